Context: an optimization exercise on an open-source flow, tuned for small area, a short achievable clock period and few clock cycles per item. The choices shown serve that exercise and are no tape-out recipe.
RTL that was checked went through simulation tests only; none was proved equivalent to the original.
Runs are listed by start time; runs that overlapped did not see each other's results, and the first one shown may already differ from the original design.
Some runs may be left out. An edit can pass the tests and still lose a function that they never use.
The RTL of runs 2 to 5, 7, 8, 13, 19 to 27 and 30 was laid out without a check of its function.
Power figures rest on the tool's default switching activity, not on a simulated workload.

## flow/config.mk

```make
export PLATFORM = sky130hd
export DESIGN_NAME = linear_probe_hash_set
export DESIGN_NICKNAME = linear_probe_hash_set
export VERILOG_FILES = /design/flow/design.v
export SDC_FILE = /design/flow/constraint.sdc
export NUM_CORES = 4
export LEC_CHECK = 0
export CAP_MARGIN = 20
export CORE_MARGIN = 2
export CORE_UTILIZATION = 40
export SLEW_MARGIN = 20
```

## flow/constraint.sdc

```tcl
create_clock -name core_clock -period 6.0 [get_ports {clock}]
set_input_delay 1.2000 -clock core_clock [delete_from_list [all_inputs] [get_ports {clock}]]
set_output_delay 1.2000 -clock core_clock [all_outputs]
set_load 0.01 [all_outputs]
```

## flow/design.v

```verilog
`timescale 1ns / 1ps
package lphs_pkg;
   localparam int SLOTS       = 16;
   localparam int CMD_W       = 2;
   localparam int REQ_KEY_W   = 32;
   localparam int STATUS_W    = 2;
   localparam int RSP_SLOT_W  = 4;
   localparam int RSP_COUNT_W = 5;
   localparam int MAX_W       = 5;
   localparam int CSR_ADDR_W  = 3;
   localparam int CSR_DATA_W  = 32;
   localparam logic [MAX_W-1:0] MAX_ENTRIES_RESET = MAX_W'(SLOTS * 7 / 10);
   localparam logic [CMD_W-1:0] CMD_INSERT = 2'd0;
   localparam logic [CMD_W-1:0] CMD_REMOVE = 2'd1;
   localparam logic [CMD_W-1:0] CMD_FIND   = 2'd2;
   localparam logic [STATUS_W-1:0] ST_OK        = 2'd0;
   localparam logic [STATUS_W-1:0] ST_NOT_FOUND = 2'd1;
   localparam logic [STATUS_W-1:0] ST_FULL      = 2'd2;
endpackage
`timescale 1ns / 1ps
module lphs_datapath (
   input  logic                                clock,
   input  logic                                reset,
   input  logic                                accept,
   input  logic [lphs_pkg::CMD_W-1:0]          cmd,
   input  logic [lphs_pkg::REQ_KEY_W-1:0]      key,
   input  logic [lphs_pkg::MAX_W-1:0]          max_entries,
   output logic                                res_valid,
   output logic [lphs_pkg::STATUS_W-1:0]       res_status,
   output logic [lphs_pkg::RSP_SLOT_W-1:0]     res_slot,
   output logic [lphs_pkg::RSP_COUNT_W-1:0]    res_count
);
   localparam int N = lphs_pkg::SLOTS;
   logic [31:0] key_q [N];
   logic [N-1:0] used_q, empty_q;
   logic [4:0]   count_q;
   logic         v_q;
   logic [1:0]   cmd_q;
   logic [31:0]  rkey_q;
   logic [N-1:0] eq_q;
   logic         eq_k;
   logic [N-1:0] eq_in;
   assign eq_k = (key == rkey_q);
   always_comb begin
      for (int s = 0; s < N; s++) begin
         eq_in[s] = used_q[s] ? (key == key_q[s]) : eq_k;
      end
   end
   logic         is_ins, is_rem, is_rf;
   logic [3:0]   h;
   logic [N-1:0] stopv, m, hi, first;
   logic [N:0]   p_hi, p_v;
   logic         any_free, at_limit, ins_ok, hit, ok;
   logic [3:0]   enc;
   assign is_ins = (cmd_q == lphs_pkg::CMD_INSERT);
   assign is_rem = (cmd_q == lphs_pkg::CMD_REMOVE);
   assign is_rf  = (cmd_q == lphs_pkg::CMD_REMOVE) || (cmd_q == lphs_pkg::CMD_FIND);
   assign h      = rkey_q[3:0];
   always_comb begin
      stopv = is_ins ? ~used_q : (empty_q | (used_q & eq_q));
      for (int s = 0; s < N; s++) begin
         m[s] = (4'(s) >= h);
      end
      hi = stopv & m;
      p_hi[0] = 1'b0;
      p_v[0]  = 1'b0;
      for (int s = 0; s < N; s++) begin
         p_hi[s+1] = p_hi[s] | hi[s];
         p_v[s+1]  = p_v[s] | stopv[s];
      end
      for (int s = 0; s < N; s++) begin
         first[s] = stopv[s] & (m[s] ? !p_hi[s] : !(p_hi[N] | p_v[s]));
      end
      enc = '0;
      for (int s = 0; s < N; s++) begin
         enc = enc | ({4{first[s]}} & 4'(s));
      end
   end
   assign any_free = !(&used_q);
   assign at_limit = (count_q >= max_entries) || count_q[4];
   assign ins_ok   = is_ins && !at_limit && any_free;
   assign hit      = |(first & used_q);
   assign ok       = is_ins ? ins_ok : (is_rf && hit);
   logic [4:0] count_next;
   always_comb begin
      count_next = count_q;
      if (v_q && ins_ok) begin
         count_next = count_q + 5'd1;
      end else if (v_q && is_rem && hit) begin
         count_next = count_q - 5'd1;
      end
   end
   always_ff @(posedge clock) begin
      if (reset) begin
         v_q     <= 1'b0;
         used_q  <= '0;
         empty_q <= '1;
         count_q <= '0;
      end else begin
         v_q     <= accept;
         count_q <= count_next;
         if (v_q && ins_ok) begin
            used_q  <= used_q | first;
            empty_q <= empty_q & ~first;
         end else if (v_q && is_rem) begin
            used_q  <= used_q & ~first;
         end
      end
   end
   always_ff @(posedge clock) begin
      cmd_q  <= cmd;
      rkey_q <= key;
      eq_q   <= eq_in;
      for (int s = 0; s < N; s++) begin
         if (!used_q[s]) begin
            key_q[s] <= rkey_q;
         end
      end
   end
   assign res_valid  = v_q;
   assign res_status = ok ? lphs_pkg::ST_OK : (is_ins ? lphs_pkg::ST_FULL : lphs_pkg::ST_NOT_FOUND);
   assign res_slot   = ok ? enc : 4'd0;
   assign res_count  = count_next;
endmodule
`timescale 1ns / 1ps
module linear_probe_hash_set (
   input  logic                                clock,
   input  logic                                reset,
   input  logic                                req_valid,
   output logic                                req_stall,
   input  logic [lphs_pkg::CMD_W-1:0]          req_cmd,
   input  logic [lphs_pkg::REQ_KEY_W-1:0]      req_key,
   output logic                                rsp_valid,
   input  logic                                rsp_stall,
   output logic [lphs_pkg::STATUS_W-1:0]       rsp_status,
   output logic [lphs_pkg::RSP_SLOT_W-1:0]     rsp_slot,
   output logic [lphs_pkg::RSP_COUNT_W-1:0]    rsp_count,
   input  logic                                psel,
   input  logic                                penable,
   input  logic                                pwrite,
   input  logic [lphs_pkg::CSR_ADDR_W-1:0]     paddr,
   input  logic [lphs_pkg::CSR_DATA_W-1:0]     pwdata,
   output logic [lphs_pkg::CSR_DATA_W-1:0]     prdata,
   output logic                                pready
);
   localparam int RW = lphs_pkg::STATUS_W + lphs_pkg::RSP_SLOT_W + lphs_pkg::RSP_COUNT_W;
   logic [lphs_pkg::MAX_W-1:0] max_q;
   logic                       accept;
   logic                       res_valid;
   logic [RW-1:0]              res;
   assign pready = 1'b1;
   assign prdata = paddr[2] ? '0 : lphs_pkg::CSR_DATA_W'(max_q);
   always_ff @(posedge clock) begin
      if (reset) begin
         max_q <= lphs_pkg::MAX_ENTRIES_RESET;
      end else if (psel && penable && pwrite && !paddr[2]) begin
         max_q <= pwdata[lphs_pkg::MAX_W-1:0];
      end
   end
   logic [RW-1:0] q_q [3];
   logic [1:0]    qn_q;
   logic          pop;
   logic [1:0]    wpos;
   assign rsp_valid = (qn_q != 2'd0);
   assign pop       = rsp_valid && !rsp_stall;
   assign wpos      = qn_q - 2'(pop);
   assign {rsp_status, rsp_slot, rsp_count} = q_q[0];
   assign req_stall = (qn_q == 2'd3) || (res_valid && qn_q == 2'd2);
   assign accept    = req_valid && !req_stall;
   always_ff @(posedge clock) begin
      if (reset) begin
         qn_q <= '0;
      end else begin
         qn_q <= qn_q + 2'(res_valid) - 2'(pop);
      end
   end
   always_ff @(posedge clock) begin
      for (int i = 0; i < 3; i++) begin
         if (res_valid && wpos == 2'(i)) begin
            q_q[i] <= res;
         end else if (pop && i < 2) begin
            q_q[i] <= q_q[i+1];
         end
      end
   end
   lphs_datapath u_dp (
      .clock       (clock),
      .reset       (reset),
      .accept      (accept),
      .cmd         (req_cmd),
      .key         (req_key),
      .max_entries (max_q),
      .res_valid   (res_valid),
      .res_status  (res[RW-1 -: lphs_pkg::STATUS_W]),
      .res_slot    (res[lphs_pkg::RSP_COUNT_W +: lphs_pkg::RSP_SLOT_W]),
      .res_count   (res[lphs_pkg::RSP_COUNT_W-1:0])
   );
endmodule
```

## flow/run.sh

```bash
#!/bin/bash
# synth_recipe.tcl (not shown) runs the flow's synth.tcl, then flattens the netlist and writes it again
# the make line also repeats each setting of config.mk as NAME=value (left out here)
make -C /OpenROAD-flow-scripts/flow DESIGN_CONFIG=/design/flow/config.mk WORK_HOME=/design/flow/orfs CLKGATE_MAP_FILE= SYNTH_SCRIPT=/design/flow/synth_recipe.tcl finish
```

==> metrics.md, run 1 <==
| Metric | Value |
|---|---|
| Htree depth | 3 |
| Grt total ovfl | 0 |
| CTS Hold Bufs | 0 |
| Most common cell after layout, fill and taps aside | edfxtp_1 |
| Max Cap Viol | 0 |
| GRT Total Usage | around a quarter |
| Crit-path max FO | 40 |
| Syn avg cell area | 14.13 um2 |
| Initial antenna violation count | 2 |
| Final setup viols | 0 |
| Final hold slack | 0.4364 ns |
| Row count | 96 |
| Layout Area Growth over Synthesis | 15.24% |
| Post-synthesis cell area | 27700 um2 |
| DR vias/cell | 5.481 |
| Num CTS Buffers | 71 |
| Die W | approximately 270 um |
| Slew @ Worst Pin | 1.109 ns |
| Tot Pwr | 10.41 mW |
| Final wirelength | 85060 um |
| Crit share post-route | 74.88% |
| Sequential area share after synthesis | 65.95% |
| Commonest cells after routing, fill and taps aside | 545 x edfxtp_1, 309 x xnor2_1, 241 x xor2_1, 100 x nand4_1, 95 x dfxtp_1 |
| Hold Crit Class | register to register |
| TritonCTS clock tree | done |
| Port bufs | 64 |
| Data arrival, critical path | 4.97 ns |
| Detail Route Antenna Nets | 0 |
| Setup TNS | 0 ns |
| DR WL/cell | 27.60 um |
| Initial core utilization | 40.39% |
| Slew margin rel. | 25.86% |
| Root Driver | clkbuf_16 |
| Pin count of the biggest net entering global routing | 46 |
| FMAX | between 200 and 250 MHz |
| Final Util | 46.54% |
| Pre-CTS setup slack | 1.552 ns |
| First-pass DRT Iterations | 7 |
| Synth Instances | 1960 |
| Ys Warns | 4 |
| Pleak | approximately 11 nW |
| Max-slew violations | 0 |
| M1 WL | around 35000 um |
| CTS sink cnt | 640 |
| First-pass GRT wire length | ~120000 um |
| Synth async-reset ratio | 0% |
| Die area | just over 70000 um2 |
| RSZ-0062 raised after global routing | no |
| Max clock buf depth | 3 |
| Final Net Count | 2180 |
| Post-CTS Setup Inserts | 0 |
| Final hold viol count | 0 |
| Core Region | ~69000 um2 |
| Number of synthesized flops with an enable pin | 545 |
| Status | finished clean |
| DRC | 0 |
| Clock Latency Late Sink | between 0.6 and 0.7 ns |
| Met2 WL | 42020 um |
| Final worst slack | around 1.5 ns |
| Via count | ~17000 |
| Top routing layer in use | met4 |
| Final Skew | 0.02427 ns |
| Worst VDD drop | 0.1983 mV |
| Nature of the critical path endpoint | register |
| Yosys cell types | 76 |
| Die height | roughly 270 um |
| Post-CTS sizing | 0 |
| Routed length on met3 | 5313 um |
| Vias in the first global route | 16570 |
| Share of cells above drive strength 1 | 11.21% |
| Critical Path Start Type | register |
| Min cycle time layout | 4.493 ns |
| Crit path kind | register to register |
| Yosys reg bits | 640 |
| I/O pin total | roughly 120 |
| P per Cell Area | 326.2 nW/um2 |
| Clock transition at the registers of the reported paths | 0.06 ns |
| GP Congestion | ~0.85 |
| Hpwl dp | 51670 um |
| Worst EP required | around 6.5 ns |
| Drt first-iter violations | between 1000 and 1500 |
| Synth Flop Type | edfxtp_1 |
## flip-flops by register name, summed over array words and instances (netlist names), named ones only
signal,cells
max_q,5
q_q,33
qn_q,2
u_dp.cmd_q,2
u_dp.count_q,5
u_dp.empty_q,16
u_dp.eq_q,16
u_dp.key_q,512
u_dp.rkey_q,32
u_dp.v_q,1
## metal layers
metal | global-route usage (%) | vias to the layer above
met5 | 0 | -
met4 | 8.731 | 0
met3 | 3.494 | 170
met2 | 41.14 | 670
met1 | 30.67 | 8693
li1 | - | 7360
## worst max-delay path, stage by stage, from the launching register on
cell and delay [ns]:
dfxtp_1 0.30, inv_1 0.07, ha_1 0.14, buf_4 0.42
inv_1 0.33, o21ai_0 0.56, nand3_1 0.35, or3_1 0.57
or3_1 0.40, a2111oi_4 0.52, nor3_1 0.09, a31oi_1 0.37
mux2_2 0.23
## through the flow
stage                     std cells  area [um2]
after CTS                      3080       31910
after global placement         2950       29690
after global routing           3080       31920
after detailed placement       2950       29690
after floorplan                1986       27800
final                          3082       31920
## cells in the mapped netlist (all sizes together) (3+ instances only)
library cell    n  share of area, %
a2111oi         4              0.19
a211o          16              0.57
a211oi          5              0.15
a21o           27              0.73
a21oi          32              0.58
a22oi           7              0.26
a31oi           8              0.20
and2            6              0.14
and3            5              0.11
buf            44               1.1
clkbuf         81               1.1
dfxtp          95               6.9
edfxtp        545                59
ha             12              0.54
inv            40              0.54
mux2           17              0.69
mux2i           4              0.14
nand2          79               1.1
nand2b          9              0.20
nand3          28              0.51
nand4         100               2.3
nor2           40              0.55
nor2b           6              0.14
nor3           27              0.49
nor4           75               1.7
o2111ai         3             0.095
o211ai          5              0.15
o21ai          19              0.34
o22ai          19              0.52
o31ai           7              0.19
o41ai           3              0.15
or2             5              0.11
or3             5              0.11
or4             4              0.11
xnor2         309               9.8
xor2          241               7.6
## layout make-up
class / instances / area [um2]
Antenna cell: 2 / 5.005
Multi-Input combinational cell: 1181 / 8771
Clock buffer: 87 / 1908
Timing Repair Buffer: 158 / 1346
Fill cell: 5964 / 36670
Sequential cell: 640 / 18270
Inverter: 40 / 150.1
Clock inverter: 43 / 307.8
Tap cell: 931 / 1165
## path summary, 6_finish.rpt
path / to / cells after the start / slack (ns) / from
min: u_dp.key_q[8][31] / 0 / 0.44 / u_dp.rkey_q[31]
max: q_q[0][6] / 12 / 1.51 / u_dp.cmd_q[1]
max reg2reg: q_q[0][6] / 12 / 1.51 / u_dp.cmd_q[1]
min reg2reg: u_dp.key_q[8][31] / 0 / 0.44 / u_dp.rkey_q[31]
## cells by family (layout without fill, tap and decap cells)
logic type	Yosys count	count (layout)	synth area share [%]
AOI/OAI and AO/OA	172	172	4.698
xor gates and xnor gates	550	550	17.39
other	2	30	0.02711
buffers and inverters	165	328	2.764
and+or+nand+nor	398	398	7.796
muxes	21	21	0.8356
adders and majority gates	12	12	0.5420
DFF	640	640	65.95
## power breakdown
group	switching, mW	internal [mW]
combinational	0.610	0.406
sequential	0.115	5.11
clock	1.83	2.33
Testbench counts, summed over its fixed seeds: cycles 2,416, items 2,400.
==> run 2: changes to the inputs <==
--- a/flow/design.v
+++ b/flow/design.v
@@ -27,2 +27,3 @@
    input  logic [lphs_pkg::MAX_W-1:0]          max_entries,
+   output logic                                pipe_v,
    output logic                                res_valid,
@@ -33,7 +34,9 @@
    localparam int N = lphs_pkg::SLOTS;
-   logic [31:0] key_q [N];
+   logic [31:0]  key_q [N];
    logic [N-1:0] used_q, empty_q;
    logic [4:0]   count_q;
-   logic         v_q;
-   logic [1:0]   cmd_q;
+   logic         a_v;
+   logic [1:0]   a_cmd;
+   logic [31:0]  a_key;
+   logic         v_q, ins_q, rem_q, rf_q;
    logic [31:0]  rkey_q;
@@ -42,29 +45,30 @@
    logic [N-1:0] eq_in;
-   assign eq_k = (key == rkey_q);
-   always_comb begin
-      for (int s = 0; s < N; s++) begin
-         eq_in[s] = used_q[s] ? (key == key_q[s]) : eq_k;
-      end
-   end
-   logic         is_ins, is_rem, is_rf;
-   logic [3:0]   h;
-   logic [N-1:0] stopv, m, hi, first;
-   logic [N:0]   p_hi, p_v;
-   logic         any_free, at_limit, ins_ok, hit, ok;
+   assign eq_k = (a_key == rkey_q);
+   always_comb begin
+      for (int s = 0; s < N; s++) begin
+         eq_in[s] = used_q[s] ? (a_key == key_q[s]) : eq_k;
+      end
+   end
+   logic [N-1:0] m, match, stopv, first, hi, ehi, reach, smask;
+   logic [N:0]   p_hi, p_v, p_ehi, p_e;
+   logic         any_free, at_limit, ins_ok, hit;
    logic [3:0]   enc;
-   assign is_ins = (cmd_q == lphs_pkg::CMD_INSERT);
-   assign is_rem = (cmd_q == lphs_pkg::CMD_REMOVE);
-   assign is_rf  = (cmd_q == lphs_pkg::CMD_REMOVE) || (cmd_q == lphs_pkg::CMD_FIND);
-   assign h      = rkey_q[3:0];
-   always_comb begin
-      stopv = is_ins ? ~used_q : (empty_q | (used_q & eq_q));
-      for (int s = 0; s < N; s++) begin
-         m[s] = (4'(s) >= h);
-      end
-      hi = stopv & m;
-      p_hi[0] = 1'b0;
-      p_v[0]  = 1'b0;
-      for (int s = 0; s < N; s++) begin
-         p_hi[s+1] = p_hi[s] | hi[s];
-         p_v[s+1]  = p_v[s] | stopv[s];
+   logic [4:0]   cnt_inc, cnt_dec, count_next;
+   always_comb begin
+      for (int s = 0; s < N; s++) begin
+         m[s] = (4'(s) >= rkey_q[3:0]);
+      end
+      match = used_q & eq_q;
+      stopv = ins_q ? ~used_q : (empty_q | match);
+      hi    = stopv & m;
+      ehi   = empty_q & m;
+      p_hi[0]  = 1'b0;
+      p_v[0]   = 1'b0;
+      p_ehi[0] = 1'b0;
+      p_e[0]   = 1'b0;
+      for (int s = 0; s < N; s++) begin
+         p_hi[s+1]  = p_hi[s] | hi[s];
+         p_v[s+1]   = p_v[s] | stopv[s];
+         p_ehi[s+1] = p_ehi[s] | ehi[s];
+         p_e[s+1]   = p_e[s] | empty_q[s];
       end
@@ -72,6 +76,3 @@
          first[s] = stopv[s] & (m[s] ? !p_hi[s] : !(p_hi[N] | p_v[s]));
-      end
-      enc = '0;
-      for (int s = 0; s < N; s++) begin
-         enc = enc | ({4{first[s]}} & 4'(s));
+         reach[s] = m[s] ? !p_ehi[s] : !(p_ehi[N] | p_e[s]);
       end
@@ -80,17 +81,21 @@
    assign at_limit = (count_q >= max_entries) || count_q[4];
-   assign ins_ok   = is_ins && !at_limit && any_free;
-   assign hit      = |(first & used_q);
-   assign ok       = is_ins ? ins_ok : (is_rf && hit);
-   logic [4:0] count_next;
-   always_comb begin
-      count_next = count_q;
-      if (v_q && ins_ok) begin
-         count_next = count_q + 5'd1;
-      end else if (v_q && is_rem && hit) begin
-         count_next = count_q - 5'd1;
-      end
-   end
+   assign ins_ok   = ins_q && !at_limit && any_free;
+   assign hit      = rf_q && |(match & reach);
+   always_comb begin
+      smask = ({N{ins_ok}}) | ({N{rf_q}} & used_q);
+      enc = '0;
+      for (int s = 0; s < N; s++) begin
+         enc = enc | ({4{first[s] & smask[s]}} & 4'(s));
+      end
+   end
+   assign cnt_inc    = count_q + 5'd1;
+   assign cnt_dec    = count_q - 5'd1;
+   assign count_next = ins_ok ? cnt_inc : ((rem_q && hit) ? cnt_dec : count_q);
    always_ff @(posedge clock) begin
       if (reset) begin
+         a_v     <= 1'b0;
          v_q     <= 1'b0;
+         ins_q   <= 1'b0;
+         rem_q   <= 1'b0;
+         rf_q    <= 1'b0;
          used_q  <= '0;
@@ -99,9 +104,15 @@
       end else begin
-         v_q     <= accept;
+         a_v     <= accept;
+         v_q     <= a_v;
+         ins_q   <= a_v && (a_cmd == lphs_pkg::CMD_INSERT);
+         rem_q   <= a_v && (a_cmd == lphs_pkg::CMD_REMOVE);
+         rf_q    <= a_v && (a_cmd == lphs_pkg::CMD_REMOVE || a_cmd == lphs_pkg::CMD_FIND);
          count_q <= count_next;
-         if (v_q && ins_ok) begin
-            used_q  <= used_q | first;
-            empty_q <= empty_q & ~first;
-         end else if (v_q && is_rem) begin
-            used_q  <= used_q & ~first;
+         for (int s = 0; s < N; s++) begin
+            if (ins_ok && first[s]) begin
+               used_q[s]  <= 1'b1;
+               empty_q[s] <= 1'b0;
+            end else if (rem_q && first[s]) begin
+               used_q[s]  <= 1'b0;
+            end
          end
@@ -110,4 +121,5 @@
    always_ff @(posedge clock) begin
-      cmd_q  <= cmd;
-      rkey_q <= key;
+      a_cmd  <= cmd;
+      a_key  <= key;
+      rkey_q <= a_key;
       eq_q   <= eq_in;
@@ -119,5 +131,7 @@
    end
+   assign pipe_v     = a_v;
    assign res_valid  = v_q;
-   assign res_status = ok ? lphs_pkg::ST_OK : (is_ins ? lphs_pkg::ST_FULL : lphs_pkg::ST_NOT_FOUND);
-   assign res_slot   = ok ? enc : 4'd0;
+   assign res_status = (ins_q && !ins_ok) ? lphs_pkg::ST_FULL :
+                       ((ins_q || hit) ? lphs_pkg::ST_OK : lphs_pkg::ST_NOT_FOUND);
+   assign res_slot   = enc;
    assign res_count  = count_next;
@@ -159,24 +173,40 @@
    end
-   logic [RW-1:0] q_q [3];
-   logic [1:0]    qn_q;
-   logic          pop;
-   logic [1:0]    wpos;
-   assign rsp_valid = (qn_q != 2'd0);
-   assign pop       = rsp_valid && !rsp_stall;
-   assign wpos      = qn_q - 2'(pop);
+   logic [RW-1:0] q_q [4];
+   logic [3:0]    occ_q, occ_in;
+   logic [3:0]    wsel;
+   logic          pop, stall_q, pipe_v;
+   logic [4:0]    occ_x;
+   assign rsp_valid = occ_q[0];
+   assign pop       = occ_q[0] && !rsp_stall;
+   assign occ_x     = {1'b0, occ_q};
    assign {rsp_status, rsp_slot, rsp_count} = q_q[0];
-   assign req_stall = (qn_q == 2'd3) || (res_valid && qn_q == 2'd2);
-   assign accept    = req_valid && !req_stall;
+   always_comb begin
+      for (int i = 0; i < 4; i++) begin
+         wsel[i] = res_valid && (pop ? (occ_x[i] && !occ_x[i+1])
+                                     : (!occ_x[i] && (i == 0 || occ_x[i-1])));
+      end
+      occ_in = occ_q;
+      if (res_valid && !pop) begin
+         occ_in = {occ_q[2:0], 1'b1};
+      end else if (pop && !res_valid) begin
+         occ_in = {1'b0, occ_q[3:1]};
+      end
+   end
+   assign req_stall = stall_q;
+   assign accept    = req_valid && !stall_q;
    always_ff @(posedge clock) begin
       if (reset) begin
-         qn_q <= '0;
+         occ_q   <= '0;
+         stall_q <= 1'b0;
       end else begin
-         qn_q <= qn_q + 2'(res_valid) - 2'(pop);
-      end
-   end
-   always_ff @(posedge clock) begin
-      for (int i = 0; i < 3; i++) begin
-         if (res_valid && wpos == 2'(i)) begin
+         occ_q   <= occ_in;
+         stall_q <= occ_in[3] || (occ_in[2] && (accept || pipe_v)) ||
+                    (occ_in[1] && accept && pipe_v);
+      end
+   end
+   always_ff @(posedge clock) begin
+      for (int i = 0; i < 4; i++) begin
+         if (wsel[i]) begin
             q_q[i] <= res;
-         end else if (pop && i < 2) begin
+         end else if (pop && i < 3) begin
             q_q[i] <= q_q[i+1];
@@ -192,2 +222,3 @@
       .max_entries (max_q),
+      .pipe_v      (pipe_v),
       .res_valid   (res_valid),
--- a/flow/config.mk
+++ b/flow/config.mk
@@ -7,5 +7,7 @@
 export LEC_CHECK = 0
+export ABC_CLOCK_PERIOD_IN_PS = 2500
 export CAP_MARGIN = 20
 export CORE_MARGIN = 2
-export CORE_UTILIZATION = 40
+export CORE_UTILIZATION = 60
+export SETUP_SLACK_MARGIN = 3.0
 export SLEW_MARGIN = 20
==> run 2 against run 1 <==
Still clean on timing, DRC and antenna. Die area is 28% lower. Combinational power decreased by 17%. Maximum frequency grew 51%. Via count is 16% higher. Area after synthesis increased by 8.1%. Non-clock buffer count increased by 41. Wire length rose by 5.4%. Critical path type unchanged. Largest cell class unchanged.
==> metrics.md, run 2 <==
| Metric | Value |
|---|---|
| Status | finished clean |
| Worst EP required | 6.37 ns (-0.10 ns) |
| Min cycle time layout | 2.977 ns (-1.516 ns) |
| Register area | 19410 um2 (+6.3%) |
| Post-synthesis cell area | 29940 um2 (+8.1%) |
| Yosys cell types | 86 (+13%) |
| Hpwl dp | 53880 um (+4.3%) |
| Final wirelength | 89670 um (+5.4%) |
| Pin count of the biggest net entering global routing | 51 (+11%) |
| DRC | 0 (unchanged) |
| Crit-path max FO | 7 (-83%) |
| Crit share post-route | 49.62% (-25 points) |
| Family with the most delay on the worst path | compound AO/OA/AOI/OAI gates |
| Vias in the first global route | 18720 (+13%) |
| Flop pwr share | 50.5% (+0.3 points) |
| GRT Total Usage | 35.02% (+11 points) |
| Max FFs per register | 512 (unchanged) |
| Die height | 227.4 um (-15%) |
| Initial core utilization | 61.03% (+21 points) |
| Sw frac | 22.69% (-1.9 points) |
| Critical path, cell by cell | buf_12, buf_12, o211ai_1, and2_4, nor4_2, a41o_2, o41ai_4, nand3_2, a31o_4 |
| Most frequent cell after synthesis | edfxtp_1 |
| Htree depth | 3 (unchanged) |
| Slowest cell delay on critical path | 0.63 ns (+0.06 ns) |
| Syn avg cell area | 13.50 um2 (-4.5%) |
| Final Skew | 0.02213 ns (-0.002141 ns) |
| Pleak | 12.39 nW (+11%) |
| Die W | 227.4 um (-15%) |
| Register with the most flip-flops | u_dp.key_q |
| FMAX | 335.9 MHz (+51%) |
| Final Util | 71.31% (+25 points) |
| Drt first-iter violations | 2702 (+85%) |
| Setup TNS | 0 ns (unchanged) |
| Final hold viol count | 0 (unchanged) |
| Clock network power share | 41.8% (+1.8 points) |
| Final setup viols | 0 (unchanged) |
| I/O pin total | 122 (unchanged) |
| Placed Instance Area | 31470 um2 (+6.0%) |
| Tot Pwr | 10.89 mW (+4.6%) |
| DR vias/cell | 6.361 (+16%) |
| Most common cell after layout, fill and taps aside | edfxtp_1 |
| Synth async-reset ratio | 0% (unchanged) |
| Number of diodes | 0 (-2) |
| Row count | 81 (-16%) |
| Post-synth top cells | 556 x edfxtp_1, 306 x xnor2_1, 240 x xor2_1, 134 x dfxtp_1, 108 x nand4_1 |
| Root Driver | clkbuf_16 |
| Fillcell total | 3352 (-44%) |
| Max clock buf depth | 3 (unchanged) |
| Crit-path most repeated cell | buf_12 |
| Area contributors post-synth | edfxtp_1 56%, dfxtp_1 9.0%, xnor2_1 9.0% |
| Via count | 19650 (+16%) |
| Worst VDD drop | 0.3323 mV (+68%) |
| Final non-filler cell area | 34980 um2 (+9.6%) |
| RSZ-0062 raised after global routing | yes |
| First-pass DRT Iterations | 5 (-2) |
| Port bufs | 64 (unchanged) |
| Detail Route Antenna Nets | 0 (unchanged) |
| Max Cap Viol | 0 (unchanged) |
| Logic gate share of total power | 7.7% (-2.1 points) |
| Largest area contributor in the netlist | edfxtp_1 |
| Slew @ Worst Pin | 1.146 ns (+0.03689 ns) |
| Post-synth top area share | 55.77% (-3.3 points) |
| Layout Area Growth over Synthesis | 16.85% |
| Slew margin rel. | 23.63% (-2.2 points) |
| Max-slew violations | 0 (unchanged) |
| First-pass GRT wire length | 126500 um (+5.6%) |
| Number of synthesized flops with an enable pin | 556 (+2.0%) |
| Crit-path slowest cell | o41ai_4 |
| Ys Warns | 5 (+1) |
| Crit path kind | register to register |
| Sequential area share after synthesis | 64.73% (-1.2 points) |
| Hold Crit Class | register to register |
| Core Region | 49050 um2 (-28%) |
| Share of cells above drive strength 1 | 14.92% (+3.7 points) |
| Data arrival, critical path | 3.35 ns (-1.62 ns) |
| Num CTS Buffers | 71 (unchanged) |
| CTS Hold Bufs | 0 (unchanged) |
| Final Net Count | 2456 (+13%) |
| Area of the multi-input gates | 10390 um2 (+18%) |
| Die area | 51700 um2 (-28%) |
| Critical Path Start Type | register |
| TritonCTS clock tree | done |
| Grt total ovfl | 0 (unchanged) |
| Nature of the critical path endpoint | register |
| Initial antenna violation count | 4 (+2) |
| Crit path buffers/inverters | 2 (-1) |
| Synth Flop Type | edfxtp_1 |
| Synth Instances | 2217 (+13%) |
| GP Congestion | 0.9197 (+7.6%) |
| CTS sink cnt | 690 (+7.8%) |
| Cells after DPL | 2911 (-1.3%) |
| Commonest cells after routing, fill and taps aside | 556 x edfxtp_1, 306 x xnor2_1, 240 x xor2_1, 121 x dfxtp_1, 119 x buf_4 |
| Biggest regs | u_dp.key_q x512, q_q x44 |
| Non-filler cells, final | 3090 (+0.26%) |
| DR WL/cell | 29.02 um (+5.1%) |
| Clock transition at the registers of the reported paths | 0.06 ns (about the same) |
| Clock Latency Late Sink | 0.61 ns (-0.02 ns) |
| NetSw | 2.471 mW (-3.5%) |
| P per Cell Area | 311.2 nW/um2 (-4.6%) |
| Yosys reg bits | 690 (+7.8%) |
| Power Internal | 8.416 mW (+7.2%) |
## run 2: cell types whose count changed after synthesis, moves of 15 or more
cell      previous run  this run
a21oi_1             32        60
and2_1               6        21
clkbuf_1            81       103
dfxtp_1             95       134
nand3_1             28        59
nor2_1              39        72
o21ai_0             17        33
## run 2: what timing repair did
item                       4_1_cts  5_1_grt
setup buffers                   26       22
pin swaps                       18       35
cloned                           1        0
setup endpoints to repair      101       54
resized for setup               93       64
## run 2: logic make-up (layout without fill, tap and decap cells)
| logic type | after synthesis | in the layout | synth area share, % |
|---|---|---|---|
| flip-flops | 690 | 690 | 64.73 |
| XOR/XNOR | 546 | 546 | 15.97 |
| AND/OR/NAND/NOR | 512 | 512 | 9.325 |
| AO/OA/AOI/OAI | 259 | 259 | 6.265 |
| buffers and inverters | 186 | 369 | 2.830 |
| adder cells (fa/ha/maj) | 11 | 11 | 0.4597 |
| multiplexers | 11 | 11 | 0.3887 |
| other | 2 | 28 | 0.02509 |
## run 2: layout make-up
type | instances | share of cell area (%)
clock buffers | 106 | 6.045
clock inverters | 24 | 0.8442
multi-input cells | 1367 | 29.69
repair buffers | 199 | 5.115
inverters | 40 | 0.4400
flip-flops and latches | 690 | 55.49
well taps | 664 | 2.375
## run 2: per-layer routing
metal  wire length [um]  track usage, %
met3               9409           5.872
met2              40710           53.83
met5                  0               0
met1              35600           49.59
met4               3941           15.35
## run 2: path summary, 6_finish.rpt
check,startpoint,endpoint,slack [ns],cells after the start
worst max-delay path,u_dp.rkey_q[0],q_q[0][0],3.02,9
worst min-delay path,u_dp.a_key[14],u_dp.rkey_q[14],0.38,0
worst max register to register,u_dp.rkey_q[0],q_q[0][0],3.02,9
worst min register to register,u_dp.a_key[14],u_dp.rkey_q[14],0.38,0
## run 2: power groups by stage
stage / logic, mW / registers, mW / clock network [mW]
final: 0.843 / 5.49 / 4.55
after global routing: 0.885 / 5.51 / 4.77
after CTS: 0.809 / 5.49 / 4.58
after detailed placement: 0.768 / 5.60 / 0
after global placement: 0.749 / 5.59 / 0
after floorplan: 0.474 / 5.58 / 0
## run 2: worst reg2reg max path: cells and delay by family, from the launching register on
kind | cells | cell delay, ns
AOI/OAI and AO/OA | 4 | 1.52
and+or+nand+nor | 3 | 0.56
buffers and inverters | 2 | 0.27
DFF | 1 | 0.38
## run 2: per-stage QoR
stage / worst slack [ns] / hold slack [ns]
after floorplan: 3.070 / 0.3290
after global placement: 1.896 / 0.3694
after detailed placement: 1.926 / 0.3739
after CTS: 2.961 / 0.3821
after global routing: 2.956 / 0.3902
final: 3.023 / 0.3813
==> run 3: changes to the inputs <==
--- a/flow/config.mk
+++ b/flow/config.mk
@@ -11,2 +11,5 @@
 export CORE_UTILIZATION = 60
+export CTS_BUF_LIST = sky130_fd_sc_hd__clkbuf_8 sky130_fd_sc_hd__clkbuf_16
+export CTS_CLUSTER_DIAMETER = 60
+export CTS_CLUSTER_SIZE = 16
 export SETUP_SLACK_MARGIN = 3.0
==> run 3 against run 2 <==
Register-to-register slack hardly changed. Die area stayed put. Core utilization is 1.5 points lower. Critical path depth is 1 higher. Flip-flop and latch count stayed put. Worst setup slack better by 0.0022 ns. Synthesized cell count stayed put. Via count is 0.95% lower. Largest cell class unchanged. Still clean. Sequential share of layout area is 1.2 points higher. Critical endpoint is now q_q[0][5]. Global-route usage is 0.46 points lower.
==> metrics.md, run 3 <==
| Metric | Value |
|---|---|
| Setup TNS | 0 ns (unchanged) |
| Num CTS Buffers | 53 (-25%) |
| Crit share post-route | 49.58% (about the same) |
| Synth async-reset ratio | 0% (unchanged) |
| Largest area contributor in the netlist | edfxtp_1 |
| Detail Route Antenna Nets | 0 (unchanged) |
| Reg-to-reg endpoint | q_q[0][5] |
| DR WL/cell | 29.01 um (about the same) |
| CTS sink cnt | 690 (unchanged) |
| Most frequent cell after synthesis | edfxtp_1 |
| Final Skew | 0.04321 ns (+0.02109 ns) |
| Pin count of the biggest net entering global routing | 51 (unchanged) |
| Drt first-iter violations | 2359 (-13%) |
| Max FFs per register | 512 (unchanged) |
| Worst Hold Endpoint | u_dp.rkey_q[14] |
| Synth Flop Type | edfxtp_1 |
| Grt total ovfl | 0 (unchanged) |
| Pleak | 12.13 nW (-2.1%) |
| Via count | 19470 (-0.95%) |
| P per Cell Area | 284.4 nW/um2 (-8.6%) |
| Worst EP required | 6.34 ns (-0.03 ns) |
| Post-synthesis cell area | 29940 um2 (unchanged) |
| Yosys cell types | 86 (unchanged) |
| Synth Instances | 2217 (unchanged) |
| Core Region | 49050 um2 (unchanged) |
| GRT Total Usage | 34.56% (-0.46 points) |
| Ys Warns | 5 (unchanged) |
| Worst VDD drop | 0.3225 mV (-3.0%) |
| DRC | 0 (unchanged) |
| Crit-path max FO | 9 (+2) |
| Non-filler cells, final | 3065 (-0.81%) |
| Htree depth | 2 (-1) |
| GP Congestion | 0.9197 (unchanged) |
| Data arrival, critical path | 3.32 ns (-0.03 ns) |
| Max-slew violations | 0 (unchanged) |
| Post-synth top cells | 556 x edfxtp_1, 306 x xnor2_1, 240 x xor2_1, 134 x dfxtp_1, 108 x nand4_1 |
| Hpwl dp | 53880 um (unchanged) |
| Area contributors post-synth | edfxtp_1 56%, dfxtp_1 9.0%, xnor2_1 9.0% |
| Combinational family with the most area after synthesis | XOR/XNOR gates |
| Final hold viol count | 0 (unchanged) |
| Yosys reg bits | 690 (unchanged) |
| Initial core utilization | 61.03% (unchanged) |
| Number of synthesized flops with an enable pin | 556 (unchanged) |
| Vias in the first global route | 18510 (-1.1%) |
| Cells after DPL | 2911 (unchanged) |
| Worst reg-to-reg setup slack | 3.03 ns (about the same) |
| Post-synth top area share | 55.77% (unchanged) |
| XOR/XNOR Fraction of Synth Area | 15.97% (unchanged) |
| Sequential area share after synthesis | 64.73% (unchanged) |
| Initial antenna violation count | 1 (-3) |
| Mux cell area share after synthesis | 0.3887% (unchanged) |
| Compound-cell area share of the yosys netlist | 6.265% (unchanged) |
| Commonest cells after routing, fill and taps aside | 556 x edfxtp_1, 306 x xnor2_1, 240 x xor2_1, 121 x dfxtp_1, 121 x buf_4 |
| DR vias/cell | 6.352 (-0.14%) |
| Critical Path Start Type | register |
| Status | finished clean |
| Die area | 51700 um2 (unchanged) |
| Biggest regs | u_dp.key_q x512, q_q x44 |
| Most common cell after layout, fill and taps aside | edfxtp_1 |
| Nature of the critical path endpoint | register |
| Register with the most flip-flops | u_dp.key_q |
| Max clock buf depth | 3 (unchanged) |
| Adder-cell area share of the yosys netlist | 0.4598% (unchanged) |
| Crit path kind | register to register |
| Min cycle time layout | 2.975 ns (-0.002240 ns) |
| Syn avg cell area | 13.50 um2 (unchanged) |
| Final Net Count | 2442 (-0.57%) |
| Layout Area Growth over Synthesis | 14.40% |
| Slew @ Worst Pin | 1.130 ns (-0.01541 ns) |
| Simple-Gate Fraction of Synth Area | 9.325% (unchanged) |
| Die W | 227.4 um (unchanged) |
| Root Driver | clkbuf_16 |
| Row count | 81 (unchanged) |
| Max Cap Viol | 0 (unchanged) |
| Slew margin rel. | 24.66% (+1.0 points) |
| Hold Path Depth | 0 (unchanged) |
| Hold Crit Class | register to register |
| First-pass DRT Iterations | 6 (+1) |
| FF-to-FF Start | u_dp.rkey_q[3] |
| Clock Latency Late Sink | 0.65 ns (+0.04 ns) |
| Hold path start | u_dp.a_key[14] |
| Port bufs | 64 (unchanged) |
| First-pass GRT wire length | 125100 um (-1.1%) |
| FMAX | 336.2 MHz (about the same) |
| Cells on worst reg2reg path | 10 (+1) |
| Share of cells above drive strength 1 | 13.71% (-1.2 points) |
| Clock transition at the registers of the reported paths | 0.07 ns (about the same) |
| TritonCTS clock tree | done |
| Final setup viols | 0 (unchanged) |
| RSZ-0062 raised after global routing | yes |
| Final wirelength | 88920 um (-0.83%) |
| I/O pin total | 122 (unchanged) |
| Die height | 227.4 um (unchanged) |
[run 3: cell counts after synthesis]
No cell type changed its count.
[run 3: final cells by class]
cell class	instances	area, um2
multi-input cells	1368	10360
well taps	664	830.8
diodes	1	2.502
fillers	3471	14810
repair buffers	202	1832
flip-flops and latches	690	19410
inverters	40	153.9
clock buffers	56	1379
clock inverters	44	277.8
[run 3: power breakdown]
group | switching (mW) | leakage, nW | internal, mW
registers | 0.115 | 6.94 | 5.37
logic | 0.510 | 4.27 | 0.332
clock network | 1.69 | 0.912 | 1.72
total | 2.31 | 12.1 | 7.43
[run 3: cells by family after synthesis]
family	count (synthesis)
flip-flops	690
XOR/XNOR	546
AND/OR/NAND/NOR	512
AO/OA/AOI/OAI	259
buffers and inverters	186
adder cells (fa/ha/maj)	11
multiplexers	11
other	2
[run 3: worst max path at each step]
stage | startpoint | cells past startpoint | end | slack, ns
5_1_grt | u_dp.rkey_q[3] | 11 | q_q[0][7] | 2.95
3_5_place_dp | u_dp.ins_q | 9 | q_q[0][7] | 1.93
3_3_place_gp | u_dp.ins_q | 9 | q_q[0][7] | 1.90
2_1_floorplan | u_dp.rkey_q[3] | 10 | u_dp.count_q[2] | 3.07
4_1_cts | u_dp.ins_q | 10 | q_q[0][8] | 2.94
6_report | u_dp.rkey_q[3] | 10 | q_q[0][5] | 3.03
[run 3: metrics by stage]
stage               utilization (%)  hold WS [ns]  worst slack [ns]  instance area, um2  power (mW)
floorplan                         -        0.3290             3.070               30030       6.058
global placement              64.13        0.3694             1.896               31460       6.339
detailed placement            64.16        0.3739             1.926               31470       6.368
CTS                           68.81        0.3837             2.944               33750       9.728
global route                  69.81        0.3923             2.954               34240       9.994
finish                        69.82        0.3845             3.025               34250       9.740
[run 3: worst max-delay path, cell delays in order, from the launching register on]
cell and delay, ns:
dfxtp_4 0.41, buf_12 0.17, nor2_4 0.25, nand3_2 0.22
nand4_4 0.30, nor3_2 0.10, buf_4 0.19, a31oi_2 0.30
nor2_1 0.14, nor4_4 0.43, a31oi_1 0.17
[run 3: routing by layer]
layer / up-vias / global-route usage [%] / share of wire (%)
li1: 8348 / - / -
met1: 9755 / 49.40 / 40
met2: 1145 / 53.87 / 45
met3: 218 / 5.240 / 11
met4: 2 / 13.35 / 3.9
met5: - / 0 / 0.010
[run 3: repair_timing]
action,in CTS,in global routing
setup buffers,28,23
pin swaps,19,36
hold endpoints to repair,0,0
hold buffers,0,0
endpoints found under the setup margin,103,54
resized for setup,89,67
cloned,1,1
==> run 4: changes to the inputs <==
--- a/flow/design.v
+++ b/flow/design.v
@@ -27,3 +27,2 @@
    input  logic [lphs_pkg::MAX_W-1:0]          max_entries,
-   output logic                                pipe_v,
    output logic                                res_valid,
@@ -37,5 +36,2 @@
    logic [4:0]   count_q;
-   logic         a_v;
-   logic [1:0]   a_cmd;
-   logic [31:0]  a_key;
    logic         v_q, ins_q, rem_q, rf_q;
@@ -45,6 +41,6 @@
    logic [N-1:0] eq_in;
-   assign eq_k = (a_key == rkey_q);
-   always_comb begin
-      for (int s = 0; s < N; s++) begin
-         eq_in[s] = used_q[s] ? (a_key == key_q[s]) : eq_k;
+   assign eq_k = (key == rkey_q);
+   always_comb begin
+      for (int s = 0; s < N; s++) begin
+         eq_in[s] = used_q[s] ? (key == key_q[s]) : eq_k;
       end
@@ -95,3 +91,2 @@
       if (reset) begin
-         a_v     <= 1'b0;
          v_q     <= 1'b0;
@@ -104,7 +99,6 @@
       end else begin
-         a_v     <= accept;
-         v_q     <= a_v;
-         ins_q   <= a_v && (a_cmd == lphs_pkg::CMD_INSERT);
-         rem_q   <= a_v && (a_cmd == lphs_pkg::CMD_REMOVE);
-         rf_q    <= a_v && (a_cmd == lphs_pkg::CMD_REMOVE || a_cmd == lphs_pkg::CMD_FIND);
+         v_q     <= accept;
+         ins_q   <= accept && (cmd == lphs_pkg::CMD_INSERT);
+         rem_q   <= accept && (cmd == lphs_pkg::CMD_REMOVE);
+         rf_q    <= accept && (cmd == lphs_pkg::CMD_REMOVE || cmd == lphs_pkg::CMD_FIND);
          count_q <= count_next;
@@ -121,5 +115,3 @@
    always_ff @(posedge clock) begin
-      a_cmd  <= cmd;
-      a_key  <= key;
-      rkey_q <= a_key;
+      rkey_q <= key;
       eq_q   <= eq_in;
@@ -131,3 +123,2 @@
    end
-   assign pipe_v     = a_v;
    assign res_valid  = v_q;
@@ -173,7 +164,7 @@
    end
-   logic [RW-1:0] q_q [4];
-   logic [3:0]    occ_q, occ_in;
-   logic [3:0]    wsel;
-   logic          pop, stall_q, pipe_v;
-   logic [4:0]    occ_x;
+   logic [RW-1:0] q_q [3];
+   logic [2:0]    occ_q, occ_in;
+   logic [2:0]    wsel;
+   logic          pop, stall_q;
+   logic [3:0]    occ_x;
    assign rsp_valid = occ_q[0];
@@ -183,3 +174,3 @@
    always_comb begin
-      for (int i = 0; i < 4; i++) begin
+      for (int i = 0; i < 3; i++) begin
          wsel[i] = res_valid && (pop ? (occ_x[i] && !occ_x[i+1])
@@ -189,5 +180,5 @@
       if (res_valid && !pop) begin
-         occ_in = {occ_q[2:0], 1'b1};
+         occ_in = {occ_q[1:0], 1'b1};
       end else if (pop && !res_valid) begin
-         occ_in = {1'b0, occ_q[3:1]};
+         occ_in = {1'b0, occ_q[2:1]};
       end
@@ -202,11 +193,10 @@
          occ_q   <= occ_in;
-         stall_q <= occ_in[3] || (occ_in[2] && (accept || pipe_v)) ||
-                    (occ_in[1] && accept && pipe_v);
-      end
-   end
-   always_ff @(posedge clock) begin
-      for (int i = 0; i < 4; i++) begin
+         stall_q <= occ_in[2] || (occ_in[1] && accept);
+      end
+   end
+   always_ff @(posedge clock) begin
+      for (int i = 0; i < 3; i++) begin
          if (wsel[i]) begin
             q_q[i] <= res;
-         end else if (pop && i < 3) begin
+         end else if (pop && i < 2) begin
             q_q[i] <= q_q[i+1];
@@ -222,3 +212,2 @@
       .max_entries (max_q),
-      .pipe_v      (pipe_v),
       .res_valid   (res_valid),
--- a/flow/config.mk
+++ b/flow/config.mk
@@ -7,3 +7,3 @@
 export LEC_CHECK = 0
-export ABC_CLOCK_PERIOD_IN_PS = 2500
+export ABC_CLOCK_PERIOD_IN_PS = 2000
 export CAP_MARGIN = 20
@@ -11,6 +11,6 @@
 export CORE_UTILIZATION = 60
-export CTS_BUF_LIST = sky130_fd_sc_hd__clkbuf_8 sky130_fd_sc_hd__clkbuf_16
+export CTS_BUF_LIST = sky130_fd_sc_hd__clkbuf_8
 export CTS_CLUSTER_DIAMETER = 60
 export CTS_CLUSTER_SIZE = 16
-export SETUP_SLACK_MARGIN = 3.0
+export SETUP_SLACK_MARGIN = 3.3
 export SLEW_MARGIN = 20
==> run 4 against run 3 <==
Still clean on timing, DRC and antenna. Global-route usage grew 0.99 points. Worst setup slack lost 0.11 ns. Clock skew fell by 0.0010 ns. Maximum frequency down 3.6%. Wire length fell by 1.6%. Clock power is 28% lower. Non-clock buffer count increased by 68. Combinational power grew 8.0%. Flip-flop and latch count is 47 lower. Critical path depth up 2. First-iteration DRC count down 9.6%. Critical path type unchanged. Largest cell class unchanged.
==> metrics.md, run 4 <==
| Metric | Value |
|---|---|
| Met2 WL | 42670 um (+5.5%) |
| Area contributors post-synth | edfxtp_1 58%, xnor2_1 9.0%, xor2_1 8.0% |
| Clock network power share | 28.8% (-6.2 points) |
| Power Internal | 6.365 mW (-14%) |
| Top routing layer in use | met4 |
| DRC | 0 (unchanged) |
| Register with the most flip-flops | u_dp.key_q |
| First-pass DRT Iterations | 5 (-1) |
| Crit-path max FO | 8 (-1) |
| Family with the most delay on the worst path | simple AND/OR/NAND/NOR gates |
| Syn avg cell area | 13.64 um2 (+0.99%) |
| Hold Path Depth | 1 (+1) |
| Layout Area Growth over Synthesis | 17.47% |
| Slew margin rel. | 17.39% (-7.3 points) |
| Ys Warns | 5 (unchanged) |
| Worst VDD drop | 0.2855 mV (-11%) |
| Yosys cell types | 83 (-3.5%) |
| Critical path, cell by cell | buf_6, nor2_4, nand2_2, o221ai_4, nor3_2, buf_6, buf_12, a31o_4, and3_1, nor4_4, nand4_1, mux2_4 |
| Detail Route Antenna Nets | 0 (unchanged) |
| Most frequent cell after synthesis | edfxtp_1 |
| Die W | 221.1 um (-2.8%) |
| Number of synthesized flops with an enable pin | 545 (-2.0%) |
| Nature of the critical path endpoint | register |
| First-pass GRT wire length | 124100 um (-0.86%) |
| Reg-to-reg endpoint | q_q[0][6] |
| I/O pin total | 122 (unchanged) |
| Routed length on met3 | 7595 um (-20%) |
| RSZ-0062 raised after global routing | yes |
| Initial core utilization | 60.72% (-0.31 points) |
| Crit-path slowest cell | dfxtp_4 |
| Cells on worst reg2reg path | 12 (+2) |
| Critical Path Start Type | register |
| Crit path kind | register to register |
| Die area | 48870 um2 (-5.5%) |
| Max FFs per register | 512 (unchanged) |
| Most common cell after layout, fill and taps aside | edfxtp_1 |
| CTS sink cnt | 643 (-6.8%) |
| Min cycle time layout | 3.085 ns (+0.1105 ns) |
| Slowest cell delay on critical path | 0.40 ns (-0.03 ns) |
| Synth Flop Type | edfxtp_1 |
| Compound-cell area share of the yosys netlist | 5.143% (-1.1 points) |
| Setup TNS | 0 ns (unchanged) |
| Pin count of the biggest net entering global routing | 48 (-5.9%) |
| Non-filler cells, final | 2936 (-4.2%) |
| Row count | 79 (-2.5%) |
| Initial antenna violation count | 1 (unchanged) |
| TritonCTS clock tree | done |
| Sw frac | 25.16% (+1.4 points) |
| Final Net Count | 2377 (-2.7%) |
| Pleak | 12.03 nW (-0.86%) |
| Max clock buf depth | 3 (unchanged) |
| Data arrival, critical path | 3.51 ns (+0.19 ns) |
| Post-synthesis cell area | 28270 um2 (-5.6%) |
| Final hold slack | 0.4692 ns (+0.08476 ns) |
| Cells after DPL | 2732 (-6.1%) |
| Hpwl dp | 52960 um (-1.7%) |
| Crit path buffers/inverters | 3 (+1) |
| Number of diodes | 0 (-1) |
| Tot Pwr | 8.504 mW (-13%) |
| Origin of the worst setup path | u_dp.rkey_q[0] |
| Placed Instance Area | 29880 um2 (-5.1%) |
| Final Util | 71.32% (+1.5 points) |
| Max-slew violations | 0 (unchanged) |
| FMAX | 324.1 MHz (-3.6%) |
| Crit-path most repeated cell | buf_6 |
| Hold path start | max_q[1] |
| Adder-cell area share of the yosys netlist | 0.4869% (+0.027 points) |
| Final worst slack | 2.915 ns (-0.1105 ns) |
| Final wirelength | 87500 um (-1.6%) |
| Via count | 18340 (-5.8%) |
| Clock Latency Late Sink | 0.71 ns (+0.06 ns) |
| NetSw | 2.139 mW (-7.6%) |
| GP Congestion | 0.9021 (-1.9%) |
| Final setup viols | 0 (unchanged) |
| Core Region | 46560 um2 (-5.1%) |
| M1 WL | 32260 um (-9.1%) |
| GRT Total Usage | 35.54% (+0.99 points) |
| Crit share post-route | 51.42% (+1.8 points) |
| Synth async-reset ratio | 0% (unchanged) |
| Slew @ Worst Pin | 1.238 ns (+0.1074 ns) |
| Flop pwr share | 60.5% (+4.1 points) |
| XOR/XNOR Fraction of Synth Area | 16.95% (+0.97 points) |
| Max Cap Viol | 0 (unchanged) |
| Grt total ovfl | 0 (unchanged) |
| DR vias/cell | 6.247 (-1.6%) |
| Final non-filler cell area | 33210 um2 (-3.0%) |
| Status | finished clean |
| Final Skew | 0.04218 ns (-0.001032 ns) |
| Mux cell area share after synthesis | 0.5002% (+0.11 points) |
| Worst Hold Endpoint | max_q[1] |
| Yosys reg bits | 643 (-6.8%) |
| Port bufs | 64 (unchanged) |
| FF-to-FF Start | u_dp.rkey_q[0] |
| Num CTS Buffers | 51 (-3.8%) |
| Biggest regs | u_dp.key_q x512, q_q x33, u_dp.rkey_q x32 |
| Die height | 221.1 um (-2.8%) |
| Simple-Gate Fraction of Synth Area | 9.100% (-0.22 points) |
| Sequential area share after synthesis | 64.83% (+0.10 points) |
| Post-synth top area share | 57.89% (+2.1 points) |
| DR WL/cell | 29.80 um (+2.7%) |
| Commonest cells after routing, fill and taps aside | 545 x edfxtp_1, 289 x xnor2_1, 256 x xor2_1, 154 x buf_4, 102 x nand4_1 |
| Largest area contributor in the netlist | edfxtp_1 |
| Final hold viol count | 0 (unchanged) |
| Combinational family with the most area after synthesis | XOR/XNOR gates |
| Share of cells above drive strength 1 | 21.08% (+7.4 points) |
| Logic gate share of total power | 10.7% (+2.1 points) |
| Clock transition at the registers of the reported paths | 0.10 ns (+0.03 ns) |
| Post-synth top cells | 545 x edfxtp_1, 290 x xnor2_1, 257 x xor2_1, 102 x nand4_1 |
| Worst reg-to-reg setup slack | 2.91 ns (-0.11 ns) |
| P per Cell Area | 256.1 nW/um2 (-9.9%) |
| Hold Crit Class | register to register |
| Synth Instances | 2073 (-6.5%) |
| Drt first-iter violations | 2132 (-9.6%) |
| Htree depth | 2 (unchanged) |
| Root Driver | clkbuf_8 |
| Vias in the first global route | 17960 (-3.0%) |
| Worst EP required | 6.43 ns (+0.09 ns) |
| Pre-CTS setup slack | 1.713 ns (-0.2123 ns) |
[run 4: cell types whose count changed in the layout (fill, tap and decap cells not counted), moves of 16 or more]
cell / before / now
xnor2_1: 306 / 289
clkbuf_8: 2 / 51
nand3_1: 56 / 23
xor2_1: 240 / 256
dfxtp_1: 121 / 73
a21oi_1: 53 / 32
clkbuf_16: 54 / 1
dlygate4sd2_1: 0 / 17
clkdlybuf4s50_1: 57 / 21
nor2_1: 70 / 38
buf_6: 5 / 28
buf_4: 121 / 154
[run 4: how the worst max path moves through the flow]
stage | to | slack [ns] | depth (start not counted)
after floorplan | q_q[1][5] | 3.30 | 10
after global placement | u_dp.eq_q[15] | 1.68 | 7
after detailed placement | u_dp.eq_q[3] | 1.71 | 7
after CTS | q_q[0][5] | 2.94 | 12
after global routing | q_q[0][6] | 2.84 | 13
final | q_q[0][6] | 2.91 | 12
[run 4: layer usage]
metal / vias to the layer above / GRT usage (%)
li1: 7916 / -
met1: 9213 / 44.85
met2: 964 / 59.39
met3: 249 / 6.307
met4: 0 / 17.95
met5: - / 0
[run 4: cell families (layout without fill, tap and decap cells)]
group / Yosys count / in the layout
adder cells (fa/ha/maj): 11 / 11
other: 2 / 28
multiplexers: 13 / 13
buffers and inverters: 177 / 407
flip-flops: 643 / 643
AO/OA/AOI/OAI: 209 / 209
XOR/XNOR: 547 / 547
AND/OR/NAND/NOR: 471 / 471
[run 4: power by group through the flow]
stage	clock network [mW]	logic, mW	registers, mW
after global placement	0	0.777	5.25
after floorplan	0	0.479	5.25
after global routing	2.62	0.954	5.17
after detailed placement	0	0.788	5.26
final	2.45	0.909	5.15
after CTS	2.48	0.878	5.14
[run 4: layout make-up]
cell class / count / area (um2)
inverters: 45 / 171.4
multi-input cells: 1279 / 10280
flip-flops and latches: 643 / 18390
clock buffers: 51 / 701.9
repair buffers: 270 / 2606
well taps: 607 / 759.5
clock inverters: 41 / 304.0
fillers: 3101 / 13350
[run 4: timing repair]
| action | in CTS | in global routing |
|---|---|---|
| hold buffers | 0 | 0 |
| setup buffers | 86 | 22 |
| pin swaps | 77 | 60 |
| gates cloned | 3 | 1 |
| endpoints found under the setup margin | 99 | 75 |
| gates resized for setup | 331 | 76 |
| hold endpoints to repair | 0 | 0 |
[run 4: worst register-to-register path, delay by kind of cell, from the launching register on]
kind                   cells  cell delay, ns
AO/OA/AOI/OAI              2            0.52
flip-flops                 1            0.40
multiplexers               1            0.34
AND/OR/NAND/NOR            6            1.12
buffers and inverters      3            0.45
==> run 5: changes to the inputs <==
--- a/flow/config.mk
+++ b/flow/config.mk
@@ -7,3 +7,3 @@
 export LEC_CHECK = 0
-export ABC_CLOCK_PERIOD_IN_PS = 2000
+export ABC_CLOCK_PERIOD_IN_PS = 2500
 export CAP_MARGIN = 20
@@ -14,3 +14,3 @@
 export CTS_CLUSTER_SIZE = 16
-export SETUP_SLACK_MARGIN = 3.3
+export SETUP_SLACK_MARGIN = 3.0
 export SLEW_MARGIN = 20
==> run 5 against run 4 <==
Worst setup slack worse by 0.031 ns. Die area did not move. Flip-flop and latch count unchanged. Hold slack better by 0.0035 ns. Critical endpoint unchanged. First-iteration DRC count is 7.4% lower.
==> metrics.md, run 5 <==
| Metric | Value |
|---|---|
| Status | finished clean |
| Final Skew | 0.05399 ns (+0.01181 ns) |
| Core Region | 46560 um2 (unchanged) |
| Clock Latency Late Sink | 0.70 ns (about the same) |
| Reg-to-reg endpoint | q_q[0][6] |
| Via count | 18120 (-1.2%) |
| Biggest regs | u_dp.key_q x512, q_q x33, u_dp.rkey_q x32 |
| Min cycle time layout | 3.117 ns (+0.03130 ns) |
| DR vias/cell | 6.276 (+0.46%) |
| Largest area contributor in the netlist | edfxtp_1 |
| Ys Warns | 5 (unchanged) |
| First-pass DRT Iterations | 7 (+2) |
| DR WL/cell | 30.38 um (+1.9%) |
| Most common cell after layout, fill and taps aside | edfxtp_1 |
| CTS sink cnt | 643 (unchanged) |
| Die W | 221.1 um (unchanged) |
| I/O pin total | 122 (unchanged) |
| Layout Area Growth over Synthesis | 14.07% |
| Syn avg cell area | 13.64 um2 (unchanged) |
| Number of synthesized flops with an enable pin | 545 (unchanged) |
| Final Net Count | 2325 (-2.2%) |
| Tot Pwr | 8.330 mW (-2.1%) |
| Most frequent cell after synthesis | edfxtp_1 |
| Commonest cells after routing, fill and taps aside | 545 x edfxtp_1, 289 x xnor2_1, 256 x xor2_1, 129 x buf_4, 102 x nand4_1 |
| Detail Route Antenna Nets | 0 (unchanged) |
| Sequential area share after synthesis | 64.83% (unchanged) |
| FMAX | 320.9 MHz (-1.0%) |
| Port bufs | 64 (unchanged) |
| Htree depth | 2 (unchanged) |
| Pleak | 11.51 nW (-4.3%) |
| Area of the multi-input gates | 9952 um2 (-3.2%) |
| Max clock buf depth | 3 (unchanged) |
| Worst VDD drop | 0.2325 mV (-19%) |
| First-pass GRT wire length | 122800 um (-1.0%) |
| Hpwl dp | 52510 um (-0.85%) |
| Crit-path slowest cell | dfxtp_4 |
| Nature of the critical path endpoint | register |
| DRC | 0 (unchanged) |
| Hold path start | max_q[3] |
| Data arrival, critical path | 3.54 ns (+0.03 ns) |
| Fillcell total | 3268 (+5.4%) |
| FF-to-FF Start | u_dp.rkey_q[1] |
| Row count | 79 (unchanged) |
| Post-synth top area share | 57.89% (unchanged) |
| GP Congestion | 0.8858 (-1.8%) |
| Pre-CTS setup slack | 1.790 ns (+0.07624 ns) |
| Worst reg-to-reg setup slack | 2.88 ns (-0.03 ns) |
| Slowest cell delay on critical path | 0.41 ns (about the same) |
| Yosys reg bits | 643 (unchanged) |
| Vias in the first global route | 17470 (-2.7%) |
| Max-slew violations | 0 (unchanged) |
| Final hold viol count | 0 (unchanged) |
| Critical Path Start Type | register |
| Crit path kind | register to register |
| Num CTS Buffers | 50 (-2.0%) |
| Max FFs per register | 512 (unchanged) |
| GRT Total Usage | 35.29% (-0.25 points) |
| Root Driver | clkbuf_8 |
| Slew @ Worst Pin | 1.064 ns (-0.1731 ns) |
| Hold Crit Class | register to register |
| Clock transition at the registers of the reported paths | 0.10 ns (about the same) |
| Synth Instances | 2073 (unchanged) |
| Post-synthesis cell area | 28270 um2 (unchanged) |
| Share of cells above drive strength 1 | 16.67% (-4.4 points) |
| Die height | 221.1 um (unchanged) |
| Max Cap Viol | 0 (unchanged) |
| Critical path, cell by cell | clkbuf_16, nor2_4, nand2_2, o221ai_4, nor3_4, buf_6, a21oi_2, nand2_1, o41ai_2, nand4_1, buf_4, mux2_2 |
| Worst EP required | 6.42 ns (about the same) |
| Synth async-reset ratio | 0% (unchanged) |
| Register with the most flip-flops | u_dp.key_q |
| Post-synth top cells | 545 x edfxtp_1, 290 x xnor2_1, 257 x xor2_1, 102 x nand4_1 |
| Final setup viols | 0 (unchanged) |
| Initial antenna violation count | 1 (unchanged) |
| Drt first-iter violations | 1974 (-7.4%) |
| Final worst slack | 2.883 ns (-0.03130 ns) |
| Register area | 18390 um2 (about the same) |
| Grt total ovfl | 0 (unchanged) |
| Cells on worst reg2reg path | 12 (unchanged) |
| Crit share post-route | 51.94% (+0.52 points) |
| Die area | 48870 um2 (unchanged) |
| Pin count of the biggest net entering global routing | 48 (unchanged) |
| Hold Path Depth | 1 (unchanged) |
| Initial core utilization | 60.72% (unchanged) |
| Origin of the worst setup path | u_dp.rkey_q[1] |
| P per Cell Area | 258.3 nW/um2 (+0.86%) |
| TritonCTS clock tree | done |
| Synth Flop Type | edfxtp_1 |
| Worst Hold Endpoint | max_q[3] |
| Number of diodes | 0 (unchanged) |
| Final wirelength | 87700 um (+0.23%) |
| RSZ-0062 raised after global routing | yes |
| Setup TNS | 0 ns (unchanged) |
| Yosys cell types | 83 (unchanged) |
| Crit-path max FO | 7 (-1) |
| Slew margin rel. | 29.04% (+12 points) |
| Area contributors post-synth | edfxtp_1 58%, xnor2_1 9.0%, xor2_1 8.0% |
## run 5: cell count changes in the layout (fill, tap and decap cells not counted), sizes merged, moves of 2 or more
cell	delta
clkinvlp	+4
clkdlybuf4s50	+24
bufinv	-3
clkbuf	+3
dlygate4sd2	-9
buf	-60
inv	+2
clkdlybuf4s15	-11
## run 5: through the flow
| stage | cells | instance area (um2) | hold WS [ns] | utilization [%] |
|---|---|---|---|---|
| global route | 2887 | 32240 | 0.5065 | 69.26 |
| finish | 2887 | 32240 | 0.4727 | 69.26 |
| CTS | 2868 | 31740 | 0.4771 | 68.17 |
| global placement | 2735 | 29820 | 0.4473 | 64.06 |
| floorplan | 2099 | 28370 | 0.4354 | - |
| detailed placement | 2735 | 29820 | 0.4535 | 64.06 |
## run 5: worst max-delay path: cells and delay by family, from the launching register on
| family | cells | cell delay [ns] |
|---|---|---|
| flops | 1 | 0.41 |
| mux | 1 | 0.28 |
| buf+inv | 3 | 0.52 |
| compound gates | 3 | 0.92 |
| simple gates | 5 | 0.73 |
## run 5: cell type report
type                            instances  area share (%)
Clock buffer                           51           2.177
Sequential cell                       643           57.03
Inverter                               45          0.5355
Multi-Input combinational cell       1279           30.86
Clock inverter                         43          0.7373
Tap cell                              607           2.355
Timing Repair Buffer                  219           6.298
## run 5: power by group
part	leakage, nW	internal, mW	switching (mW)
sequential	6.53	5.04	0.100
combinational	4.40	0.341	0.538
clock	0.576	0.827	1.48
total	11.5	6.21	2.12
## run 5: kinds of logic (layout without fill, tap and decap cells)
group | after synthesis | count (layout) | synth area share [%]
AO/OA/AOI/OAI | 209 | 209 | 5.143
XOR/XNOR | 547 | 547 | 16.95
adder cells (fa/ha/maj) | 11 | 11 | 0.4869
buffers and inverters | 177 | 358 | 2.961
flip-flops | 643 | 643 | 64.83
multiplexers | 13 | 13 | 0.5002
other | 2 | 28 | 0.02657
AND/OR/NAND/NOR | 471 | 471 | 9.100
## run 5: how the worst max path moves through the flow
stage,depth (start not counted),end,slack [ns]
6_report,12,q_q[0][6],2.88
5_1_grt,11,q_q[0][8],2.82
4_1_cts,11,q_q[0][8],2.93
3_5_place_dp,6,u_dp.eq_q[1],1.79
3_3_place_gp,6,u_dp.eq_q[1],1.81
2_1_floorplan,10,q_q[0][3],3.09
## run 5: layer usage
metal | global-route usage [%] | wire [um] | part of all wire [%] | vias up
met1 | 46.39 | 33430 | 38 | 9178
met3 | 4.634 | 6877 | 7.8 | 234
met2 | 59.24 | 42500 | 48 | 895
li1 | - | - | - | 7812
met4 | 15.48 | 4897 | 5.6 | 0
met5 | 0 | 0 | 0 | -
## run 5: timing repair
item / in CTS / in global routing
hold endpoints to repair: 0 / 0
endpoints found under the setup margin: 81 / 40
gates cloned: 3 / 3
pin swaps: 25 / 36
resized for setup: 173 / 67
hold buffers: 0 / 0
setup buffers: 36 / 16
==> run 6: changes to the inputs <==
--- a/flow/design.v
+++ b/flow/design.v
@@ -47,4 +47,31 @@
    end
-   logic [N-1:0] m, match, stopv, first, hi, ehi, reach, smask;
-   logic [N:0]   p_hi, p_v, p_ehi, p_e;
+   function automatic logic [N-1:0] circ_first(input logic [N-1:0] v, input logic [N-1:0] m);
+      logic [N-1:0] vh;
+      logic [N:0]   p_h, p_v;
+      vh     = v & m;
+      p_h[0] = 1'b0;
+      p_v[0] = 1'b0;
+      for (int s = 0; s < N; s++) begin
+         p_h[s+1] = p_h[s] | vh[s];
+         p_v[s+1] = p_v[s] | v[s];
+      end
+      for (int s = 0; s < N; s++) begin
+         circ_first[s] = v[s] & (m[s] ? !p_h[s] : !(p_h[N] | p_v[s]));
+      end
+   endfunction
+   function automatic logic [N-1:0] circ_before(input logic [N-1:0] v, input logic [N-1:0] m);
+      logic [N-1:0] vh;
+      logic [N:0]   p_h, p_v;
+      vh     = v & m;
+      p_h[0] = 1'b0;
+      p_v[0] = 1'b0;
+      for (int s = 0; s < N; s++) begin
+         p_h[s+1] = p_h[s] | vh[s];
+         p_v[s+1] = p_v[s] | v[s];
+      end
+      for (int s = 0; s < N; s++) begin
+         circ_before[s] = m[s] ? !p_h[s] : !(p_h[N] | p_v[s]);
+      end
+   endfunction
+   logic [N-1:0] m_in, m_q, match, first_ins, first_rf, reach, sel;
    logic         any_free, at_limit, ins_ok, hit;
@@ -54,23 +81,9 @@
       for (int s = 0; s < N; s++) begin
-         m[s] = (4'(s) >= rkey_q[3:0]);
-      end
-      match = used_q & eq_q;
-      stopv = ins_q ? ~used_q : (empty_q | match);
-      hi    = stopv & m;
-      ehi   = empty_q & m;
-      p_hi[0]  = 1'b0;
-      p_v[0]   = 1'b0;
-      p_ehi[0] = 1'b0;
-      p_e[0]   = 1'b0;
-      for (int s = 0; s < N; s++) begin
-         p_hi[s+1]  = p_hi[s] | hi[s];
-         p_v[s+1]   = p_v[s] | stopv[s];
-         p_ehi[s+1] = p_ehi[s] | ehi[s];
-         p_e[s+1]   = p_e[s] | empty_q[s];
-      end
-      for (int s = 0; s < N; s++) begin
-         first[s] = stopv[s] & (m[s] ? !p_hi[s] : !(p_hi[N] | p_v[s]));
-         reach[s] = m[s] ? !p_ehi[s] : !(p_ehi[N] | p_e[s]);
-      end
-   end
+         m_in[s] = (4'(s) >= key[3:0]);
+      end
+   end
+   assign match     = used_q & eq_q;
+   assign first_ins = circ_first(~used_q, m_q);
+   assign first_rf  = circ_first(empty_q | match, m_q);
+   assign reach     = circ_before(empty_q, m_q);
    assign any_free = !(&used_q);
@@ -80,6 +93,6 @@
    always_comb begin
-      smask = ({N{ins_ok}}) | ({N{rf_q}} & used_q);
+      sel = ({N{ins_ok}} & first_ins) | ({N{rf_q}} & used_q & first_rf);
       enc = '0;
       for (int s = 0; s < N; s++) begin
-         enc = enc | ({4{first[s] & smask[s]}} & 4'(s));
+         enc = enc | ({4{sel[s]}} & 4'(s));
       end
@@ -105,6 +118,6 @@
          for (int s = 0; s < N; s++) begin
-            if (ins_ok && first[s]) begin
+            if (ins_ok && first_ins[s]) begin
                used_q[s]  <= 1'b1;
                empty_q[s] <= 1'b0;
-            end else if (rem_q && first[s]) begin
+            end else if (rem_q && first_rf[s]) begin
                used_q[s]  <= 1'b0;
@@ -116,2 +129,3 @@
       rkey_q <= key;
+      m_q    <= m_in;
       eq_q   <= eq_in;
==> run 6 against run 5 <==
Core utilization fell by 1.8 points. Largest power group unchanged. Flip-flop and latch count rose by 15. Clock-buffer cell count rose by 5.
==> metrics.md, run 6 <==
| Metric | Value |
|---|---|
| Worst EP required | 6.63 ns (+0.21 ns) |
| Max Cap Viol | 0 (unchanged) |
| Die area | 49760 um2 (+1.8%) |
| Drt first-iter violations | 2226 (+13%) |
| GRT Total Usage | 34.95% (-0.34 points) |
| I/O pin total | 122 (unchanged) |
| Die W | 223.1 um (+0.91%) |
| Placed Instance Area | 30310 um2 (+1.6%) |
| Row count | 80 (+1.3%) |
| NetSw | 2.131 mW (+0.39%) |
| Post-synthesis cell area | 28800 um2 (+1.9%) |
| Post-synth top cells | 545 x edfxtp_1, 309 x xnor2_1, 232 x xor2_1, 113 x dfxtp_1, 102 x nand4_1 |
| Yosys reg bits | 658 (+2.3%) |
| Flop pwr share | 62.0% (+0.3 points) |
| Initial antenna violation count | 3 (+2) |
| Ys Warns | 5 (unchanged) |
| Critical path, cell by cell | clkdlybuf4s50_1, buf_4, buf_4, xnor2_1, nand4_1, nor4_1, nand4_1, o22ai_1 |
| Register with the most flip-flops | u_dp.key_q |
| Sequential area share after synthesis | 64.69% (-0.15 points) |
| Vias in the first global route | 17460 (-0.057%) |
| Min cycle time layout | 3.014 ns (-0.1025 ns) |
| Share of cells above drive strength 1 | 14.12% (-2.5 points) |
| Final hold slack | 0.4452 ns (-0.02755 ns) |
| Pleak | 11.40 nW (-0.92%) |
| Pin count of the biggest net entering global routing | 47 (-2.1%) |
| Slowest cell delay on critical path | 0.71 ns (+0.30 ns) |
| Clock transition at the registers of the reported paths | 0.10 ns (about the same) |
| Most frequent cell after synthesis | edfxtp_1 |
| Most common cell after layout, fill and taps aside | edfxtp_1 |
| Slew @ Worst Pin | 1.152 ns (+0.08739 ns) |
| Tot Pwr | 8.479 mW (+1.8%) |
| Combinational family with the most area after synthesis | XOR/XNOR gates |
| FMAX | 331.8 MHz (+3.4%) |
| Port bufs | 64 (unchanged) |
| Layout Area Growth over Synthesis | 11.34% |
| Slew margin rel. | 23.11% (-5.9 points) |
| CTS Hold Bufs | 0 (unchanged) |
| Critical Path Start Type | input pin |
| Syn avg cell area | 13.67 um2 (+0.27%) |
| DR vias/cell | 6.350 (+1.2%) |
| Post-synth top area share | 56.83% (-1.1 points) |
| Register area | 18720 um2 (+1.8%) |
| Max clock buf depth | 3 (unchanged) |
| Hold Crit Class | register to register |
| DR WL/cell | 29.95 um (-1.4%) |
| Data arrival, critical path | 3.64 ns (+0.10 ns) |
| RSZ-0062 raised after global routing | no |
| Final setup viols | 0 (unchanged) |
| Pre-CTS setup slack | 1.730 ns (-0.05970 ns) |
| Mux cell area share after synthesis | 0.6040% (+0.10 points) |
| Final wirelength | 86590 um (-1.3%) |
| Largest area contributor in the netlist | edfxtp_1 |
| Logic gate share of total power | 9.6% (-0.9 points) |
| Status | finished clean |
| Crit-path slowest cell | clkdlybuf4s50_1 |
| Biggest regs | u_dp.key_q x512, q_q x33, u_dp.rkey_q x32 |
| Power Internal | 6.348 mW (+2.3%) |
| Core Region | 47550 um2 (+2.1%) |
| Non-filler cells, final | 2891 (+0.14%) |
| Final Skew | 0.03482 ns (-0.01917 ns) |
| Final non-filler cell area | 32060 um2 (-0.57%) |
| First-pass GRT wire length | 122200 um (-0.53%) |
| First-pass DRT Iterations | 6 (-1) |
| Initial core utilization | 60.57% (-0.15 points) |
| Area contributors post-synth | edfxtp_1 57%, xnor2_1 9.4%, dfxtp_1 7.9% |
| Htree depth | 2 (unchanged) |
| DRC | 0 (unchanged) |
| Yosys cell types | 83 (unchanged) |
| Crit path kind | input pin to register |
| Final hold viol count | 0 (unchanged) |
| Compound-cell area share of the yosys netlist | 5.488% (+0.34 points) |
| Die height | 223.1 um (+0.91%) |
| Final worst slack | 2.986 ns (+0.1025 ns) |
| Setup TNS | 0 ns (unchanged) |
| Worst VDD drop | 0.2748 mV (+18%) |
| Nature of the critical path endpoint | register |
| Hpwl dp | 53870 um (+2.6%) |
| CTS sink cnt | 658 (+2.3%) |
| Clock Latency Late Sink | 0.71 ns (about the same) |
| Crit-path max FO | 10 (+3) |
| Fillcell total | 3467 (+6.1%) |
| XOR/XNOR Fraction of Synth Area | 16.45% (-0.49 points) |
| Number of synthesized flops with an enable pin | 545 (unchanged) |
| Commonest cells after routing, fill and taps aside | 545 x edfxtp_1, 308 x xnor2_1, 229 x xor2_1, 114 x buf_4, 102 x nand4_1 |
| Sw frac | 25.13% (-0.35 points) |
| Synth async-reset ratio | 0% (unchanged) |
| Simple-Gate Fraction of Synth Area | 9.211% (+0.11 points) |
| Clock network power share | 28.4% (+0.7 points) |
| Max-slew violations | 0 (unchanged) |
| Via count | 18360 (+1.3%) |
| Detail Route Antenna Nets | 0 (unchanged) |
| TritonCTS clock tree | done |
| GP Congestion | 0.9274 (+4.7%) |
| Root Driver | clkbuf_8 |
| Area of the multi-input gates | 9769 um2 (-1.8%) |
| Adder-cell area share of the yosys netlist | 0.4779% (-0.0089 points) |
| Num CTS Buffers | 51 (+2.0%) |
| Final Net Count | 2318 (-0.30%) |
| Synth Instances | 2106 (+1.6%) |
| P per Cell Area | 264.5 nW/um2 (+2.4%) |
| Max FFs per register | 512 (unchanged) |
| Crit share post-route | 50.24% (-1.7 points) |
| Cells after DPL | 2763 (+1.0%) |
| Grt total ovfl | 0 (unchanged) |
| Final Util | 67.43% (-1.8 points) |
| Synth Flop Type | edfxtp_1 |
-- run 6: cell types whose count changed in the layout (fill, tap and decap cells not counted), sizes merged, moves of 7 or more --
cell / previous run / this run
a211o: 15 / 8
a21o: 15 / 28
a22oi: 6 / 13
and2: 19 / 10
buf: 153 / 126
dfxtp: 98 / 113
nand2: 98 / 62
nand3: 32 / 49
nor2b: 6 / 13
nor3: 42 / 31
o211ai: 5 / 12
xnor2: 290 / 309
xor2: 257 / 232
-- run 6: critical path, delay by kind of cell --
| family | cells | cell delay (ns) |
|---|---|---|
| xor gates and xnor gates | 1 | 0.14 |
| buffers and inverters | 3 | 1.32 |
| and+or+nand+nor | 3 | 0.81 |
| AOI/OAI and AO/OA | 1 | 0.16 |
-- run 6: cells by family (layout without fill, tap and decap cells) --
logic type                 after synthesis  in the layout
and+or+nand+nor                        456            456
buffers and inverters                  193            334
xor gates and xnor gates               541            541
other                                    2             31
AOI/OAI and AO/OA                      229            229
muxes                                   16             16
DFF                                    658            658
adders and majority gates               11             11
-- run 6: final cells by class --
cell class	count	area share (%)
inverter	53	0.6556
tap	615	2.400
antenna	3	0.02342
sequential	658	58.37
multi-input combinational	1281	30.47
timing repair buffer	186	5.046
clock buffer	56	2.404
clock inverter	39	0.6244
-- run 6: power by group through the flow --
stage                     registers [mW]  clock network (mW)  logic, mW
after global placement              5.36                   0      0.770
after global routing                5.28                2.59      0.856
final                               5.26                2.41      0.813
after CTS                           5.26                2.43      0.797
after floorplan                     5.35                   0      0.483
after detailed placement            5.37                   0      0.781
-- run 6: final timing paths --
kind	startpoint	end	slack, ns	depth (start not counted)
max reg2reg	u_dp.used_q[9]	q_q[0][7]	3.04	8
max	req_key[4]	u_dp.eq_q[6]	2.99	8
min reg2reg	u_dp.rkey_q[16]	u_dp.key_q[1][16]	0.45	0
min	u_dp.rkey_q[16]	u_dp.key_q[1][16]	0.45	0
-- run 6: per-layer routing --
| metal | vias to the layer above | GRT usage, % | routed length [um] |
|---|---|---|---|
| met3 | 206 | 4.214 | 7377 |
| met1 | 9252 | 45.59 | 32580 |
| li1 | 7915 | - | - |
| met4 | 0 | 16.82 | 4458 |
| met2 | 984 | 58.74 | 42170 |
| met5 | - | 0 | 0 |
-- run 6: repair_timing --
item,4_1_cts,5_1_grt
hold endpoints to repair,0,0
pin swaps,19,29
setup buffers,12,18
gates resized for setup,109,55
endpoints found under the setup margin,59,45
Testbench counts for the RTL of run 6, summed over its fixed seeds: cycles 2,416, items 2,400.
==> run 7: changes to the inputs <==
--- a/flow/design.v
+++ b/flow/design.v
@@ -178,2 +178,4 @@
    end
+   logic          r_v, r_move, r_v_in;
+   logic [RW-1:0] r_q;
    logic [RW-1:0] q_q [3];
@@ -187,11 +189,13 @@
    assign {rsp_status, rsp_slot, rsp_count} = q_q[0];
+   assign r_move = r_v && (!occ_q[2] || pop);
+   assign r_v_in = res_valid || (r_v && !r_move);
    always_comb begin
       for (int i = 0; i < 3; i++) begin
-         wsel[i] = res_valid && (pop ? (occ_x[i] && !occ_x[i+1])
-                                     : (!occ_x[i] && (i == 0 || occ_x[i-1])));
+         wsel[i] = r_move && (pop ? (occ_x[i] && !occ_x[i+1])
+                                  : (!occ_x[i] && (i == 0 || occ_x[i-1])));
       end
       occ_in = occ_q;
-      if (res_valid && !pop) begin
+      if (r_move && !pop) begin
          occ_in = {occ_q[1:0], 1'b1};
-      end else if (pop && !res_valid) begin
+      end else if (pop && !r_move) begin
          occ_in = {1'b0, occ_q[2:1]};
@@ -203,2 +207,3 @@
       if (reset) begin
+         r_v     <= 1'b0;
          occ_q   <= '0;
@@ -206,10 +211,14 @@
       end else begin
+         r_v     <= r_v_in;
          occ_q   <= occ_in;
-         stall_q <= occ_in[2] || (occ_in[1] && accept);
-      end
-   end
-   always_ff @(posedge clock) begin
+         stall_q <= (occ_in[2] && (accept || r_v_in)) || (occ_in[1] && accept && r_v_in);
+      end
+   end
+   always_ff @(posedge clock) begin
+      if (res_valid) begin
+         r_q <= res;
+      end
       for (int i = 0; i < 3; i++) begin
          if (wsel[i]) begin
-            q_q[i] <= res;
+            q_q[i] <= r_q;
          end else if (pop && i < 2) begin
--- a/flow/config.mk
+++ b/flow/config.mk
@@ -7,3 +7,3 @@
 export LEC_CHECK = 0
-export ABC_CLOCK_PERIOD_IN_PS = 2500
+export ABC_CLOCK_PERIOD_IN_PS = 2000
 export CAP_MARGIN = 20
@@ -14,3 +14,3 @@
 export CTS_CLUSTER_SIZE = 16
-export SETUP_SLACK_MARGIN = 3.0
+export SETUP_SLACK_MARGIN = 3.7
 export SLEW_MARGIN = 20
==> run 7 against run 6 <==
First-iteration DRC count is 15% higher. Area after synthesis is 0.41% higher. Register-to-register slack better by 0.14 ns. Largest power group unchanged. Global-route usage is 0.66 points higher. Still clean. Die area is 0.40% higher. Non-clock buffer count is 77 higher. Hold slack better by 0.017 ns. Clock power hardly changed. Flip-flop and latch count is 12 higher. Critical path type is now register to register. Core utilization is 3.4 points higher. Critical endpoint is now r_q[7]. Clock skew is 0.0048 ns higher. Total power is 2.3% higher.
==> metrics.md, run 7 <==
| Metric | Value |
|---|---|
| Via count | 18500 (+0.77%) |
| Pin count of the biggest net entering global routing | 50 (+6.4%) |
| Data arrival, critical path | 3.32 ns (-0.32 ns) |
| GRT Total Usage | 35.61% (+0.66 points) |
| Post-synthesis cell area | 28910 um2 (+0.41%) |
| CTS sink cnt | 670 (+1.8%) |
| Synth Flop Type | edfxtp_1 |
| Pleak | 12.32 nW (+8.1%) |
| DR vias/cell | 6.290 (-0.94%) |
| Cells on worst reg2reg path | 9 (+1) |
| Reg-to-reg endpoint | r_q[7] |
| Final worst slack | 3.185 ns (+0.1988 ns) |
| Htree depth | 2 (unchanged) |
| Worst reg-to-reg setup slack | 3.18 ns (+0.14 ns) |
| Port bufs | 64 (unchanged) |
| Area contributors post-synth | edfxtp_1 58%, xnor2_1 9.3%, dfxtp_1 7.9% |
| Origin of the worst setup path | u_dp.eq_q[2] |
| Most frequent cell after synthesis | edfxtp_1 |
| Final hold viol count | 0 (unchanged) |
| Max clock buf depth | 3 (unchanged) |
| Hpwl dp | 53060 um (-1.5%) |
| Critical Path Start Type | register |
| Min cycle time layout | 2.815 ns (-0.1988 ns) |
| Crit path kind | register to register |
| Crit-path max FO | 6 (-4) |
| DR WL/cell | 30.13 um (+0.59%) |
| DRC | 0 (unchanged) |
| First-pass GRT wire length | 124800 um (+2.1%) |
| Die height | 223.5 um (+0.20%) |
| Final setup viols | 0 (unchanged) |
| Max-slew violations | 0 (unchanged) |
| Crit share post-route | 46.92% (-3.3 points) |
| Slew margin rel. | 28.89% (+5.8 points) |
| Max Cap Viol | 0 (unchanged) |
| Clock transition at the registers of the reported paths | 0.10 ns (about the same) |
| Core Region | 47650 um2 (+0.21%) |
| Initial antenna violation count | 3 (unchanged) |
| Placed Instance Area | 30740 um2 (+1.4%) |
| Yosys reg bits | 670 (+1.8%) |
| Crit-path slowest cell | or4_4 |
| Setup TNS | 0 ns (unchanged) |
| I/O pin total | 122 (unchanged) |
| Critical path, cell by cell | a21o_1, a222oi_1, buf_4, nand3_4, or4_4, o41ai_4, and4_1, nor3_2, nand4_1 |
| Register with the most flip-flops | u_dp.key_q |
| RSZ-0062 raised after global routing | yes |
| Die W | 223.5 um (+0.20%) |
| Clock Latency Late Sink | 0.69 ns (-0.02 ns) |
| TritonCTS clock tree | done |
| Yosys cell types | 78 (-6.0%) |
| Commonest cells after routing, fill and taps aside | 556 x edfxtp_1, 288 x xnor2_1, 242 x xor2_1, 166 x buf_4, 106 x nand4_1 |
| Number of synthesized flops with an enable pin | 556 (+2.0%) |
| Die area | 49960 um2 (+0.40%) |
| Nature of the critical path endpoint | register |
| Grt total ovfl | 0 (unchanged) |
| Worst VDD drop | 0.2208 mV (-20%) |
| Post-synth top area share | 57.74% (+0.91 points) |
| Drt first-iter violations | 2569 (+15%) |
| Synth async-reset ratio | 0% (unchanged) |
| Detail Route Antenna Nets | 0 (unchanged) |
| Final Net Count | 2372 (+2.3%) |
| CTS Hold Bufs | 0 (unchanged) |
| FF-to-FF Start | u_dp.eq_q[2] |
| Largest area contributor in the netlist | edfxtp_1 |
| Ys Warns | 5 (unchanged) |
| Hold Crit Class | register to register |
| Num CTS Buffers | 51 (unchanged) |
| Vias in the first global route | 17790 (+1.9%) |
| Root Driver | clkbuf_8 |
| CP endpoint | r_q[7] |
| Post-synth top cells | 556 x edfxtp_1, 307 x xnor2_1, 242 x xor2_1, 114 x dfxtp_1, 106 x nand4_1 |
| Worst EP required | 6.50 ns (-0.13 ns) |
| Initial core utilization | 60.69% (+0.12 points) |
| Final hold slack | 0.4621 ns (+0.01687 ns) |
| Sequential area share after synthesis | 65.64% (+0.95 points) |
| Most common cell after layout, fill and taps aside | edfxtp_1 |
| Layout Area Growth over Synthesis | 16.79% |
| Synth Instances | 2081 (-1.2%) |
| Slowest cell delay on critical path | 0.51 ns (-0.20 ns) |
| Syn avg cell area | 13.89 um2 (+1.6%) |
| First-pass DRT Iterations | 6 (unchanged) |
| Final wirelength | 88600 um (+2.3%) |
| Status | finished clean |
| Row count | 80 (unchanged) |
| Pre-CTS setup slack | 1.671 ns (-0.05890 ns) |
| Biggest regs | u_dp.key_q x512, q_q x33, u_dp.rkey_q x32 |
| FMAX | 355.2 MHz (+7.1%) |
| Share of cells above drive strength 1 | 23.31% (+9.2 points) |
| GP Congestion | 0.8697 (-6.2%) |
| Final non-filler cell area | 33770 um2 (+5.3%) |
| P per Cell Area | 256.8 nW/um2 (-2.9%) |
| Tot Pwr | 8.671 mW (+2.3%) |
| Final Skew | 0.03964 ns (+0.004821 ns) |
| Max FFs per register | 512 (unchanged) |
| Slew @ Worst Pin | 1.067 ns (-0.08518 ns) |
[run 7: layer usage]
layer	GRT usage, %	vias up	share of wire (%)
li1	-	7956	-
met3	6.137	195	9.4
met2	58.82	986	48
met5	0	-	0
met1	47.16	9362	38
met4	14.56	0	4.5
[run 7: worst max-delay path: cells and delay by family, from the launching register on]
kind / cells / cell delay (ns)
AND/OR/NAND/NOR: 5 / 1.12
AO/OA/AOI/OAI: 3 / 0.87
buffers and inverters: 1 / 0.20
flip-flops: 1 / 0.43
[run 7: power breakdown]
part	switching (mW)	internal (mW)
combinational	0.537	0.375
sequential	0.126	5.24
clock	1.52	0.869
[run 7: cells by family (layout without fill, tap and decap cells)]
group,Yosys count,in the layout,synth area share [%]
AND/OR/NAND/NOR,437,437,8.430
multiplexers,27,27,1.034
AO/OA/AOI/OAI,199,199,4.916
flip-flops,670,670,65.64
adder cells (fa/ha/maj),11,11,0.4760
buffers and inverters,186,404,2.852
other,2,29,0.02597
XOR/XNOR,549,549,16.63
[run 7: through the flow]
| stage | cells | util (%) |
|---|---|---|
| 4_1_cts | 2921 | 70.01 |
| 3_3_place_gp | 2728 | 64.52 |
| 3_5_place_dp | 2729 | 64.52 |
| 5_1_grt | 2941 | 70.87 |
| 2_1_floorplan | 2107 | - |
| 6_report | 2941 | 70.87 |
[run 7: final cells by class]
type	instances	area [um2]
timing repair buffer	263	2425
multi-input combinational	1251	10300
timing repair inverter	5	25.02
fill	3216	13880
clock inverter	38	192.7
clock buffer	55	757.0
inverter	43	180.2
antenna	1	2.502
tap	615	769.5
sequential	670	19110
[run 7: what timing repair did]
item / in CTS / in global routing
hold endpoints to repair: 0 / 0
setup endpoints to repair: 123 / 78
setup buffers: 91 / 18
gates cloned: 8 / 1
resized for setup: 417 / 71
pin swaps: 69 / 60
[run 7: worst min path at each step]
stage                         start                  to  slack [ns]  depth (start not counted)
floorplan                  max_q[1]            max_q[1]        0.44                          1
global placement    u_dp.rkey_q[21]  u_dp.key_q[13][21]        0.42                          0
detailed placement  u_dp.rkey_q[21]  u_dp.key_q[13][21]        0.43                          0
CTS                 u_dp.rkey_q[21]  u_dp.key_q[13][21]        0.46                          0
global route        u_dp.rkey_q[21]  u_dp.key_q[13][21]        0.47                          0
finish              u_dp.rkey_q[21]  u_dp.key_q[13][21]        0.46                          0
==> run 8: changes to the inputs <==
--- a/flow/config.mk
+++ b/flow/config.mk
@@ -14,3 +14,3 @@
 export CTS_CLUSTER_SIZE = 16
-export SETUP_SLACK_MARGIN = 3.7
+export SETUP_SLACK_MARGIN = 3.4
 export SLEW_MARGIN = 20
==> run 8 against run 7 <==
Via count down 1.1%. Total power rose by 0.16%. First-iteration DRC count down 17%. Combinational power fell by 6.1%. Sequential share of layout area rose by 1.0 points. Worst setup slack got worse by 0.070 ns. Critical path type unchanged. Largest cell class unchanged.
==> metrics.md, run 8 <==
| Metric | Value |
|---|---|
| Status | finished clean |
| Die W | 223.5 um (unchanged) |
| Detail Route Antenna Nets | 0 (unchanged) |
| Sequential area share after synthesis | 65.64% (unchanged) |
| Nature of the critical path endpoint | register |
| Worst EP required | 6.50 ns (about the same) |
| Clock Latency Late Sink | 0.70 ns (about the same) |
| Final wirelength | 85760 um (-3.2%) |
| DR WL/cell | 29.46 um (-2.2%) |
| Final Net Count | 2340 (-1.3%) |
| Ys Warns | 5 (unchanged) |
| Final hold viol count | 0 (unchanged) |
| I/O pin total | 122 (unchanged) |
| Grt total ovfl | 0 (unchanged) |
| Largest area contributor in the netlist | edfxtp_1 |
| Setup TNS | 0 ns (unchanged) |
| Slew margin rel. | 29.03% (+0.14 points) |
| Layout Area Growth over Synthesis | 14.44% |
| Htree depth | 2 (unchanged) |
| Share of cells above drive strength 1 | 18.82% (-4.5 points) |
| Yosys reg bits | 670 (unchanged) |
| Biggest regs | u_dp.key_q x512, q_q x33, u_dp.rkey_q x32 |
| Data arrival, critical path | 3.39 ns (+0.07 ns) |
| TritonCTS clock tree | done |
| Register area | 19080 um2 (-0.20%) |
| CTS sink cnt | 670 (unchanged) |
| Row count | 80 (unchanged) |
| Port bufs | 64 (unchanged) |
| Most frequent cell after synthesis | edfxtp_1 |
| Drt first-iter violations | 2139 (-17%) |
| Max Cap Viol | 0 (unchanged) |
| CTS Hold Bufs | 0 (unchanged) |
| Clock transition at the registers of the reported paths | 0.11 ns (about the same) |
| DRC | 0 (unchanged) |
| GRT Total Usage | 34.50% (-1.1 points) |
| Vias in the first global route | 17670 (-0.68%) |
| Number of synthesized flops with an enable pin | 556 (unchanged) |
| Synth Instances | 2081 (unchanged) |
| Synth Flop Type | edfxtp_1 |
| Critical Path Start Type | register |
| Core Region | 47650 um2 (unchanged) |
| Via count | 18300 (-1.1%) |
| Syn avg cell area | 13.89 um2 (unchanged) |
| Initial antenna violation count | 3 (unchanged) |
| Fillcell total | 3333 (+3.6%) |
| Crit-path max FO | 6 (unchanged) |
| Most common cell after layout, fill and taps aside | edfxtp_1 |
| Final Skew | 0.05220 ns (+0.01256 ns) |
| Min cycle time layout | 2.885 ns (+0.06993 ns) |
| First-pass DRT Iterations | 5 (-1) |
| Max FFs per register | 512 (unchanged) |
| Final setup viols | 0 (unchanged) |
| Hpwl dp | 52020 um (-2.0%) |
| Pleak | 11.94 nW (-3.1%) |
| Max-slew violations | 0 (unchanged) |
| Area of the multi-input gates | 9947 um2 (-3.4%) |
| DR vias/cell | 6.287 (about the same) |
| RSZ-0062 raised after global routing | yes |
| Die area | 49960 um2 (unchanged) |
| Area contributors post-synth | edfxtp_1 58%, xnor2_1 9.3%, dfxtp_1 7.9% |
| Root Driver | clkbuf_8 |
| Register with the most flip-flops | u_dp.key_q |
| P per Cell Area | 262.5 nW/um2 (+2.2%) |
| First-pass GRT wire length | 121800 um (-2.4%) |
| FMAX | 346.6 MHz (-2.4%) |
| Worst VDD drop | 0.2375 mV (+7.6%) |
| Post-synth top cells | 556 x edfxtp_1, 307 x xnor2_1, 242 x xor2_1, 114 x dfxtp_1, 106 x nand4_1 |
| Crit path kind | register to register |
| Slew @ Worst Pin | 1.063 ns (-0.003558 ns) |
| Hold Crit Class | register to register |
| Synth async-reset ratio | 0% (unchanged) |
| GP Congestion | 0.8959 (+3.0%) |
| Crit share post-route | 48.09% (+1.2 points) |
| Pin count of the biggest net entering global routing | 50 (unchanged) |
| Tot Pwr | 8.685 mW (+0.16%) |
| Yosys cell types | 78 (unchanged) |
| Post-synthesis cell area | 28910 um2 (unchanged) |
| Die height | 223.5 um (unchanged) |
| Post-synth top area share | 57.74% (unchanged) |
| Initial core utilization | 60.69% (unchanged) |
| Max clock buf depth | 3 (unchanged) |
| Commonest cells after routing, fill and taps aside | 556 x edfxtp_1, 303 x xnor2_1, 242 x xor2_1, 138 x buf_4, 106 x nand4_1 |
| Num CTS Buffers | 53 (+3.9%) |
| Number of diodes | 0 (-1) |
-- run 8: layout make-up --
class / instances / share of cell area (%)
flip-flops and latches: 670 / 57.66
multi-input cells: 1251 / 30.06
repair buffers: 231 / 6.319
well taps: 615 / 2.326
clock buffers: 54 / 2.246
clock inverters: 44 / 0.8130
inverters: 43 / 0.5332
repair inverters: 3 / 0.04538
-- run 8: cells by family after synthesis --
group	Yosys count	share of synthesized area, %
and+or+nand+nor	437	8.430
AOI/OAI and AO/OA	199	4.916
muxes	27	1.034
other	2	0.02597
xor gates and xnor gates	549	16.63
buffers and inverters	186	2.852
DFF	670	65.64
adders and majority gates	11	0.4760
-- run 8: report_power, final --
part | internal (mW) | switching (mW) | leakage, nW | total (mW)
Sequential | 5.24 | 0.121 | 6.78 | 5.36
Clock | 0.917 | 1.55 | 0.601 | 2.47
Combinational | 0.341 | 0.515 | 4.56 | 0.856
-- run 8: stage by stage --
stage               setup slack (ns)  area (um2)  hold slack (ns)  util (%)  instances
floorplan                      3.223       29150           0.4354         -       2107
global placement               1.737       30430           0.4156     63.86       2728
detailed placement             1.738       30430           0.4365     63.86       2728
CTS                            3.247       32600           0.4590     68.42       2889
global route                   3.089       33090           0.4675     69.45       2911
finish                         3.115       33090           0.4578     69.45       2911
-- run 8: final timing paths --
path / endpoint / cells past startpoint / slack, ns / from
setup / recovery: r_q[5] / 8 / 3.11 / u_dp.eq_q[11]
hold / removal: u_dp.key_q[13][2] / 0 / 0.46 / u_dp.rkey_q[2]
setup reg to reg: r_q[5] / 8 / 3.11 / u_dp.eq_q[11]
hold reg to reg: u_dp.key_q[13][2] / 0 / 0.46 / u_dp.rkey_q[2]
-- run 8: metal layers --
metal	up-vias	track usage, %	share of wire [%]
li1	7889	-	-
met1	9264	46.18	38
met2	932	57.01	48
met3	214	4.794	8.9
met4	2	14.77	4.7
met5	-	0	0.015
-- run 8: critical path, cell delays in order (launching register included) --
cell and delay [ns]:
dfxtp_1 0.44, a21o_1 0.22, a222oi_1 0.27, buf_4 0.18
nand4_1 0.12, or4_4 0.64, o31a_1 0.31, o311a_1 0.33
nand4_1 0.17
-- run 8: timing repair --
item	CTS	global route
setup buffers	60	22
cloned	3	0
pin swaps	39	31
setup endpoints to repair	82	71
gates resized for setup	239	85
==> run 9: changes to the inputs <==
--- a/flow/design.v
+++ b/flow/design.v
@@ -178,4 +178,2 @@
    end
-   logic          r_v, r_move, r_v_in;
-   logic [RW-1:0] r_q;
    logic [RW-1:0] q_q [3];
@@ -189,13 +187,11 @@
    assign {rsp_status, rsp_slot, rsp_count} = q_q[0];
-   assign r_move = r_v && (!occ_q[2] || pop);
-   assign r_v_in = res_valid || (r_v && !r_move);
    always_comb begin
       for (int i = 0; i < 3; i++) begin
-         wsel[i] = r_move && (pop ? (occ_x[i] && !occ_x[i+1])
-                                  : (!occ_x[i] && (i == 0 || occ_x[i-1])));
+         wsel[i] = res_valid && (pop ? (occ_x[i] && !occ_x[i+1])
+                                     : (!occ_x[i] && (i == 0 || occ_x[i-1])));
       end
       occ_in = occ_q;
-      if (r_move && !pop) begin
+      if (res_valid && !pop) begin
          occ_in = {occ_q[1:0], 1'b1};
-      end else if (pop && !r_move) begin
+      end else if (pop && !res_valid) begin
          occ_in = {1'b0, occ_q[2:1]};
@@ -207,3 +203,2 @@
       if (reset) begin
-         r_v     <= 1'b0;
          occ_q   <= '0;
@@ -211,14 +206,10 @@
       end else begin
-         r_v     <= r_v_in;
          occ_q   <= occ_in;
-         stall_q <= (occ_in[2] && (accept || r_v_in)) || (occ_in[1] && accept && r_v_in);
-      end
-   end
-   always_ff @(posedge clock) begin
-      if (res_valid) begin
-         r_q <= res;
-      end
+         stall_q <= occ_in[2] || (occ_in[1] && accept);
+      end
+   end
+   always_ff @(posedge clock) begin
       for (int i = 0; i < 3; i++) begin
          if (wsel[i]) begin
-            q_q[i] <= r_q;
+            q_q[i] <= res;
          end else if (pop && i < 2) begin
==> run 9 against run 8 <==
Still clean. Clock skew is essentially flat. Sequential share of layout area shrank 1.4 points. Clock-buffer cell count shrank 1. Final cell count grew 1.7%. Worst setup slack gained 0.036 ns. Maximum frequency grew 1.3%. Final area grew 0.91%. Largest power group unchanged. Highest routed layer is now met4.
==> metrics.md, run 9 <==
| Metric | Value |
|---|---|
| Setup TNS | 0 ns (unchanged) |
| Synth Instances | 2106 (+1.2%) |
| Final Skew | 0.05238 ns (+0.0001804 ns) |
| Post-synthesis cell area | 28800 um2 (-0.41%) |
| Max FFs per register | 512 (unchanged) |
| Die W | 223.1 um (-0.20%) |
| Cells on worst reg2reg path | 9 (+1) |
| Port bufs | 64 (unchanged) |
| Slowest cell delay on critical path | 0.58 ns (-0.06 ns) |
| Critical Path Start Type | register |
| Crit-path most repeated cell | or4_4 |
| Ys Warns | 5 (unchanged) |
| Register area | 18770 um2 (-1.6%) |
| Number of synthesized flops with an enable pin | 545 (-2.0%) |
| RSZ-0062 raised after global routing | yes |
| Die height | 223.1 um (-0.20%) |
| Fillcell total | 3265 (-2.0%) |
| Most common cell after layout, fill and taps aside | edfxtp_1 |
| Adder-cell area share of the yosys netlist | 0.4779% (+0.0019 points) |
| Max clock buf depth | 3 (unchanged) |
| DR WL/cell | 30.35 um (+3.0%) |
| Register with the most flip-flops | u_dp.key_q |
| Initial core utilization | 60.57% (-0.12 points) |
| Family with the most delay on the worst path | simple AND/OR/NAND/NOR gates |
| Layout Area Growth over Synthesis | 15.95% |
| Compound-cell area share of the yosys netlist | 5.488% (+0.57 points) |
| Syn avg cell area | 13.67 um2 (-1.6%) |
| Share of cells above drive strength 1 | 21.93% (+3.1 points) |
| Crit path kind | register to register |
| Grt total ovfl | 0 (unchanged) |
| Largest area contributor in the netlist | edfxtp_1 |
| Data arrival, critical path | 3.29 ns (-0.10 ns) |
| Mux cell area share after synthesis | 0.6040% (-0.43 points) |
| GRT Total Usage | 36.05% (+1.6 points) |
| Clock Latency Late Sink | 0.72 ns (+0.02 ns) |
| Pleak | 12.00 nW (+0.48%) |
| Critical path, cell by cell | a21o_1, buf_4, or4_4, or2_4, nor3_2, a31o_1, a311o_2, or4_4, mux2_4 |
| Commonest cells after routing, fill and taps aside | 545 x edfxtp_1, 308 x xnor2_1, 225 x xor2_1, 168 x buf_4, 102 x nand4_1 |
| Root Driver | clkbuf_8 |
| Status | finished clean |
| Crit path buffers/inverters | 1 (unchanged) |
| WP depth | 9 (+1) |
| GP Congestion | 0.9682 (+8.1%) |
| First-pass DRT Iterations | 5 (unchanged) |
| Post-synth top cells | 545 x edfxtp_1, 309 x xnor2_1, 232 x xor2_1, 113 x dfxtp_1, 102 x nand4_1 |
| Slew @ Worst Pin | 1.125 ns (+0.06204 ns) |
| Biggest regs | u_dp.key_q x512, q_q x33, u_dp.rkey_q x32 |
| P per Cell Area | 255.1 nW/um2 (-2.8%) |
| Final setup viols | 0 (unchanged) |
| Detail Route Antenna Nets | 0 (unchanged) |
| Initial antenna violation count | 3 (unchanged) |
| CTS sink cnt | 658 (-1.8%) |
| Sequential area share after synthesis | 64.69% (-0.95 points) |
| Hpwl dp | 54850 um (+5.4%) |
| Max-slew violations | 0 (unchanged) |
| Min cycle time layout | 2.849 ns (-0.03593 ns) |
| Vias in the first global route | 18110 (+2.5%) |
| Yosys cell types | 83 (+6.4%) |
| Max Cap Viol | 0 (unchanged) |
| Final hold viol count | 0 (unchanged) |
| Hold Path Depth | 1 (+1) |
| Combinational family with the most area after synthesis | XOR/XNOR gates |
| FMAX | 351.0 MHz (+1.3%) |
| Worst EP required | 6.44 ns (-0.06 ns) |
| Die area | 49760 um2 (-0.40%) |
| Drt first-iter violations | 2356 (+10%) |
| Final non-filler cell area | 33390 um2 (+0.91%) |
| Post-synth top area share | 56.83% (-0.91 points) |
| First-pass GRT wire length | 126100 um (+3.5%) |
| Area contributors post-synth | edfxtp_1 57%, xnor2_1 9.4%, dfxtp_1 7.9% |
| Nature of the critical path endpoint | register |
| Synth async-reset ratio | 0% (unchanged) |
| XOR/XNOR Fraction of Synth Area | 16.45% (-0.18 points) |
| Yosys reg bits | 658 (-1.8%) |
| DRC | 0 (unchanged) |
| Area of the multi-input gates | 10370 um2 (+4.2%) |
| Via count | 18820 (+2.8%) |
| Placed Instance Area | 30280 um2 (-0.49%) |
| Simple-Gate Fraction of Synth Area | 9.211% (+0.78 points) |
| I/O pin total | 122 (unchanged) |
| Crit-path slowest cell | or4_4 |
| TritonCTS clock tree | done |
| Num CTS Buffers | 50 (-5.7%) |
| Htree depth | 2 (unchanged) |
| Pin count of the biggest net entering global routing | 47 (-6.0%) |
| Slew margin rel. | 24.89% (-4.1 points) |
| Final Net Count | 2389 (+2.1%) |
| Synth Flop Type | edfxtp_1 |
| Final wirelength | 89840 um (+4.8%) |
| Crit share post-route | 47.49% (-0.60 points) |
| Hold Crit Class | register to register |
| Most frequent cell after synthesis | edfxtp_1 |
| Final Util | 70.23% (+0.78 points) |
| Worst VDD drop | 0.2619 mV (+10%) |
| Row count | 80 (unchanged) |
| Crit-path max FO | 5 (-1) |
| DR vias/cell | 6.358 (+1.1%) |
| Core Region | 47550 um2 (-0.21%) |
| Clock transition at the registers of the reported paths | 0.11 ns (about the same) |
==> run 9: cell count changes after synthesis, sizes merged, moves of 6 or more <==
cell and change:
o211ai +6, xor2 -10, nor2 +9, edfxtp -11, inv +9, buf +10
a22oi +6, o21ai +17, clkbuf -13, a21oi +9, o31ai -7, mux2 -12
==> run 9: final cells by class <==
class	count	area share (%)
Antenna cell	1	0.007495
Clock buffer	53	2.185
Clock inverter	41	0.6970
Inverter	53	0.6670
Multi-Input combinational cell	1281	31.05
Sequential cell	658	56.22
Tap cell	615	2.305
Timing Repair Buffer	255	6.813
Timing Repair inverter	3	0.05246
==> run 9: logic make-up after synthesis <==
| logic type | Yosys count |
|---|---|
| other | 2 |
| XOR/XNOR | 541 |
| multiplexers | 16 |
| buffers and inverters | 193 |
| adder cells (fa/ha/maj) | 11 |
| flip-flops | 658 |
| AND/OR/NAND/NOR | 456 |
| AO/OA/AOI/OAI | 229 |
==> run 9: worst paths after layout <==
check             slack (ns)         to          from
hold reg to reg         0.47   max_q[1]      max_q[1]
setup reg to reg        3.15  q_q[1][7]  u_dp.eq_q[6]
setup / recovery        3.15  q_q[1][7]  u_dp.eq_q[6]
hold / removal          0.47   max_q[1]      max_q[1]
==> run 9: repair_timing <==
action | 4_1_cts | 5_1_grt
gates cloned | 3 | 0
resized for setup | 337 | 128
pin swaps | 55 | 52
setup endpoints to repair | 126 | 72
hold buffers | 0 | 0
setup buffers | 90 | 20
==> run 9: power by group <==
part	internal (mW)	switching (mW)	leakage (nW)
sequential	5.14	0.117	6.67
clock	0.888	1.52	0.599
combinational	0.340	0.519	4.73
==> run 9: routing by layer <==
layer | part of all wire (%) | vias to the layer above | GRT usage (%)
met1 | 37 | 9481 | 46.16
met4 | 6.0 | 0 | 18.34
met2 | 48 | 1020 | 59.94
li1 | - | 8057 | -
met5 | 0 | - | 0
met3 | 8.9 | 261 | 5.834
==> run 9: metrics by stage <==
stage               instances  worst slack [ns]  power [mW]  hold WS, ns
CTS                      2939             3.173       8.499       0.4655
global placement         2752             1.558       6.128       0.4456
finish                   2960             3.151       8.518       0.4664
floorplan                2132             3.099       5.846       0.4354
detailed placement       2752             1.528       6.152       0.4500
global route             2960             3.063       8.756       0.4839
Testbench counts for the RTL of run 9, summed over its fixed seeds: cycles 2,416, items 2,400.
==> run 10: changes to the inputs <==
--- a/flow/config.mk
+++ b/flow/config.mk
@@ -10,3 +10,3 @@
 export CORE_MARGIN = 2
-export CORE_UTILIZATION = 60
+export CORE_UTILIZATION = 72
 export CTS_BUF_LIST = sky130_fd_sc_hd__clkbuf_8
==> run 10 against run 9 <==
Synthesized cell count unchanged. Critical path depth fell by 1. Flip-flop and latch count unchanged. Register-to-register slack got worse by 0.07 ns. Die area decreased by 16%. Final area is 1.1% lower. Via count grew 5.5%. Sequential share of layout area is 0.54 points higher. Largest cell class unchanged. Largest power group unchanged.
==> metrics.md, run 10 <==
| Metric | Value |
|---|---|
| Status | finished clean |
| Synth Flop Type | edfxtp_1 |
| Final Util | 83.33% (+13 points) |
| I/O pin total | 122 (unchanged) |
| Largest area contributor in the netlist | edfxtp_1 |
| Post-synthesis cell area | 28800 um2 (unchanged) |
| RSZ-0062 raised after global routing | yes |
| Via count | 19850 (+5.5%) |
| Worst reg-to-reg setup slack | 3.08 ns (-0.07 ns) |
| Max Cap Viol | 0 (unchanged) |
| Final hold slack | 0.4730 ns (+0.006569 ns) |
| Clock Latency Late Sink | 0.71 ns (about the same) |
| Final Skew | 0.03819 ns (-0.01419 ns) |
| Max clock buf depth | 3 (unchanged) |
| CTS sink cnt | 658 (unchanged) |
| Slew @ Worst Pin | 1.152 ns (+0.02709 ns) |
| Hold Path Depth | 1 (unchanged) |
| Clock transition at the registers of the reported paths | 0.10 ns (about the same) |
| Final setup viols | 0 (unchanged) |
| Crit path kind | register to register |
| Pin count of the biggest net entering global routing | 47 (unchanged) |
| Vias in the first global route | 19090 (+5.4%) |
| Critical Path Start Type | register |
| Area contributors post-synth | edfxtp_1 57%, xnor2_1 9.4%, dfxtp_1 7.9% |
| Simple-Gate Fraction of Synth Area | 9.211% (unchanged) |
| GR peak layer | met2 |
| DR WL/cell | 32.02 um (+5.5%) |
| GP Congestion | 0.9385 (-3.1%) |
| Port bufs | 64 (unchanged) |
| First-pass DRT Iterations | 5 (unchanged) |
| Reg-to-reg endpoint | q_q[0][6] |
| DRC | 0 (unchanged) |
| Met1 usage | 53.05% (+6.9 points) |
| FMAX | 343.0 MHz (-2.3%) |
| Commonest cells after routing, fill and taps aside | 545 x edfxtp_1, 308 x xnor2_1, 229 x xor2_1, 171 x buf_4, 102 x nand4_1 |
| Placed Instance Area | 30190 um2 (-0.28%) |
| Most frequent cell after synthesis | edfxtp_1 |
| Worst VDD drop | 0.2685 mV (+2.5%) |
| Hpwl dp | 52800 um (-3.7%) |
| Share of cells above drive strength 1 | 20.81% (-1.1 points) |
| Initial core utilization | 72.64% (+12 points) |
| Pre-CTS setup slack | 1.744 ns (+0.2156 ns) |
| Yosys cell types | 83 (unchanged) |
| DR vias/cell | 6.896 (+8.5%) |
| Combinational family with the most area after synthesis | XOR/XNOR gates |
| Fillcell total | 1965 (-40%) |
| XOR/XNOR Fraction of Synth Area | 16.45% (unchanged) |
| Nature of the critical path endpoint | register |
| CTS Hold Bufs | 0 (unchanged) |
| Adder-cell area share of the yosys netlist | 0.4779% (unchanged) |
| Syn avg cell area | 13.67 um2 (unchanged) |
| Register with the most flip-flops | u_dp.key_q |
| Detail Route Antenna Nets | 0 (unchanged) |
| Worst Hold Endpoint | max_q[1] |
| Row count | 73 (-8.8%) |
| Hold Crit Class | register to register |
| Cells on worst reg2reg path | 8 (-1) |
| Die W | 204.0 um (-8.6%) |
| Routing usage on met2 | 71.22% (+11 points) |
| Most common cell after layout, fill and taps aside | edfxtp_1 |
| Synth Instances | 2106 (unchanged) |
| Max-slew violations | 0 (unchanged) |
| Post-synth top cells | 545 x edfxtp_1, 309 x xnor2_1, 232 x xor2_1, 113 x dfxtp_1, 102 x nand4_1 |
| Core Region | 39640 um2 (-17%) |
| Final wirelength | 92160 um (+2.6%) |
| Slew margin rel. | 22.76% (-2.1 points) |
| Drt first-iter violations | 2582 (+9.6%) |
| Data arrival, critical path | 3.47 ns (+0.18 ns) |
| Post-synth top area share | 56.83% (unchanged) |
| Crit share post-route | 48.60% (+1.1 points) |
| Final worst slack | 3.084 ns (-0.06639 ns) |
| Root Driver | clkbuf_8 |
| Setup TNS | 0 ns (unchanged) |
| TritonCTS clock tree | done |
| Die area | 41610 um2 (-16%) |
| First-pass GRT wire length | 127700 um (+1.2%) |
| Hold path start | max_q[1] |
| Pleak | 11.99 nW (about the same) |
| Yosys reg bits | 658 (unchanged) |
| Die height | 204.0 um (-8.6%) |
| Worst EP required | 6.55 ns (+0.11 ns) |
| GRT Total Usage | 43.89% (+7.8 points) |
| Initial antenna violation count | 3 (unchanged) |
| Grt met3 use | 8.801% (+3.0 points) |
| Htree depth | 2 (unchanged) |
| Max FFs per register | 512 (unchanged) |
| Synth async-reset ratio | 0% (unchanged) |
| Final non-filler cell area | 33030 um2 (-1.1%) |
| Num CTS Buffers | 48 (-4.0%) |
| Sequential area share after synthesis | 64.69% (unchanged) |
| Number of synthesized flops with an enable pin | 545 (unchanged) |
| Final Net Count | 2397 (+0.33%) |
| Layout Area Growth over Synthesis | 14.71% |
| Grt total ovfl | 0 (unchanged) |
| Mux cell area share after synthesis | 0.6040% (unchanged) |
| Ys Warns | 5 (unchanged) |
| Biggest regs | u_dp.key_q x512, q_q x33, u_dp.rkey_q x32 |
| P per Cell Area | 254.7 nW/um2 (-0.17%) |
| FF-to-FF Start | u_dp.used_q[0] |
| Final hold viol count | 0 (unchanged) |
| Compound-cell area share of the yosys netlist | 5.488% (unchanged) |
| Min cycle time layout | 2.916 ns (+0.06639 ns) |
| Crit-path max FO | 4 (-1) |
-- run 10: cell count changes in the layout (fill, tap and decap cells not counted), sizes merged --
cell           before  now
inv                77   80
dlymetal6s2s        2    1
clkdlybuf4s50      14   16
clkbuf             54   57
dlygate4sd2         3   14
diode               1    3
clkdlybuf4s18       1    0
clkdlybuf4s15      18    5
buf               216  221
clkinvlp            9   11
bufinv              1    0
clkinv             10    6
-- run 10: final cells by class --
class	count	area [um2]	area share, %
Sequential cell	658	18750	56.76
Clock buffer	50	688.2	2.083
Timing Repair Buffer	264	2268	6.867
Antenna cell	3	7.507	0.02273
Timing Repair inverter	4	20.02	0.06061
Inverter	53	222.7	0.6742
Multi-Input combinational cell	1281	10240	31.01
Clock inverter	40	177.7	0.5379
Tap cell	525	656.9	1.989
-- run 10: worst max-delay path: stages (launching register included) --
cell and delay [ns]:
dfxtp_4 0.37, and2b_4 0.20, nor4_4 0.47, nand4b_4 0.14
or4_4 0.58, o41a_1 0.38, nand4_1 0.26, nand4bb_4 0.21
mux2_2 0.17
-- run 10: cells by family (layout without fill, tap and decap cells) --
logic type | Yosys count | after routing
DFF | 658 | 658
xor gates and xnor gates | 541 | 541
and+or+nand+nor | 456 | 456
AOI/OAI and AO/OA | 229 | 229
buffers and inverters | 193 | 411
muxes | 16 | 16
adders and majority gates | 11 | 11
other | 2 | 31
-- run 10: timing repair --
| action | in CTS | in global routing |
|---|---|---|
| setup buffers | 83 | 33 |
| gates cloned | 4 | 0 |
| pin swaps | 47 | 49 |
| resized for setup | 279 | 137 |
| endpoints found under the setup margin | 115 | 77 |
-- run 10: through the flow --
stage,std cells,power [mW]
2_1_floorplan,2132,5.846
3_3_place_gp,2665,6.104
3_5_place_dp,2665,6.148
4_1_cts,2842,8.298
5_1_grt,2875,8.580
6_report,2878,8.412
-- run 10: worst max-delay path by stage --
stage | startpoint | to | slack [ns] | cells after the start
CTS | u_dp.used_q[5] | q_q[1][3] | 3.10 | 9
finish | u_dp.used_q[0] | q_q[0][6] | 3.08 | 8
global route | u_dp.used_q[5] | q_q[0][2] | 2.97 | 11
floorplan | u_dp.used_q[8] | q_q[0][5] | 3.10 | 8
global placement | req_key[6] | u_dp.eq_q[5] | 1.77 | 7
detailed placement | req_key[6] | u_dp.eq_q[5] | 1.74 | 7
-- run 10: where the power goes --
part / internal [mW] / switching (mW)
registers: 5.14 / 0.129
clock network: 0.790 / 1.46
logic: 0.342 / 0.551
total: 6.27 / 2.14
-- run 10: layer usage --
layer / up-vias / part of all wire, %
li1: 8070 / -
met1: 9544 / 31
met2: 1715 / 47
met3: 515 / 13
met4: 2 / 9.3
met5: - / 0.017
==> run 11: changes to the inputs <==
--- a/flow/config.mk
+++ b/flow/config.mk
@@ -10,3 +10,3 @@
 export CORE_MARGIN = 2
-export CORE_UTILIZATION = 72
+export CORE_UTILIZATION = 60
 export CTS_BUF_LIST = sky130_fd_sc_hd__clkbuf_8
@@ -14,2 +14,3 @@
 export CTS_CLUSTER_SIZE = 16
+export PLACE_DENSITY = 0.75
 export SETUP_SLACK_MARGIN = 3.4
==> run 11 against run 10 <==
Sequential share of layout area is essentially flat. Largest power group unchanged. Critical endpoint is now q_q[0][7]. Critical path depth rose by 1. Clock power grew 7%. Final cell count up 2.2%. Critical path type unchanged. Register-to-register slack worse by 0.02 ns.
==> metrics.md, run 11 <==
| Metric | Value |
|---|---|
| Status | finished clean |
| Final Skew | 0.06948 ns (+0.03129 ns) |
| Flop pwr share | 61.9% (-0.8 points) |
| Slew margin rel. | 18.29% (-4.5 points) |
| GRT Total Usage | 34.73% (-9.2 points) |
| Drt first-iter violations | 2439 (-5.5%) |
| Crit-path slowest cell | or4_4 |
| Register area | 18740 um2 (about the same) |
| Htree depth | 2 (unchanged) |
| Crit path kind | register to register |
| Sequential area share after synthesis | 64.69% (unchanged) |
| Hold path start | max_q[1] |
| Post-synthesis cell area | 28800 um2 (unchanged) |
| Family with the most delay on the worst path | compound AO/OA/AOI/OAI gates |
| Pre-CTS setup slack | 1.774 ns (+0.02989 ns) |
| Num CTS Buffers | 51 (+6.3%) |
| Largest area contributor in the netlist | edfxtp_1 |
| Ys Warns | 5 (unchanged) |
| First-pass GRT wire length | 122900 um (-3.8%) |
| Crit path buffers/inverters | 1 (+1) |
| Critical Path Start Type | register |
| I/O pin total | 122 (unchanged) |
| Grt total ovfl | 0 (unchanged) |
| Worst Hold Endpoint | max_q[1] |
| Die height | 223.1 um (+9.4%) |
| Critical path, cell by cell | buf_6, nand3_2, nor3_4, and3_4, o211ai_1, o32ai_2, a311o_2, or4_4, mux2_4 |
| RSZ-0062 raised after global routing | yes |
| Initial core utilization | 60.57% (-12 points) |
| Biggest regs | u_dp.key_q x512, q_q x33, u_dp.rkey_q x32 |
| First-pass DRT Iterations | 6 (+1) |
| Share of cells above drive strength 1 | 20.31% (-0.50 points) |
| Logic gate share of total power | 9.9% (-0.7 points) |
| Most frequent cell after synthesis | edfxtp_1 |
| Final setup viols | 0 (unchanged) |
| Cells on worst reg2reg path | 9 (+1) |
| Max clock buf depth | 3 (unchanged) |
| Slew @ Worst Pin | 1.224 ns (+0.07174 ns) |
| Synth Instances | 2106 (unchanged) |
| Final worst slack | 3.064 ns (-0.02025 ns) |
| FMAX | 340.6 MHz (-0.69%) |
| DR vias/cell | 6.453 (-6.4%) |
| Worst EP required | 6.46 ns (-0.09 ns) |
| Row count | 80 (+9.6%) |
| Root Driver | clkbuf_8 |
| Sw frac | 25.19% (-0.23 points) |
| Syn avg cell area | 13.67 um2 (unchanged) |
| CTS sink cnt | 658 (unchanged) |
| Pin count of the biggest net entering global routing | 47 (unchanged) |
| Clock Latency Late Sink | 0.73 ns (+0.02 ns) |
| Fillcell total | 3222 (+64%) |
| CTS Hold Bufs | 0 (unchanged) |
| Slowest cell delay on critical path | 0.54 ns (-0.04 ns) |
| Max FFs per register | 512 (unchanged) |
| Max Cap Viol | 0 (unchanged) |
| Register with the most flip-flops | u_dp.key_q |
| Nature of the critical path endpoint | register |
| P per Cell Area | 257.5 nW/um2 (+1.1%) |
| Worst VDD drop | 0.2572 mV (-4.2%) |
| Yosys reg bits | 658 (unchanged) |
| Worst reg-to-reg setup slack | 3.06 ns (-0.02 ns) |
| Vias in the first global route | 18140 (-5.0%) |
| Crit-path max FO | 10 (+6) |
| Die W | 223.1 um (+9.4%) |
| Reg-to-reg endpoint | q_q[0][7] |
| GP Congestion | 0.9557 (+1.8%) |
| Post-synth top cells | 545 x edfxtp_1, 309 x xnor2_1, 232 x xor2_1, 113 x dfxtp_1, 102 x nand4_1 |
| Synth async-reset ratio | 0% (unchanged) |
| DR WL/cell | 29.66 um (-7.4%) |
| Power Internal | 6.361 mW (+1.4%) |
| Core Region | 47550 um2 (+20%) |
| Pleak | 11.82 nW (-1.4%) |
| Via count | 18990 (-4.3%) |
| Hold Crit Class | register to register |
| Clock transition at the registers of the reported paths | 0.10 ns (about the same) |
| Post-synth top area share | 56.83% (unchanged) |
| Hpwl dp | 52800 um (about the same) |
| Most common cell after layout, fill and taps aside | edfxtp_1 |
| Crit share post-route | 48.93% (+0.34 points) |
| FF-to-FF Start | u_dp.used_q[6] |
| Min cycle time layout | 2.936 ns (+0.02025 ns) |
| Final wirelength | 87250 um (-5.3%) |
| Port bufs | 64 (unchanged) |
| Final hold viol count | 0 (unchanged) |
| TritonCTS clock tree | done |
| Hold Path Depth | 1 (unchanged) |
| Final Net Count | 2373 (-1.0%) |
| Commonest cells after routing, fill and taps aside | 545 x edfxtp_1, 307 x xnor2_1, 231 x xor2_1, 150 x buf_4, 102 x nand4_1 |
| Die area | 49760 um2 (+20%) |
| NetSw | 2.142 mW (+0.18%) |
| Yosys cell types | 83 (unchanged) |
| Area of the multi-input gates | 10210 um2 (-0.31%) |
| Initial antenna violation count | 2 (-1) |
| Detail Route Antenna Nets | 0 (unchanged) |
| Layout Area Growth over Synthesis | 14.66% (about the same) |
| Number of synthesized flops with an enable pin | 545 (unchanged) |
| DRC | 0 (unchanged) |
| Synth Flop Type | edfxtp_1 |
| Data arrival, critical path | 3.39 ns (-0.08 ns) |
| Clock network power share | 28.2% (+1.5 points) |
| Setup TNS | 0 ns (unchanged) |
| Area contributors post-synth | edfxtp_1 57%, xnor2_1 9.4%, dfxtp_1 7.9% |
| Max-slew violations | 0 (unchanged) |
[run 11: area by class of cell]
type / instances / area share, %
Timing Repair inverter: 4 / 0.06063
Tap cell: 615 / 2.330
Sequential cell: 658 / 56.77
Clock buffer: 52 / 2.167
Inverter: 53 / 0.6745
Antenna cell: 3 / 0.02274
Clock inverter: 39 / 0.7579
Timing Repair Buffer: 237 / 6.294
Multi-Input combinational cell: 1281 / 30.92
[run 11: logic make-up after synthesis]
group	count (synthesis)	share of synthesized area [%]
flip-flops	658	64.69
XOR/XNOR	541	16.45
AND/OR/NAND/NOR	456	9.211
AO/OA/AOI/OAI	229	5.488
buffers and inverters	193	3.050
multiplexers	16	0.6040
adder cells (fa/ha/maj)	11	0.4779
other	2	0.02608
[run 11: layer usage]
metal	GRT usage, %	up-vias	part of all wire [%]
met4	17.36	0	5.8
met2	56.43	1188	47
met1	46.00	9507	37
met5	0	-	0
li1	-	8017	-
met3	5.334	273	10
[run 11: worst max path at each step]
stage                    from  depth (start not counted)           end
2_1_floorplan  u_dp.used_q[8]                          8     q_q[0][5]
3_3_place_gp      req_key[31]                          7  u_dp.eq_q[4]
3_5_place_dp      req_key[31]                          7  u_dp.eq_q[4]
4_1_cts              max_q[2]                         10     q_q[0][7]
5_1_grt        u_dp.used_q[5]                         10     q_q[0][2]
6_report       u_dp.used_q[6]                          9     q_q[0][7]
[run 11: power by group through the flow]
stage                     Combinational (mW)  Clock (mW)  Sequential (mW)
after global routing                   0.884        2.56             5.28
after floorplan                        0.491           0             5.35
after CTS                              0.807        2.41             5.26
final                                  0.843        2.40             5.26
after detailed placement               0.769           0             5.37
after global placement                 0.752           0             5.35
[run 11: worst register-to-register path: cells and delay by family, from the launching register on]
kind	cells	cell delay, ns
AO/OA/AOI/OAI	3	0.99
AND/OR/NAND/NOR	4	0.89
flip-flops	1	0.36
multiplexers	1	0.30
buffers and inverters	1	0.15
[run 11: stage by stage]
step           total power [mW]  area [um2]  util, %  cells  hold WS [ns]
2_1_floorplan             5.846       29030        -   2132        0.4354
3_3_place_gp              6.107       30270    63.66   2750        0.4515
3_5_place_dp              6.136       30270    63.66   2750        0.4689
4_1_cts                   8.476       32270    67.88   2904        0.4957
5_1_grt                   8.724       33010    69.44   2940        0.4999
6_report                  8.503       33020    69.45   2942        0.4852
[run 11: repair_timing]
item	4_1_cts	5_1_grt
setup endpoints to repair	112	79
pin swaps	43	55
setup buffers	58	34
cloned	5	1
gates resized for setup	267	160
==> run 12: changes to the inputs <==
--- a/flow/config.mk
+++ b/flow/config.mk
@@ -8,3 +8,3 @@
 export ABC_CLOCK_PERIOD_IN_PS = 2000
-export CAP_MARGIN = 20
+export CAP_MARGIN = 5
 export CORE_MARGIN = 2
@@ -14,4 +14,3 @@
 export CTS_CLUSTER_SIZE = 16
-export PLACE_DENSITY = 0.75
 export SETUP_SLACK_MARGIN = 3.4
-export SLEW_MARGIN = 20
+export SLEW_MARGIN = 5
==> run 12 against run 11 <==
Total power grew 1.0%. Worst setup slack gained 0.10 ns. Clock skew shrank 0.019 ns. Die area is the same. Final cell count grew 0.58%. Sequential share of layout area shrank 0.56 points. Largest cell class unchanged. Global-route usage grew 1.0 points. Clock power grew 3%. Hold slack lost 0.0075 ns.
==> metrics.md, run 12 <==
| Metric | Value |
|---|---|
| Synth Instances | 2106 (unchanged) |
| TritonCTS clock tree | done |
| Final Net Count | 2387 (+0.59%) |
| Clock Latency Late Sink | 0.71 ns (-0.02 ns) |
| Setup TNS | 0 ns (unchanged) |
| Fillcell total | 3242 (+0.62%) |
| Power Internal | 6.449 mW (+1.4%) |
| Worst EP required | 6.44 ns (-0.02 ns) |
| Core Region | 47550 um2 (unchanged) |
| Logic gate share of total power | 10.0% (about the same) |
| Max FFs per register | 512 (unchanged) |
| Syn avg cell area | 13.67 um2 (unchanged) |
| Detail Route Antenna Nets | 0 (unchanged) |
| Ys Warns | 5 (unchanged) |
| Yosys reg bits | 658 (unchanged) |
| Final wirelength | 89260 um (+2.3%) |
| Grt met3 use | 5.426% (+0.092 points) |
| Htree depth | 2 (unchanged) |
| Pin count of the biggest net entering global routing | 47 (unchanged) |
| Min cycle time layout | 2.832 ns (-0.1036 ns) |
| First-pass GRT wire length | 125100 um (+1.8%) |
| DRC | 0 (unchanged) |
| Initial antenna violation count | 4 (+2) |
| CTS Hold Bufs | 0 (unchanged) |
| Largest area contributor in the netlist | edfxtp_1 |
| Max-slew violations | 0 (unchanged) |
| Post-synth top area share | 56.83% (unchanged) |
| Crit path kind | register to register |
| FF-to-FF Start | u_dp.used_q[10] |
| Final hold slack | 0.4777 ns (-0.007538 ns) |
| Post-synth top cells | 545 x edfxtp_1, 309 x xnor2_1, 232 x xor2_1, 113 x dfxtp_1, 102 x nand4_1 |
| Via count | 18710 (-1.5%) |
| DR vias/cell | 6.322 (-2.0%) |
| Crit-path max FO | 6 (-4) |
| Layout Area Growth over Synthesis | 16.03% |
| Commonest cells after routing, fill and taps aside | 545 x edfxtp_1, 308 x xnor2_1, 226 x xor2_1, 165 x buf_4, 102 x nand4_1 |
| Number of synthesized flops with an enable pin | 545 (unchanged) |
| Data arrival, critical path | 3.28 ns (-0.11 ns) |
| Synth async-reset ratio | 0% (unchanged) |
| Most frequent cell after synthesis | edfxtp_1 |
| GRT Total Usage | 35.76% (+1.0 points) |
| DR WL/cell | 30.17 um (+1.7%) |
| Vias in the first global route | 18050 (-0.46%) |
| Sequential area share after synthesis | 64.69% (unchanged) |
| Port bufs | 64 (unchanged) |
| Yosys cell types | 83 (unchanged) |
| Post-synthesis cell area | 28800 um2 (unchanged) |
| CTS sink cnt | 658 (unchanged) |
| GR peak layer | met2 |
| Final Skew | 0.05016 ns (-0.01933 ns) |
| Crit share post-route | 47.21% (-1.7 points) |
| Pleak | 11.98 nW (+1.4%) |
| Biggest regs | u_dp.key_q x512, q_q x33, u_dp.rkey_q x32 |
| Final setup viols | 0 (unchanged) |
| Max Cap Viol | 0 (unchanged) |
| Register with the most flip-flops | u_dp.key_q |
| Die W | 223.1 um (unchanged) |
| I/O pin total | 122 (unchanged) |
| Routing usage on met2 | 60.01% (+3.6 points) |
| Initial core utilization | 60.57% (unchanged) |
| Share of cells above drive strength 1 | 21.90% (+1.6 points) |
| Area contributors post-synth | edfxtp_1 57%, xnor2_1 9.4%, dfxtp_1 7.9% |
| Drt first-iter violations | 2268 (-7.0%) |
| Critical Path Start Type | register |
| Grt total ovfl | 0 (unchanged) |
| Slew @ Worst Pin | 1.261 ns (+0.03725 ns) |
| Worst VDD drop | 0.2637 mV (+2.5%) |
| FMAX | 353.1 MHz (+3.7%) |
| Hold Crit Class | register to register |
| Synth Flop Type | edfxtp_1 |
| Met1 usage | 45.85% (-0.16 points) |
| NetSw | 2.140 mW (about the same) |
| Die height | 223.1 um (unchanged) |
| Flop pwr share | 61.2% (-0.7 points) |
| Clock transition at the registers of the reported paths | 0.10 ns (about the same) |
| Final hold viol count | 0 (unchanged) |
| Max clock buf depth | 3 (unchanged) |
| First-pass DRT Iterations | 6 (unchanged) |
| Die area | 49760 um2 (unchanged) |
| Origin of the worst setup path | u_dp.used_q[10] |
| Status | finished clean |
| Num CTS Buffers | 50 (-2.0%) |
| RSZ-0062 raised after global routing | yes |
| Slew margin rel. | 15.83% (-2.5 points) |
| Hold path start | u_dp.rkey_q[29] |
| P per Cell Area | 257.1 nW/um2 (-0.18%) |
| Sw frac | 24.92% (-0.27 points) |
| Clock network power share | 28.9% (+0.7 points) |
| GP Congestion | 0.9682 (+1.3%) |
| Most common cell after layout, fill and taps aside | edfxtp_1 |
| Hpwl dp | 54530 um (+3.3%) |
| Nature of the critical path endpoint | register |
| Row count | 80 (unchanged) |
| Root Driver | clkbuf_8 |
run 12: cell counts after synthesis:
Identical to the previous run, type by type.
run 12: worst max-delay path, stage by stage, from the launching register on:
cell and delay, ns:
dfxtp_4 0.38, buf_12 0.14, nor2b_4 0.17, a2111oi_4 0.07, buf_4 0.18, and3_1 0.19, nand4_1 0.13, o31a_1 0.27
o211ai_1 0.19, or4_4 0.60, mux2_2 0.28
run 12: per-stage QoR:
stage / cell area, um2 / cells / power, mW / setup WS [ns] / util, %
6_report: 33410 / 2959 / 8.589 / 3.168 / 70.27
5_1_grt: 33410 / 2958 / 8.825 / 3.065 / 70.27
4_1_cts: 32920 / 2943 / 8.581 / 3.173 / 69.23
3_5_place_dp: 30280 / 2752 / 6.151 / 1.509 / 63.69
3_3_place_gp: 30280 / 2752 / 6.128 / 1.558 / 63.69
2_1_floorplan: 29030 / 2132 / 5.846 / 3.099 / -
run 12: metal layers:
metal | vias to the layer above | share of wire, %
li1 | 8052 | -
met1 | 9405 | 37
met2 | 1023 | 49
met3 | 228 | 8.5
met4 | 0 | 5.5
met5 | - | 0
run 12: logic make-up after synthesis:
kind of cell,count (synthesis),synth area share (%)
XOR/XNOR,541,16.45
AND/OR/NAND/NOR,456,9.211
adder cells (fa/ha/maj),11,0.4779
multiplexers,16,0.6040
flip-flops,658,64.69
other,2,0.02608
AO/OA/AOI/OAI,229,5.488
buffers and inverters,193,3.050
run 12: power by group through the flow:
stage | registers, mW | clock network (mW) | logic (mW)
detailed placement | 5.37 | 0 | 0.784
CTS | 5.25 | 2.50 | 0.826
global route | 5.27 | 2.66 | 0.895
finish | 5.25 | 2.48 | 0.856
global placement | 5.36 | 0 | 0.773
floorplan | 5.35 | 0 | 0.491
run 12: layout make-up:
class	count	area, um2	share of cell area, %
Timing Repair Buffer	253	2240	6.703
Tap cell	615	769.5	2.303
Antenna cell	2	5.005	0.01498
Inverter	53	222.7	0.6666
Timing Repair inverter	3	15.01	0.04494
Multi-Input combinational cell	1281	10370	31.03
Clock buffer	53	729.5	2.183
Sequential cell	658	18780	56.21
Clock inverter	41	282.8	0.8463
run 12: final timing paths:
kind                             end  slack [ns]  cells after the start
setup reg to reg           q_q[1][7]        3.17                     10
setup / recovery           q_q[1][7]        3.17                     10
hold / removal    u_dp.key_q[12][29]        0.48                      0
hold reg to reg   u_dp.key_q[12][29]        0.48                      0
run 12: what timing repair did:
action,CTS,global route
endpoints found under the setup margin,126,77
gates cloned,3,0
setup buffers,94,14
pin swaps,66,44
resized for setup,357,117
==> run 13: changes to the inputs <==
--- a/flow/design.v
+++ b/flow/design.v
@@ -61,17 +61,3 @@
    endfunction
-   function automatic logic [N-1:0] circ_before(input logic [N-1:0] v, input logic [N-1:0] m);
-      logic [N-1:0] vh;
-      logic [N:0]   p_h, p_v;
-      vh     = v & m;
-      p_h[0] = 1'b0;
-      p_v[0] = 1'b0;
-      for (int s = 0; s < N; s++) begin
-         p_h[s+1] = p_h[s] | vh[s];
-         p_v[s+1] = p_v[s] | v[s];
-      end
-      for (int s = 0; s < N; s++) begin
-         circ_before[s] = m[s] ? !p_h[s] : !(p_h[N] | p_v[s]);
-      end
-   endfunction
-   logic [N-1:0] m_in, m_q, match, first_ins, first_rf, reach, sel;
+   logic [N-1:0] m_in, m_q, match, first_ins, first_rf, sel;
    logic         any_free, at_limit, ins_ok, hit;
@@ -87,3 +73,2 @@
    assign first_rf  = circ_first(empty_q | match, m_q);
-   assign reach     = circ_before(empty_q, m_q);
    assign any_free = !(&used_q);
@@ -91,3 +76,3 @@
    assign ins_ok   = ins_q && !at_limit && any_free;
-   assign hit      = rf_q && |(match & reach);
+   assign hit      = rf_q && |(first_rf & used_q);
    always_comb begin
--- a/flow/config.mk
+++ b/flow/config.mk
@@ -8,3 +8,3 @@
 export ABC_CLOCK_PERIOD_IN_PS = 2000
-export CAP_MARGIN = 5
+export CAP_MARGIN = 20
 export CORE_MARGIN = 2
@@ -15,2 +15,2 @@
 export SETUP_SLACK_MARGIN = 3.4
-export SLEW_MARGIN = 5
+export SLEW_MARGIN = 20
==> run 13 against run 12 <==
Worst setup slack got worse by 0.46 ns. Largest cell class unchanged. Global-route usage increased by 0.26 points. Clock-buffer cell count decreased by 1. Critical path depth increased by 2. Combinational power about the same. Register-to-register slack got worse by 0.46 ns. Core utilization increased by 0.26 points. Final area increased by 0.16%. Sequential share of layout area decreased by 0.26 points.
==> metrics.md, run 13 <==
| Metric | Value |
|---|---|
| Status | finished clean |
| Die area | 49610 um2 (-0.31%) |
| GR peak layer | met2 |
| Clock Latency Late Sink | 0.71 ns (about the same) |
| GRT Total Usage | 36.02% (+0.26 points) |
| Final hold viol count | 0 (unchanged) |
| Synth Instances | 2093 (-0.62%) |
| Most common cell after layout, fill and taps aside | edfxtp_1 |
| Slew margin rel. | 24.95% (+9.1 points) |
| First-pass GRT wire length | 126600 um (+1.2%) |
| Num CTS Buffers | 51 (+2.0%) |
| DR WL/cell | 29.93 um (-0.79%) |
| Cells on worst reg2reg path | 12 (+2) |
| Biggest regs | u_dp.key_q x512, q_q x33, u_dp.rkey_q x32 |
| Register area | 18720 um2 (-0.31%) |
| I/O pin total | 122 (unchanged) |
| Commonest cells after routing, fill and taps aside | 545 x edfxtp_1, 306 x xnor2_1, 237 x xor2_1, 168 x buf_4, 101 x nand4_1 |
| Crit-path most repeated cell | buf_4 |
| Reg-to-reg endpoint | q_q[0][1] |
| Port bufs | 64 (unchanged) |
| Yosys reg bits | 658 (unchanged) |
| Register with the most flip-flops | u_dp.key_q |
| Crit-path slowest cell | a222oi_1 |
| Slowest cell delay on critical path | 0.75 ns (+0.15 ns) |
| TritonCTS clock tree | done |
| Hold Crit Class | register to register |
| Share of cells above drive strength 1 | 21.03% (-0.87 points) |
| Die W | 222.7 um (-0.16%) |
| Pin count of the biggest net entering global routing | 48 (+2.1%) |
| Final Util | 70.54% (+0.26 points) |
| Routing usage on met2 | 59.74% (-0.27 points) |
| Slew @ Worst Pin | 1.126 ns (-0.1354 ns) |
| Htree depth | 2 (unchanged) |
| Initial core utilization | 60.50% (-0.065 points) |
| Core Region | 47450 um2 (-0.21%) |
| Hpwl dp | 55330 um (+1.5%) |
| Max FFs per register | 512 (unchanged) |
| Post-synthesis cell area | 28710 um2 (-0.32%) |
| Crit path kind | register to register |
| Pleak | 11.99 nW (about the same) |
| Yosys cell types | 79 (-4.8%) |
| Most frequent cell after synthesis | edfxtp_1 |
| Max-slew violations | 0 (unchanged) |
| Max Cap Viol | 0 (unchanged) |
| Worst VDD drop | 0.3801 mV (+44%) |
| Root Driver | clkbuf_8 |
| CTS sink cnt | 658 (unchanged) |
| Worst Hold Endpoint | u_dp.key_q[15][1] |
| Post-synth top area share | 57.01% (+0.18 points) |
| Layout Area Growth over Synthesis | 16.59% |
| Hold path start | u_dp.rkey_q[1] |
| Number of synthesized flops with an enable pin | 545 (unchanged) |
| Final setup viols | 0 (unchanged) |
| Final Skew | 0.05004 ns (-0.0001148 ns) |
| Row count | 80 (unchanged) |
| Final Net Count | 2395 (+0.34%) |
| Initial antenna violation count | 3 (-1) |
| Nature of the critical path endpoint | register |
| Detail Route Antenna Nets | 0 (unchanged) |
| FF-to-FF Start | u_dp.eq_q[1] |
| Area of the multi-input gates | 10310 um2 (-0.52%) |
| Syn avg cell area | 13.71 um2 (+0.30%) |
| Largest area contributor in the netlist | edfxtp_1 |
| RSZ-0062 raised after global routing | yes |
| CTS Hold Bufs | 0 (unchanged) |
| Synth async-reset ratio | 0% (unchanged) |
| GP Congestion | 0.9246 (-4.5%) |
| Die height | 222.7 um (-0.16%) |
| Sequential area share after synthesis | 64.89% (+0.21 points) |
| Ys Warns | 5 (unchanged) |
| Vias in the first global route | 18430 (+2.1%) |
| Crit-path max FO | 5 (-1) |
| Via count | 18910 (+1.1%) |
| DRC | 0 (unchanged) |
| Tot Pwr | 8.556 mW (-0.39%) |
| Final wirelength | 88830 um (-0.49%) |
| Crit share post-route | 54.94% (+7.7 points) |
| Data arrival, critical path | 3.71 ns (+0.43 ns) |
| Min cycle time layout | 3.296 ns (+0.4639 ns) |
| Worst reg-to-reg setup slack | 2.70 ns (-0.46 ns) |
| Max clock buf depth | 3 (unchanged) |
| Met1 usage | 46.97% (+1.1 points) |
| Grt total ovfl | 0 (unchanged) |
| Clock transition at the registers of the reported paths | 0.10 ns (about the same) |
| FMAX | 303.4 MHz (-14%) |
| Critical path, cell by cell | a21o_4, buf_4, buf_6, nor4_4, buf_4, nand4_1, o31ai_4, a222oi_1, nand4_4, o21bai_4, mux2i_4, a31oi_2 |
| Drt first-iter violations | 2307 (+1.7%) |
| Setup TNS | 0 ns (unchanged) |
| Post-synth top cells | 545 x edfxtp_1, 306 x xnor2_1, 237 x xor2_1, 113 x dfxtp_1, 101 x nand4_1 |
| Grt met3 use | 6.123% (+0.70 points) |
| DR vias/cell | 6.372 (+0.78%) |
| Critical Path Start Type | register |
| Fillcell total | 3280 (+1.2%) |
| P per Cell Area | 255.6 nW/um2 (-0.55%) |
| Synth Flop Type | edfxtp_1 |
| First-pass DRT Iterations | 5 (-1) |
| Worst EP required | 6.41 ns (-0.03 ns) |
| Hold Path Depth | 0 (unchanged) |
| Area contributors post-synth | edfxtp_1 57%, xnor2_1 9.3%, dfxtp_1 7.9% |
==> run 13: how the worst max path moves through the flow <==
stage	from	endpoint	slack, ns
final	u_dp.eq_q[1]	q_q[0][1]	2.70
after global routing	u_dp.eq_q[1]	q_q[1][6]	2.67
after CTS	u_dp.eq_q[1]	q_q[1][6]	2.78
after detailed placement	u_dp.used_q[9]	q_q[1][8]	1.59
after global placement	u_dp.used_q[9]	q_q[0][8]	1.64
after floorplan	u_dp.used_q[9]	q_q[1][8]	2.57
==> run 13: worst max-delay path: cells and delay by family (launching register included) <==
kind / cells / cell delay [ns]
flops: 1 / 0.42
mux: 1 / 0.34
buf+inv: 3 / 0.37
compound gates: 5 / 1.42
simple gates: 3 / 0.42
==> run 13: routing by layer <==
| metal | vias to the layer above | part of all wire (%) |
|---|---|---|
| li1 | 8068 | - |
| met1 | 9521 | 37 |
| met2 | 1057 | 48 |
| met3 | 263 | 9.5 |
| met4 | 2 | 5.1 |
| met5 | - | 0.015 |
==> run 13: cell type report <==
class / count / area share, %
sequential: 658 / 55.94
multi-input combinational: 1272 / 30.82
timing repair buffer: 269 / 7.174
tap: 615 / 2.299
clock buffer: 52 / 2.138
clock inverter: 42 / 0.8300
inverter: 52 / 0.7066
timing repair inverter: 4 / 0.05982
antenna: 4 / 0.02991
==> run 13: repair_timing <==
| item | CTS | global route |
|---|---|---|
| setup buffers | 97 | 12 |
| resized for setup | 300 | 69 |
| pin swaps | 72 | 27 |
| cloned | 6 | 0 |
| endpoints found under the setup margin | 115 | 78 |
==> run 13: stage by stage <==
| stage | cell area [um2] | setup slack, ns | hold WS [ns] | cells |
|---|---|---|---|---|
| final | 33470 | 2.704 | 0.4616 | 2968 |
| after global routing | 33460 | 2.667 | 0.4743 | 2965 |
| after CTS | 33110 | 2.775 | 0.4677 | 2952 |
| after detailed placement | 30430 | 1.589 | 0.4404 | 2755 |
| after global placement | 30430 | 1.636 | 0.4154 | 2755 |
| after floorplan | 29100 | 2.573 | 0.4284 | 2119 |
==> run 13: cells by family (layout without fill, tap and decap cells) <==
kind of cell    Yosys count  in the layout  synth area share (%)
other cells               2             32               0.02616
flops                   658            658                 64.89
buf+inv                 191            419                 3.051
compound gates          225            226                 5.588
xor+xnor                543            543                 16.57
mux                      16             16                0.6320
fa+ha+maj                11             11                0.4795
simple gates            447            448                 8.761
==> run 13: power by group <==
group | internal, mW | switching, mW | total (mW)
clock network | 0.922 | 1.51 | 2.44
registers | 5.14 | 0.118 | 5.26
logic | 0.337 | 0.521 | 0.858
total | 6.40 | 2.15 | 8.56
==> run 14: changes to the inputs <==
--- a/flow/design.v
+++ b/flow/design.v
@@ -61,3 +61,17 @@
    endfunction
-   logic [N-1:0] m_in, m_q, match, first_ins, first_rf, sel;
+   function automatic logic [N-1:0] circ_before(input logic [N-1:0] v, input logic [N-1:0] m);
+      logic [N-1:0] vh;
+      logic [N:0]   p_h, p_v;
+      vh     = v & m;
+      p_h[0] = 1'b0;
+      p_v[0] = 1'b0;
+      for (int s = 0; s < N; s++) begin
+         p_h[s+1] = p_h[s] | vh[s];
+         p_v[s+1] = p_v[s] | v[s];
+      end
+      for (int s = 0; s < N; s++) begin
+         circ_before[s] = m[s] ? !p_h[s] : !(p_h[N] | p_v[s]);
+      end
+   endfunction
+   logic [N-1:0] m_in, m_q, match, first_ins, first_rf, reach, sel;
    logic         any_free, at_limit, ins_ok, hit;
@@ -73,2 +87,3 @@
    assign first_rf  = circ_first(empty_q | match, m_q);
+   assign reach     = circ_before(empty_q, m_q);
    assign any_free = !(&used_q);
@@ -76,3 +91,3 @@
    assign ins_ok   = ins_q && !at_limit && any_free;
-   assign hit      = rf_q && |(first_rf & used_q);
+   assign hit      = rf_q && |(match & reach);
    always_comb begin
--- a/flow/config.mk
+++ b/flow/config.mk
@@ -7,3 +7,3 @@
 export LEC_CHECK = 0
-export ABC_CLOCK_PERIOD_IN_PS = 2000
+export ABC_AREA = 1
 export CAP_MARGIN = 20
==> run 14 against run 13 <==
Core utilization grew 2.1 points. Clock-buffer cell count increased by 5. Non-clock buffer count is 47 higher. Combinational power grew 18%. Largest cell class unchanged. Highest routed layer unchanged.
==> metrics.md, run 14 <==
| Metric | Value |
|---|---|
| Detail Route Antenna Nets | 0 (unchanged) |
| Synth Instances | 2562 (+22%) |
| Layout Area Growth over Synthesis | 19.15% |
| Htree depth | 2 (unchanged) |
| Number of synthesized flops with an enable pin | 545 (unchanged) |
| DRC | 0 (unchanged) |
| FF-to-FF Start | u_dp.empty_q[0] |
| Yosys cell types | 67 (-15%) |
| Core Region | 47850 um2 (+0.84%) |
| Final Skew | 0.06216 ns (+0.01212 ns) |
| GP Congestion | 0.9618 (+4.0%) |
| Slew margin rel. | 25.87% (+0.92 points) |
| Hold Crit Class | register to register |
| Register area | 18680 um2 (-0.23%) |
| Sw frac | 26.93% (+1.8 points) |
| Drt first-iter violations | 3366 (+46%) |
| Crit path kind | register to register |
| Initial core utilization | 60.95% (+0.45 points) |
| Die area | 50380 um2 (+1.6%) |
| Critical Path Start Type | register |
| Slowest cell delay on critical path | 0.38 ns (-0.37 ns) |
| NetSw | 2.380 mW (+11%) |
| Final Net Count | 2922 (+22%) |
| Row count | 80 (unchanged) |
| Initial antenna violation count | 4 (+1) |
| Num CTS Buffers | 53 (+3.9%) |
| Max clock buf depth | 3 (unchanged) |
| Crit share post-route | 54.73% (-0.21 points) |
| Final hold slack | 0.4744 ns (+0.01274 ns) |
| Area of the multi-input gates | 10390 um2 (+0.78%) |
| Slew @ Worst Pin | 1.110 ns (-0.01534 ns) |
| Hold path start | u_dp.empty_q[3] |
| Pin count of the biggest net entering global routing | 40 (-17%) |
| Share of cells above drive strength 1 | 22.20% (+1.2 points) |
| Crit-path slowest cell | dfxtp_4 |
| Clock transition at the registers of the reported paths | 0.10 ns (about the same) |
| Final wirelength | 100900 um (+14%) |
| Post-synth top area share | 56.12% (-0.90 points) |
| Placed Instance Area | 30840 um2 (+1.3%) |
| Tot Pwr | 8.838 mW (+3.3%) |
| Biggest regs | u_dp.key_q x512, q_q x33, u_dp.rkey_q x32 |
| Most frequent cell after synthesis | edfxtp_1 |
| Setup TNS | 0 ns (unchanged) |
| First-pass DRT Iterations | 6 (+1) |
| Die height | 224.5 um (+0.78%) |
| Origin of the worst setup path | u_dp.empty_q[0] |
| P per Cell Area | 254.4 nW/um2 (-0.50%) |
| Fillcell total | 3339 (+1.8%) |
| Port bufs | 64 (unchanged) |
| Worst EP required | 6.58 ns (+0.17 ns) |
| CTS sink cnt | 658 (unchanged) |
| Final hold viol count | 0 (unchanged) |
| Clock network power share | 28.3% (-0.2 points) |
| Nature of the critical path endpoint | register |
| DR WL/cell | 28.89 um (-3.5%) |
| Min cycle time layout | 3.284 ns (-0.01258 ns) |
| Hpwl dp | 61010 um (+10%) |
| Pre-CTS setup slack | 1.295 ns (-0.2937 ns) |
| TritonCTS clock tree | done |
| I/O pin total | 122 (unchanged) |
| Register with the most flip-flops | u_dp.key_q |
| Syn avg cell area | 11.38 um2 (-17%) |
| Max FFs per register | 512 (unchanged) |
| Vias in the first global route | 21030 (+14%) |
| First-pass GRT wire length | 139700 um (+10%) |
| Max Cap Viol | 0 (unchanged) |
| Worst VDD drop | 0.2449 mV (-36%) |
| Pleak | 13.79 nW (+15%) |
| Most common cell after layout, fill and taps aside | edfxtp_1 |
| CTS Hold Bufs | 0 (unchanged) |
| Crit-path max FO | 5 (unchanged) |
| Root Driver | clkbuf_8 |
| Ys Warns | 5 (unchanged) |
| RSZ-0062 raised after global routing | yes |
| Final worst slack | 2.716 ns (+0.01258 ns) |
| Final setup viols | 0 (unchanged) |
| Data arrival, critical path | 3.86 ns (+0.15 ns) |
| Yosys reg bits | 658 (unchanged) |
| Final non-filler cell area | 34750 um2 (+3.8%) |
| Synth async-reset ratio | 0% (unchanged) |
| Clock Latency Late Sink | 0.74 ns (+0.03 ns) |
| Via count | 22340 (+18%) |
| DR vias/cell | 6.392 (+0.33%) |
| Crit-path most repeated cell | buf_4 |
| Post-synth top cells | 545 x edfxtp_1, 487 x nand2_1, 206 x xor2_1, 177 x inv_1, 157 x nor2_1 |
| Post-synthesis cell area | 29160 um2 (+1.6%) |
| GRT Total Usage | 39.33% (+3.3 points) |
| Status | finished clean |
| Power Internal | 6.458 mW (+0.88%) |
| FMAX | 304.5 MHz (+0.38%) |
| Logic gate share of total power | 11.4% (+1.4 points) |
| Max-slew violations | 0 (unchanged) |
| Flop pwr share | 60.3% (-1.2 points) |
| Commonest cells after routing, fill and taps aside | 545 x edfxtp_1, 451 x nand2_1, 205 x xor2_1, 196 x buf_4, 178 x inv_1 |
| Die W | 224.5 um (+0.78%) |
| Grt total ovfl | 0 (unchanged) |
| Synth Flop Type | edfxtp_1 |
| Largest area contributor in the netlist | edfxtp_1 |
| Area contributors post-synth | edfxtp_1 56%, dfxtp_1 7.8%, nand2_1 6.3% |
| Sequential area share after synthesis | 63.88% (-1.0 points) |
run 14: cell types whose count changed after synthesis, moves of 30 or more:
cell / delta
a21o_1: -30
nor3_1: -31
xnor2_1: -241
inv_1: +126
xor2_1: -31
nor2_1: +112
nand4_1: -46
o21ai_0: +101
nand2_1: +428
run 14: path summary, 6_finish.rpt:
kind,end,cells past startpoint,slack (ns)
setup / recovery,q_q[1][8],26,2.72
hold / removal,u_dp.empty_q[3],2,0.47
setup reg to reg,q_q[1][8],26,2.72
hold reg to reg,u_dp.empty_q[3],2,0.47
run 14: area by class of cell:
class,instances,area share [%]
sequential,658,53.76
multi-input combinational,1606,29.91
timing repair buffer,316,8.520
inverter,196,2.528
clock buffer,57,2.258
tap,615,2.215
clock inverter,41,0.7130
timing repair inverter,4,0.09002
antenna,1,0.007202
run 14: critical path, delay by kind of cell, from the launching register on:
| family | cells | cell delay, ns |
|---|---|---|
| AND/OR/NAND/NOR | 15 | 1.37 |
| buffers and inverters | 10 | 1.23 |
| flip-flops | 1 | 0.38 |
| AO/OA/AOI/OAI | 1 | 0.17 |
run 14: cell families (layout without fill, tap and decap cells):
logic type                 after synthesis  in the layout  share of synthesized area, %
and+or+nand+nor                        909            909                         14.33
buffers and inverters                  324            614                         4.604
other                                    2             29                       0.02575
DFF                                    658            658                         63.88
xor gates and xnor gates               271            271                         8.139
AOI/OAI and AO/OA                      387            387                         8.555
adders and majority gates               11             11                        0.4719
run 14: timing repair:
action,4_1_cts,5_1_grt
setup buffers,106,50
gates cloned,5,1
gates resized for setup,357,223
hold endpoints to repair,0,0
pin swaps,66,80
setup endpoints to repair,104,109
run 14: power by group through the flow:
stage	Sequential, mW	Combinational [mW]	Clock (mW)
2_1_floorplan	5.40	0.477	0
6_report	5.33	1.01	2.50
4_1_cts	5.32	0.923	2.51
5_1_grt	5.35	1.05	2.65
3_5_place_dp	5.42	0.816	0
3_3_place_gp	5.41	0.804	0
run 14: metrics by stage:
step / util [%] / instances
after detailed placement: 64.45 / 3233
after floorplan: - / 2588
after CTS: 70.18 / 3442
final: 72.62 / 3494
after global routing: 72.62 / 3494
after global placement: 64.45 / 3233
run 14: metal layers:
metal	global-route usage [%]	part of all wire [%]	up-vias
met1	50.13	35	10840
met5	0	0.0079	-
met2	62.26	45	1522
met4	26.17	8.4	2
li1	-	-	9556
met3	7.002	12	413
Testbench counts for the RTL of run 14, summed over its fixed seeds: cycles 2,416, items 2,400.
==> run 15: changes to the inputs <==
--- a/flow/design.v
+++ b/flow/design.v
@@ -29,3 +29,3 @@
    output logic [lphs_pkg::STATUS_W-1:0]       res_status,
-   output logic [lphs_pkg::RSP_SLOT_W-1:0]     res_slot,
+   output logic [lphs_pkg::SLOTS-1:0]          res_sel,
    output logic [lphs_pkg::RSP_COUNT_W-1:0]    res_count
@@ -77,3 +77,2 @@
    logic         any_free, at_limit, ins_ok, hit;
-   logic [3:0]   enc;
    logic [4:0]   cnt_inc, cnt_dec, count_next;
@@ -92,9 +91,3 @@
    assign hit      = rf_q && |(match & reach);
-   always_comb begin
-      sel = ({N{ins_ok}} & first_ins) | ({N{rf_q}} & used_q & first_rf);
-      enc = '0;
-      for (int s = 0; s < N; s++) begin
-         enc = enc | ({4{sel[s]}} & 4'(s));
-      end
-   end
+   assign sel = ({N{ins_ok}} & first_ins) | ({N{rf_q}} & used_q & first_rf);
    assign cnt_inc    = count_q + 5'd1;
@@ -140,3 +133,3 @@
                        ((ins_q || hit) ? lphs_pkg::ST_OK : lphs_pkg::ST_NOT_FOUND);
-   assign res_slot   = enc;
+   assign res_sel    = sel;
    assign res_count  = count_next;
@@ -168,3 +161,4 @@
    logic                       res_valid;
-   logic [RW-1:0]              res;
+   localparam int XW = lphs_pkg::STATUS_W + lphs_pkg::SLOTS + lphs_pkg::RSP_COUNT_W;
+   logic [XW-1:0]              res;
    assign pready = 1'b1;
@@ -178,2 +172,13 @@
    end
+   logic          r_v, r_move, r_v_in;
+   logic [XW-1:0] r_q;
+   logic [RW-1:0] r_ans;
+   logic [3:0]    r_slot;
+   always_comb begin
+      r_slot = '0;
+      for (int s = 0; s < lphs_pkg::SLOTS; s++) begin
+         r_slot = r_slot | ({4{r_q[lphs_pkg::RSP_COUNT_W + s]}} & 4'(s));
+      end
+   end
+   assign r_ans = {r_q[XW-1 -: lphs_pkg::STATUS_W], r_slot, r_q[lphs_pkg::RSP_COUNT_W-1:0]};
    logic [RW-1:0] q_q [3];
@@ -187,11 +192,13 @@
    assign {rsp_status, rsp_slot, rsp_count} = q_q[0];
+   assign r_move = r_v && (!occ_q[2] || pop);
+   assign r_v_in = res_valid || (r_v && !r_move);
    always_comb begin
       for (int i = 0; i < 3; i++) begin
-         wsel[i] = res_valid && (pop ? (occ_x[i] && !occ_x[i+1])
-                                     : (!occ_x[i] && (i == 0 || occ_x[i-1])));
+         wsel[i] = r_move && (pop ? (occ_x[i] && !occ_x[i+1])
+                                  : (!occ_x[i] && (i == 0 || occ_x[i-1])));
       end
       occ_in = occ_q;
-      if (res_valid && !pop) begin
+      if (r_move && !pop) begin
          occ_in = {occ_q[1:0], 1'b1};
-      end else if (pop && !res_valid) begin
+      end else if (pop && !r_move) begin
          occ_in = {1'b0, occ_q[2:1]};
@@ -203,2 +210,3 @@
       if (reset) begin
+         r_v     <= 1'b0;
          occ_q   <= '0;
@@ -206,10 +214,14 @@
       end else begin
+         r_v     <= r_v_in;
          occ_q   <= occ_in;
-         stall_q <= occ_in[2] || (occ_in[1] && accept);
-      end
-   end
-   always_ff @(posedge clock) begin
+         stall_q <= (occ_in[2] && (accept || r_v_in)) || (occ_in[1] && accept && r_v_in);
+      end
+   end
+   always_ff @(posedge clock) begin
+      if (res_valid) begin
+         r_q <= res;
+      end
       for (int i = 0; i < 3; i++) begin
          if (wsel[i]) begin
-            q_q[i] <= res;
+            q_q[i] <= r_ans;
          end else if (pop && i < 2) begin
@@ -227,4 +239,4 @@
       .res_valid   (res_valid),
-      .res_status  (res[RW-1 -: lphs_pkg::STATUS_W]),
-      .res_slot    (res[lphs_pkg::RSP_COUNT_W +: lphs_pkg::RSP_SLOT_W]),
+      .res_status  (res[XW-1 -: lphs_pkg::STATUS_W]),
+      .res_sel     (res[lphs_pkg::RSP_COUNT_W +: lphs_pkg::SLOTS]),
       .res_count   (res[lphs_pkg::RSP_COUNT_W-1:0])
--- a/flow/config.mk
+++ b/flow/config.mk
@@ -7,3 +7,3 @@
 export LEC_CHECK = 0
-export ABC_AREA = 1
+export ABC_CLOCK_PERIOD_IN_PS = 2000
 export CAP_MARGIN = 20
==> run 15 against run 14 <==
Critical path type is now input pin to output pin. Global-route usage decreased by 4.7 points. Register-to-register slack better by 0.57 ns. Critical endpoint is now prdata[0]. Maximum frequency increased by 20%.
==> metrics.md, run 15 <==
| Metric | Value |
|---|---|
| Die W | 225.0 um (+0.25%) |
| Max clock buf depth | 3 (unchanged) |
| Fillcell total | 3363 (+0.72%) |
| Clock network power share | 27.9% (-0.4 points) |
| Initial antenna violation count | 1 (-3) |
| Crit-path max FO | 6 (+1) |
| Number of diodes | 0 (-1) |
| Status | finished clean |
| Most frequent cell after synthesis | edfxtp_1 |
| Post-synth top cells | 567 x edfxtp_1, 307 x xnor2_1, 234 x xor2_1, 114 x dfxtp_1, 97 x nand4_1 |
| Final non-filler cell area | 33320 um2 (-4.1%) |
| Area of the multi-input gates | 9899 um2 (-4.8%) |
| Worst VDD drop | 0.2797 mV (+14%) |
| First-pass DRT Iterations | 7 (+1) |
| GR peak layer | met2 |
| Final Skew | 0.04190 ns (-0.02027 ns) |
| Power Internal | 6.552 mW (+1.5%) |
| Slew margin rel. | 24.39% (-1.5 points) |
| Crit-path slowest cell | buf_2 |
| First-pass GRT wire length | 123600 um (-12%) |
| Simple-Gate Fraction of Synth Area | 8.127% (-6.2 points) |
| Final hold slack | 0.4390 ns (-0.03533 ns) |
| DRC | 0 (unchanged) |
| Syn avg cell area | 13.97 um2 (+23%) |
| Adder-cell area share of the yosys netlist | 0.4695% (-0.0024 points) |
| Largest area contributor in the netlist | edfxtp_1 |
| Via count | 18510 (-17%) |
| Post-synthesis cell area | 29310 um2 (+0.52%) |
| TritonCTS clock tree | done |
| RSZ-0062 raised after global routing | yes |
| Max Cap Viol | 0 (unchanged) |
| Met1 usage | 45.73% (-4.4 points) |
| Compound-cell area share of the yosys netlist | 5.288% (-3.3 points) |
| Setup TNS | 0 ns (unchanged) |
| Hold Crit Class | register to register |
| Root Driver | clkbuf_8 |
| Num CTS Buffers | 52 (-1.9%) |
| Max-slew violations | 0 (unchanged) |
| Hpwl dp | 53880 um (-12%) |
| Final hold viol count | 0 (unchanged) |
| Post-synth top area share | 58.08% (+2.0 points) |
| Share of cells above drive strength 1 | 19.12% (-3.1 points) |
| Crit share post-route | 45.60% (-9.1 points) |
| Slew @ Worst Pin | 1.134 ns (+0.02370 ns) |
| Final Net Count | 2360 (-19%) |
| Pin count of the biggest net entering global routing | 52 (+30%) |
| Family with the most delay on the worst path | buffers and inverters |
| Number of synthesized flops with an enable pin | 567 (+4.0%) |
| Grt met3 use | 5.698% (-1.3 points) |
| Row count | 80 (unchanged) |
| Clock Latency Late Sink | 0.70 ns (-0.04 ns) |
| Max FFs per register | 512 (unchanged) |
| Tot Pwr | 8.731 mW (-1.2%) |
| Initial core utilization | 61.14% (+0.19 points) |
| DR WL/cell | 29.75 um (+3.0%) |
| Slowest cell delay on critical path | 0.14 ns (-0.24 ns) |
| Vias in the first global route | 17950 (-15%) |
| Biggest regs | u_dp.key_q x512, q_q x33, u_dp.rkey_q x32 |
| Final wirelength | 87080 um (-14%) |
| Placed Instance Area | 30790 um2 (-0.15%) |
| Commonest cells after routing, fill and taps aside | 567 x edfxtp_1, 307 x xnor2_1, 234 x xor2_1, 139 x buf_4, 97 x nand4_1 |
| Die height | 225.0 um (+0.25%) |
| Flop pwr share | 62.3% (+2.0 points) |
| Crit path buffers/inverters | 2 (-8) |
| Core Region | 47950 um2 (+0.21%) |
| Register with the most flip-flops | u_dp.key_q |
| Layout Area Growth over Synthesis | 13.66% |
| Htree depth | 2 (unchanged) |
| Final setup viols | 0 (unchanged) |
| Yosys reg bits | 681 (+3.5%) |
| CTS sink cnt | 681 (+3.5%) |
| Combinational family with the most area after synthesis | XOR/XNOR gates |
| Yosys cell types | 78 (+16%) |
| Port bufs | 64 (unchanged) |
| GRT Total Usage | 34.68% (-4.7 points) |
| Routing usage on met2 | 57.20% (-5.1 points) |
| Crit path kind | input pin to output pin |
| Clock transition at the registers of the reported paths | 0.09 ns (about the same) |
| Die area | 50640 um2 (+0.51%) |
| Synth async-reset ratio | 0% (unchanged) |
| NetSw | 2.179 mW (-8.4%) |
| Critical path, cell by cell | buf_12, nor2b_1, buf_2 |
| Data arrival, critical path | 1.54 ns (-2.32 ns) |
| CTS Hold Bufs | 0 (unchanged) |
| Pleak | 11.88 nW (-14%) |
| Min cycle time layout | 2.736 ns (-0.5478 ns) |
| Grt total ovfl | 0 (unchanged) |
| Critical Path Start Type | input pin |
| Worst EP required | 4.80 ns (-1.78 ns) |
| Logic gate share of total power | 9.8% (-1.6 points) |
| Synth Flop Type | edfxtp_1 |
| Area contributors post-synth | edfxtp_1 58%, xnor2_1 9.2%, dfxtp_1 7.8% |
| Ys Warns | 5 (unchanged) |
| DR vias/cell | 6.322 (-1.1%) |
| P per Cell Area | 262.1 nW/um2 (+3.0%) |
| Most common cell after layout, fill and taps aside | edfxtp_1 |
| GP Congestion | 0.9253 (-3.8%) |
| Sw frac | 24.96% (-2.0 points) |
| Mux cell area share after synthesis | 0.7939% (+0.79 points) |
| Register area | 19400 um2 (+3.9%) |
| Nature of the critical path endpoint | output pin |
| Detail Route Antenna Nets | 0 (unchanged) |
| Synth Instances | 2098 (-18%) |
| FMAX | 365.5 MHz (+20%) |
| XOR/XNOR Fraction of Synth Area | 16.16% (+8.0 points) |
| Sequential area share after synthesis | 65.87% (+2.0 points) |
| Drt first-iter violations | 2228 (-34%) |
| I/O pin total | 122 (unchanged) |
[run 15: timing repair]
action	in CTS	in global routing
setup endpoints to repair	110	83
resized for setup	278	95
setup buffers	60	11
gates cloned	6	0
pin swaps	42	42
[run 15: kinds of logic after synthesis]
| logic type | after synthesis |
|---|---|
| flops | 681 |
| xor+xnor | 541 |
| simple gates | 426 |
| compound gates | 219 |
| buf+inv | 197 |
| mux | 21 |
| fa+ha+maj | 11 |
| other cells | 2 |
[run 15: worst register-to-register path: cells and delay by family (launching register included)]
kind,cells,cell delay [ns]
AND/OR/NAND/NOR,4,0.89
flip-flops,1,0.33
buffers and inverters,4,0.57
AO/OA/AOI/OAI,3,0.65
[run 15: stage by stage]
step | setup WS, ns | cells | util (%)
2_1_floorplan | 3.224 | 2124 | -
3_3_place_gp | 1.615 | 2756 | 64.21
3_5_place_dp | 1.578 | 2757 | 64.22
4_1_cts | 3.262 | 2916 | 68.70
5_1_grt | 3.217 | 2927 | 69.49
6_report | 3.264 | 2927 | 69.49
[run 15: final timing paths]
kind              startpoint                end  slack [ns]  cells past startpoint
max                 paddr[2]          prdata[0]        3.26                      3
max reg2reg   u_dp.used_q[1]             r_q[8]        3.29                     11
min          u_dp.rkey_q[13]  u_dp.key_q[9][13]        0.44                      0
min reg2reg  u_dp.rkey_q[13]  u_dp.key_q[9][13]        0.44                      0
[run 15: final cells by class]
class                   count  share of cell area, %
clock buffers              53                  2.189
repair inverters            3                0.06384
well taps                 615                  2.310
multi-input cells        1246                  29.71
repair buffers            232                  6.087
inverters                  57                 0.7210
flip-flops and latches    681                  58.24
clock inverters            40                 0.6797
[run 15: routing by layer]
layer	share of wire, %	routed length [um]
met1	38	33230
met2	48	42070
met3	8.9	7735
met4	4.6	4040
met5	0	0
[run 15: power by group through the flow]
stage                     Clock, mW  Sequential [mW]  Combinational, mW
after floorplan                   0             5.55              0.489
after global placement            0             5.54              0.780
after detailed placement          0             5.55              0.792
after CTS                      2.46             5.44              0.834
after global routing           2.62             5.46              0.905
final                          2.43             5.44              0.857
Testbench counts for the RTL of run 15, summed over its fixed seeds: cycles 2,424, items 2,400.
==> run 16: changes to the inputs <==
--- a/flow/config.mk
+++ b/flow/config.mk
@@ -14,3 +14,3 @@
 export CTS_CLUSTER_SIZE = 16
-export SETUP_SLACK_MARGIN = 3.4
+export SETUP_SLACK_MARGIN = 3.2
 export SLEW_MARGIN = 20
==> run 16 against run 15 <==
Largest cell class unchanged. Critical path type is now input pin to register. Clock skew is 0.012 ns lower. Still clean on timing, DRC and antenna. Critical path depth is 5 higher. Die area stayed put. Final area is 2.2% lower.
==> metrics.md, run 16 <==
| Metric | Value |
|---|---|
| Status | finished clean |
| Ys Warns | 5 (unchanged) |
| Yosys reg bits | 681 (unchanged) |
| First-pass DRT Iterations | 6 (-1) |
| CTS Hold Bufs | 0 (unchanged) |
| Max-slew violations | 0 (unchanged) |
| Number of synthesized flops with an enable pin | 567 (unchanged) |
| Clock transition at the registers of the reported paths | 0.10 ns (about the same) |
| Critical Path Start Type | input pin |
| Htree depth | 2 (unchanged) |
| Yosys cell types | 78 (unchanged) |
| Post-synthesis cell area | 29310 um2 (unchanged) |
| Final worst slack | 3.173 ns (-0.09075 ns) |
| Non-filler cells, final | 2902 (-0.85%) |
| Tot Pwr | 8.740 mW (+0.10%) |
| Root Driver | clkbuf_8 |
| GRT Total Usage | 34.22% (-0.46 points) |
| Most frequent cell after synthesis | edfxtp_1 |
| Synth async-reset ratio | 0% (unchanged) |
| P per Cell Area | 268.2 nW/um2 (+2.4%) |
| Row count | 80 (unchanged) |
| Post-synth top area share | 58.08% (unchanged) |
| Final hold viol count | 0 (unchanged) |
| GP Congestion | 0.8908 (-3.7%) |
| Vias in the first global route | 17530 (-2.3%) |
| Cells on worst reg2reg path | 7 (-4) |
| Number of diodes | 0 (unchanged) |
| Hold Path Depth | 1 (+1) |
| Pre-CTS setup slack | 1.625 ns (+0.04735 ns) |
| Num CTS Buffers | 52 (unchanged) |
| Die area | 50640 um2 (unchanged) |
| Max clock buf depth | 3 (unchanged) |
| CTS sink cnt | 681 (unchanged) |
| Initial core utilization | 61.14% (unchanged) |
| DR WL/cell | 29.68 um (-0.23%) |
| Final Net Count | 2330 (-1.3%) |
| Largest area contributor in the netlist | edfxtp_1 |
| Most common cell after layout, fill and taps aside | edfxtp_1 |
| Slew margin rel. | 27.01% (+2.6 points) |
| Final Skew | 0.02995 ns (-0.01194 ns) |
| I/O pin total | 122 (unchanged) |
| Initial antenna violation count | 2 (+1) |
| Drt first-iter violations | 2199 (-1.3%) |
| Area contributors post-synth | edfxtp_1 58%, xnor2_1 9.2%, dfxtp_1 7.8% |
| Max FFs per register | 512 (unchanged) |
| Grt total ovfl | 0 (unchanged) |
| Setup TNS | 0 ns (unchanged) |
| Commonest cells after routing, fill and taps aside | 567 x edfxtp_1, 307 x xnor2_1, 234 x xor2_1, 127 x buf_4, 97 x nand4_1 |
| Synth Flop Type | edfxtp_1 |
| Die W | 225.0 um (unchanged) |
| Slew @ Worst Pin | 1.095 ns (-0.03927 ns) |
| Hold Crit Class | register to register |
| DR vias/cell | 6.281 (-0.65%) |
| Final wirelength | 86140 um (-1.1%) |
| First-pass GRT wire length | 121200 um (-1.9%) |
| Sequential area share after synthesis | 65.87% (unchanged) |
| Nature of the critical path endpoint | register |
| RSZ-0062 raised after global routing | yes |
| Port bufs | 64 (unchanged) |
| Final setup viols | 0 (unchanged) |
| FMAX | 353.8 MHz (-3.2%) |
| Pleak | 11.59 nW (-2.4%) |
| Crit path kind | input pin to register |
| Core Region | 47950 um2 (unchanged) |
| Die height | 225.0 um (unchanged) |
| DRC | 0 (unchanged) |
| Pin count of the biggest net entering global routing | 52 (unchanged) |
| Detail Route Antenna Nets | 0 (unchanged) |
| Syn avg cell area | 13.97 um2 (unchanged) |
| Biggest regs | u_dp.key_q x512, q_q x33, u_dp.rkey_q x32 |
| Clock Latency Late Sink | 0.71 ns (about the same) |
| Crit share post-route | 47.11% (+1.5 points) |
| Post-synth top cells | 567 x edfxtp_1, 307 x xnor2_1, 234 x xor2_1, 114 x dfxtp_1, 97 x nand4_1 |
| Share of cells above drive strength 1 | 14.34% (-4.8 points) |
| Synth Instances | 2098 (unchanged) |
| Data arrival, critical path | 3.42 ns (+1.88 ns) |
| Min cycle time layout | 2.827 ns (+0.09075 ns) |
| Worst VDD drop | 0.2248 mV (-20%) |
| Hpwl dp | 53960 um (+0.14%) |
| Worst EP required | 6.59 ns (+1.79 ns) |
| Cells after DPL | 2762 (+0.18%) |
| Fillcell total | 3392 (+0.86%) |
| TritonCTS clock tree | done |
| Register with the most flip-flops | u_dp.key_q |
| Via count | 18230 (-1.5%) |
| Crit-path max FO | 18 (+12) |
| Layout Area Growth over Synthesis | 11.15% |
| Max Cap Viol | 0 (unchanged) |
==> run 16: cell types whose count changed in the layout (fill, tap and decap cells not counted), sizes merged <==
| cell | previous run | this run |
|---|---|---|
| clkinv | 10 | 9 |
| dlygate4sd2 | 6 | 19 |
| clkbuf | 56 | 58 |
| clkdlybuf4s18 | 3 | 0 |
| clkdlybuf4s15 | 21 | 9 |
| clkinvlp | 7 | 6 |
| inv | 82 | 87 |
| clkdlybuf4s50 | 13 | 23 |
| buf | 186 | 148 |
==> run 16: final timing paths <==
path	from	end	slack, ns
hold reg to reg	max_q[3]	max_q[3]	0.48
setup / recovery	req_key[30]	u_dp.eq_q[3]	3.17
hold / removal	max_q[3]	max_q[3]	0.48
setup reg to reg	u_dp.used_q[4]	r_q[18]	3.27
==> run 16: final cells by class <==
cell class              instances  area (um2)  share of cell area [%]
repair inverters                2       16.27                 0.04992
clock inverters                44       250.2                  0.7680
multi-input cells            1246        9470                   29.06
inverters                      57       247.7                  0.7603
flip-flops and latches        681       19380                   59.47
repair buffers                203        1710                   5.249
clock buffers                  54       743.2                   2.281
well taps                     615       769.5                   2.362
==> run 16: worst max-delay path: stages <==
cell             delay (ns)
clkdlybuf4s50_1        0.48
buf_6                  0.36
xnor2_1                0.17
nand4_1                0.14
nor4_1                 0.45
nand2_2                0.12
buf_12                 0.19
o22ai_1                0.26
==> run 16: layer usage <==
metal | global-route usage, % | up-vias | part of all wire, %
met5 | 0 | - | 0.015
met4 | 13.39 | 2 | 4.4
met3 | 5.554 | 207 | 8.5
met2 | 56.99 | 900 | 49
met1 | 45.39 | 9242 | 39
li1 | - | 7876 | -
==> run 16: metrics by stage <==
stage                     cell area (um2)  util [%]  hold slack, ns
after floorplan                     29440         -          0.4354
after global placement              30820     64.27          0.4444
after detailed placement            30820     64.27          0.4548
after CTS                           32180     67.12          0.4796
after global routing                32580     67.96          0.5086
final                               32580     67.96          0.4803
==> run 16: cells by family (layout without fill, tap and decap cells) <==
group	count (synthesis)	after routing	share of synthesized area, %
mux	21	21	0.7939
xor+xnor	541	541	16.16
simple gates	426	426	8.127
fa+ha+maj	11	11	0.4695
flops	681	681	65.87
compound gates	219	219	5.288
buf+inv	197	360	3.265
other cells	2	28	0.02562
==> run 16: power by group <==
part / internal (mW) / switching, mW
Sequential: 5.33 / 0.114
Clock: 0.907 / 1.56
Combinational: 0.324 / 0.507
Total: 6.56 / 2.18
==> run 16: what timing repair did <==
action / in CTS / in global routing
setup buffers: 23 / 17
cloned: 1 / 1
endpoints found under the setup margin: 92 / 84
pin swaps: 8 / 13
resized for setup: 129 / 69
==> run 17: changes to the inputs <==
--- a/flow/config.mk
+++ b/flow/config.mk
@@ -14,3 +14,3 @@
 export CTS_CLUSTER_SIZE = 16
-export SETUP_SLACK_MARGIN = 3.2
+export SETUP_SLACK_MARGIN = 3.6
 export SLEW_MARGIN = 20
==> run 17 against run 16 <==
Worst setup slack improved by 0.079 ns. Clock-buffer cell count fell by 1. First-iteration DRC count grew 20%. Area after synthesis stayed put. Core utilization up 2.8 points. Via count rose by 3.5%. Synthesized cell count unchanged. Final area increased by 4.1%. Hold slack lost 0.0066 ns. Critical path type is now register to register. Largest cell class unchanged.
==> metrics.md, run 17 <==
| Metric | Value |
|---|---|
| Status | finished clean |
| I/O pin total | 122 (unchanged) |
| Ys Warns | 5 (unchanged) |
| Commonest cells after routing, fill and taps aside | 567 x edfxtp_1, 303 x xnor2_1, 234 x xor2_1, 184 x buf_4, 97 x nand4_1 |
| Htree depth | 2 (unchanged) |
| CTS sink cnt | 681 (unchanged) |
| Setup TNS | 0 ns (unchanged) |
| Cells after DPL | 2760 (-0.072%) |
| Max Cap Viol | 0 (unchanged) |
| P per Cell Area | 259.0 nW/um2 (-3.5%) |
| Layout Area Growth over Synthesis | 15.70% |
| Via count | 18870 (+3.5%) |
| Post-synth top cells | 567 x edfxtp_1, 307 x xnor2_1, 234 x xor2_1, 114 x dfxtp_1, 97 x nand4_1 |
| Core Region | 47950 um2 (unchanged) |
| Critical Path Start Type | register |
| Biggest regs | u_dp.key_q x512, q_q x33, u_dp.rkey_q x32 |
| Final hold viol count | 0 (unchanged) |
| Data arrival, critical path | 3.32 ns (-0.10 ns) |
| Die W | 225.0 um (unchanged) |
| Port bufs | 64 (unchanged) |
| Slowest cell delay on critical path | 0.55 ns (+0.07 ns) |
| Critical path, cell by cell | or4_4, nor3_4, nand2b_1, a311oi_2, nor3_2, a211oi_4, buf_6, a31oi_4, mux2_4 |
| Worst VDD drop | 0.2296 mV (+2.1%) |
| Worst EP required | 6.58 ns (about the same) |
| DR vias/cell | 6.319 (+0.62%) |
| Number of synthesized flops with an enable pin | 567 (unchanged) |
| Detail Route Antenna Nets | 0 (unchanged) |
| GP Congestion | 0.8876 (-0.36%) |
| Final wirelength | 89540 um (+4.0%) |
| Crit-path slowest cell | or4_4 |
| Crit-path max FO | 5 (-13) |
| Share of cells above drive strength 1 | 22.11% (+7.8 points) |
| Num CTS Buffers | 51 (-1.9%) |
| RSZ-0062 raised after global routing | yes |
| Yosys reg bits | 681 (unchanged) |
| WP depth | 9 (+1) |
| First-pass DRT Iterations | 8 (+2) |
| Most common cell after layout, fill and taps aside | edfxtp_1 |
| Most frequent cell after synthesis | edfxtp_1 |
| Post-synth top area share | 58.08% (unchanged) |
| Nature of the critical path endpoint | register |
| Slew @ Worst Pin | 0.9383 ns (-0.1566 ns) |
| Crit path kind | register to register |
| Root Driver | clkbuf_8 |
| Final Skew | 0.04854 ns (+0.01858 ns) |
| Largest area contributor in the netlist | edfxtp_1 |
| Hpwl dp | 54430 um (+0.88%) |
| Non-filler cells, final | 2986 (+2.9%) |
| Crit share post-route | 45.79% (-1.3 points) |
| Final hold slack | 0.4737 ns (-0.006572 ns) |
| Initial antenna violation count | 4 (+2) |
| Die area | 50640 um2 (unchanged) |
| Final setup viols | 0 (unchanged) |
| Yosys cell types | 78 (unchanged) |
| FMAX | 363.9 MHz (+2.9%) |
| Max-slew violations | 0 (unchanged) |
| Initial core utilization | 61.14% (unchanged) |
| Pleak | 12.17 nW (+5.0%) |
| Synth async-reset ratio | 0% (unchanged) |
| Cells on worst reg2reg path | 9 (+2) |
| Synth Instances | 2098 (unchanged) |
| Hold Crit Class | register to register |
| CTS Hold Bufs | 0 (unchanged) |
| Clock transition at the registers of the reported paths | 0.11 ns (about the same) |
| Row count | 80 (unchanged) |
| Vias in the first global route | 17940 (+2.4%) |
| Post-synthesis cell area | 29310 um2 (unchanged) |
| Final Net Count | 2414 (+3.6%) |
| First-pass GRT wire length | 125900 um (+3.8%) |
| Register with the most flip-flops | u_dp.key_q |
| Die height | 225.0 um (unchanged) |
| Area contributors post-synth | edfxtp_1 58%, xnor2_1 9.2%, dfxtp_1 7.8% |
| Max FFs per register | 512 (unchanged) |
| Sequential area share after synthesis | 65.87% (unchanged) |
| DRC | 0 (unchanged) |
| Min cycle time layout | 2.748 ns (-0.07896 ns) |
| Max clock buf depth | 3 (unchanged) |
| TritonCTS clock tree | done |
| GRT Total Usage | 35.57% (+1.4 points) |
| Clock Latency Late Sink | 0.71 ns (about the same) |
| Pin count of the biggest net entering global routing | 52 (unchanged) |
| DR WL/cell | 29.99 um (+1.0%) |
| Synth Flop Type | edfxtp_1 |
| Crit path buffers/inverters | 1 (-2) |
| Hold Path Depth | 1 (unchanged) |
| Family with the most delay on the worst path | simple AND/OR/NAND/NOR gates |
| Grt total ovfl | 0 (unchanged) |
| Slew margin rel. | 37.11% (+10 points) |
| Drt first-iter violations | 2637 (+20%) |
| Syn avg cell area | 13.97 um2 (unchanged) |
-- run 17: cell counts after synthesis --
No cell type changed its count.
-- run 17: cells by family (layout without fill, tap and decap cells) --
logic type,after synthesis,in the layout,share of synthesized area [%]
AO/OA/AOI/OAI,219,219,5.288
adder cells (fa/ha/maj),11,11,0.4695
XOR/XNOR,541,541,16.16
AND/OR/NAND/NOR,426,426,8.127
multiplexers,21,21,0.7939
other,2,29,0.02562
flip-flops,681,681,65.87
buffers and inverters,197,443,3.265
-- run 17: what timing repair did --
item,in CTS,in global routing
endpoints found under the setup margin,125,98
setup buffers,98,28
resized for setup,383,79
gates cloned,3,0
pin swaps,60,39
-- run 17: area by class of cell --
class / count / area, um2
Clock buffer: 53 / 729.5
Antenna cell: 1 / 2.502
Fill cell: 3263 / 14030
Inverter: 57 / 244.0
Tap cell: 615 / 769.5
Sequential cell: 681 / 19410
Clock inverter: 43 / 235.2
Timing Repair Buffer: 287 / 2490
Multi-Input combinational cell: 1246 / 10020
Timing Repair inverter: 3 / 18.77
-- run 17: where the power goes --
group	internal [mW]	switching (mW)
registers	5.32	0.118
clock network	0.889	1.57
logic	0.355	0.529
total	6.57	2.22
-- run 17: per-layer routing --
metal / track usage, % / vias to the layer above / share of wire [%]
met5: 0 / - / 0
met4: 15.40 / 0 / 4.8
met1: 47.83 / 9576 / 38
li1: - / 8061 / -
met3: 4.407 / 234 / 8.3
met2: 58.86 / 999 / 49
-- run 17: per-stage QoR --
step           setup WS (ns)  cell area (um2)  utilization (%)  power, mW
5_1_grt                3.244            33920            70.74      9.010
3_3_place_gp           1.849            30950            64.55      6.338
3_5_place_dp           1.782            30950            64.55      6.359
2_1_floorplan          3.224            29810                -      6.052
6_report               3.252            33920            70.74      8.784
4_1_cts                3.274            33370            69.60      8.773
-- run 17: path summary, 6_finish.rpt --
kind                   startpoint         endpoint  slack [ns]
setup / recovery  u_dp.empty_q[1]  u_dp.count_q[4]        3.25
hold reg to reg          max_q[1]         max_q[1]        0.47
hold / removal           max_q[1]         max_q[1]        0.47
setup reg to reg  u_dp.empty_q[1]  u_dp.count_q[4]        3.25
==> run 18: changes to the inputs <==
--- a/flow/config.mk
+++ b/flow/config.mk
@@ -10,3 +10,3 @@
 export CORE_MARGIN = 2
-export CORE_UTILIZATION = 60
+export CORE_UTILIZATION = 50
 export CTS_BUF_LIST = sky130_fd_sc_hd__clkbuf_8
@@ -14,3 +14,3 @@
 export CTS_CLUSTER_SIZE = 16
-export SETUP_SLACK_MARGIN = 3.6
+export SETUP_SLACK_MARGIN = 3.4
 export SLEW_MARGIN = 20
==> run 18 against run 17 <==
Core utilization down 12 points. Worst setup slack improved by 0.0024 ns. Sequential power about the same. Still clean. Critical endpoint is now prdata[0]. Area after synthesis did not move. Final area is 0.24% higher.
==> metrics.md, run 18 <==
| Metric | Value |
|---|---|
| Status | finished clean |
| GP Congestion | 0.8842 (-0.38%) |
| Core Region | 57810 um2 (+21%) |
| Synth async-reset ratio | 0% (unchanged) |
| Critical Path Start Type | input pin |
| DR vias/cell | 5.974 (-5.5%) |
| Die area | 60580 um2 (+20%) |
| Row count | 88 (+10%) |
| I/O pin total | 122 (unchanged) |
| Slew @ Worst Pin | 1.119 ns (+0.1812 ns) |
| Logic gate share of total power | 10.1% (about the same) |
| Htree depth | 2 (unchanged) |
| Setup TNS | 0 ns (unchanged) |
| Final wirelength | 91200 um (+1.9%) |
| Max Cap Viol | 0 (unchanged) |
| Cells on worst reg2reg path | 12 (+3) |
| Crit share post-route | 45.75% (about the same) |
| Clock Latency Late Sink | 0.72 ns (about the same) |
| Crit path kind | input pin to output pin |
| Power Internal | 6.576 mW (+0.10%) |
| FMAX | 364.3 MHz (about the same) |
| Synth Flop Type | edfxtp_1 |
| CTS Hold Bufs | 0 (unchanged) |
| Die height | 246.1 um (+9.4%) |
| DR WL/cell | 29.29 um (-2.3%) |
| First-pass GRT wire length | 127000 um (+0.93%) |
| Port bufs | 64 (unchanged) |
| Final Net Count | 2390 (-0.99%) |
| Crit-path max FO | 6 (+1) |
| FF-to-FF Start | u_dp.count_q[0] |
| Max clock buf depth | 3 (unchanged) |
| Final hold viol count | 0 (unchanged) |
| Grt total ovfl | 0 (unchanged) |
| TritonCTS clock tree | done |
| Slew margin rel. | 25.37% (-12 points) |
| Initial antenna violation count | 2 (-2) |
| Root Driver | clkbuf_8 |
| Final Skew | 0.06283 ns (+0.01430 ns) |
| Post-synthesis cell area | 29310 um2 (unchanged) |
| Hold Path Depth | 0 (-1) |
| Max FFs per register | 512 (unchanged) |
| Die W | 246.1 um (+9.4%) |
| Fillcell total | 4642 (+42%) |
| Via count | 18600 (-1.4%) |
| First-pass DRT Iterations | 8 (unchanged) |
| Clock network power share | 28.2% (+0.2 points) |
| Max-slew violations | 0 (unchanged) |
| Pin count of the biggest net entering global routing | 52 (unchanged) |
| Yosys reg bits | 681 (unchanged) |
| Detail Route Antenna Nets | 0 (unchanged) |
| Ys Warns | 5 (unchanged) |
| Synth Instances | 2098 (unchanged) |
| Tot Pwr | 8.812 mW (+0.32%) |
| NetSw | 2.236 mW (+0.94%) |
| Number of synthesized flops with an enable pin | 567 (unchanged) |
| Clock transition at the registers of the reported paths | 0.10 ns (about the same) |
| P per Cell Area | 259.2 nW/um2 (about the same) |
| Hpwl dp | 55550 um (+2.1%) |
| Final Util | 58.82% (-12 points) |
| Post-synth top cells | 567 x edfxtp_1, 307 x xnor2_1, 234 x xor2_1, 114 x dfxtp_1, 97 x nand4_1 |
| Drt first-iter violations | 1940 (-26%) |
| CTS sink cnt | 681 (unchanged) |
| Final setup viols | 0 (unchanged) |
| Worst VDD drop | 0.2100 mV (-8.5%) |
| Sequential area share after synthesis | 65.87% (unchanged) |
| RSZ-0062 raised after global routing | yes |
| Largest area contributor in the netlist | edfxtp_1 |
| Hold path start | u_dp.rkey_q[23] |
| Biggest regs | u_dp.key_q x512, q_q x33, u_dp.rkey_q x32 |
| Num CTS Buffers | 53 (+3.9%) |
| Most frequent cell after synthesis | edfxtp_1 |
| Origin of the worst setup path | paddr[2] |
| Min cycle time layout | 2.745 ns (-0.002430 ns) |
| Layout Area Growth over Synthesis | 15.98% |
| Nature of the critical path endpoint | output pin |
| Hold Crit Class | register to register |
| Commonest cells after routing, fill and taps aside | 567 x edfxtp_1, 305 x xnor2_1, 234 x xor2_1, 164 x buf_4, 97 x nand4_1 |
| Share of cells above drive strength 1 | 20.84% (-1.3 points) |
| Post-synth top area share | 58.08% (unchanged) |
| Syn avg cell area | 13.97 um2 (unchanged) |
| Flop pwr share | 61.7% (-0.3 points) |
| Initial core utilization | 50.71% (-10 points) |
| Sw frac | 25.38% (+0.16 points) |
| Most common cell after layout, fill and taps aside | edfxtp_1 |
| Data arrival, critical path | 1.55 ns (-1.77 ns) |
| Area contributors post-synth | edfxtp_1 58%, xnor2_1 9.2%, dfxtp_1 7.8% |
| GRT Total Usage | 29.90% (-5.7 points) |
| Vias in the first global route | 17620 (-1.8%) |
| DRC | 0 (unchanged) |
| Register with the most flip-flops | u_dp.key_q |
| Worst EP required | 4.80 ns (-1.78 ns) |
| Pleak | 12.23 nW (+0.43%) |
| Yosys cell types | 78 (unchanged) |
[run 18: cell count changes in the layout (fill, tap and decap cells not counted), sizes merged, moves of 2 or more]
cell	previous run	this run
clkbuf	59	70
clkinv	11	9
clkdlybuf4s50	14	19
clkdlybuf4s15	3	12
dlymetal6s2s	1	5
buf	258	208
[run 18: routing by layer]
metal | global-route usage, % | wire length [um] | vias up
met5 | 0 | 0 | -
met4 | 11.34 | 3923 | 0
met3 | 2.832 | 6200 | 189
met2 | 47.69 | 42260 | 797
met1 | 42.64 | 38820 | 9608
li1 | - | - | 8010
[run 18: stage by stage]
step	instance area [um2]	setup slack [ns]	std cells	hold WS, ns
6_report	34000	3.255	3114	0.4315
5_1_grt	34000	3.226	3113	0.4430
4_1_cts	33070	3.250	3066	0.4328
3_5_place_dp	30990	1.742	2908	0.4182
3_3_place_gp	30990	1.780	2908	0.4126
2_1_floorplan	29530	3.224	2124	0.4354
[run 18: final cells by class]
| type | instances | area [um2] | share of cell area [%] |
|---|---|---|---|
| flip-flops and latches | 681 | 19410 | 57.08 |
| repair inverters | 2 | 13.76 | 0.04048 |
| clock inverters | 43 | 226.5 | 0.6661 |
| multi-input cells | 1246 | 10020 | 29.49 |
| well taps | 765 | 957.2 | 2.815 |
| inverters | 57 | 250.2 | 0.7360 |
| repair buffers | 262 | 2344 | 6.893 |
| clock buffers | 56 | 770.7 | 2.267 |
| diodes | 2 | 5.005 | 0.01472 |
[run 18: critical path, stage by stage]
cell     delay, ns
buf_12        0.11
nor2b_1       0.10
buf_2         0.14
[run 18: final timing paths]
| kind | to | slack (ns) |
|---|---|---|
| setup reg to reg | u_dp.empty_q[1] | 3.32 |
| hold / removal | u_dp.key_q[9][23] | 0.43 |
| hold reg to reg | u_dp.key_q[9][23] | 0.43 |
| setup / recovery | prdata[0] | 3.25 |
[run 18: cells by family (layout without fill, tap and decap cells)]
kind of cell	after synthesis	count (layout)	share of synthesized area, %
simple gates	426	426	8.127
fa+ha+maj	11	11	0.4695
xor+xnor	541	541	16.16
compound gates	219	219	5.288
other cells	2	30	0.02562
flops	681	681	65.87
mux	21	21	0.7939
buf+inv	197	420	3.265
[run 18: power by group through the flow]
| stage | Sequential, mW | Combinational (mW) | Clock (mW) |
|---|---|---|---|
| after floorplan | 5.55 | 0.489 | 0 |
| after global placement | 5.54 | 0.800 | 0 |
| after detailed placement | 5.55 | 0.806 | 0 |
| after CTS | 5.44 | 0.844 | 2.54 |
| after global routing | 5.46 | 0.934 | 2.71 |
| final | 5.44 | 0.888 | 2.48 |
[run 18: timing repair]
action,4_1_cts,5_1_grt
setup buffers,56,46
pin swaps,34,65
endpoints found under the setup margin,92,79
resized for setup,241,155
gates cloned,3,0
==> run 19: changes to the inputs <==
--- a/flow/design.v
+++ b/flow/design.v
@@ -183,7 +183,7 @@
    assign r_ans = {r_q[XW-1 -: lphs_pkg::STATUS_W], r_slot, r_q[lphs_pkg::RSP_COUNT_W-1:0]};
-   logic [RW-1:0] q_q [3];
-   logic [2:0]    occ_q, occ_in;
-   logic [2:0]    wsel;
-   logic          pop, stall_q;
-   logic [3:0]    occ_x;
+   logic [RW-1:0] q_q [2];
+   logic [1:0]    occ_q, occ_in;
+   logic [1:0]    wsel;
+   logic          pop, full_q;
+   logic [2:0]    occ_x;
    assign rsp_valid = occ_q[0];
@@ -192,6 +192,6 @@
    assign {rsp_status, rsp_slot, rsp_count} = q_q[0];
-   assign r_move = r_v && (!occ_q[2] || pop);
+   assign r_move = r_v && (!occ_q[1] || pop);
    assign r_v_in = res_valid || (r_v && !r_move);
    always_comb begin
-      for (int i = 0; i < 3; i++) begin
+      for (int i = 0; i < 2; i++) begin
          wsel[i] = r_move && (pop ? (occ_x[i] && !occ_x[i+1])
@@ -201,18 +201,18 @@
       if (r_move && !pop) begin
-         occ_in = {occ_q[1:0], 1'b1};
+         occ_in = {occ_q[0], 1'b1};
       end else if (pop && !r_move) begin
-         occ_in = {1'b0, occ_q[2:1]};
-      end
-   end
-   assign req_stall = stall_q;
-   assign accept    = req_valid && !stall_q;
+         occ_in = {1'b0, occ_q[1]};
+      end
+   end
+   assign req_stall = full_q && !pop;
+   assign accept    = req_valid && !req_stall;
    always_ff @(posedge clock) begin
       if (reset) begin
-         r_v     <= 1'b0;
-         occ_q   <= '0;
-         stall_q <= 1'b0;
+         r_v    <= 1'b0;
+         occ_q  <= '0;
+         full_q <= 1'b0;
       end else begin
-         r_v     <= r_v_in;
-         occ_q   <= occ_in;
-         stall_q <= (occ_in[2] && (accept || r_v_in)) || (occ_in[1] && accept && r_v_in);
+         r_v    <= r_v_in;
+         occ_q  <= occ_in;
+         full_q <= (occ_in[1] && (accept || r_v_in)) || (occ_in[0] && accept && r_v_in);
       end
@@ -223,6 +223,6 @@
       end
-      for (int i = 0; i < 3; i++) begin
+      for (int i = 0; i < 2; i++) begin
          if (wsel[i]) begin
             q_q[i] <= r_ans;
-         end else if (pop && i < 2) begin
+         end else if (pop && i < 1) begin
             q_q[i] <= q_q[i+1];
--- a/flow/config.mk
+++ b/flow/config.mk
@@ -10,3 +10,3 @@
 export CORE_MARGIN = 2
-export CORE_UTILIZATION = 50
+export CORE_UTILIZATION = 60
 export CTS_BUF_LIST = sky130_fd_sc_hd__clkbuf_8
@@ -14,3 +14,3 @@
 export CTS_CLUSTER_SIZE = 16
-export SETUP_SLACK_MARGIN = 3.4
+export SETUP_SLACK_MARGIN = 3.5
 export SLEW_MARGIN = 20
==> run 19 against run 18 <==
Still clean on timing, DRC and antenna. Final cell count fell by 6.0%. Worst setup slack worse by 0.30 ns. Combinational power shrank 4.8%. Final area down 2.7%. Non-clock buffer count decreased by 12. Wire length fell by 3.9%. Area after synthesis fell by 2.2%. Maximum frequency decreased by 9.8%. Critical path type is now register to register.
==> metrics.md, run 19 <==
| Metric | Value |
|---|---|
| Htree depth | 2 (unchanged) |
| FMAX | 328.6 MHz (-9.8%) |
| Commonest cells after routing, fill and taps aside | 556 x edfxtp_1, 305 x xnor2_1, 242 x xor2_1, 151 x buf_4, 102 x nand4_1 |
| Final wirelength | 87660 um (-3.9%) |
| Initial core utilization | 60.40% (+9.7 points) |
| Num CTS Buffers | 51 (-3.8%) |
| Detail Route Antenna Nets | 0 (unchanged) |
| Row count | 80 (-9.1%) |
| Final non-filler cell area | 33070 um2 (-2.7%) |
| Min cycle time layout | 3.043 ns (+0.2981 ns) |
| Biggest regs | u_dp.key_q x512, u_dp.rkey_q x32 |
| Max clock buf depth | 3 (unchanged) |
| Core Region | 47450 um2 (-18%) |
| Final hold viol count | 0 (unchanged) |
| Max-slew violations | 0 (unchanged) |
| Synth async-reset ratio | 0% (unchanged) |
| Post-synthesis cell area | 28650 um2 (-2.2%) |
| Slew margin rel. | 28.47% (+3.1 points) |
| Ys Warns | 5 (unchanged) |
| Area contributors post-synth | edfxtp_1 58%, xnor2_1 9.3%, dfxtp_1 7.9% |
| Critical Path Start Type | register |
| Slowest cell delay on critical path | 0.51 ns (+0.37 ns) |
| Slew @ Worst Pin | 1.067 ns (-0.05233 ns) |
| GP Congestion | 0.9364 (+5.9%) |
| Die area | 49520 um2 (-18%) |
| Family with the most delay on the worst path | compound AO/OA/AOI/OAI gates |
| I/O pin total | 122 (unchanged) |
| P per Cell Area | 260.3 nW/um2 (+0.45%) |
| Critical path, cell by cell | clkinvlp_4, buf_12, a221oi_4, o221ai_2, a2111o_2, or4_4, or4_1, a211o_1, a21o_1 |
| Layout Area Growth over Synthesis | 15.39% |
| Number of diodes | 0 (-2) |
| Root Driver | clkbuf_8 |
| Post-synth top area share | 58.27% (+0.18 points) |
| GRT Total Usage | 35.16% (+5.3 points) |
| First-pass GRT wire length | 123200 um (-3.1%) |
| Data arrival, critical path | 3.62 ns (+2.07 ns) |
| Yosys cell types | 67 (-14%) |
| Most frequent cell after synthesis | edfxtp_1 |
| Worst VDD drop | 0.2692 mV (+28%) |
| Final setup viols | 0 (unchanged) |
| DR vias/cell | 6.321 (+5.8%) |
| Pleak | 11.90 nW (-2.7%) |
| Die W | 222.5 um (-9.6%) |
| Synth Flop Type | edfxtp_1 |
| Worst EP required | 6.58 ns (+1.78 ns) |
| Most common cell after layout, fill and taps aside | edfxtp_1 |
| Nature of the critical path endpoint | register |
| Max FFs per register | 512 (unchanged) |
| Initial antenna violation count | 2 (unchanged) |
| Port bufs | 64 (unchanged) |
| Largest area contributor in the netlist | edfxtp_1 |
| Max Cap Viol | 0 (unchanged) |
| Final Skew | 0.04187 ns (-0.02096 ns) |
| DRC | 0 (unchanged) |
| Register with the most flip-flops | u_dp.key_q |
| CTS sink cnt | 669 (-1.8%) |
| Share of cells above drive strength 1 | 19.46% (-1.4 points) |
| RSZ-0062 raised after global routing | yes |
| Vias in the first global route | 17620 (-0.017%) |
| Crit path buffers/inverters | 2 (unchanged) |
| Grt total ovfl | 0 (unchanged) |
| Post-synth top cells | 556 x edfxtp_1, 305 x xnor2_1, 242 x xor2_1, 113 x dfxtp_1, 110 x clkbuf_1 |
| Die height | 222.5 um (-9.6%) |
| Clock Latency Late Sink | 0.71 ns (about the same) |
| First-pass DRT Iterations | 9 (+1) |
| Status | finished clean |
| Yosys reg bits | 669 (-1.8%) |
| Final Net Count | 2355 (-1.5%) |
| Crit-path max FO | 3 (-3) |
| DR WL/cell | 29.94 um (+2.2%) |
| Hpwl dp | 53020 um (-4.6%) |
| Synth Instances | 2081 (-0.81%) |
| Crit-path slowest cell | a2111o_2 |
| Final Util | 69.69% (+11 points) |
| Drt first-iter violations | 2565 (+32%) |
| Setup TNS | 0 ns (unchanged) |
| Placed Instance Area | 30240 um2 (-2.4%) |
| Crit share post-route | 50.72% (+5.0 points) |
| Hold Crit Class | register to register |
| Number of synthesized flops with an enable pin | 556 (-1.9%) |
| TritonCTS clock tree | done |
| Crit path kind | register to register |
| Tot Pwr | 8.608 mW (-2.3%) |
| Via count | 18510 (-0.51%) |
| Final hold slack | 0.4571 ns (+0.02564 ns) |
| Syn avg cell area | 13.77 um2 (-1.5%) |
| Clock transition at the registers of the reported paths | 0.10 ns (about the same) |
| Sequential area share after synthesis | 66.16% (+0.29 points) |
| Pin count of the biggest net entering global routing | 37 (-29%) |
[run 19: changes by cell type after synthesis, moves of 10 or more]
cell	change
edfxtp_1	-11
buf_6	-10
nand2_1	+15
clkbuf_1	+24
inv_1	-17
[run 19: per-layer routing]
metal | global-route usage (%) | wire length, um | part of all wire [%]
met1 | 50.32 | 35020 | 40
met2 | 55.16 | 40670 | 46
met3 | 5.977 | 8652 | 9.9
met4 | 11.93 | 3312 | 3.8
met5 | 0 | 0 | 0
[run 19: cells by family after synthesis]
group                      count (synthesis)  share of synthesized area [%]
AOI/OAI and AO/OA                        211                          4.943
buffers and inverters                    187                          2.856
adders and majority gates                  9                         0.3930
muxes                                     18                         0.6812
and+or+nand+nor                          438                          8.222
other                                      2                        0.02621
xor gates and xnor gates                 547                          16.72
DFF                                      669                          66.16
[run 19: metrics by stage]
step                worst slack [ns]  std cells
floorplan                      2.888       2107
global placement               1.611       2728
detailed placement             1.516       2728
CTS                            2.976       2889
global route                   2.873       2928
finish                         2.957       2928
[run 19: path summary, 6_finish.rpt]
path	startpoint	to	slack (ns)	cells past startpoint
setup / recovery	u_dp.used_q[10]	u_dp.empty_q[9]	2.96	9
hold / removal	u_dp.rkey_q[4]	u_dp.key_q[15][4]	0.46	0
setup reg to reg	u_dp.used_q[10]	u_dp.empty_q[9]	2.96	9
hold reg to reg	u_dp.rkey_q[4]	u_dp.key_q[15][4]	0.46	0
[run 19: cell type report]
cell class                 count  area (um2)
clock buffer                  54       743.2
tap                          615       769.5
timing repair buffer         250        2236
clock inverter                42       209.0
sequential                   669       19000
multi-input combinational   1252        9862
timing repair inverter         6       37.54
inverter                      40       205.2
fill                        3333       14380
[run 19: repair_timing]
item	CTS	global route
setup endpoints to repair	93	80
pin swaps	51	42
cloned	7	1
setup buffers	58	38
hold buffers	0	0
resized for setup	342	88
[run 19: report_power, final]
part           switching [mW]  total (mW)  internal (mW)
logic                   0.505       0.845          0.340
clock network            1.54        2.40          0.860
registers               0.133        5.37           5.23
total                    2.17        8.61           6.43
==> run 20: changes to the inputs <==
--- a/flow/config.mk
+++ b/flow/config.mk
@@ -14,3 +14,3 @@
 export CTS_CLUSTER_SIZE = 16
-export SETUP_SLACK_MARGIN = 3.5
+export SETUP_SLACK_MARGIN = 3.4
 export SLEW_MARGIN = 20
==> run 20 against run 19 <==
Clock-buffer cell count unchanged. Final cell count down 0.24%. Largest power group unchanged. Sequential power is essentially flat. Critical path type unchanged. Still clean.
==> metrics.md, run 20 <==
| Metric | Value |
|---|---|
| Status | finished clean |
| Crit share post-route | 51.59% (+0.87 points) |
| Num CTS Buffers | 51 (unchanged) |
| Most frequent cell after synthesis | edfxtp_1 |
| Post-synthesis cell area | 28650 um2 (unchanged) |
| Sw frac | 24.90% (-0.35 points) |
| Yosys cell types | 67 (unchanged) |
| Synth async-reset ratio | 0% (unchanged) |
| Post-synth top area share | 58.27% (unchanged) |
| Grt total ovfl | 0 (unchanged) |
| Number of synthesized flops with an enable pin | 556 (unchanged) |
| Htree depth | 2 (unchanged) |
| Drt first-iter violations | 2369 (-7.6%) |
| DR vias/cell | 6.332 (+0.16%) |
| Final wirelength | 87830 um (+0.20%) |
| Most common cell after layout, fill and taps aside | edfxtp_1 |
| Sequential area share after synthesis | 66.16% (unchanged) |
| Initial core utilization | 60.40% (unchanged) |
| Min cycle time layout | 3.096 ns (+0.05233 ns) |
| Biggest regs | u_dp.key_q x512, u_dp.rkey_q x32 |
| Detail Route Antenna Nets | 0 (unchanged) |
| NetSw | 2.145 mW (-1.3%) |
| Tot Pwr | 8.617 mW (about the same) |
| Pleak | 11.77 nW (-1.1%) |
| CTS Hold Bufs | 0 (unchanged) |
| First-pass DRT Iterations | 7 (-2) |
| GP Congestion | 0.9392 (+0.30%) |
| Clock network power share | 28.1% (+0.3 points) |
| P per Cell Area | 261.6 nW/um2 (+0.49%) |
| Core Region | 47450 um2 (unchanged) |
| Via count | 18500 (-0.076%) |
| Flop pwr share | 62.2% (-0.2 points) |
| Post-synth top cells | 556 x edfxtp_1, 305 x xnor2_1, 242 x xor2_1, 113 x dfxtp_1, 110 x clkbuf_1 |
| Yosys reg bits | 669 (unchanged) |
| Die W | 222.5 um (unchanged) |
| Largest area contributor in the netlist | edfxtp_1 |
| Ys Warns | 5 (unchanged) |
| Slew margin rel. | 26.09% (-2.4 points) |
| Setup TNS | 0 ns (unchanged) |
| Slowest cell delay on critical path | 0.51 ns (about the same) |
| Final hold viol count | 0 (unchanged) |
| DRC | 0 (unchanged) |
| Die height | 222.5 um (unchanged) |
| Max-slew violations | 0 (unchanged) |
| Synth Flop Type | edfxtp_1 |
| Hpwl dp | 53680 um (+1.3%) |
| First-pass GRT wire length | 123800 um (+0.50%) |
| Syn avg cell area | 13.77 um2 (unchanged) |
| Critical Path Start Type | register |
| Die area | 49520 um2 (unchanged) |
| Crit path kind | register to register |
| RSZ-0062 raised after global routing | yes |
| Initial antenna violation count | 4 (+2) |
| Commonest cells after routing, fill and taps aside | 556 x edfxtp_1, 305 x xnor2_1, 242 x xor2_1, 143 x buf_4, 102 x nand4_1 |
| I/O pin total | 122 (unchanged) |
| Crit-path slowest cell | a2111o_2 |
| CTS sink cnt | 669 (unchanged) |
| GRT Total Usage | 35.49% (+0.32 points) |
| Critical path, cell by cell | inv_1, buf_8, a221oi_4, o221ai_2, a2111o_2, or4_4, or4_1, a211o_1, a21o_1 |
| Synth Instances | 2081 (unchanged) |
| Register with the most flip-flops | u_dp.key_q |
| FMAX | 323.0 MHz (-1.7%) |
| Family with the most delay on the worst path | compound AO/OA/AOI/OAI gates |
| Final setup viols | 0 (unchanged) |
| Clock transition at the registers of the reported paths | 0.10 ns (about the same) |
| Vias in the first global route | 17700 (+0.45%) |
| Crit path buffers/inverters | 2 (unchanged) |
| Final Skew | 0.03111 ns (-0.01076 ns) |
| Data arrival, critical path | 3.68 ns (+0.06 ns) |
| Slew @ Worst Pin | 1.103 ns (+0.03554 ns) |
| Final Net Count | 2346 (-0.38%) |
| Nature of the critical path endpoint | register |
| Non-filler cells, final | 2921 (-0.24%) |
| Port bufs | 64 (unchanged) |
| Pin count of the biggest net entering global routing | 37 (unchanged) |
| Worst VDD drop | 0.2308 mV (-14%) |
| Area contributors post-synth | edfxtp_1 58%, xnor2_1 9.3%, dfxtp_1 7.9% |
| Crit-path max FO | 34 (+31) |
| Placed Instance Area | 30190 um2 (-0.16%) |
| Worst EP required | 6.58 ns (about the same) |
| DR WL/cell | 30.07 um (+0.44%) |
| Power Internal | 6.471 mW (+0.56%) |
| Max clock buf depth | 3 (unchanged) |
| Row count | 80 (unchanged) |
| TritonCTS clock tree | done |
| Root Driver | clkbuf_8 |
| Cells after DPL | 2727 (-0.037%) |
| Hold Crit Class | register to register |
| Clock Latency Late Sink | 0.71 ns (about the same) |
| Final non-filler cell area | 32940 um2 (-0.39%) |
| Final Util | 69.42% (-0.27 points) |
| Logic gate share of total power | 9.7% (about the same) |
| Share of cells above drive strength 1 | 18.53% (-0.92 points) |
| Max FFs per register | 512 (unchanged) |
| Max Cap Viol | 0 (unchanged) |
| Layout Area Growth over Synthesis | 14.94% |
==> run 20: cell counts after synthesis <==
No cell type changed its count.
==> run 20: path summary, 6_finish.rpt <==
| path | from | to | slack [ns] | cells past startpoint |
|---|---|---|---|---|
| setup / recovery | u_dp.used_q[10] | u_dp.empty_q[9] | 2.90 | 9 |
| hold / removal | u_dp.rkey_q[21] | u_dp.key_q[9][21] | 0.45 | 0 |
| setup reg to reg | u_dp.used_q[10] | u_dp.empty_q[9] | 2.90 | 9 |
| hold reg to reg | u_dp.rkey_q[21] | u_dp.key_q[9][21] | 0.45 | 0 |
==> run 20: repair_timing <==
item	4_1_cts	5_1_grt
setup buffers	58	29
resized for setup	281	102
setup endpoints to repair	93	80
cloned	9	0
pin swaps	47	46
==> run 20: routing by layer <==
layer	global-route usage (%)	share of wire (%)	vias up
met3	6.295	10	213
met2	56.63	46	1052
li1	-	-	7908
met1	49.05	39	9322
met4	13.60	4.9	0
met5	0	0	-
==> run 20: final cells by class <==
class                      instances  area, um2
tap                              615      769.5
multi-input combinational       1251       9767
timing repair inverter             8      47.55
timing repair buffer             240       2166
inverter                          40      210.2
clock inverter                    42      230.2
fill                            3307      14510
clock buffer                      54      743.2
antenna                            2      5.005
sequential                       669      19000
==> run 20: logic make-up (layout without fill, tap and decap cells) <==
group,Yosys count,after routing,share of synthesized area [%]
DFF,669,669,66.16
buffers and inverters,187,384,2.856
and+or+nand+nor,438,438,8.222
muxes,18,18,0.6812
xor gates and xnor gates,547,547,16.72
adders and majority gates,9,9,0.3930
other,2,30,0.02621
AOI/OAI and AO/OA,211,211,4.943
==> run 20: per-stage QoR <==
step | setup WS (ns) | hold WS [ns]
2_1_floorplan | 2.888 | 0.4222
3_3_place_gp | 1.721 | 0.4120
3_5_place_dp | 1.687 | 0.4170
4_1_cts | 2.900 | 0.4446
5_1_grt | 2.842 | 0.4607
6_report | 2.904 | 0.4460
==> run 20: power groups by stage <==
stage	clock [mW]	combinational, mW	sequential, mW
3_5_place_dp	0	0.776	5.46
6_report	2.42	0.838	5.36
4_1_cts	2.45	0.799	5.36
5_1_grt	2.61	0.883	5.38
2_1_floorplan	0	0.481	5.45
3_3_place_gp	0	0.765	5.45
==> run 21: changes to the inputs <==
--- a/flow/config.mk
+++ b/flow/config.mk
@@ -14,3 +14,4 @@
 export CTS_CLUSTER_SIZE = 16
-export SETUP_SLACK_MARGIN = 3.4
+export SETUP_SLACK_MARGIN = 3.3
 export SLEW_MARGIN = 20
+export TNS_END_PERCENT = 100
==> run 21 against run 20 <==
Still clean on timing, DRC and antenna. Wire length down 0.85%. Via count decreased by 1.3%. Register-to-register slack better by 0.06 ns. Area after synthesis stayed put. First-iteration DRC count up 0.42%. Sequential share of layout area up 0.93 points. Hold slack worse by 0.0041 ns. Maximum frequency rose by 1.9%. Combinational power fell by 2%. Sequential power barely moved. Critical path depth stayed put. Critical path type unchanged. Critical endpoint unchanged.
==> metrics.md, run 21 <==
| Metric | Value |
|---|---|
| Status | finished clean |
| Tot Pwr | 8.578 mW (-0.45%) |
| Vias in the first global route | 17360 (-1.9%) |
| Yosys reg bits | 669 (unchanged) |
| FMAX | 329.0 MHz (+1.9%) |
| Die height | 222.5 um (unchanged) |
| Sequential area share after synthesis | 66.16% (unchanged) |
| Min cycle time layout | 3.039 ns (-0.05656 ns) |
| Area contributors post-synth | edfxtp_1 58%, xnor2_1 9.3%, dfxtp_1 7.9% |
| Port bufs | 64 (unchanged) |
| Commonest cells after routing, fill and taps aside | 556 x edfxtp_1, 304 x xnor2_1, 242 x xor2_1, 143 x buf_4, 102 x nand4_1 |
| Initial antenna violation count | 5 (+1) |
| Max clock buf depth | 3 (unchanged) |
| Htree depth | 2 (unchanged) |
| Pleak | 11.62 nW (-1.3%) |
| Initial core utilization | 60.40% (unchanged) |
| Layout Area Growth over Synthesis | 13.20% |
| Data arrival, critical path | 3.62 ns (-0.06 ns) |
| Die area | 49520 um2 (unchanged) |
| Hpwl dp | 53910 um (+0.43%) |
| Non-filler cells, final | 2903 (-0.62%) |
| I/O pin total | 122 (unchanged) |
| Nature of the critical path endpoint | register |
| First-pass GRT wire length | 122300 um (-1.2%) |
| Slew @ Worst Pin | 1.050 ns (-0.05266 ns) |
| Logic gate share of total power | 9.6% (about the same) |
| CTS sink cnt | 669 (unchanged) |
| Final Skew | 0.04101 ns (+0.009904 ns) |
| NetSw | 2.159 mW (+0.62%) |
| Share of cells above drive strength 1 | 16.92% (-1.6 points) |
| Power Internal | 6.419 mW (-0.80%) |
| Post-synthesis cell area | 28650 um2 (unchanged) |
| Fillcell total | 3458 (+4.6%) |
| Worst VDD drop | 0.2358 mV (+2.2%) |
| Most frequent cell after synthesis | edfxtp_1 |
| Ys Warns | 5 (unchanged) |
| Crit share post-route | 50.65% (-0.94 points) |
| Syn avg cell area | 13.77 um2 (unchanged) |
| Crit-path max FO | 3 (-91%) |
| Final Net Count | 2331 (-0.64%) |
| Core Region | 47450 um2 (unchanged) |
| Final setup viols | 0 (unchanged) |
| TritonCTS clock tree | done |
| Clock transition at the registers of the reported paths | 0.10 ns (about the same) |
| DR vias/cell | 6.285 (-0.73%) |
| Clock Latency Late Sink | 0.71 ns (about the same) |
| First-pass DRT Iterations | 6 (-1) |
| Max-slew violations | 0 (unchanged) |
| Slew margin rel. | 29.62% (+3.5 points) |
| Post-synth top area share | 58.27% (unchanged) |
| Final hold viol count | 0 (unchanged) |
| Sw frac | 25.16% (+0.27 points) |
| Grt total ovfl | 0 (unchanged) |
| Register with the most flip-flops | u_dp.key_q |
| Synth async-reset ratio | 0% (unchanged) |
| Crit path kind | register to register |
| Max Cap Viol | 0 (unchanged) |
| Most common cell after layout, fill and taps aside | edfxtp_1 |
| GP Congestion | 0.9069 (-3.4%) |
| Number of synthesized flops with an enable pin | 556 (unchanged) |
| Largest area contributor in the netlist | edfxtp_1 |
| Clock network power share | 27.9% (-0.2 points) |
| Detail Route Antenna Nets | 0 (unchanged) |
| Biggest regs | u_dp.key_q x512, u_dp.rkey_q x32 |
| DRC | 0 (unchanged) |
| Setup TNS | 0 ns (unchanged) |
| Root Driver | clkbuf_8 |
| RSZ-0062 raised after global routing | yes |
| Max FFs per register | 512 (unchanged) |
| Final wirelength | 87090 um (-0.85%) |
| Cells after DPL | 2727 (unchanged) |
| Yosys cell types | 67 (unchanged) |
| Flop pwr share | 62.5% (+0.3 points) |
| DR WL/cell | 30.00 um (-0.23%) |
| Worst EP required | 6.58 ns (about the same) |
| Row count | 80 (unchanged) |
| Pin count of the biggest net entering global routing | 37 (unchanged) |
| Num CTS Buffers | 51 (unchanged) |
| Post-synth top cells | 556 x edfxtp_1, 305 x xnor2_1, 242 x xor2_1, 113 x dfxtp_1, 110 x clkbuf_1 |
| Die W | 222.5 um (unchanged) |
| Critical Path Start Type | register |
| Final Util | 68.37% (-1.0 points) |
| Hold Crit Class | register to register |
| Via count | 18250 (-1.3%) |
| P per Cell Area | 264.4 nW/um2 (+1.1%) |
| Drt first-iter violations | 2379 (+0.42%) |
| GRT Total Usage | 35.08% (-0.40 points) |
| Synth Flop Type | edfxtp_1 |
| Synth Instances | 2081 (unchanged) |
[run 21: cell types whose count changed in the layout (fill, tap and decap cells not counted), sizes merged]
cell | before | now
inv | 68 | 70
bufinv | 1 | 0
and3 | 11 | 12
diode | 2 | 1
clkdlybuf4s15 | 13 | 7
dlygate4sd2 | 10 | 15
clkinvlp | 13 | 12
clkinv | 8 | 4
clkdlybuf4s50 | 16 | 18
clkdlybuf4s18 | 7 | 3
buf | 188 | 175
clkbuf | 59 | 61
[run 21: cell type report]
class | count | area, um2 | area share (%)
timing repair buffer | 226 | 1923 | 5.928
sequential | 669 | 19010 | 58.61
clock buffer | 54 | 743.2 | 2.291
inverter | 40 | 209.0 | 0.6441
antenna | 1 | 2.502 | 0.007714
tap | 615 | 769.5 | 2.372
multi-input combinational | 1252 | 9534 | 29.39
clock inverter | 40 | 206.4 | 0.6364
timing repair inverter | 6 | 37.54 | 0.1157
[run 21: metrics by stage]
step | hold WS, ns | area [um2] | setup slack, ns
2_1_floorplan | 0.4222 | 28840 | 2.888
3_3_place_gp | 0.4111 | 30190 | 1.639
3_5_place_dp | 0.4186 | 30190 | 1.625
4_1_cts | 0.4436 | 31820 | 2.985
5_1_grt | 0.4572 | 32440 | 2.909
6_report | 0.4419 | 32440 | 2.961
[run 21: repair_timing]
item | in CTS | in global routing
hold buffers | 0 | 0
endpoints found under the setup margin | 93 | 57
gates cloned | 7 | 1
setup buffers | 38 | 35
gates resized for setup | 194 | 113
pin swaps | 24 | 35
[run 21: final timing paths]
check	cells after the start	slack, ns	startpoint	endpoint
worst max register to register	9	2.96	u_dp.used_q[10]	u_dp.empty_q[9]
worst max-delay path	9	2.96	u_dp.used_q[10]	u_dp.empty_q[9]
worst min-delay path	0	0.44	u_dp.rkey_q[5]	u_dp.key_q[9][5]
worst min register to register	0	0.44	u_dp.rkey_q[5]	u_dp.key_q[9][5]
[run 21: cells by family after synthesis]
group,Yosys count,share of synthesized area (%)
other,2,0.02621
DFF,669,66.16
xor gates and xnor gates,547,16.72
and+or+nand+nor,438,8.222
buffers and inverters,187,2.856
muxes,18,0.6812
adders and majority gates,9,0.3930
AOI/OAI and AO/OA,211,4.943
[run 21: metal layers]
metal / global-route usage (%) / vias to the layer above / wire length (um)
met1: 50.20 / 9130 / 34360
li1: - / 7866 / -
met3: 5.938 / 187 / 9359
met4: 14.18 / 2 / 3813
met2: 53.99 / 1061 / 39550
met5: 0 / - / 13
[run 21: critical path: stages (launching register included)]
cell and delay [ns]:
dfxtp_4 0.37, clkinvlp_4 0.10, buf_12 0.13, a221oi_4 0.26, o221ai_2 0.18, a2111o_2 0.49
or4_4 0.44, or4_1 0.40, a211o_1 0.36, a21o_1 0.17
[run 21: power by group through the flow]
stage / Combinational, mW / Clock (mW) / Sequential (mW)
6_report: 0.821 / 2.40 / 5.36
5_1_grt: 0.867 / 2.57 / 5.38
4_1_cts: 0.789 / 2.42 / 5.36
3_5_place_dp: 0.775 / 0 / 5.47
3_3_place_gp: 0.766 / 0 / 5.45
2_1_floorplan: 0.477 / 0 / 5.45
==> run 22: changes to the inputs <==
--- a/flow/config.mk
+++ b/flow/config.mk
@@ -14,4 +14,3 @@
 export CTS_CLUSTER_SIZE = 16
-export SETUP_SLACK_MARGIN = 3.3
+export SETUP_SLACK_MARGIN = 3.25
 export SLEW_MARGIN = 20
-export TNS_END_PERCENT = 100
==> run 22 against run 21 <==
Total power grew 0.79%. Clock power grew 3%. Critical path type unchanged. Global-route usage shrank 0.32 points. First-iteration DRC count grew 0.50%. Non-clock buffer count shrank 11.
==> metrics.md, run 22 <==
| Metric | Value |
|---|---|
| Final Net Count | 2319 (-0.51%) |
| TritonCTS clock tree | done |
| Biggest regs | u_dp.key_q x512, u_dp.rkey_q x32 |
| Hold Crit Class | register to register |
| Crit-path max FO | 9 (+6) |
| Die height | 222.5 um (unchanged) |
| Port bufs | 64 (unchanged) |
| Worst VDD drop | 0.2048 mV (-13%) |
| Slew @ Worst Pin | 1.035 ns (-0.01493 ns) |
| Share of cells above drive strength 1 | 15.14% (-1.8 points) |
| GRT Total Usage | 34.77% (-0.32 points) |
| Hpwl dp | 53350 um (-1.0%) |
| CTS sink cnt | 669 (unchanged) |
| Grt total ovfl | 0 (unchanged) |
| Post-synth top area share | 58.27% (unchanged) |
| First-pass DRT Iterations | 7 (+1) |
| Synth async-reset ratio | 0% (unchanged) |
| Number of synthesized flops with an enable pin | 556 (unchanged) |
| GP Congestion | 0.9354 (+3.1%) |
| Sw frac | 25.08% (-0.085 points) |
| RSZ-0062 raised after global routing | yes |
| Cells on worst reg2reg path | 9 (unchanged) |
| Vias in the first global route | 17190 (-0.99%) |
| Layout Area Growth over Synthesis | 12.72% |
| Flop pwr share | 62.0% (-0.5 points) |
| Critical Path Start Type | register |
| Htree depth | 2 (unchanged) |
| Setup TNS | 0 ns (unchanged) |
| Root Driver | clkbuf_8 |
| Max FFs per register | 512 (unchanged) |
| NetSw | 2.168 mW (+0.45%) |
| Core Region | 47450 um2 (unchanged) |
| Pleak | 11.48 nW (-1.2%) |
| Die W | 222.5 um (unchanged) |
| DR WL/cell | 29.97 um (-0.11%) |
| Max Cap Viol | 0 (unchanged) |
| Worst reg-to-reg setup slack | 3.01 ns (+0.05 ns) |
| Post-synth top cells | 556 x edfxtp_1, 305 x xnor2_1, 242 x xor2_1, 113 x dfxtp_1, 110 x clkbuf_1 |
| Initial antenna violation count | 3 (-2) |
| Post-synthesis cell area | 28650 um2 (unchanged) |
| Fillcell total | 3449 (-0.26%) |
| Synth Flop Type | edfxtp_1 |
| Crit share post-route | 49.87% (-0.79 points) |
| Most frequent cell after synthesis | edfxtp_1 |
| Yosys reg bits | 669 (unchanged) |
| Reg-to-reg endpoint | u_dp.empty_q[9] |
| Sequential area share after synthesis | 66.16% (unchanged) |
| Max clock buf depth | 3 (unchanged) |
| Crit path kind | register to register |
| P per Cell Area | 267.7 nW/um2 (+1.2%) |
| Final hold viol count | 0 (unchanged) |
| Power Internal | 6.477 mW (+0.91%) |
| Final wirelength | 86700 um (-0.45%) |
| Ys Warns | 5 (unchanged) |
| Commonest cells after routing, fill and taps aside | 556 x edfxtp_1, 305 x xnor2_1, 242 x xor2_1, 130 x buf_4, 102 x nand4_1 |
| Area contributors post-synth | edfxtp_1 58%, xnor2_1 9.3%, dfxtp_1 7.9% |
| Die area | 49520 um2 (unchanged) |
| First-pass GRT wire length | 121200 um (-0.90%) |
| Detail Route Antenna Nets | 0 (unchanged) |
| Number of diodes | 0 (-1) |
| DR vias/cell | 6.329 (+0.70%) |
| DRC | 0 (unchanged) |
| CP endpoint | u_dp.empty_q[9] |
| Final Util | 68.08% (-0.29 points) |
| FF-to-FF Start | u_dp.used_q[0] |
| Final Skew | 0.04848 ns (+0.007466 ns) |
| Slew margin rel. | 30.62% (+1.0 points) |
| Data arrival, critical path | 3.58 ns (-0.04 ns) |
| Worst EP required | 6.59 ns (about the same) |
| FMAX | 334.2 MHz (+1.6%) |
| Register with the most flip-flops | u_dp.key_q |
| Clock network power share | 28.6% (+0.7 points) |
| Synth Instances | 2081 (unchanged) |
| Most common cell after layout, fill and taps aside | edfxtp_1 |
| Min cycle time layout | 2.992 ns (-0.04712 ns) |
| Origin of the worst setup path | u_dp.used_q[0] |
| Final setup viols | 0 (unchanged) |
| Row count | 80 (unchanged) |
| Logic gate share of total power | 9.4% (-0.2 points) |
| Clock Latency Late Sink | 0.72 ns (about the same) |
| Nature of the critical path endpoint | register |
| Pin count of the biggest net entering global routing | 37 (unchanged) |
| Largest area contributor in the netlist | edfxtp_1 |
| Max-slew violations | 0 (unchanged) |
| Num CTS Buffers | 52 (+2.0%) |
| Drt first-iter violations | 2391 (+0.50%) |
| Clock transition at the registers of the reported paths | 0.11 ns (about the same) |
| I/O pin total | 122 (unchanged) |
| Yosys cell types | 67 (unchanged) |
| Status | finished clean |
| Via count | 18310 (+0.36%) |
| Initial core utilization | 60.40% (unchanged) |
| Syn avg cell area | 13.77 um2 (unchanged) |
run 22: cell type report:
type	instances	area, um2	area share, %
sequential	669	18990	58.80
multi-input combinational	1251	9468	29.31
timing repair buffer	215	1832	5.671
tap	615	769.5	2.382
clock buffer	55	757.0	2.344
clock inverter	43	246.5	0.7631
inverter	40	201.4	0.6236
timing repair inverter	5	32.53	0.1007
run 22: worst min-delay path by stage:
stage / from / endpoint / slack (ns) / depth (start not counted)
after global routing: u_dp.rkey_q[27] / u_dp.key_q[9][27] / 0.46 / 0
after floorplan: r_q[0] / q_q[1][0] / 0.42 / 0
after CTS: u_dp.rkey_q[27] / u_dp.key_q[9][27] / 0.44 / 0
after global placement: u_dp.rkey_q[27] / u_dp.key_q[9][27] / 0.42 / 0
after detailed placement: u_dp.rkey_q[27] / u_dp.key_q[9][27] / 0.42 / 0
final: u_dp.rkey_q[27] / u_dp.key_q[9][27] / 0.44 / 0
run 22: metal layers:
| layer | up-vias | track usage, % | wire (um) |
|---|---|---|---|
| li1 | 7847 | - | - |
| met5 | - | 0 | 0 |
| met2 | 968 | 55.60 | 40440 |
| met3 | 182 | 4.933 | 8215 |
| met4 | 0 | 11.63 | 3408 |
| met1 | 9314 | 49.52 | 34630 |
run 22: critical path, stage by stage, from the launching register on:
cell and delay, ns:
dfxtp_4 0.43, buf_4 0.13, buf_6 0.09, buf_8 0.12, nand4_1 0.22, or2_2 0.45, or4_4 0.52, or4_4 0.42
a211o_1 0.32, a21o_1 0.19
run 22: kinds of logic after synthesis:
group                    share of synthesized area [%]
AND/OR/NAND/NOR                                  8.222
other                                          0.02621
buffers and inverters                            2.856
XOR/XNOR                                         16.72
multiplexers                                    0.6812
AO/OA/AOI/OAI                                    4.943
adder cells (fa/ha/maj)                         0.3930
flip-flops                                       66.16
run 22: power by group through the flow:
| stage | Sequential (mW) | Clock, mW | Combinational, mW |
|---|---|---|---|
| 5_1_grt | 5.38 | 2.65 | 0.851 |
| 3_3_place_gp | 5.46 | 0 | 0.759 |
| 4_1_cts | 5.36 | 2.49 | 0.787 |
| 2_1_floorplan | 5.45 | 0 | 0.476 |
| 6_report | 5.36 | 2.47 | 0.810 |
| 3_5_place_dp | 5.47 | 0 | 0.770 |
run 22: timing repair:
action	4_1_cts	5_1_grt
cloned	5	0
hold buffers	0	0
endpoints found under the setup margin	93	54
pin swaps	18	17
setup buffers	39	22
resized for setup	163	73
run 22: metrics by stage:
step / setup slack [ns] / hold slack (ns) / total power, mW / std cells / cell area, um2
2_1_floorplan: 2.888 / 0.4222 / 5.925 / 2107 / 28820
6_report: 3.008 / 0.4427 / 8.646 / 2893 / 32300
4_1_cts: 2.993 / 0.4420 / 8.634 / 2871 / 31840
3_3_place_gp: 1.728 / 0.4171 / 6.217 / 2729 / 30180
3_5_place_dp: 1.677 / 0.4160 / 6.239 / 2729 / 30180
5_1_grt: 2.931 / 0.4635 / 8.886 / 2893 / 32300
==> run 23: changes to the inputs <==
--- a/flow/design.v
+++ b/flow/design.v
@@ -35,2 +35,3 @@
    logic [N-1:0] used_q, empty_q;
+   logic [N-1:0] free_q;
    logic [4:0]   count_q;
@@ -44,15 +45,24 @@
       for (int s = 0; s < N; s++) begin
-         eq_in[s] = used_q[s] ? (key == key_q[s]) : eq_k;
-      end
-   end
+         eq_in[s] = free_q[s] ? eq_k : (key == key_q[s]);
+      end
+   end
+   function automatic logic [N:0] below_or(input logic [N-1:0] x);
+      logic [N/4-1:0] g;
+      logic [N/4:0]   gp;
+      for (int i = 0; i < N/4; i++) begin
+         g[i] = |x[4*i +: 4];
+      end
+      gp[0] = 1'b0;
+      for (int i = 0; i < N/4; i++) begin
+         gp[i+1] = |(g & (N/4)'((1 << (i + 1)) - 1));
+      end
+      for (int s = 0; s < N; s++) begin
+         below_or[s] = gp[s/4] | (|(x[4*(s/4) +: 4] & 4'((1 << (s % 4)) - 1)));
+      end
+      below_or[N] = gp[N/4];
+   endfunction
    function automatic logic [N-1:0] circ_first(input logic [N-1:0] v, input logic [N-1:0] m);
-      logic [N-1:0] vh;
-      logic [N:0]   p_h, p_v;
-      vh     = v & m;
-      p_h[0] = 1'b0;
-      p_v[0] = 1'b0;
-      for (int s = 0; s < N; s++) begin
-         p_h[s+1] = p_h[s] | vh[s];
-         p_v[s+1] = p_v[s] | v[s];
-      end
+      logic [N:0] p_h, p_v;
+      p_h = below_or(v & m);
+      p_v = below_or(v);
       for (int s = 0; s < N; s++) begin
@@ -62,11 +72,5 @@
    function automatic logic [N-1:0] circ_before(input logic [N-1:0] v, input logic [N-1:0] m);
-      logic [N-1:0] vh;
-      logic [N:0]   p_h, p_v;
-      vh     = v & m;
-      p_h[0] = 1'b0;
-      p_v[0] = 1'b0;
-      for (int s = 0; s < N; s++) begin
-         p_h[s+1] = p_h[s] | vh[s];
-         p_v[s+1] = p_v[s] | v[s];
-      end
+      logic [N:0] p_h, p_v;
+      p_h = below_or(v & m);
+      p_v = below_or(v);
       for (int s = 0; s < N; s++) begin
@@ -102,2 +106,3 @@
          used_q  <= '0;
+         free_q  <= '1;
          empty_q <= '1;
@@ -113,2 +118,3 @@
                used_q[s]  <= 1'b1;
+               free_q[s]  <= 1'b0;
                empty_q[s] <= 1'b0;
@@ -116,2 +122,3 @@
                used_q[s]  <= 1'b0;
+               free_q[s]  <= 1'b1;
             end
@@ -125,3 +132,3 @@
       for (int s = 0; s < N; s++) begin
-         if (!used_q[s]) begin
+         if (free_q[s]) begin
             key_q[s] <= rkey_q;
@@ -183,7 +190,7 @@
    assign r_ans = {r_q[XW-1 -: lphs_pkg::STATUS_W], r_slot, r_q[lphs_pkg::RSP_COUNT_W-1:0]};
-   logic [RW-1:0] q_q [2];
-   logic [1:0]    occ_q, occ_in;
-   logic [1:0]    wsel;
-   logic          pop, full_q;
-   logic [2:0]    occ_x;
+   logic [RW-1:0] q_q [3];
+   logic [2:0]    occ_q, occ_in;
+   logic [2:0]    wsel;
+   logic          pop, stall_q;
+   logic [3:0]    occ_x;
    assign rsp_valid = occ_q[0];
@@ -192,6 +199,6 @@
    assign {rsp_status, rsp_slot, rsp_count} = q_q[0];
-   assign r_move = r_v && (!occ_q[1] || pop);
+   assign r_move = r_v && (!occ_q[2] || pop);
    assign r_v_in = res_valid || (r_v && !r_move);
    always_comb begin
-      for (int i = 0; i < 2; i++) begin
+      for (int i = 0; i < 3; i++) begin
          wsel[i] = r_move && (pop ? (occ_x[i] && !occ_x[i+1])
@@ -201,18 +208,18 @@
       if (r_move && !pop) begin
-         occ_in = {occ_q[0], 1'b1};
+         occ_in = {occ_q[1:0], 1'b1};
       end else if (pop && !r_move) begin
-         occ_in = {1'b0, occ_q[1]};
-      end
-   end
-   assign req_stall = full_q && !pop;
-   assign accept    = req_valid && !req_stall;
+         occ_in = {1'b0, occ_q[2:1]};
+      end
+   end
+   assign req_stall = stall_q;
+   assign accept    = req_valid && !stall_q;
    always_ff @(posedge clock) begin
       if (reset) begin
-         r_v    <= 1'b0;
-         occ_q  <= '0;
-         full_q <= 1'b0;
+         r_v     <= 1'b0;
+         occ_q   <= '0;
+         stall_q <= 1'b0;
       end else begin
-         r_v    <= r_v_in;
-         occ_q  <= occ_in;
-         full_q <= (occ_in[1] && (accept || r_v_in)) || (occ_in[0] && accept && r_v_in);
+         r_v     <= r_v_in;
+         occ_q   <= occ_in;
+         stall_q <= (occ_in[2] && (accept || r_v_in)) || (occ_in[1] && accept && r_v_in);
       end
@@ -223,6 +230,6 @@
       end
-      for (int i = 0; i < 2; i++) begin
+      for (int i = 0; i < 3; i++) begin
          if (wsel[i]) begin
             q_q[i] <= r_ans;
-         end else if (pop && i < 1) begin
+         end else if (pop && i < 2) begin
             q_q[i] <= q_q[i+1];
--- a/flow/config.mk
+++ b/flow/config.mk
@@ -14,3 +14,3 @@
 export CTS_CLUSTER_SIZE = 16
-export SETUP_SLACK_MARGIN = 3.25
+export SETUP_SLACK_MARGIN = 3.4
 export SLEW_MARGIN = 20
==> run 23 against run 22 <==
Wire length down 1.0%. Synthesized cell count up 4.4%. Clock-buffer cell count unchanged. Critical endpoint is now prdata[0]. Largest cell class unchanged. Hold slack better by 0.030 ns. Area after synthesis up 4.2%. Final area up 4.3%.
==> metrics.md, run 23 <==
| Metric | Value |
|---|---|
| Family with the most delay on the worst path | buffers and inverters |
| Max-slew violations | 0 (unchanged) |
| Grt total ovfl | 0 (unchanged) |
| I/O pin total | 122 (unchanged) |
| Num CTS Buffers | 52 (unchanged) |
| Clock network power share | 28.1% (-0.5 points) |
| Post-synth top area share | 57.05% (-1.2 points) |
| Most common cell after layout, fill and taps aside | edfxtp_1 |
| Final hold viol count | 0 (unchanged) |
| Final setup viols | 0 (unchanged) |
| Hold path start | max_q[3] |
| Worst VDD drop | 0.2336 mV (+14%) |
| Max clock buf depth | 3 (unchanged) |
| Min cycle time layout | 2.752 ns (-0.2398 ns) |
| Syn avg cell area | 13.73 um2 (-0.25%) |
| Hpwl dp | 53240 um (-0.20%) |
| Largest area contributor in the netlist | edfxtp_1 |
| Clock Latency Late Sink | 0.70 ns (-0.02 ns) |
| Critical Path Start Type | input pin |
| Via count | 18530 (+1.2%) |
| Logic gate share of total power | 9.7% (+0.3 points) |
| P per Cell Area | 265.3 nW/um2 (-0.89%) |
| Ys Warns | 5 (unchanged) |
| Hold Path Depth | 1 (+1) |
| Port bufs | 64 (unchanged) |
| Number of diodes | 0 (unchanged) |
| Layout Area Growth over Synthesis | 12.91% |
| GP Congestion | 0.9057 (-3.2%) |
| Final Skew | 0.03982 ns (-0.008657 ns) |
| Sw frac | 24.42% (-0.66 points) |
| DR WL/cell | 28.38 um (-5.3%) |
| Worst EP required | 4.80 ns (-1.79 ns) |
| Clock transition at the registers of the reported paths | 0.09 ns (-0.02 ns) |
| Fillcell total | 3505 (+1.6%) |
| Max Cap Viol | 0 (unchanged) |
| Synth async-reset ratio | 0% (unchanged) |
| Crit-path slowest cell | buf_2 |
| Yosys cell types | 76 (+13%) |
| Die height | 227.0 um (+2.0%) |
| Detail Route Antenna Nets | 0 (unchanged) |
| Post-synthesis cell area | 29850 um2 (+4.2%) |
| Final wirelength | 85800 um (-1.0%) |
| First-pass DRT Iterations | 7 (unchanged) |
| Slew @ Worst Pin | 1.091 ns (+0.05577 ns) |
| Final Net Count | 2403 (+3.6%) |
| Slowest cell delay on critical path | 0.13 ns (-0.39 ns) |
| Register area | 19710 um2 (+3.8%) |
| Post-synth top cells | 567 x edfxtp_1, 435 x xnor2_1, 130 x dfxtp_1, 115 x nand4_1, 105 x xor2_1 |
| Final Util | 68.70% (+0.62 points) |
| Register with the most flip-flops | u_dp.key_q |
| FF-to-FF Start | u_dp.empty_q[1] |
| Setup TNS | 0 ns (unchanged) |
| Row count | 81 (+1.3%) |
| Cells on worst reg2reg path | 9 (unchanged) |
| Synth Flop Type | edfxtp_1 |
| Drt first-iter violations | 2042 (-15%) |
| Commonest cells after routing, fill and taps aside | 567 x edfxtp_1, 435 x xnor2_1, 115 x nand4_1, 105 x xor2_1, 103 x buf_4 |
| DRC | 0 (unchanged) |
| Crit-path max FO | 6 (-3) |
| Critical path, cell by cell | buf_12, nor2b_1, buf_2 |
| Hold Crit Class | register to register |
| Max FFs per register | 512 (unchanged) |
| Biggest regs | u_dp.key_q x512, q_q x33, u_dp.rkey_q x32 |
| Die W | 227.0 um (+2.0%) |
| Share of cells above drive strength 1 | 15.56% (+0.41 points) |
| Most frequent cell after synthesis | edfxtp_1 |
| Flop pwr share | 62.2% (+0.2 points) |
| Crit path buffers/inverters | 2 (-1) |
| CTS sink cnt | 697 (+4.2%) |
| Power Internal | 6.757 mW (+4.3%) |
| First-pass GRT wire length | 121600 um (+0.35%) |
| Number of synthesized flops with an enable pin | 567 (+2.0%) |
| Initial core utilization | 60.85% (+0.45 points) |
| TritonCTS clock tree | done |
| Area contributors post-synth | edfxtp_1 57%, xnor2_1 13%, dfxtp_1 8.7% |
| Final worst slack | 3.248 ns (+0.2398 ns) |
| NetSw | 2.183 mW (+0.67%) |
| Slew margin rel. | 27.28% (-3.3 points) |
| Crit share post-route | 45.87% (-4.0 points) |
| Vias in the first global route | 17970 (+4.5%) |
| FMAX | 363.3 MHz (+8.7%) |
| Crit path kind | input pin to output pin |
| Sequential area share after synthesis | 65.77% (-0.39 points) |
| Pre-CTS setup slack | 1.674 ns (-0.003500 ns) |
| Worst reg-to-reg setup slack | 3.29 ns (+0.28 ns) |
| GRT Total Usage | 33.56% (-1.2 points) |
| Status | finished clean |
| Initial antenna violation count | 0 (-3) |
| Reg-to-reg endpoint | r_q[0] |
| DR vias/cell | 6.129 (-3.2%) |
| Pin count of the biggest net entering global routing | 38 (+2.7%) |
| Synth Instances | 2173 (+4.4%) |
| Pleak | 11.81 nW (+2.8%) |
| Nature of the critical path endpoint | output pin |
| Worst Hold Endpoint | max_q[3] |
| Non-filler cells, final | 3023 (+4.5%) |
| RSZ-0062 raised after global routing | yes |
| Data arrival, critical path | 1.55 ns (-2.03 ns) |
| Core Region | 49050 um2 (+3.4%) |
| Die area | 51540 um2 (+4.1%) |
| Root Driver | clkbuf_8 |
| Area of the multi-input gates | 10070 um2 (+6.3%) |
| Cells after DPL | 2879 (+5.5%) |
| Yosys reg bits | 697 (+4.2%) |
| Htree depth | 2 (unchanged) |
==> run 23: changes by cell type in the layout (fill, tap and decap cells not counted), moves of 13 or more <==
cell,change
dfxtp_2,+25
buf_4,-27
inv_1,+22
o22ai_1,-17
buf_12,+15
a21o_1,+17
nand2b_1,+13
xor2_1,-137
nor3_1,+13
a32o_1,+13
nand4_1,+13
nor4_1,-33
xnor2_1,+130
==> run 23: how the worst max path moves through the flow <==
stage / startpoint / to / slack [ns] / depth (start not counted)
after global placement: req_key[16] / u_dp.eq_q[4] / 1.70 / 6
after CTS: paddr[2] / prdata[2] / 3.22 / 3
after detailed placement: req_key[16] / u_dp.eq_q[4] / 1.67 / 6
final: paddr[2] / prdata[0] / 3.25 / 3
after floorplan: req_key[28] / u_dp.eq_q[10] / 3.38 / 8
after global routing: u_dp.empty_q[1] / r_q[0] / 3.22 / 9
==> run 23: cell families (layout without fill, tap and decap cells) <==
group                      Yosys count  count (layout)  synth area share, %
DFF                                697             697                65.77
xor gates and xnor gates           540             540                15.85
buffers and inverters              185             345                2.742
AOI/OAI and AO/OA                  226             226                5.219
other                                2              28              0.02516
and+or+nand+nor                    492             492                9.198
adders and majority gates           11              11               0.4611
muxes                               20              20               0.7420
==> run 23: what timing repair did <==
item                       4_1_cts  5_1_grt
cloned                           1        1
hold buffers                     0        0
setup buffers                   15       30
setup endpoints to repair      117       71
resized for setup              172      123
pin swaps                       20       29
==> run 23: layout make-up <==
type	count	area share [%]
Clock inverter	42	0.7203
Clock buffer	55	2.246
Timing Repair Buffer	197	5.632
Sequential cell	697	58.49
Tap cell	664	2.465
Inverter	51	0.5681
Multi-Input combinational cell	1317	29.87
==> run 23: per-stage QoR <==
step / power, mW / area (um2) / hold slack [ns]
after floorplan: 6.167 / 30020 / 0.4354
after global placement: 6.459 / 31460 / 0.4449
after detailed placement: 6.482 / 31460 / 0.4546
after CTS: 8.925 / 32990 / 0.4775
after global routing: 9.201 / 33700 / 0.4964
final: 8.940 / 33700 / 0.4723
==> run 23: power groups by stage <==
stage	logic, mW	registers [mW]	clock network [mW]
global placement	0.798	5.66	0
global route	0.921	5.58	2.70
detailed placement	0.807	5.67	0
finish	0.869	5.56	2.51
CTS	0.829	5.56	2.53
floorplan	0.507	5.66	0
==> run 23: layer usage <==
| layer | GRT usage [%] | wire length [um] | vias to the layer above | share of wire, % |
|---|---|---|---|---|
| met4 | 12.76 | 3605 | 0 | 4.2 |
| met2 | 57.38 | 42190 | 907 | 49 |
| li1 | - | - | 8136 | - |
| met3 | 4.040 | 6843 | 184 | 8.0 |
| met1 | 44.32 | 33160 | 9301 | 39 |
| met5 | 0 | 0 | - | 0 |
==> run 23: worst reg2reg max path, stage by stage (launching register included) <==
cell and delay [ns]:
dfxtp_4 0.36, or4_4 0.56, nor3_4 0.28, a41oi_2 0.17
and4b_2 0.40, nor4_4 0.09, a21oi_4 0.28, buf_6 0.16
o21a_1 0.12, nor2_1 0.04
==> run 24: changes to the inputs <==
--- a/flow/design.v
+++ b/flow/design.v
@@ -190,7 +190,7 @@
    assign r_ans = {r_q[XW-1 -: lphs_pkg::STATUS_W], r_slot, r_q[lphs_pkg::RSP_COUNT_W-1:0]};
-   logic [RW-1:0] q_q [3];
-   logic [2:0]    occ_q, occ_in;
-   logic [2:0]    wsel;
-   logic          pop, stall_q;
-   logic [3:0]    occ_x;
+   logic [RW-1:0] q_q [2];
+   logic [1:0]    occ_q, occ_in;
+   logic [1:0]    wsel;
+   logic          pop, full_q;
+   logic [2:0]    occ_x;
    assign rsp_valid = occ_q[0];
@@ -199,6 +199,6 @@
    assign {rsp_status, rsp_slot, rsp_count} = q_q[0];
-   assign r_move = r_v && (!occ_q[2] || pop);
+   assign r_move = r_v && (!occ_q[1] || pop);
    assign r_v_in = res_valid || (r_v && !r_move);
    always_comb begin
-      for (int i = 0; i < 3; i++) begin
+      for (int i = 0; i < 2; i++) begin
          wsel[i] = r_move && (pop ? (occ_x[i] && !occ_x[i+1])
@@ -208,18 +208,18 @@
       if (r_move && !pop) begin
-         occ_in = {occ_q[1:0], 1'b1};
+         occ_in = {occ_q[0], 1'b1};
       end else if (pop && !r_move) begin
-         occ_in = {1'b0, occ_q[2:1]};
-      end
-   end
-   assign req_stall = stall_q;
-   assign accept    = req_valid && !stall_q;
+         occ_in = {1'b0, occ_q[1]};
+      end
+   end
+   assign req_stall = full_q && !pop;
+   assign accept    = req_valid && !req_stall;
    always_ff @(posedge clock) begin
       if (reset) begin
-         r_v     <= 1'b0;
-         occ_q   <= '0;
-         stall_q <= 1'b0;
+         r_v    <= 1'b0;
+         occ_q  <= '0;
+         full_q <= 1'b0;
       end else begin
-         r_v     <= r_v_in;
-         occ_q   <= occ_in;
-         stall_q <= (occ_in[2] && (accept || r_v_in)) || (occ_in[1] && accept && r_v_in);
+         r_v    <= r_v_in;
+         occ_q  <= occ_in;
+         full_q <= (occ_in[1] && (accept || r_v_in)) || (occ_in[0] && accept && r_v_in);
       end
@@ -230,6 +230,6 @@
       end
-      for (int i = 0; i < 3; i++) begin
+      for (int i = 0; i < 2; i++) begin
          if (wsel[i]) begin
             q_q[i] <= r_ans;
-         end else if (pop && i < 2) begin
+         end else if (pop && i < 1) begin
             q_q[i] <= q_q[i+1];
==> run 24 against run 23 <==
Combinational power hardly changed. Non-clock buffer count is 21 higher. First-iteration DRC count is 14% higher. Critical path type unchanged. Clock power is 4% higher. Largest power group unchanged. Area after synthesis is 2.1% lower.
==> metrics.md, run 24 <==
| Metric | Value |
|---|---|
| DR WL/cell | 29.45 um (+3.7%) |
| Worst VDD drop | 0.2154 mV (-7.8%) |
| I/O pin total | 122 (unchanged) |
| Nature of the critical path endpoint | output pin |
| Setup TNS | 0 ns (unchanged) |
| Crit-path slowest cell | and2_4 |
| Most common cell after layout, fill and taps aside | edfxtp_1 |
| FF-to-FF Start | u_dp.used_q[2] |
| Number of synthesized flops with an enable pin | 556 (-1.9%) |
| Number of diodes | 0 (unchanged) |
| Die area | 50480 um2 (-2.1%) |
| Max-slew violations | 0 (unchanged) |
| Slew margin rel. | 26.99% (-0.28 points) |
| First-pass GRT wire length | 121700 um (about the same) |
| Max Cap Viol | 0 (unchanged) |
| Placed Instance Area | 30700 um2 (-2.4%) |
| Commonest cells after routing, fill and taps aside | 556 x edfxtp_1, 416 x xnor2_1, 130 x xor2_1, 120 x buf_4, 116 x nand4_1 |
| Pre-CTS setup slack | 1.636 ns (-0.03738 ns) |
| RSZ-0062 raised after global routing | yes |
| Ys Warns | 5 (unchanged) |
| Pleak | 11.78 nW (-0.21%) |
| Drt first-iter violations | 2338 (+14%) |
| CTS Hold Bufs | 0 (unchanged) |
| Initial antenna violation count | 2 (+2) |
| DRC | 0 (unchanged) |
| CTS sink cnt | 685 (-1.7%) |
| Detail Route Antenna Nets | 0 (unchanged) |
| Reg-to-reg endpoint | u_dp.empty_q[5] |
| Htree depth | 2 (unchanged) |
| Slew @ Worst Pin | 1.095 ns (+0.004248 ns) |
| DR vias/cell | 6.225 (+1.6%) |
| Share of cells above drive strength 1 | 18.30% (+2.7 points) |
| Grt total ovfl | 0 (unchanged) |
| Sequential area share after synthesis | 65.98% (+0.21 points) |
| Origin of the worst setup path | rsp_stall |
| P per Cell Area | 267.6 nW/um2 (+0.88%) |
| Final wirelength | 86340 um (+0.62%) |
| GP Congestion | 0.9275 (+2.4%) |
| Num CTS Buffers | 51 (-1.9%) |
| GRT Total Usage | 34.29% (+0.73 points) |
| Crit path kind | input pin to output pin |
| TritonCTS clock tree | done |
| Max FFs per register | 512 (unchanged) |
| Register with the most flip-flops | u_dp.key_q |
| Syn avg cell area | 13.82 um2 (+0.58%) |
| Yosys reg bits | 685 (-1.7%) |
| Crit path buffers/inverters | 2 (unchanged) |
| Synth Instances | 2115 (-2.7%) |
| Final hold viol count | 0 (unchanged) |
| Final hold slack | 0.4347 ns (-0.03764 ns) |
| Largest area contributor in the netlist | edfxtp_1 |
| Via count | 18250 (-1.5%) |
| Pin count of the biggest net entering global routing | 67 (+76%) |
| Crit-path max FO | 2 (-4) |
| Post-synthesis cell area | 29220 um2 (-2.1%) |
| Final Net Count | 2361 (-1.7%) |
| Yosys cell types | 77 (+1.3%) |
| WP depth | 4 (+1) |
| Clock transition at the registers of the reported paths | 0.10 ns (about the same) |
| Status | finished clean |
| Critical path, cell by cell | buf_8, nand2b_4, and2_4, buf_6 |
| Synth async-reset ratio | 0% (unchanged) |
| Final setup viols | 0 (unchanged) |
| Initial core utilization | 60.94% (+0.096 points) |
| Worst Hold Endpoint | u_dp.key_q[10][27] |
| Max clock buf depth | 3 (unchanged) |
| Worst EP required | 4.80 ns (about the same) |
| Hold Crit Class | register to register |
| Post-synth top cells | 556 x edfxtp_1, 417 x xnor2_1, 132 x xor2_1, 129 x dfxtp_1, 116 x nand4_1 |
| Vias in the first global route | 17670 (-1.6%) |
| Min cycle time layout | 2.880 ns (+0.1273 ns) |
| Post-synth top area share | 57.14% (+0.093 points) |
| Cells on worst reg2reg path | 8 (-1) |
| Core Region | 47950 um2 (-2.3%) |
| Root Driver | clkbuf_8 |
| Family with the most delay on the worst path | simple AND/OR/NAND/NOR gates |
| Die height | 224.7 um (-1.0%) |
| Crit share post-route | 47.99% (+2.1 points) |
| Hpwl dp | 53540 um (+0.57%) |
| FMAX | 347.3 MHz (-4.4%) |
| Final Skew | 0.03680 ns (-0.003021 ns) |
| Final non-filler cell area | 33360 um2 (-1.0%) |
| Slowest cell delay on critical path | 0.14 ns (about the same) |
| Hold path start | u_dp.rkey_q[27] |
| Clock Latency Late Sink | 0.71 ns (about the same) |
| Biggest regs | u_dp.key_q x512, u_dp.rkey_q x32 |
| Data arrival, critical path | 1.68 ns (+0.13 ns) |
| Worst reg-to-reg setup slack | 3.25 ns (-0.04 ns) |
| First-pass DRT Iterations | 5 (-2) |
| Die W | 224.7 um (-1.0%) |
| Hold Path Depth | 0 (-1) |
| Most frequent cell after synthesis | edfxtp_1 |
| Final worst slack | 3.120 ns (-0.1273 ns) |
| Port bufs | 64 (unchanged) |
| Synth Flop Type | edfxtp_1 |
| Critical Path Start Type | input pin |
| Area contributors post-synth | edfxtp_1 57%, xnor2_1 12%, dfxtp_1 8.8% |
| Layout Area Growth over Synthesis | 14.17% |
| Row count | 80 (-1.2%) |
[run 24: changes by cell type after synthesis, sizes merged, moves of 8 or more]
cell / before / now
buf: 51 / 41
clkbuf: 83 / 95
edfxtp: 567 / 556
inv: 51 / 38
nand3: 59 / 48
nor2: 55 / 47
o21bai: 2 / 11
xnor2: 435 / 417
xor2: 105 / 132
[run 24: through the flow]
stage                     util [%]  power, mW  cells
after floorplan                  -      6.057   2141
after global placement       64.03      6.344   2763
after detailed placement     64.03      6.369   2763
after CTS                    67.79      8.910   2891
after global routing         69.58      9.171   2932
final                        69.58      8.928   2932
[run 24: power breakdown]
part | switching, mW | internal (mW)
Sequential | 0.117 | 5.34
Clock | 1.52 | 1.08
Combinational | 0.511 | 0.355
Total | 2.15 | 6.78
[run 24: layer usage]
layer  global-route usage (%)  wire [um]
met2                    55.19      41070
met4                    11.96       3119
met3                    4.520       7601
met1                    48.56      34540
met5                        0          0
[run 24: final cells by class]
cell class / instances / area (um2)
Tap cell: 615 / 769.5
Clock inverter: 42 / 337.8
Sequential cell: 685 / 19350
Inverter: 38 / 145.1
Multi-Input combinational cell: 1282 / 10010
Clock buffer: 52 / 715.7
Timing Repair Buffer: 218 / 2033
Fill cell: 3363 / 14590
[run 24: how the worst max path moves through the flow]
stage	slack (ns)	endpoint
after global placement	1.63	u_dp.eq_q[6]
final	3.12	req_stall
after CTS	3.12	req_stall
after detailed placement	1.64	u_dp.eq_q[0]
after floorplan	3.33	req_stall
after global routing	3.11	req_stall
[run 24: cells by family after synthesis]
group,share of synthesized area [%]
compound gates,5.524
xor+xnor,16.46
fa+ha+maj,0.3854
buf+inv,2.685
flops,65.98
mux,0.6081
other cells,0.02570
simple gates,8.337
[run 24: repair_timing]
| item | in CTS | in global routing |
|---|---|---|
| gates cloned | 0 | 1 |
| setup endpoints to repair | 108 | 82 |
| resized for setup | 216 | 127 |
| setup buffers | 34 | 39 |
| pin swaps | 29 | 54 |
==> run 25: changes to the inputs <==
--- a/flow/design.v
+++ b/flow/design.v
@@ -171,3 +171,7 @@
    assign pready = 1'b1;
-   assign prdata = paddr[2] ? '0 : lphs_pkg::CSR_DATA_W'(max_q);
+   logic sel_none_q;
+   assign prdata = sel_none_q ? '0 : lphs_pkg::CSR_DATA_W'(max_q);
+   always_ff @(posedge clock) begin
+      sel_none_q <= paddr[2];
+   end
    always_ff @(posedge clock) begin
@@ -190,7 +194,7 @@
    assign r_ans = {r_q[XW-1 -: lphs_pkg::STATUS_W], r_slot, r_q[lphs_pkg::RSP_COUNT_W-1:0]};
-   logic [RW-1:0] q_q [2];
-   logic [1:0]    occ_q, occ_in;
-   logic [1:0]    wsel;
-   logic          pop, full_q;
-   logic [2:0]    occ_x;
+   logic [RW-1:0] q_q [3];
+   logic [2:0]    occ_q, occ_in;
+   logic [2:0]    wsel;
+   logic          pop, stall_q;
+   logic [3:0]    occ_x;
    assign rsp_valid = occ_q[0];
@@ -199,6 +203,6 @@
    assign {rsp_status, rsp_slot, rsp_count} = q_q[0];
-   assign r_move = r_v && (!occ_q[1] || pop);
+   assign r_move = r_v && (!occ_q[2] || pop);
    assign r_v_in = res_valid || (r_v && !r_move);
    always_comb begin
-      for (int i = 0; i < 2; i++) begin
+      for (int i = 0; i < 3; i++) begin
          wsel[i] = r_move && (pop ? (occ_x[i] && !occ_x[i+1])
@@ -208,18 +212,18 @@
       if (r_move && !pop) begin
-         occ_in = {occ_q[0], 1'b1};
+         occ_in = {occ_q[1:0], 1'b1};
       end else if (pop && !r_move) begin
-         occ_in = {1'b0, occ_q[1]};
-      end
-   end
-   assign req_stall = full_q && !pop;
-   assign accept    = req_valid && !req_stall;
+         occ_in = {1'b0, occ_q[2:1]};
+      end
+   end
+   assign req_stall = stall_q;
+   assign accept    = req_valid && !stall_q;
    always_ff @(posedge clock) begin
       if (reset) begin
-         r_v    <= 1'b0;
-         occ_q  <= '0;
-         full_q <= 1'b0;
+         r_v     <= 1'b0;
+         occ_q   <= '0;
+         stall_q <= 1'b0;
       end else begin
-         r_v    <= r_v_in;
-         occ_q  <= occ_in;
-         full_q <= (occ_in[1] && (accept || r_v_in)) || (occ_in[0] && accept && r_v_in);
+         r_v     <= r_v_in;
+         occ_q   <= occ_in;
+         stall_q <= (occ_in[2] && (accept || r_v_in)) || (occ_in[1] && accept && r_v_in);
       end
@@ -230,6 +234,6 @@
       end
-      for (int i = 0; i < 2; i++) begin
+      for (int i = 0; i < 3; i++) begin
          if (wsel[i]) begin
             q_q[i] <= r_ans;
-         end else if (pop && i < 1) begin
+         end else if (pop && i < 2) begin
             q_q[i] <= q_q[i+1];
==> run 25 against run 24 <==
Total power shrank 0.58%. Combinational power is 3.3% lower. Sequential power increased by 2%. Clock skew shrank 0.0059 ns. Critical endpoint is now u_dp.count_q[2]. Maximum frequency is 0.44% lower. Worst setup slack worse by 0.013 ns. Sequential share of layout area up 0.94 points.
==> metrics.md, run 25 <==
| Metric | Value |
|---|---|
| Biggest regs | u_dp.key_q x512, q_q x33, u_dp.rkey_q x32 |
| Simple-Gate Fraction of Synth Area | 8.726% (+0.39 points) |
| Crit path kind | register to register |
| Post-synthesis cell area | 29810 um2 (+2.0%) |
| Final Net Count | 2395 (+1.4%) |
| Fillcell total | 3546 (+5.4%) |
| Clock Latency Late Sink | 0.70 ns (about the same) |
| Post-synth top area share | 57.12% (about the same) |
| Mux cell area share after synthesis | 0.7807% (+0.17 points) |
| Compound-cell area share of the yosys netlist | 5.751% (+0.23 points) |
| Commonest cells after routing, fill and taps aside | 567 x edfxtp_1, 415 x xnor2_1, 120 x buf_4, 116 x xor2_1, 112 x nand4_1 |
| Pleak | 11.75 nW (-0.29%) |
| Area contributors post-synth | edfxtp_1 57%, xnor2_1 12%, dfxtp_1 8.8% |
| Power Internal | 6.692 mW (-1.2%) |
| Syn avg cell area | 13.78 um2 (-0.25%) |
| Logic gate share of total power | 9.4% (-0.3 points) |
| Crit-path max FO | 6 (+4) |
| Initial antenna violation count | 2 (unchanged) |
| Initial core utilization | 60.90% (about the same) |
| Via count | 18850 (+3.3%) |
| Ys Warns | 5 (unchanged) |
| Critical Path Start Type | register |
| Largest area contributor in the netlist | edfxtp_1 |
| Synth async-reset ratio | 0% (unchanged) |
| Num CTS Buffers | 52 (+2.0%) |
| Layout Area Growth over Synthesis | 12.21% |
| DRC | 0 (unchanged) |
| Root Driver | clkbuf_8 |
| Status | finished clean |
| Final hold slack | 0.4454 ns (+0.01079 ns) |
| Post-synth top cells | 567 x edfxtp_1, 415 x xnor2_1, 131 x dfxtp_1, 116 x xor2_1, 112 x nand4_1 |
| Clock network power share | 27.8% (-1.4 points) |
| Worst EP required | 6.58 ns (+1.78 ns) |
| Most common cell after layout, fill and taps aside | edfxtp_1 |
| Die W | 226.9 um (+0.98%) |
| TritonCTS clock tree | done |
| Final wirelength | 86360 um (about the same) |
| Slew margin rel. | 18.00% (-9.0 points) |
| Crit share post-route | 48.20% (+0.21 points) |
| Setup TNS | 0 ns (unchanged) |
| DR vias/cell | 6.251 (+0.42%) |
| XOR/XNOR Fraction of Synth Area | 15.60% (-0.85 points) |
| Pin count of the biggest net entering global routing | 42 (-37%) |
| Port bufs | 64 (unchanged) |
| Final setup viols | 0 (unchanged) |
| CTS sink cnt | 698 (+1.9%) |
| Max-slew violations | 0 (unchanged) |
| Hpwl dp | 53790 um (+0.45%) |
| Final Skew | 0.03087 ns (-0.005935 ns) |
| Synth Instances | 2163 (+2.3%) |
| First-pass DRT Iterations | 8 (+3) |
| First-pass GRT wire length | 122300 um (+0.46%) |
| NetSw | 2.184 mW (+1.5%) |
| Core Region | 48950 um2 (+2.1%) |
| Yosys cell types | 74 (-3.9%) |
| Vias in the first global route | 17990 (+1.8%) |
| Share of cells above drive strength 1 | 15.96% (-2.3 points) |
| Sequential area share after synthesis | 65.92% (about the same) |
| Worst VDD drop | 0.2447 mV (+14%) |
| Final hold viol count | 0 (unchanged) |
| GRT Total Usage | 33.97% (-0.33 points) |
| Die height | 226.9 um (+0.98%) |
| Grt total ovfl | 0 (unchanged) |
| GP Congestion | 0.8815 (-5.0%) |
| Flop pwr share | 62.8% (+1.7 points) |
| Hold Crit Class | register to register |
| DR WL/cell | 28.64 um (-2.7%) |
| Max FFs per register | 512 (unchanged) |
| Adder-cell area share of the yosys netlist | 0.4617% (+0.076 points) |
| RSZ-0062 raised after global routing | yes |
| Max Cap Viol | 0 (unchanged) |
| Register with the most flip-flops | u_dp.key_q |
| I/O pin total | 122 (unchanged) |
| Sw frac | 24.60% (+0.51 points) |
| Number of synthesized flops with an enable pin | 567 (+2.0%) |
| Yosys reg bits | 698 (+1.9%) |
| Clock transition at the registers of the reported paths | 0.10 ns (about the same) |
| Row count | 81 (+1.3%) |
| Slew @ Worst Pin | 1.228 ns (+0.1333 ns) |
| Combinational family with the most area after synthesis | XOR/XNOR gates |
| FMAX | 345.8 MHz (-0.44%) |
| Most frequent cell after synthesis | edfxtp_1 |
| Max clock buf depth | 3 (unchanged) |
| Die area | 51480 um2 (+2.0%) |
| Detail Route Antenna Nets | 0 (unchanged) |
| Min cycle time layout | 2.892 ns (+0.01263 ns) |
| Nature of the critical path endpoint | register |
| Synth Flop Type | edfxtp_1 |
| Data arrival, critical path | 3.47 ns (+1.79 ns) |
| Htree depth | 2 (unchanged) |
| Drt first-iter violations | 2365 (+1.2%) |
| P per Cell Area | 265.3 nW/um2 (-0.85%) |
run 25: cell types whose count changed after synthesis, moves of 10 or more:
| cell | change |
|---|---|
| a21o_1 | +10 |
| a21oi_1 | -15 |
| edfxtp_1 | +11 |
| inv_1 | +10 |
| xor2_1 | -16 |
run 25: routing by layer:
metal  wire length (um)  vias up  track usage [%]
li1                   -     8131                -
met1              33230     9523            45.53
met2              41930      982            56.97
met3               7351      210            4.043
met4               3837        2            13.29
met5                 13        -                0
run 25: power by group through the flow:
| stage | Combinational [mW] | Clock [mW] | Sequential (mW) |
|---|---|---|---|
| after CTS | 0.818 | 2.50 | 5.57 |
| after detailed placement | 0.802 | 0 | 5.69 |
| final | 0.837 | 2.47 | 5.57 |
| after global routing | 0.886 | 2.66 | 5.60 |
| after floorplan | 0.500 | 0 | 5.67 |
| after global placement | 0.793 | 0 | 5.68 |
run 25: cell families after synthesis:
family                   Yosys count
buffers and inverters            185
AO/OA/AOI/OAI                    242
multiplexers                      21
adder cells (fa/ha/maj)           11
flip-flops                       698
XOR/XNOR                         531
other                              2
AND/OR/NAND/NOR                  473
run 25: final timing paths:
kind,slack (ns),from,endpoint,cells after the start
worst max-delay path,3.11,u_dp.empty_q[0],u_dp.count_q[2],11
worst min register to register,0.45,u_dp.rkey_q[3],u_dp.key_q[9][3],0
worst max register to register,3.11,u_dp.empty_q[0],u_dp.count_q[2],11
worst min-delay path,0.45,u_dp.rkey_q[3],u_dp.key_q[9][3],0
run 25: critical path: stages, from the launching register on:
cell      delay, ns
dfxtp_2        0.33
buf_4          0.14
a222oi_1       0.52
nand3_1        0.25
nor4_4         0.33
buf_4          0.19
o211ai_1       0.08
and3_1         0.19
a31oi_4        0.19
buf_12         0.15
a31oi_4        0.10
mux2_4         0.31
run 25: cell type report:
type / count / area, um2 / area share [%]
diodes: 2 / 5.005 / 0.01496
flip-flops and latches: 698 / 19720 / 58.95
clock buffers: 55 / 757.0 / 2.263
well taps: 664 / 830.8 / 2.484
clock inverters: 40 / 210.2 / 0.6284
inverters: 48 / 180.2 / 0.5386
multi-input cells: 1308 / 10040 / 30.02
repair buffers: 200 / 1704 / 5.095
run 25: what timing repair did:
action | 4_1_cts | 5_1_grt
hold buffers | 0 | 0
setup buffers | 26 | 21
pin swaps | 40 | 44
resized for setup | 202 | 80
gates cloned | 2 | 0
setup endpoints to repair | 121 | 95
run 25: per-stage QoR:
step | worst slack (ns) | cell area (um2) | total power [mW] | std cells | util [%]
6_report | 3.108 | 33450 | 8.876 | 3015 | 68.33
5_1_grt | 3.042 | 33440 | 9.142 | 3013 | 68.32
4_1_cts | 3.159 | 33040 | 8.892 | 2992 | 67.51
3_5_place_dp | 1.819 | 31460 | 6.490 | 2869 | 64.27
3_3_place_gp | 1.762 | 31450 | 6.470 | 2869 | 64.26
2_1_floorplan | 3.270 | 29990 | 6.167 | 2189 | -
==> run 26: changes to the inputs <==
--- a/flow/design.v
+++ b/flow/design.v
@@ -171,7 +171,3 @@
    assign pready = 1'b1;
-   logic sel_none_q;
-   assign prdata = sel_none_q ? '0 : lphs_pkg::CSR_DATA_W'(max_q);
-   always_ff @(posedge clock) begin
-      sel_none_q <= paddr[2];
-   end
+   assign prdata = paddr[2] ? '0 : lphs_pkg::CSR_DATA_W'(max_q);
    always_ff @(posedge clock) begin
--- a/flow/config.mk
+++ b/flow/config.mk
@@ -7,3 +7,3 @@
 export LEC_CHECK = 0
-export ABC_CLOCK_PERIOD_IN_PS = 2000
+export ABC_CLOCK_PERIOD_IN_PS = 2700
 export CAP_MARGIN = 20
==> run 26 against run 25 <==
Sequential power is essentially flat. Total power is 0.72% higher. Via count is 1.7% lower. Die area rose by 0.12%. Clock skew up 0.0090 ns. Core utilization increased by 0.37 points. Clock power grew 2%. Maximum frequency is 5.1% higher. Clock-buffer cell count stayed put. Largest power group unchanged. Wire length decreased by 0.65%. Flip-flop and latch count is 1 lower. Sequential share of layout area is 0.46 points lower.
==> metrics.md, run 26 <==
| Metric | Value |
|---|---|
| Grt total ovfl | 0 (unchanged) |
| Biggest regs | u_dp.key_q x512, q_q x33, u_dp.rkey_q x32 |
| Layout Area Growth over Synthesis | 12.91% |
| Placed Instance Area | 31460 um2 (unchanged) |
| NetSw | 2.183 mW (about the same) |
| Sequential area share after synthesis | 65.77% (-0.15 points) |
| Largest area contributor in the netlist | edfxtp_1 |
| RSZ-0062 raised after global routing | yes |
| Final wirelength | 85800 um (-0.65%) |
| Logic gate share of total power | 9.7% (+0.3 points) |
| CTS sink cnt | 697 (-0.14%) |
| Met1 usage | 44.32% (-1.2 points) |
| Core Region | 49050 um2 (+0.21%) |
| Tot Pwr | 8.940 mW (+0.72%) |
| GR peak layer | met2 |
| Worst VDD drop | 0.2336 mV (-4.5%) |
| Routing usage on met2 | 57.38% (+0.41 points) |
| Pleak | 11.81 nW (+0.50%) |
| Final Net Count | 2403 (+0.33%) |
| Worst reg-to-reg setup slack | 3.29 ns (+0.18 ns) |
| Grt met3 use | 4.040% (about the same) |
| Most frequent cell after synthesis | edfxtp_1 |
| Crit path buffers/inverters | 2 (-1) |
| Most common cell after layout, fill and taps aside | edfxtp_1 |
| Htree depth | 2 (unchanged) |
| Max FFs per register | 512 (unchanged) |
| Slew @ Worst Pin | 1.091 ns (-0.1375 ns) |
| Fillcell total | 3505 (-1.2%) |
| Post-synth top cells | 567 x edfxtp_1, 435 x xnor2_1, 130 x dfxtp_1, 115 x nand4_1, 105 x xor2_1 |
| Drt first-iter violations | 2042 (-14%) |
| Synth async-reset ratio | 0% (unchanged) |
| CTS Hold Bufs | 0 (unchanged) |
| TritonCTS clock tree | done |
| Family with the most delay on the worst path | buffers and inverters |
| Final Util | 68.70% (+0.37 points) |
| Final hold viol count | 0 (unchanged) |
| Via count | 18530 (-1.7%) |
| Yosys cell types | 76 (+2.7%) |
| Die height | 227.0 um (about the same) |
| Crit-path slowest cell | buf_2 |
| DRC | 0 (unchanged) |
| Max clock buf depth | 3 (unchanged) |
| Initial core utilization | 60.85% (about the same) |
| Max-slew violations | 0 (unchanged) |
| Nature of the critical path endpoint | output pin |
| DR WL/cell | 28.38 um (-0.92%) |
| Port bufs | 64 (unchanged) |
| Row count | 81 (unchanged) |
| Die W | 227.0 um (about the same) |
| Setup TNS | 0 ns (unchanged) |
| Register with the most flip-flops | u_dp.key_q |
| Hold path start | max_q[3] |
| Critical Path Start Type | input pin |
| First-pass DRT Iterations | 7 (-1) |
| Flop pwr share | 62.2% (-0.6 points) |
| Synth Instances | 2173 (+0.46%) |
| Clock network power share | 28.1% (+0.3 points) |
| Initial antenna violation count | 0 (-2) |
| Hpwl dp | 53240 um (-1.0%) |
| Slowest cell delay on critical path | 0.13 ns (-0.39 ns) |
| Crit-path max FO | 6 (unchanged) |
| GP Congestion | 0.9057 (+2.7%) |
| Final hold slack | 0.4723 ns (+0.02685 ns) |
| Ys Warns | 5 (unchanged) |
| Area contributors post-synth | edfxtp_1 57%, xnor2_1 13%, dfxtp_1 8.7% |
| Number of diodes | 0 (-2) |
| Clock Latency Late Sink | 0.70 ns (about the same) |
| FF-to-FF Start | u_dp.empty_q[1] |
| Cells on worst reg2reg path | 9 (-2) |
| FMAX | 363.3 MHz (+5.1%) |
| Pin count of the biggest net entering global routing | 38 (-9.5%) |
| Commonest cells after routing, fill and taps aside | 567 x edfxtp_1, 435 x xnor2_1, 115 x nand4_1, 105 x xor2_1, 103 x buf_4 |
| Yosys reg bits | 697 (-0.14%) |
| Final non-filler cell area | 33700 um2 (+0.74%) |
| Root Driver | clkbuf_8 |
| Status | finished clean |
| Synth Flop Type | edfxtp_1 |
| Crit path kind | input pin to output pin |
| Final Skew | 0.03982 ns (+0.008955 ns) |
| Post-synthesis cell area | 29850 um2 (+0.13%) |
| Detail Route Antenna Nets | 0 (unchanged) |
| Worst Hold Endpoint | max_q[3] |
| WP depth | 3 (-8) |
| Hold Crit Class | register to register |
| Hold Path Depth | 1 (+1) |
| Max Cap Viol | 0 (unchanged) |
| Number of synthesized flops with an enable pin | 567 (unchanged) |
| DR vias/cell | 6.129 (-2.0%) |
| Vias in the first global route | 17970 (-0.089%) |
| Die area | 51540 um2 (+0.12%) |
| Final setup viols | 0 (unchanged) |
| Syn avg cell area | 13.73 um2 (-0.33%) |
| Sw frac | 24.42% (-0.18 points) |
| Slew margin rel. | 27.28% (+9.3 points) |
| Post-synth top area share | 57.05% (-0.072 points) |
| Min cycle time layout | 2.752 ns (-0.1399 ns) |
| Share of cells above drive strength 1 | 15.56% (-0.41 points) |
| Clock transition at the registers of the reported paths | 0.09 ns (about the same) |
| Crit share post-route | 45.87% (-2.3 points) |
| First-pass GRT wire length | 121600 um (-0.54%) |
| Critical path, cell by cell | buf_12, nor2b_1, buf_2 |
| Reg-to-reg endpoint | r_q[0] |
| Data arrival, critical path | 1.55 ns (-1.92 ns) |
| Worst EP required | 4.80 ns (-1.78 ns) |
| Num CTS Buffers | 52 (unchanged) |
| P per Cell Area | 265.3 nW/um2 (about the same) |
| Power Internal | 6.757 mW (+0.96%) |
| GRT Total Usage | 33.56% (-0.40 points) |
| I/O pin total | 122 (unchanged) |
==> run 26: changes by cell type in the layout (fill, tap and decap cells not counted), moves of 8 or more <==
cell,previous run,this run
nor4_2,4,13
xnor2_1,415,435
clkdlybuf4s15_2,13,5
nor4_1,44,29
buf_4,120,103
buf_12,6,17
xor2_1,116,105
o21bai_1,10,2
o21ai_0,18,27
clkdlybuf4s50_1,16,29
dfxtp_1,94,86
==> run 26: cell families after synthesis <==
kind of cell / count (synthesis) / synth area share (%)
xor gates and xnor gates: 540 / 15.85
DFF: 697 / 65.77
AOI/OAI and AO/OA: 226 / 5.219
and+or+nand+nor: 492 / 9.198
other: 2 / 0.02516
muxes: 20 / 0.7420
buffers and inverters: 185 / 2.742
adders and majority gates: 11 / 0.4611
==> run 26: worst max path at each step <==
stage / from / endpoint / slack, ns
finish: paddr[2] / prdata[0] / 3.25
global route: u_dp.empty_q[1] / r_q[0] / 3.22
CTS: paddr[2] / prdata[2] / 3.22
detailed placement: req_key[16] / u_dp.eq_q[4] / 1.67
global placement: req_key[16] / u_dp.eq_q[4] / 1.70
floorplan: req_key[28] / u_dp.eq_q[10] / 3.38
==> run 26: layer usage <==
layer	share of wire [%]	up-vias
li1	-	8136
met1	39	9301
met2	49	907
met3	8.0	184
met4	4.2	0
met5	0	-
==> run 26: area by class of cell <==
type | instances | area (um2) | area share (%)
clock buffer | 55 | 757.0 | 2.246
timing repair buffer | 197 | 1898 | 5.632
tap | 664 | 830.8 | 2.465
multi-input combinational | 1317 | 10070 | 29.87
sequential | 697 | 19710 | 58.49
clock inverter | 42 | 242.7 | 0.7203
inverter | 51 | 191.4 | 0.5681
==> run 26: timing repair <==
item	CTS	global route
pin swaps	20	29
cloned	1	1
gates resized for setup	172	123
endpoints found under the setup margin	117	71
setup buffers	15	30
==> run 26: power groups by stage <==
stage | Combinational (mW) | Clock [mW] | Sequential [mW]
after floorplan | 0.507 | 0 | 5.66
after global placement | 0.798 | 0 | 5.66
after detailed placement | 0.807 | 0 | 5.67
after CTS | 0.829 | 2.53 | 5.56
after global routing | 0.921 | 2.70 | 5.58
final | 0.869 | 2.51 | 5.56
==> run 26: through the flow <==
step / cells / setup WS, ns
final: 3023 / 3.248
after detailed placement: 2879 / 1.674
after floorplan: 2199 / 3.378
after global routing: 3023 / 3.217
after global placement: 2879 / 1.698
after CTS: 2992 / 3.220
==> run 27: changes to the inputs <==
--- a/flow/config.mk
+++ b/flow/config.mk
@@ -7,3 +7,3 @@
 export LEC_CHECK = 0
-export ABC_CLOCK_PERIOD_IN_PS = 2700
+export ABC_CLOCK_PERIOD_IN_PS = 1500
 export CAP_MARGIN = 20
==> run 27 against run 26 <==
Highest routed layer unchanged. Sequential power hardly changed. Critical path depth stayed put. Sequential share of layout area stayed put. Critical endpoint unchanged. Combinational power hardly changed. Synthesized cell count stayed put. Final cell count stayed put. Via count stayed put. Maximum frequency stayed put. First-iteration DRC count stayed put.
==> metrics.md, run 27 <==
| Metric | Value |
|---|---|
| Status | finished clean |
| Worst EP required | 4.80 ns (about the same) |
| Syn avg cell area | 13.73 um2 (unchanged) |
| Yosys reg bits | 697 (unchanged) |
| CTS sink cnt | 697 (unchanged) |
| Simple-Gate Fraction of Synth Area | 9.198% (unchanged) |
| Most frequent cell after synthesis | edfxtp_1 |
| Nature of the critical path endpoint | output pin |
| Fillcell total | 3505 (unchanged) |
| Num CTS Buffers | 52 (unchanged) |
| Hpwl dp | 53240 um (unchanged) |
| Critical Path Start Type | input pin |
| Number of synthesized flops with an enable pin | 567 (unchanged) |
| Final setup viols | 0 (unchanged) |
| Die W | 227.0 um (unchanged) |
| FMAX | 363.3 MHz (unchanged) |
| Vias in the first global route | 17970 (unchanged) |
| Area of the multi-input gates | 10070 um2 (unchanged) |
| Cells after DPL | 2879 (unchanged) |
| Core Region | 49050 um2 (unchanged) |
| Final Skew | 0.03982 ns (unchanged) |
| P per Cell Area | 265.3 nW/um2 (unchanged) |
| Htree depth | 2 (unchanged) |
| Register with the most flip-flops | u_dp.key_q |
| Port bufs | 64 (unchanged) |
| Pleak | 11.81 nW (unchanged) |
| Row count | 81 (unchanged) |
| I/O pin total | 122 (unchanged) |
| TritonCTS clock tree | done |
| Post-synth top cells | 567 x edfxtp_1, 435 x xnor2_1, 130 x dfxtp_1, 115 x nand4_1, 105 x xor2_1 |
| Final wirelength | 85800 um (unchanged) |
| Non-filler cells, final | 3023 (unchanged) |
| Hold Crit Class | register to register |
| GRT Total Usage | 33.56% (unchanged) |
| Largest area contributor in the netlist | edfxtp_1 |
| Pin count of the biggest net entering global routing | 38 (unchanged) |
| Via count | 18530 (unchanged) |
| Synth Instances | 2173 (unchanged) |
| Die area | 51540 um2 (unchanged) |
| Root Driver | clkbuf_8 |
| Family with the most delay on the worst path | buffers and inverters |
| Worst VDD drop | 0.2336 mV (unchanged) |
| Slew margin rel. | 27.28% (unchanged) |
| Area contributors post-synth | edfxtp_1 57%, xnor2_1 13%, dfxtp_1 8.7% |
| Drt first-iter violations | 2042 (unchanged) |
| Max FFs per register | 512 (unchanged) |
| Crit path kind | input pin to output pin |
| Initial core utilization | 60.85% (unchanged) |
| DR WL/cell | 28.38 um (unchanged) |
| Slew @ Worst Pin | 1.091 ns (unchanged) |
| Mux cell area share after synthesis | 0.7420% (unchanged) |
| DR vias/cell | 6.129 (unchanged) |
| Max clock buf depth | 3 (unchanged) |
| Adder-cell area share of the yosys netlist | 0.4611% (unchanged) |
| Biggest regs | u_dp.key_q x512, q_q x33, u_dp.rkey_q x32 |
| CTS Hold Bufs | 0 (unchanged) |
| Yosys cell types | 76 (unchanged) |
| Ys Warns | 5 (unchanged) |
| Layout Area Growth over Synthesis | 12.91% (unchanged) |
| Detail Route Antenna Nets | 0 (unchanged) |
| Sequential area share after synthesis | 65.77% (unchanged) |
| Pre-CTS setup slack | 1.674 ns (unchanged) |
| Clock Latency Late Sink | 0.70 ns (about the same) |
| Critical path, cell by cell | buf_12, nor2b_1, buf_2 |
| GP Congestion | 0.9057 (unchanged) |
| Crit path buffers/inverters | 2 (unchanged) |
| Crit-path max FO | 6 (unchanged) |
| Register area | 19710 um2 (unchanged) |
| Initial antenna violation count | 0 (unchanged) |
| Most common cell after layout, fill and taps aside | edfxtp_1 |
| Synth Flop Type | edfxtp_1 |
| XOR/XNOR Fraction of Synth Area | 15.85% (unchanged) |
| Final non-filler cell area | 33700 um2 (unchanged) |
| Final hold viol count | 0 (unchanged) |
| Min cycle time layout | 2.752 ns (unchanged) |
| Clock transition at the registers of the reported paths | 0.09 ns (about the same) |
| Post-synthesis cell area | 29850 um2 (unchanged) |
| Crit-path slowest cell | buf_2 |
| Post-synth top area share | 57.05% (unchanged) |
| Number of diodes | 0 (unchanged) |
| Commonest cells after routing, fill and taps aside | 567 x edfxtp_1, 435 x xnor2_1, 115 x nand4_1, 105 x xor2_1, 103 x buf_4 |
| Grt total ovfl | 0 (unchanged) |
| Max-slew violations | 0 (unchanged) |
| Final worst slack | 3.248 ns (unchanged) |
| Die height | 227.0 um (unchanged) |
| DRC | 0 (unchanged) |
| Data arrival, critical path | 1.55 ns (about the same) |
| Crit share post-route | 45.87% (unchanged) |
| Placed Instance Area | 31460 um2 (unchanged) |
| Final Net Count | 2403 (unchanged) |
| Combinational family with the most area after synthesis | XOR/XNOR gates |
| First-pass GRT wire length | 121600 um (unchanged) |
| Setup TNS | 0 ns (unchanged) |
| RSZ-0062 raised after global routing | yes |
| First-pass DRT Iterations | 7 (unchanged) |
| Slowest cell delay on critical path | 0.13 ns (about the same) |
| Synth async-reset ratio | 0% (unchanged) |
| Compound-cell area share of the yosys netlist | 5.219% (unchanged) |
| Max Cap Viol | 0 (unchanged) |
| Share of cells above drive strength 1 | 15.56% (unchanged) |
==> run 27: cell counts in the layout (fill, tap and decap cells not counted) <==
No cell type changed its count.
==> run 27: per-layer routing <==
metal | track usage, % | part of all wire (%) | vias up
met3 | 4.040 | 8.0 | 184
met4 | 12.76 | 4.2 | 0
met1 | 44.32 | 39 | 9301
met5 | 0 | 0 | -
met2 | 57.38 | 49 | 907
li1 | - | - | 8136
==> run 27: layout make-up <==
class / count / area share (%)
Sequential cell: 697 / 58.49
Clock buffer: 55 / 2.246
Tap cell: 664 / 2.465
Clock inverter: 42 / 0.7203
Multi-Input combinational cell: 1317 / 29.87
Inverter: 51 / 0.5681
Timing Repair Buffer: 197 / 5.632
==> run 27: path summary, 6_finish.rpt <==
| check | start | to | slack (ns) | depth (start not counted) |
|---|---|---|---|---|
| max | paddr[2] | prdata[0] | 3.25 | 3 |
| min | max_q[3] | max_q[3] | 0.47 | 1 |
| max reg2reg | u_dp.empty_q[1] | r_q[0] | 3.29 | 9 |
| min reg2reg | max_q[3] | max_q[3] | 0.47 | 1 |
==> run 27: stage by stage <==
| stage | util (%) | hold slack (ns) | power [mW] |
|---|---|---|---|
| floorplan | - | 0.4354 | 6.167 |
| global placement | 64.14 | 0.4449 | 6.459 |
| detailed placement | 64.14 | 0.4546 | 6.482 |
| CTS | 67.26 | 0.4775 | 8.925 |
| global route | 68.70 | 0.4964 | 9.201 |
| finish | 68.70 | 0.4723 | 8.940 |
==> run 27: worst reg2reg max path, stage by stage, from the launching register on <==
cell and delay (ns):
dfxtp_4 0.36, or4_4 0.56, nor3_4 0.28, a41oi_2 0.17, and4b_2 0.40, nor4_4 0.09
a21oi_4 0.28, buf_6 0.16, o21a_1 0.12, nor2_1 0.04
==> run 27: cell families (layout without fill, tap and decap cells) <==
logic type	after synthesis	count (layout)
flip-flops	697	697
XOR/XNOR	540	540
AND/OR/NAND/NOR	492	492
AO/OA/AOI/OAI	226	226
buffers and inverters	185	345
multiplexers	20	20
adder cells (fa/ha/maj)	11	11
other	2	28
==> run 27: where the power goes <==
part / internal, mW / leakage (nW) / switching (mW)
clock: 0.955 / 0.628 / 1.55
sequential: 5.44 / 6.99 / 0.126
combinational: 0.365 / 4.19 / 0.504
total: 6.76 / 11.8 / 2.18
==> run 27: what timing repair did <==
action                     in CTS  in global routing
gates cloned                    1                  1
pin swaps                      20                 29
setup endpoints to repair     117                 71
resized for setup             172                123
setup buffers                  15                 30
==> run 28: changes to the inputs <==
--- a/flow/design.v
+++ b/flow/design.v
@@ -190,7 +190,7 @@
    assign r_ans = {r_q[XW-1 -: lphs_pkg::STATUS_W], r_slot, r_q[lphs_pkg::RSP_COUNT_W-1:0]};
-   logic [RW-1:0] q_q [3];
-   logic [2:0]    occ_q, occ_in;
-   logic [2:0]    wsel;
-   logic          pop, stall_q;
-   logic [3:0]    occ_x;
+   logic [RW-1:0] q_q [2];
+   logic [1:0]    occ_q, occ_in;
+   logic [1:0]    wsel;
+   logic          pop, full_q;
+   logic [2:0]    occ_x;
    assign rsp_valid = occ_q[0];
@@ -199,6 +199,6 @@
    assign {rsp_status, rsp_slot, rsp_count} = q_q[0];
-   assign r_move = r_v && (!occ_q[2] || pop);
+   assign r_move = r_v && (!occ_q[1] || pop);
    assign r_v_in = res_valid || (r_v && !r_move);
    always_comb begin
-      for (int i = 0; i < 3; i++) begin
+      for (int i = 0; i < 2; i++) begin
          wsel[i] = r_move && (pop ? (occ_x[i] && !occ_x[i+1])
@@ -208,18 +208,18 @@
       if (r_move && !pop) begin
-         occ_in = {occ_q[1:0], 1'b1};
+         occ_in = {occ_q[0], 1'b1};
       end else if (pop && !r_move) begin
-         occ_in = {1'b0, occ_q[2:1]};
-      end
-   end
-   assign req_stall = stall_q;
-   assign accept    = req_valid && !stall_q;
+         occ_in = {1'b0, occ_q[1]};
+      end
+   end
+   assign req_stall = full_q && rsp_stall;
+   assign accept    = req_valid && !req_stall;
    always_ff @(posedge clock) begin
       if (reset) begin
-         r_v     <= 1'b0;
-         occ_q   <= '0;
-         stall_q <= 1'b0;
+         r_v    <= 1'b0;
+         occ_q  <= '0;
+         full_q <= 1'b0;
       end else begin
-         r_v     <= r_v_in;
-         occ_q   <= occ_in;
-         stall_q <= (occ_in[2] && (accept || r_v_in)) || (occ_in[1] && accept && r_v_in);
+         r_v    <= r_v_in;
+         occ_q  <= occ_in;
+         full_q <= (occ_in[1] && (accept || r_v_in)) || (occ_in[0] && accept && r_v_in);
       end
@@ -230,6 +230,6 @@
       end
-      for (int i = 0; i < 3; i++) begin
+      for (int i = 0; i < 2; i++) begin
          if (wsel[i]) begin
             q_q[i] <= r_ans;
-         end else if (pop && i < 2) begin
+         end else if (pop && i < 1) begin
             q_q[i] <= q_q[i+1];
--- a/flow/config.mk
+++ b/flow/config.mk
@@ -7,3 +7,3 @@
 export LEC_CHECK = 0
-export ABC_CLOCK_PERIOD_IN_PS = 1500
+export ABC_CLOCK_PERIOD_IN_PS = 2000
 export CAP_MARGIN = 20
==> run 28 against run 27 <==
Critical endpoint is now req_stall. Register-to-register slack is essentially flat. Total power shrank 2.4%. Wire length is essentially flat. Clock power down 3%. Synthesized cell count is 2.2% lower. Clock skew grew 0.011 ns. Global-route usage grew 0.29 points. Largest cell class unchanged. Still clean on timing, DRC and antenna. First-iteration DRC count grew 12%. Flip-flop and latch count shrank 12. Sequential power is 2% lower.
==> metrics.md, run 28 <==
| Metric | Value |
|---|---|
| Final wirelength | 85820 um (about the same) |
| Area contributors post-synth | edfxtp_1 57%, xnor2_1 9.3%, dfxtp_1 8.8% |
| Die W | 224.9 um (-0.95%) |
| Post-synthesis cell area | 29270 um2 (-1.9%) |
| Row count | 80 (-1.2%) |
| Crit path kind | input pin to output pin |
| Pin count of the biggest net entering global routing | 54 (+42%) |
| First-pass DRT Iterations | 6 (-1) |
| Compound-cell area share of the yosys netlist | 5.001% (-0.22 points) |
| DR vias/cell | 6.282 (+2.5%) |
| Mux cell area share after synthesis | 0.7865% (+0.044 points) |
| Port bufs | 64 (unchanged) |
| P per Cell Area | 266.1 nW/um2 (+0.31%) |
| Initial core utilization | 61.05% (+0.21 points) |
| DR WL/cell | 29.40 um (+3.6%) |
| Initial antenna violation count | 5 (+5) |
| Hpwl dp | 53710 um (+0.87%) |
| Max Cap Viol | 0 (unchanged) |
| Detail Route Antenna Nets | 0 (unchanged) |
| Combinational family with the most area after synthesis | XOR/XNOR gates |
| Setup TNS | 0 ns (unchanged) |
| Simple-Gate Fraction of Synth Area | 9.104% (-0.093 points) |
| Cells after DPL | 2778 (-3.5%) |
| Crit-path max FO | 2 (-4) |
| Synth async-reset ratio | 0% (unchanged) |
| Syn avg cell area | 13.77 um2 (+0.25%) |
| TritonCTS clock tree | done |
| Htree depth | 2 (unchanged) |
| RSZ-0062 raised after global routing | yes |
| Final Skew | 0.05119 ns (+0.01136 ns) |
| Pleak | 11.76 nW (-0.40%) |
| Grt total ovfl | 0 (unchanged) |
| Ys Warns | 5 (unchanged) |
| Yosys reg bits | 685 (-1.7%) |
| Clock transition at the registers of the reported paths | 0.10 ns (about the same) |
| Layout Area Growth over Synthesis | 12.03% |
| Family with the most delay on the worst path | buffers and inverters |
| Yosys cell types | 77 (+1.3%) |
| XOR/XNOR Fraction of Synth Area | 16.34% (+0.49 points) |
| Crit path buffers/inverters | 2 (unchanged) |
| Critical Path Start Type | input pin |
| Biggest regs | u_dp.key_q x512, u_dp.rkey_q x32 |
| Vias in the first global route | 17380 (-3.3%) |
| Worst EP required | 4.80 ns (about the same) |
| Die area | 50570 um2 (-1.9%) |
| FMAX | 363.2 MHz (about the same) |
| Max FFs per register | 512 (unchanged) |
| Crit share post-route | 45.89% (about the same) |
| Crit-path slowest cell | and2_4 |
| Max-slew violations | 0 (unchanged) |
| Area of the multi-input gates | 9833 um2 (-2.3%) |
| Final Net Count | 2346 (-2.4%) |
| Die height | 224.9 um (-0.95%) |
| Non-filler cells, final | 2919 (-3.4%) |
| Slowest cell delay on critical path | 0.15 ns (+0.02 ns) |
| First-pass GRT wire length | 120200 um (-1.2%) |
| Root Driver | clkbuf_8 |
| Clock Latency Late Sink | 0.72 ns (+0.02 ns) |
| Num CTS Buffers | 51 (-1.9%) |
| GP Congestion | 0.8995 (-0.68%) |
| Data arrival, critical path | 1.55 ns (about the same) |
| Largest area contributor in the netlist | edfxtp_1 |
| Register area | 19410 um2 (-1.5%) |
| Sequential area share after synthesis | 65.86% (+0.091 points) |
| Synth Instances | 2126 (-2.2%) |
| Share of cells above drive strength 1 | 16.72% (+1.2 points) |
| Synth Flop Type | edfxtp_1 |
| Pre-CTS setup slack | 1.683 ns (+0.009580 ns) |
| Fillcell total | 3409 (-2.7%) |
| Number of synthesized flops with an enable pin | 556 (-1.9%) |
| Post-synth top area share | 57.04% (about the same) |
| Slew @ Worst Pin | 1.092 ns (+0.0007326 ns) |
| Via count | 18340 (-1.0%) |
| Commonest cells after routing, fill and taps aside | 556 x edfxtp_1, 310 x xnor2_1, 236 x xor2_1, 108 x buf_4, 95 x nand4_1 |
| Nature of the critical path endpoint | output pin |
| Worst VDD drop | 0.2260 mV (-3.3%) |
| Max clock buf depth | 3 (unchanged) |
| Status | finished clean |
| GRT Total Usage | 33.85% (+0.29 points) |
| Most common cell after layout, fill and taps aside | edfxtp_1 |
| Adder-cell area share of the yosys netlist | 0.3847% (-0.076 points) |
| Final worst slack | 3.247 ns (-0.001080 ns) |
| Final hold viol count | 0 (unchanged) |
| Post-synth top cells | 556 x edfxtp_1, 310 x xnor2_1, 236 x xor2_1, 129 x dfxtp_1, 97 x clkbuf_1 |
| Slew margin rel. | 27.13% (-0.15 points) |
| Register with the most flip-flops | u_dp.key_q |
| Hold Crit Class | register to register |
| I/O pin total | 122 (unchanged) |
| Final setup viols | 0 (unchanged) |
| Critical path, cell by cell | buf_8, and2_4, buf_6 |
| Min cycle time layout | 2.753 ns (+0.001080 ns) |
| Drt first-iter violations | 2282 (+12%) |
| Most frequent cell after synthesis | edfxtp_1 |
| CTS sink cnt | 685 (-1.7%) |
| Core Region | 47950 um2 (-2.3%) |
| DRC | 0 (unchanged) |
run 28: cell types whose count changed in the layout (fill, tap and decap cells not counted), sizes merged, moves of 10 or more:
cell           previous run  this run
xor2                    105       236
inv                      89        65
nor4                     50        75
clkdlybuf4s50            29        18
xnor2                   435       310
edfxtp                  567       556
a21o                     41        27
nor3                     49        39
nand4                   116        95
nand3                    59        47
nand2                    79        96
run 28: power breakdown:
part           leakage (nW)  internal [mW]  switching, mW
Clock                 0.603          0.909           1.53
Combinational          4.27          0.330          0.506
Sequential             6.88           5.34          0.117
run 28: cells by family (layout without fill, tap and decap cells):
| kind of cell | after synthesis | count (layout) |
|---|---|---|
| AO/OA/AOI/OAI | 209 | 209 |
| XOR/XNOR | 546 | 546 |
| adder cells (fa/ha/maj) | 9 | 9 |
| buffers and inverters | 166 | 317 |
| flip-flops | 685 | 685 |
| multiplexers | 21 | 21 |
| other | 2 | 29 |
| AND/OR/NAND/NOR | 488 | 488 |
run 28: routing by layer:
layer | track usage [%] | vias to the layer above | part of all wire, %
met5 | 0 | - | 0
li1 | - | 7947 | -
met2 | 52.21 | 968 | 46
met4 | 9.870 | 0 | 2.8
met1 | 49.51 | 9284 | 41
met3 | 6.218 | 138 | 9.7
run 28: final cells by class:
| cell class | count | area share [%] |
|---|---|---|
| Clock inverter | 40 | 0.6524 |
| Antenna cell | 1 | 0.007630 |
| Multi-Input combinational cell | 1301 | 29.98 |
| Clock buffer | 55 | 2.308 |
| Tap cell | 615 | 2.346 |
| Timing Repair Buffer | 191 | 5.158 |
| Sequential cell | 685 | 59.19 |
| Inverter | 31 | 0.3548 |
run 28: path summary, 6_finish.rpt:
path	startpoint	endpoint	slack, ns	depth (start not counted)
worst max-delay path	rsp_stall	req_stall	3.25	3
worst min-delay path	r_q[1]	q_q[1][1]	0.45	0
worst max register to register	u_dp.m_q[8]	u_dp.count_q[3]	3.29	9
worst min register to register	r_q[1]	q_q[1][1]	0.45	0
run 28: metrics by stage:
stage / hold WS [ns] / power (mW) / utilization (%) / instance area [um2]
floorplan: 0.4222 / 6.039 / - / 29450
global placement: 0.4157 / 6.327 / 64.21 / 30790
detailed placement: 0.4320 / 6.350 / 64.20 / 30780
CTS: 0.4517 / 8.728 / 67.19 / 32220
global route: 0.4563 / 8.974 / 68.40 / 32800
finish: 0.4518 / 8.727 / 68.40 / 32800
run 28: repair_timing:
item                       4_1_cts  5_1_grt
setup endpoints to repair      117       77
hold buffers                     0        0
pin swaps                       20       39
gates resized for setup        210      126
setup buffers                   20       25
hold endpoints to repair         0        0
Testbench counts for the RTL of run 28, summed over its fixed seeds: cycles 2,424, items 2,400.
==> run 29: changes to the inputs <==
--- a/flow/config.mk
+++ b/flow/config.mk
@@ -14,3 +14,3 @@
 export CTS_CLUSTER_SIZE = 16
-export SETUP_SLACK_MARGIN = 3.4
+export SETUP_SLACK_MARGIN = 3.3
 export SLEW_MARGIN = 20
==> run 29 against run 28 <==
Still clean. Hold slack got worse by 0.0060 ns. Non-clock buffer count decreased by 15. Via count increased by 0.25%. Sequential power about the same. Area after synthesis unchanged. Synthesized cell count unchanged. Worst setup slack got worse by 0.031 ns. Clock skew decreased by 0.010 ns. Highest routed layer is now met5.
==> metrics.md, run 29 <==
| Metric | Value |
|---|---|
| Clock transition at the registers of the reported paths | 0.10 ns (about the same) |
| Register with the most flip-flops | u_dp.key_q |
| Via count | 18380 (+0.25%) |
| Max-slew violations | 0 (unchanged) |
| Yosys reg bits | 685 (unchanged) |
| Clock network power share | 28.2% (+0.2 points) |
| Final worst slack | 3.215 ns (-0.03120 ns) |
| First-pass GRT wire length | 122700 um (+2.0%) |
| Final wirelength | 85940 um (+0.14%) |
| Simple-Gate Fraction of Synth Area | 9.104% (unchanged) |
| Slew margin rel. | 24.57% (-2.6 points) |
| Port bufs | 64 (unchanged) |
| Die area | 50570 um2 (unchanged) |
| Mux cell area share after synthesis | 0.7865% (unchanged) |
| Synth async-reset ratio | 0% (unchanged) |
| Syn avg cell area | 13.77 um2 (unchanged) |
| Number of diodes | 0 (-1) |
| Biggest regs | u_dp.key_q x512, u_dp.rkey_q x32 |
| Most frequent cell after synthesis | edfxtp_1 |
| FF-to-FF Start | u_dp.empty_q[3] |
| Pre-CTS setup slack | 1.515 ns (-0.1678 ns) |
| Power Internal | 6.590 mW (+0.25%) |
| Crit-path max FO | 6 (+4) |
| Critical Path Start Type | register |
| Synth Flop Type | edfxtp_1 |
| Max Cap Viol | 0 (unchanged) |
| Area of the multi-input gates | 9723 um2 (-1.1%) |
| Yosys cell types | 77 (unchanged) |
| Adder-cell area share of the yosys netlist | 0.3847% (unchanged) |
| XOR/XNOR Fraction of Synth Area | 16.34% (unchanged) |
| CTS sink cnt | 685 (unchanged) |
| Share of cells above drive strength 1 | 14.54% (-2.2 points) |
| Post-synthesis cell area | 29270 um2 (unchanged) |
| FMAX | 359.1 MHz (-1.1%) |
| Drt first-iter violations | 2497 (+9.4%) |
| Final setup viols | 0 (unchanged) |
| Synth Instances | 2126 (unchanged) |
| Num CTS Buffers | 52 (+2.0%) |
| Flop pwr share | 62.4% (about the same) |
| Htree depth | 2 (unchanged) |
| Initial antenna violation count | 3 (-2) |
| Crit path kind | register to register |
| Vias in the first global route | 17840 (+2.6%) |
| Slew @ Worst Pin | 1.130 ns (+0.03835 ns) |
| Final Net Count | 2332 (-0.60%) |
| Nature of the critical path endpoint | register |
| Pleak | 11.65 nW (-0.94%) |
| Root Driver | clkbuf_8 |
| Post-synth top area share | 57.04% (unchanged) |
| Final hold viol count | 0 (unchanged) |
| Grt total ovfl | 0 (unchanged) |
| GRT Total Usage | 34.33% (+0.49 points) |
| Worst EP required | 6.44 ns (+1.64 ns) |
| CTS Hold Bufs | 0 (unchanged) |
| Hold Crit Class | register to register |
| Compound-cell area share of the yosys netlist | 5.001% (unchanged) |
| Final Skew | 0.04081 ns (-0.01037 ns) |
| P per Cell Area | 269.1 nW/um2 (+1.1%) |
| Data arrival, critical path | 3.23 ns (+1.68 ns) |
| DR WL/cell | 29.58 um (+0.62%) |
| Min cycle time layout | 2.785 ns (+0.03120 ns) |
| DRC | 0 (unchanged) |
| Origin of the worst setup path | u_dp.empty_q[3] |
| Die height | 224.9 um (unchanged) |
| I/O pin total | 122 (unchanged) |
| Sequential area share after synthesis | 65.86% (unchanged) |
| Commonest cells after routing, fill and taps aside | 556 x edfxtp_1, 310 x xnor2_1, 236 x xor2_1, 99 x buf_4, 95 x nand4_1 |
| Status | finished clean |
| NetSw | 2.161 mW (+0.34%) |
| Crit share post-route | 46.41% (+0.52 points) |
| Hpwl dp | 54170 um (+0.87%) |
| Row count | 80 (unchanged) |
| Sw frac | 24.69% (about the same) |
| First-pass DRT Iterations | 8 (+2) |
| DR vias/cell | 6.328 (+0.73%) |
| Layout Area Growth over Synthesis | 11.07% |
| Hold path start | r_q[3] |
| Combinational family with the most area after synthesis | XOR/XNOR gates |
| Post-synth top cells | 556 x edfxtp_1, 310 x xnor2_1, 236 x xor2_1, 129 x dfxtp_1, 97 x clkbuf_1 |
| Initial core utilization | 61.05% (unchanged) |
| GP Congestion | 0.9519 (+5.8%) |
| Register area | 19340 um2 (-0.37%) |
| Fillcell total | 3447 (+1.1%) |
| Clock Latency Late Sink | 0.69 ns (-0.03 ns) |
| Ys Warns | 5 (unchanged) |
| Area contributors post-synth | edfxtp_1 57%, xnor2_1 9.3%, dfxtp_1 8.8% |
| Number of synthesized flops with an enable pin | 556 (unchanged) |
| Detail Route Antenna Nets | 0 (unchanged) |
| Core Region | 47950 um2 (unchanged) |
| Worst VDD drop | 0.2948 mV (+30%) |
| Largest area contributor in the netlist | edfxtp_1 |
| Max FFs per register | 512 (unchanged) |
| Most common cell after layout, fill and taps aside | edfxtp_1 |
| Logic gate share of total power | 9.4% (-0.2 points) |
| RSZ-0062 raised after global routing | yes |
| Die W | 224.9 um (unchanged) |
| TritonCTS clock tree | done |
| Max clock buf depth | 3 (unchanged) |
| Pin count of the biggest net entering global routing | 54 (unchanged) |
| Setup TNS | 0 ns (unchanged) |
==> run 29: cell counts after synthesis <==
No cell type changed its count.
==> run 29: cells by family (layout without fill, tap and decap cells) <==
| logic type | after synthesis | in the layout |
|---|---|---|
| compound gates | 209 | 209 |
| xor+xnor | 546 | 546 |
| fa+ha+maj | 9 | 9 |
| buf+inv | 166 | 304 |
| flops | 685 | 685 |
| mux | 21 | 21 |
| other cells | 2 | 28 |
| simple gates | 488 | 488 |
==> run 29: worst paths after layout <==
path              slack, ns   endpoint  cells after the start
setup reg to reg       3.22     r_q[1]                     10
hold reg to reg        0.45  q_q[1][3]                      0
hold / removal         0.45  q_q[1][3]                      0
setup / recovery       3.22     r_q[1]                     10
==> run 29: area by class of cell <==
class | count | area share [%]
clock inverters | 41 | 0.7273
well taps | 615 | 2.367
repair buffers | 176 | 4.795
inverters | 31 | 0.3579
multi-input cells | 1301 | 29.90
clock buffers | 56 | 2.370
flip-flops and latches | 685 | 59.48
==> run 29: metal layers <==
metal | vias to the layer above | track usage (%) | share of wire (%)
li1 | 7910 | - | -
met4 | 2 | 10.85 | 3.1
met5 | - | 0 | 0.015
met3 | 149 | 6.532 | 9.7
met1 | 9316 | 49.55 | 41
met2 | 1006 | 53.15 | 46
==> run 29: timing repair <==
item / CTS / global route
endpoints found under the setup margin: 107 / 61
pin swaps: 15 / 19
resized for setup: 179 / 61
setup buffers: 19 / 11
==> run 29: power groups by stage <==
stage | logic (mW) | registers [mW] | clock network [mW]
after floorplan | 0.477 | 5.56 | 0
after global placement | 0.766 | 5.56 | 0
after detailed placement | 0.779 | 5.57 | 0
after CTS | 0.795 | 5.46 | 2.49
after global routing | 0.868 | 5.49 | 2.65
final | 0.821 | 5.46 | 2.47
==> run 29: metrics by stage <==
stage	utilization [%]	cell area, um2	power (mW)	std cells	hold slack, ns
after detailed placement	64.21	30790	6.352	2778	0.4375
after global routing	67.82	32510	9.008	2905	0.4667
final	67.82	32510	8.751	2905	0.4458
after CTS	67.23	32240	8.744	2894	0.4536
after global placement	64.20	30780	6.327	2778	0.4305
after floorplan	-	29420	6.037	2152	0.4222
==> run 29: worst max-delay path: stages, from the launching register on <==
cell and delay (ns):
dfxtp_2 0.41, nor3_1 0.10, and3_1 0.28, a41oi_1 0.29, nor3_2 0.11, or4_4 0.56, o211ai_4 0.20, buf_12 0.16
buf_4 0.11, mux2i_2 0.22, nand2_1 0.09
==> run 30: changes to the inputs <==
--- a/flow/design.v
+++ b/flow/design.v
@@ -35,3 +35,2 @@
    logic [N-1:0] used_q, empty_q;
-   logic [N-1:0] free_q;
    logic [4:0]   count_q;
@@ -45,24 +44,15 @@
       for (int s = 0; s < N; s++) begin
-         eq_in[s] = free_q[s] ? eq_k : (key == key_q[s]);
-      end
-   end
-   function automatic logic [N:0] below_or(input logic [N-1:0] x);
-      logic [N/4-1:0] g;
-      logic [N/4:0]   gp;
-      for (int i = 0; i < N/4; i++) begin
-         g[i] = |x[4*i +: 4];
-      end
-      gp[0] = 1'b0;
-      for (int i = 0; i < N/4; i++) begin
-         gp[i+1] = |(g & (N/4)'((1 << (i + 1)) - 1));
-      end
-      for (int s = 0; s < N; s++) begin
-         below_or[s] = gp[s/4] | (|(x[4*(s/4) +: 4] & 4'((1 << (s % 4)) - 1)));
-      end
-      below_or[N] = gp[N/4];
-   endfunction
+         eq_in[s] = used_q[s] ? (key == key_q[s]) : eq_k;
+      end
+   end
    function automatic logic [N-1:0] circ_first(input logic [N-1:0] v, input logic [N-1:0] m);
-      logic [N:0] p_h, p_v;
-      p_h = below_or(v & m);
-      p_v = below_or(v);
+      logic [N-1:0] vh;
+      logic [N:0]   p_h, p_v;
+      vh     = v & m;
+      p_h[0] = 1'b0;
+      p_v[0] = 1'b0;
+      for (int s = 0; s < N; s++) begin
+         p_h[s+1] = p_h[s] | vh[s];
+         p_v[s+1] = p_v[s] | v[s];
+      end
       for (int s = 0; s < N; s++) begin
@@ -72,5 +62,11 @@
    function automatic logic [N-1:0] circ_before(input logic [N-1:0] v, input logic [N-1:0] m);
-      logic [N:0] p_h, p_v;
-      p_h = below_or(v & m);
-      p_v = below_or(v);
+      logic [N-1:0] vh;
+      logic [N:0]   p_h, p_v;
+      vh     = v & m;
+      p_h[0] = 1'b0;
+      p_v[0] = 1'b0;
+      for (int s = 0; s < N; s++) begin
+         p_h[s+1] = p_h[s] | vh[s];
+         p_v[s+1] = p_v[s] | v[s];
+      end
       for (int s = 0; s < N; s++) begin
@@ -106,3 +102,2 @@
          used_q  <= '0;
-         free_q  <= '1;
          empty_q <= '1;
@@ -118,3 +113,2 @@
                used_q[s]  <= 1'b1;
-               free_q[s]  <= 1'b0;
                empty_q[s] <= 1'b0;
@@ -122,3 +116,2 @@
                used_q[s]  <= 1'b0;
-               free_q[s]  <= 1'b1;
             end
@@ -132,3 +125,3 @@
       for (int s = 0; s < N; s++) begin
-         if (free_q[s]) begin
+         if (!used_q[s]) begin
             key_q[s] <= rkey_q;
--- a/flow/config.mk
+++ b/flow/config.mk
@@ -14,3 +14,3 @@
 export CTS_CLUSTER_SIZE = 16
-export SETUP_SLACK_MARGIN = 3.3
+export SETUP_SLACK_MARGIN = 3.4
 export SLEW_MARGIN = 20
==> run 30 against run 29 <==
Die area fell by 2.1%. Core utilization rose by 1.1 points. Clock skew rose by 0.0036 ns. Final cell count rose by 0.10%. Global-route usage rose by 0.95 points. Clock-buffer cell count fell by 4. Critical path type unchanged. Highest routed layer is now met4. Flip-flop and latch count fell by 16. Register-to-register slack got worse by 0.30 ns. Wire length rose by 2.0%. First-iteration DRC count fell by 0.88%. Synthesized cell count fell by 2.1%. Critical endpoint is now u_dp.empty_q[9].
==> metrics.md, run 30 <==
| Metric | Value |
|---|---|
| Vias in the first global route | 17510 (-1.8%) |
| Root Driver | clkbuf_8 |
| GR peak layer | met2 |
| Synth Instances | 2081 (-2.1%) |
| DR WL/cell | 30.16 um (+1.9%) |
| GP Congestion | 0.9382 (-1.4%) |
| CTS Hold Bufs | 0 (unchanged) |
| Hold Crit Class | register to register |
| Biggest regs | u_dp.key_q x512, u_dp.rkey_q x32 |
| Area contributors post-synth | edfxtp_1 58%, xnor2_1 9.3%, dfxtp_1 7.9% |
| Sw frac | 24.79% (+0.095 points) |
| Most common cell after layout, fill and taps aside | edfxtp_1 |
| Setup TNS | 0 ns (unchanged) |
| Worst VDD drop | 0.2566 mV (-13%) |
| CTS sink cnt | 669 (-2.3%) |
| Number of synthesized flops with an enable pin | 556 (unchanged) |
| Cells on worst reg2reg path | 9 (-1) |
| Worst EP required | 6.58 ns (+0.14 ns) |
| Fillcell total | 3407 (-1.2%) |
| TritonCTS clock tree | done |
| Data arrival, critical path | 3.66 ns (+0.43 ns) |
| Detail Route Antenna Nets | 0 (unchanged) |
| Commonest cells after routing, fill and taps aside | 556 x edfxtp_1, 304 x xnor2_1, 242 x xor2_1, 141 x buf_4, 102 x nand4_1 |
| Register with the most flip-flops | u_dp.key_q |
| Max FFs per register | 512 (unchanged) |
| Clock transition at the registers of the reported paths | 0.09 ns (about the same) |
| Ys Warns | 5 (unchanged) |
| Max-slew violations | 0 (unchanged) |
| FF-to-FF Start | u_dp.used_q[9] |
| Register area | 19010 um2 (-1.7%) |
| Yosys cell types | 67 (-13%) |
| Post-synth top cells | 556 x edfxtp_1, 305 x xnor2_1, 242 x xor2_1, 113 x dfxtp_1, 110 x clkbuf_1 |
| First-pass DRT Iterations | 7 (-1) |
| Initial core utilization | 60.40% (-0.66 points) |
| I/O pin total | 122 (unchanged) |
| Share of cells above drive strength 1 | 17.25% (+2.7 points) |
| Num CTS Buffers | 50 (-3.8%) |
| Yosys reg bits | 669 (-2.3%) |
| Max Cap Viol | 0 (unchanged) |
| Post-synth top area share | 58.27% (+1.2 points) |
| FMAX | 324.6 MHz (-9.6%) |
| Via count | 18490 (+0.59%) |
| Origin of the worst setup path | u_dp.used_q[9] |
| GRT Total Usage | 35.28% (+0.95 points) |
| DR vias/cell | 6.359 (+0.49%) |
| Min cycle time layout | 3.080 ns (+0.2957 ns) |
| Final Net Count | 2334 (+0.086%) |
| Sequential area share after synthesis | 66.16% (+0.30 points) |
| Grt met3 use | 5.567% (-0.96 points) |
| Final setup viols | 0 (unchanged) |
| Die area | 49520 um2 (-2.1%) |
| Area of the multi-input gates | 9565 um2 (-1.6%) |
| Hold Path Depth | 0 (unchanged) |
| Drt first-iter violations | 2475 (-0.88%) |
| DRC | 0 (unchanged) |
| Slew @ Worst Pin | 0.9999 ns (-0.1300 ns) |
| Routing usage on met2 | 56.38% (+3.2 points) |
| Crit-path max FO | 3 (-3) |
| Initial antenna violation count | 2 (-1) |
| Htree depth | 2 (unchanged) |
| Layout Area Growth over Synthesis | 14.06% |
| NetSw | 2.136 mW (-1.2%) |
| Pleak | 11.64 nW (-0.11%) |
| Pin count of the biggest net entering global routing | 37 (-31%) |
| Most frequent cell after synthesis | edfxtp_1 |
| Status | finished clean |
| Clock network power share | 28.1% (about the same) |
| Core Region | 47450 um2 (-1.0%) |
| Final non-filler cell area | 32680 um2 (+0.52%) |
| First-pass GRT wire length | 123300 um (+0.49%) |
| Reg-to-reg endpoint | u_dp.empty_q[9] |
| Placed Instance Area | 30230 um2 (-1.8%) |
| Pre-CTS setup slack | 1.586 ns (+0.07014 ns) |
| Flop pwr share | 62.1% (-0.3 points) |
| Final Skew | 0.04440 ns (+0.003588 ns) |
| Final worst slack | 2.920 ns (-0.2957 ns) |
| CP endpoint | u_dp.empty_q[9] |
| Syn avg cell area | 13.77 um2 (about the same) |
| Largest area contributor in the netlist | edfxtp_1 |
| Synth async-reset ratio | 0% (unchanged) |
| Tot Pwr | 8.615 mW (-1.6%) |
| Met1 usage | 49.50% (about the same) |
| Die W | 222.5 um (-1.0%) |
| Hpwl dp | 53550 um (-1.1%) |
| Grt total ovfl | 0 (unchanged) |
| Nature of the critical path endpoint | register |
| Final hold viol count | 0 (unchanged) |
| Synth Flop Type | edfxtp_1 |
| Post-synthesis cell area | 28650 um2 (-2.1%) |
| Row count | 80 (unchanged) |
| Crit path kind | register to register |
| Clock Latency Late Sink | 0.72 ns (+0.03 ns) |
| Final wirelength | 87700 um (+2.0%) |
| Crit share post-route | 51.34% (+4.9 points) |
| Max clock buf depth | 3 (unchanged) |
| RSZ-0062 raised after global routing | yes |
| Critical Path Start Type | register |
| Port bufs | 64 (unchanged) |
| Power Internal | 6.480 mW (-1.7%) |
| Worst reg-to-reg setup slack | 2.92 ns (-0.30 ns) |
| P per Cell Area | 263.6 nW/um2 (-2.1%) |
| Die height | 222.5 um (-1.0%) |
| Logic gate share of total power | 9.7% (+0.3 points) |
| Slew margin rel. | 32.97% (+8.4 points) |
-- run 30: cell count changes in the layout (fill, tap and decap cells not counted), sizes merged, moves of 7 or more --
cell,previous run,this run
dlygate4sd2,14,3
dfxtp,129,113
o22ai,5,19
nand2,96,84
nand4,95,102
a22o,11,0
clkinvlp,2,16
nor3,39,32
nor2,56,40
clkdlybuf4s15,14,26
buf,124,175
nand2b,13,5
-- run 30: repair_timing --
action,CTS,global route
gates resized for setup,222,106
setup endpoints to repair,93,73
setup buffers,44,26
gates cloned,9,1
pin swaps,27,21
-- run 30: critical path, cell delays in order, from the launching register on --
cell and delay (ns):
dfxtp_4 0.37, clkinvlp_4 0.10, buf_12 0.14, a221oi_4 0.29, o221ai_2 0.19, a2111o_2 0.50
or4_4 0.45, or4_4 0.43, a211o_1 0.36, a21o_1 0.17
-- run 30: stage by stage --
step           util, %  std cells  hold slack (ns)
3_5_place_dp     63.71       2732           0.4160
5_1_grt          68.88       2906           0.4615
4_1_cts          67.56       2878           0.4400
6_report         68.89       2908           0.4402
2_1_floorplan        -       2107           0.4222
3_3_place_gp     63.71       2732           0.4125
-- run 30: power by group through the flow --
stage	Combinational (mW)	Sequential (mW)	Clock (mW)
final	0.840	5.35	2.42
after global routing	0.882	5.38	2.61
after CTS	0.809	5.35	2.45
after detailed placement	0.782	5.46	0
after global placement	0.771	5.45	0
after floorplan	0.480	5.45	0
-- run 30: worst min-delay path by stage --
stage                               start           endpoint  slack [ns]
after floorplan                    r_q[0]          q_q[1][0]        0.42
after global placement     u_dp.rkey_q[4]   u_dp.key_q[9][4]        0.41
after detailed placement  u_dp.rkey_q[13]  u_dp.key_q[9][13]        0.42
after CTS                 u_dp.rkey_q[13]  u_dp.key_q[9][13]        0.44
after global routing       u_dp.rkey_q[4]   u_dp.key_q[9][4]        0.46
final                     u_dp.rkey_q[13]  u_dp.key_q[9][13]        0.44
-- run 30: kinds of logic after synthesis --
kind of cell | synth area share (%)
AOI/OAI and AO/OA | 4.943
buffers and inverters | 2.856
DFF | 66.16
adders and majority gates | 0.3930
and+or+nand+nor | 8.222
other | 0.02621
muxes | 0.6812
xor gates and xnor gates | 16.72
-- run 30: area by class of cell --
| class | instances | area share [%] |
|---|---|---|
| repair buffers | 229 | 6.458 |
| diodes | 3 | 0.02297 |
| clock inverters | 41 | 0.7427 |
| well taps | 615 | 2.354 |
| repair inverters | 8 | 0.1455 |
| flip-flops and latches | 669 | 58.17 |
| multi-input cells | 1251 | 29.27 |
| clock buffers | 52 | 2.190 |
| inverters | 40 | 0.6508 |
-- run 30: metal layers --
layer | up-vias | share of wire, %
met3 | 199 | 9.4
met4 | 0 | 4.1
met1 | 9392 | 39
met5 | - | 0
met2 | 1019 | 47
li1 | 7882 | -
==> run 31: changes to the inputs <==
--- a/flow/design.v
+++ b/flow/design.v
@@ -47,12 +47,21 @@
    end
+   function automatic logic [N:0] below_or(input logic [N-1:0] x);
+      logic [N/4-1:0] g;
+      logic [N/4:0]   gp;
+      for (int i = 0; i < N/4; i++) begin
+         g[i] = |x[4*i +: 4];
+      end
+      gp[0] = 1'b0;
+      for (int i = 0; i < N/4; i++) begin
+         gp[i+1] = |(g & (N/4)'((1 << (i + 1)) - 1));
+      end
+      for (int s = 0; s < N; s++) begin
+         below_or[s] = gp[s/4] | (|(x[4*(s/4) +: 4] & 4'((1 << (s % 4)) - 1)));
+      end
+      below_or[N] = gp[N/4];
+   endfunction
    function automatic logic [N-1:0] circ_first(input logic [N-1:0] v, input logic [N-1:0] m);
-      logic [N-1:0] vh;
-      logic [N:0]   p_h, p_v;
-      vh     = v & m;
-      p_h[0] = 1'b0;
-      p_v[0] = 1'b0;
-      for (int s = 0; s < N; s++) begin
-         p_h[s+1] = p_h[s] | vh[s];
-         p_v[s+1] = p_v[s] | v[s];
-      end
+      logic [N:0] p_h, p_v;
+      p_h = below_or(v & m);
+      p_v = below_or(v);
       for (int s = 0; s < N; s++) begin
@@ -62,11 +71,5 @@
    function automatic logic [N-1:0] circ_before(input logic [N-1:0] v, input logic [N-1:0] m);
-      logic [N-1:0] vh;
-      logic [N:0]   p_h, p_v;
-      vh     = v & m;
-      p_h[0] = 1'b0;
-      p_v[0] = 1'b0;
-      for (int s = 0; s < N; s++) begin
-         p_h[s+1] = p_h[s] | vh[s];
-         p_v[s+1] = p_v[s] | v[s];
-      end
+      logic [N:0] p_h, p_v;
+      p_h = below_or(v & m);
+      p_v = below_or(v);
       for (int s = 0; s < N; s++) begin
==> run 31 against run 30 <==
Total power grew 0.19%. Global-route usage is 0.63 points lower. Sequential power hardly changed. Synthesized cell count is 0.72% lower. Clock power grew 2%. Area after synthesis grew 0.54%. Critical path depth is 6 lower. Critical path type is now input pin to output pin.
==> metrics.md, run 31 <==
| Metric | Value |
|---|---|
| Synth Flop Type | edfxtp_1 |
| Final hold viol count | 0 (unchanged) |
| P per Cell Area | 266.5 nW/um2 (+1.1%) |
| Final Net Count | 2303 (-1.3%) |
| Layout Area Growth over Synthesis | 12.42% |
| Tot Pwr | 8.632 mW (+0.19%) |
| Fillcell total | 3429 (+0.65%) |
| GP Congestion | 0.9313 (-0.74%) |
| Clock transition at the registers of the reported paths | 0.10 ns (about the same) |
| Slew margin rel. | 26.89% (-6.1 points) |
| Worst EP required | 4.80 ns (-1.78 ns) |
| Post-synthesis cell area | 28810 um2 (+0.54%) |
| Final wirelength | 85950 um (-2.0%) |
| Worst VDD drop | 0.2455 mV (-4.3%) |
| Setup TNS | 0 ns (unchanged) |
| Simple-Gate Fraction of Synth Area | 8.751% (+0.53 points) |
| Grt total ovfl | 0 (unchanged) |
| GRT Total Usage | 34.65% (-0.63 points) |
| Critical Path Start Type | input pin |
| Yosys cell types | 85 (+27%) |
| Root Driver | clkbuf_8 |
| Status | finished clean |
| FF-to-FF Start | u_dp.empty_q[0] |
| Compound-cell area share of the yosys netlist | 4.760% (-0.18 points) |
| DR vias/cell | 6.243 (-1.8%) |
| Slew @ Worst Pin | 1.095 ns (+0.09527 ns) |
| TritonCTS clock tree | done |
| CTS sink cnt | 669 (unchanged) |
| Combinational family with the most area after synthesis | XOR/XNOR gates |
| Synth Instances | 2066 (-0.72%) |
| Register area | 19040 um2 (+0.13%) |
| Sequential area share after synthesis | 65.81% (-0.35 points) |
| Reg-to-reg endpoint | r_q[1] |
| Yosys reg bits | 669 (unchanged) |
| Cells after DPL | 2733 (+0.037%) |
| Die height | 223.1 um (+0.26%) |
| Post-synth top area share | 57.95% (-0.31 points) |
| Vias in the first global route | 17110 (-2.3%) |
| Synth async-reset ratio | 0% (unchanged) |
| Cells on worst reg2reg path | 8 (-1) |
| Most frequent cell after synthesis | edfxtp_1 |
| Via count | 17970 (-2.8%) |
| Crit share post-route | 46.03% (-5.3 points) |
| Core Region | 47550 um2 (+0.21%) |
| Commonest cells after routing, fill and taps aside | 556 x edfxtp_1, 317 x xnor2_1, 227 x xor2_1, 133 x buf_4, 102 x nand4_1 |
| Htree depth | 2 (unchanged) |
| Max-slew violations | 0 (unchanged) |
| Hold Path Depth | 0 (unchanged) |
| Hpwl dp | 55300 um (+3.3%) |
| RSZ-0062 raised after global routing | yes |
| Ys Warns | 5 (unchanged) |
| Origin of the worst setup path | rsp_stall |
| First-pass GRT wire length | 121000 um (-1.8%) |
| CP endpoint | req_stall |
| Final Util | 68.12% (-0.77 points) |
| Row count | 80 (unchanged) |
| Min cycle time layout | 2.762 ns (-0.3187 ns) |
| Max clock buf depth | 3 (unchanged) |
| Final setup viols | 0 (unchanged) |
| First-pass DRT Iterations | 5 (-2) |
| Most common cell after layout, fill and taps aside | edfxtp_1 |
| Initial antenna violation count | 1 (-1) |
| Register with the most flip-flops | u_dp.key_q |
| Syn avg cell area | 13.94 um2 (+1.3%) |
| Worst reg-to-reg setup slack | 3.38 ns (+0.46 ns) |
| Largest area contributor in the netlist | edfxtp_1 |
| Post-synth top cells | 556 x edfxtp_1, 317 x xnor2_1, 227 x xor2_1, 113 x dfxtp_1, 102 x nand4_1 |
| Initial core utilization | 60.59% (+0.20 points) |
| Clock Latency Late Sink | 0.71 ns (about the same) |
| Area contributors post-synth | edfxtp_1 58%, xnor2_1 9.6%, dfxtp_1 7.9% |
| Max Cap Viol | 0 (unchanged) |
| Drt first-iter violations | 2072 (-16%) |
| Non-filler cells, final | 2878 (-1.0%) |
| Crit path kind | input pin to output pin |
| Share of cells above drive strength 1 | 16.68% (-0.57 points) |
| Detail Route Antenna Nets | 0 (unchanged) |
| Nature of the critical path endpoint | output pin |
| DRC | 0 (unchanged) |
| Data arrival, critical path | 1.56 ns (-2.10 ns) |
| I/O pin total | 122 (unchanged) |
| Die area | 49780 um2 (+0.53%) |
| Final Skew | 0.04754 ns (+0.003141 ns) |
| Pleak | 11.68 nW (+0.33%) |
| Port bufs | 64 (unchanged) |
| Number of synthesized flops with an enable pin | 556 (unchanged) |
| FMAX | 362.1 MHz (+12%) |
| Hold Crit Class | register to register |
| Crit-path max FO | 4 (+1) |
| Mux cell area share after synthesis | 0.6775% (-0.0036 points) |
| Die W | 223.1 um (+0.26%) |
| Area of the multi-input gates | 9618 um2 (+0.55%) |
| Biggest regs | u_dp.key_q x512, u_dp.rkey_q x32 |
| Pin count of the biggest net entering global routing | 36 (-2.7%) |
| Adder-cell area share of the yosys netlist | 0.3909% (-0.0021 points) |
| DR WL/cell | 29.87 um (-0.97%) |
| XOR/XNOR Fraction of Synth Area | 16.54% (-0.18 points) |
| Num CTS Buffers | 51 (+2.0%) |
| Max FFs per register | 512 (unchanged) |
[run 31: area by class of cell]
cell class              instances  area share (%)
repair buffers                211           5.536
well taps                     615           2.376
multi-input cells            1241           29.70
flip-flops and latches        669           58.78
inverters                      43          0.5215
repair inverters                1         0.02318
clock inverters                42          0.7958
diodes                          3         0.02318
clock buffers                  53           2.252
[run 31: through the flow]
step | hold WS, ns | worst slack [ns] | area (um2)
after floorplan | 0.4222 | 3.216 | 29020
after global placement | 0.4353 | 1.756 | 30380
after detailed placement | 0.4333 | 1.718 | 30380
after CTS | 0.4613 | 3.200 | 31980
after global routing | 0.4744 | 3.225 | 32380
final | 0.4563 | 3.238 | 32390
[run 31: kinds of logic (layout without fill, tap and decap cells)]
logic type | count (synthesis) | in the layout
AO/OA/AOI/OAI | 194 | 194
XOR/XNOR | 544 | 544
adder cells (fa/ha/maj) | 9 | 9
buffers and inverters | 182 | 350
flip-flops | 669 | 669
multiplexers | 18 | 18
other | 2 | 31
AND/OR/NAND/NOR | 448 | 448
[run 31: timing repair]
item | 4_1_cts | 5_1_grt
gates resized for setup | 199 | 73
setup buffers | 26 | 20
cloned | 1 | 0
hold buffers | 0 | 0
pin swaps | 20 | 37
endpoints found under the setup margin | 93 | 54
[run 31: worst min path at each step]
stage / slack, ns / from / to
detailed placement: 0.43 / r_q[3] / q_q[1][3]
finish: 0.46 / r_q[21] / q_q[1][9]
global placement: 0.44 / r_q[1] / q_q[1][1]
CTS: 0.46 / r_q[21] / q_q[1][9]
global route: 0.47 / r_q[3] / q_q[1][3]
floorplan: 0.42 / r_q[0] / q_q[1][0]
[run 31: worst max-delay path: stages]
cell and delay (ns):
buf_8 0.10, and2_4 0.15, buf_6 0.11
[run 31: metal layers]
layer / part of all wire (%) / global-route usage [%] / wire length, um
met4: 4.5 / 13.55 / 3841
met5: 0 / 0 / 0
met1: 39 / 47.02 / 33390
met3: 8.7 / 5.136 / 7463
met2: 48 / 56.97 / 41260
[run 31: report_power, final]
group / leakage (nW) / switching, mW / internal (mW)
Clock: 0.615 / 1.53 / 0.935
Sequential: 6.76 / 0.117 / 5.23
Combinational: 4.30 / 0.503 / 0.318
Testbench counts for the RTL of run 31, summed over its fixed seeds: cycles 2,424, items 2,400.
==> run 32: changes to the inputs <==
--- a/flow/config.mk
+++ b/flow/config.mk
@@ -14,3 +14,3 @@
 export CTS_CLUSTER_SIZE = 16
-export SETUP_SLACK_MARGIN = 3.4
+export SETUP_SLACK_MARGIN = 3.5
 export SLEW_MARGIN = 20
==> run 32 against run 31 <==
Final area rose by 2.2%. Global-route usage rose by 0.071 points. Die area did not move. Maximum frequency rose by 0.95%. Wire length rose by 1.3%. Worst setup slack improved by 0.026 ns. Combinational power rose by 5.0%. Non-clock buffer count rose by 48. Sequential power barely moved. Largest cell class unchanged. Highest routed layer is now met5.
==> metrics.md, run 32 <==
| Metric | Value |
|---|---|
| Final Net Count | 2350 (+2.0%) |
| Biggest regs | u_dp.key_q x512, u_dp.rkey_q x32 |
| CTS Hold Bufs | 0 (unchanged) |
| Synth Flop Type | edfxtp_1 |
| Sequential area share after synthesis | 65.81% (unchanged) |
| First-pass GRT wire length | 121900 um (+0.68%) |
| Num CTS Buffers | 50 (-2.0%) |
| Slew margin rel. | 31.23% (+4.3 points) |
| Post-synth top area share | 57.95% (unchanged) |
| Number of synthesized flops with an enable pin | 556 (unchanged) |
| Hold Crit Class | register to register |
| GRT Total Usage | 34.72% (+0.071 points) |
| Slew @ Worst Pin | 1.030 ns (-0.06501 ns) |
| Final wirelength | 87060 um (+1.3%) |
| Core Region | 47550 um2 (unchanged) |
| Via count | 18420 (+2.5%) |
| Placed Instance Area | 30390 um2 (about the same) |
| Final worst slack | 3.264 ns (+0.02604 ns) |
| Drt first-iter violations | 2284 (+10%) |
| Clock transition at the registers of the reported paths | 0.09 ns (about the same) |
| Synth Instances | 2066 (unchanged) |
| Yosys reg bits | 669 (unchanged) |
| Initial antenna violation count | 1 (unchanged) |
| Yosys cell types | 85 (unchanged) |
| Pin count of the biggest net entering global routing | 36 (unchanged) |
| Clock Latency Late Sink | 0.71 ns (about the same) |
| Ys Warns | 5 (unchanged) |
| Final setup viols | 0 (unchanged) |
| Pre-CTS setup slack | 1.580 ns (-0.1383 ns) |
| FMAX | 365.6 MHz (+0.95%) |
| Cells after DPL | 2729 (-0.15%) |
| Setup TNS | 0 ns (unchanged) |
| Vias in the first global route | 17580 (+2.8%) |
| Pleak | 12.02 nW (+2.9%) |
| Non-filler cells, final | 2923 (+1.6%) |
| Crit path kind | input pin to output pin |
| DR vias/cell | 6.302 (+0.95%) |
| Tot Pwr | 8.605 mW (-0.31%) |
| Status | finished clean |
| Detail Route Antenna Nets | 0 (unchanged) |
| Max Cap Viol | 0 (unchanged) |
| Register with the most flip-flops | u_dp.key_q |
| Die height | 223.1 um (unchanged) |
| Root Driver | clkbuf_8 |
| Max FFs per register | 512 (unchanged) |
| Htree depth | 2 (unchanged) |
| Hpwl dp | 54300 um (-1.8%) |
| Max-slew violations | 0 (unchanged) |
| Die area | 49780 um2 (unchanged) |
| Synth async-reset ratio | 0% (unchanged) |
| DRC | 0 (unchanged) |
| I/O pin total | 122 (unchanged) |
| Data arrival, critical path | 1.54 ns (-0.02 ns) |
| Most frequent cell after synthesis | edfxtp_1 |
| Grt total ovfl | 0 (unchanged) |
| Worst EP required | 4.80 ns (about the same) |
| GP Congestion | 0.8895 (-4.5%) |
| Syn avg cell area | 13.94 um2 (unchanged) |
| Max clock buf depth | 3 (unchanged) |
| Post-synthesis cell area | 28810 um2 (unchanged) |
| Largest area contributor in the netlist | edfxtp_1 |
| Crit-path max FO | 2 (-2) |
| Row count | 80 (unchanged) |
| Commonest cells after routing, fill and taps aside | 556 x edfxtp_1, 314 x xnor2_1, 227 x xor2_1, 167 x buf_4, 102 x nand4_1 |
| Final Skew | 0.06606 ns (+0.01851 ns) |
| Worst VDD drop | 0.2248 mV (-8.4%) |
| Nature of the critical path endpoint | output pin |
| Min cycle time layout | 2.736 ns (-0.02604 ns) |
| P per Cell Area | 260.0 nW/um2 (-2.4%) |
| Final hold viol count | 0 (unchanged) |
| CTS sink cnt | 669 (unchanged) |
| First-pass DRT Iterations | 6 (+1) |
| RSZ-0062 raised after global routing | yes |
| Port bufs | 64 (unchanged) |
| TritonCTS clock tree | done |
| Die W | 223.1 um (unchanged) |
| Initial core utilization | 60.59% (unchanged) |
| Final non-filler cell area | 33090 um2 (+2.2%) |
| Critical Path Start Type | input pin |
| Layout Area Growth over Synthesis | 14.87% |
| Crit share post-route | 45.59% (-0.43 points) |
| Area contributors post-synth | edfxtp_1 58%, xnor2_1 9.6%, dfxtp_1 7.9% |
| Post-synth top cells | 556 x edfxtp_1, 317 x xnor2_1, 227 x xor2_1, 113 x dfxtp_1, 102 x nand4_1 |
| DR WL/cell | 29.78 um (-0.27%) |
| Share of cells above drive strength 1 | 20.82% (+4.1 points) |
| Most common cell after layout, fill and taps aside | edfxtp_1 |
[run 32: cell counts after synthesis]
No cell type changed its count.
[run 32: cell type report]
type,instances,area [um2]
fillers,3308,14450
repair inverters,1,5.005
clock buffers,54,743.2
diodes,3,7.507
well taps,615,769.5
clock inverters,38,202.7
repair buffers,259,2242
multi-input cells,1241,9898
inverters,43,170.2
flip-flops and latches,669,19060
[run 32: final timing paths]
| path | from | end | slack, ns | cells past startpoint |
|---|---|---|---|---|
| setup / recovery | rsp_stall | req_stall | 3.26 | 3 |
| hold reg to reg | u_dp.rkey_q[6] | u_dp.key_q[3][6] | 0.45 | 0 |
| setup reg to reg | u_dp.m_q[8] | r_q[1] | 3.37 | 9 |
| hold / removal | u_dp.rkey_q[6] | u_dp.key_q[3][6] | 0.45 | 0 |
[run 32: metrics by stage]
step / util [%] / hold slack (ns)
detailed placement: 63.92 / 0.4174
floorplan: - / 0.4222
CTS: 67.99 / 0.4431
finish: 69.61 / 0.4469
global route: 69.59 / 0.4598
global placement: 63.92 / 0.4149
[run 32: power breakdown]
group	switching, mW	total, mW	internal [mW]
combinational	0.519	0.862	0.342
sequential	0.115	5.34	5.23
clock	1.51	2.40	0.891
total	2.14	8.61	6.46
[run 32: kinds of logic (layout without fill, tap and decap cells)]
kind of cell,after synthesis,count (layout),synth area share [%]
adder cells (fa/ha/maj),9,9,0.3909
other,2,31,0.02607
XOR/XNOR,544,544,16.54
AND/OR/NAND/NOR,448,448,8.751
buffers and inverters,182,395,3.049
multiplexers,18,18,0.6775
AO/OA/AOI/OAI,194,194,4.760
flip-flops,669,669,65.81
[run 32: metal layers]
metal	track usage [%]	wire, um	vias up
met5	0	18	-
li1	-	-	7878
met3	5.334	7553	202
met4	12.17	3121	2
met1	46.85	34010	9379
met2	57.89	42360	961
[run 32: critical path, cell delays in order]
cell and delay, ns:
buf_8 0.10, and2_4 0.13, buf_6 0.11
[run 32: repair_timing]
| action | CTS | global route |
|---|---|---|
| gates cloned | 1 | 0 |
| pin swaps | 32 | 41 |
| hold endpoints to repair | 0 | 0 |
| setup buffers | 51 | 46 |
| endpoints found under the setup margin | 99 | 71 |
| gates resized for setup | 308 | 104 |
==> run 33: changes to the inputs <==
--- a/flow/config.mk
+++ b/flow/config.mk
@@ -10,3 +10,3 @@
 export CORE_MARGIN = 2
-export CORE_UTILIZATION = 60
+export CORE_UTILIZATION = 65
 export CTS_BUF_LIST = sky130_fd_sc_hd__clkbuf_8
@@ -14,3 +14,3 @@
 export CTS_CLUSTER_SIZE = 16
-export SETUP_SLACK_MARGIN = 3.5
+export SETUP_SLACK_MARGIN = 3.4
 export SLEW_MARGIN = 20
==> run 33 against run 32 <==
Die area fell by 7.6%. Global-route usage is 1.6 points higher. Largest cell class unchanged. Synthesized cell count is the same. Highest routed layer is now met4. Flip-flop and latch count unchanged. Sequential share of layout area is 1.2 points higher.
==> metrics.md, run 33 <==
| Metric | Value |
|---|---|
| Via count | 18070 (-1.9%) |
| Layout Area Growth over Synthesis | 12.46% |
| Synth Flop Type | edfxtp_1 |
| Final Util | 73.59% (+4.0 points) |
| Slew margin rel. | 31.63% (+0.40 points) |
| Detail Route Antenna Nets | 0 (unchanged) |
| Setup TNS | 0 ns (unchanged) |
| CTS Hold Bufs | 0 (unchanged) |
| Biggest regs | u_dp.key_q x512, u_dp.rkey_q x32 |
| Drt first-iter violations | 2177 (-4.7%) |
| Status | finished clean |
| DR vias/cell | 6.331 (+0.45%) |
| Final hold viol count | 0 (unchanged) |
| Max-slew violations | 0 (unchanged) |
| Clock Latency Late Sink | 0.71 ns (about the same) |
| Most frequent cell after synthesis | edfxtp_1 |
| Area contributors post-synth | edfxtp_1 58%, xnor2_1 9.6%, dfxtp_1 7.9% |
| Vias in the first global route | 17480 (-0.57%) |
| Clock transition at the registers of the reported paths | 0.10 ns (about the same) |
| Initial core utilization | 65.43% (+4.8 points) |
| Row count | 77 (-3.8%) |
| Final worst slack | 3.253 ns (-0.01132 ns) |
| Hold Crit Class | register to register |
| Register with the most flip-flops | u_dp.key_q |
| Worst reg-to-reg setup slack | 3.47 ns (+0.10 ns) |
| Num CTS Buffers | 50 (unchanged) |
| Final wirelength | 83370 um (-4.2%) |
| Core Region | 44030 um2 (-7.4%) |
| First-pass GRT wire length | 119200 um (-2.2%) |
| Crit share post-route | 45.78% (+0.19 points) |
| Final setup viols | 0 (unchanged) |
| Post-synthesis cell area | 28810 um2 (unchanged) |
| CTS sink cnt | 669 (unchanged) |
| Slew @ Worst Pin | 1.020 ns (-0.01018 ns) |
| Syn avg cell area | 13.94 um2 (unchanged) |
| Crit-path max FO | 6 (+4) |
| GRT Total Usage | 36.34% (+1.6 points) |
| Critical Path Start Type | input pin |
| Die height | 214.5 um (-3.9%) |
| Crit path kind | input pin to output pin |
| Worst EP required | 4.80 ns (about the same) |
| Die area | 46020 um2 (-7.6%) |
| Ys Warns | 5 (unchanged) |
| Root Driver | clkbuf_8 |
| Max Cap Viol | 0 (unchanged) |
| Port bufs | 64 (unchanged) |
| RSZ-0062 raised after global routing | yes |
| Yosys cell types | 85 (unchanged) |
| Max clock buf depth | 3 (unchanged) |
| Synth async-reset ratio | 0% (unchanged) |
| DRC | 0 (unchanged) |
| Yosys reg bits | 669 (unchanged) |
| TritonCTS clock tree | done |
| DR WL/cell | 29.20 um (-2.0%) |
| GP Congestion | 0.9787 (+10%) |
| Worst VDD drop | 0.3055 mV (+36%) |
| Htree depth | 2 (unchanged) |
| Data arrival, critical path | 1.55 ns (about the same) |
| Die W | 214.5 um (-3.9%) |
| Post-synth top area share | 57.95% (unchanged) |
| FMAX | 364.1 MHz (-0.41%) |
| Sequential area share after synthesis | 65.81% (unchanged) |
| Grt total ovfl | 0 (unchanged) |
| Commonest cells after routing, fill and taps aside | 556 x edfxtp_1, 317 x xnor2_1, 227 x xor2_1, 139 x buf_4, 102 x nand4_1 |
| Hpwl dp | 52430 um (-3.4%) |
| Initial antenna violation count | 0 (-1) |
| Most common cell after layout, fill and taps aside | edfxtp_1 |
| Min cycle time layout | 2.747 ns (+0.01132 ns) |
| Synth Instances | 2066 (unchanged) |
| Max FFs per register | 512 (unchanged) |
| Nature of the critical path endpoint | output pin |
| Pre-CTS setup slack | 1.692 ns (+0.1116 ns) |
| Pin count of the biggest net entering global routing | 36 (unchanged) |
| Number of synthesized flops with an enable pin | 556 (unchanged) |
| Fillcell total | 2901 (-12%) |
| Pleak | 11.69 nW (-2.8%) |
| P per Cell Area | 265.2 nW/um2 (+2.0%) |
| Final Skew | 0.04473 ns (-0.02133 ns) |
| Post-synth top cells | 556 x edfxtp_1, 317 x xnor2_1, 227 x xor2_1, 113 x dfxtp_1, 102 x nand4_1 |
| First-pass DRT Iterations | 7 (+1) |
| Share of cells above drive strength 1 | 17.15% (-3.7 points) |
| Final Net Count | 2307 (-1.8%) |
| Largest area contributor in the netlist | edfxtp_1 |
| I/O pin total | 122 (unchanged) |
run 33: cell count changes in the layout (fill, tap and decap cells not counted), sizes merged:
cell	before	now
clkbuf	58	61
buf	228	163
clkdlybuf4s18	0	1
clkdlybuf4s50	17	18
inv	61	72
dlygate4sd2	0	8
diode	3	1
clkdlybuf4s15	9	18
clkinv	15	5
clkinvlp	5	3
bufinv	1	2
run 33: worst paths after layout:
kind                    start  depth (start not counted)   endpoint
hold reg to reg        r_q[0]                          0  q_q[1][0]
hold / removal         r_q[0]                          0  q_q[1][0]
setup reg to reg  u_dp.m_q[7]                          8     r_q[1]
setup / recovery     paddr[2]                          3  prdata[0]
run 33: power by group:
part | internal (mW) | leakage (nW) | switching (mW)
Sequential | 5.23 | 6.76 | 0.115
Combinational | 0.325 | 4.32 | 0.505
Clock | 0.937 | 0.606 | 1.48
Total | 6.49 | 11.7 | 2.10
run 33: cell families (layout without fill, tap and decap cells):
family	count (synthesis)	in the layout	synth area share, %
XOR/XNOR	544	544	16.54
adder cells (fa/ha/maj)	9	9	0.3909
buffers and inverters	182	352	3.049
multiplexers	18	18	0.6775
flip-flops	669	669	65.81
other	2	29	0.02607
AND/OR/NAND/NOR	448	448	8.751
AO/OA/AOI/OAI	194	194	4.760
run 33: routing by layer:
layer | vias to the layer above | part of all wire, % | global-route usage, %
met2 | 1047 | 47 | 59.51
met5 | - | 0 | 0
met1 | 9016 | 38 | 49.56
met3 | 215 | 10 | 5.773
li1 | 7796 | - | -
met4 | 0 | 4.5 | 13.77
run 33: what timing repair did:
| action | in CTS | in global routing |
|---|---|---|
| setup endpoints to repair | 93 | 65 |
| resized for setup | 201 | 76 |
| pin swaps | 25 | 25 |
| setup buffers | 30 | 26 |
| cloned | 1 | 0 |
run 33: area by class of cell:
type	instances	area, um2	area share, %
clock buffers	54	743.2	2.294
repair inverters	1	5.005	0.01545
flip-flops and latches	669	19050	58.79
clock inverters	38	227.7	0.7029
multi-input cells	1241	9600	29.63
diodes	1	2.502	0.007724
well taps	592	740.7	2.286
repair buffers	216	1864	5.754
inverters	43	168.9	0.5214
run 33: worst max-delay path, cell delays in order:
cell and delay [ns]:
buf_12 0.11, nor2b_1 0.10, buf_2 0.14
run 33: metrics by stage:
| step | cell area [um2] | power, mW | hold WS (ns) | std cells |
|---|---|---|---|---|
| detailed placement | 30320 | 6.233 | 0.4366 | 2705 |
| global route | 32400 | 8.832 | 0.4738 | 2854 |
| finish | 32400 | 8.593 | 0.4550 | 2855 |
| CTS | 31970 | 8.590 | 0.4589 | 2828 |
| floorplan | 29020 | 5.931 | 0.4222 | 2092 |
| global placement | 30320 | 6.206 | 0.4362 | 2705 |
==> run 34: changes to the inputs <==
--- a/flow/config.mk
+++ b/flow/config.mk
@@ -10,6 +10,6 @@
 export CORE_MARGIN = 2
-export CORE_UTILIZATION = 65
+export CORE_UTILIZATION = 60
 export CTS_BUF_LIST = sky130_fd_sc_hd__clkbuf_8
 export CTS_CLUSTER_DIAMETER = 60
-export CTS_CLUSTER_SIZE = 16
+export CTS_CLUSTER_SIZE = 19
 export SETUP_SLACK_MARGIN = 3.4
==> run 34 against run 33 <==
Via count shrank 0.72%. Combinational power shrank 0.8%. Synthesized cell count is the same. Global-route usage shrank 1.7 points. Sequential share of layout area is essentially flat. Final area is essentially flat. Critical path type unchanged. Still clean on timing, DRC and antenna. Final cell count grew 0.35%. Area after synthesis is the same. Non-clock buffer count shrank 5.
==> metrics.md, run 34 <==
| Metric | Value |
|---|---|
| Drt first-iter violations | 2201 (+1.1%) |
| Htree depth | 2 (unchanged) |
| Grt total ovfl | 0 (unchanged) |
| Routed length on met3 | 7575 um (-11%) |
| Final hold viol count | 0 (unchanged) |
| Num CTS Buffers | 46 (-8.0%) |
| Clock transition at the registers of the reported paths | 0.11 ns (about the same) |
| Final Skew | 0.04177 ns (-0.002955 ns) |
| Crit-path max FO | 4 (-2) |
| Sequential area share after synthesis | 65.81% (unchanged) |
| Pre-CTS setup slack | 1.718 ns (+0.02673 ns) |
| Final wirelength | 85970 um (+3.1%) |
| Post-synth top area share | 57.95% (unchanged) |
| Syn avg cell area | 13.94 um2 (unchanged) |
| CP endpoint | req_stall |
| Initial core utilization | 60.59% (-4.8 points) |
| Max clock buf depth | 3 (unchanged) |
| Max-slew violations | 0 (unchanged) |
| Root Driver | clkbuf_8 |
| Share of cells above drive strength 1 | 16.76% (-0.39 points) |
| Nature of the critical path endpoint | output pin |
| Yosys reg bits | 669 (unchanged) |
| Ys Warns | 5 (unchanged) |
| Top routing layer in use | met5 |
| Commonest cells after routing, fill and taps aside | 556 x edfxtp_1, 317 x xnor2_1, 227 x xor2_1, 133 x buf_4, 102 x nand4_1 |
| Synth async-reset ratio | 0% (unchanged) |
| Layout Area Growth over Synthesis | 12.35% (about the same) |
| Synth Flop Type | edfxtp_1 |
| Number of synthesized flops with an enable pin | 556 (unchanged) |
| Hold Crit Class | register to register |
| Die area | 49780 um2 (+8.2%) |
| M1 WL | 33710 um (+6.7%) |
| Final Util | 68.08% (-5.5 points) |
| Pin count of the biggest net entering global routing | 36 (unchanged) |
| Area of the multi-input gates | 9619 um2 (+0.20%) |
| Post-synth top cells | 556 x edfxtp_1, 317 x xnor2_1, 227 x xor2_1, 113 x dfxtp_1, 102 x nand4_1 |
| Clock Latency Late Sink | 0.71 ns (about the same) |
| Vias in the first global route | 17070 (-2.3%) |
| Setup TNS | 0 ns (unchanged) |
| Core Region | 47550 um2 (+8.0%) |
| Hpwl dp | 55300 um (+5.5%) |
| TritonCTS clock tree | done |
| Largest area contributor in the netlist | edfxtp_1 |
| CTS Hold Bufs | 0 (unchanged) |
| Die W | 223.1 um (+4.0%) |
| Met2 WL | 41140 um (+4.2%) |
| Fillcell total | 3451 (+19%) |
| Post-synthesis cell area | 28810 um2 (unchanged) |
| Cells on worst reg2reg path | 8 (unchanged) |
| Worst EP required | 4.80 ns (about the same) |
| First-pass GRT wire length | 121200 um (+1.7%) |
| Final setup viols | 0 (unchanged) |
| Max Cap Viol | 0 (unchanged) |
| FMAX | 362.0 MHz (-0.57%) |
| Yosys cell types | 85 (unchanged) |
| Via count | 17940 (-0.72%) |
| Slew margin rel. | 29.04% (-2.6 points) |
| Origin of the worst setup path | rsp_stall |
| Min cycle time layout | 2.763 ns (+0.01566 ns) |
| Tot Pwr | 8.653 mW (+0.70%) |
| Detail Route Antenna Nets | 0 (unchanged) |
| P per Cell Area | 267.3 nW/um2 (+0.79%) |
| DR WL/cell | 30.01 um (+2.8%) |
| Register with the most flip-flops | u_dp.key_q |
| Register area | 19030 um2 (about the same) |
| Die height | 223.1 um (+4.0%) |
| Final worst slack | 3.237 ns (-0.01566 ns) |
| DRC | 0 (unchanged) |
| Pleak | 11.63 nW (-0.47%) |
| Status | finished clean |
| GP Congestion | 0.9313 (-4.8%) |
| DR vias/cell | 6.263 (-1.1%) |
| FF-to-FF Start | u_dp.empty_q[0] |
| I/O pin total | 122 (unchanged) |
| Worst reg-to-reg setup slack | 3.39 ns (-0.08 ns) |
| Slew @ Worst Pin | 1.063 ns (+0.04289 ns) |
| Max FFs per register | 512 (unchanged) |
| Worst VDD drop | 0.2939 mV (-3.8%) |
| Crit share post-route | 46.04% (+0.26 points) |
| Area contributors post-synth | edfxtp_1 58%, xnor2_1 9.6%, dfxtp_1 7.9% |
| Synth Instances | 2066 (unchanged) |
| GRT Total Usage | 34.66% (-1.7 points) |
| Final Net Count | 2298 (-0.39%) |
| CTS sink cnt | 669 (unchanged) |
| Row count | 80 (+3.9%) |
| Most frequent cell after synthesis | edfxtp_1 |
| Initial antenna violation count | 2 (+2) |
| Most common cell after layout, fill and taps aside | edfxtp_1 |
| Reg-to-reg endpoint | r_q[1] |
| Crit path kind | input pin to output pin |
| Data arrival, critical path | 1.56 ns (about the same) |
| First-pass DRT Iterations | 7 (unchanged) |
| Critical Path Start Type | input pin |
| Port bufs | 64 (unchanged) |
| Biggest regs | u_dp.key_q x512, u_dp.rkey_q x32 |
| RSZ-0062 raised after global routing | yes |
[run 34: worst min path at each step]
stage,startpoint,endpoint,depth (start not counted)
finish,r_q[2],q_q[1][2],0
global route,r_q[3],q_q[1][3],0
CTS,r_q[3],q_q[1][3],0
detailed placement,r_q[3],q_q[1][3],0
global placement,r_q[1],q_q[1][1],0
floorplan,r_q[0],q_q[1][0],0
[run 34: per-layer routing]
metal	GRT usage, %	vias to the layer above
met3	4.847	170
li1	-	7767
met1	47.71	9071
met2	56.41	934
met4	13.66	2
met5	0	-
[run 34: logic make-up after synthesis]
group           Yosys count  synth area share (%)
compound gates          194                 4.760
mux                      18                0.6775
flops                   669                 65.81
simple gates            448                 8.751
other cells               2               0.02607
xor+xnor                544                 16.54
fa+ha+maj                 9                0.3909
buf+inv                 182                 3.049
[run 34: metrics by stage]
stage	cells	area [um2]	hold WS [ns]
finish	2865	32370	0.4639
global route	2865	32370	0.4753
CTS	2844	31950	0.4651
floorplan	2092	29020	0.4222
detailed placement	2733	30380	0.4333
global placement	2733	30380	0.4353
[run 34: area by class of cell]
class                   count  share of cell area, %
flip-flops and latches    669                  58.81
multi-input cells        1241                  29.72
repair buffers            211                  5.536
well taps                 615                  2.377
clock buffers              48                  2.041
clock inverters            36                 0.9664
inverters                  43                 0.5219
repair inverters            1                0.02319
diodes                      1               0.007731
[run 34: timing repair]
| item | in CTS | in global routing |
|---|---|---|
| endpoints found under the setup margin | 93 | 59 |
| setup buffers | 26 | 20 |
| resized for setup | 195 | 80 |
| gates cloned | 1 | 0 |
| pin swaps | 26 | 27 |
[run 34: power by group]
part,total [mW],internal (mW),switching [mW]
Sequential,5.35,5.23,0.117
Clock,2.48,0.954,1.53
Combinational,0.823,0.319,0.503
[run 34: worst max-delay path: stages]
cell and delay, ns:
buf_8 0.10, and2_4 0.15, buf_6 0.11
==> run 35: changes to the inputs <==
--- a/flow/config.mk
+++ b/flow/config.mk
@@ -13,3 +13,4 @@
 export CTS_CLUSTER_DIAMETER = 60
-export CTS_CLUSTER_SIZE = 19
+export CTS_CLUSTER_SIZE = 16
+export GPL_ROUTABILITY_DRIVEN = 0
 export SETUP_SLACK_MARGIN = 3.4
==> run 35 against run 34 <==
First-iteration DRC count is 15% higher. Highest routed layer is now met4. Worst setup slack better by 0.020 ns. Area after synthesis did not move. Critical path depth did not move.
==> metrics.md, run 35 <==
| Metric | Value |
|---|---|
| Row count | 80 (unchanged) |
| Max Cap Viol | 0 (unchanged) |
| Slew @ Worst Pin | 1.209 ns (+0.1458 ns) |
| Syn avg cell area | 13.94 um2 (unchanged) |
| Crit-path slowest cell | buf_2 |
| Die area | 49780 um2 (unchanged) |
| Worst VDD drop | 0.2339 mV (-20%) |
| FMAX | 364.7 MHz (+0.74%) |
| Via count | 18380 (+2.4%) |
| Post-synth top area share | 57.95% (unchanged) |
| Core Region | 47550 um2 (unchanged) |
| Simple-Gate Fraction of Synth Area | 8.751% (unchanged) |
| Largest area contributor in the netlist | edfxtp_1 |
| First-pass GRT wire length | 120600 um (-0.49%) |
| Drt first-iter violations | 2530 (+15%) |
| Synth Instances | 2066 (unchanged) |
| CTS sink cnt | 669 (unchanged) |
| Crit share post-route | 45.70% (-0.34 points) |
| Num CTS Buffers | 50 (+8.7%) |
| Grt total ovfl | 0 (unchanged) |
| Final worst slack | 3.258 ns (+0.02025 ns) |
| Crit-path max FO | 6 (+2) |
| Final Net Count | 2315 (+0.74%) |
| Cells after DPL | 2722 (-0.40%) |
| Post-synth top cells | 556 x edfxtp_1, 317 x xnor2_1, 227 x xor2_1, 113 x dfxtp_1, 102 x nand4_1 |
| Number of synthesized flops with an enable pin | 556 (unchanged) |
| Pre-CTS setup slack | 1.672 ns (-0.04626 ns) |
| Biggest regs | u_dp.key_q x512, u_dp.rkey_q x32 |
| Critical Path Start Type | input pin |
| Commonest cells after routing, fill and taps aside | 556 x edfxtp_1, 317 x xnor2_1, 227 x xor2_1, 137 x buf_4, 102 x nand4_1 |
| I/O pin total | 122 (unchanged) |
| Root Driver | clkbuf_8 |
| Post-synthesis cell area | 28810 um2 (unchanged) |
| Pleak | 11.70 nW (+0.62%) |
| Hpwl dp | 52220 um (-5.6%) |
| DR WL/cell | 29.65 um (-1.2%) |
| Synth Flop Type | edfxtp_1 |
| Non-filler cells, final | 2884 (+0.66%) |
| Clock Latency Late Sink | 0.68 ns (-0.03 ns) |
| Port bufs | 64 (unchanged) |
| M1 WL | 33800 um (+0.28%) |
| Clock transition at the registers of the reported paths | 0.09 ns (-0.02 ns) |
| Status | finished clean |
| Register with the most flip-flops | u_dp.key_q |
| Layout Area Growth over Synthesis | 12.98% |
| DR vias/cell | 6.372 (+1.7%) |
| Yosys reg bits | 669 (unchanged) |
| Share of cells above drive strength 1 | 17.06% (+0.29 points) |
| Tot Pwr | 8.682 mW (+0.33%) |
| Nature of the critical path endpoint | output pin |
| Adder-cell area share of the yosys netlist | 0.3909% (unchanged) |
| Most frequent cell after synthesis | edfxtp_1 |
| Synth async-reset ratio | 0% (unchanged) |
| Yosys cell types | 85 (unchanged) |
| P per Cell Area | 266.7 nW/um2 (-0.23%) |
| Crit path kind | input pin to output pin |
| Final wirelength | 85510 um (-0.54%) |
| First-pass DRT Iterations | 8 (+1) |
| Worst EP required | 4.80 ns (about the same) |
| RSZ-0062 raised after global routing | yes |
| Die height | 223.1 um (unchanged) |
| Setup TNS | 0 ns (unchanged) |
| Detail Route Antenna Nets | 0 (unchanged) |
| Critical path, cell by cell | buf_12, nor2b_1, buf_2 |
| Max FFs per register | 512 (unchanged) |
| Compound-cell area share of the yosys netlist | 4.760% (unchanged) |
| Slew margin rel. | 19.31% (-9.7 points) |
| Data arrival, critical path | 1.54 ns (-0.02 ns) |
| Number of diodes | 0 (-1) |
| Max-slew violations | 0 (unchanged) |
| Vias in the first global route | 17110 (+0.22%) |
| Initial core utilization | 60.59% (unchanged) |
| Sequential area share after synthesis | 65.81% (unchanged) |
| Most common cell after layout, fill and taps aside | edfxtp_1 |
| Htree depth | 2 (unchanged) |
| Max clock buf depth | 3 (unchanged) |
| Met2 WL | 40210 um (-2.3%) |
| Ys Warns | 5 (unchanged) |
| Top routing layer in use | met4 |
| Final setup viols | 0 (unchanged) |
| Initial antenna violation count | 0 (-2) |
| Mux cell area share after synthesis | 0.6775% (unchanged) |
| Final hold viol count | 0 (unchanged) |
| TritonCTS clock tree | done |
| Final Skew | 0.02447 ns (-0.01730 ns) |
| GRT Total Usage | 34.35% (-0.31 points) |
| Slowest cell delay on critical path | 0.14 ns (about the same) |
| XOR/XNOR Fraction of Synth Area | 16.54% (unchanged) |
| DRC | 0 (unchanged) |
| Pin count of the biggest net entering global routing | 36 (unchanged) |
| Hold Crit Class | register to register |
| Combinational family with the most area after synthesis | XOR/XNOR gates |
| Min cycle time layout | 2.742 ns (-0.02025 ns) |
| Die W | 223.1 um (unchanged) |
| Routed length on met3 | 8133 um (+7.4%) |
| Area contributors post-synth | edfxtp_1 58%, xnor2_1 9.6%, dfxtp_1 7.9% |
==> run 35: cell counts after synthesis <==
Identical to the previous run, type by type.
==> run 35: worst paths after layout <==
kind,cells past startpoint,slack [ns],end,start
max,3,3.26,prdata[0],paddr[2]
min,0,0.46,q_q[1][1],r_q[1]
max reg2reg,8,3.39,r_q[3],u_dp.used_q[1]
min reg2reg,0,0.46,q_q[1][1],r_q[1]
==> run 35: layout make-up <==
type,count,area [um2]
flip-flops and latches,669,19030
inverters,43,168.9
clock buffers,53,729.5
repair inverters,1,5.005
fillers,3377,15000
multi-input cells,1241,9560
well taps,615,769.5
clock inverters,38,266.5
repair buffers,224,2014
==> run 35: critical path, delay by kind of cell <==
kind	cells	cell delay (ns)
buffers and inverters	2	0.25
AND/OR/NAND/NOR	1	0.09
==> run 35: per-stage QoR <==
step           hold WS [ns]  utilization, %  area, um2
3_5_place_dp         0.4423           63.74      30310
2_1_floorplan        0.4222               -      29020
5_1_grt              0.4769           68.46      32550
6_report             0.4626           68.46      32550
4_1_cts              0.4664           67.10      31900
3_3_place_gp         0.4374           63.74      30310
==> run 35: power breakdown <==
group / internal, mW / switching (mW) / total, mW
Clock: 1.00 / 1.48 / 2.49
Sequential: 5.23 / 0.118 / 5.35
Combinational: 0.337 / 0.509 / 0.846
==> run 35: metal layers <==
metal	up-vias	global-route usage, %
met3	197	5.834
met4	0	14.31
met2	1085	54.58
met1	9295	47.42
met5	-	0
li1	7799	-
==> run 35: cell families after synthesis <==
logic type / count (synthesis)
flip-flops: 669
XOR/XNOR: 544
AND/OR/NAND/NOR: 448
AO/OA/AOI/OAI: 194
buffers and inverters: 182
multiplexers: 18
adder cells (fa/ha/maj): 9
other: 2
==> run 35: what timing repair did <==
item / 4_1_cts / 5_1_grt
hold buffers: 0 / 0
setup buffers: 28 / 42
cloned: 1 / 0
setup endpoints to repair: 91 / 74
gates resized for setup: 185 / 100
pin swaps: 24 / 29
==> run 36: changes to the inputs <==
--- a/flow/config.mk
+++ b/flow/config.mk
@@ -14,3 +14,3 @@
 export CTS_CLUSTER_SIZE = 16
-export GPL_ROUTABILITY_DRIVEN = 0
+export PLACE_DENSITY_LB_ADDON = 0.1
 export SETUP_SLACK_MARGIN = 3.4
==> run 36 against run 35 <==
Hold slack worse by 0.017 ns. Flip-flop and latch count is the same. Clock skew rose by 0.013 ns. Clock power hardly changed. Area after synthesis is the same. Synthesized cell count is the same. Global-route usage shrank 0.66 points. Maximum frequency increased by 0.38%. Total power decreased by 0.29%. Wire length is 1.6% lower. Core utilization is 0.72 points lower. Critical endpoint is now req_stall. Largest power group unchanged.
==> metrics.md, run 36 <==
| Metric | Value |
|---|---|
| Commonest cells after routing, fill and taps aside | 556 x edfxtp_1, 316 x xnor2_1, 227 x xor2_1, 125 x buf_4, 102 x nand4_1 |
| Max clock buf depth | 3 (unchanged) |
| Root Driver | clkbuf_8 |
| Final hold viol count | 0 (unchanged) |
| Area contributors post-synth | edfxtp_1 58%, xnor2_1 9.6%, dfxtp_1 7.9% |
| CTS sink cnt | 669 (unchanged) |
| Synth async-reset ratio | 0% (unchanged) |
| Slew @ Worst Pin | 1.058 ns (-0.1510 ns) |
| Clock transition at the registers of the reported paths | 0.11 ns (+0.02 ns) |
| Max Cap Viol | 0 (unchanged) |
| Initial core utilization | 60.59% (unchanged) |
| Row count | 80 (unchanged) |
| GRT Total Usage | 33.69% (-0.66 points) |
| Grt total ovfl | 0 (unchanged) |
| Nature of the critical path endpoint | output pin |
| Yosys reg bits | 669 (unchanged) |
| Adder-cell area share of the yosys netlist | 0.3909% (unchanged) |
| Final wirelength | 84160 um (-1.6%) |
| Synth Instances | 2066 (unchanged) |
| Vias in the first global route | 17160 (+0.28%) |
| Origin of the worst setup path | rsp_stall |
| Core Region | 47550 um2 (unchanged) |
| Post-synth top cells | 556 x edfxtp_1, 317 x xnor2_1, 227 x xor2_1, 113 x dfxtp_1, 102 x nand4_1 |
| Crit share post-route | 45.53% (-0.17 points) |
| DR vias/cell | 6.307 (-1.0%) |
| CTS Hold Bufs | 0 (unchanged) |
| Layout Area Growth over Synthesis | 11.80% |
| Die height | 223.1 um (unchanged) |
| Port bufs | 64 (unchanged) |
| Sequential area share after synthesis | 65.81% (unchanged) |
| DR WL/cell | 29.43 um (-0.76%) |
| Most common cell after layout, fill and taps aside | edfxtp_1 |
| P per Cell Area | 268.8 nW/um2 (+0.76%) |
| Mux cell area share after synthesis | 0.6775% (unchanged) |
| Hold Crit Class | register to register |
| Final setup viols | 0 (unchanged) |
| Hpwl dp | 52620 um (+0.76%) |
| Final Util | 67.74% (-0.72 points) |
| Cells on worst reg2reg path | 10 (+2) |
| Crit-path max FO | 2 (-4) |
| Share of cells above drive strength 1 | 16.44% (-0.62 points) |
| Non-filler cells, final | 2860 (-0.83%) |
| Pleak | 11.50 nW (-1.7%) |
| CP endpoint | req_stall |
| Via count | 18040 (-1.8%) |
| Status | finished clean |
| Detail Route Antenna Nets | 0 (unchanged) |
| Critical Path Start Type | input pin |
| I/O pin total | 122 (unchanged) |
| XOR/XNOR Fraction of Synth Area | 16.54% (unchanged) |
| DRC | 0 (unchanged) |
| Worst EP required | 4.80 ns (about the same) |
| Most frequent cell after synthesis | edfxtp_1 |
| Clock Latency Late Sink | 0.71 ns (+0.03 ns) |
| Syn avg cell area | 13.94 um2 (unchanged) |
| Num CTS Buffers | 51 (+2.0%) |
| RSZ-0062 raised after global routing | yes |
| Yosys cell types | 85 (unchanged) |
| Initial antenna violation count | 2 (+2) |
| Post-synthesis cell area | 28810 um2 (unchanged) |
| Data arrival, critical path | 1.53 ns (about the same) |
| Number of synthesized flops with an enable pin | 556 (unchanged) |
| Pin count of the biggest net entering global routing | 35 (-2.8%) |
| Worst reg-to-reg setup slack | 3.36 ns (-0.03 ns) |
| FF-to-FF Start | u_dp.m_q[8] |
| Cells after DPL | 2723 (+0.037%) |
| First-pass DRT Iterations | 6 (-2) |
| Largest area contributor in the netlist | edfxtp_1 |
| Final worst slack | 3.268 ns (+0.01048 ns) |
| Pre-CTS setup slack | 1.543 ns (-0.1288 ns) |
| Compound-cell area share of the yosys netlist | 4.760% (unchanged) |
| Drt first-iter violations | 2169 (-14%) |
| Final Net Count | 2291 (-1.0%) |
| Htree depth | 2 (unchanged) |
| Final Skew | 0.03727 ns (+0.01279 ns) |
| Synth Flop Type | edfxtp_1 |
| Register with the most flip-flops | u_dp.key_q |
| Number of diodes | 0 (unchanged) |
| Simple-Gate Fraction of Synth Area | 8.751% (unchanged) |
| Die area | 49780 um2 (unchanged) |
| Slew margin rel. | 29.39% (+10 points) |
| Die W | 223.1 um (unchanged) |
| Combinational family with the most area after synthesis | XOR/XNOR gates |
| Max-slew violations | 0 (unchanged) |
| Hold path start | u_dp.rkey_q[22] |
| TritonCTS clock tree | done |
| First-pass GRT wire length | 118100 um (-2.0%) |
| Post-synth top area share | 57.95% (unchanged) |
| FMAX | 366.1 MHz (+0.38%) |
| Max FFs per register | 512 (unchanged) |
| GP Congestion | 0.9112 |
| Tot Pwr | 8.657 mW (-0.29%) |
| Reg-to-reg endpoint | r_q[1] |
| Ys Warns | 5 (unchanged) |
| Crit path kind | input pin to output pin |
| Biggest regs | u_dp.key_q x512, u_dp.rkey_q x32 |
| Worst VDD drop | 0.2405 mV (+2.8%) |
| Min cycle time layout | 2.732 ns (-0.01048 ns) |
| Setup TNS | 0 ns (unchanged) |
==> run 36: cell types whose count changed in the layout (fill, tap and decap cells not counted), sizes merged <==
cell / change
buf: -25
clkdlybuf4s15: +9
clkdlybuf4s50: -7
dlygate4sd2: -6
clkinv: -5
clkinvlp: +5
clkbuf: +3
inv: +2
bufinv: -1
clkdlybuf4s18: +1
==> run 36: layout make-up <==
type                            instances  area (um2)
Timing Repair Buffer                  198        1628
Sequential cell                       669       19060
Inverter                               43       168.9
Multi-Input combinational cell       1241        9553
Timing Repair inverter                  2       15.01
Clock inverter                         38       269.0
Tap cell                              615       769.5
Clock buffer                           54       743.2
Fill cell                            3397       15340
==> run 36: metal layers <==
metal  global-route usage [%]  wire length [um]
met3                    5.992              7839
met4                    12.54              3702
met5                        0                 0
met1                    44.98             32500
met2                    55.75             40110
==> run 36: critical path, cell delays in order <==
cell	delay, ns
buf_8	0.09
and2_4	0.13
buf_6	0.11
==> run 36: through the flow <==
step           instance area (um2)  hold slack [ns]
2_1_floorplan                29020           0.4222
3_3_place_gp                 30290           0.4138
3_5_place_dp                 30280           0.4197
4_1_cts                      31750           0.4462
5_1_grt                      32210           0.4508
6_report                     32210           0.4451
==> run 36: cells by family after synthesis <==
| group | after synthesis |
|---|---|
| flip-flops | 669 |
| XOR/XNOR | 544 |
| AND/OR/NAND/NOR | 448 |
| AO/OA/AOI/OAI | 194 |
| buffers and inverters | 182 |
| multiplexers | 18 |
| adder cells (fa/ha/maj) | 9 |
| other | 2 |
==> run 36: how the worst min path moves through the flow <==
| stage | to | slack (ns) | cells past startpoint |
|---|---|---|---|
| after floorplan | q_q[1][0] | 0.42 | 0 |
| after global placement | u_dp.key_q[0][22] | 0.41 | 0 |
| after detailed placement | u_dp.key_q[0][22] | 0.42 | 0 |
| after CTS | u_dp.key_q[0][22] | 0.45 | 0 |
| after global routing | u_dp.key_q[0][22] | 0.45 | 0 |
| final | u_dp.key_q[0][22] | 0.45 | 0 |
==> run 36: timing repair <==
action | in CTS | in global routing
resized for setup | 173 | 96
pin swaps | 12 | 34
setup endpoints to repair | 91 | 64
gates cloned | 2 | 0
endpoints found under the hold margin | 0 | 0
setup buffers | 17 | 26
==> run 36: where the power goes <==
group          total (mW)  switching, mW  internal, mW
clock network        2.51           1.52         0.983
registers            5.35          0.117          5.23
logic               0.803          0.491         0.312
total                8.66           2.13          6.52
==> run 37: changes to the inputs <==
--- a/flow/config.mk
+++ b/flow/config.mk
@@ -14,3 +14,3 @@
 export CTS_CLUSTER_SIZE = 16
-export PLACE_DENSITY_LB_ADDON = 0.1
+export PLACE_DENSITY_LB_ADDON = 0.2
 export SETUP_SLACK_MARGIN = 3.4
==> run 37 against run 36 <==
Die area did not move. Wire length rose by 0.61%. Largest power group unchanged. Critical path depth unchanged. Highest routed layer is now met5. Final cell count is 0.52% higher. Worst setup slack worse by 0.018 ns. Register-to-register slack got worse by 0.07 ns. Clock skew up 0.031 ns. Still clean on timing, DRC and antenna. Via count rose by 2.1%.
==> metrics.md, run 37 <==
| Metric | Value |
|---|---|
| Yosys reg bits | 669 (unchanged) |
| Vias in the first global route | 17590 (+2.5%) |
| DRC | 0 (unchanged) |
| Register area | 19020 um2 (-0.20%) |
| Largest area contributor in the netlist | edfxtp_1 |
| Initial core utilization | 60.59% (unchanged) |
| Initial antenna violation count | 2 (unchanged) |
| Share of cells above drive strength 1 | 16.86% (+0.42 points) |
| Final non-filler cell area | 32340 um2 (+0.41%) |
| Crit-path max FO | 6 (+4) |
| Commonest cells after routing, fill and taps aside | 556 x edfxtp_1, 317 x xnor2_1, 227 x xor2_1, 132 x buf_4, 102 x nand4_1 |
| Reg-to-reg endpoint | r_q[19] |
| Clock transition at the registers of the reported paths | 0.10 ns (about the same) |
| RSZ-0062 raised after global routing | yes |
| Hold path start | u_dp.rkey_q[6] |
| Origin of the worst setup path | paddr[2] |
| Port bufs | 64 (unchanged) |
| Biggest regs | u_dp.key_q x512, u_dp.rkey_q x32 |
| Pin count of the biggest net entering global routing | 35 (unchanged) |
| Tot Pwr | 8.518 mW (-1.6%) |
| Hold Crit Class | register to register |
| Max-slew violations | 0 (unchanged) |
| Final wirelength | 84670 um (+0.61%) |
| Post-synth top cells | 556 x edfxtp_1, 317 x xnor2_1, 227 x xor2_1, 113 x dfxtp_1, 102 x nand4_1 |
| Sequential area share after synthesis | 65.81% (unchanged) |
| Num CTS Buffers | 51 (unchanged) |
| Grt total ovfl | 0 (unchanged) |
| Final Util | 68.02% (+0.28 points) |
| Detail Route Antenna Nets | 0 (unchanged) |
| Drt first-iter violations | 2360 (+8.8%) |
| Ys Warns | 5 (unchanged) |
| Number of synthesized flops with an enable pin | 556 (unchanged) |
| Clock Latency Late Sink | 0.72 ns (about the same) |
| Data arrival, critical path | 1.55 ns (+0.02 ns) |
| Worst EP required | 4.80 ns (about the same) |
| Final setup viols | 0 (unchanged) |
| Max FFs per register | 512 (unchanged) |
| Synth async-reset ratio | 0% (unchanged) |
| Max clock buf depth | 3 (unchanged) |
| Layout Area Growth over Synthesis | 12.26% |
| Die W | 223.1 um (unchanged) |
| CTS sink cnt | 669 (unchanged) |
| Post-synth top area share | 57.95% (unchanged) |
| Htree depth | 2 (unchanged) |
| P per Cell Area | 263.4 nW/um2 (-2.0%) |
| Synth Instances | 2066 (unchanged) |
| FF-to-FF Start | u_dp.empty_q[4] |
| First-pass DRT Iterations | 6 (unchanged) |
| DR vias/cell | 6.406 (+1.6%) |
| Root Driver | clkbuf_8 |
| Max Cap Viol | 0 (unchanged) |
| GP Congestion | 0.9546 (+4.8%) |
| Final hold viol count | 0 (unchanged) |
| Most common cell after layout, fill and taps aside | edfxtp_1 |
| TritonCTS clock tree | done |
| Area contributors post-synth | edfxtp_1 58%, xnor2_1 9.6%, dfxtp_1 7.9% |
| Via count | 18420 (+2.1%) |
| Slew @ Worst Pin | 1.116 ns (+0.05866 ns) |
| Crit path kind | input pin to output pin |
| Number of diodes | 0 (unchanged) |
| Final Skew | 0.06816 ns (+0.03090 ns) |
| Min cycle time layout | 2.749 ns (+0.01756 ns) |
| DR WL/cell | 29.45 um (about the same) |
| Worst reg-to-reg setup slack | 3.29 ns (-0.07 ns) |
| Nature of the critical path endpoint | output pin |
| Die height | 223.1 um (unchanged) |
| Post-synthesis cell area | 28810 um2 (unchanged) |
| Core Region | 47550 um2 (unchanged) |
| Yosys cell types | 85 (unchanged) |
| Slew margin rel. | 25.17% (-4.2 points) |
| First-pass GRT wire length | 119900 um (+1.5%) |
| Fillcell total | 3345 (-1.5%) |
| Syn avg cell area | 13.94 um2 (unchanged) |
| Most frequent cell after synthesis | edfxtp_1 |
| Status | finished clean |
| Area of the multi-input gates | 9661 um2 (+1.1%) |
| Row count | 80 (unchanged) |
| Die area | 49780 um2 (unchanged) |
| Setup TNS | 0 ns (unchanged) |
| CTS Hold Bufs | 0 (unchanged) |
| Cells on worst reg2reg path | 7 (-3) |
| Crit share post-route | 45.82% (+0.29 points) |
| FMAX | 363.7 MHz (-0.64%) |
| Register with the most flip-flops | u_dp.key_q |
| Critical Path Start Type | input pin |
| GRT Total Usage | 33.87% (+0.17 points) |
| Final Net Count | 2302 (+0.48%) |
| CP endpoint | prdata[0] |
| I/O pin total | 122 (unchanged) |
| Synth Flop Type | edfxtp_1 |
| Hpwl dp | 53290 um (+1.3%) |
| Worst VDD drop | 0.2531 mV (+5.3%) |
| Pleak | 11.62 nW (+0.98%) |
| Placed Instance Area | 30360 um2 (+0.27%) |
-- run 37: power by group --
group	internal (mW)	leakage, nW	switching (mW)	total, mW
sequential	5.23	6.76	0.121	5.36
combinational	0.316	4.26	0.499	0.815
clock	0.828	0.595	1.52	2.35
total	6.38	11.6	2.14	8.52
-- run 37: per-layer routing --
metal  vias to the layer above  part of all wire (%)  GRT usage (%)
met2                      1102                    47          54.65
met5                         -                 0.014              0
met3                       272                    10          6.229
met4                         2                   5.5          16.89
met1                      9243                    37          44.52
li1                       7798                     -              -
-- run 37: through the flow --
stage	setup slack, ns	hold WS, ns	instances
floorplan	3.216	0.4222	2092
global placement	1.689	0.4150	2729
detailed placement	1.701	0.4363	2730
CTS	3.227	0.4565	2848
global route	3.182	0.4712	2875
finish	3.251	0.4562	2875
-- run 37: logic make-up after synthesis --
family                     after synthesis  share of synthesized area (%)
DFF                                    669                          65.81
xor gates and xnor gates               544                          16.54
and+or+nand+nor                        448                          8.751
AOI/OAI and AO/OA                      194                          4.760
buffers and inverters                  182                          3.049
muxes                                   18                         0.6775
adders and majority gates                9                         0.3909
other                                    2                        0.02607
-- run 37: layout make-up --
cell class / instances / area share (%)
tap: 615 / 2.379
clock inverter: 45 / 0.7428
inverter: 43 / 0.5339
timing repair inverter: 2 / 0.03095
multi-input combinational: 1241 / 29.87
sequential: 669 / 58.83
timing repair buffer: 209 / 5.444
clock buffer: 51 / 2.170
-- run 37: how the worst min path moves through the flow --
stage                       endpoint  slack [ns]  cells past startpoint
global route               q_q[1][9]        0.47                      0
global placement    u_dp.key_q[3][6]        0.42                      0
finish              u_dp.key_q[3][6]        0.46                      0
detailed placement  u_dp.key_q[3][6]        0.44                      0
CTS                        q_q[1][1]        0.46                      0
floorplan                  q_q[1][0]        0.42                      0
-- run 37: worst max-delay path: stages --
cell and delay (ns):
buf_8 0.11, nor2b_1 0.10, buf_2 0.14
-- run 37: what timing repair did --
action                     in CTS  in global routing
cloned                          2                  0
setup buffers                  20                 27
setup endpoints to repair      92                 60
gates resized for setup       194                 96
pin swaps                      14                 28
==> run 38: changes to the inputs <==
--- a/flow/config.mk
+++ b/flow/config.mk
@@ -14,4 +14,4 @@
 export CTS_CLUSTER_SIZE = 16
-export PLACE_DENSITY_LB_ADDON = 0.2
-export SETUP_SLACK_MARGIN = 3.4
+export PLACE_DENSITY_LB_ADDON = 0.1
+export SETUP_SLACK_MARGIN = 3.45
 export SLEW_MARGIN = 20
==> run 38 against run 37 <==
Final cell count up 1.9%. Clock skew down 0.022 ns. Die area unchanged. Final area is 2.3% higher. Worst setup slack improved by 0.011 ns. Critical path depth is the same. First-iteration DRC count down 0.21%. Total power increased by 0.91%. Non-clock buffer count increased by 58. Sequential power is essentially flat. Critical endpoint is now req_stall. Largest power group unchanged. Highest routed layer unchanged.
==> metrics.md, run 38 <==
| Metric | Value |
|---|---|
| Number of diodes | 0 (unchanged) |
| Root Driver | clkbuf_8 |
| Die area | 49780 um2 (unchanged) |
| Commonest cells after routing, fill and taps aside | 556 x edfxtp_1, 317 x xnor2_1, 227 x xor2_1, 181 x buf_4, 102 x nand4_1 |
| Synth async-reset ratio | 0% (unchanged) |
| Final wirelength | 87450 um (+3.3%) |
| GP Congestion | 0.9366 (-1.9%) |
| DR WL/cell | 29.86 um (+1.4%) |
| Synth Flop Type | edfxtp_1 |
| Most common cell after layout, fill and taps aside | edfxtp_1 |
| Final Util | 69.59% (+1.6 points) |
| Htree depth | 2 (unchanged) |
| FMAX | 365.2 MHz (+0.41%) |
| Register with the most flip-flops | u_dp.key_q |
| Nature of the critical path endpoint | output pin |
| Hpwl dp | 53280 um (about the same) |
| Critical Path Start Type | input pin |
| Clock transition at the registers of the reported paths | 0.09 ns (about the same) |
| Post-synth top area share | 57.95% (unchanged) |
| Final setup viols | 0 (unchanged) |
| Setup TNS | 0 ns (unchanged) |
| P per Cell Area | 259.8 nW/um2 (-1.4%) |
| Vias in the first global route | 17290 (-1.7%) |
| Routed length on met3 | 8193 um (-4.5%) |
| Final hold viol count | 0 (unchanged) |
| Initial core utilization | 60.59% (unchanged) |
| DR vias/cell | 6.312 (-1.5%) |
| FF-to-FF Start | u_dp.used_q[12] |
| Initial antenna violation count | 1 (-1) |
| Pin count of the biggest net entering global routing | 36 (+2.9%) |
| Pleak | 12.06 nW (+3.8%) |
| Placed Instance Area | 30380 um2 (about the same) |
| DRC | 0 (unchanged) |
| Max Cap Viol | 0 (unchanged) |
| Core Region | 47550 um2 (unchanged) |
| GRT Total Usage | 34.89% (+1.0 points) |
| Slew margin rel. | 32.21% (+7.0 points) |
| Worst EP required | 4.80 ns (about the same) |
| Via count | 18490 (+0.39%) |
| RSZ-0062 raised after global routing | yes |
| Detail Route Antenna Nets | 0 (unchanged) |
| Min cycle time layout | 2.738 ns (-0.01128 ns) |
| Hold Crit Class | register to register |
| Max FFs per register | 512 (unchanged) |
| Most frequent cell after synthesis | edfxtp_1 |
| Yosys cell types | 85 (unchanged) |
| Status | finished clean |
| Non-filler cells, final | 2929 (+1.9%) |
| Synth Instances | 2066 (unchanged) |
| Area contributors post-synth | edfxtp_1 58%, xnor2_1 9.6%, dfxtp_1 7.9% |
| Post-synthesis cell area | 28810 um2 (unchanged) |
| Number of synthesized flops with an enable pin | 556 (unchanged) |
| Clock Latency Late Sink | 0.72 ns (about the same) |
| Crit share post-route | 45.63% (-0.19 points) |
| Met2 WL | 41570 um (+4.2%) |
| Share of cells above drive strength 1 | 20.40% (+3.5 points) |
| Max-slew violations | 0 (unchanged) |
| Final hold slack | 0.4438 ns (-0.01235 ns) |
| Crit-path max FO | 2 (-4) |
| Row count | 80 (unchanged) |
| Yosys reg bits | 669 (unchanged) |
| Worst reg-to-reg setup slack | 3.36 ns (+0.07 ns) |
| Grt total ovfl | 0 (unchanged) |
| Final Net Count | 2359 (+2.5%) |
| First-pass GRT wire length | 121900 um (+1.7%) |
| Worst Hold Endpoint | u_dp.key_q[4][9] |
| Worst VDD drop | 0.2367 mV (-6.5%) |
| Drt first-iter violations | 2355 (-0.21%) |
| Post-synth top cells | 556 x edfxtp_1, 317 x xnor2_1, 227 x xor2_1, 113 x dfxtp_1, 102 x nand4_1 |
| Syn avg cell area | 13.94 um2 (unchanged) |
| Die height | 223.1 um (unchanged) |
| Crit path kind | input pin to output pin |
| Largest area contributor in the netlist | edfxtp_1 |
| Data arrival, critical path | 1.54 ns (about the same) |
| Final Skew | 0.04582 ns (-0.02234 ns) |
| Sequential area share after synthesis | 65.81% (unchanged) |
| Num CTS Buffers | 50 (-2.0%) |
| Layout Area Growth over Synthesis | 14.85% |
| Die W | 223.1 um (unchanged) |
| CTS sink cnt | 669 (unchanged) |
| Port bufs | 64 (unchanged) |
| First-pass DRT Iterations | 8 (+2) |
| Top routing layer in use | met5 |
| Cells on worst reg2reg path | 9 (+2) |
| Biggest regs | u_dp.key_q x512, u_dp.rkey_q x32 |
| Hold Path Depth | 0 (unchanged) |
| TritonCTS clock tree | done |
| Hold path start | u_dp.rkey_q[9] |
| M1 WL | 33590 um (+6.7%) |
| Max clock buf depth | 3 (unchanged) |
| Cells after DPL | 2729 (-0.037%) |
| I/O pin total | 122 (unchanged) |
| Slew @ Worst Pin | 1.015 ns (-0.1009 ns) |
| Ys Warns | 5 (unchanged) |
| Final non-filler cell area | 33090 um2 (+2.3%) |
| Reg-to-reg endpoint | r_q[19] |
==> run 38: cell counts after synthesis <==
Identical to the previous run, type by type.
==> run 38: cell families after synthesis <==
kind of cell,synth area share [%]
compound gates,4.760
flops,65.81
simple gates,8.751
mux,0.6775
other cells,0.02607
buf+inv,3.049
fa+ha+maj,0.3909
xor+xnor,16.54
==> run 38: report_power, final <==
group / internal [mW] / total [mW] / switching [mW] / leakage, nW
registers: 5.23 / 5.35 / 0.118 / 6.76
logic: 0.343 / 0.859 / 0.516 / 4.71
clock network: 0.869 / 2.39 / 1.52 / 0.586
total: 6.44 / 8.60 / 2.15 / 12.1
==> run 38: worst max-delay path by stage <==
stage,to,start,cells past startpoint
3_5_place_dp,u_dp.eq_q[15],req_key[6],7
5_1_grt,prdata[0],paddr[2],3
3_3_place_gp,u_dp.eq_q[9],req_key[4],6
6_report,req_stall,rsp_stall,3
4_1_cts,req_stall,rsp_stall,3
2_1_floorplan,r_q[3],u_dp.used_q[10],9
==> run 38: layout make-up <==
| type | count | area, um2 |
|---|---|---|
| Clock buffer | 52 | 715.7 |
| Clock inverter | 40 | 216.5 |
| Fill cell | 3234 | 14460 |
| Inverter | 43 | 168.9 |
| Multi-Input combinational cell | 1241 | 9876 |
| Sequential cell | 669 | 19050 |
| Tap cell | 615 | 769.5 |
| Timing Repair Buffer | 267 | 2278 |
| Timing Repair inverter | 2 | 15.01 |
==> run 38: routing by layer <==
layer,global-route usage [%],vias up
met3,6.164,237
met4,15.89,2
met5,0,-
li1,-,7887
met2,56.41,1055
met1,46.58,9307
==> run 38: per-stage QoR <==
step | setup slack, ns | total power [mW]
3_5_place_dp | 1.640 | 6.241
6_report | 3.262 | 8.595
4_1_cts | 3.261 | 8.562
2_1_floorplan | 3.216 | 5.933
5_1_grt | 3.249 | 8.832
3_3_place_gp | 1.635 | 6.216
==> run 38: worst max-delay path: stages <==
cell	delay, ns
buf_8	0.10
and2_4	0.13
buf_6	0.11
==> run 38: what timing repair did <==
action / CTS / global route
setup endpoints to repair: 93 / 76
setup buffers: 37 / 69
resized for setup: 258 / 127
pin swaps: 24 / 41
hold buffers: 0 / 0
gates cloned: 2 / 0
==> run 39: changes to the inputs <==
--- a/flow/config.mk
+++ b/flow/config.mk
@@ -10,3 +10,3 @@
 export CORE_MARGIN = 2
-export CORE_UTILIZATION = 60
+export CORE_UTILIZATION = 65
 export CTS_BUF_LIST = sky130_fd_sc_hd__clkbuf_8
@@ -15,3 +15,3 @@
 export PLACE_DENSITY_LB_ADDON = 0.1
-export SETUP_SLACK_MARGIN = 3.45
+export SETUP_SLACK_MARGIN = 3.4
 export SLEW_MARGIN = 20
==> run 39 against run 38 <==
Worst setup slack got worse by 0.0055 ns. Largest power group unchanged. Hold slack improved by 0.023 ns. Critical path depth unchanged. Largest cell class unchanged. Sequential power about the same. Critical path type unchanged. Combinational power decreased by 2%. Sequential share of layout area increased by 1.0 points. First-iteration DRC count increased by 8.2%.
==> metrics.md, run 39 <==
| Metric | Value |
|---|---|
| Status | finished clean |
| Hold Path Depth | 0 (unchanged) |
| Final Util | 73.74% (+4.1 points) |
| Via count | 18360 (-0.72%) |
| Cells on worst reg2reg path | 9 (unchanged) |
| WP depth | 3 (unchanged) |
| Port bufs | 64 (unchanged) |
| Die height | 214.5 um (-3.9%) |
| GRT Total Usage | 36.64% (+1.7 points) |
| Pleak | 11.66 nW (-3.3%) |
| Nature of the critical path endpoint | output pin |
| FMAX | 364.5 MHz (-0.20%) |
| Yosys reg bits | 669 (unchanged) |
| Post-synth top area share | 57.95% (unchanged) |
| Num CTS Buffers | 50 (unchanged) |
| Max clock buf depth | 3 (unchanged) |
| Final setup viols | 0 (unchanged) |
| XOR/XNOR Fraction of Synth Area | 16.54% (unchanged) |
| Final wirelength | 84840 um (-3.0%) |
| Number of synthesized flops with an enable pin | 556 (unchanged) |
| Detail Route Antenna Nets | 0 (unchanged) |
| Area contributors post-synth | edfxtp_1 58%, xnor2_1 9.6%, dfxtp_1 7.9% |
| Pin count of the biggest net entering global routing | 36 (unchanged) |
| Die area | 46020 um2 (-7.6%) |
| TritonCTS clock tree | done |
| Mux cell area share after synthesis | 0.6775% (unchanged) |
| Most frequent cell after synthesis | edfxtp_1 |
| Htree depth | 2 (unchanged) |
| Yosys cell types | 85 (unchanged) |
| Final Skew | 0.03318 ns (-0.01264 ns) |
| Biggest regs | u_dp.key_q x512, u_dp.rkey_q x32 |
| GP Congestion | 0.9949 (+6.2%) |
| Post-synth top cells | 556 x edfxtp_1, 317 x xnor2_1, 227 x xor2_1, 113 x dfxtp_1, 102 x nand4_1 |
| Post-synthesis cell area | 28810 um2 (unchanged) |
| Initial core utilization | 65.43% (+4.8 points) |
| Critical path, cell by cell | buf_8, and2_4, buf_6 |
| Share of cells above drive strength 1 | 16.99% (-3.4 points) |
| Clock Latency Late Sink | 0.69 ns (-0.03 ns) |
| Slowest cell delay on critical path | 0.13 ns (about the same) |
| Crit-path max FO | 2 (unchanged) |
| Simple-Gate Fraction of Synth Area | 8.751% (unchanged) |
| Crit path kind | input pin to output pin |
| First-pass DRT Iterations | 6 (-2) |
| Ys Warns | 5 (unchanged) |
| Hold Crit Class | register to register |
| CTS Hold Bufs | 0 (unchanged) |
| Crit path buffers/inverters | 2 (unchanged) |
| Worst VDD drop | 0.2522 mV (+6.5%) |
| Final worst slack | 3.256 ns (-0.005490 ns) |
| Commonest cells after routing, fill and taps aside | 556 x edfxtp_1, 317 x xnor2_1, 227 x xor2_1, 142 x buf_4, 102 x nand4_1 |
| P per Cell Area | 262.2 nW/um2 (+0.94%) |
| Fillcell total | 2925 (-9.6%) |
| DR WL/cell | 29.61 um (-0.82%) |
| Most common cell after layout, fill and taps aside | edfxtp_1 |
| Core Region | 44030 um2 (-7.4%) |
| DRC | 0 (unchanged) |
| Max Cap Viol | 0 (unchanged) |
| DR vias/cell | 6.407 (+1.5%) |
| Sequential area share after synthesis | 65.81% (unchanged) |
| Drt first-iter violations | 2547 (+8.2%) |
| Root Driver | clkbuf_8 |
| Pre-CTS setup slack | 1.717 ns (+0.07714 ns) |
| Combinational family with the most area after synthesis | XOR/XNOR gates |
| Crit-path slowest cell | and2_4 |
| Min cycle time layout | 2.744 ns (+0.005490 ns) |
| Critical Path Start Type | input pin |
| Adder-cell area share of the yosys netlist | 0.3909% (unchanged) |
| Hpwl dp | 53470 um (+0.35%) |
| Register with the most flip-flops | u_dp.key_q |
| Clock transition at the registers of the reported paths | 0.10 ns (about the same) |
| Synth async-reset ratio | 0% (unchanged) |
| Compound-cell area share of the yosys netlist | 4.760% (unchanged) |
| CTS sink cnt | 669 (unchanged) |
| Slew margin rel. | 31.96% (-0.25 points) |
| Synth Instances | 2066 (unchanged) |
| Worst EP required | 4.80 ns (about the same) |
| Largest area contributor in the netlist | edfxtp_1 |
| Setup TNS | 0 ns (unchanged) |
| Data arrival, critical path | 1.54 ns (about the same) |
| Vias in the first global route | 17310 (+0.093%) |
| I/O pin total | 122 (unchanged) |
| First-pass GRT wire length | 120000 um (-1.5%) |
| Syn avg cell area | 13.94 um2 (unchanged) |
| RSZ-0062 raised after global routing | yes |
| Max-slew violations | 0 (unchanged) |
| Grt total ovfl | 0 (unchanged) |
| Synth Flop Type | edfxtp_1 |
| Die W | 214.5 um (-3.9%) |
| Slew @ Worst Pin | 1.015 ns (-0.0005139 ns) |
| Final hold viol count | 0 (unchanged) |
| Initial antenna violation count | 3 (+2) |
| Max FFs per register | 512 (unchanged) |
| Family with the most delay on the worst path | buffers and inverters |
| Final Net Count | 2317 (-1.8%) |
| Layout Area Growth over Synthesis | 12.69% |
| Crit share post-route | 45.73% (+0.091 points) |
| Row count | 77 (-3.8%) |
-- run 39: changes by cell type in the layout (fill, tap and decap cells not counted), sizes merged, moves of 2 or more --
cell,delta
buf,-54
clkbuf,-2
clkdlybuf4s15,+3
clkdlybuf4s50,+2
clkinv,-2
dlygate4sd2,+10
-- run 39: area by class of cell --
cell class	count	area [um2]	area share, %
clock inverter	39	190.2	0.5858
inverter	43	168.9	0.5203
timing repair inverter	2	12.51	0.03854
timing repair buffer	225	2023	6.232
tap	592	740.7	2.281
antenna	1	2.502	0.007708
multi-input combinational	1241	9573	29.49
clock buffer	53	729.5	2.247
sequential	669	19030	58.60
-- run 39: metrics by stage --
step	hold slack [ns]	area [um2]	std cells	total power [mW]
2_1_floorplan	0.4222	29020	2092	5.931
3_3_place_gp	0.4398	30310	2704	6.211
3_5_place_dp	0.4427	30310	2704	6.239
4_1_cts	0.4700	31800	2816	8.478
5_1_grt	0.4936	32460	2864	8.736
6_report	0.4672	32470	2865	8.513
-- run 39: logic make-up after synthesis --
group | after synthesis
xor+xnor | 544
buf+inv | 182
compound gates | 194
mux | 18
simple gates | 448
flops | 669
other cells | 2
fa+ha+maj | 9
-- run 39: what timing repair did --
action,4_1_cts,5_1_grt
hold endpoints to repair,0,0
setup buffers,18,48
pin swaps,20,34
gates resized for setup,193,87
cloned,2,0
endpoints found under the setup margin,92,59
-- run 39: routing by layer --
metal  track usage (%)  vias up  routed length (um)
met2             57.87     1138               39930
li1                  -     7810                   -
met4             15.69        2                3652
met3             6.922      211                9198
met1             50.41     9194               32040
met5                 0        -                  12
-- run 39: path summary, 6_finish.rpt --
path	startpoint	endpoint	slack, ns
max reg2reg	u_dp.used_q[12]	r_q[10]	3.32
min reg2reg	r_q[3]	q_q[1][3]	0.47
min	r_q[3]	q_q[1][3]	0.47
max	rsp_stall	req_stall	3.26
-- run 39: power breakdown --
part	internal, mW	leakage [nW]	switching, mW
registers	5.23	6.76	0.120
clock network	0.841	0.578	1.47
logic	0.336	4.32	0.509
total	6.41	11.7	2.10

what the ideal ports hide:
No port has a modelled driver above. Below, the same layouts with a new extraction and two added sets of constraints. Step 1, drivers: a clkbuf_16 drives clock and a buf_2 each remaining input, both assumed. Step 2, shift: input delay + t, output delay - t, t = (earliest + latest rising clock arrival at the registers) / 2. This alone moves slack from input paths to output paths. Three values: ideal ports, drivers, drivers and shift; two values: the first two.
run	t (ns)	slack for setup (ns)	latest minus earliest clock arrival (ns)	worst slew at a driven data input, ns
run 1	0.671	1.507 / 1.507 / 1.502	0.030 / 0.029	0.05
run 2	0.661	3.023 / 3.008 / 2.436	0.025 / 0.026	0.05
run 3	0.686	3.025 / 3.009 / 2.450	0.043 / 0.043	0.04
run 4	0.742	2.915 / 2.915 / 2.525	0.043 / 0.043	0.06
run 5	0.732	2.883 / 2.883 / 2.281	0.055 / 0.055	0.07
run 6	0.754	2.986 / 3.006 / 2.253	0.035 / 0.035	0.05
run 7	0.727	3.185 / 3.185 / 2.994	0.040 / 0.040	0.06
run 8	0.726	3.115 / 3.115 / 2.634	0.053 / 0.053	0.06
run 9	0.756	3.151 / 3.151 / 2.628	0.053 / 0.053	0.06
run 10	0.750	3.084 / 3.084 / 2.413	0.043 / 0.043	0.07
run 11	0.758	3.064 / 3.064 / 2.629	0.070 / 0.071	0.07
run 12	0.746	3.168 / 3.168 / 2.592	0.052 / 0.052	0.05
run 13	0.744	2.704 / 2.704 / 2.583	0.050 / 0.050	0.06
run 14	0.770	2.716 / 2.716 / 2.601	0.063 / 0.063	0.07
run 15	0.740	3.264 / 3.215 / 2.725	0.043 / 0.043	0.06
run 16	0.749	3.173 / 3.206 / 2.457	0.030 / 0.030	0.04
run 17	0.749	3.252 / 3.227 / 2.895	0.050 / 0.050	0.06
run 18	0.750	3.255 / 3.208 / 2.647	0.072 / 0.072	0.06
run 19	0.747	2.957 / 2.957 / 2.568	0.042 / 0.042	0.06
run 20	0.748	2.904 / 2.904 / 2.607	0.041 / 0.041	0.06
run 21	0.745	2.961 / 2.961 / 2.582	0.041 / 0.042	0.05
run 22	0.750	3.008 / 3.008 / 2.530	0.054 / 0.054	0.05
run 23	0.734	3.248 / 3.199 / 2.690	0.043 / 0.043	0.06
run 24	0.752	3.120 / 3.082 / 2.622	0.039 / 0.039	0.06
run 25	0.744	3.108 / 3.108 / 2.696	0.034 / 0.034	0.04
run 26	0.734	3.248 / 3.199 / 2.690	0.043 / 0.043	0.06
run 27	0.734	3.248 / 3.199 / 2.690	0.043 / 0.043	0.06
run 28	0.749	3.247 / 3.194 / 2.657	0.053 / 0.052	0.08
run 29	0.727	3.215 / 3.212 / 2.542	0.042 / 0.042	0.06
run 30	0.758	2.920 / 2.920 / 2.620	0.047 / 0.047	0.07
run 31	0.742	3.238 / 3.199 / 2.659	0.049 / 0.049	0.06
run 32	0.735	3.264 / 3.226 / 2.763	0.070 / 0.070	0.06
run 33	0.742	3.253 / 3.204 / 2.681	0.048 / 0.047	0.06
run 34	0.742	3.237 / 3.198 / 2.647	0.042 / 0.042	0.06
run 35	0.721	3.258 / 3.212 / 2.678	0.026 / 0.026	0.06
run 36	0.743	3.268 / 3.224 / 2.679	0.038 / 0.038	0.06
run 37	0.748	3.251 / 3.213 / 2.662	0.072 / 0.072	0.05
run 38	0.757	3.262 / 3.215 / 2.664	0.047 / 0.046	0.06
run 39	0.734	3.256 / 3.217 / 2.704	0.036 / 0.036	0.06
After both steps setup and hold are still met in every run listed. For run 6, which loses most, drivers alone change the setup slack by +0.020 ns; drivers and shift together by -0.733 ns.
